From an optimization exercise on the open Yosys and OpenROAD flow, aimed at small area, a short achievable clock period and few clock cycles per item; shortcuts taken in it are not production practice.
Where RTL was checked, it was by simulation tests only, not by an equivalence proof against the original.
Runs are listed by start time; runs that overlapped did not see each other's results, and the first one shown may already differ from the original design.
Some runs may be left out. An edit can pass the tests and still lose a function that they never use.
No functional check of the RTL was part of run 8.

<file path="run.sh">
#!/bin/bash
# synth_recipe.tcl (not shown) runs the flow's synth.tcl, then flattens the netlist and writes it again
# the make line also repeats each setting of config.mk as NAME=value (left out here)
make -C /OpenROAD-flow-scripts/flow DESIGN_CONFIG=/design/flow/config.mk WORK_HOME=/design/flow/orfs CLKGATE_MAP_FILE= SYNTH_SCRIPT=/design/flow/synth_recipe.tcl finish
</file>
<file path="config.mk">
export PLATFORM = sky130hd
export DESIGN_NAME = nch_complex_square
export DESIGN_NICKNAME = nch_complex_square
export VERILOG_FILES = /design/flow/design.v
export SDC_FILE = /design/flow/constraint.sdc
export NUM_CORES = 4
export LEC_CHECK = 0
export CAP_MARGIN = 20
export CORE_MARGIN = 2
export CORE_UTILIZATION = 40
export SLEW_MARGIN = 20
</file>
<file path="constraint.sdc">
create_clock -name core_clock -period 9.0 [get_ports {clk}]
set_input_delay 1.8000 -clock core_clock [delete_from_list [all_inputs] [get_ports {clk}]]
set_output_delay 1.8000 -clock core_clock [all_outputs]
set_load 0.01 [all_outputs]
</file>
<file path="design.v">
package nch_csq_pkg;
    localparam int   CSQ_LATENCY = 3;
    localparam logic MODE_SQUARE = 1'b0;
    localparam logic MODE_MAG2   = 1'b1;
    typedef struct packed {
        logic               sat;
        logic signed [63:0] value;
    } satResult_t;
    function automatic satResult_t saturate(input logic [63:0] raw, input int inW, input int outW);
        satResult_t         res;
        logic signed [63:0] val;
        logic signed [63:0] maxV;
        logic signed [63:0] minV;
        val  = $signed(raw << (64 - inW));
        val  = val >>> (64 - inW);
        maxV = (64'sd1 <<< (outW - 1)) - 64'sd1;
        minV = -maxV - 64'sd1;
        res.sat   = 1'b0;
        res.value = val;
        if (val > maxV) begin
            res.sat   = 1'b1;
            res.value = maxV;
        end else if (val < minV) begin
            res.sat   = 1'b1;
            res.value = minV;
        end
        saturate = res;
    endfunction
endpackage
module complex_square_lane
#(
    parameter int WIDTH = 16,
    parameter int FRAC  = 14
) (
    input  logic                    clk,
    input  logic                    rst,
    input  logic                    stageEn,
    input  logic signed [WIDTH-1:0] s1Real,
    input  logic signed [WIDTH-1:0] s1Imag,
    input  logic                    s2Mode,
    output logic        [WIDTH-1:0] outReal,
    output logic        [WIDTH-1:0] outImag,
    output logic                    satFlag
);
    localparam int PW = 2 * WIDTH;
    localparam int IW = 2 * WIDTH + 2;
    logic signed [PW-1:0] aExt, bExt;
    logic signed [PW-1:0] pAA, pBB, pAB;
    logic signed [IW-1:0] pAAx, pBBx, pABx;
    logic signed [IW-1:0] sumR, sumI;
    logic signed [IW-1:0] shR, shI;
    nch_csq_pkg::satResult_t           satR, satI;
    logic                 unusedHigh;
    assign aExt = {{WIDTH{s1Real[WIDTH-1]}}, s1Real};
    assign bExt = {{WIDTH{s1Imag[WIDTH-1]}}, s1Imag};
    always_ff @(posedge clk or posedge rst) begin
        if (rst) begin
            pAA <= '0;
            pBB <= '0;
            pAB <= '0;
        end else if (stageEn) begin
            pAA <= aExt * aExt;
            pBB <= bExt * bExt;
            pAB <= aExt * bExt;
        end
    end
    assign pAAx = {{2{pAA[PW-1]}}, pAA};
    assign pBBx = {{2{pBB[PW-1]}}, pBB};
    assign pABx = {{2{pAB[PW-1]}}, pAB};
    always_comb begin
        if (s2Mode == nch_csq_pkg::MODE_MAG2) begin
            sumR = pAAx + pBBx;
            sumI = '0;
        end else begin
            sumR = pAAx - pBBx;
            sumI = pABx + pABx;
        end
    end
    assign shR = sumR >>> FRAC;
    assign shI = sumI >>> FRAC;
    assign satR = nch_csq_pkg::saturate(64'(shR), IW, WIDTH);
    assign satI = nch_csq_pkg::saturate(64'(shI), IW, WIDTH);
    assign unusedHigh = ^{satR.value[63:WIDTH], satI.value[63:WIDTH]};
    always_ff @(posedge clk or posedge rst) begin
        if (rst) begin
            outReal <= '0;
            outImag <= '0;
            satFlag <= 1'b0;
        end else if (stageEn) begin
            outReal <= satR.value[WIDTH-1:0];
            outImag <= satI.value[WIDTH-1:0];
            satFlag <= satR.sat | satI.sat;
        end
    end
endmodule
module nch_complex_square
#(
    parameter int WIDTH = 16,
    parameter int NCH   = 4,
    parameter int FRAC  = 14
) (
    input  logic                 clk,
    input  logic                 rst,
    input  logic [NCH*WIDTH-1:0] inReal,
    input  logic [NCH*WIDTH-1:0] inImag,
    input  logic                 inMode,
    input  logic                 inValid,
    output logic                 inReady,
    output logic [NCH*WIDTH-1:0] outReal,
    output logic [NCH*WIDTH-1:0] outImag,
    output logic                 outValid,
    input  logic                 outReady,
    output logic [NCH-1:0]       satFlag
);
    logic [NCH*WIDTH-1:0] s1Real, s1Imag;
    logic                 s1Valid, s1Mode;
    logic                 s2Valid, s2Mode;
    logic                 adv;
    assign adv     = !outValid || outReady;
    assign inReady = adv;
    always_ff @(posedge clk or posedge rst) begin
        if (rst) begin
            s1Real   <= '0;
            s1Imag   <= '0;
            s1Mode   <= nch_csq_pkg::MODE_SQUARE;
            s1Valid  <= 1'b0;
            s2Mode   <= nch_csq_pkg::MODE_SQUARE;
            s2Valid  <= 1'b0;
            outValid <= 1'b0;
        end else if (adv) begin
            s1Real   <= inReal;
            s1Imag   <= inImag;
            s1Mode   <= inMode;
            s1Valid  <= inValid;
            s2Mode   <= s1Mode;
            s2Valid  <= s1Valid;
            outValid <= s2Valid;
        end
    end
    for (genvar k = 0; k < NCH; k++) begin : gLane
        complex_square_lane #(
            .WIDTH (WIDTH),
            .FRAC  (FRAC)
        ) uLane (
            .clk     (clk),
            .rst     (rst),
            .stageEn (adv),
            .s1Real  (s1Real[k*WIDTH +: WIDTH]),
            .s1Imag  (s1Imag[k*WIDTH +: WIDTH]),
            .s2Mode  (s2Mode),
            .outReal (outReal[k*WIDTH +: WIDTH]),
            .outImag (outImag[k*WIDTH +: WIDTH]),
            .satFlag (satFlag[k])
        );
    end
endmodule
</file>
==> impl_metrics.csv, run 1 <==
group,metric,value,unit
job,drv_cap,0,
yosys,synthArstFlopShare,100,%
cts,clkTransAtPathRegs,60,ps
detailed_routing,drt_iter0_drc,5168,
critical_path,cp-startpoint,"s1Real[17]",
critical_path,required,9710,ps
critical_path,worstPathMaxFanout,26,
global_routing,grtUsageTotal,21.3,%
cts,cts_root_buffer,"clkbuf_16",
yosys,ys.flop_type,"dfrtp_1",
cells_and_area,drive_gt1_share,3.31,%
critical_path,rr_startpoint,"s1Real[17]",
critical_path,worstSetupStartpointType,"flip-flop",
critical_path,cp_top_family,"adder cells",
global_routing,gr-usage-met1,30.5,%
detailed_routing,antenna_left,0,
yosys,ys_types,92,
placement,hpwl,289000,um
yosys,ys.warnings.count,2,
global_routing,antenna_found_initial,10,
critical_path,arrival,8460,ps
global_routing,grt-busiest-layer,"met2",
cts,clk_path_buf_depth,4,
timing,timing.fmax,129,MHz
detailed_routing,drc_errors,0,
global_routing,grt_first_pass_wirelength,580000,um
outcome,outcome,"complete, no violations",
yosys,synth_edf_count,0,
detailed_routing,post_drt_wl_per_cell,18.2,um
cts,htreeDepth,3,
floorplan,core_area,339000,um^2
global_routing,met3_usage,2.25,%
timing,timing.final.crit_share,86.1,%
detailed_routing,routed_wl,356000,um
floorplan,dieHeight,587,um
critical_path,setup.worst_path.end,"gLane[1].uLane.pAA[26]",
floorplan,io_pins,267,
timing,finalClockSkew,53.3,ps
placement,gp_congestion,0.883,
timing,min_period,7750,ps
floorplan,std_cell_rows,214,
critical_path,critPathMaxStageDelay,1020,ps
cts,clock_sinks,589,
detailed_routing,drt_first_pass_iters,6,
timing,hold_viol,0,
cts,cts_setup_buffers,0,
timing,rsz0062_at_grt,"no",
critical_path,cpMostUsedCell,"fa_1",
floorplan,die_area,345000,um^2
cts,cts_resized,0,
critical_path,cp_num_cells,21,
cts,clk_latency,840,ps
detailed_routing,vias,95245,
placement,port-buffer-count,266,
worst_hold_path,worstHoldStart,"gLane[0].uLane.outImag[15]",
cts,tritoncts,"done",
critical_path,timing.rr.end,"gLane[1].uLane.pAA[26]",
yosys,avgSynthCellArea,9.11,um^2
timing,worst_pin_slew,1190,ps
placement,placed_area,144000,um^2
yosys,syn_nets,19139,
cts,numCtsBuffers,91,
yosys,yosysSeqAreaShare,10.8,%
critical_path,rr_worst_depth,21,
global_routing,grt_overflow,0,
critical_path,worst-r2r-setup-slack,1250,ps
timing,slew_headroom,20.1,%
critical_path,path_class,"flip-flop to flip-flop",
cts,hold_buffers,0,
yosys,syn_inst,14928,
critical_path,worst_path_max_delay_cell,"dfrtp_1",
global_routing,grt_max_degree,148,
worst_hold_path,holdCritPathClass,"flip-flop to flip-flop",
yosys,synth_area,136000,um^2
floorplan,die_width,587,um
critical_path,cp_cell_sequence,"and2_1 > fa_1 > inv_1 > fa_1 > fa_1 > fa_1 > inv_1 > fa_1 > fa_1 > ha_1 > a2111oi_0 > inv_1 > o31a_1 > a221oi_1 > o21ai_0 > o31ai_1 > a21oi_1 > a21oi_1 > o21ai_0 > xnor2_1 > mux2_2",
critical_path,path_buf_inv,3,
critical_path,cp-end-kind,"flip-flop",
cells_and_area,area_growth,8.14,%
global_routing,grt_pass1_vias,101638,
cells_and_area,final_nets,19134,
floorplan,start_util,40.1,%
yosys,yosys_register_bits,589,
detailed_routing,viasPerCell,4.88,
global_routing,met2_usage,34.6,%
timing,setup_viol,0,
cells_and_area,fin_area,147000,um^2
timing,maxSlewViolCount,0,
-- kinds of logic after synthesis --
kind of cell | after synthesis | share of synthesized area, %
AND/OR/NAND/NOR | 3806 | 12.7
buffers and inverters | 4338 | 12.0
flip-flops | 589 | 10.8
adder cells (fa/ha/maj) | 4078 | 53.6
AO/OA/AOI/OAI | 1456 | 6.57
XOR/XNOR | 637 | 4.13
multiplexers | 24 | 0.189
-- worst min path at each step --
stage | cells after the start | end | slack [ps]
final | 2 | gLane[0].uLane.outImag[15] | 460
after global routing | 2 | gLane[3].uLane.outImag[15] | 490
after CTS | 2 | gLane[0].uLane.outImag[15] | 470
after detailed placement | 2 | gLane[0].uLane.outImag[15] | 460
after global placement | 2 | s2Valid | 450
after floorplan | 2 | s2Valid | 430
-- Yosys cell counts, types with 24 or more instances --
cell type  instances  area (um^2)
inv_1           3713        13900
fa_1            2912        58300
nand2_1         1650         6190
ha_1            1166        14600
nor2_1           951         3570
and2_1           670         4190
dfrtp_1          589        14700
a21oi_1          556         2780
clkbuf_1         545         2050
xnor2_1          406         3560
o21ai_0          340         1700
xor2_1           228         2000
a21o_1           116          871
nor3_1           101          505
nand3_1           95          475
nand2b_1          84          526
and3_1            53          332
a31oi_1           49          307
o21bai_1          49          368
o31ai_1           43          323
a31o_2            42          368
o21a_1            39          293
nor2b_1           38          238
a211oi_1          36          270
clkinv_1          34          128
or2_2             32          200
buf_1             30          113
or3_1             29          181
a221o_1           24          240
-- placed cells by master (no fill, tap or decap), types with 19 or more instances in the layout --
cell	netlist	final
a31oi_1	49	49
nand3_1	95	95
o21bai_1	49	49
o211ai_1	19	19
inv_1	3713	3711
nor3_1	101	101
nor2b_1	38	37
a211oi_1	36	36
a21o_1	116	116
and2_1	670	670
or2_2	32	32
nand4_1	19	19
ha_1	1166	1166
nand2_1	1650	1650
xor2_1	228	228
o31ai_1	43	39
a21oi_1	556	556
a31o_2	42	42
fa_1	2912	2912
clkbuf_16	0	92
a221o_1	24	24
or3_1	29	29
nor2_1	951	951
o21a_1	39	39
dfrtp_1	589	585
nand2b_1	84	84
and3_1	53	53
buf_4	6	219
clkinv_1	34	33
xnor2_1	406	406
clkdlybuf4s50_1	0	266
o21ai_0	340	339
-- layer usage --
metal	vias to the layer above	share of wire [%]
li1	44367	-
met1	48620	46
met2	1905	47
met3	351	4.8
met4	2	2.7
met5	-	0.0039
-- cell type report --
cell class	instances	area, um^2
Inverter	3747	14100
Clock buffer	117	2550
Timing Repair Buffer	493	4470
Clock inverter	43	624
Multi-Input combinational cell	10001	105000
Sequential cell	589	14700
Antenna cell	4	10.0
Fill cell	33404	192000
Tap cell	4536	5680
-- state kept, by name, summed over array words and instances, names as in the netlist --
register / count
s1Imag: 64
gLane.uLane.outImag: 64
outValid: 1
gLane.uLane.satFlag: 4
gLane.uLane.pBB: 124
s2Valid: 1
s2Mode: 1
gLane.uLane.pAB: 76
s1Mode: 1
s1Valid: 1
gLane.uLane.outReal: 64
gLane.uLane.pAA: 124
s1Real: 64
-- per-stage QoR --
stage	instances	util, %	setup TNS (ps)	setup WS, ps	hold WS (ps)
2_1_floorplan	14928	-	-488500	-829	430
3_3_place_gp	19366	42.4	0	1320	448
3_5_place_dp	19366	42.4	0	1230	455
4_1_cts	19526	43.4	0	1200	470
5_1_grt	19527	43.4	0	677	486
6_report	19530	43.4	0	1250	463
-- worst reg2reg max path, cell delays in order, from the launching register on --
cell	delay, ps
dfrtp_1	1020
and2_1	320
fa_1	430
inv_1	90
fa_1	410
fa_1	500
fa_1	540
inv_1	50
fa_1	500
fa_1	410
ha_1	370
a2111oi_0	530
inv_1	80
o31a_1	280
a221oi_1	510
o21ai_0	270
o31ai_1	460
a21oi_1	120
a21oi_1	230
o21ai_0	150
xnor2_1	140
mux2_2	260
Testbench counts, summed over its fixed seeds: cycles 12,024, items 12,000.
Power of run 1 is left out: the tool's default activity adds up to more than one toggle a clock period on the data nets, which glitch-free logic cannot reach.
==> run 2, diff against run 1 <==
==> design.v (replaced) <==
package nch_csq_pkg;
    localparam logic MODE_SQUARE = 1'b0;
    localparam logic MODE_MAG2   = 1'b1;
endpackage
module complex_square_lane (
    input  logic [15:0] a,
    input  logic [15:0] b,
    input  logic        mode,
    output logic [15:0] outReal,
    output logic [15:0] outImag,
    output logic        satFlag
);
    logic        sub;
    logic [31:0] pP;
    logic [32:0] sumR;
    logic        satRHi, satRLo, satIHi, satILo;
    logic p_1, p_2, p_3, p_4, p_5, p_6, p_7, p_8, p_9, p_10, p_11, p_12, p_13, p_14, p_15, p_16, p_17, p_18, p_19, p_20, p_21, p_22, p_23, p_24, p_25, p_26, p_27, p_28, p_29, p_30, p_31, p_32, p_33, p_34, p_35, p_36, p_37, p_38, p_39, p_40, p_41, p_42, p_43, p_44, p_45, p_46, p_47, p_48, p_49, p_50, p_51, p_52, p_53, p_54, p_55, p_56, p_57, p_58, p_59, p_60, p_61, p_62, p_63, p_64, p_65, p_66, p_67, p_68, p_69, p_70, p_71, p_72, p_73, p_74, p_75, p_76, p_77, p_78, p_79, p_80, p_81, p_82, p_83, p_84, p_85, p_86, p_87, p_88, p_89, p_90, p_91, p_92, p_93, p_94, p_95, p_96, p_97, p_98, p_99, p_100, p_101, p_102, p_103, p_104, p_105, p_106, p_107, p_108, p_109, p_110, p_111, p_112, p_113, p_114, p_115, p_116, p_117, p_118, p_119, p_120, p_121, p_122, p_123, p_124, p_125, p_126, p_127, p_128, p_129, p_130, p_131, p_132, p_133, p_134, p_135, p_136, p_137, p_138, p_139, p_140, p_141, p_142, p_143, p_144, p_145, p_146, p_147, p_148, p_149, p_150, p_151, p_152, p_153, p_154, p_155, p_156, p_157, p_158, p_159, p_160, p_161, p_162, p_163, p_164, p_165, p_166, p_167, p_168, p_169, p_170, p_171, p_172, p_173, p_174, p_175, p_176, p_177, p_178, p_179, p_180, p_181, p_182, p_183, p_184, p_185, p_186, p_187, p_188, p_189, p_190, p_191, p_192, p_193, p_194, p_195, p_196, p_197, p_198, p_199, p_200, p_201, p_202, p_203, p_204, p_205, p_206, p_207, p_208, p_209, p_210, p_211, p_212, p_213, p_214, p_215, p_216, p_217, p_218, p_219, p_220, p_221, p_222, p_223, p_224, p_225, p_226, p_227, p_228, p_229, p_230, p_231, p_232, p_233, p_234, p_235, p_236, p_237, p_238, p_239, p_240, p_241, p_242, p_243, p_244, p_245, p_246, p_247, p_248, p_249, p_250, p_251, p_252, p_253, p_254, p_255, p_256, p_257, p_258, p_259, p_260, p_261, p_262, p_263, p_264, p_265, p_266, p_267, p_268, p_269, p_270, p_271, p_272, p_273, p_274, p_275, p_276, p_277, p_278, p_279, p_280, p_281, p_282, p_283, p_284, p_285, p_286, p_287, p_288, p_289, p_290, p_291, p_292, p_293, p_294, p_295, p_296, p_297, p_298, p_299, p_300, p_301, p_302, p_303, p_304, p_305, p_306, p_307, p_308, p_309, p_310, p_311, p_312, p_313, p_314, p_315, p_316, p_317, p_318, p_319, p_320, p_321, p_322, p_323, p_324, p_325, p_326, p_327, p_328, p_329, p_330, p_331, p_332, p_333, p_334, p_335, p_336, p_337, p_338, p_339, p_340, p_341, p_342, p_343, p_344, p_345, p_346, p_347, p_348, p_349, p_350, p_351, p_352, p_353, p_354, p_355, p_356, p_357, p_358, p_359, p_360, p_361, p_362, p_363, p_364, p_365, p_366, p_367, p_368, p_369, p_370, p_371, p_372, p_373, p_374, p_375, p_376, p_377, p_378, p_379, p_380, p_381, p_382, p_383, p_384, p_385, p_386, p_387, p_388, p_389, p_390, p_391, p_392, p_393, p_394, p_395, p_396, p_397, p_398, p_399, p_400, p_401, p_402, p_403, p_404, p_405, p_406, p_407, p_408, p_409, p_410, p_411, p_412, p_413, p_414, p_415, p_416, p_417, p_418, p_419, p_420;
    logic qa_1, qa_2, qa_3, qa_4, qa_5, qa_6, qa_7, qa_8, qa_9, qa_10, qa_11, qa_12, qa_13, qa_14, qa_15, qa_16, qa_17, qa_18, qa_19, qa_20, qa_21, qa_22, qa_23, qa_24, qa_25, qa_26, qa_27, qa_28, qa_29, qa_30, qa_31, qa_32, qa_33, qa_34, qa_35, qa_36, qa_37, qa_38, qa_39, qa_40, qa_41, qa_42, qa_43, qa_44, qa_45, qa_46, qa_47, qa_48, qa_49, qa_50, qa_51, qa_52, qa_53, qa_54, qa_55, qa_56, qa_57, qa_58, qa_59, qa_60, qa_61, qa_62, qa_63, qa_64, qa_65, qa_66, qa_67, qa_68, qa_69, qa_70, qa_71, qa_72, qa_73, qa_74, qa_75, qa_76, qa_77, qa_78, qa_79, qa_80, qa_81, qa_82, qa_83, qa_84, qa_85, qa_86, qa_87, qa_88, qa_89, qa_90, qa_91, qa_92, qa_93, qa_94, qa_95, qa_96, qa_97, qa_98, qa_99, qa_100, qa_101, qa_102, qa_103, qa_104, qa_105, qa_106, qa_107, qa_108, qa_109, qa_110, qa_111, qa_112, qa_113, qa_114, qa_115, qa_116, qa_117, qa_118, qa_119, qa_120, qa_121, qa_122, qa_123, qa_124, qa_125, qa_126, qa_127, qa_128, qa_129, qa_130, qa_131, qa_132, qa_133, qa_134, qa_135, qa_136, qa_137, qa_138, qa_139, qa_140, qa_141, qa_142, qa_143, qa_144, qa_145, qa_146, qa_147, qa_148, qa_149, qa_150, qa_151, qa_152, qa_153, qa_154, qa_155, qa_156, qa_157, qa_158, qa_159, qa_160, qa_161, qa_162, qa_163, qa_164, qa_165, qa_166, qa_167, qa_168, qa_169, qa_170, qa_171, qa_172, qa_173, qa_174, qa_175, qa_176, qa_177, qa_178, qa_179, qa_180, qa_181, qa_182;
    logic qb_1, qb_2, qb_3, qb_4, qb_5, qb_6, qb_7, qb_8, qb_9, qb_10, qb_11, qb_12, qb_13, qb_14, qb_15, qb_16, qb_17, qb_18, qb_19, qb_20, qb_21, qb_22, qb_23, qb_24, qb_25, qb_26, qb_27, qb_28, qb_29, qb_30, qb_31, qb_32, qb_33, qb_34, qb_35, qb_36, qb_37, qb_38, qb_39, qb_40, qb_41, qb_42, qb_43, qb_44, qb_45, qb_46, qb_47, qb_48, qb_49, qb_50, qb_51, qb_52, qb_53, qb_54, qb_55, qb_56, qb_57, qb_58, qb_59, qb_60, qb_61, qb_62, qb_63, qb_64, qb_65, qb_66, qb_67, qb_68, qb_69, qb_70, qb_71, qb_72, qb_73, qb_74, qb_75, qb_76, qb_77, qb_78, qb_79, qb_80, qb_81, qb_82, qb_83, qb_84, qb_85, qb_86, qb_87, qb_88, qb_89, qb_90, qb_91, qb_92, qb_93, qb_94, qb_95, qb_96, qb_97, qb_98, qb_99, qb_100, qb_101, qb_102, qb_103, qb_104, qb_105, qb_106, qb_107, qb_108, qb_109, qb_110, qb_111, qb_112, qb_113, qb_114, qb_115, qb_116, qb_117, qb_118, qb_119, qb_120, qb_121, qb_122, qb_123, qb_124, qb_125, qb_126, qb_127, qb_128, qb_129, qb_130, qb_131, qb_132, qb_133, qb_134, qb_135, qb_136, qb_137, qb_138, qb_139, qb_140, qb_141, qb_142, qb_143, qb_144, qb_145, qb_146, qb_147, qb_148, qb_149, qb_150, qb_151, qb_152, qb_153, qb_154, qb_155, qb_156, qb_157, qb_158, qb_159, qb_160, qb_161, qb_162, qb_163, qb_164, qb_165, qb_166, qb_167, qb_168, qb_169, qb_170, qb_171, qb_172, qb_173, qb_174, qb_175, qb_176, qb_177, qb_178, qb_179, qb_180, qb_181, qb_182;
    logic r_1, r_2, r_3, r_4, r_5, r_6, r_7, r_8, r_9, r_10, r_11, r_12, r_13, r_14, r_15, r_16, r_17, r_18, r_19, r_20, r_21, r_22, r_23, r_24, r_25, r_26, r_27, r_28, r_29, r_30, r_31, r_32, r_33, r_34, r_35, r_36, r_37, r_38, r_39, r_40, r_41, r_42, r_43, r_44, r_45, r_46, r_47, r_48, r_49, r_50, r_51, r_52, r_53, r_54, r_55, r_56, r_57, r_58, r_59, r_60, r_61, r_62, r_63, r_64, r_65, r_66, r_67, r_68, r_69, r_70, r_71, r_72, r_73, r_74, r_75, r_76, r_77, r_78, r_79, r_80, r_81, r_82, r_83, r_84, r_85, r_86, r_87, r_88, r_89, r_90, r_91, r_92, r_93, r_94, r_95, r_96, r_97, r_98, r_99, r_100, r_101, r_102, r_103, r_104, r_105, r_106, r_107, r_108, r_109, r_110, r_111, r_112, r_113, r_114, r_115, r_116, r_117, r_118, r_119, r_120, r_121, r_122, r_123, r_124, r_125, r_126, r_127, r_128;
    assign sub = (mode != nch_csq_pkg::MODE_MAG2);
    assign p_1 = (a[0] & b[2]) ^ (a[1] & b[1]) ^ (a[2] & b[0]);
    assign p_2 = ((a[0] & b[2]) & (a[1] & b[1])) | ((a[2] & b[0]) & ((a[0] & b[2]) ^ (a[1] & b[1])));
    assign p_3 = (a[0] & b[3]) ^ (a[1] & b[2]) ^ (a[2] & b[1]);
    assign p_4 = ((a[0] & b[3]) & (a[1] & b[2])) | ((a[2] & b[1]) & ((a[0] & b[3]) ^ (a[1] & b[2])));
    assign p_5 = (a[3] & b[0]) ^ p_2 ^ p_3;
    assign p_6 = ((a[3] & b[0]) & p_2) | (p_3 & ((a[3] & b[0]) ^ p_2));
    assign p_7 = (a[0] & b[4]) ^ (a[1] & b[3]) ^ (a[2] & b[2]);
    assign p_8 = ((a[0] & b[4]) & (a[1] & b[3])) | ((a[2] & b[2]) & ((a[0] & b[4]) ^ (a[1] & b[3])));
    assign p_9 = (a[3] & b[1]) ^ (a[4] & b[0]) ^ p_4;
    assign p_10 = ((a[3] & b[1]) & (a[4] & b[0])) | (p_4 & ((a[3] & b[1]) ^ (a[4] & b[0])));
    assign p_11 = p_7 ^ p_6 ^ p_9;
    assign p_12 = (p_7 & p_6) | (p_9 & (p_7 ^ p_6));
    assign p_13 = (a[0] & b[5]) ^ (a[1] & b[4]) ^ (a[2] & b[3]);
    assign p_14 = ((a[0] & b[5]) & (a[1] & b[4])) | ((a[2] & b[3]) & ((a[0] & b[5]) ^ (a[1] & b[4])));
    assign p_15 = (a[3] & b[2]) ^ (a[4] & b[1]) ^ (a[5] & b[0]);
    assign p_16 = ((a[3] & b[2]) & (a[4] & b[1])) | ((a[5] & b[0]) & ((a[3] & b[2]) ^ (a[4] & b[1])));
    assign p_17 = p_8 ^ p_13 ^ p_15;
    assign p_18 = (p_8 & p_13) | (p_15 & (p_8 ^ p_13));
    assign p_19 = p_10 ^ p_17 ^ p_12;
    assign p_20 = (p_10 & p_17) | (p_12 & (p_10 ^ p_17));
    assign p_21 = (a[0] & b[6]) ^ (a[1] & b[5]) ^ (a[2] & b[4]);
    assign p_22 = ((a[0] & b[6]) & (a[1] & b[5])) | ((a[2] & b[4]) & ((a[0] & b[6]) ^ (a[1] & b[5])));
    assign p_23 = (a[3] & b[3]) ^ (a[4] & b[2]) ^ (a[5] & b[1]);
    assign p_24 = ((a[3] & b[3]) & (a[4] & b[2])) | ((a[5] & b[1]) & ((a[3] & b[3]) ^ (a[4] & b[2])));
    assign p_25 = (a[6] & b[0]) ^ p_14 ^ p_16;
    assign p_26 = ((a[6] & b[0]) & p_14) | (p_16 & ((a[6] & b[0]) ^ p_14));
    assign p_27 = p_21 ^ p_23 ^ p_18;
    assign p_28 = (p_21 & p_23) | (p_18 & (p_21 ^ p_23));
    assign p_29 = p_25 ^ p_27 ^ p_20;
    assign p_30 = (p_25 & p_27) | (p_20 & (p_25 ^ p_27));
    assign p_31 = (a[0] & b[7]) ^ (a[1] & b[6]) ^ (a[2] & b[5]);
    assign p_32 = ((a[0] & b[7]) & (a[1] & b[6])) | ((a[2] & b[5]) & ((a[0] & b[7]) ^ (a[1] & b[6])));
    assign p_33 = (a[3] & b[4]) ^ (a[4] & b[3]) ^ (a[5] & b[2]);
    assign p_34 = ((a[3] & b[4]) & (a[4] & b[3])) | ((a[5] & b[2]) & ((a[3] & b[4]) ^ (a[4] & b[3])));
    assign p_35 = (a[6] & b[1]) ^ (a[7] & b[0]) ^ p_22;
    assign p_36 = ((a[6] & b[1]) & (a[7] & b[0])) | (p_22 & ((a[6] & b[1]) ^ (a[7] & b[0])));
    assign p_37 = p_24 ^ p_31 ^ p_33;
    assign p_38 = (p_24 & p_31) | (p_33 & (p_24 ^ p_31));
    assign p_39 = p_26 ^ p_35 ^ p_37;
    assign p_40 = (p_26 & p_35) | (p_37 & (p_26 ^ p_35));
    assign p_41 = p_28 ^ p_39 ^ p_30;
    assign p_42 = (p_28 & p_39) | (p_30 & (p_28 ^ p_39));
    assign p_43 = (a[0] & b[8]) ^ (a[1] & b[7]) ^ (a[2] & b[6]);
    assign p_44 = ((a[0] & b[8]) & (a[1] & b[7])) | ((a[2] & b[6]) & ((a[0] & b[8]) ^ (a[1] & b[7])));
    assign p_45 = (a[3] & b[5]) ^ (a[4] & b[4]) ^ (a[5] & b[3]);
    assign p_46 = ((a[3] & b[5]) & (a[4] & b[4])) | ((a[5] & b[3]) & ((a[3] & b[5]) ^ (a[4] & b[4])));
    assign p_47 = (a[6] & b[2]) ^ (a[7] & b[1]) ^ (a[8] & b[0]);
    assign p_48 = ((a[6] & b[2]) & (a[7] & b[1])) | ((a[8] & b[0]) & ((a[6] & b[2]) ^ (a[7] & b[1])));
    assign p_49 = p_32 ^ p_34 ^ p_43;
    assign p_50 = (p_32 & p_34) | (p_43 & (p_32 ^ p_34));
    assign p_51 = p_45 ^ p_47 ^ p_36;
    assign p_52 = (p_45 & p_47) | (p_36 & (p_45 ^ p_47));
    assign p_53 = p_38 ^ p_49 ^ p_51;
    assign p_54 = (p_38 & p_49) | (p_51 & (p_38 ^ p_49));
    assign p_55 = p_40 ^ p_53 ^ p_42;
    assign p_56 = (p_40 & p_53) | (p_42 & (p_40 ^ p_53));
    assign p_57 = (a[0] & b[9]) ^ (a[1] & b[8]) ^ (a[2] & b[7]);
    assign p_58 = ((a[0] & b[9]) & (a[1] & b[8])) | ((a[2] & b[7]) & ((a[0] & b[9]) ^ (a[1] & b[8])));
    assign p_59 = (a[3] & b[6]) ^ (a[4] & b[5]) ^ (a[5] & b[4]);
    assign p_60 = ((a[3] & b[6]) & (a[4] & b[5])) | ((a[5] & b[4]) & ((a[3] & b[6]) ^ (a[4] & b[5])));
    assign p_61 = (a[6] & b[3]) ^ (a[7] & b[2]) ^ (a[8] & b[1]);
    assign p_62 = ((a[6] & b[3]) & (a[7] & b[2])) | ((a[8] & b[1]) & ((a[6] & b[3]) ^ (a[7] & b[2])));
    assign p_63 = (a[9] & b[0]) ^ p_44 ^ p_46;
    assign p_64 = ((a[9] & b[0]) & p_44) | (p_46 & ((a[9] & b[0]) ^ p_44));
    assign p_65 = p_48 ^ p_57 ^ p_59;
    assign p_66 = (p_48 & p_57) | (p_59 & (p_48 ^ p_57));
    assign p_67 = p_61 ^ p_50 ^ p_63;
    assign p_68 = (p_61 & p_50) | (p_63 & (p_61 ^ p_50));
    assign p_69 = p_65 ^ p_52 ^ p_67;
    assign p_70 = (p_65 & p_52) | (p_67 & (p_65 ^ p_52));
    assign p_71 = p_54 ^ p_69 ^ p_56;
    assign p_72 = (p_54 & p_69) | (p_56 & (p_54 ^ p_69));
    assign p_73 = (a[0] & b[10]) ^ (a[1] & b[9]) ^ (a[2] & b[8]);
    assign p_74 = ((a[0] & b[10]) & (a[1] & b[9])) | ((a[2] & b[8]) & ((a[0] & b[10]) ^ (a[1] & b[9])));
    assign p_75 = (a[3] & b[7]) ^ (a[4] & b[6]) ^ (a[5] & b[5]);
    assign p_76 = ((a[3] & b[7]) & (a[4] & b[6])) | ((a[5] & b[5]) & ((a[3] & b[7]) ^ (a[4] & b[6])));
    assign p_77 = (a[6] & b[4]) ^ (a[7] & b[3]) ^ (a[8] & b[2]);
    assign p_78 = ((a[6] & b[4]) & (a[7] & b[3])) | ((a[8] & b[2]) & ((a[6] & b[4]) ^ (a[7] & b[3])));
    assign p_79 = (a[9] & b[1]) ^ (a[10] & b[0]) ^ p_58;
    assign p_80 = ((a[9] & b[1]) & (a[10] & b[0])) | (p_58 & ((a[9] & b[1]) ^ (a[10] & b[0])));
    assign p_81 = p_60 ^ p_62 ^ p_73;
    assign p_82 = (p_60 & p_62) | (p_73 & (p_60 ^ p_62));
    assign p_83 = p_75 ^ p_77 ^ p_64;
    assign p_84 = (p_75 & p_77) | (p_64 & (p_75 ^ p_77));
    assign p_85 = p_66 ^ p_79 ^ p_81;
    assign p_86 = (p_66 & p_79) | (p_81 & (p_66 ^ p_79));
    assign p_87 = p_68 ^ p_83 ^ p_85;
    assign p_88 = (p_68 & p_83) | (p_85 & (p_68 ^ p_83));
    assign p_89 = p_70 ^ p_87 ^ p_72;
    assign p_90 = (p_70 & p_87) | (p_72 & (p_70 ^ p_87));
    assign p_91 = (a[0] & b[11]) ^ (a[1] & b[10]) ^ (a[2] & b[9]);
    assign p_92 = ((a[0] & b[11]) & (a[1] & b[10])) | ((a[2] & b[9]) & ((a[0] & b[11]) ^ (a[1] & b[10])));
    assign p_93 = (a[3] & b[8]) ^ (a[4] & b[7]) ^ (a[5] & b[6]);
    assign p_94 = ((a[3] & b[8]) & (a[4] & b[7])) | ((a[5] & b[6]) & ((a[3] & b[8]) ^ (a[4] & b[7])));
    assign p_95 = (a[6] & b[5]) ^ (a[7] & b[4]) ^ (a[8] & b[3]);
    assign p_96 = ((a[6] & b[5]) & (a[7] & b[4])) | ((a[8] & b[3]) & ((a[6] & b[5]) ^ (a[7] & b[4])));
    assign p_97 = (a[9] & b[2]) ^ (a[10] & b[1]) ^ (a[11] & b[0]);
    assign p_98 = ((a[9] & b[2]) & (a[10] & b[1])) | ((a[11] & b[0]) & ((a[9] & b[2]) ^ (a[10] & b[1])));
    assign p_99 = p_74 ^ p_76 ^ p_78;
    assign p_100 = (p_74 & p_76) | (p_78 & (p_74 ^ p_76));
    assign p_101 = p_91 ^ p_93 ^ p_95;
    assign p_102 = (p_91 & p_93) | (p_95 & (p_91 ^ p_93));
    assign p_103 = p_97 ^ p_80 ^ p_82;
    assign p_104 = (p_97 & p_80) | (p_82 & (p_97 ^ p_80));
    assign p_105 = p_99 ^ p_101 ^ p_84;
    assign p_106 = (p_99 & p_101) | (p_84 & (p_99 ^ p_101));
    assign p_107 = p_86 ^ p_103 ^ p_105;
    assign p_108 = (p_86 & p_103) | (p_105 & (p_86 ^ p_103));
    assign p_109 = p_88 ^ p_107 ^ p_90;
    assign p_110 = (p_88 & p_107) | (p_90 & (p_88 ^ p_107));
    assign p_111 = (a[0] & b[12]) ^ (a[1] & b[11]) ^ (a[2] & b[10]);
    assign p_112 = ((a[0] & b[12]) & (a[1] & b[11])) | ((a[2] & b[10]) & ((a[0] & b[12]) ^ (a[1] & b[11])));
    assign p_113 = (a[3] & b[9]) ^ (a[4] & b[8]) ^ (a[5] & b[7]);
    assign p_114 = ((a[3] & b[9]) & (a[4] & b[8])) | ((a[5] & b[7]) & ((a[3] & b[9]) ^ (a[4] & b[8])));
    assign p_115 = (a[6] & b[6]) ^ (a[7] & b[5]) ^ (a[8] & b[4]);
    assign p_116 = ((a[6] & b[6]) & (a[7] & b[5])) | ((a[8] & b[4]) & ((a[6] & b[6]) ^ (a[7] & b[5])));
    assign p_117 = (a[9] & b[3]) ^ (a[10] & b[2]) ^ (a[11] & b[1]);
    assign p_118 = ((a[9] & b[3]) & (a[10] & b[2])) | ((a[11] & b[1]) & ((a[9] & b[3]) ^ (a[10] & b[2])));
    assign p_119 = (a[12] & b[0]) ^ p_92 ^ p_94;
    assign p_120 = ((a[12] & b[0]) & p_92) | (p_94 & ((a[12] & b[0]) ^ p_92));
    assign p_121 = p_96 ^ p_98 ^ p_111;
    assign p_122 = (p_96 & p_98) | (p_111 & (p_96 ^ p_98));
    assign p_123 = p_113 ^ p_115 ^ p_117;
    assign p_124 = (p_113 & p_115) | (p_117 & (p_113 ^ p_115));
    assign p_125 = p_100 ^ p_102 ^ p_119;
    assign p_126 = (p_100 & p_102) | (p_119 & (p_100 ^ p_102));
    assign p_127 = p_121 ^ p_123 ^ p_104;
    assign p_128 = (p_121 & p_123) | (p_104 & (p_121 ^ p_123));
    assign p_129 = p_125 ^ p_106 ^ p_127;
    assign p_130 = (p_125 & p_106) | (p_127 & (p_125 ^ p_106));
    assign p_131 = p_108 ^ p_129 ^ p_110;
    assign p_132 = (p_108 & p_129) | (p_110 & (p_108 ^ p_129));
    assign p_133 = (a[0] & b[13]) ^ (a[1] & b[12]) ^ (a[2] & b[11]);
    assign p_134 = ((a[0] & b[13]) & (a[1] & b[12])) | ((a[2] & b[11]) & ((a[0] & b[13]) ^ (a[1] & b[12])));
    assign p_135 = (a[3] & b[10]) ^ (a[4] & b[9]) ^ (a[5] & b[8]);
    assign p_136 = ((a[3] & b[10]) & (a[4] & b[9])) | ((a[5] & b[8]) & ((a[3] & b[10]) ^ (a[4] & b[9])));
    assign p_137 = (a[6] & b[7]) ^ (a[7] & b[6]) ^ (a[8] & b[5]);
    assign p_138 = ((a[6] & b[7]) & (a[7] & b[6])) | ((a[8] & b[5]) & ((a[6] & b[7]) ^ (a[7] & b[6])));
    assign p_139 = (a[9] & b[4]) ^ (a[10] & b[3]) ^ (a[11] & b[2]);
    assign p_140 = ((a[9] & b[4]) & (a[10] & b[3])) | ((a[11] & b[2]) & ((a[9] & b[4]) ^ (a[10] & b[3])));
    assign p_141 = (a[12] & b[1]) ^ (a[13] & b[0]) ^ p_112;
    assign p_142 = ((a[12] & b[1]) & (a[13] & b[0])) | (p_112 & ((a[12] & b[1]) ^ (a[13] & b[0])));
    assign p_143 = p_114 ^ p_116 ^ p_118;
    assign p_144 = (p_114 & p_116) | (p_118 & (p_114 ^ p_116));
    assign p_145 = p_133 ^ p_135 ^ p_137;
    assign p_146 = (p_133 & p_135) | (p_137 & (p_133 ^ p_135));
    assign p_147 = p_139 ^ p_120 ^ p_122;
    assign p_148 = (p_139 & p_120) | (p_122 & (p_139 ^ p_120));
    assign p_149 = p_124 ^ p_141 ^ p_143;
    assign p_150 = (p_124 & p_141) | (p_143 & (p_124 ^ p_141));
    assign p_151 = p_145 ^ p_126 ^ p_147;
    assign p_152 = (p_145 & p_126) | (p_147 & (p_145 ^ p_126));
    assign p_153 = p_149 ^ p_128 ^ p_151;
    assign p_154 = (p_149 & p_128) | (p_151 & (p_149 ^ p_128));
    assign p_155 = p_130 ^ p_153 ^ p_132;
    assign p_156 = (p_130 & p_153) | (p_132 & (p_130 ^ p_153));
    assign p_157 = (a[0] & b[14]) ^ (a[1] & b[13]) ^ (a[2] & b[12]);
    assign p_158 = ((a[0] & b[14]) & (a[1] & b[13])) | ((a[2] & b[12]) & ((a[0] & b[14]) ^ (a[1] & b[13])));
    assign p_159 = (a[3] & b[11]) ^ (a[4] & b[10]) ^ (a[5] & b[9]);
    assign p_160 = ((a[3] & b[11]) & (a[4] & b[10])) | ((a[5] & b[9]) & ((a[3] & b[11]) ^ (a[4] & b[10])));
    assign p_161 = (a[6] & b[8]) ^ (a[7] & b[7]) ^ (a[8] & b[6]);
    assign p_162 = ((a[6] & b[8]) & (a[7] & b[7])) | ((a[8] & b[6]) & ((a[6] & b[8]) ^ (a[7] & b[7])));
    assign p_163 = (a[9] & b[5]) ^ (a[10] & b[4]) ^ (a[11] & b[3]);
    assign p_164 = ((a[9] & b[5]) & (a[10] & b[4])) | ((a[11] & b[3]) & ((a[9] & b[5]) ^ (a[10] & b[4])));
    assign p_165 = (a[12] & b[2]) ^ (a[13] & b[1]) ^ (a[14] & b[0]);
    assign p_166 = ((a[12] & b[2]) & (a[13] & b[1])) | ((a[14] & b[0]) & ((a[12] & b[2]) ^ (a[13] & b[1])));
    assign p_167 = p_134 ^ p_136 ^ p_138;
    assign p_168 = (p_134 & p_136) | (p_138 & (p_134 ^ p_136));
    assign p_169 = p_140 ^ p_157 ^ p_159;
    assign p_170 = (p_140 & p_157) | (p_159 & (p_140 ^ p_157));
    assign p_171 = p_161 ^ p_163 ^ p_165;
    assign p_172 = (p_161 & p_163) | (p_165 & (p_161 ^ p_163));
    assign p_173 = p_142 ^ p_144 ^ p_146;
    assign p_174 = (p_142 & p_144) | (p_146 & (p_142 ^ p_144));
    assign p_175 = p_167 ^ p_169 ^ p_171;
    assign p_176 = (p_167 & p_169) | (p_171 & (p_167 ^ p_169));
    assign p_177 = p_148 ^ p_150 ^ p_173;
    assign p_178 = (p_148 & p_150) | (p_173 & (p_148 ^ p_150));
    assign p_179 = p_175 ^ p_152 ^ p_177;
    assign p_180 = (p_175 & p_152) | (p_177 & (p_175 ^ p_152));
    assign p_181 = p_154 ^ p_179 ^ p_156;
    assign p_182 = (p_154 & p_179) | (p_156 & (p_154 ^ p_179));
    assign p_183 = ~(a[0] & b[15]) ^ (a[1] & b[14]) ^ (a[2] & b[13]);
    assign p_184 = (~(a[0] & b[15]) & (a[1] & b[14])) | ((a[2] & b[13]) & (~(a[0] & b[15]) ^ (a[1] & b[14])));
    assign p_185 = (a[3] & b[12]) ^ (a[4] & b[11]) ^ (a[5] & b[10]);
    assign p_186 = ((a[3] & b[12]) & (a[4] & b[11])) | ((a[5] & b[10]) & ((a[3] & b[12]) ^ (a[4] & b[11])));
    assign p_187 = (a[6] & b[9]) ^ (a[7] & b[8]) ^ (a[8] & b[7]);
    assign p_188 = ((a[6] & b[9]) & (a[7] & b[8])) | ((a[8] & b[7]) & ((a[6] & b[9]) ^ (a[7] & b[8])));
    assign p_189 = (a[9] & b[6]) ^ (a[10] & b[5]) ^ (a[11] & b[4]);
    assign p_190 = ((a[9] & b[6]) & (a[10] & b[5])) | ((a[11] & b[4]) & ((a[9] & b[6]) ^ (a[10] & b[5])));
    assign p_191 = (a[12] & b[3]) ^ (a[13] & b[2]) ^ (a[14] & b[1]);
    assign p_192 = ((a[12] & b[3]) & (a[13] & b[2])) | ((a[14] & b[1]) & ((a[12] & b[3]) ^ (a[13] & b[2])));
    assign p_193 = ~(a[15] & b[0]) ^ p_158 ^ p_160;
    assign p_194 = (~(a[15] & b[0]) & p_158) | (p_160 & (~(a[15] & b[0]) ^ p_158));
    assign p_195 = p_162 ^ p_164 ^ p_166;
    assign p_196 = (p_162 & p_164) | (p_166 & (p_162 ^ p_164));
    assign p_197 = p_183 ^ p_185 ^ p_187;
    assign p_198 = (p_183 & p_185) | (p_187 & (p_183 ^ p_185));
    assign p_199 = p_189 ^ p_191 ^ p_168;
    assign p_200 = (p_189 & p_191) | (p_168 & (p_189 ^ p_191));
    assign p_201 = p_170 ^ p_172 ^ p_193;
    assign p_202 = (p_170 & p_172) | (p_193 & (p_170 ^ p_172));
    assign p_203 = p_195 ^ p_197 ^ p_174;
    assign p_204 = (p_195 & p_197) | (p_174 & (p_195 ^ p_197));
    assign p_205 = p_199 ^ p_176 ^ p_201;
    assign p_206 = (p_199 & p_176) | (p_201 & (p_199 ^ p_176));
    assign p_207 = p_178 ^ p_203 ^ p_205;
    assign p_208 = (p_178 & p_203) | (p_205 & (p_178 ^ p_203));
    assign p_209 = p_180 ^ p_207 ^ p_182;
    assign p_210 = (p_180 & p_207) | (p_182 & (p_180 ^ p_207));
    assign p_211 = 1'b1 ^ ~(a[1] & b[15]) ^ (a[2] & b[14]);
    assign p_212 = (1'b1 & ~(a[1] & b[15])) | ((a[2] & b[14]) & (1'b1 ^ ~(a[1] & b[15])));
    assign p_213 = (a[3] & b[13]) ^ (a[4] & b[12]) ^ (a[5] & b[11]);
    assign p_214 = ((a[3] & b[13]) & (a[4] & b[12])) | ((a[5] & b[11]) & ((a[3] & b[13]) ^ (a[4] & b[12])));
    assign p_215 = (a[6] & b[10]) ^ (a[7] & b[9]) ^ (a[8] & b[8]);
    assign p_216 = ((a[6] & b[10]) & (a[7] & b[9])) | ((a[8] & b[8]) & ((a[6] & b[10]) ^ (a[7] & b[9])));
    assign p_217 = (a[9] & b[7]) ^ (a[10] & b[6]) ^ (a[11] & b[5]);
    assign p_218 = ((a[9] & b[7]) & (a[10] & b[6])) | ((a[11] & b[5]) & ((a[9] & b[7]) ^ (a[10] & b[6])));
    assign p_219 = (a[12] & b[4]) ^ (a[13] & b[3]) ^ (a[14] & b[2]);
    assign p_220 = ((a[12] & b[4]) & (a[13] & b[3])) | ((a[14] & b[2]) & ((a[12] & b[4]) ^ (a[13] & b[3])));
    assign p_221 = ~(a[15] & b[1]) ^ p_184 ^ p_186;
    assign p_222 = (~(a[15] & b[1]) & p_184) | (p_186 & (~(a[15] & b[1]) ^ p_184));
    assign p_223 = p_188 ^ p_190 ^ p_192;
    assign p_224 = (p_188 & p_190) | (p_192 & (p_188 ^ p_190));
    assign p_225 = p_211 ^ p_213 ^ p_215;
    assign p_226 = (p_211 & p_213) | (p_215 & (p_211 ^ p_213));
    assign p_227 = p_217 ^ p_219 ^ p_194;
    assign p_228 = (p_217 & p_219) | (p_194 & (p_217 ^ p_219));
    assign p_229 = p_196 ^ p_198 ^ p_221;
    assign p_230 = (p_196 & p_198) | (p_221 & (p_196 ^ p_198));
    assign p_231 = p_223 ^ p_225 ^ p_200;
    assign p_232 = (p_223 & p_225) | (p_200 & (p_223 ^ p_225));
    assign p_233 = p_202 ^ p_227 ^ p_229;
    assign p_234 = (p_202 & p_227) | (p_229 & (p_202 ^ p_227));
    assign p_235 = p_204 ^ p_231 ^ p_206;
    assign p_236 = (p_204 & p_231) | (p_206 & (p_204 ^ p_231));
    assign p_237 = p_233 ^ p_208 ^ p_235;
    assign p_238 = (p_233 & p_208) | (p_235 & (p_233 ^ p_208));
    assign p_239 = ~(a[2] & b[15]) ^ (a[3] & b[14]) ^ (a[4] & b[13]);
    assign p_240 = (~(a[2] & b[15]) & (a[3] & b[14])) | ((a[4] & b[13]) & (~(a[2] & b[15]) ^ (a[3] & b[14])));
    assign p_241 = (a[5] & b[12]) ^ (a[6] & b[11]) ^ (a[7] & b[10]);
    assign p_242 = ((a[5] & b[12]) & (a[6] & b[11])) | ((a[7] & b[10]) & ((a[5] & b[12]) ^ (a[6] & b[11])));
    assign p_243 = (a[8] & b[9]) ^ (a[9] & b[8]) ^ (a[10] & b[7]);
    assign p_244 = ((a[8] & b[9]) & (a[9] & b[8])) | ((a[10] & b[7]) & ((a[8] & b[9]) ^ (a[9] & b[8])));
    assign p_245 = (a[11] & b[6]) ^ (a[12] & b[5]) ^ (a[13] & b[4]);
    assign p_246 = ((a[11] & b[6]) & (a[12] & b[5])) | ((a[13] & b[4]) & ((a[11] & b[6]) ^ (a[12] & b[5])));
    assign p_247 = (a[14] & b[3]) ^ ~(a[15] & b[2]) ^ p_212;
    assign p_248 = ((a[14] & b[3]) & ~(a[15] & b[2])) | (p_212 & ((a[14] & b[3]) ^ ~(a[15] & b[2])));
    assign p_249 = p_214 ^ p_216 ^ p_218;
    assign p_250 = (p_214 & p_216) | (p_218 & (p_214 ^ p_216));
    assign p_251 = p_220 ^ p_239 ^ p_241;
    assign p_252 = (p_220 & p_239) | (p_241 & (p_220 ^ p_239));
    assign p_253 = p_243 ^ p_245 ^ p_222;
    assign p_254 = (p_243 & p_245) | (p_222 & (p_243 ^ p_245));
    assign p_255 = p_224 ^ p_226 ^ p_247;
    assign p_256 = (p_224 & p_226) | (p_247 & (p_224 ^ p_226));
    assign p_257 = p_249 ^ p_251 ^ p_228;
    assign p_258 = (p_249 & p_251) | (p_228 & (p_249 ^ p_251));
    assign p_259 = p_230 ^ p_253 ^ p_255;
    assign p_260 = (p_230 & p_253) | (p_255 & (p_230 ^ p_253));
    assign p_261 = p_232 ^ p_257 ^ p_234;
    assign p_262 = (p_232 & p_257) | (p_234 & (p_232 ^ p_257));
    assign p_263 = p_259 ^ p_236 ^ p_261;
    assign p_264 = (p_259 & p_236) | (p_261 & (p_259 ^ p_236));
    assign p_265 = ~(a[3] & b[15]) ^ (a[4] & b[14]) ^ (a[5] & b[13]);
    assign p_266 = (~(a[3] & b[15]) & (a[4] & b[14])) | ((a[5] & b[13]) & (~(a[3] & b[15]) ^ (a[4] & b[14])));
    assign p_267 = (a[6] & b[12]) ^ (a[7] & b[11]) ^ (a[8] & b[10]);
    assign p_268 = ((a[6] & b[12]) & (a[7] & b[11])) | ((a[8] & b[10]) & ((a[6] & b[12]) ^ (a[7] & b[11])));
    assign p_269 = (a[9] & b[9]) ^ (a[10] & b[8]) ^ (a[11] & b[7]);
    assign p_270 = ((a[9] & b[9]) & (a[10] & b[8])) | ((a[11] & b[7]) & ((a[9] & b[9]) ^ (a[10] & b[8])));
    assign p_271 = (a[12] & b[6]) ^ (a[13] & b[5]) ^ (a[14] & b[4]);
    assign p_272 = ((a[12] & b[6]) & (a[13] & b[5])) | ((a[14] & b[4]) & ((a[12] & b[6]) ^ (a[13] & b[5])));
    assign p_273 = ~(a[15] & b[3]) ^ p_240 ^ p_242;
    assign p_274 = (~(a[15] & b[3]) & p_240) | (p_242 & (~(a[15] & b[3]) ^ p_240));
    assign p_275 = p_244 ^ p_246 ^ p_265;
    assign p_276 = (p_244 & p_246) | (p_265 & (p_244 ^ p_246));
    assign p_277 = p_267 ^ p_269 ^ p_271;
    assign p_278 = (p_267 & p_269) | (p_271 & (p_267 ^ p_269));
    assign p_279 = p_248 ^ p_250 ^ p_252;
    assign p_280 = (p_248 & p_250) | (p_252 & (p_248 ^ p_250));
    assign p_281 = p_273 ^ p_275 ^ p_277;
    assign p_282 = (p_273 & p_275) | (p_277 & (p_273 ^ p_275));
    assign p_283 = p_254 ^ p_256 ^ p_279;
    assign p_284 = (p_254 & p_256) | (p_279 & (p_254 ^ p_256));
    assign p_285 = p_281 ^ p_258 ^ p_260;
    assign p_286 = (p_281 & p_258) | (p_260 & (p_281 ^ p_258));
    assign p_287 = p_283 ^ p_262 ^ p_285;
    assign p_288 = (p_283 & p_262) | (p_285 & (p_283 ^ p_262));
    assign p_289 = ~(a[4] & b[15]) ^ (a[5] & b[14]) ^ (a[6] & b[13]);
    assign p_290 = (~(a[4] & b[15]) & (a[5] & b[14])) | ((a[6] & b[13]) & (~(a[4] & b[15]) ^ (a[5] & b[14])));
    assign p_291 = (a[7] & b[12]) ^ (a[8] & b[11]) ^ (a[9] & b[10]);
    assign p_292 = ((a[7] & b[12]) & (a[8] & b[11])) | ((a[9] & b[10]) & ((a[7] & b[12]) ^ (a[8] & b[11])));
    assign p_293 = (a[10] & b[9]) ^ (a[11] & b[8]) ^ (a[12] & b[7]);
    assign p_294 = ((a[10] & b[9]) & (a[11] & b[8])) | ((a[12] & b[7]) & ((a[10] & b[9]) ^ (a[11] & b[8])));
    assign p_295 = (a[13] & b[6]) ^ (a[14] & b[5]) ^ ~(a[15] & b[4]);
    assign p_296 = ((a[13] & b[6]) & (a[14] & b[5])) | (~(a[15] & b[4]) & ((a[13] & b[6]) ^ (a[14] & b[5])));
    assign p_297 = p_266 ^ p_268 ^ p_270;
    assign p_298 = (p_266 & p_268) | (p_270 & (p_266 ^ p_268));
    assign p_299 = p_272 ^ p_289 ^ p_291;
    assign p_300 = (p_272 & p_289) | (p_291 & (p_272 ^ p_289));
    assign p_301 = p_293 ^ p_295 ^ p_274;
    assign p_302 = (p_293 & p_295) | (p_274 & (p_293 ^ p_295));
    assign p_303 = p_276 ^ p_278 ^ p_297;
    assign p_304 = (p_276 & p_278) | (p_297 & (p_276 ^ p_278));
    assign p_305 = p_299 ^ p_280 ^ p_301;
    assign p_306 = (p_299 & p_280) | (p_301 & (p_299 ^ p_280));
    assign p_307 = p_282 ^ p_303 ^ p_284;
    assign p_308 = (p_282 & p_303) | (p_284 & (p_282 ^ p_303));
    assign p_309 = p_305 ^ p_286 ^ p_307;
    assign p_310 = (p_305 & p_286) | (p_307 & (p_305 ^ p_286));
    assign p_311 = ~(a[5] & b[15]) ^ (a[6] & b[14]) ^ (a[7] & b[13]);
    assign p_312 = (~(a[5] & b[15]) & (a[6] & b[14])) | ((a[7] & b[13]) & (~(a[5] & b[15]) ^ (a[6] & b[14])));
    assign p_313 = (a[8] & b[12]) ^ (a[9] & b[11]) ^ (a[10] & b[10]);
    assign p_314 = ((a[8] & b[12]) & (a[9] & b[11])) | ((a[10] & b[10]) & ((a[8] & b[12]) ^ (a[9] & b[11])));
    assign p_315 = (a[11] & b[9]) ^ (a[12] & b[8]) ^ (a[13] & b[7]);
    assign p_316 = ((a[11] & b[9]) & (a[12] & b[8])) | ((a[13] & b[7]) & ((a[11] & b[9]) ^ (a[12] & b[8])));
    assign p_317 = (a[14] & b[6]) ^ ~(a[15] & b[5]) ^ p_290;
    assign p_318 = ((a[14] & b[6]) & ~(a[15] & b[5])) | (p_290 & ((a[14] & b[6]) ^ ~(a[15] & b[5])));
    assign p_319 = p_292 ^ p_294 ^ p_296;
    assign p_320 = (p_292 & p_294) | (p_296 & (p_292 ^ p_294));
    assign p_321 = p_311 ^ p_313 ^ p_315;
    assign p_322 = (p_311 & p_313) | (p_315 & (p_311 ^ p_313));
    assign p_323 = p_298 ^ p_300 ^ p_317;
    assign p_324 = (p_298 & p_300) | (p_317 & (p_298 ^ p_300));
    assign p_325 = p_319 ^ p_321 ^ p_302;
    assign p_326 = (p_319 & p_321) | (p_302 & (p_319 ^ p_321));
    assign p_327 = p_304 ^ p_323 ^ p_306;
    assign p_328 = (p_304 & p_323) | (p_306 & (p_304 ^ p_323));
    assign p_329 = p_325 ^ p_308 ^ p_327;
    assign p_330 = (p_325 & p_308) | (p_327 & (p_325 ^ p_308));
    assign p_331 = ~(a[6] & b[15]) ^ (a[7] & b[14]) ^ (a[8] & b[13]);
    assign p_332 = (~(a[6] & b[15]) & (a[7] & b[14])) | ((a[8] & b[13]) & (~(a[6] & b[15]) ^ (a[7] & b[14])));
    assign p_333 = (a[9] & b[12]) ^ (a[10] & b[11]) ^ (a[11] & b[10]);
    assign p_334 = ((a[9] & b[12]) & (a[10] & b[11])) | ((a[11] & b[10]) & ((a[9] & b[12]) ^ (a[10] & b[11])));
    assign p_335 = (a[12] & b[9]) ^ (a[13] & b[8]) ^ (a[14] & b[7]);
    assign p_336 = ((a[12] & b[9]) & (a[13] & b[8])) | ((a[14] & b[7]) & ((a[12] & b[9]) ^ (a[13] & b[8])));
    assign p_337 = ~(a[15] & b[6]) ^ p_312 ^ p_314;
    assign p_338 = (~(a[15] & b[6]) & p_312) | (p_314 & (~(a[15] & b[6]) ^ p_312));
    assign p_339 = p_316 ^ p_331 ^ p_333;
    assign p_340 = (p_316 & p_331) | (p_333 & (p_316 ^ p_331));
    assign p_341 = p_335 ^ p_318 ^ p_320;
    assign p_342 = (p_335 & p_318) | (p_320 & (p_335 ^ p_318));
    assign p_343 = p_322 ^ p_337 ^ p_339;
    assign p_344 = (p_322 & p_337) | (p_339 & (p_322 ^ p_337));
    assign p_345 = p_324 ^ p_341 ^ p_343;
    assign p_346 = (p_324 & p_341) | (p_343 & (p_324 ^ p_341));
    assign p_347 = p_326 ^ p_345 ^ p_328;
    assign p_348 = (p_326 & p_345) | (p_328 & (p_326 ^ p_345));
    assign p_349 = ~(a[7] & b[15]) ^ (a[8] & b[14]) ^ (a[9] & b[13]);
    assign p_350 = (~(a[7] & b[15]) & (a[8] & b[14])) | ((a[9] & b[13]) & (~(a[7] & b[15]) ^ (a[8] & b[14])));
    assign p_351 = (a[10] & b[12]) ^ (a[11] & b[11]) ^ (a[12] & b[10]);
    assign p_352 = ((a[10] & b[12]) & (a[11] & b[11])) | ((a[12] & b[10]) & ((a[10] & b[12]) ^ (a[11] & b[11])));
    assign p_353 = (a[13] & b[9]) ^ (a[14] & b[8]) ^ ~(a[15] & b[7]);
    assign p_354 = ((a[13] & b[9]) & (a[14] & b[8])) | (~(a[15] & b[7]) & ((a[13] & b[9]) ^ (a[14] & b[8])));
    assign p_355 = p_332 ^ p_334 ^ p_336;
    assign p_356 = (p_332 & p_334) | (p_336 & (p_332 ^ p_334));
    assign p_357 = p_349 ^ p_351 ^ p_353;
    assign p_358 = (p_349 & p_351) | (p_353 & (p_349 ^ p_351));
    assign p_359 = p_338 ^ p_340 ^ p_355;
    assign p_360 = (p_338 & p_340) | (p_355 & (p_338 ^ p_340));
    assign p_361 = p_357 ^ p_342 ^ p_344;
    assign p_362 = (p_357 & p_342) | (p_344 & (p_357 ^ p_342));
    assign p_363 = p_359 ^ p_346 ^ p_361;
    assign p_364 = (p_359 & p_346) | (p_361 & (p_359 ^ p_346));
    assign p_365 = ~(a[8] & b[15]) ^ (a[9] & b[14]) ^ (a[10] & b[13]);
    assign p_366 = (~(a[8] & b[15]) & (a[9] & b[14])) | ((a[10] & b[13]) & (~(a[8] & b[15]) ^ (a[9] & b[14])));
    assign p_367 = (a[11] & b[12]) ^ (a[12] & b[11]) ^ (a[13] & b[10]);
    assign p_368 = ((a[11] & b[12]) & (a[12] & b[11])) | ((a[13] & b[10]) & ((a[11] & b[12]) ^ (a[12] & b[11])));
    assign p_369 = (a[14] & b[9]) ^ ~(a[15] & b[8]) ^ p_350;
    assign p_370 = ((a[14] & b[9]) & ~(a[15] & b[8])) | (p_350 & ((a[14] & b[9]) ^ ~(a[15] & b[8])));
    assign p_371 = p_352 ^ p_354 ^ p_365;
    assign p_372 = (p_352 & p_354) | (p_365 & (p_352 ^ p_354));
    assign p_373 = p_367 ^ p_356 ^ p_358;
    assign p_374 = (p_367 & p_356) | (p_358 & (p_367 ^ p_356));
    assign p_375 = p_369 ^ p_371 ^ p_360;
    assign p_376 = (p_369 & p_371) | (p_360 & (p_369 ^ p_371));
    assign p_377 = p_373 ^ p_362 ^ p_375;
    assign p_378 = (p_373 & p_362) | (p_375 & (p_373 ^ p_362));
    assign p_379 = ~(a[9] & b[15]) ^ (a[10] & b[14]) ^ (a[11] & b[13]);
    assign p_380 = (~(a[9] & b[15]) & (a[10] & b[14])) | ((a[11] & b[13]) & (~(a[9] & b[15]) ^ (a[10] & b[14])));
    assign p_381 = (a[12] & b[12]) ^ (a[13] & b[11]) ^ (a[14] & b[10]);
    assign p_382 = ((a[12] & b[12]) & (a[13] & b[11])) | ((a[14] & b[10]) & ((a[12] & b[12]) ^ (a[13] & b[11])));
    assign p_383 = ~(a[15] & b[9]) ^ p_366 ^ p_368;
    assign p_384 = (~(a[15] & b[9]) & p_366) | (p_368 & (~(a[15] & b[9]) ^ p_366));
    assign p_385 = p_379 ^ p_381 ^ p_370;
    assign p_386 = (p_379 & p_381) | (p_370 & (p_379 ^ p_381));
    assign p_387 = p_372 ^ p_383 ^ p_374;
    assign p_388 = (p_372 & p_383) | (p_374 & (p_372 ^ p_383));
    assign p_389 = p_385 ^ p_376 ^ p_387;
    assign p_390 = (p_385 & p_376) | (p_387 & (p_385 ^ p_376));
    assign p_391 = ~(a[10] & b[15]) ^ (a[11] & b[14]) ^ (a[12] & b[13]);
    assign p_392 = (~(a[10] & b[15]) & (a[11] & b[14])) | ((a[12] & b[13]) & (~(a[10] & b[15]) ^ (a[11] & b[14])));
    assign p_393 = (a[13] & b[12]) ^ (a[14] & b[11]) ^ ~(a[15] & b[10]);
    assign p_394 = ((a[13] & b[12]) & (a[14] & b[11])) | (~(a[15] & b[10]) & ((a[13] & b[12]) ^ (a[14] & b[11])));
    assign p_395 = p_380 ^ p_382 ^ p_391;
    assign p_396 = (p_380 & p_382) | (p_391 & (p_380 ^ p_382));
    assign p_397 = p_393 ^ p_384 ^ p_395;
    assign p_398 = (p_393 & p_384) | (p_395 & (p_393 ^ p_384));
    assign p_399 = p_386 ^ p_397 ^ p_388;
    assign p_400 = (p_386 & p_397) | (p_388 & (p_386 ^ p_397));
    assign p_401 = ~(a[11] & b[15]) ^ (a[12] & b[14]) ^ (a[13] & b[13]);
    assign p_402 = (~(a[11] & b[15]) & (a[12] & b[14])) | ((a[13] & b[13]) & (~(a[11] & b[15]) ^ (a[12] & b[14])));
    assign p_403 = (a[14] & b[12]) ^ ~(a[15] & b[11]) ^ p_392;
    assign p_404 = ((a[14] & b[12]) & ~(a[15] & b[11])) | (p_392 & ((a[14] & b[12]) ^ ~(a[15] & b[11])));
    assign p_405 = p_394 ^ p_401 ^ p_396;
    assign p_406 = (p_394 & p_401) | (p_396 & (p_394 ^ p_401));
    assign p_407 = p_403 ^ p_398 ^ p_405;
    assign p_408 = (p_403 & p_398) | (p_405 & (p_403 ^ p_398));
    assign p_409 = ~(a[12] & b[15]) ^ (a[13] & b[14]) ^ (a[14] & b[13]);
    assign p_410 = (~(a[12] & b[15]) & (a[13] & b[14])) | ((a[14] & b[13]) & (~(a[12] & b[15]) ^ (a[13] & b[14])));
    assign p_411 = ~(a[15] & b[12]) ^ p_402 ^ p_409;
    assign p_412 = (~(a[15] & b[12]) & p_402) | (p_409 & (~(a[15] & b[12]) ^ p_402));
    assign p_413 = p_404 ^ p_411 ^ p_406;
    assign p_414 = (p_404 & p_411) | (p_406 & (p_404 ^ p_411));
    assign p_415 = ~(a[13] & b[15]) ^ (a[14] & b[14]) ^ ~(a[15] & b[13]);
    assign p_416 = (~(a[13] & b[15]) & (a[14] & b[14])) | (~(a[15] & b[13]) & (~(a[13] & b[15]) ^ (a[14] & b[14])));
    assign p_417 = p_410 ^ p_415 ^ p_412;
    assign p_418 = (p_410 & p_415) | (p_412 & (p_410 ^ p_415));
    assign p_419 = ~(a[14] & b[15]) ^ ~(a[15] & b[14]) ^ p_416;
    assign p_420 = (~(a[14] & b[15]) & ~(a[15] & b[14])) | (p_416 & (~(a[14] & b[15]) ^ ~(a[15] & b[14])));
    assign qa_1 = a[2] ^ (a[0] & a[3]) ^ (a[1] & a[2]);
    assign qa_2 = (a[2] & (a[0] & a[3])) | ((a[1] & a[2]) & (a[2] ^ (a[0] & a[3])));
    assign qa_3 = (a[0] & a[4]) ^ (a[1] & a[3]) ^ qa_2;
    assign qa_4 = ((a[0] & a[4]) & (a[1] & a[3])) | (qa_2 & ((a[0] & a[4]) ^ (a[1] & a[3])));
    assign qa_5 = a[3] ^ (a[0] & a[5]) ^ (a[1] & a[4]);
    assign qa_6 = (a[3] & (a[0] & a[5])) | ((a[1] & a[4]) & (a[3] ^ (a[0] & a[5])));
    assign qa_7 = (a[2] & a[3]) ^ qa_5 ^ qa_4;
    assign qa_8 = ((a[2] & a[3]) & qa_5) | (qa_4 & ((a[2] & a[3]) ^ qa_5));
    assign qa_9 = (a[0] & a[6]) ^ (a[1] & a[5]) ^ (a[2] & a[4]);
    assign qa_10 = ((a[0] & a[6]) & (a[1] & a[5])) | ((a[2] & a[4]) & ((a[0] & a[6]) ^ (a[1] & a[5])));
    assign qa_11 = qa_6 ^ qa_9 ^ qa_8;
    assign qa_12 = (qa_6 & qa_9) | (qa_8 & (qa_6 ^ qa_9));
    assign qa_13 = a[4] ^ (a[0] & a[7]) ^ (a[1] & a[6]);
    assign qa_14 = (a[4] & (a[0] & a[7])) | ((a[1] & a[6]) & (a[4] ^ (a[0] & a[7])));
    assign qa_15 = (a[2] & a[5]) ^ (a[3] & a[4]) ^ qa_10;
    assign qa_16 = ((a[2] & a[5]) & (a[3] & a[4])) | (qa_10 & ((a[2] & a[5]) ^ (a[3] & a[4])));
    assign qa_17 = qa_13 ^ qa_15 ^ qa_12;
    assign qa_18 = (qa_13 & qa_15) | (qa_12 & (qa_13 ^ qa_15));
    assign qa_19 = (a[0] & a[8]) ^ (a[1] & a[7]) ^ (a[2] & a[6]);
    assign qa_20 = ((a[0] & a[8]) & (a[1] & a[7])) | ((a[2] & a[6]) & ((a[0] & a[8]) ^ (a[1] & a[7])));
    assign qa_21 = (a[3] & a[5]) ^ qa_14 ^ qa_19;
    assign qa_22 = ((a[3] & a[5]) & qa_14) | (qa_19 & ((a[3] & a[5]) ^ qa_14));
    assign qa_23 = qa_16 ^ qa_21 ^ qa_18;
    assign qa_24 = (qa_16 & qa_21) | (qa_18 & (qa_16 ^ qa_21));
    assign qa_25 = a[5] ^ (a[0] & a[9]) ^ (a[1] & a[8]);
    assign qa_26 = (a[5] & (a[0] & a[9])) | ((a[1] & a[8]) & (a[5] ^ (a[0] & a[9])));
    assign qa_27 = (a[2] & a[7]) ^ (a[3] & a[6]) ^ (a[4] & a[5]);
    assign qa_28 = ((a[2] & a[7]) & (a[3] & a[6])) | ((a[4] & a[5]) & ((a[2] & a[7]) ^ (a[3] & a[6])));
    assign qa_29 = qa_20 ^ qa_25 ^ qa_27;
    assign qa_30 = (qa_20 & qa_25) | (qa_27 & (qa_20 ^ qa_25));
    assign qa_31 = qa_22 ^ qa_29 ^ qa_24;
    assign qa_32 = (qa_22 & qa_29) | (qa_24 & (qa_22 ^ qa_29));
    assign qa_33 = (a[0] & a[10]) ^ (a[1] & a[9]) ^ (a[2] & a[8]);
    assign qa_34 = ((a[0] & a[10]) & (a[1] & a[9])) | ((a[2] & a[8]) & ((a[0] & a[10]) ^ (a[1] & a[9])));
    assign qa_35 = (a[3] & a[7]) ^ (a[4] & a[6]) ^ qa_26;
    assign qa_36 = ((a[3] & a[7]) & (a[4] & a[6])) | (qa_26 & ((a[3] & a[7]) ^ (a[4] & a[6])));
    assign qa_37 = qa_28 ^ qa_33 ^ qa_30;
    assign qa_38 = (qa_28 & qa_33) | (qa_30 & (qa_28 ^ qa_33));
    assign qa_39 = qa_35 ^ qa_37 ^ qa_32;
    assign qa_40 = (qa_35 & qa_37) | (qa_32 & (qa_35 ^ qa_37));
    assign qa_41 = a[6] ^ (a[0] & a[11]) ^ (a[1] & a[10]);
    assign qa_42 = (a[6] & (a[0] & a[11])) | ((a[1] & a[10]) & (a[6] ^ (a[0] & a[11])));
    assign qa_43 = (a[2] & a[9]) ^ (a[3] & a[8]) ^ (a[4] & a[7]);
    assign qa_44 = ((a[2] & a[9]) & (a[3] & a[8])) | ((a[4] & a[7]) & ((a[2] & a[9]) ^ (a[3] & a[8])));
    assign qa_45 = (a[5] & a[6]) ^ qa_34 ^ qa_41;
    assign qa_46 = ((a[5] & a[6]) & qa_34) | (qa_41 & ((a[5] & a[6]) ^ qa_34));
    assign qa_47 = qa_43 ^ qa_36 ^ qa_45;
    assign qa_48 = (qa_43 & qa_36) | (qa_45 & (qa_43 ^ qa_36));
    assign qa_49 = qa_38 ^ qa_47 ^ qa_40;
    assign qa_50 = (qa_38 & qa_47) | (qa_40 & (qa_38 ^ qa_47));
    assign qa_51 = (a[0] & a[12]) ^ (a[1] & a[11]) ^ (a[2] & a[10]);
    assign qa_52 = ((a[0] & a[12]) & (a[1] & a[11])) | ((a[2] & a[10]) & ((a[0] & a[12]) ^ (a[1] & a[11])));
    assign qa_53 = (a[3] & a[9]) ^ (a[4] & a[8]) ^ (a[5] & a[7]);
    assign qa_54 = ((a[3] & a[9]) & (a[4] & a[8])) | ((a[5] & a[7]) & ((a[3] & a[9]) ^ (a[4] & a[8])));
    assign qa_55 = qa_42 ^ qa_44 ^ qa_51;
    assign qa_56 = (qa_42 & qa_44) | (qa_51 & (qa_42 ^ qa_44));
    assign qa_57 = qa_53 ^ qa_46 ^ qa_55;
    assign qa_58 = (qa_53 & qa_46) | (qa_55 & (qa_53 ^ qa_46));
    assign qa_59 = qa_48 ^ qa_57 ^ qa_50;
    assign qa_60 = (qa_48 & qa_57) | (qa_50 & (qa_48 ^ qa_57));
    assign qa_61 = a[7] ^ (a[0] & a[13]) ^ (a[1] & a[12]);
    assign qa_62 = (a[7] & (a[0] & a[13])) | ((a[1] & a[12]) & (a[7] ^ (a[0] & a[13])));
    assign qa_63 = (a[2] & a[11]) ^ (a[3] & a[10]) ^ (a[4] & a[9]);
    assign qa_64 = ((a[2] & a[11]) & (a[3] & a[10])) | ((a[4] & a[9]) & ((a[2] & a[11]) ^ (a[3] & a[10])));
    assign qa_65 = (a[5] & a[8]) ^ (a[6] & a[7]) ^ qa_52;
    assign qa_66 = ((a[5] & a[8]) & (a[6] & a[7])) | (qa_52 & ((a[5] & a[8]) ^ (a[6] & a[7])));
    assign qa_67 = qa_54 ^ qa_61 ^ qa_63;
    assign qa_68 = (qa_54 & qa_61) | (qa_63 & (qa_54 ^ qa_61));
    assign qa_69 = qa_56 ^ qa_65 ^ qa_67;
    assign qa_70 = (qa_56 & qa_65) | (qa_67 & (qa_56 ^ qa_65));
    assign qa_71 = qa_58 ^ qa_69 ^ qa_60;
    assign qa_72 = (qa_58 & qa_69) | (qa_60 & (qa_58 ^ qa_69));
    assign qa_73 = (a[0] & a[14]) ^ (a[1] & a[13]) ^ (a[2] & a[12]);
    assign qa_74 = ((a[0] & a[14]) & (a[1] & a[13])) | ((a[2] & a[12]) & ((a[0] & a[14]) ^ (a[1] & a[13])));
    assign qa_75 = (a[3] & a[11]) ^ (a[4] & a[10]) ^ (a[5] & a[9]);
    assign qa_76 = ((a[3] & a[11]) & (a[4] & a[10])) | ((a[5] & a[9]) & ((a[3] & a[11]) ^ (a[4] & a[10])));
    assign qa_77 = (a[6] & a[8]) ^ qa_62 ^ qa_64;
    assign qa_78 = ((a[6] & a[8]) & qa_62) | (qa_64 & ((a[6] & a[8]) ^ qa_62));
    assign qa_79 = qa_73 ^ qa_75 ^ qa_66;
    assign qa_80 = (qa_73 & qa_75) | (qa_66 & (qa_73 ^ qa_75));
    assign qa_81 = qa_68 ^ qa_77 ^ qa_79;
    assign qa_82 = (qa_68 & qa_77) | (qa_79 & (qa_68 ^ qa_77));
    assign qa_83 = qa_70 ^ qa_81 ^ qa_72;
    assign qa_84 = (qa_70 & qa_81) | (qa_72 & (qa_70 ^ qa_81));
    assign qa_85 = a[8] ^ 1'b1 ^ ~(a[0] & a[15]);
    assign qa_86 = (a[8] & 1'b1) | (~(a[0] & a[15]) & (a[8] ^ 1'b1));
    assign qa_87 = (a[1] & a[14]) ^ (a[2] & a[13]) ^ (a[3] & a[12]);
    assign qa_88 = ((a[1] & a[14]) & (a[2] & a[13])) | ((a[3] & a[12]) & ((a[1] & a[14]) ^ (a[2] & a[13])));
    assign qa_89 = (a[4] & a[11]) ^ (a[5] & a[10]) ^ (a[6] & a[9]);
    assign qa_90 = ((a[4] & a[11]) & (a[5] & a[10])) | ((a[6] & a[9]) & ((a[4] & a[11]) ^ (a[5] & a[10])));
    assign qa_91 = (a[7] & a[8]) ^ qa_74 ^ qa_76;
    assign qa_92 = ((a[7] & a[8]) & qa_74) | (qa_76 & ((a[7] & a[8]) ^ qa_74));
    assign qa_93 = qa_85 ^ qa_87 ^ qa_89;
    assign qa_94 = (qa_85 & qa_87) | (qa_89 & (qa_85 ^ qa_87));
    assign qa_95 = qa_78 ^ qa_91 ^ qa_93;
    assign qa_96 = (qa_78 & qa_91) | (qa_93 & (qa_78 ^ qa_91));
    assign qa_97 = qa_80 ^ qa_95 ^ qa_82;
    assign qa_98 = (qa_80 & qa_95) | (qa_82 & (qa_80 ^ qa_95));
    assign qa_99 = ~(a[1] & a[15]) ^ (a[2] & a[14]) ^ (a[3] & a[13]);
    assign qa_100 = (~(a[1] & a[15]) & (a[2] & a[14])) | ((a[3] & a[13]) & (~(a[1] & a[15]) ^ (a[2] & a[14])));
    assign qa_101 = (a[4] & a[12]) ^ (a[5] & a[11]) ^ (a[6] & a[10]);
    assign qa_102 = ((a[4] & a[12]) & (a[5] & a[11])) | ((a[6] & a[10]) & ((a[4] & a[12]) ^ (a[5] & a[11])));
    assign qa_103 = (a[7] & a[9]) ^ qa_86 ^ qa_88;
    assign qa_104 = ((a[7] & a[9]) & qa_86) | (qa_88 & ((a[7] & a[9]) ^ qa_86));
    assign qa_105 = qa_90 ^ qa_99 ^ qa_101;
    assign qa_106 = (qa_90 & qa_99) | (qa_101 & (qa_90 ^ qa_99));
    assign qa_107 = qa_92 ^ qa_94 ^ qa_103;
    assign qa_108 = (qa_92 & qa_94) | (qa_103 & (qa_92 ^ qa_94));
    assign qa_109 = qa_105 ^ qa_96 ^ qa_107;
    assign qa_110 = (qa_105 & qa_96) | (qa_107 & (qa_105 ^ qa_96));
    assign qa_111 = a[9] ^ ~(a[2] & a[15]) ^ (a[3] & a[14]);
    assign qa_112 = (a[9] & ~(a[2] & a[15])) | ((a[3] & a[14]) & (a[9] ^ ~(a[2] & a[15])));
    assign qa_113 = (a[4] & a[13]) ^ (a[5] & a[12]) ^ (a[6] & a[11]);
    assign qa_114 = ((a[4] & a[13]) & (a[5] & a[12])) | ((a[6] & a[11]) & ((a[4] & a[13]) ^ (a[5] & a[12])));
    assign qa_115 = (a[7] & a[10]) ^ (a[8] & a[9]) ^ qa_100;
    assign qa_116 = ((a[7] & a[10]) & (a[8] & a[9])) | (qa_100 & ((a[7] & a[10]) ^ (a[8] & a[9])));
    assign qa_117 = qa_102 ^ qa_111 ^ qa_113;
    assign qa_118 = (qa_102 & qa_111) | (qa_113 & (qa_102 ^ qa_111));
    assign qa_119 = qa_104 ^ qa_106 ^ qa_115;
    assign qa_120 = (qa_104 & qa_106) | (qa_115 & (qa_104 ^ qa_106));
    assign qa_121 = qa_117 ^ qa_108 ^ qa_119;
    assign qa_122 = (qa_117 & qa_108) | (qa_119 & (qa_117 ^ qa_108));
    assign qa_123 = ~(a[3] & a[15]) ^ (a[4] & a[14]) ^ (a[5] & a[13]);
    assign qa_124 = (~(a[3] & a[15]) & (a[4] & a[14])) | ((a[5] & a[13]) & (~(a[3] & a[15]) ^ (a[4] & a[14])));
    assign qa_125 = (a[6] & a[12]) ^ (a[7] & a[11]) ^ (a[8] & a[10]);
    assign qa_126 = ((a[6] & a[12]) & (a[7] & a[11])) | ((a[8] & a[10]) & ((a[6] & a[12]) ^ (a[7] & a[11])));
    assign qa_127 = qa_112 ^ qa_114 ^ qa_123;
    assign qa_128 = (qa_112 & qa_114) | (qa_123 & (qa_112 ^ qa_114));
    assign qa_129 = qa_125 ^ qa_116 ^ qa_118;
    assign qa_130 = (qa_125 & qa_116) | (qa_118 & (qa_125 ^ qa_116));
    assign qa_131 = qa_127 ^ qa_120 ^ qa_129;
    assign qa_132 = (qa_127 & qa_120) | (qa_129 & (qa_127 ^ qa_120));
    assign qa_133 = a[10] ^ ~(a[4] & a[15]) ^ (a[5] & a[14]);
    assign qa_134 = (a[10] & ~(a[4] & a[15])) | ((a[5] & a[14]) & (a[10] ^ ~(a[4] & a[15])));
    assign qa_135 = (a[6] & a[13]) ^ (a[7] & a[12]) ^ (a[8] & a[11]);
    assign qa_136 = ((a[6] & a[13]) & (a[7] & a[12])) | ((a[8] & a[11]) & ((a[6] & a[13]) ^ (a[7] & a[12])));
    assign qa_137 = (a[9] & a[10]) ^ qa_124 ^ qa_126;
    assign qa_138 = ((a[9] & a[10]) & qa_124) | (qa_126 & ((a[9] & a[10]) ^ qa_124));
    assign qa_139 = qa_133 ^ qa_135 ^ qa_128;
    assign qa_140 = (qa_133 & qa_135) | (qa_128 & (qa_133 ^ qa_135));
    assign qa_141 = qa_137 ^ qa_130 ^ qa_139;
    assign qa_142 = (qa_137 & qa_130) | (qa_139 & (qa_137 ^ qa_130));
    assign qa_143 = ~(a[5] & a[15]) ^ (a[6] & a[14]) ^ (a[7] & a[13]);
    assign qa_144 = (~(a[5] & a[15]) & (a[6] & a[14])) | ((a[7] & a[13]) & (~(a[5] & a[15]) ^ (a[6] & a[14])));
    assign qa_145 = (a[8] & a[12]) ^ (a[9] & a[11]) ^ qa_134;
    assign qa_146 = ((a[8] & a[12]) & (a[9] & a[11])) | (qa_134 & ((a[8] & a[12]) ^ (a[9] & a[11])));
    assign qa_147 = qa_136 ^ qa_143 ^ qa_138;
    assign qa_148 = (qa_136 & qa_143) | (qa_138 & (qa_136 ^ qa_143));
    assign qa_149 = qa_145 ^ qa_140 ^ qa_147;
    assign qa_150 = (qa_145 & qa_140) | (qa_147 & (qa_145 ^ qa_140));
    assign qa_151 = a[11] ^ ~(a[6] & a[15]) ^ (a[7] & a[14]);
    assign qa_152 = (a[11] & ~(a[6] & a[15])) | ((a[7] & a[14]) & (a[11] ^ ~(a[6] & a[15])));
    assign qa_153 = (a[8] & a[13]) ^ (a[9] & a[12]) ^ (a[10] & a[11]);
    assign qa_154 = ((a[8] & a[13]) & (a[9] & a[12])) | ((a[10] & a[11]) & ((a[8] & a[13]) ^ (a[9] & a[12])));
    assign qa_155 = qa_144 ^ qa_151 ^ qa_153;
    assign qa_156 = (qa_144 & qa_151) | (qa_153 & (qa_144 ^ qa_151));
    assign qa_157 = qa_146 ^ qa_155 ^ qa_148;
    assign qa_158 = (qa_146 & qa_155) | (qa_148 & (qa_146 ^ qa_155));
    assign qa_159 = ~(a[7] & a[15]) ^ (a[8] & a[14]) ^ (a[9] & a[13]);
    assign qa_160 = (~(a[7] & a[15]) & (a[8] & a[14])) | ((a[9] & a[13]) & (~(a[7] & a[15]) ^ (a[8] & a[14])));
    assign qa_161 = (a[10] & a[12]) ^ qa_152 ^ qa_154;
    assign qa_162 = ((a[10] & a[12]) & qa_152) | (qa_154 & ((a[10] & a[12]) ^ qa_152));
    assign qa_163 = qa_159 ^ qa_156 ^ qa_161;
    assign qa_164 = (qa_159 & qa_156) | (qa_161 & (qa_159 ^ qa_156));
    assign qa_165 = a[12] ^ ~(a[8] & a[15]) ^ (a[9] & a[14]);
    assign qa_166 = (a[12] & ~(a[8] & a[15])) | ((a[9] & a[14]) & (a[12] ^ ~(a[8] & a[15])));
    assign qa_167 = (a[10] & a[13]) ^ (a[11] & a[12]) ^ qa_160;
    assign qa_168 = ((a[10] & a[13]) & (a[11] & a[12])) | (qa_160 & ((a[10] & a[13]) ^ (a[11] & a[12])));
    assign qa_169 = qa_165 ^ qa_162 ^ qa_167;
    assign qa_170 = (qa_165 & qa_162) | (qa_167 & (qa_165 ^ qa_162));
    assign qa_171 = ~(a[9] & a[15]) ^ (a[10] & a[14]) ^ (a[11] & a[13]);
    assign qa_172 = (~(a[9] & a[15]) & (a[10] & a[14])) | ((a[11] & a[13]) & (~(a[9] & a[15]) ^ (a[10] & a[14])));
    assign qa_173 = qa_166 ^ qa_171 ^ qa_168;
    assign qa_174 = (qa_166 & qa_171) | (qa_168 & (qa_166 ^ qa_171));
    assign qa_175 = a[13] ^ ~(a[10] & a[15]) ^ (a[11] & a[14]);
    assign qa_176 = (a[13] & ~(a[10] & a[15])) | ((a[11] & a[14]) & (a[13] ^ ~(a[10] & a[15])));
    assign qa_177 = (a[12] & a[13]) ^ qa_172 ^ qa_175;
    assign qa_178 = ((a[12] & a[13]) & qa_172) | (qa_175 & ((a[12] & a[13]) ^ qa_172));
    assign qa_179 = ~(a[11] & a[15]) ^ (a[12] & a[14]) ^ qa_176;
    assign qa_180 = (~(a[11] & a[15]) & (a[12] & a[14])) | (qa_176 & (~(a[11] & a[15]) ^ (a[12] & a[14])));
    assign qa_181 = a[14] ^ ~(a[12] & a[15]) ^ (a[13] & a[14]);
    assign qa_182 = (a[14] & ~(a[12] & a[15])) | ((a[13] & a[14]) & (a[14] ^ ~(a[12] & a[15])));
    assign qb_1 = b[2] ^ (b[0] & b[3]) ^ (b[1] & b[2]);
    assign qb_2 = (b[2] & (b[0] & b[3])) | ((b[1] & b[2]) & (b[2] ^ (b[0] & b[3])));
    assign qb_3 = (b[0] & b[4]) ^ (b[1] & b[3]) ^ qb_2;
    assign qb_4 = ((b[0] & b[4]) & (b[1] & b[3])) | (qb_2 & ((b[0] & b[4]) ^ (b[1] & b[3])));
    assign qb_5 = b[3] ^ (b[0] & b[5]) ^ (b[1] & b[4]);
    assign qb_6 = (b[3] & (b[0] & b[5])) | ((b[1] & b[4]) & (b[3] ^ (b[0] & b[5])));
    assign qb_7 = (b[2] & b[3]) ^ qb_5 ^ qb_4;
    assign qb_8 = ((b[2] & b[3]) & qb_5) | (qb_4 & ((b[2] & b[3]) ^ qb_5));
    assign qb_9 = (b[0] & b[6]) ^ (b[1] & b[5]) ^ (b[2] & b[4]);
    assign qb_10 = ((b[0] & b[6]) & (b[1] & b[5])) | ((b[2] & b[4]) & ((b[0] & b[6]) ^ (b[1] & b[5])));
    assign qb_11 = qb_6 ^ qb_9 ^ qb_8;
    assign qb_12 = (qb_6 & qb_9) | (qb_8 & (qb_6 ^ qb_9));
    assign qb_13 = b[4] ^ (b[0] & b[7]) ^ (b[1] & b[6]);
    assign qb_14 = (b[4] & (b[0] & b[7])) | ((b[1] & b[6]) & (b[4] ^ (b[0] & b[7])));
    assign qb_15 = (b[2] & b[5]) ^ (b[3] & b[4]) ^ qb_10;
    assign qb_16 = ((b[2] & b[5]) & (b[3] & b[4])) | (qb_10 & ((b[2] & b[5]) ^ (b[3] & b[4])));
    assign qb_17 = qb_13 ^ qb_15 ^ qb_12;
    assign qb_18 = (qb_13 & qb_15) | (qb_12 & (qb_13 ^ qb_15));
    assign qb_19 = (b[0] & b[8]) ^ (b[1] & b[7]) ^ (b[2] & b[6]);
    assign qb_20 = ((b[0] & b[8]) & (b[1] & b[7])) | ((b[2] & b[6]) & ((b[0] & b[8]) ^ (b[1] & b[7])));
    assign qb_21 = (b[3] & b[5]) ^ qb_14 ^ qb_19;
    assign qb_22 = ((b[3] & b[5]) & qb_14) | (qb_19 & ((b[3] & b[5]) ^ qb_14));
    assign qb_23 = qb_16 ^ qb_21 ^ qb_18;
    assign qb_24 = (qb_16 & qb_21) | (qb_18 & (qb_16 ^ qb_21));
    assign qb_25 = b[5] ^ (b[0] & b[9]) ^ (b[1] & b[8]);
    assign qb_26 = (b[5] & (b[0] & b[9])) | ((b[1] & b[8]) & (b[5] ^ (b[0] & b[9])));
    assign qb_27 = (b[2] & b[7]) ^ (b[3] & b[6]) ^ (b[4] & b[5]);
    assign qb_28 = ((b[2] & b[7]) & (b[3] & b[6])) | ((b[4] & b[5]) & ((b[2] & b[7]) ^ (b[3] & b[6])));
    assign qb_29 = qb_20 ^ qb_25 ^ qb_27;
    assign qb_30 = (qb_20 & qb_25) | (qb_27 & (qb_20 ^ qb_25));
    assign qb_31 = qb_22 ^ qb_29 ^ qb_24;
    assign qb_32 = (qb_22 & qb_29) | (qb_24 & (qb_22 ^ qb_29));
    assign qb_33 = (b[0] & b[10]) ^ (b[1] & b[9]) ^ (b[2] & b[8]);
    assign qb_34 = ((b[0] & b[10]) & (b[1] & b[9])) | ((b[2] & b[8]) & ((b[0] & b[10]) ^ (b[1] & b[9])));
    assign qb_35 = (b[3] & b[7]) ^ (b[4] & b[6]) ^ qb_26;
    assign qb_36 = ((b[3] & b[7]) & (b[4] & b[6])) | (qb_26 & ((b[3] & b[7]) ^ (b[4] & b[6])));
    assign qb_37 = qb_28 ^ qb_33 ^ qb_30;
    assign qb_38 = (qb_28 & qb_33) | (qb_30 & (qb_28 ^ qb_33));
    assign qb_39 = qb_35 ^ qb_37 ^ qb_32;
    assign qb_40 = (qb_35 & qb_37) | (qb_32 & (qb_35 ^ qb_37));
    assign qb_41 = b[6] ^ (b[0] & b[11]) ^ (b[1] & b[10]);
    assign qb_42 = (b[6] & (b[0] & b[11])) | ((b[1] & b[10]) & (b[6] ^ (b[0] & b[11])));
    assign qb_43 = (b[2] & b[9]) ^ (b[3] & b[8]) ^ (b[4] & b[7]);
    assign qb_44 = ((b[2] & b[9]) & (b[3] & b[8])) | ((b[4] & b[7]) & ((b[2] & b[9]) ^ (b[3] & b[8])));
    assign qb_45 = (b[5] & b[6]) ^ qb_34 ^ qb_41;
    assign qb_46 = ((b[5] & b[6]) & qb_34) | (qb_41 & ((b[5] & b[6]) ^ qb_34));
    assign qb_47 = qb_43 ^ qb_36 ^ qb_45;
    assign qb_48 = (qb_43 & qb_36) | (qb_45 & (qb_43 ^ qb_36));
    assign qb_49 = qb_38 ^ qb_47 ^ qb_40;
    assign qb_50 = (qb_38 & qb_47) | (qb_40 & (qb_38 ^ qb_47));
    assign qb_51 = (b[0] & b[12]) ^ (b[1] & b[11]) ^ (b[2] & b[10]);
    assign qb_52 = ((b[0] & b[12]) & (b[1] & b[11])) | ((b[2] & b[10]) & ((b[0] & b[12]) ^ (b[1] & b[11])));
    assign qb_53 = (b[3] & b[9]) ^ (b[4] & b[8]) ^ (b[5] & b[7]);
    assign qb_54 = ((b[3] & b[9]) & (b[4] & b[8])) | ((b[5] & b[7]) & ((b[3] & b[9]) ^ (b[4] & b[8])));
    assign qb_55 = qb_42 ^ qb_44 ^ qb_51;
    assign qb_56 = (qb_42 & qb_44) | (qb_51 & (qb_42 ^ qb_44));
    assign qb_57 = qb_53 ^ qb_46 ^ qb_55;
    assign qb_58 = (qb_53 & qb_46) | (qb_55 & (qb_53 ^ qb_46));
    assign qb_59 = qb_48 ^ qb_57 ^ qb_50;
    assign qb_60 = (qb_48 & qb_57) | (qb_50 & (qb_48 ^ qb_57));
    assign qb_61 = b[7] ^ (b[0] & b[13]) ^ (b[1] & b[12]);
    assign qb_62 = (b[7] & (b[0] & b[13])) | ((b[1] & b[12]) & (b[7] ^ (b[0] & b[13])));
    assign qb_63 = (b[2] & b[11]) ^ (b[3] & b[10]) ^ (b[4] & b[9]);
    assign qb_64 = ((b[2] & b[11]) & (b[3] & b[10])) | ((b[4] & b[9]) & ((b[2] & b[11]) ^ (b[3] & b[10])));
    assign qb_65 = (b[5] & b[8]) ^ (b[6] & b[7]) ^ qb_52;
    assign qb_66 = ((b[5] & b[8]) & (b[6] & b[7])) | (qb_52 & ((b[5] & b[8]) ^ (b[6] & b[7])));
    assign qb_67 = qb_54 ^ qb_61 ^ qb_63;
    assign qb_68 = (qb_54 & qb_61) | (qb_63 & (qb_54 ^ qb_61));
    assign qb_69 = qb_56 ^ qb_65 ^ qb_67;
    assign qb_70 = (qb_56 & qb_65) | (qb_67 & (qb_56 ^ qb_65));
    assign qb_71 = qb_58 ^ qb_69 ^ qb_60;
    assign qb_72 = (qb_58 & qb_69) | (qb_60 & (qb_58 ^ qb_69));
    assign qb_73 = (b[0] & b[14]) ^ (b[1] & b[13]) ^ (b[2] & b[12]);
    assign qb_74 = ((b[0] & b[14]) & (b[1] & b[13])) | ((b[2] & b[12]) & ((b[0] & b[14]) ^ (b[1] & b[13])));
    assign qb_75 = (b[3] & b[11]) ^ (b[4] & b[10]) ^ (b[5] & b[9]);
    assign qb_76 = ((b[3] & b[11]) & (b[4] & b[10])) | ((b[5] & b[9]) & ((b[3] & b[11]) ^ (b[4] & b[10])));
    assign qb_77 = (b[6] & b[8]) ^ qb_62 ^ qb_64;
    assign qb_78 = ((b[6] & b[8]) & qb_62) | (qb_64 & ((b[6] & b[8]) ^ qb_62));
    assign qb_79 = qb_73 ^ qb_75 ^ qb_66;
    assign qb_80 = (qb_73 & qb_75) | (qb_66 & (qb_73 ^ qb_75));
    assign qb_81 = qb_68 ^ qb_77 ^ qb_79;
    assign qb_82 = (qb_68 & qb_77) | (qb_79 & (qb_68 ^ qb_77));
    assign qb_83 = qb_70 ^ qb_81 ^ qb_72;
    assign qb_84 = (qb_70 & qb_81) | (qb_72 & (qb_70 ^ qb_81));
    assign qb_85 = b[8] ^ 1'b1 ^ ~(b[0] & b[15]);
    assign qb_86 = (b[8] & 1'b1) | (~(b[0] & b[15]) & (b[8] ^ 1'b1));
    assign qb_87 = (b[1] & b[14]) ^ (b[2] & b[13]) ^ (b[3] & b[12]);
    assign qb_88 = ((b[1] & b[14]) & (b[2] & b[13])) | ((b[3] & b[12]) & ((b[1] & b[14]) ^ (b[2] & b[13])));
    assign qb_89 = (b[4] & b[11]) ^ (b[5] & b[10]) ^ (b[6] & b[9]);
    assign qb_90 = ((b[4] & b[11]) & (b[5] & b[10])) | ((b[6] & b[9]) & ((b[4] & b[11]) ^ (b[5] & b[10])));
    assign qb_91 = (b[7] & b[8]) ^ qb_74 ^ qb_76;
    assign qb_92 = ((b[7] & b[8]) & qb_74) | (qb_76 & ((b[7] & b[8]) ^ qb_74));
    assign qb_93 = qb_85 ^ qb_87 ^ qb_89;
    assign qb_94 = (qb_85 & qb_87) | (qb_89 & (qb_85 ^ qb_87));
    assign qb_95 = qb_78 ^ qb_91 ^ qb_93;
    assign qb_96 = (qb_78 & qb_91) | (qb_93 & (qb_78 ^ qb_91));
    assign qb_97 = qb_80 ^ qb_95 ^ qb_82;
    assign qb_98 = (qb_80 & qb_95) | (qb_82 & (qb_80 ^ qb_95));
    assign qb_99 = ~(b[1] & b[15]) ^ (b[2] & b[14]) ^ (b[3] & b[13]);
    assign qb_100 = (~(b[1] & b[15]) & (b[2] & b[14])) | ((b[3] & b[13]) & (~(b[1] & b[15]) ^ (b[2] & b[14])));
    assign qb_101 = (b[4] & b[12]) ^ (b[5] & b[11]) ^ (b[6] & b[10]);
    assign qb_102 = ((b[4] & b[12]) & (b[5] & b[11])) | ((b[6] & b[10]) & ((b[4] & b[12]) ^ (b[5] & b[11])));
    assign qb_103 = (b[7] & b[9]) ^ qb_86 ^ qb_88;
    assign qb_104 = ((b[7] & b[9]) & qb_86) | (qb_88 & ((b[7] & b[9]) ^ qb_86));
    assign qb_105 = qb_90 ^ qb_99 ^ qb_101;
    assign qb_106 = (qb_90 & qb_99) | (qb_101 & (qb_90 ^ qb_99));
    assign qb_107 = qb_92 ^ qb_94 ^ qb_103;
    assign qb_108 = (qb_92 & qb_94) | (qb_103 & (qb_92 ^ qb_94));
    assign qb_109 = qb_105 ^ qb_96 ^ qb_107;
    assign qb_110 = (qb_105 & qb_96) | (qb_107 & (qb_105 ^ qb_96));
    assign qb_111 = b[9] ^ ~(b[2] & b[15]) ^ (b[3] & b[14]);
    assign qb_112 = (b[9] & ~(b[2] & b[15])) | ((b[3] & b[14]) & (b[9] ^ ~(b[2] & b[15])));
    assign qb_113 = (b[4] & b[13]) ^ (b[5] & b[12]) ^ (b[6] & b[11]);
    assign qb_114 = ((b[4] & b[13]) & (b[5] & b[12])) | ((b[6] & b[11]) & ((b[4] & b[13]) ^ (b[5] & b[12])));
    assign qb_115 = (b[7] & b[10]) ^ (b[8] & b[9]) ^ qb_100;
    assign qb_116 = ((b[7] & b[10]) & (b[8] & b[9])) | (qb_100 & ((b[7] & b[10]) ^ (b[8] & b[9])));
    assign qb_117 = qb_102 ^ qb_111 ^ qb_113;
    assign qb_118 = (qb_102 & qb_111) | (qb_113 & (qb_102 ^ qb_111));
    assign qb_119 = qb_104 ^ qb_106 ^ qb_115;
    assign qb_120 = (qb_104 & qb_106) | (qb_115 & (qb_104 ^ qb_106));
    assign qb_121 = qb_117 ^ qb_108 ^ qb_119;
    assign qb_122 = (qb_117 & qb_108) | (qb_119 & (qb_117 ^ qb_108));
    assign qb_123 = ~(b[3] & b[15]) ^ (b[4] & b[14]) ^ (b[5] & b[13]);
    assign qb_124 = (~(b[3] & b[15]) & (b[4] & b[14])) | ((b[5] & b[13]) & (~(b[3] & b[15]) ^ (b[4] & b[14])));
    assign qb_125 = (b[6] & b[12]) ^ (b[7] & b[11]) ^ (b[8] & b[10]);
    assign qb_126 = ((b[6] & b[12]) & (b[7] & b[11])) | ((b[8] & b[10]) & ((b[6] & b[12]) ^ (b[7] & b[11])));
    assign qb_127 = qb_112 ^ qb_114 ^ qb_123;
    assign qb_128 = (qb_112 & qb_114) | (qb_123 & (qb_112 ^ qb_114));
    assign qb_129 = qb_125 ^ qb_116 ^ qb_118;
    assign qb_130 = (qb_125 & qb_116) | (qb_118 & (qb_125 ^ qb_116));
    assign qb_131 = qb_127 ^ qb_120 ^ qb_129;
    assign qb_132 = (qb_127 & qb_120) | (qb_129 & (qb_127 ^ qb_120));
    assign qb_133 = b[10] ^ ~(b[4] & b[15]) ^ (b[5] & b[14]);
    assign qb_134 = (b[10] & ~(b[4] & b[15])) | ((b[5] & b[14]) & (b[10] ^ ~(b[4] & b[15])));
    assign qb_135 = (b[6] & b[13]) ^ (b[7] & b[12]) ^ (b[8] & b[11]);
    assign qb_136 = ((b[6] & b[13]) & (b[7] & b[12])) | ((b[8] & b[11]) & ((b[6] & b[13]) ^ (b[7] & b[12])));
    assign qb_137 = (b[9] & b[10]) ^ qb_124 ^ qb_126;
    assign qb_138 = ((b[9] & b[10]) & qb_124) | (qb_126 & ((b[9] & b[10]) ^ qb_124));
    assign qb_139 = qb_133 ^ qb_135 ^ qb_128;
    assign qb_140 = (qb_133 & qb_135) | (qb_128 & (qb_133 ^ qb_135));
    assign qb_141 = qb_137 ^ qb_130 ^ qb_139;
    assign qb_142 = (qb_137 & qb_130) | (qb_139 & (qb_137 ^ qb_130));
    assign qb_143 = ~(b[5] & b[15]) ^ (b[6] & b[14]) ^ (b[7] & b[13]);
    assign qb_144 = (~(b[5] & b[15]) & (b[6] & b[14])) | ((b[7] & b[13]) & (~(b[5] & b[15]) ^ (b[6] & b[14])));
    assign qb_145 = (b[8] & b[12]) ^ (b[9] & b[11]) ^ qb_134;
    assign qb_146 = ((b[8] & b[12]) & (b[9] & b[11])) | (qb_134 & ((b[8] & b[12]) ^ (b[9] & b[11])));
    assign qb_147 = qb_136 ^ qb_143 ^ qb_138;
    assign qb_148 = (qb_136 & qb_143) | (qb_138 & (qb_136 ^ qb_143));
    assign qb_149 = qb_145 ^ qb_140 ^ qb_147;
    assign qb_150 = (qb_145 & qb_140) | (qb_147 & (qb_145 ^ qb_140));
    assign qb_151 = b[11] ^ ~(b[6] & b[15]) ^ (b[7] & b[14]);
    assign qb_152 = (b[11] & ~(b[6] & b[15])) | ((b[7] & b[14]) & (b[11] ^ ~(b[6] & b[15])));
    assign qb_153 = (b[8] & b[13]) ^ (b[9] & b[12]) ^ (b[10] & b[11]);
    assign qb_154 = ((b[8] & b[13]) & (b[9] & b[12])) | ((b[10] & b[11]) & ((b[8] & b[13]) ^ (b[9] & b[12])));
    assign qb_155 = qb_144 ^ qb_151 ^ qb_153;
    assign qb_156 = (qb_144 & qb_151) | (qb_153 & (qb_144 ^ qb_151));
    assign qb_157 = qb_146 ^ qb_155 ^ qb_148;
    assign qb_158 = (qb_146 & qb_155) | (qb_148 & (qb_146 ^ qb_155));
    assign qb_159 = ~(b[7] & b[15]) ^ (b[8] & b[14]) ^ (b[9] & b[13]);
    assign qb_160 = (~(b[7] & b[15]) & (b[8] & b[14])) | ((b[9] & b[13]) & (~(b[7] & b[15]) ^ (b[8] & b[14])));
    assign qb_161 = (b[10] & b[12]) ^ qb_152 ^ qb_154;
    assign qb_162 = ((b[10] & b[12]) & qb_152) | (qb_154 & ((b[10] & b[12]) ^ qb_152));
    assign qb_163 = qb_159 ^ qb_156 ^ qb_161;
    assign qb_164 = (qb_159 & qb_156) | (qb_161 & (qb_159 ^ qb_156));
    assign qb_165 = b[12] ^ ~(b[8] & b[15]) ^ (b[9] & b[14]);
    assign qb_166 = (b[12] & ~(b[8] & b[15])) | ((b[9] & b[14]) & (b[12] ^ ~(b[8] & b[15])));
    assign qb_167 = (b[10] & b[13]) ^ (b[11] & b[12]) ^ qb_160;
    assign qb_168 = ((b[10] & b[13]) & (b[11] & b[12])) | (qb_160 & ((b[10] & b[13]) ^ (b[11] & b[12])));
    assign qb_169 = qb_165 ^ qb_162 ^ qb_167;
    assign qb_170 = (qb_165 & qb_162) | (qb_167 & (qb_165 ^ qb_162));
    assign qb_171 = ~(b[9] & b[15]) ^ (b[10] & b[14]) ^ (b[11] & b[13]);
    assign qb_172 = (~(b[9] & b[15]) & (b[10] & b[14])) | ((b[11] & b[13]) & (~(b[9] & b[15]) ^ (b[10] & b[14])));
    assign qb_173 = qb_166 ^ qb_171 ^ qb_168;
    assign qb_174 = (qb_166 & qb_171) | (qb_168 & (qb_166 ^ qb_171));
    assign qb_175 = b[13] ^ ~(b[10] & b[15]) ^ (b[11] & b[14]);
    assign qb_176 = (b[13] & ~(b[10] & b[15])) | ((b[11] & b[14]) & (b[13] ^ ~(b[10] & b[15])));
    assign qb_177 = (b[12] & b[13]) ^ qb_172 ^ qb_175;
    assign qb_178 = ((b[12] & b[13]) & qb_172) | (qb_175 & ((b[12] & b[13]) ^ qb_172));
    assign qb_179 = ~(b[11] & b[15]) ^ (b[12] & b[14]) ^ qb_176;
    assign qb_180 = (~(b[11] & b[15]) & (b[12] & b[14])) | (qb_176 & (~(b[11] & b[15]) ^ (b[12] & b[14])));
    assign qb_181 = b[14] ^ ~(b[12] & b[15]) ^ (b[13] & b[14]);
    assign qb_182 = (b[14] & ~(b[12] & b[15])) | ((b[13] & b[14]) & (b[14] ^ ~(b[12] & b[15])));
    assign r_1 = a[0] ^ sub ^ (b[0] ^ sub);
    assign r_2 = (a[0] & sub) | ((b[0] ^ sub) & (a[0] ^ sub));
    assign r_3 = sub ^ sub ^ sub;
    assign r_4 = (sub & sub) | (sub & (sub ^ sub));
    assign r_5 = a[1] ^ (a[0] & a[1]) ^ (b[1] ^ sub);
    assign r_6 = (a[1] & (a[0] & a[1])) | ((b[1] ^ sub) & (a[1] ^ (a[0] & a[1])));
    assign r_7 = ((b[0] & b[1]) ^ sub) ^ r_4 ^ r_5;
    assign r_8 = (((b[0] & b[1]) ^ sub) & r_4) | (r_5 & (((b[0] & b[1]) ^ sub) ^ r_4));
    assign r_9 = (a[0] & a[2]) ^ sub ^ ((b[0] & b[2]) ^ sub);
    assign r_10 = ((a[0] & a[2]) & sub) | (((b[0] & b[2]) ^ sub) & ((a[0] & a[2]) ^ sub));
    assign r_11 = r_6 ^ r_9 ^ r_8;
    assign r_12 = (r_6 & r_9) | (r_8 & (r_6 ^ r_9));
    assign r_13 = qa_1 ^ sub ^ (qb_1 ^ sub);
    assign r_14 = (qa_1 & sub) | ((qb_1 ^ sub) & (qa_1 ^ sub));
    assign r_15 = r_10 ^ r_13 ^ r_12;
    assign r_16 = (r_10 & r_13) | (r_12 & (r_10 ^ r_13));
    assign r_17 = qa_3 ^ sub ^ (qb_3 ^ sub);
    assign r_18 = (qa_3 & sub) | ((qb_3 ^ sub) & (qa_3 ^ sub));
    assign r_19 = r_14 ^ r_17 ^ r_16;
    assign r_20 = (r_14 & r_17) | (r_16 & (r_14 ^ r_17));
    assign r_21 = qa_7 ^ sub ^ (qb_7 ^ sub);
    assign r_22 = (qa_7 & sub) | ((qb_7 ^ sub) & (qa_7 ^ sub));
    assign r_23 = r_18 ^ r_21 ^ r_20;
    assign r_24 = (r_18 & r_21) | (r_20 & (r_18 ^ r_21));
    assign r_25 = qa_11 ^ sub ^ (qb_11 ^ sub);
    assign r_26 = (qa_11 & sub) | ((qb_11 ^ sub) & (qa_11 ^ sub));
    assign r_27 = r_22 ^ r_25 ^ r_24;
    assign r_28 = (r_22 & r_25) | (r_24 & (r_22 ^ r_25));
    assign r_29 = qa_17 ^ sub ^ (qb_17 ^ sub);
    assign r_30 = (qa_17 & sub) | ((qb_17 ^ sub) & (qa_17 ^ sub));
    assign r_31 = r_26 ^ r_29 ^ r_28;
    assign r_32 = (r_26 & r_29) | (r_28 & (r_26 ^ r_29));
    assign r_33 = qa_23 ^ sub ^ (qb_23 ^ sub);
    assign r_34 = (qa_23 & sub) | ((qb_23 ^ sub) & (qa_23 ^ sub));
    assign r_35 = r_30 ^ r_33 ^ r_32;
    assign r_36 = (r_30 & r_33) | (r_32 & (r_30 ^ r_33));
    assign r_37 = qa_31 ^ sub ^ (qb_31 ^ sub);
    assign r_38 = (qa_31 & sub) | ((qb_31 ^ sub) & (qa_31 ^ sub));
    assign r_39 = r_34 ^ r_37 ^ r_36;
    assign r_40 = (r_34 & r_37) | (r_36 & (r_34 ^ r_37));
    assign r_41 = qa_39 ^ sub ^ (qb_39 ^ sub);
    assign r_42 = (qa_39 & sub) | ((qb_39 ^ sub) & (qa_39 ^ sub));
    assign r_43 = r_38 ^ r_41 ^ r_40;
    assign r_44 = (r_38 & r_41) | (r_40 & (r_38 ^ r_41));
    assign r_45 = qa_49 ^ sub ^ (qb_49 ^ sub);
    assign r_46 = (qa_49 & sub) | ((qb_49 ^ sub) & (qa_49 ^ sub));
    assign r_47 = r_42 ^ r_45 ^ r_44;
    assign r_48 = (r_42 & r_45) | (r_44 & (r_42 ^ r_45));
    assign r_49 = qa_59 ^ sub ^ (qb_59 ^ sub);
    assign r_50 = (qa_59 & sub) | ((qb_59 ^ sub) & (qa_59 ^ sub));
    assign r_51 = r_46 ^ r_49 ^ r_48;
    assign r_52 = (r_46 & r_49) | (r_48 & (r_46 ^ r_49));
    assign r_53 = qa_71 ^ sub ^ (qb_71 ^ sub);
    assign r_54 = (qa_71 & sub) | ((qb_71 ^ sub) & (qa_71 ^ sub));
    assign r_55 = r_50 ^ r_53 ^ r_52;
    assign r_56 = (r_50 & r_53) | (r_52 & (r_50 ^ r_53));
    assign r_57 = qa_83 ^ sub ^ (qb_83 ^ sub);
    assign r_58 = (qa_83 & sub) | ((qb_83 ^ sub) & (qa_83 ^ sub));
    assign r_59 = r_54 ^ r_57 ^ r_56;
    assign r_60 = (r_54 & r_57) | (r_56 & (r_54 ^ r_57));
    assign r_61 = qa_84 ^ qa_97 ^ (qb_84 ^ sub);
    assign r_62 = (qa_84 & qa_97) | ((qb_84 ^ sub) & (qa_84 ^ qa_97));
    assign r_63 = (qb_97 ^ sub) ^ r_58 ^ r_61;
    assign r_64 = ((qb_97 ^ sub) & r_58) | (r_61 & ((qb_97 ^ sub) ^ r_58));
    assign r_65 = qa_98 ^ qa_109 ^ (qb_98 ^ sub);
    assign r_66 = (qa_98 & qa_109) | ((qb_98 ^ sub) & (qa_98 ^ qa_109));
    assign r_67 = (qb_109 ^ sub) ^ r_62 ^ r_65;
    assign r_68 = ((qb_109 ^ sub) & r_62) | (r_65 & ((qb_109 ^ sub) ^ r_62));
    assign r_69 = qa_110 ^ qa_121 ^ (qb_110 ^ sub);
    assign r_70 = (qa_110 & qa_121) | ((qb_110 ^ sub) & (qa_110 ^ qa_121));
    assign r_71 = (qb_121 ^ sub) ^ r_66 ^ r_69;
    assign r_72 = ((qb_121 ^ sub) & r_66) | (r_69 & ((qb_121 ^ sub) ^ r_66));
    assign r_73 = qa_122 ^ qa_131 ^ (qb_122 ^ sub);
    assign r_74 = (qa_122 & qa_131) | ((qb_122 ^ sub) & (qa_122 ^ qa_131));
    assign r_75 = (qb_131 ^ sub) ^ r_70 ^ r_73;
    assign r_76 = ((qb_131 ^ sub) & r_70) | (r_73 & ((qb_131 ^ sub) ^ r_70));
    assign r_77 = qa_132 ^ qa_141 ^ (qb_132 ^ sub);
    assign r_78 = (qa_132 & qa_141) | ((qb_132 ^ sub) & (qa_132 ^ qa_141));
    assign r_79 = (qb_141 ^ sub) ^ r_74 ^ r_77;
    assign r_80 = ((qb_141 ^ sub) & r_74) | (r_77 & ((qb_141 ^ sub) ^ r_74));
    assign r_81 = qa_142 ^ qa_149 ^ (qb_142 ^ sub);
    assign r_82 = (qa_142 & qa_149) | ((qb_142 ^ sub) & (qa_142 ^ qa_149));
    assign r_83 = (qb_149 ^ sub) ^ r_78 ^ r_81;
    assign r_84 = ((qb_149 ^ sub) & r_78) | (r_81 & ((qb_149 ^ sub) ^ r_78));
    assign r_85 = qa_150 ^ qa_157 ^ (qb_150 ^ sub);
    assign r_86 = (qa_150 & qa_157) | ((qb_150 ^ sub) & (qa_150 ^ qa_157));
    assign r_87 = (qb_157 ^ sub) ^ r_82 ^ r_85;
    assign r_88 = ((qb_157 ^ sub) & r_82) | (r_85 & ((qb_157 ^ sub) ^ r_82));
    assign r_89 = qa_158 ^ qa_163 ^ (qb_158 ^ sub);
    assign r_90 = (qa_158 & qa_163) | ((qb_158 ^ sub) & (qa_158 ^ qa_163));
    assign r_91 = (qb_163 ^ sub) ^ r_86 ^ r_89;
    assign r_92 = ((qb_163 ^ sub) & r_86) | (r_89 & ((qb_163 ^ sub) ^ r_86));
    assign r_93 = qa_164 ^ qa_169 ^ (qb_164 ^ sub);
    assign r_94 = (qa_164 & qa_169) | ((qb_164 ^ sub) & (qa_164 ^ qa_169));
    assign r_95 = (qb_169 ^ sub) ^ r_90 ^ r_93;
    assign r_96 = ((qb_169 ^ sub) & r_90) | (r_93 & ((qb_169 ^ sub) ^ r_90));
    assign r_97 = qa_170 ^ qa_173 ^ (qb_170 ^ sub);
    assign r_98 = (qa_170 & qa_173) | ((qb_170 ^ sub) & (qa_170 ^ qa_173));
    assign r_99 = (qb_173 ^ sub) ^ r_94 ^ r_97;
    assign r_100 = ((qb_173 ^ sub) & r_94) | (r_97 & ((qb_173 ^ sub) ^ r_94));
    assign r_101 = qa_174 ^ qa_177 ^ (qb_174 ^ sub);
    assign r_102 = (qa_174 & qa_177) | ((qb_174 ^ sub) & (qa_174 ^ qa_177));
    assign r_103 = (qb_177 ^ sub) ^ r_98 ^ r_101;
    assign r_104 = ((qb_177 ^ sub) & r_98) | (r_101 & ((qb_177 ^ sub) ^ r_98));
    assign r_105 = qa_178 ^ qa_179 ^ (qb_178 ^ sub);
    assign r_106 = (qa_178 & qa_179) | ((qb_178 ^ sub) & (qa_178 ^ qa_179));
    assign r_107 = (qb_179 ^ sub) ^ r_102 ^ r_105;
    assign r_108 = ((qb_179 ^ sub) & r_102) | (r_105 & ((qb_179 ^ sub) ^ r_102));
    assign r_109 = qa_180 ^ qa_181 ^ (qb_180 ^ sub);
    assign r_110 = (qa_180 & qa_181) | ((qb_180 ^ sub) & (qa_180 ^ qa_181));
    assign r_111 = (qb_181 ^ sub) ^ r_106 ^ r_109;
    assign r_112 = ((qb_181 ^ sub) & r_106) | (r_109 & ((qb_181 ^ sub) ^ r_106));
    assign r_113 = ~(a[13] & a[15]) ^ qa_182 ^ (~(b[13] & b[15]) ^ sub);
    assign r_114 = (~(a[13] & a[15]) & qa_182) | ((~(b[13] & b[15]) ^ sub) & (~(a[13] & a[15]) ^ qa_182));
    assign r_115 = (qb_182 ^ sub) ^ r_110 ^ r_113;
    assign r_116 = ((qb_182 ^ sub) & r_110) | (r_113 & ((qb_182 ^ sub) ^ r_110));
    assign r_117 = a[15] ^ ~(a[14] & a[15]) ^ (b[15] ^ sub);
    assign r_118 = (a[15] & ~(a[14] & a[15])) | ((b[15] ^ sub) & (a[15] ^ ~(a[14] & a[15])));
    assign r_119 = (~(b[14] & b[15]) ^ sub) ^ r_114 ^ r_117;
    assign r_120 = ((~(b[14] & b[15]) ^ sub) & r_114) | (r_117 & ((~(b[14] & b[15]) ^ sub) ^ r_114));
    assign r_121 = sub ^ 1'b1 ^ (1'b1 ^ sub);
    assign r_122 = (sub & 1'b1) | ((1'b1 ^ sub) & (sub ^ 1'b1));
    assign r_123 = r_118 ^ r_121 ^ r_120;
    assign r_124 = (r_118 & r_121) | (r_120 & (r_118 ^ r_121));
    assign r_125 = sub ^ 1'b1 ^ (1'b1 ^ sub);
    assign r_126 = (sub & 1'b1) | ((1'b1 ^ sub) & (sub ^ 1'b1));
    assign r_127 = r_122 ^ r_125 ^ r_124;
    assign r_128 = (r_122 & r_125) | (r_124 & (r_122 ^ r_125));
    assign pP = {1'b1, (a[15] & b[15]), p_418, p_414, p_408, p_400, p_390, p_378, p_364, p_348, p_330, p_310, p_288, p_264, p_238, p_210, p_209, p_181, p_155, p_131, p_109, p_89, p_71, p_55, p_41, p_29, p_19, p_11, p_5, p_1, (a[0] & b[1]), (a[0] & b[0])} + {1'b0, p_420, p_419, p_417, p_413, p_407, p_399, p_389, p_377, p_363, p_347, p_329, p_309, p_287, p_263, p_237, 1'b0, 1'b0, 1'b0, 1'b0, 1'b0, 1'b0, 1'b0, 1'b0, 1'b0, 1'b0, 1'b0, 1'b0, 1'b0, 1'b0, (a[1] & b[0]), 1'b0};
    assign sumR = {r_127, r_123, r_116, r_112, r_108, r_104, r_100, r_96, r_92, r_88, r_84, r_80, r_76, r_72, r_68, r_64, r_60, r_59, r_55, r_51, r_47, r_43, r_39, r_35, r_31, r_27, r_23, r_19, r_15, r_11, r_7, r_2, r_1} + {1'b0, 1'b0, r_119, r_115, r_111, r_107, r_103, r_99, r_95, r_91, r_87, r_83, r_79, r_75, r_71, r_67, r_63, 1'b0, 1'b0, 1'b0, 1'b0, 1'b0, 1'b0, 1'b0, 1'b0, 1'b0, 1'b0, 1'b0, 1'b0, 1'b0, 1'b0, r_3, 1'b0};
    assign satRHi = !sumR[32] && (sumR[31:29] != 3'b000);
    assign satRLo =  sumR[32] && (sumR[31:29] != 3'b111);
    assign satIHi = !pP[31] && (pP[30:28] != 3'b000);
    assign satILo =  pP[31] && (pP[30:28] != 3'b111);
    always_comb begin
        if (satRHi)      outReal = 16'h7fff;
        else if (satRLo) outReal = 16'h8000;
        else             outReal = sumR[29:14];
        if (!sub)        outImag = 16'h0000;
        else if (satIHi) outImag = 16'h7fff;
        else if (satILo) outImag = 16'h8000;
        else             outImag = pP[28:13];
        satFlag = satRHi | satRLo | (sub & (satIHi | satILo));
    end
endmodule
module nch_complex_square
#(
    parameter int WIDTH = 16,
    parameter int NCH   = 4,
    parameter int FRAC  = 14
) (
    input  logic                 clk,
    input  logic                 rst,
    input  logic [NCH*WIDTH-1:0] inReal,
    input  logic [NCH*WIDTH-1:0] inImag,
    input  logic                 inMode,
    input  logic                 inValid,
    output logic                 inReady,
    output logic [NCH*WIDTH-1:0] outReal,
    output logic [NCH*WIDTH-1:0] outImag,
    output logic                 outValid,
    input  logic                 outReady,
    output logic [NCH-1:0]       satFlag
);
    logic [NCH*WIDTH-1:0] nxtReal, nxtImag;
    logic [NCH-1:0]       nxtSat;
    logic                 load;
    assign inReady = !outValid || outReady;
    assign load    = inValid && inReady;
    always_ff @(posedge clk or posedge rst) begin
        if (rst) outValid <= 1'b0;
        else if (inReady) outValid <= inValid;
    end
    always_ff @(posedge clk) begin
        if (load) begin
            outReal <= nxtReal;
            outImag <= nxtImag;
            satFlag <= nxtSat;
        end
    end
    for (genvar k = 0; k < NCH; k++) begin : gLane
        complex_square_lane uLane (
            .a       (inReal[k*WIDTH +: WIDTH]),
            .b       (inImag[k*WIDTH +: WIDTH]),
            .mode    (inMode),
            .outReal (nxtReal[k*WIDTH +: WIDTH]),
            .outImag (nxtImag[k*WIDTH +: WIDTH]),
            .satFlag (nxtSat[k])
        );
    end
endmodule
==> impl_metrics.csv, run 2 <==
group,metric,value,unit
critical_path,worstPathMaxFanout,7,
floorplan,die_area,163000,um^2
timing,setup_viol,110,
yosys,ys.flop_type,"edfxtp_1",
placement,placed_area,73300,um^2
timing,finalClockSkew,33.7,ps
global_routing,grtUsageTotal,24.0,%
floorplan,dieHeight,404,um
placement,port-buffer-count,266,
yosys,syn_nets,8924,
cts,clkTransAtPathRegs,70,ps
outcome,outcome,"complete, but fails checks",
cells_and_area,fin_util,48.4,%
cells_and_area,final_common_cell,"fa_1",
yosys,yosys_register_bits,133,
placement,hpwl,149000,um
yosys,synthDominantCellAreaShare,54.0,%
floorplan,core_area,159000,um^2
cells_and_area,drive_gt1_share,17.4,%
detailed_routing,antenna_left,0,
detailed_routing,drc_errors,0,
placement,gp_congestion,0.876,
outcome,so.violations,"setup timing",
yosys,ys_types,104,
cts,tritoncts,"done",
cts,cts_root_buffer,"clkbuf_16",
timing,maxSlewViolCount,0,
timing,setup_ws,-514,ps
critical_path,cpMostUsedCell,"fa_2",
detailed_routing,routed_wl,188000,um
yosys,synth.largest_area_cell,"fa_1",
critical_path,worst_path_max_delay_cell,"a311oi_4",
timing,timing.final.crit_share,106,%
cells_and_area,layout_common_cells,"1521 x fa_1, 1337 x inv_1, 1291 x nand2_1",
critical_path,worstSetupStartpointType,"input port",
cells_and_area,final_nets,9530,
critical_path,cp-end-kind,"flip-flop",
cts,clk_path_buf_depth,2,
yosys,synth.most_common_cell,"fa_1",
timing,min_period,9510,ps
yosys,ys_top_cells_by_count,"1724 x fa_1, 1353 x inv_1, 1321 x nand2_1",
cells_and_area,fill_cells,15021,
global_routing,grt_overflow,0,
detailed_routing,viasPerCell,5.12,
critical_path,required,9280,ps
critical_path,worst-r2r-setup-slack,6900,ps
cts,numCtsBuffers,17,
detailed_routing,drt_first_pass_iters,5,
critical_path,critPathMaxStageDelay,410,ps
timing,slew_headroom,31.7,%
floorplan,die_width,404,um
job,drv_cap,0,
yosys,synth_edf_count,132,
cts,clock_sinks,133,
timing,hold_viol,0,
cts,clk_latency,540,ps
global_routing,grt_max_degree,68,
timing,timing.fmax,105,MHz
critical_path,path_class,"input port to flip-flop",
cells_and_area,area_growth,20.1,%
detailed_routing,vias,49241,
yosys,synth_area,63900,um^2
yosys,ys.warnings.count,2,
timing,rsz0062_at_grt,"yes",
cells_and_area,fin_area,76700,um^2
cts,hold_buffers,0,
yosys,synthTopCellsByArea,"fa_1 54%, inv_1 8.0%, nand2_1 7.8%, edfxtp_1 6.2%, and2_1 5.3%",
cells_and_area,reg_top3,"outImag: 64 flops, outReal: 64 flops, satFlag: 4 flops",
global_routing,grt_first_pass_wirelength,303000,um
detailed_routing,drt_iter0_drc,3137,
yosys,syn_inst,6923,
yosys,avgSynthCellArea,9.23,um^2
global_routing,grt_pass1_vias,54565,
floorplan,io_pins,267,
yosys,synthArstFlopShare,0.752,%
timing,worst_pin_slew,1020,ps
global_routing,antenna_found_initial,11,
floorplan,std_cell_rows,146,
critical_path,arrival,9790,ps
floorplan,start_util,40.3,%
cts,htreeDepth,4,
yosys,yosysSeqAreaShare,6.24,%
worst_hold_path,holdCritPathClass,"flip-flop to flip-flop",
detailed_routing,post_drt_wl_per_cell,19.6,um
[run 2: layout make-up]
type	count	area, um^2	area share, %
sequential	133	3990	5.20
inverter	1378	5200	6.78
multi-input combinational	5004	55000	71.7
tap	2072	2590	3.38
clock buffer	17	425	0.554
clock inverter	15	176	0.230
antenna	6	15.0	0.0196
timing repair buffer	995	9280	12.1
[run 2: final timing paths]
check / from / endpoint / depth (start not counted)
max: inImag[33] / outReal[45] / 30
min: outValid / outValid / 2
max reg2reg: outValid / outReal[48] / 3
min reg2reg: outValid / outValid / 2
max in group asynchronous: rst / outValid / 2
min in group asynchronous: rst / outValid / 2
[run 2: timing repair]
| item | CTS | global route |
|---|---|---|
| setup buffers | 71 | 29 |
| pin swaps | 149 | 119 |
| gates resized for setup | 511 | 162 |
| gates cloned | 14 | 4 |
| setup endpoints to repair | 132 | 131 |
[run 2: stage by stage]
step	setup WS [ps]	hold WS, ps	std cells	setup TNS [ps]
after CTS	-626	554	9585	-41110
after global placement	-1650	541	9471	-186210
after detailed placement	-1710	537	9471	-198980
after global routing	-686	587	9619	-51560
after floorplan	-1100	622	6923	-85470
final	-514	547	9620	-32900
[run 2: worst max-delay path: cells and delay by family]
family          cells  cell delay [ps]
fa+ha+maj          15             5180
compound gates      9             1830
xor+xnor            1              120
buf+inv             3              360
simple gates        2              480
[run 2: cells by family (layout without fill, tap and decap cells)]
logic type               count (synthesis)  count (layout)  share of synthesized area, %
flip-flops                             133             133                          6.24
AO/OA/AOI/OAI                          469             470                          5.08
multiplexers                            15              15                         0.247
buffers and inverters                 1789            2405                          10.6
XOR/XNOR                               293             293                          4.03
AND/OR/NAND/NOR                       2354            2356                          16.9
adder cells (fa/ha/maj)               1870            1870                          56.9
other                                    0               6                             0
[run 2: metal layers]
| layer | vias to the layer above | track usage (%) | wire length, um |
|---|---|---|---|
| met5 | - | 0 | 0 |
| met4 | 0 | 7.26 | 5510 |
| met3 | 307 | 3.46 | 12700 |
| met2 | 1690 | 39.9 | 91300 |
| met1 | 25776 | 32.6 | 78800 |
| li1 | 21468 | - | - |
Testbench counts for the RTL of run 2, summed over its fixed seeds: cycles 12,008, items 12,000.
Power of run 2 is not shown: the default activity estimate is doubtful for this run.
## Run 3: large edit since run 2, in outline
design.v: 996 -> 1094 lines; modules unchanged: 0
  complex_square_lane: edited, 946 -> 1000 lines, shown in part
  nch_complex_square: edited, 46 -> 90 lines
==> module complex_square_lane, changes in run 3, first 20 of 1936 lines <==
@@ -2,945 +2,999 @@
     input  logic [15:0] a,
     input  logic [15:0] b,
     input  logic        mode,
-    output logic [15:0] outReal,
-    output logic [15:0] outImag,
-    output logic        satFlag
+    output logic [18:0] rRow0,
+    output logic [18:0] rRow1,
+    output logic        rCarry,
+    output logic [18:0] pRow0,
+    output logic [18:0] pRow1,
+    output logic        pCarry
 );
     logic        sub;
-    logic [31:0] pP;
-    logic [32:0] sumR;
-    logic        satRHi, satRLo, satIHi, satILo;
+    logic [13:0] pLow;
+    logic [14:0] rLow;
==> module nch_complex_square as of run 3 <==
module nch_complex_square
#(
    parameter int WIDTH = 16,
    parameter int NCH   = 4,
    parameter int FRAC  = 14
) (
    input  logic                 clk,
    input  logic                 rst,
    input  logic [NCH*WIDTH-1:0] inReal,
    input  logic [NCH*WIDTH-1:0] inImag,
    input  logic                 inMode,
    input  logic                 inValid,
    output logic                 inReady,
    output logic [NCH*WIDTH-1:0] outReal,
    output logic [NCH*WIDTH-1:0] outImag,
    output logic                 outValid,
    input  logic                 outReady,
    output logic [NCH-1:0]       satFlag
);
    localparam int HW = 19;      
    logic [NCH*WIDTH-1:0] s1Real, s1Imag;
    logic                 s1Mode, s1Valid;
    logic [NCH*HW-1:0]    nxtR0, nxtR1, nxtP0, nxtP1, s2R0, s2R1, s2P0, s2P1;
    logic [NCH-1:0]       nxtRC, nxtPC, s2RC, s2PC;
    logic                 s2Mode, s2Valid;
    logic [NCH*WIDTH-1:0] nxtReal, nxtImag;
    logic [NCH-1:0]       nxtSat;
    logic                 adv;
    assign adv     = !outValid || outReady;
    assign inReady = adv;
    always_ff @(posedge clk or posedge rst) begin
        if (rst) begin
            s1Valid  <= 1'b0;
            s2Valid  <= 1'b0;
            outValid <= 1'b0;
        end else if (adv) begin
            s1Valid  <= inValid;
            s2Valid  <= s1Valid;
            outValid <= s2Valid;
        end
    end
    always_ff @(posedge clk) begin
        if (adv) begin
            s1Real <= inReal;
            s1Imag <= inImag;
            s1Mode <= inMode;
            s2R0   <= nxtR0;
            s2R1   <= nxtR1;
            s2RC   <= nxtRC;
            s2P0   <= nxtP0;
            s2P1   <= nxtP1;
            s2PC   <= nxtPC;
            s2Mode <= s1Mode;
            outReal <= nxtReal;
            outImag <= nxtImag;
            satFlag <= nxtSat;
        end
    end
    for (genvar k = 0; k < NCH; k++) begin : gLane
        logic [HW-1:0] r, p;
        logic          satRHi, satRLo, satIHi, satILo;
        complex_square_lane uLane (
            .a      (s1Real[k*WIDTH +: WIDTH]),
            .b      (s1Imag[k*WIDTH +: WIDTH]),
            .mode   (s1Mode),
            .rRow0  (nxtR0[k*HW +: HW]),
            .rRow1  (nxtR1[k*HW +: HW]),
            .rCarry (nxtRC[k]),
            .pRow0  (nxtP0[k*HW +: HW]),
            .pRow1  (nxtP1[k*HW +: HW]),
            .pCarry (nxtPC[k])
        );
        assign r = s2R0[k*HW +: HW] + s2R1[k*HW +: HW] + HW'(s2RC[k]);
        assign p = s2P0[k*HW +: HW] + s2P1[k*HW +: HW] + HW'(s2PC[k]);
        assign satRHi = !r[18] && (r[17:15] != 3'b000);
        assign satRLo =  r[18] && (r[17:15] != 3'b111);
        assign satIHi = !p[18] && (p[17:15] != 3'b000);
        assign satILo =  p[18] && (p[17:15] != 3'b111);
        always_comb begin
            if (satRHi)      nxtReal[k*WIDTH +: WIDTH] = 16'h7fff;
            else if (satRLo) nxtReal[k*WIDTH +: WIDTH] = 16'h8000;
            else             nxtReal[k*WIDTH +: WIDTH] = r[15:0];
            if (s2Mode == nch_csq_pkg::MODE_MAG2) nxtImag[k*WIDTH +: WIDTH] = 16'h0000;
            else if (satIHi) nxtImag[k*WIDTH +: WIDTH] = 16'h7fff;
            else if (satILo) nxtImag[k*WIDTH +: WIDTH] = 16'h8000;
            else             nxtImag[k*WIDTH +: WIDTH] = p[15:0];
            nxtSat[k] = satRHi | satRLo | ((s2Mode != nch_csq_pkg::MODE_MAG2) & (satIHi | satILo));
        end
    end
endmodule
==> impl_metrics.csv, run 3 <==
group,metric,value,unit
critical_path,required,7200,ps
cts,clk_path_buf_depth,3,
cts,cts_root_buffer,"clkbuf_16",
timing,rsz0062_at_grt,"no",
critical_path,arrival,3370,ps
outcome,outcome,"complete, no violations",
detailed_routing,viasPerCell,5.00,
yosys,synthDominantCellAreaShare,40.5,%
floorplan,die_area,207000,um^2
critical_path,cp_num_cells,3,
detailed_routing,post_drt_wl_per_cell,18.5,um
floorplan,start_util,40.2,%
global_routing,grt_first_pass_wirelength,323000,um
detailed_routing,drt_first_pass_iters,5,
critical_path,rr_startpoint,"s1Real[16]",
critical_path,cp_cell_sequence,"clkdlybuf4s50_1 > nand2b_4 > clkdlybuf4s50_1",
cts,clk_latency,710,ps
timing,min_period,5170,ps
floorplan,io_pins,267,
critical_path,timing.rr.end,"s2RC[1]",
cts,cts_resized,0,
floorplan,std_cell_rows,165,
global_routing,grt_max_degree,97,
cts,hold_buffers,0,
yosys,synthTopCellsByArea,"fa_1 41%, edfxtp_1 21%, ha_1 7.9%, and2_1 6.5%, inv_1 6.5%",
timing,worst_pin_slew,1070,ps
yosys,ys.warnings.count,1,
cts,cts_setup_buffers,0,
timing,hold_viol,0,
critical_path,setup.worst_path.end,"inReady",
detailed_routing,routed_wl,196000,um
timing,timing.final.crit_share,57.4,%
detailed_routing,drc_errors,0,
floorplan,core_area,202000,um^2
yosys,synthArstFlopShare,0.527,%
critical_path,critPathMaxStageDelay,660,ps
global_routing,antenna_found_initial,1,
critical_path,worst_path_max_delay_cell,"clkdlybuf4s50_1",
yosys,syn_inst,7790,
critical_path,cpMostUsedCell,"clkdlybuf4s50_1",
critical_path,path_buf_inv,2,
job,drv_cap,0,
cts,numCtsBuffers,77,
cells_and_area,area_growth,9.94,%
worst_hold_path,holdCritPathClass,"flip-flop to flip-flop",
yosys,ys_types,70,
global_routing,grt_overflow,0,
timing,slew_headroom,28.9,%
critical_path,rr_worst_depth,15,
yosys,yosysSeqAreaShare,21.0,%
cts,tritoncts,"done",
cts,clock_sinks,569,
cts,clkTransAtPathRegs,60,ps
yosys,synth.largest_area_cell,"fa_1",
timing,finalClockSkew,39.4,ps
timing,finalSetupTns,0,ps
global_routing,grt_pass1_vias,59094,
yosys,avgSynthCellArea,10.4,um^2
yosys,synth_area,81300,um^2
detailed_routing,vias,52962,
placement,hpwl,140000,um
critical_path,worstSetupStartpointType,"input port",
timing,setup_viol,0,
critical_path,worst-r2r-setup-slack,4010,ps
detailed_routing,antenna_left,0,
critical_path,cp-end-kind,"output pin",
placement,gp_congestion,0.854,
global_routing,grtUsageTotal,19.7,%
yosys,ys.flop_type,"edfxtp_1",
floorplan,die_width,455,um
timing,maxSlewViolCount,0,
yosys,yosys_register_bits,569,
detailed_routing,drt_iter0_drc,2947,
cells_and_area,layout_common_cells,"1647 x fa_1, 1413 x inv_1, 1145 x nand2_1",
placement,port-buffer-count,266,
cells_and_area,final_common_cell,"fa_1",
yosys,synth.most_common_cell,"fa_1",
cells_and_area,reg_top3,"s2R0: 76 flops, s2R1: 76 flops",
yosys,synth_edf_count,566,
cells_and_area,drive_gt1_share,3.66,%
floorplan,dieHeight,455,um
timing,timing.fmax,193,MHz
yosys,syn_nets,10083,
cts,htreeDepth,3,
cells_and_area,final_nets,10147,
critical_path,worstPathMaxFanout,14,
critical_path,cp-startpoint,"outReady",
critical_path,cp_top_family,"buffers and inverters",
critical_path,path_class,"input port to output pin",
yosys,ys_top_cells_by_count,"1647 x fa_1, 1414 x inv_1, 1145 x nand2_1",
## run 3: layer usage
metal	share of wire [%]	routed length, um	GRT usage [%]	vias to the layer above
li1	-	-	-	23751
met1	44	85200	26.6	27701
met2	49	95900	33.3	1264
met3	4.9	9580	2.55	246
met4	2.5	4860	5.61	0
met5	0	0	0	-
## run 3: metrics by stage
step	hold WS [ps]	utilization, %	setup slack [ps]	instance area (um^2)	cells
final	467	44.2	3830	89400	10588
after global routing	526	44.2	3570	89400	10586
after CTS	462	44.2	3730	89400	10584
after detailed placement	449	43.0	3740	86900	10446
after global placement	444	43.0	3760	86900	10446
after floorplan	424	-	1500	81400	7790
## run 3: worst min path at each step
| stage | cells past startpoint | from | end |
|---|---|---|---|
| 4_1_cts | 1 | s2Valid | outValid |
| 5_1_grt | 1 | s2Valid | outValid |
| 6_report | 1 | s2Valid | outValid |
| 2_1_floorplan | 0 | s1Mode | s2Mode |
| 3_5_place_dp | 1 | s2Valid | outValid |
| 3_3_place_gp | 1 | s2Valid | outValid |
## run 3: layout make-up
cell class                 instances  area [um^2]
antenna                            3         7.51
fill                           18969       113000
timing repair buffer             411         3770
multi-input combinational       5381        57400
sequential                       569        17100
tap                             2672         3340
clock buffer                      91         2060
inverter                        1414         5310
clock inverter                    47          487
## run 3: cells by family after synthesis
kind of cell             Yosys count  synth area share [%]
adder cells (fa/ha/maj)         2160                  48.4
AO/OA/AOI/OAI                    547                  4.39
XOR/XNOR                         343                  3.69
AND/OR/NAND/NOR                 2322                  13.9
multiplexers                       9                 0.115
buffers and inverters           1840                  8.51
flip-flops                       569                  21.0
Testbench counts for the RTL of run 3, summed over its fixed seeds: cycles 12,024, items 12,000.
Power of run 3 is not shown: the default activity estimate is doubtful for this run.
==> run 4, diff against run 3 <==
--- a/design.v
+++ b/design.v
@@ -16,431 +16,397 @@
     logic        sub;
     logic [13:0] pLow;
     logic [14:0] rLow;
-    logic p_1, p_2, p_3, p_4, p_5, p_6, p_7, p_8, p_9, p_10, p_11, p_12, p_13, p_14, p_15, p_16, p_17, p_18, p_19, p_20, p_21, p_22, p_23, p_24, p_25, p_26, p_27, p_28, p_29, p_30, p_31, p_32, p_33, p_34, p_35, p_36, p_37, p_38, p_39, p_40, p_41, p_42, p_43, p_44, p_45, p_46, p_47, p_48, p_49, p_50, p_51, p_52, p_53, p_54, p_55, p_56, p_57, p_58, p_59, p_60, p_61, p_62, p_63, p_64, p_65, p_66, p_67, p_68, p_69, p_70, p_71, p_72, p_73, p_74, p_75, p_76, p_77, p_78, p_79, p_80, p_81, p_82, p_83, p_84, p_85, p_86, p_87, p_88, p_89, p_90, p_91, p_92, p_93, p_94, p_95, p_96, p_97, p_98, p_99, p_100, p_101, p_102, p_103, p_104, p_105, p_106, p_107, p_108, p_109, p_110, p_111, p_112, p_113, p_114, p_115, p_116, p_117, p_118, p_119, p_120, p_121, p_122, p_123, p_124, p_125, p_126, p_127, p_128, p_129, p_130, p_131, p_132, p_133, p_134, p_135, p_136, p_137, p_138, p_139, p_140, p_141, p_142, p_143, p_144, p_145, p_146, p_147, p_148, p_149, p_150, p_151, p_152, p_153, p_154, p_155, p_156, p_157, p_158, p_159, p_160, p_161, p_162, p_163, p_164, p_165, p_166, p_167, p_168, p_169, p_170, p_171, p_172, p_173, p_174, p_175, p_176, p_177, p_178, p_179, p_180, p_181, p_182, p_183, p_184, p_185, p_186, p_187, p_188, p_189, p_190, p_191, p_192, p_193, p_194, p_195, p_196, p_197, p_198, p_199, p_200, p_201, p_202, p_203, p_204, p_205, p_206, p_207, p_208, p_209, p_210, p_211, p_212, p_213, p_214, p_215, p_216, p_217, p_218, p_219, p_220, p_221, p_222, p_223, p_224, p_225, p_226, p_227, p_228, p_229, p_230, p_231, p_232, p_233, p_234, p_235, p_236, p_237, p_238, p_239, p_240, p_241, p_242, p_243, p_244, p_245, p_246, p_247, p_248, p_249, p_250, p_251, p_252, p_253, p_254, p_255, p_256, p_257, p_258, p_259, p_260, p_261, p_262, p_263, p_264, p_265, p_266, p_267, p_268, p_269, p_270, p_271, p_272, p_273, p_274, p_275, p_276, p_277, p_278, p_279, p_280, p_281, p_282, p_283, p_284, p_285, p_286, p_287, p_288, p_289, p_290, p_291, p_292, p_293, p_294, p_295, p_296, p_297, p_298, p_299, p_300, p_301, p_302, p_303, p_304, p_305, p_306, p_307, p_308, p_309, p_310, p_311, p_312, p_313, p_314, p_315, p_316, p_317, p_318, p_319, p_320, p_321, p_322, p_323, p_324, p_325, p_326, p_327, p_328, p_329, p_330, p_331, p_332, p_333, p_334, p_335, p_336, p_337, p_338, p_339, p_340, p_341, p_342, p_343, p_344, p_345, p_346, p_347, p_348, p_349, p_350, p_351, p_352, p_353, p_354, p_355, p_356, p_357, p_358, p_359, p_360, p_361, p_362, p_363, p_364, p_365, p_366, p_367, p_368, p_369, p_370, p_371, p_372, p_373, p_374, p_375, p_376, p_377, p_378, p_379, p_380, p_381, p_382, p_383, p_384, p_385, p_386, p_387, p_388, p_389, p_390, p_391, p_392, p_393, p_394, p_395, p_396, p_397, p_398, p_399, p_400, p_401, p_402, p_403, p_404, p_405, p_406, p_407, p_408, p_409, p_410, p_411, p_412, p_413, p_414, p_415, p_416, p_417, p_418, p_419, p_420;
+    logic bo0, bt0, bn0, bo1, bt1, bn1, bo2, bt2, bn2, bo3, bt3, bn3, bo4, bt4, bn4, bo5, bt5, bn5, bo6, bt6, bn6, bo7, bt7, bn7;
+    logic bp0_0, bp0_1, bp0_2, bp0_3, bp0_4, bp0_5, bp0_6, bp0_7, bp0_8, bp0_9, bp0_10, bp0_11, bp0_12, bp0_13, bp0_14, bp0_15, bp0_16, bp1_0, bp1_1, bp1_2, bp1_3, bp1_4, bp1_5, bp1_6, bp1_7, bp1_8, bp1_9, bp1_10, bp1_11, bp1_12, bp1_13, bp1_14, bp1_15, bp1_16, bp2_0, bp2_1, bp2_2, bp2_3, bp2_4, bp2_5, bp2_6, bp2_7, bp2_8, bp2_9, bp2_10, bp2_11, bp2_12, bp2_13, bp2_14, bp2_15, bp2_16, bp3_0, bp3_1, bp3_2, bp3_3, bp3_4, bp3_5, bp3_6, bp3_7, bp3_8, bp3_9, bp3_10, bp3_11, bp3_12, bp3_13, bp3_14, bp3_15, bp3_16, bp4_0, bp4_1, bp4_2, bp4_3, bp4_4, bp4_5, bp4_6, bp4_7, bp4_8, bp4_9, bp4_10, bp4_11, bp4_12, bp4_13, bp4_14, bp4_15, bp4_16, bp5_0, bp5_1, bp5_2, bp5_3, bp5_4, bp5_5, bp5_6, bp5_7, bp5_8, bp5_9, bp5_10, bp5_11, bp5_12, bp5_13, bp5_14, bp5_15, bp5_16, bp6_0, bp6_1, bp6_2, bp6_3, bp6_4, bp6_5, bp6_6, bp6_7, bp6_8, bp6_9, bp6_10, bp6_11, bp6_12, bp6_13, bp6_14, bp6_15, bp6_16, bp7_0, bp7_1, bp7_2, bp7_3, bp7_4, bp7_5, bp7_6, bp7_7, bp7_8, bp7_9, bp7_10, bp7_11, bp7_12, bp7_13, bp7_14, bp7_15, bp7_16;
+    logic p_1, p_2, p_3, p_4, p_5, p_6, p_7, p_8, p_9, p_10, p_11, p_12, p_13, p_14, p_15, p_16, p_17, p_18, p_19, p_20, p_21, p_22, p_23, p_24, p_25, p_26, p_27, p_28, p_29, p_30, p_31, p_32, p_33, p_34, p_35, p_36, p_37, p_38, p_39, p_40, p_41, p_42, p_43, p_44, p_45, p_46, p_47, p_48, p_49, p_50, p_51, p_52, p_53, p_54, p_55, p_56, p_57, p_58, p_59, p_60, p_61, p_62, p_63, p_64, p_65, p_66, p_67, p_68, p_69, p_70, p_71, p_72, p_73, p_74, p_75, p_76, p_77, p_78, p_79, p_80, p_81, p_82, p_83, p_84, p_85, p_86, p_87, p_88, p_89, p_90, p_91, p_92, p_93, p_94, p_95, p_96, p_97, p_98, p_99, p_100, p_101, p_102, p_103, p_104, p_105, p_106, p_107, p_108, p_109, p_110, p_111, p_112, p_113, p_114, p_115, p_116, p_117, p_118, p_119, p_120, p_121, p_122, p_123, p_124, p_125, p_126, p_127, p_128, p_129, p_130, p_131, p_132, p_133, p_134, p_135, p_136, p_137, p_138, p_139, p_140, p_141, p_142, p_143, p_144, p_145, p_146, p_147, p_148, p_149, p_150, p_151, p_152, p_153, p_154, p_155, p_156, p_157, p_158, p_159, p_160, p_161, p_162, p_163, p_164, p_165, p_166, p_167, p_168, p_169, p_170, p_171, p_172, p_173, p_174, p_175, p_176, p_177, p_178, p_179, p_180, p_181, p_182, p_183, p_184, p_185, p_186, p_187, p_188, p_189, p_190, p_191, p_192, p_193, p_194, p_195, p_196, p_197, p_198, p_199, p_200, p_201, p_202, p_203, p_204, p_205, p_206, p_207, p_208, p_209, p_210, p_211, p_212, p_213, p_214, p_215, p_216, p_217, p_218, p_219, p_220, p_221, p_222, p_223, p_224;
     logic qa_1, qa_2, qa_3, qa_4, qa_5, qa_6, qa_7, qa_8, qa_9, qa_10, qa_11, qa_12, qa_13, qa_14, qa_15, qa_16, qa_17, qa_18, qa_19, qa_20, qa_21, qa_22, qa_23, qa_24, qa_25, qa_26, qa_27, qa_28, qa_29, qa_30, qa_31, qa_32, qa_33, qa_34, qa_35, qa_36, qa_37, qa_38, qa_39, qa_40, qa_41, qa_42, qa_43, qa_44, qa_45, qa_46, qa_47, qa_48, qa_49, qa_50, qa_51, qa_52, qa_53, qa_54, qa_55, qa_56, qa_57, qa_58, qa_59, qa_60, qa_61, qa_62, qa_63, qa_64, qa_65, qa_66, qa_67, qa_68, qa_69, qa_70, qa_71, qa_72, qa_73, qa_74, qa_75, qa_76, qa_77, qa_78, qa_79, qa_80, qa_81, qa_82, qa_83, qa_84, qa_85, qa_86, qa_87, qa_88, qa_89, qa_90, qa_91, qa_92, qa_93, qa_94, qa_95, qa_96, qa_97, qa_98, qa_99, qa_100, qa_101, qa_102, qa_103, qa_104, qa_105, qa_106, qa_107, qa_108, qa_109, qa_110, qa_111, qa_112, qa_113, qa_114, qa_115, qa_116, qa_117, qa_118, qa_119, qa_120, qa_121, qa_122, qa_123, qa_124, qa_125, qa_126, qa_127, qa_128, qa_129, qa_130, qa_131, qa_132, qa_133, qa_134, qa_135, qa_136, qa_137, qa_138, qa_139, qa_140, qa_141, qa_142, qa_143, qa_144, qa_145, qa_146, qa_147, qa_148, qa_149, qa_150, qa_151, qa_152, qa_153, qa_154, qa_155, qa_156, qa_157, qa_158, qa_159, qa_160, qa_161, qa_162, qa_163, qa_164, qa_165, qa_166, qa_167, qa_168, qa_169, qa_170, qa_171, qa_172, qa_173, qa_174, qa_175, qa_176, qa_177, qa_178, qa_179, qa_180, qa_181, qa_182, qa_183, qa_184, qa_185, qa_186, qa_187, qa_188, qa_189, qa_190, qa_191, qa_192, qa_193, qa_194, qa_195, qa_196, qa_197, qa_198, qa_199, qa_200, qa_201, qa_202, qa_203, qa_204, qa_205, qa_206, qa_207, qa_208, qa_209, qa_210, qa_211, qa_212;
     logic qb_1, qb_2, qb_3, qb_4, qb_5, qb_6, qb_7, qb_8, qb_9, qb_10, qb_11, qb_12, qb_13, qb_14, qb_15, qb_16, qb_17, qb_18, qb_19, qb_20, qb_21, qb_22, qb_23, qb_24, qb_25, qb_26, qb_27, qb_28, qb_29, qb_30, qb_31, qb_32, qb_33, qb_34, qb_35, qb_36, qb_37, qb_38, qb_39, qb_40, qb_41, qb_42, qb_43, qb_44, qb_45, qb_46, qb_47, qb_48, qb_49, qb_50, qb_51, qb_52, qb_53, qb_54, qb_55, qb_56, qb_57, qb_58, qb_59, qb_60, qb_61, qb_62, qb_63, qb_64, qb_65, qb_66, qb_67, qb_68, qb_69, qb_70, qb_71, qb_72, qb_73, qb_74, qb_75, qb_76, qb_77, qb_78, qb_79, qb_80, qb_81, qb_82, qb_83, qb_84, qb_85, qb_86, qb_87, qb_88, qb_89, qb_90, qb_91, qb_92, qb_93, qb_94, qb_95, qb_96, qb_97, qb_98, qb_99, qb_100, qb_101, qb_102, qb_103, qb_104, qb_105, qb_106, qb_107, qb_108, qb_109, qb_110, qb_111, qb_112, qb_113, qb_114, qb_115, qb_116, qb_117, qb_118, qb_119, qb_120, qb_121, qb_122, qb_123, qb_124, qb_125, qb_126, qb_127, qb_128, qb_129, qb_130, qb_131, qb_132, qb_133, qb_134, qb_135, qb_136, qb_137, qb_138, qb_139, qb_140, qb_141, qb_142, qb_143, qb_144, qb_145, qb_146, qb_147, qb_148, qb_149, qb_150, qb_151, qb_152, qb_153, qb_154, qb_155, qb_156, qb_157, qb_158, qb_159, qb_160, qb_161, qb_162, qb_163, qb_164, qb_165, qb_166, qb_167, qb_168, qb_169, qb_170, qb_171, qb_172, qb_173, qb_174, qb_175, qb_176, qb_177, qb_178, qb_179, qb_180, qb_181, qb_182, qb_183, qb_184, qb_185, qb_186, qb_187, qb_188, qb_189, qb_190, qb_191, qb_192, qb_193, qb_194, qb_195, qb_196, qb_197, qb_198, qb_199, qb_200, qb_201, qb_202, qb_203, qb_204, qb_205, qb_206, qb_207, qb_208, qb_209, qb_210, qb_211, qb_212;
     logic r_1, r_2, r_3, r_4, r_5, r_6, r_7, r_8, r_9, r_10, r_11, r_12, r_13, r_14, r_15, r_16, r_17, r_18, r_19, r_20, r_21, r_22, r_23, r_24, r_25, r_26, r_27, r_28, r_29, r_30, r_31, r_32, r_33, r_34, r_35, r_36, r_37, r_38, r_39, r_40, r_41, r_42, r_43, r_44, r_45, r_46, r_47, r_48, r_49, r_50, r_51, r_52, r_53, r_54, r_55, r_56, r_57, r_58, r_59, r_60, r_61, r_62, r_63, r_64, r_65, r_66, r_67, r_68, r_69, r_70, r_71, r_72, r_73, r_74, r_75, r_76, r_77, r_78, r_79, r_80, r_81, r_82, r_83, r_84, r_85, r_86, r_87, r_88, r_89, r_90, r_91, r_92, r_93, r_94, r_95, r_96, r_97, r_98, r_99, r_100, r_101, r_102, r_103, r_104, r_105, r_106, r_107, r_108, r_109, r_110, r_111, r_112, r_113, r_114, r_115, r_116, r_117, r_118, r_119, r_120, r_121, r_122, r_123, r_124, r_125, r_126, r_127, r_128;
     assign sub = (mode != nch_csq_pkg::MODE_MAG2);
-    assign p_1 = (a[0] & b[13]) ^ (a[1] & b[12]);
-    assign p_2 = (a[0] & b[13]) & (a[1] & b[12]);
-    assign p_3 = (a[0] & b[14]) ^ (a[1] & b[13]) ^ (a[2] & b[12]);
-    assign p_4 = ((a[0] & b[14]) & (a[1] & b[13])) | ((a[2] & b[12]) & ((a[0] & b[14]) ^ (a[1] & b[13])));
-    assign p_5 = (a[3] & b[11]) ^ (a[4] & b[10]);
-    assign p_6 = (a[3] & b[11]) & (a[4] & b[10]);
-    assign p_7 = ~(a[0] & b[15]) ^ (a[1] & b[14]) ^ (a[2] & b[13]);
-    assign p_8 = (~(a[0] & b[15]) & (a[1] & b[14])) | ((a[2] & b[13]) & (~(a[0] & b[15]) ^ (a[1] & b[14])));
-    assign p_9 = (a[3] & b[12]) ^ (a[4] & b[11]) ^ (a[5] & b[10]);
-    assign p_10 = ((a[3] & b[12]) & (a[4] & b[11])) | ((a[5] & b[10]) & ((a[3] & b[12]) ^ (a[4] & b[11])));
-    assign p_11 = (a[6] & b[9]) ^ (a[7] & b[8]);
-    assign p_12 = (a[6] & b[9]) & (a[7] & b[8]);
-    assign p_13 = ~((a[2] & b[14]) ^ ~(a[1] & b[15]));
-    assign p_14 = (a[2] & b[14]) | ~(a[1] & b[15]);
-    assign p_15 = (a[3] & b[13]) ^ (a[4] & b[12]) ^ (a[5] & b[11]);
-    assign p_16 = ((a[3] & b[13]) & (a[4] & b[12])) | ((a[5] & b[11]) & ((a[3] & b[13]) ^ (a[4] & b[12])));
-    assign p_17 = (a[6] & b[10]) ^ (a[7] & b[9]) ^ (a[8] & b[8]);
-    assign p_18 = ((a[6] & b[10]) & (a[7] & b[9])) | ((a[8] & b[8]) & ((a[6] & b[10]) ^ (a[7] & b[9])));
-    assign p_19 = ~(a[2] & b[15]) ^ (a[3] & b[14]) ^ (a[4] & b[13]);
-    assign p_20 = (~(a[2] & b[15]) & (a[3] & b[14])) | ((a[4] & b[13]) & (~(a[2] & b[15]) ^ (a[3] & b[14])));
-    assign p_21 = (a[5] & b[12]) ^ (a[6] & b[11]) ^ (a[7] & b[10]);
-    assign p_22 = ((a[5] & b[12]) & (a[6] & b[11])) | ((a[7] & b[10]) & ((a[5] & b[12]) ^ (a[6] & b[11])));
-    assign p_23 = ~(a[3] & b[15]) ^ (a[4] & b[14]) ^ (a[5] & b[13]);
-    assign p_24 = (~(a[3] & b[15]) & (a[4] & b[14])) | ((a[5] & b[13]) & (~(a[3] & b[15]) ^ (a[4] & b[14])));
-    assign p_25 = (a[0] & b[9]) ^ (a[1] & b[8]);
-    assign p_26 = (a[0] & b[9]) & (a[1] & b[8]);
-    assign p_27 = (a[0] & b[10]) ^ (a[1] & b[9]) ^ (a[2] & b[8]);
-    assign p_28 = ((a[0] & b[10]) & (a[1] & b[9])) | ((a[2] & b[8]) & ((a[0] & b[10]) ^ (a[1] & b[9])));
-    assign p_29 = (a[3] & b[7]) ^ (a[4] & b[6]);
-    assign p_30 = (a[3] & b[7]) & (a[4] & b[6]);
-    assign p_31 = (a[0] & b[11]) ^ (a[1] & b[10]) ^ (a[2] & b[9]);
-    assign p_32 = ((a[0] & b[11]) & (a[1] & b[10])) | ((a[2] & b[9]) & ((a[0] & b[11]) ^ (a[1] & b[10])));
-    assign p_33 = (a[3] & b[8]) ^ (a[4] & b[7]) ^ (a[5] & b[6]);
-    assign p_34 = ((a[3] & b[8]) & (a[4] & b[7])) | ((a[5] & b[6]) & ((a[3] & b[8]) ^ (a[4] & b[7])));
-    assign p_35 = (a[6] & b[5]) ^ (a[7] & b[4]);
-    assign p_36 = (a[6] & b[5]) & (a[7] & b[4]);
-    assign p_37 = (a[0] & b[12]) ^ (a[1] & b[11]) ^ (a[2] & b[10]);
-    assign p_38 = ((a[0] & b[12]) & (a[1] & b[11])) | ((a[2] & b[10]) & ((a[0] & b[12]) ^ (a[1] & b[11])));
-    assign p_39 = (a[3] & b[9]) ^ (a[4] & b[8]) ^ (a[5] & b[7]);
-    assign p_40 = ((a[3] & b[9]) & (a[4] & b[8])) | ((a[5] & b[7]) & ((a[3] & b[9]) ^ (a[4] & b[8])));
-    assign p_41 = (a[6] & b[6]) ^ (a[7] & b[5]) ^ (a[8] & b[4]);
-    assign p_42 = ((a[6] & b[6]) & (a[7] & b[5])) | ((a[8] & b[4]) & ((a[6] & b[6]) ^ (a[7] & b[5])));
-    assign p_43 = (a[9] & b[3]) ^ (a[10] & b[2]);
-    assign p_44 = (a[9] & b[3]) & (a[10] & b[2]);
-    assign p_45 = (a[2] & b[11]) ^ (a[3] & b[10]) ^ (a[4] & b[9]);
-    assign p_46 = ((a[2] & b[11]) & (a[3] & b[10])) | ((a[4] & b[9]) & ((a[2] & b[11]) ^ (a[3] & b[10])));
-    assign p_47 = (a[5] & b[8]) ^ (a[6] & b[7]) ^ (a[7] & b[6]);
-    assign p_48 = ((a[5] & b[8]) & (a[6] & b[7])) | ((a[7] & b[6]) & ((a[5] & b[8]) ^ (a[6] & b[7])));
-    assign p_49 = (a[8] & b[5]) ^ (a[9] & b[4]) ^ (a[10] & b[3]);
-    assign p_50 = ((a[8] & b[5]) & (a[9] & b[4])) | ((a[10] & b[3]) & ((a[8] & b[5]) ^ (a[9] & b[4])));
-    assign p_51 = (a[11] & b[2]) ^ (a[12] & b[1]) ^ (a[13] & b[0]);
-    assign p_52 = ((a[11] & b[2]) & (a[12] & b[1])) | ((a[13] & b[0]) & ((a[11] & b[2]) ^ (a[12] & b[1])));
-    assign p_53 = (a[5] & b[9]) ^ (a[6] & b[8]) ^ (a[7] & b[7]);
-    assign p_54 = ((a[5] & b[9]) & (a[6] & b[8])) | ((a[7] & b[7]) & ((a[5] & b[9]) ^ (a[6] & b[8])));
-    assign p_55 = (a[8] & b[6]) ^ (a[9] & b[5]) ^ (a[10] & b[4]);
-    assign p_56 = ((a[8] & b[6]) & (a[9] & b[5])) | ((a[10] & b[4]) & ((a[8] & b[6]) ^ (a[9] & b[5])));
-    assign p_57 = (a[11] & b[3]) ^ (a[12] & b[2]) ^ (a[13] & b[1]);
-    assign p_58 = ((a[11] & b[3]) & (a[12] & b[2])) | ((a[13] & b[1]) & ((a[11] & b[3]) ^ (a[12] & b[2])));
-    assign p_59 = (a[14] & b[0]) ^ p_2 ^ p_5;
-    assign p_60 = ((a[14] & b[0]) & p_2) | (p_5 & ((a[14] & b[0]) ^ p_2));
-    assign p_61 = (a[8] & b[7]) ^ (a[9] & b[6]) ^ (a[10] & b[5]);
-    assign p_62 = ((a[8] & b[7]) & (a[9] & b[6])) | ((a[10] & b[5]) & ((a[8] & b[7]) ^ (a[9] & b[6])));
-    assign p_63 = (a[11] & b[4]) ^ (a[12] & b[3]) ^ (a[13] & b[2]);
-    assign p_64 = ((a[11] & b[4]) & (a[12] & b[3])) | ((a[13] & b[2]) & ((a[11] & b[4]) ^ (a[12] & b[3])));
-    assign p_65 = (a[14] & b[1]) ^ ~(a[15] & b[0]) ^ p_6;
-    assign p_66 = ((a[14] & b[1]) & ~(a[15] & b[0])) | (p_6 & ((a[14] & b[1]) ^ ~(a[15] & b[0])));
-    assign p_67 = p_11 ^ p_4 ^ p_7;
-    assign p_68 = (p_11 & p_4) | (p_7 & (p_11 ^ p_4));
-    assign p_69 = (a[9] & b[7]) ^ (a[10] & b[6]) ^ (a[11] & b[5]);
-    assign p_70 = ((a[9] & b[7]) & (a[10] & b[6])) | ((a[11] & b[5]) & ((a[9] & b[7]) ^ (a[10] & b[6])));
-    assign p_71 = (a[12] & b[4]) ^ (a[13] & b[3]) ^ (a[14] & b[2]);
-    assign p_72 = ((a[12] & b[4]) & (a[13] & b[3])) | ((a[14] & b[2]) & ((a[12] & b[4]) ^ (a[13] & b[3])));
-    assign p_73 = ~(a[15] & b[1]) ^ p_12 ^ p_8;
-    assign p_74 = (~(a[15] & b[1]) & p_12) | (p_8 & (~(a[15] & b[1]) ^ p_12));
-    assign p_75 = p_10 ^ p_13 ^ p_15;
-    assign p_76 = (p_10 & p_13) | (p_15 & (p_10 ^ p_13));
-    assign p_77 = (a[8] & b[9]) ^ (a[9] & b[8]) ^ (a[10] & b[7]);
-    assign p_78 = ((a[8] & b[9]) & (a[9] & b[8])) | ((a[10] & b[7]) & ((a[8] & b[9]) ^ (a[9] & b[8])));
-    assign p_79 = (a[11] & b[6]) ^ (a[12] & b[5]) ^ (a[13] & b[4]);
-    assign p_80 = ((a[11] & b[6]) & (a[12] & b[5])) | ((a[13] & b[4]) & ((a[11] & b[6]) ^ (a[12] & b[5])));
-    assign p_81 = (a[14] & b[3]) ^ ~(a[15] & b[2]) ^ p_14;
-    assign p_82 = ((a[14] & b[3]) & ~(a[15] & b[2])) | (p_14 & ((a[14] & b[3]) ^ ~(a[15] & b[2])));
-    assign p_83 = p_16 ^ p_18 ^ p_19;
-    assign p_84 = (p_16 & p_18) | (p_19 & (p_16 ^ p_18));
-    assign p_85 = (a[6] & b[12]) ^ (a[7] & b[11]) ^ (a[8] & b[10]);
-    assign p_86 = ((a[6] & b[12]) & (a[7] & b[11])) | ((a[8] & b[10]) & ((a[6] & b[12]) ^ (a[7] & b[11])));
-    assign p_87 = (a[9] & b[9]) ^ (a[10] & b[8]) ^ (a[11] & b[7]);
-    assign p_88 = ((a[9] & b[9]) & (a[10] & b[8])) | ((a[11] & b[7]) & ((a[9] & b[9]) ^ (a[10] & b[8])));
-    assign p_89 = (a[12] & b[6]) ^ (a[13] & b[5]) ^ (a[14] & b[4]);
-    assign p_90 = ((a[12] & b[6]) & (a[13] & b[5])) | ((a[14] & b[4]) & ((a[12] & b[6]) ^ (a[13] & b[5])));
-    assign p_91 = ~(a[15] & b[3]) ^ p_20 ^ p_22;
-    assign p_92 = (~(a[15] & b[3]) & p_20) | (p_22 & (~(a[15] & b[3]) ^ p_20));
-    assign p_93 = ~(a[4] & b[15]) ^ (a[5] & b[14]) ^ (a[6] & b[13]);
-    assign p_94 = (~(a[4] & b[15]) & (a[5] & b[14])) | ((a[6] & b[13]) & (~(a[4] & b[15]) ^ (a[5] & b[14])));
-    assign p_95 = (a[7] & b[12]) ^ (a[8] & b[11]) ^ (a[9] & b[10]);
-    assign p_96 = ((a[7] & b[12]) & (a[8] & b[11])) | ((a[9] & b[10]) & ((a[7] & b[12]) ^ (a[8] & b[11])));
-    assign p_97 = (a[10] & b[9]) ^ (a[11] & b[8]) ^ (a[12] & b[7]);
-    assign p_98 = ((a[10] & b[9]) & (a[11] & b[8])) | ((a[12] & b[7]) & ((a[10] & b[9]) ^ (a[11] & b[8])));
-    assign p_99 = (a[13] & b[6]) ^ (a[14] & b[5]) ^ ~(a[15] & b[4]);
-    assign p_100 = ((a[13] & b[6]) & (a[14] & b[5])) | (~(a[15] & b[4]) & ((a[13] & b[6]) ^ (a[14] & b[5])));
-    assign p_101 = ~(a[5] & b[15]) ^ (a[6] & b[14]) ^ (a[7] & b[13]);
-    assign p_102 = (~(a[5] & b[15]) & (a[6] & b[14])) | ((a[7] & b[13]) & (~(a[5] & b[15]) ^ (a[6] & b[14])));
-    assign p_103 = (a[8] & b[12]) ^ (a[9] & b[11]) ^ (a[10] & b[10]);
-    assign p_104 = ((a[8] & b[12]) & (a[9] & b[11])) | ((a[10] & b[10]) & ((a[8] & b[12]) ^ (a[9] & b[11])));
-    assign p_105 = (a[11] & b[9]) ^ (a[12] & b[8]) ^ (a[13] & b[7]);
-    assign p_106 = ((a[11] & b[9]) & (a[12] & b[8])) | ((a[13] & b[7]) & ((a[11] & b[9]) ^ (a[12] & b[8])));
-    assign p_107 = ~(a[6] & b[15]) ^ (a[7] & b[14]) ^ (a[8] & b[13]);
-    assign p_108 = (~(a[6] & b[15]) & (a[7] & b[14])) | ((a[8] & b[13]) & (~(a[6] & b[15]) ^ (a[7] & b[14])));
-    assign p_109 = (a[9] & b[12]) ^ (a[10] & b[11]) ^ (a[11] & b[10]);
-    assign p_110 = ((a[9] & b[12]) & (a[10] & b[11])) | ((a[11] & b[10]) & ((a[9] & b[12]) ^ (a[10] & b[11])));
-    assign p_111 = ~(a[7] & b[15]) ^ (a[8] & b[14]) ^ (a[9] & b[13]);
-    assign p_112 = (~(a[7] & b[15]) & (a[8] & b[14])) | ((a[9] & b[13]) & (~(a[7] & b[15]) ^ (a[8] & b[14])));
-    assign p_113 = (a[0] & b[6]) ^ (a[1] & b[5]);
-    assign p_114 = (a[0] & b[6]) & (a[1] & b[5]);
-    assign p_115 = (a[0] & b[7]) ^ (a[1] & b[6]) ^ (a[2] & b[5]);
-    assign p_116 = ((a[0] & b[7]) & (a[1] & b[6])) | ((a[2] & b[5]) & ((a[0] & b[7]) ^ (a[1] & b[6])));
-    assign p_117 = (a[3] & b[4]) ^ (a[4] & b[3]);
-    assign p_118 = (a[3] & b[4]) & (a[4] & b[3]);
-    assign p_119 = (a[0] & b[8]) ^ (a[1] & b[7]) ^ (a[2] & b[6]);
-    assign p_120 = ((a[0] & b[8]) & (a[1] & b[7])) | ((a[2] & b[6]) & ((a[0] & b[8]) ^ (a[1] & b[7])));
-    assign p_121 = (a[3] & b[5]) ^ (a[4] & b[4]) ^ (a[5] & b[3]);
-    assign p_122 = ((a[3] & b[5]) & (a[4] & b[4])) | ((a[5] & b[3]) & ((a[3] & b[5]) ^ (a[4] & b[4])));
-    assign p_123 = (a[6] & b[2]) ^ (a[7] & b[1]);
-    assign p_124 = (a[6] & b[2]) & (a[7] & b[1]);
-    assign p_125 = (a[2] & b[7]) ^ (a[3] & b[6]) ^ (a[4] & b[5]);
-    assign p_126 = ((a[2] & b[7]) & (a[3] & b[6])) | ((a[4] & b[5]) & ((a[2] & b[7]) ^ (a[3] & b[6])));
-    assign p_127 = (a[5] & b[4]) ^ (a[6] & b[3]) ^ (a[7] & b[2]);
-    assign p_128 = ((a[5] & b[4]) & (a[6] & b[3])) | ((a[7] & b[2]) & ((a[5] & b[4]) ^ (a[6] & b[3])));
-    assign p_129 = (a[8] & b[1]) ^ (a[9] & b[0]) ^ p_25;
-    assign p_130 = ((a[8] & b[1]) & (a[9] & b[0])) | (p_25 & ((a[8] & b[1]) ^ (a[9] & b[0])));
-    assign p_131 = (a[5] & b[5]) ^ (a[6] & b[4]) ^ (a[7] & b[3]);
-    assign p_132 = ((a[5] & b[5]) & (a[6] & b[4])) | ((a[7] & b[3]) & ((a[5] & b[5]) ^ (a[6] & b[4])));
-    assign p_133 = (a[8] & b[2]) ^ (a[9] & b[1]) ^ (a[10] & b[0]);
-    assign p_134 = ((a[8] & b[2]) & (a[9] & b[1])) | ((a[10] & b[0]) & ((a[8] & b[2]) ^ (a[9] & b[1])));
-    assign p_135 = p_26 ^ p_29 ^ p_27;
-    assign p_136 = (p_26 & p_29) | (p_27 & (p_26 ^ p_29));
-    assign p_137 = (a[8] & b[3]) ^ (a[9] & b[2]) ^ (a[10] & b[1]);
-    assign p_138 = ((a[8] & b[3]) & (a[9] & b[2])) | ((a[10] & b[1]) & ((a[8] & b[3]) ^ (a[9] & b[2])));
-    assign p_139 = (a[11] & b[0]) ^ p_30 ^ p_35;
-    assign p_140 = ((a[11] & b[0]) & p_30) | (p_35 & ((a[11] & b[0]) ^ p_30));
-    assign p_141 = p_28 ^ p_31 ^ p_33;
-    assign p_142 = (p_28 & p_31) | (p_33 & (p_28 ^ p_31));
-    assign p_143 = (a[11] & b[1]) ^ (a[12] & b[0]) ^ p_36;
-    assign p_144 = ((a[11] & b[1]) & (a[12] & b[0])) | (p_36 & ((a[11] & b[1]) ^ (a[12] & b[0])));
-    assign p_145 = p_43 ^ p_32 ^ p_34;
-    assign p_146 = (p_43 & p_32) | (p_34 & (p_43 ^ p_32));
-    assign p_147 = p_37 ^ p_39 ^ p_41;
-    assign p_148 = (p_37 & p_39) | (p_41 & (p_37 ^ p_39));
-    assign p_149 = p_44 ^ p_1 ^ p_38;
-    assign p_150 = (p_44 & p_1) | (p_38 & (p_44 ^ p_1));
-    assign p_151 = p_40 ^ p_42 ^ p_45;
-    assign p_152 = (p_40 & p_42) | (p_45 & (p_40 ^ p_42));
-    assign p_153 = p_47 ^ p_49 ^ p_51;
-    assign p_154 = (p_47 & p_49) | (p_51 & (p_47 ^ p_49));
-    assign p_155 = p_46 ^ p_48 ^ p_50;
-    assign p_156 = (p_46 & p_48) | (p_50 & (p_46 ^ p_48));
-    assign p_157 = p_52 ^ p_53 ^ p_55;
-    assign p_158 = (p_52 & p_53) | (p_55 & (p_52 ^ p_53));
-    assign p_159 = p_57 ^ p_3 ^ p_59;
-    assign p_160 = (p_57 & p_3) | (p_59 & (p_57 ^ p_3));
-    assign p_161 = p_54 ^ p_56 ^ p_58;
-    assign p_162 = (p_54 & p_56) | (p_58 & (p_54 ^ p_56));
-    assign p_163 = p_61 ^ p_63 ^ p_9;
-    assign p_164 = (p_61 & p_63) | (p_9 & (p_61 ^ p_63));
-    assign p_165 = p_60 ^ p_65 ^ p_67;
-    assign p_166 = (p_60 & p_65) | (p_67 & (p_60 ^ p_65));
-    assign p_167 = p_62 ^ p_64 ^ p_69;
-    assign p_168 = (p_62 & p_64) | (p_69 & (p_62 ^ p_64));
-    assign p_169 = p_71 ^ p_17 ^ p_66;
-    assign p_170 = (p_71 & p_17) | (p_66 & (p_71 ^ p_17));
-    assign p_171 = p_68 ^ p_73 ^ p_75;
-    assign p_172 = (p_68 & p_73) | (p_75 & (p_68 ^ p_73));
-    assign p_173 = p_70 ^ p_72 ^ p_77;
-    assign p_174 = (p_70 & p_72) | (p_77 & (p_70 ^ p_72));
-    assign p_175 = p_79 ^ p_21 ^ p_74;
-    assign p_176 = (p_79 & p_21) | (p_74 & (p_79 ^ p_21));
-    assign p_177 = p_76 ^ p_81 ^ p_83;
-    assign p_178 = (p_76 & p_81) | (p_83 & (p_76 ^ p_81));
-    assign p_179 = p_78 ^ p_80 ^ p_85;
-    assign p_180 = (p_78 & p_80) | (p_85 & (p_78 ^ p_80));
-    assign p_181 = p_87 ^ p_89 ^ p_23;
-    assign p_182 = (p_87 & p_89) | (p_23 & (p_87 ^ p_89));
-    assign p_183 = p_82 ^ p_84 ^ p_91;
-    assign p_184 = (p_82 & p_84) | (p_91 & (p_82 ^ p_84));
-    assign p_185 = p_86 ^ p_88 ^ p_90;
-    assign p_186 = (p_86 & p_88) | (p_90 & (p_86 ^ p_88));
-    assign p_187 = p_24 ^ p_93 ^ p_95;
-    assign p_188 = (p_24 & p_93) | (p_95 & (p_24 ^ p_93));
-    assign p_189 = p_97 ^ p_99 ^ p_92;
-    assign p_190 = (p_97 & p_99) | (p_92 & (p_97 ^ p_99));
-    assign p_191 = (a[14] & b[6]) ^ ~(a[15] & b[5]) ^ p_94;
-    assign p_192 = ((a[14] & b[6]) & ~(a[15] & b[5])) | (p_94 & ((a[14] & b[6]) ^ ~(a[15] & b[5])));
-    assign p_193 = p_96 ^ p_98 ^ p_100;
-    assign p_194 = (p_96 & p_98) | (p_100 & (p_96 ^ p_98));
-    assign p_195 = p_101 ^ p_103 ^ p_105;
-    assign p_196 = (p_101 & p_103) | (p_105 & (p_101 ^ p_103));
-    assign p_197 = (a[12] & b[9]) ^ (a[13] & b[8]) ^ (a[14] & b[7]);
-    assign p_198 = ((a[12] & b[9]) & (a[13] & b[8])) | ((a[14] & b[7]) & ((a[12] & b[9]) ^ (a[13] & b[8])));
-    assign p_199 = ~(a[15] & b[6]) ^ p_102 ^ p_104;
-    assign p_200 = (~(a[15] & b[6]) & p_102) | (p_104 & (~(a[15] & b[6]) ^ p_102));
-    assign p_201 = p_106 ^ p_107 ^ p_109;
-    assign p_202 = (p_106 & p_107) | (p_109 & (p_106 ^ p_107));
-    assign p_203 = (a[10] & b[12]) ^ (a[11] & b[11]) ^ (a[12] & b[10]);
-    assign p_204 = ((a[10] & b[12]) & (a[11] & b[11])) | ((a[12] & b[10]) & ((a[10] & b[12]) ^ (a[11] & b[11])));
-    assign p_205 = (a[13] & b[9]) ^ (a[14] & b[8]) ^ ~(a[15] & b[7]);
-    assign p_206 = ((a[13] & b[9]) & (a[14] & b[8])) | (~(a[15] & b[7]) & ((a[13] & b[9]) ^ (a[14] & b[8])));
-    assign p_207 = p_108 ^ p_110 ^ p_111;
-    assign p_208 = (p_108 & p_110) | (p_111 & (p_108 ^ p_110));
-    assign p_209 = ~(a[8] & b[15]) ^ (a[9] & b[14]) ^ (a[10] & b[13]);
-    assign p_210 = (~(a[8] & b[15]) & (a[9] & b[14])) | ((a[10] & b[13]) & (~(a[8] & b[15]) ^ (a[9] & b[14])));
-    assign p_211 = (a[11] & b[12]) ^ (a[12] & b[11]) ^ (a[13] & b[10]);
-    assign p_212 = ((a[11] & b[12]) & (a[12] & b[11])) | ((a[13] & b[10]) & ((a[11] & b[12]) ^ (a[12] & b[11])));
-    assign p_213 = (a[14] & b[9]) ^ ~(a[15] & b[8]) ^ p_112;
-    assign p_214 = ((a[14] & b[9]) & ~(a[15] & b[8])) | (p_112 & ((a[14] & b[9]) ^ ~(a[15] & b[8])));
-    assign p_215 = ~(a[9] & b[15]) ^ (a[10] & b[14]) ^ (a[11] & b[13]);
-    assign p_216 = (~(a[9] & b[15]) & (a[10] & b[14])) | ((a[11] & b[13]) & (~(a[9] & b[15]) ^ (a[10] & b[14])));
-    assign p_217 = (a[12] & b[12]) ^ (a[13] & b[11]) ^ (a[14] & b[10]);
-    assign p_218 = ((a[12] & b[12]) & (a[13] & b[11])) | ((a[14] & b[10]) & ((a[12] & b[12]) ^ (a[13] & b[11])));
-    assign p_219 = ~(a[10] & b[15]) ^ (a[11] & b[14]) ^ (a[12] & b[13]);
-    assign p_220 = (~(a[10] & b[15]) & (a[11] & b[14])) | ((a[12] & b[13]) & (~(a[10] & b[15]) ^ (a[11] & b[14])));
-    assign p_221 = (a[0] & b[4]) ^ (a[1] & b[3]);
-    assign p_222 = (a[0] & b[4]) & (a[1] & b[3]);
-    assign p_223 = (a[0] & b[5]) ^ (a[1] & b[4]) ^ (a[2] & b[3]);
-    assign p_224 = ((a[0] & b[5]) & (a[1] & b[4])) | ((a[2] & b[3]) & ((a[0] & b[5]) ^ (a[1] & b[4])));
-    assign p_225 = (a[3] & b[2]) ^ (a[4] & b[1]);
-    assign p_226 = (a[3] & b[2]) & (a[4] & b[1]);
-    assign p_227 = (a[2] & b[4]) ^ (a[3] & b[3]) ^ (a[4] & b[2]);
-    assign p_228 = ((a[2] & b[4]) & (a[3] & b[3])) | ((a[4] & b[2]) & ((a[2] & b[4]) ^ (a[3] & b[3])));
-    assign p_229 = (a[5] & b[1]) ^ (a[6] & b[0]) ^ p_113;
-    assign p_230 = ((a[5] & b[1]) & (a[6] & b[0])) | (p_113 & ((a[5] & b[1]) ^ (a[6] & b[0])));
-    assign p_231 = (a[5] & b[2]) ^ (a[6] & b[1]) ^ (a[7] & b[0]);
-    assign p_232 = ((a[5] & b[2]) & (a[6] & b[1])) | ((a[7] & b[0]) & ((a[5] & b[2]) ^ (a[6] & b[1])));
-    assign p_233 = p_114 ^ p_117 ^ p_115;
-    assign p_234 = (p_114 & p_117) | (p_115 & (p_114 ^ p_117));
-    assign p_235 = (a[8] & b[0]) ^ p_118 ^ p_123;
-    assign p_236 = ((a[8] & b[0]) & p_118) | (p_123 & ((a[8] & b[0]) ^ p_118));
-    assign p_237 = p_116 ^ p_119 ^ p_121;
-    assign p_238 = (p_116 & p_119) | (p_121 & (p_116 ^ p_119));
-    assign p_239 = p_124 ^ p_120 ^ p_122;
-    assign p_240 = (p_124 & p_120) | (p_122 & (p_124 ^ p_120));
-    assign p_241 = p_125 ^ p_127 ^ p_129;
-    assign p_242 = (p_125 & p_127) | (p_129 & (p_125 ^ p_127));
-    assign p_243 = p_126 ^ p_128 ^ p_131;
-    assign p_244 = (p_126 & p_128) | (p_131 & (p_126 ^ p_128));
-    assign p_245 = p_133 ^ p_130 ^ p_135;
-    assign p_246 = (p_133 & p_130) | (p_135 & (p_133 ^ p_130));
-    assign p_247 = p_132 ^ p_134 ^ p_137;
-    assign p_248 = (p_132 & p_134) | (p_137 & (p_132 ^ p_134));
-    assign p_249 = p_139 ^ p_136 ^ p_141;
-    assign p_250 = (p_139 & p_136) | (p_141 & (p_139 ^ p_136));
-    assign p_251 = p_138 ^ p_140 ^ p_143;
-    assign p_252 = (p_138 & p_140) | (p_143 & (p_138 ^ p_140));
-    assign p_253 = p_142 ^ p_145 ^ p_147;
-    assign p_254 = (p_142 & p_145) | (p_147 & (p_142 ^ p_145));
-    assign p_255 = p_144 ^ p_146 ^ p_148;
-    assign p_256 = (p_144 & p_146) | (p_148 & (p_144 ^ p_146));
-    assign p_257 = p_149 ^ p_151 ^ p_153;
-    assign p_258 = (p_149 & p_151) | (p_153 & (p_149 ^ p_151));
-    assign p_259 = p_150 ^ p_152 ^ p_154;
-    assign p_260 = (p_150 & p_152) | (p_154 & (p_150 ^ p_152));
-    assign p_261 = p_155 ^ p_157 ^ p_159;
-    assign p_262 = (p_155 & p_157) | (p_159 & (p_155 ^ p_157));
-    assign p_263 = p_156 ^ p_158 ^ p_161;
-    assign p_264 = (p_156 & p_158) | (p_161 & (p_156 ^ p_158));
-    assign p_265 = p_163 ^ p_160 ^ p_165;
-    assign p_266 = (p_163 & p_160) | (p_165 & (p_163 ^ p_160));
-    assign p_267 = p_162 ^ p_164 ^ p_167;
-    assign p_268 = (p_162 & p_164) | (p_167 & (p_162 ^ p_164));
-    assign p_269 = p_169 ^ p_166 ^ p_171;
-    assign p_270 = (p_169 & p_166) | (p_171 & (p_169 ^ p_166));
-    assign p_271 = p_168 ^ p_173 ^ p_170;
-    assign p_272 = (p_168 & p_173) | (p_170 & (p_168 ^ p_173));
-    assign p_273 = p_175 ^ p_172 ^ p_177;
-    assign p_274 = (p_175 & p_172) | (p_177 & (p_175 ^ p_172));
-    assign p_275 = p_174 ^ p_179 ^ p_181;
-    assign p_276 = (p_174 & p_179) | (p_181 & (p_174 ^ p_179));
-    assign p_277 = p_176 ^ p_178 ^ p_183;
-    assign p_278 = (p_176 & p_178) | (p_183 & (p_176 ^ p_178));
-    assign p_279 = p_180 ^ p_182 ^ p_185;
-    assign p_280 = (p_180 & p_182) | (p_185 & (p_180 ^ p_182));
-    assign p_281 = p_187 ^ p_184 ^ p_189;
-    assign p_282 = (p_187 & p_184) | (p_189 & (p_187 ^ p_184));
-    assign p_283 = p_186 ^ p_188 ^ p_191;
-    assign p_284 = (p_186 & p_188) | (p_191 & (p_186 ^ p_188));
-    assign p_285 = p_193 ^ p_195 ^ p_190;
-    assign p_286 = (p_193 & p_195) | (p_190 & (p_193 ^ p_195));
-    assign p_287 = p_197 ^ p_192 ^ p_194;
-    assign p_288 = (p_197 & p_192) | (p_194 & (p_197 ^ p_192));
-    assign p_289 = p_196 ^ p_199 ^ p_201;
-    assign p_290 = (p_196 & p_199) | (p_201 & (p_196 ^ p_199));
-    assign p_291 = p_198 ^ p_203 ^ p_205;
-    assign p_292 = (p_198 & p_203) | (p_205 & (p_198 ^ p_203));
-    assign p_293 = p_200 ^ p_202 ^ p_207;
-    assign p_294 = (p_200 & p_202) | (p_207 & (p_200 ^ p_202));
-    assign p_295 = p_204 ^ p_206 ^ p_209;
-    assign p_296 = (p_204 & p_206) | (p_209 & (p_204 ^ p_206));
-    assign p_297 = p_211 ^ p_208 ^ p_213;
-    assign p_298 = (p_211 & p_208) | (p_213 & (p_211 ^ p_208));
-    assign p_299 = ~(a[15] & b[9]) ^ p_210 ^ p_212;
-    assign p_300 = (~(a[15] & b[9]) & p_210) | (p_212 & (~(a[15] & b[9]) ^ p_210));
-    assign p_301 = p_215 ^ p_217 ^ p_214;
-    assign p_302 = (p_215 & p_217) | (p_214 & (p_215 ^ p_217));
-    assign p_303 = (a[13] & b[12]) ^ (a[14] & b[11]) ^ ~(a[15] & b[10]);
-    assign p_304 = ((a[13] & b[12]) & (a[14] & b[11])) | (~(a[15] & b[10]) & ((a[13] & b[12]) ^ (a[14] & b[11])));
-    assign p_305 = p_216 ^ p_218 ^ p_219;
-    assign p_306 = (p_216 & p_218) | (p_219 & (p_216 ^ p_218));
-    assign p_307 = ~(a[11] & b[15]) ^ (a[12] & b[14]) ^ (a[13] & b[13]);
-    assign p_308 = (~(a[11] & b[15]) & (a[12] & b[14])) | ((a[13] & b[13]) & (~(a[11] & b[15]) ^ (a[12] & b[14])));
-    assign p_309 = (a[14] & b[12]) ^ ~(a[15] & b[11]) ^ p_220;
-    assign p_310 = ((a[14] & b[12]) & ~(a[15] & b[11])) | (p_220 & ((a[14] & b[12]) ^ ~(a[15] & b[11])));
-    assign p_311 = ~(a[12] & b[15]) ^ (a[13] & b[14]) ^ (a[14] & b[13]);
-    assign p_312 = (~(a[12] & b[15]) & (a[13] & b[14])) | ((a[14] & b[13]) & (~(a[12] & b[15]) ^ (a[13] & b[14])));
-    assign p_313 = (a[0] & b[3]) ^ (a[1] & b[2]);
-    assign p_314 = (a[0] & b[3]) & (a[1] & b[2]);
-    assign p_315 = (a[2] & b[2]) ^ (a[3] & b[1]) ^ (a[4] & b[0]);
-    assign p_316 = ((a[2] & b[2]) & (a[3] & b[1])) | ((a[4] & b[0]) & ((a[2] & b[2]) ^ (a[3] & b[1])));
-    assign p_317 = (a[5] & b[0]) ^ p_222 ^ p_225;
-    assign p_318 = ((a[5] & b[0]) & p_222) | (p_225 & ((a[5] & b[0]) ^ p_222));
-    assign p_319 = p_226 ^ p_224 ^ p_227;
-    assign p_320 = (p_226 & p_224) | (p_227 & (p_226 ^ p_224));
-    assign p_321 = p_228 ^ p_231 ^ p_230;
-    assign p_322 = (p_228 & p_231) | (p_230 & (p_228 ^ p_231));
-    assign p_323 = p_232 ^ p_235 ^ p_234;
-    assign p_324 = (p_232 & p_235) | (p_234 & (p_232 ^ p_235));
-    assign p_325 = p_236 ^ p_238 ^ p_239;
-    assign p_326 = (p_236 & p_238) | (p_239 & (p_236 ^ p_238));
-    assign p_327 = p_240 ^ p_243 ^ p_242;
-    assign p_328 = (p_240 & p_243) | (p_242 & (p_240 ^ p_243));
-    assign p_329 = p_244 ^ p_247 ^ p_246;
-    assign p_330 = (p_244 & p_247) | (p_246 & (p_244 ^ p_247));
-    assign p_331 = p_248 ^ p_251 ^ p_250;
-    assign p_332 = (p_248 & p_251) | (p_250 & (p_248 ^ p_251));
-    assign p_333 = p_252 ^ p_254 ^ p_255;
-    assign p_334 = (p_252 & p_254) | (p_255 & (p_252 ^ p_254));
-    assign p_335 = p_256 ^ p_258 ^ p_259;
-    assign p_336 = (p_256 & p_258) | (p_259 & (p_256 ^ p_258));
-    assign p_337 = p_260 ^ p_263 ^ p_262;
-    assign p_338 = (p_260 & p_263) | (p_262 & (p_260 ^ p_263));
-    assign p_339 = p_264 ^ p_267 ^ p_266;
-    assign p_340 = (p_264 & p_267) | (p_266 & (p_264 ^ p_267));
-    assign p_341 = p_268 ^ p_271 ^ p_270;
-    assign p_342 = (p_268 & p_271) | (p_270 & (p_268 ^ p_271));
-    assign p_343 = p_272 ^ p_275 ^ p_274;
-    assign p_344 = (p_272 & p_275) | (p_274 & (p_272 ^ p_275));
-    assign p_345 = p_276 ^ p_279 ^ p_278;
-    assign p_346 = (p_276 & p_279) | (p_278 & (p_276 ^ p_279));
-    assign p_347 = p_280 ^ p_283 ^ p_282;
-    assign p_348 = (p_280 & p_283) | (p_282 & (p_280 ^ p_283));
-    assign p_349 = p_284 ^ p_287 ^ p_289;
-    assign p_350 = (p_284 & p_287) | (p_289 & (p_284 ^ p_287));
-    assign p_351 = p_291 ^ p_288 ^ p_290;
-    assign p_352 = (p_291 & p_288) | (p_290 & (p_291 ^ p_288));
-    assign p_353 = p_292 ^ p_295 ^ p_294;
-    assign p_354 = (p_292 & p_295) | (p_294 & (p_292 ^ p_295));
-    assign p_355 = p_296 ^ p_299 ^ p_298;
-    assign p_356 = (p_296 & p_299) | (p_298 & (p_296 ^ p_299));
-    assign p_357 = p_303 ^ p_300 ^ p_305;
-    assign p_358 = (p_303 & p_300) | (p_305 & (p_303 ^ p_300));
-    assign p_359 = p_304 ^ p_307 ^ p_306;
-    assign p_360 = (p_304 & p_307) | (p_306 & (p_304 ^ p_307));
-    assign p_361 = ~(a[15] & b[12]) ^ p_308 ^ p_311;
-    assign p_362 = (~(a[15] & b[12]) & p_308) | (p_311 & (~(a[15] & b[12]) ^ p_308));
-    assign p_363 = ~(a[13] & b[15]) ^ (a[14] & b[14]) ^ ~(a[15] & b[13]);
-    assign p_364 = (~(a[13] & b[15]) & (a[14] & b[14])) | (~(a[15] & b[13]) & (~(a[13] & b[15]) ^ (a[14] & b[14])));
-    assign p_365 = (a[0] & b[2]) ^ (a[1] & b[1]);
-    assign p_366 = (a[0] & b[2]) & (a[1] & b[1]);
-    assign p_367 = (a[2] & b[1]) ^ (a[3] & b[0]) ^ p_313;
-    assign p_368 = ((a[2] & b[1]) & (a[3] & b[0])) | (p_313 & ((a[2] & b[1]) ^ (a[3] & b[0])));
-    assign p_369 = p_314 ^ p_221 ^ p_315;
-    assign p_370 = (p_314 & p_221) | (p_315 & (p_314 ^ p_221));
-    assign p_371 = p_316 ^ p_223 ^ p_317;
-    assign p_372 = (p_316 & p_223) | (p_317 & (p_316 ^ p_223));
-    assign p_373 = p_318 ^ p_229 ^ p_319;
-    assign p_374 = (p_318 & p_229) | (p_319 & (p_318 ^ p_229));
-    assign p_375 = p_320 ^ p_233 ^ p_321;
-    assign p_376 = (p_320 & p_233) | (p_321 & (p_320 ^ p_233));
-    assign p_377 = p_237 ^ p_322 ^ p_323;
-    assign p_378 = (p_237 & p_322) | (p_323 & (p_237 ^ p_322));
-    assign p_379 = p_324 ^ p_241 ^ p_325;
-    assign p_380 = (p_324 & p_241) | (p_325 & (p_324 ^ p_241));
-    assign p_381 = p_326 ^ p_245 ^ p_327;
-    assign p_382 = (p_326 & p_245) | (p_327 & (p_326 ^ p_245));
-    assign p_383 = p_249 ^ p_328 ^ p_329;
-    assign p_384 = (p_249 & p_328) | (p_329 & (p_249 ^ p_328));
-    assign p_385 = p_253 ^ p_330 ^ p_331;
-    assign p_386 = (p_253 & p_330) | (p_331 & (p_253 ^ p_330));
-    assign p_387 = p_257 ^ p_332 ^ p_333;
-    assign p_388 = (p_257 & p_332) | (p_333 & (p_257 ^ p_332));
-    assign p_389 = p_334 ^ p_261 ^ p_335;
-    assign p_390 = (p_334 & p_261) | (p_335 & (p_334 ^ p_261));
-    assign p_391 = p_336 ^ p_265 ^ p_337;
-    assign p_392 = (p_336 & p_265) | (p_337 & (p_336 ^ p_265));
-    assign p_393 = p_269 ^ p_338 ^ p_339;
-    assign p_394 = (p_269 & p_338) | (p_339 & (p_269 ^ p_338));
-    assign p_395 = p_273 ^ p_340 ^ p_341;
-    assign p_396 = (p_273 & p_340) | (p_341 & (p_273 ^ p_340));
-    assign p_397 = p_277 ^ p_342 ^ p_343;
-    assign p_398 = (p_277 & p_342) | (p_343 & (p_277 ^ p_342));
-    assign p_399 = p_281 ^ p_344 ^ p_345;
-    assign p_400 = (p_281 & p_344) | (p_345 & (p_281 ^ p_344));
-    assign p_401 = p_285 ^ p_346 ^ p_347;
-    assign p_402 = (p_285 & p_346) | (p_347 & (p_285 ^ p_346));
-    assign p_403 = p_286 ^ p_349 ^ p_348;
-    assign p_404 = (p_286 & p_349) | (p_348 & (p_286 ^ p_349));
-    assign p_405 = p_293 ^ p_350 ^ p_351;
-    assign p_406 = (p_293 & p_350) | (p_351 & (p_293 ^ p_350));
-    assign p_407 = p_297 ^ p_352 ^ p_353;
-    assign p_408 = (p_297 & p_352) | (p_353 & (p_297 ^ p_352));
-    assign p_409 = p_301 ^ p_354 ^ p_355;
-    assign p_410 = (p_301 & p_354) | (p_355 & (p_301 ^ p_354));
-    assign p_411 = p_302 ^ p_357 ^ p_356;
-    assign p_412 = (p_302 & p_357) | (p_356 & (p_302 ^ p_357));
-    assign p_413 = p_309 ^ p_358 ^ p_359;
-    assign p_414 = (p_309 & p_358) | (p_359 & (p_309 ^ p_358));
-    assign p_415 = p_310 ^ p_361 ^ p_360;
-    assign p_416 = (p_310 & p_361) | (p_360 & (p_310 ^ p_361));
-    assign p_417 = p_312 ^ p_363 ^ p_362;
-    assign p_418 = (p_312 & p_363) | (p_362 & (p_312 ^ p_363));
-    assign p_419 = ~(a[14] & b[15]) ^ ~(a[15] & b[14]) ^ p_364;
-    assign p_420 = (~(a[14] & b[15]) & ~(a[15] & b[14])) | (p_364 & (~(a[14] & b[15]) ^ ~(a[15] & b[14])));
+    assign bo0 = b[0] ^ 1'b0;
+    assign bt0 = (b[1] & ~b[0] & ~1'b0) | (~b[1] & b[0] & 1'b0);
+    assign bn0 = b[1];
+    assign bp0_0 = (bo0 & a[0]) ^ bn0;
+    assign bp0_1 = ((bo0 & a[1]) | (bt0 & a[0])) ^ bn0;
+    assign bp0_2 = ((bo0 & a[2]) | (bt0 & a[1])) ^ bn0;
+    assign bp0_3 = ((bo0 & a[3]) | (bt0 & a[2])) ^ bn0;
+    assign bp0_4 = ((bo0 & a[4]) | (bt0 & a[3])) ^ bn0;
+    assign bp0_5 = ((bo0 & a[5]) | (bt0 & a[4])) ^ bn0;
+    assign bp0_6 = ((bo0 & a[6]) | (bt0 & a[5])) ^ bn0;
+    assign bp0_7 = ((bo0 & a[7]) | (bt0 & a[6])) ^ bn0;
+    assign bp0_8 = ((bo0 & a[8]) | (bt0 & a[7])) ^ bn0;
+    assign bp0_9 = ((bo0 & a[9]) | (bt0 & a[8])) ^ bn0;
+    assign bp0_10 = ((bo0 & a[10]) | (bt0 & a[9])) ^ bn0;
+    assign bp0_11 = ((bo0 & a[11]) | (bt0 & a[10])) ^ bn0;
+    assign bp0_12 = ((bo0 & a[12]) | (bt0 & a[11])) ^ bn0;
+    assign bp0_13 = ((bo0 & a[13]) | (bt0 & a[12])) ^ bn0;
+    assign bp0_14 = ((bo0 & a[14]) | (bt0 & a[13])) ^ bn0;
+    assign bp0_15 = ((bo0 & a[15]) | (bt0 & a[14])) ^ bn0;
+    assign bp0_16 = ((bo0 & a[15]) | (bt0 & a[15])) ^ bn0;
+    assign bo1 = b[2] ^ b[1];
+    assign bt1 = (b[3] & ~b[2] & ~b[1]) | (~b[3] & b[2] & b[1]);
+    assign bn1 = b[3];
+    assign bp1_0 = (bo1 & a[0]) ^ bn1;
+    assign bp1_1 = ((bo1 & a[1]) | (bt1 & a[0])) ^ bn1;
+    assign bp1_2 = ((bo1 & a[2]) | (bt1 & a[1])) ^ bn1;
+    assign bp1_3 = ((bo1 & a[3]) | (bt1 & a[2])) ^ bn1;
+    assign bp1_4 = ((bo1 & a[4]) | (bt1 & a[3])) ^ bn1;
+    assign bp1_5 = ((bo1 & a[5]) | (bt1 & a[4])) ^ bn1;
+    assign bp1_6 = ((bo1 & a[6]) | (bt1 & a[5])) ^ bn1;
+    assign bp1_7 = ((bo1 & a[7]) | (bt1 & a[6])) ^ bn1;
+    assign bp1_8 = ((bo1 & a[8]) | (bt1 & a[7])) ^ bn1;
+    assign bp1_9 = ((bo1 & a[9]) | (bt1 & a[8])) ^ bn1;
+    assign bp1_10 = ((bo1 & a[10]) | (bt1 & a[9])) ^ bn1;
+    assign bp1_11 = ((bo1 & a[11]) | (bt1 & a[10])) ^ bn1;
+    assign bp1_12 = ((bo1 & a[12]) | (bt1 & a[11])) ^ bn1;
+    assign bp1_13 = ((bo1 & a[13]) | (bt1 & a[12])) ^ bn1;
+    assign bp1_14 = ((bo1 & a[14]) | (bt1 & a[13])) ^ bn1;
+    assign bp1_15 = ((bo1 & a[15]) | (bt1 & a[14])) ^ bn1;
+    assign bp1_16 = ((bo1 & a[15]) | (bt1 & a[15])) ^ bn1;
+    assign bo2 = b[4] ^ b[3];
+    assign bt2 = (b[5] & ~b[4] & ~b[3]) | (~b[5] & b[4] & b[3]);
+    assign bn2 = b[5];
+    assign bp2_0 = (bo2 & a[0]) ^ bn2;
+    assign bp2_1 = ((bo2 & a[1]) | (bt2 & a[0])) ^ bn2;
+    assign bp2_2 = ((bo2 & a[2]) | (bt2 & a[1])) ^ bn2;
+    assign bp2_3 = ((bo2 & a[3]) | (bt2 & a[2])) ^ bn2;
+    assign bp2_4 = ((bo2 & a[4]) | (bt2 & a[3])) ^ bn2;
+    assign bp2_5 = ((bo2 & a[5]) | (bt2 & a[4])) ^ bn2;
+    assign bp2_6 = ((bo2 & a[6]) | (bt2 & a[5])) ^ bn2;
+    assign bp2_7 = ((bo2 & a[7]) | (bt2 & a[6])) ^ bn2;
+    assign bp2_8 = ((bo2 & a[8]) | (bt2 & a[7])) ^ bn2;
+    assign bp2_9 = ((bo2 & a[9]) | (bt2 & a[8])) ^ bn2;
+    assign bp2_10 = ((bo2 & a[10]) | (bt2 & a[9])) ^ bn2;
+    assign bp2_11 = ((bo2 & a[11]) | (bt2 & a[10])) ^ bn2;
+    assign bp2_12 = ((bo2 & a[12]) | (bt2 & a[11])) ^ bn2;
+    assign bp2_13 = ((bo2 & a[13]) | (bt2 & a[12])) ^ bn2;
+    assign bp2_14 = ((bo2 & a[14]) | (bt2 & a[13])) ^ bn2;
+    assign bp2_15 = ((bo2 & a[15]) | (bt2 & a[14])) ^ bn2;
+    assign bp2_16 = ((bo2 & a[15]) | (bt2 & a[15])) ^ bn2;
+    assign bo3 = b[6] ^ b[5];
+    assign bt3 = (b[7] & ~b[6] & ~b[5]) | (~b[7] & b[6] & b[5]);
+    assign bn3 = b[7];
+    assign bp3_0 = (bo3 & a[0]) ^ bn3;
+    assign bp3_1 = ((bo3 & a[1]) | (bt3 & a[0])) ^ bn3;
+    assign bp3_2 = ((bo3 & a[2]) | (bt3 & a[1])) ^ bn3;
+    assign bp3_3 = ((bo3 & a[3]) | (bt3 & a[2])) ^ bn3;
+    assign bp3_4 = ((bo3 & a[4]) | (bt3 & a[3])) ^ bn3;
+    assign bp3_5 = ((bo3 & a[5]) | (bt3 & a[4])) ^ bn3;
+    assign bp3_6 = ((bo3 & a[6]) | (bt3 & a[5])) ^ bn3;
+    assign bp3_7 = ((bo3 & a[7]) | (bt3 & a[6])) ^ bn3;
+    assign bp3_8 = ((bo3 & a[8]) | (bt3 & a[7])) ^ bn3;
+    assign bp3_9 = ((bo3 & a[9]) | (bt3 & a[8])) ^ bn3;
+    assign bp3_10 = ((bo3 & a[10]) | (bt3 & a[9])) ^ bn3;
+    assign bp3_11 = ((bo3 & a[11]) | (bt3 & a[10])) ^ bn3;
+    assign bp3_12 = ((bo3 & a[12]) | (bt3 & a[11])) ^ bn3;
+    assign bp3_13 = ((bo3 & a[13]) | (bt3 & a[12])) ^ bn3;
+    assign bp3_14 = ((bo3 & a[14]) | (bt3 & a[13])) ^ bn3;
+    assign bp3_15 = ((bo3 & a[15]) | (bt3 & a[14])) ^ bn3;
+    assign bp3_16 = ((bo3 & a[15]) | (bt3 & a[15])) ^ bn3;
+    assign bo4 = b[8] ^ b[7];
+    assign bt4 = (b[9] & ~b[8] & ~b[7]) | (~b[9] & b[8] & b[7]);
+    assign bn4 = b[9];
+    assign bp4_0 = (bo4 & a[0]) ^ bn4;
+    assign bp4_1 = ((bo4 & a[1]) | (bt4 & a[0])) ^ bn4;
+    assign bp4_2 = ((bo4 & a[2]) | (bt4 & a[1])) ^ bn4;
+    assign bp4_3 = ((bo4 & a[3]) | (bt4 & a[2])) ^ bn4;
+    assign bp4_4 = ((bo4 & a[4]) | (bt4 & a[3])) ^ bn4;
+    assign bp4_5 = ((bo4 & a[5]) | (bt4 & a[4])) ^ bn4;
+    assign bp4_6 = ((bo4 & a[6]) | (bt4 & a[5])) ^ bn4;
+    assign bp4_7 = ((bo4 & a[7]) | (bt4 & a[6])) ^ bn4;
+    assign bp4_8 = ((bo4 & a[8]) | (bt4 & a[7])) ^ bn4;
+    assign bp4_9 = ((bo4 & a[9]) | (bt4 & a[8])) ^ bn4;
+    assign bp4_10 = ((bo4 & a[10]) | (bt4 & a[9])) ^ bn4;
+    assign bp4_11 = ((bo4 & a[11]) | (bt4 & a[10])) ^ bn4;
+    assign bp4_12 = ((bo4 & a[12]) | (bt4 & a[11])) ^ bn4;
+    assign bp4_13 = ((bo4 & a[13]) | (bt4 & a[12])) ^ bn4;
+    assign bp4_14 = ((bo4 & a[14]) | (bt4 & a[13])) ^ bn4;
+    assign bp4_15 = ((bo4 & a[15]) | (bt4 & a[14])) ^ bn4;
+    assign bp4_16 = ((bo4 & a[15]) | (bt4 & a[15])) ^ bn4;
+    assign bo5 = b[10] ^ b[9];
+    assign bt5 = (b[11] & ~b[10] & ~b[9]) | (~b[11] & b[10] & b[9]);
+    assign bn5 = b[11];
+    assign bp5_0 = (bo5 & a[0]) ^ bn5;
+    assign bp5_1 = ((bo5 & a[1]) | (bt5 & a[0])) ^ bn5;
+    assign bp5_2 = ((bo5 & a[2]) | (bt5 & a[1])) ^ bn5;
+    assign bp5_3 = ((bo5 & a[3]) | (bt5 & a[2])) ^ bn5;
+    assign bp5_4 = ((bo5 & a[4]) | (bt5 & a[3])) ^ bn5;
+    assign bp5_5 = ((bo5 & a[5]) | (bt5 & a[4])) ^ bn5;
+    assign bp5_6 = ((bo5 & a[6]) | (bt5 & a[5])) ^ bn5;
+    assign bp5_7 = ((bo5 & a[7]) | (bt5 & a[6])) ^ bn5;
+    assign bp5_8 = ((bo5 & a[8]) | (bt5 & a[7])) ^ bn5;
+    assign bp5_9 = ((bo5 & a[9]) | (bt5 & a[8])) ^ bn5;
+    assign bp5_10 = ((bo5 & a[10]) | (bt5 & a[9])) ^ bn5;
+    assign bp5_11 = ((bo5 & a[11]) | (bt5 & a[10])) ^ bn5;
+    assign bp5_12 = ((bo5 & a[12]) | (bt5 & a[11])) ^ bn5;
+    assign bp5_13 = ((bo5 & a[13]) | (bt5 & a[12])) ^ bn5;
+    assign bp5_14 = ((bo5 & a[14]) | (bt5 & a[13])) ^ bn5;
+    assign bp5_15 = ((bo5 & a[15]) | (bt5 & a[14])) ^ bn5;
+    assign bp5_16 = ((bo5 & a[15]) | (bt5 & a[15])) ^ bn5;
+    assign bo6 = b[12] ^ b[11];
+    assign bt6 = (b[13] & ~b[12] & ~b[11]) | (~b[13] & b[12] & b[11]);
+    assign bn6 = b[13];
+    assign bp6_0 = (bo6 & a[0]) ^ bn6;
+    assign bp6_1 = ((bo6 & a[1]) | (bt6 & a[0])) ^ bn6;
+    assign bp6_2 = ((bo6 & a[2]) | (bt6 & a[1])) ^ bn6;
+    assign bp6_3 = ((bo6 & a[3]) | (bt6 & a[2])) ^ bn6;
+    assign bp6_4 = ((bo6 & a[4]) | (bt6 & a[3])) ^ bn6;
+    assign bp6_5 = ((bo6 & a[5]) | (bt6 & a[4])) ^ bn6;
+    assign bp6_6 = ((bo6 & a[6]) | (bt6 & a[5])) ^ bn6;
+    assign bp6_7 = ((bo6 & a[7]) | (bt6 & a[6])) ^ bn6;
+    assign bp6_8 = ((bo6 & a[8]) | (bt6 & a[7])) ^ bn6;
+    assign bp6_9 = ((bo6 & a[9]) | (bt6 & a[8])) ^ bn6;
+    assign bp6_10 = ((bo6 & a[10]) | (bt6 & a[9])) ^ bn6;
+    assign bp6_11 = ((bo6 & a[11]) | (bt6 & a[10])) ^ bn6;
+    assign bp6_12 = ((bo6 & a[12]) | (bt6 & a[11])) ^ bn6;
+    assign bp6_13 = ((bo6 & a[13]) | (bt6 & a[12])) ^ bn6;
+    assign bp6_14 = ((bo6 & a[14]) | (bt6 & a[13])) ^ bn6;
+    assign bp6_15 = ((bo6 & a[15]) | (bt6 & a[14])) ^ bn6;
+    assign bp6_16 = ((bo6 & a[15]) | (bt6 & a[15])) ^ bn6;
+    assign bo7 = b[14] ^ b[13];
+    assign bt7 = (b[15] & ~b[14] & ~b[13]) | (~b[15] & b[14] & b[13]);
+    assign bn7 = b[15];
+    assign bp7_0 = (bo7 & a[0]) ^ bn7;
+    assign bp7_1 = ((bo7 & a[1]) | (bt7 & a[0])) ^ bn7;
+    assign bp7_2 = ((bo7 & a[2]) | (bt7 & a[1])) ^ bn7;
+    assign bp7_3 = ((bo7 & a[3]) | (bt7 & a[2])) ^ bn7;
+    assign bp7_4 = ((bo7 & a[4]) | (bt7 & a[3])) ^ bn7;
+    assign bp7_5 = ((bo7 & a[5]) | (bt7 & a[4])) ^ bn7;
+    assign bp7_6 = ((bo7 & a[6]) | (bt7 & a[5])) ^ bn7;
+    assign bp7_7 = ((bo7 & a[7]) | (bt7 & a[6])) ^ bn7;
+    assign bp7_8 = ((bo7 & a[8]) | (bt7 & a[7])) ^ bn7;
+    assign bp7_9 = ((bo7 & a[9]) | (bt7 & a[8])) ^ bn7;
+    assign bp7_10 = ((bo7 & a[10]) | (bt7 & a[9])) ^ bn7;
+    assign bp7_11 = ((bo7 & a[11]) | (bt7 & a[10])) ^ bn7;
+    assign bp7_12 = ((bo7 & a[12]) | (bt7 & a[11])) ^ bn7;
+    assign bp7_13 = ((bo7 & a[13]) | (bt7 & a[12])) ^ bn7;
+    assign bp7_14 = ((bo7 & a[14]) | (bt7 & a[13])) ^ bn7;
+    assign bp7_15 = ((bo7 & a[15]) | (bt7 & a[14])) ^ bn7;
+    assign bp7_16 = ((bo7 & a[15]) | (bt7 & a[15])) ^ bn7;
+    assign p_1 = bn5 ^ bp0_10;
+    assign p_2 = bn5 & bp0_10;
+    assign p_3 = bp0_11 ^ bp1_9;
+    assign p_4 = bp0_11 & bp1_9;
+    assign p_5 = bn6 ^ bp0_12 ^ bp1_10;
+    assign p_6 = (bn6 & bp0_12) | (bp1_10 & (bn6 ^ bp0_12));
+    assign p_7 = bp2_8 ^ bp3_6;
+    assign p_8 = bp2_8 & bp3_6;
+    assign p_9 = bp0_13 ^ bp1_11 ^ bp2_9;
+    assign p_10 = (bp0_13 & bp1_11) | (bp2_9 & (bp0_13 ^ bp1_11));
+    assign p_11 = bp3_7 ^ bp4_5;
+    assign p_12 = bp3_7 & bp4_5;
+    assign p_13 = bn7 ^ bp0_14 ^ bp1_12;
+    assign p_14 = (bn7 & bp0_14) | (bp1_12 & (bn7 ^ bp0_14));
+    assign p_15 = bp2_10 ^ bp3_8 ^ bp4_6;
+    assign p_16 = (bp2_10 & bp3_8) | (bp4_6 & (bp2_10 ^ bp3_8));
+    assign p_17 = bp5_4 ^ bp6_2;
+    assign p_18 = bp5_4 & bp6_2;
+    assign p_19 = bp0_15 ^ bp1_13 ^ bp2_11;
+    assign p_20 = (bp0_15 & bp1_13) | (bp2_11 & (bp0_15 ^ bp1_13));
+    assign p_21 = bp3_9 ^ bp4_7 ^ bp5_5;
+    assign p_22 = (bp3_9 & bp4_7) | (bp5_5 & (bp3_9 ^ bp4_7));
+    assign p_23 = bp6_3 ^ bp7_1;
+    assign p_24 = bp6_3 & bp7_1;
+    assign p_25 = ~(bp1_14 ^ ~bp0_16);
+    assign p_26 = bp1_14 | ~bp0_16;
+    assign p_27 = bp2_12 ^ bp3_10 ^ bp4_8;
+    assign p_28 = (bp2_12 & bp3_10) | (bp4_8 & (bp2_12 ^ bp3_10));
+    assign p_29 = bp5_6 ^ bp6_4 ^ bp7_2;
+    assign p_30 = (bp5_6 & bp6_4) | (bp7_2 & (bp5_6 ^ bp6_4));
+    assign p_31 = ~(bp2_13 ^ bp1_15);
+    assign p_32 = bp2_13 | bp1_15;
+    assign p_33 = bp3_11 ^ bp4_9 ^ bp5_7;
+    assign p_34 = (bp3_11 & bp4_9) | (bp5_7 & (bp3_11 ^ bp4_9));
+    assign p_35 = bp6_5 ^ bp7_3;
+    assign p_36 = bp6_5 & bp7_3;
+    assign p_37 = ~bp1_16 ^ bp2_14 ^ bp3_12;
+    assign p_38 = (~bp1_16 & bp2_14) | (bp3_12 & (~bp1_16 ^ bp2_14));
+    assign p_39 = bp4_10 ^ bp5_8 ^ bp6_6;
+    assign p_40 = (bp4_10 & bp5_8) | (bp6_6 & (bp4_10 ^ bp5_8));
+    assign p_41 = ~(bp3_13 ^ bp2_15);
+    assign p_42 = bp3_13 | bp2_15;
+    assign p_43 = bp4_11 ^ bp5_9;
+    assign p_44 = bp4_11 & bp5_9;
+    assign p_45 = ~bp2_16 ^ bp3_14 ^ bp4_12;
+    assign p_46 = (~bp2_16 & bp3_14) | (bp4_12 & (~bp2_16 ^ bp3_14));
+    assign p_47 = ~bp3_15;
+    assign p_48 = bp3_15;
+    assign p_49 = bn3 ^ bp0_6;
+    assign p_50 = bn3 & bp0_6;
+    assign p_51 = bp0_7 ^ bp1_5;
+    assign p_52 = bp0_7 & bp1_5;
+    assign p_53 = bn4 ^ bp0_8 ^ bp1_6;
+    assign p_54 = (bn4 & bp0_8) | (bp1_6 & (bn4 ^ bp0_8));
+    assign p_55 = bp2_4 ^ bp3_2;
+    assign p_56 = bp2_4 & bp3_2;
+    assign p_57 = bp0_9 ^ bp1_7 ^ bp2_5;
+    assign p_58 = (bp0_9 & bp1_7) | (bp2_5 & (bp0_9 ^ bp1_7));
+    assign p_59 = bp3_3 ^ bp4_1;
+    assign p_60 = bp3_3 & bp4_1;
+    assign p_61 = bp1_8 ^ bp2_6 ^ bp3_4;
+    assign p_62 = (bp1_8 & bp2_6) | (bp3_4 & (bp1_8 ^ bp2_6));
+    assign p_63 = bp4_2 ^ bp5_0 ^ p_1;
+    assign p_64 = (bp4_2 & bp5_0) | (p_1 & (bp4_2 ^ bp5_0));
+    assign p_65 = bp2_7 ^ bp3_5 ^ bp4_3;
+    assign p_66 = (bp2_7 & bp3_5) | (bp4_3 & (bp2_7 ^ bp3_5));
+    assign p_67 = bp5_1 ^ p_2 ^ p_3;
+    assign p_68 = (bp5_1 & p_2) | (p_3 & (bp5_1 ^ p_2));
+    assign p_69 = bp4_4 ^ bp5_2 ^ bp6_0;
+    assign p_70 = (bp4_4 & bp5_2) | (bp6_0 & (bp4_4 ^ bp5_2));
+    assign p_71 = p_4 ^ p_7 ^ p_5;
+    assign p_72 = (p_4 & p_7) | (p_5 & (p_4 ^ p_7));
+    assign p_73 = bp5_3 ^ bp6_1 ^ p_8;
+    assign p_74 = (bp5_3 & bp6_1) | (p_8 & (bp5_3 ^ bp6_1));
+    assign p_75 = p_11 ^ p_6 ^ p_9;
+    assign p_76 = (p_11 & p_6) | (p_9 & (p_11 ^ p_6));
+    assign p_77 = bp7_0 ^ p_12 ^ p_17;
+    assign p_78 = (bp7_0 & p_12) | (p_17 & (bp7_0 ^ p_12));
+    assign p_79 = p_10 ^ p_13 ^ p_15;
+    assign p_80 = (p_10 & p_13) | (p_15 & (p_10 ^ p_13));
+    assign p_81 = p_18 ^ p_23 ^ p_14;
+    assign p_82 = (p_18 & p_23) | (p_14 & (p_18 ^ p_23));
+    assign p_83 = p_16 ^ p_19 ^ p_21;
+    assign p_84 = (p_16 & p_19) | (p_21 & (p_16 ^ p_19));
+    assign p_85 = p_24 ^ p_20 ^ p_22;
+    assign p_86 = (p_24 & p_20) | (p_22 & (p_24 ^ p_20));
+    assign p_87 = p_25 ^ p_27 ^ p_29;
+    assign p_88 = (p_25 & p_27) | (p_29 & (p_25 ^ p_27));
+    assign p_89 = p_35 ^ p_26 ^ p_28;
+    assign p_90 = (p_35 & p_26) | (p_28 & (p_35 ^ p_26));
+    assign p_91 = p_30 ^ p_31 ^ p_33;
+    assign p_92 = (p_30 & p_31) | (p_33 & (p_30 ^ p_31));
+    assign p_93 = bp7_4 ^ p_36 ^ p_32;
+    assign p_94 = (bp7_4 & p_36) | (p_32 & (bp7_4 ^ p_36));
+    assign p_95 = p_34 ^ p_37 ^ p_39;
+    assign p_96 = (p_34 & p_37) | (p_39 & (p_34 ^ p_37));
+    assign p_97 = bp6_7 ^ bp7_5 ^ p_43;
+    assign p_98 = (bp6_7 & bp7_5) | (p_43 & (bp6_7 ^ bp7_5));
+    assign p_99 = p_38 ^ p_40 ^ p_41;
+    assign p_100 = (p_38 & p_40) | (p_41 & (p_38 ^ p_40));
+    assign p_101 = bp5_10 ^ bp6_8 ^ bp7_6;
+    assign p_102 = (bp5_10 & bp6_8) | (bp7_6 & (bp5_10 ^ bp6_8));
+    assign p_103 = p_44 ^ p_42 ^ p_45;
+    assign p_104 = (p_44 & p_42) | (p_45 & (p_44 ^ p_42));
+    assign p_105 = bp4_13 ^ bp5_11 ^ bp6_9;
+    assign p_106 = (bp4_13 & bp5_11) | (bp6_9 & (bp4_13 ^ bp5_11));
+    assign p_107 = bp7_7 ^ p_47 ^ p_46;
+    assign p_108 = (bp7_7 & p_47) | (p_46 & (bp7_7 ^ p_47));
+    assign p_109 = ~bp3_16 ^ bp4_14 ^ bp5_12;
+    assign p_110 = (~bp3_16 & bp4_14) | (bp5_12 & (~bp3_16 ^ bp4_14));
+    assign p_111 = bp6_10 ^ bp7_8 ^ p_48;
+    assign p_112 = (bp6_10 & bp7_8) | (p_48 & (bp6_10 ^ bp7_8));
+    assign p_113 = ~(bp5_13 ^ bp4_15);
+    assign p_114 = bp5_13 | bp4_15;
+    assign p_115 = bp6_11 ^ bp7_9;
+    assign p_116 = bp6_11 & bp7_9;
+    assign p_117 = ~bp4_16 ^ bp5_14 ^ bp6_12;
+    assign p_118 = (~bp4_16 & bp5_14) | (bp6_12 & (~bp4_16 ^ bp5_14));
+    assign p_119 = ~bp5_15;
+    assign p_120 = bp5_15;
+    assign p_121 = bn2 ^ bp0_4;
+    assign p_122 = bn2 & bp0_4;
+    assign p_123 = bp0_5 ^ bp1_3;
+    assign p_124 = bp0_5 & bp1_3;
+    assign p_125 = bp1_4 ^ bp2_2 ^ bp3_0;
+    assign p_126 = (bp1_4 & bp2_2) | (bp3_0 & (bp1_4 ^ bp2_2));
+    assign p_127 = bp2_3 ^ bp3_1 ^ p_50;
+    assign p_128 = (bp2_3 & bp3_1) | (p_50 & (bp2_3 ^ bp3_1));
+    assign p_129 = bp4_0 ^ p_52 ^ p_55;
+    assign p_130 = (bp4_0 & p_52) | (p_55 & (bp4_0 ^ p_52));
+    assign p_131 = p_56 ^ p_59 ^ p_54;
+    assign p_132 = (p_56 & p_59) | (p_54 & (p_56 ^ p_59));
+    assign p_133 = p_60 ^ p_58 ^ p_61;
+    assign p_134 = (p_60 & p_58) | (p_61 & (p_60 ^ p_58));
+    assign p_135 = p_62 ^ p_65 ^ p_64;
+    assign p_136 = (p_62 & p_65) | (p_64 & (p_62 ^ p_65));
+    assign p_137 = p_66 ^ p_69 ^ p_68;
+    assign p_138 = (p_66 & p_69) | (p_68 & (p_66 ^ p_69));
+    assign p_139 = p_70 ^ p_73 ^ p_72;
+    assign p_140 = (p_70 & p_73) | (p_72 & (p_70 ^ p_73));
+    assign p_141 = p_74 ^ p_77 ^ p_76;
+    assign p_142 = (p_74 & p_77) | (p_76 & (p_74 ^ p_77));
+    assign p_143 = p_78 ^ p_80 ^ p_81;
+    assign p_144 = (p_78 & p_80) | (p_81 & (p_78 ^ p_80));
+    assign p_145 = p_82 ^ p_84 ^ p_85;
+    assign p_146 = (p_82 & p_84) | (p_85 & (p_82 ^ p_84));
+    assign p_147 = p_86 ^ p_88 ^ p_89;
+    assign p_148 = (p_86 & p_88) | (p_89 & (p_86 ^ p_88));
+    assign p_149 = p_90 ^ p_92 ^ p_93;
+    assign p_150 = (p_90 & p_92) | (p_93 & (p_90 ^ p_92));
+    assign p_151 = p_94 ^ p_97 ^ p_96;
+    assign p_152 = (p_94 & p_97) | (p_96 & (p_94 ^ p_97));
+    assign p_153 = p_101 ^ p_98 ^ p_100;
+    assign p_154 = (p_101 & p_98) | (p_100 & (p_101 ^ p_98));
+    assign p_155 = p_102 ^ p_105 ^ p_104;
+    assign p_156 = (p_102 & p_105) | (p_104 & (p_102 ^ p_105));
+    assign p_157 = p_106 ^ p_109 ^ p_108;
+    assign p_158 = (p_106 & p_109) | (p_108 & (p_106 ^ p_109));
+    assign p_159 = p_115 ^ p_110 ^ p_113;
+    assign p_160 = (p_115 & p_110) | (p_113 & (p_115 ^ p_110));
+    assign p_161 = bp7_10 ^ p_116 ^ p_114;
+    assign p_162 = (bp7_10 & p_116) | (p_114 & (bp7_10 ^ p_116));
+    assign p_163 = bp6_13 ^ bp7_11 ^ p_119;
+    assign p_164 = (bp6_13 & bp7_11) | (p_119 & (bp6_13 ^ bp7_11));
+    assign p_165 = ~bp5_16 ^ bp6_14 ^ bp7_12;
+    assign p_166 = (~bp5_16 & bp6_14) | (bp7_12 & (~bp5_16 ^ bp6_14));
+    assign p_167 = ~bp6_15;
+    assign p_168 = bp6_15;
+    assign p_169 = bn1 ^ bp0_2;
+    assign p_170 = bn1 & bp0_2;
+    assign p_171 = bp0_3 ^ bp1_1;
+    assign p_172 = bp0_3 & bp1_1;
+    assign p_173 = bp1_2 ^ bp2_0 ^ p_121;
+    assign p_174 = (bp1_2 & bp2_0) | (p_121 & (bp1_2 ^ bp2_0));
+    assign p_175 = bp2_1 ^ p_122 ^ p_123;
+    assign p_176 = (bp2_1 & p_122) | (p_123 & (bp2_1 ^ p_122));
+    assign p_177 = p_124 ^ p_49 ^ p_125;
+    assign p_178 = (p_124 & p_49) | (p_125 & (p_124 ^ p_49));
+    assign p_179 = p_51 ^ p_126 ^ p_127;
+    assign p_180 = (p_51 & p_126) | (p_127 & (p_51 ^ p_126));
+    assign p_181 = p_53 ^ p_128 ^ p_129;
+    assign p_182 = (p_53 & p_128) | (p_129 & (p_53 ^ p_128));
+    assign p_183 = p_57 ^ p_130 ^ p_131;
+    assign p_184 = (p_57 & p_130) | (p_131 & (p_57 ^ p_130));
+    assign p_185 = p_132 ^ p_63 ^ p_133;
+    assign p_186 = (p_132 & p_63) | (p_133 & (p_132 ^ p_63));
+    assign p_187 = p_67 ^ p_134 ^ p_135;
+    assign p_188 = (p_67 & p_134) | (p_135 & (p_67 ^ p_134));
+    assign p_189 = p_71 ^ p_136 ^ p_137;
+    assign p_190 = (p_71 & p_136) | (p_137 & (p_71 ^ p_136));
+    assign p_191 = p_75 ^ p_138 ^ p_139;
+    assign p_192 = (p_75 & p_138) | (p_139 & (p_75 ^ p_138));
+    assign p_193 = p_79 ^ p_140 ^ p_141;
+    assign p_194 = (p_79 & p_140) | (p_141 & (p_79 ^ p_140));
+    assign p_195 = p_83 ^ p_142 ^ p_143;
+    assign p_196 = (p_83 & p_142) | (p_143 & (p_83 ^ p_142));
+    assign p_197 = p_87 ^ p_144 ^ p_145;
+    assign p_198 = (p_87 & p_144) | (p_145 & (p_87 ^ p_144));
+    assign p_199 = p_91 ^ p_146 ^ p_147;
+    assign p_200 = (p_91 & p_146) | (p_147 & (p_91 ^ p_146));
+    assign p_201 = p_95 ^ p_148 ^ p_149;
+    assign p_202 = (p_95 & p_148) | (p_149 & (p_95 ^ p_148));
+    assign p_203 = p_99 ^ p_150 ^ p_151;
+    assign p_204 = (p_99 & p_150) | (p_151 & (p_99 ^ p_150));
+    assign p_205 = p_103 ^ p_152 ^ p_153;
+    assign p_206 = (p_103 & p_152) | (p_153 & (p_103 ^ p_152));
+    assign p_207 = p_107 ^ p_154 ^ p_155;
+    assign p_208 = (p_107 & p_154) | (p_155 & (p_107 ^ p_154));
+    assign p_209 = p_111 ^ p_156 ^ p_157;
+    assign p_210 = (p_111 & p_156) | (p_157 & (p_111 ^ p_156));
+    assign p_211 = p_112 ^ p_159 ^ p_158;
+    assign p_212 = (p_112 & p_159) | (p_158 & (p_112 ^ p_159));
+    assign p_213 = p_117 ^ p_160 ^ p_161;
+    assign p_214 = (p_117 & p_160) | (p_161 & (p_117 ^ p_160));
+    assign p_215 = p_118 ^ p_162 ^ p_163;
+    assign p_216 = (p_118 & p_162) | (p_163 & (p_118 ^ p_162));
+    assign p_217 = p_120 ^ p_165 ^ p_164;
+    assign p_218 = (p_120 & p_165) | (p_164 & (p_120 ^ p_165));
+    assign p_219 = bp7_13 ^ p_167 ^ p_166;
+    assign p_220 = (bp7_13 & p_167) | (p_166 & (bp7_13 ^ p_167));
+    assign p_221 = ~bp6_16 ^ bp7_14 ^ p_168;
+    assign p_222 = (~bp6_16 & bp7_14) | (p_168 & (~bp6_16 ^ bp7_14));
+    assign p_223 = ~bp7_15;
+    assign p_224 = bp7_15;
     assign qa_1 = ~a[8];
     assign qa_2 = a[8];
     assign qa_3 = a[6] ^ (a[0] & a[11]);
@@ -994,13 +960,13 @@
     assign r_127 = (1'b1 ^ sub) ^ r_61 ^ r_60;
     assign r_128 = ((1'b1 ^ sub) & r_61) | (r_60 & ((1'b1 ^ sub) ^ r_61));
     assign rLow = {1'b0, {r_88, r_86, r_84, r_82, r_80, r_78, r_76, r_74, r_72, r_70, r_68, r_66, r_64, r_63}} + {1'b0, {r_89, r_87, r_85, r_83, r_81, r_79, r_77, r_75, r_73, r_71, r_69, r_67, r_65, (b[0] ^ sub)}};
-    assign pLow = {1'b0, {p_384, p_382, p_380, p_378, p_376, p_374, p_372, p_370, p_368, p_366, p_365, (a[0] & b[1]), (a[0] & b[0])}} + {1'b0, {p_385, p_383, p_381, p_379, p_377, p_375, p_373, p_371, p_369, p_367, (a[2] & b[0]), (a[1] & b[0]), 1'b0}};
+    assign pLow = {1'b0, {p_188, p_186, p_184, p_182, p_180, p_178, p_176, p_174, p_172, p_170, p_169, bp0_1, bn0}} + {1'b0, {p_189, p_187, p_185, p_183, p_181, p_179, p_177, p_175, p_173, p_171, bp1_0, 1'b0, bp0_0}};
     assign rCarry = rLow[14];
     assign pCarry = pLow[13];
     assign rRow0 = {r_126, r_124, r_122, r_120, r_118, r_116, r_114, r_112, r_110, r_108, r_106, r_104, r_102, r_100, r_98, r_96, r_94, r_92, r_90};
     assign rRow1 = {r_127, r_125, r_123, r_121, r_119, r_117, r_115, r_113, r_111, r_109, r_107, r_105, r_103, r_101, r_99, r_97, r_95, r_93, r_91};
-    assign pRow0 = {1'b1, p_420, p_418, p_416, p_414, p_412, p_410, p_408, p_406, p_404, p_402, p_400, p_398, p_396, p_394, p_392, p_390, p_388, p_386};
-    assign pRow1 = {1'b0, (a[15] & b[15]), p_419, p_417, p_415, p_413, p_411, p_409, p_407, p_405, p_403, p_401, p_399, p_397, p_395, p_393, p_391, p_389, p_387};
+    assign pRow0 = {1'b1, p_224, p_222, p_220, p_218, p_216, p_214, p_212, p_210, p_208, p_206, p_204, p_202, p_200, p_198, p_196, p_194, p_192, p_190};
+    assign pRow1 = {1'b0, ~bp7_16, p_223, p_221, p_219, p_217, p_215, p_213, p_211, p_209, p_207, p_205, p_203, p_201, p_199, p_197, p_195, p_193, p_191};
 endmodule
 module nch_complex_square
 #(
==> impl_metrics.csv, run 4 <==
group,metric,value,unit
outcome,outcome,"complete, no violations",
cts,cts_setup_buffers,0,
cts,clk_latency,730,ps
worst_hold_path,holdCritPathClass,"flip-flop to flip-flop",
detailed_routing,drt_iter0_drc,3829,
yosys,yosys_register_bits,569,
cts,numCtsBuffers,76,
cells_and_area,area_growth,9.94,%
floorplan,die_width,443,um
yosys,synthDominantCellAreaShare,31.5,%
cells_and_area,seqCellArea,17100,um^2
cells_and_area,fill_cells,18106,
detailed_routing,vias,53100,
placement,port-buffer-count,266,
timing,timing.fmax,181,MHz
critical_path,arrival,3720,ps
critical_path,path_class,"input port to output pin",
cells_and_area,final_nets,9476,
cells_and_area,drive_gt1_share,4.12,%
yosys,synth.largest_area_cell,"fa_1",
worst_hold_path,hold_depth,1,
global_routing,grtUsageTotal,20.2,%
global_routing,grt_max_degree,116,
floorplan,die_area,196000,um^2
floorplan,dieHeight,443,um
detailed_routing,routed_wl,196000,um
yosys,synth_edf_count,566,
cts,clock_sinks,569,
detailed_routing,antenna_left,0,
critical_path,rr_worst_depth,15,
detailed_routing,drc_errors,0,
timing,slew_headroom,29.7,%
floorplan,core_area,192000,um^2
timing,setup_viol,0,
job,drv_cap,0,
cts,cts_resized,0,
global_routing,grt_first_pass_wirelength,317000,um
critical_path,cp_cell_sequence,"clkdlybuf4s50_1 > nand2b_4 > clkdlybuf4s50_1",
cells_and_area,reg_top3,"s2R0: 76 flops, s2R1: 76 flops",
cts,clk_path_buf_depth,3,
cells_and_area,multi_input_area,53300,um^2
cts,hold_buffers,0,
timing,rsz0062_at_grt,"no",
yosys,avgSynthCellArea,10.2,um^2
yosys,ys.warnings.count,1,
critical_path,required,7200,ps
floorplan,start_util,40.2,%
yosys,synthTopCellsByArea,"fa_1 32%, edfxtp_1 22%, ha_1 9.2%, inv_1 6.3%, xnor2_1 5.1%",
global_routing,grt_overflow,0,
placement,hpwl,139000,um
critical_path,cp-end-kind,"output pin",
detailed_routing,drt_first_pass_iters,6,
detailed_routing,post_drt_wl_per_cell,19.3,um
yosys,synthArstFlopShare,0.527,%
timing,maxSlewViolCount,0,
critical_path,critPathMaxStageDelay,790,ps
global_routing,grt_pass1_vias,56545,
yosys,synth.most_common_cell,"inv_1",
timing,timing.final.crit_share,61.4,%
timing,finalSetupTns,0,ps
yosys,yosysSeqAreaShare,22.1,%
placement,gp_congestion,0.831,
floorplan,io_pins,267,
floorplan,std_cell_rows,161,
global_routing,antenna_found_initial,7,
yosys,syn_inst,7552,
yosys,ys.flop_type,"edfxtp_1",
critical_path,worst_path_max_delay_cell,"clkdlybuf4s50_1",
yosys,syn_nets,9465,
cells_and_area,layout_common_cells,"1302 x inv_1, 1215 x fa_1, 604 x nand2_1",
timing,finalClockSkew,45.9,ps
yosys,ys_top_cells_by_count,"1302 x inv_1, 1215 x fa_1, 604 x nand2_1",
timing,min_period,5520,ps
cells_and_area,final_common_cell,"inv_1",
cts,clkTransAtPathRegs,50,ps
cts,cts_root_buffer,"clkbuf_16",
cts,tritoncts,"done",
detailed_routing,viasPerCell,5.23,
critical_path,cpMostUsedCell,"clkdlybuf4s50_1",
critical_path,worstPathMaxFanout,46,
yosys,ys_types,78,
cts,htreeDepth,3,
timing,worst_pin_slew,1050,ps
timing,hold_viol,0,
yosys,synth_area,77100,um^2
critical_path,worstSetupStartpointType,"input port",
-- run 4: cell types whose count changed after synthesis, moves of 78 or more --
cell	delta
inv_1	-112
xor2_1	+273
nor2_1	+78
nand2_1	-541
fa_1	-432
o21ai_0	+111
and2_1	-478
xnor2_1	+249
a22oi_1	+414
-- run 4: area by class of cell --
cell class,count,area share [%]
clock buffer,86,2.31
clock inverter,50,0.627
sequential,569,20.1
inverter,1316,5.83
multi-input combinational,5181,62.8
tap,2526,3.73
timing repair buffer,419,4.52
antenna,4,0.0118
-- run 4: metal layers --
| layer | up-vias | wire, um | global-route usage (%) |
|---|---|---|---|
| li1 | 24116 | - | - |
| met1 | 27255 | 84200 | 27.3 |
| met2 | 1455 | 95600 | 33.8 |
| met3 | 264 | 10300 | 2.77 |
| met4 | 10 | 5290 | 6.24 |
| met5 | - | 67 | 0 |
-- run 4: cells by family after synthesis --
logic type      count (synthesis)  share of synthesized area (%)
buf+inv                      1802                           8.80
flops                         569                           22.1
fa+ha+maj                    1780                           40.7
mux                             6                         0.0811
xor+xnor                      865                           9.83
simple gates                 1397                           8.59
compound gates               1133                           9.85
-- run 4: worst paths after layout --
check                           start       end  slack, ps
max                          outReady   inReady       3480
min                           s2Valid  outValid        460
max reg2reg                s1Imag[39]   s2PC[2]       3520
min reg2reg                   s2Valid  outValid        460
max in group asynchronous         rst  outValid       7610
min in group asynchronous         rst   s2Valid       1260
-- run 4: metrics by stage --
step / area (um^2) / setup WS, ps / hold slack (ps) / utilization (%) / cells
finish: 84800 / 3480 / 457 / 44.2 / 10151
global route: 84800 / 3290 / 488 / 44.2 / 10150
CTS: 84700 / 3320 / 463 / 44.1 / 10146
detailed placement: 82200 / 3330 / 451 / 42.8 / 10010
global placement: 82200 / 3320 / 438 / 42.8 / 10010
floorplan: 77100 / 1500 / 424 / - / 7552
-- run 4: worst max-delay path, delay by kind of cell --
kind	cells	cell delay (ps)
simple gates	1	630
buf+inv	2	1250
Testbench counts for the RTL of run 4, summed over its fixed seeds: cycles 12,024, items 12,000.
Power of run 4 is not shown: the default activity estimate is doubtful for this run.
==> run 5, diff against run 4 <==
--- a/design.v
+++ b/design.v
@@ -1,21 +1,23 @@
 package nch_csq_pkg;
     localparam logic MODE_SQUARE = 1'b0;
     localparam logic MODE_MAG2   = 1'b1;
+    localparam int   RLO = 10;
+    localparam int   PLO = 9;
 endpackage
 module complex_square_lane (
     input  logic [15:0] a,
     input  logic [15:0] b,
     input  logic        mode,
-    output logic [18:0] rRow0,
-    output logic [18:0] rRow1,
+    output logic [32-nch_csq_pkg::RLO:0] rRow0,
+    output logic [32-nch_csq_pkg::RLO:0] rRow1,
     output logic        rCarry,
-    output logic [18:0] pRow0,
-    output logic [18:0] pRow1,
+    output logic [31-nch_csq_pkg::PLO:0] pRow0,
+    output logic [31-nch_csq_pkg::PLO:0] pRow1,
     output logic        pCarry
 );
     logic        sub;
-    logic [13:0] pLow;
-    logic [14:0] rLow;
+    logic [9:0] pLow;
+    logic [10:0] rLow;
     logic bo0, bt0, bn0, bo1, bt1, bn1, bo2, bt2, bn2, bo3, bt3, bn3, bo4, bt4, bn4, bo5, bt5, bn5, bo6, bt6, bn6, bo7, bt7, bn7;
     logic bp0_0, bp0_1, bp0_2, bp0_3, bp0_4, bp0_5, bp0_6, bp0_7, bp0_8, bp0_9, bp0_10, bp0_11, bp0_12, bp0_13, bp0_14, bp0_15, bp0_16, bp1_0, bp1_1, bp1_2, bp1_3, bp1_4, bp1_5, bp1_6, bp1_7, bp1_8, bp1_9, bp1_10, bp1_11, bp1_12, bp1_13, bp1_14, bp1_15, bp1_16, bp2_0, bp2_1, bp2_2, bp2_3, bp2_4, bp2_5, bp2_6, bp2_7, bp2_8, bp2_9, bp2_10, bp2_11, bp2_12, bp2_13, bp2_14, bp2_15, bp2_16, bp3_0, bp3_1, bp3_2, bp3_3, bp3_4, bp3_5, bp3_6, bp3_7, bp3_8, bp3_9, bp3_10, bp3_11, bp3_12, bp3_13, bp3_14, bp3_15, bp3_16, bp4_0, bp4_1, bp4_2, bp4_3, bp4_4, bp4_5, bp4_6, bp4_7, bp4_8, bp4_9, bp4_10, bp4_11, bp4_12, bp4_13, bp4_14, bp4_15, bp4_16, bp5_0, bp5_1, bp5_2, bp5_3, bp5_4, bp5_5, bp5_6, bp5_7, bp5_8, bp5_9, bp5_10, bp5_11, bp5_12, bp5_13, bp5_14, bp5_15, bp5_16, bp6_0, bp6_1, bp6_2, bp6_3, bp6_4, bp6_5, bp6_6, bp6_7, bp6_8, bp6_9, bp6_10, bp6_11, bp6_12, bp6_13, bp6_14, bp6_15, bp6_16, bp7_0, bp7_1, bp7_2, bp7_3, bp7_4, bp7_5, bp7_6, bp7_7, bp7_8, bp7_9, bp7_10, bp7_11, bp7_12, bp7_13, bp7_14, bp7_15, bp7_16;
     logic p_1, p_2, p_3, p_4, p_5, p_6, p_7, p_8, p_9, p_10, p_11, p_12, p_13, p_14, p_15, p_16, p_17, p_18, p_19, p_20, p_21, p_22, p_23, p_24, p_25, p_26, p_27, p_28, p_29, p_30, p_31, p_32, p_33, p_34, p_35, p_36, p_37, p_38, p_39, p_40, p_41, p_42, p_43, p_44, p_45, p_46, p_47, p_48, p_49, p_50, p_51, p_52, p_53, p_54, p_55, p_56, p_57, p_58, p_59, p_60, p_61, p_62, p_63, p_64, p_65, p_66, p_67, p_68, p_69, p_70, p_71, p_72, p_73, p_74, p_75, p_76, p_77, p_78, p_79, p_80, p_81, p_82, p_83, p_84, p_85, p_86, p_87, p_88, p_89, p_90, p_91, p_92, p_93, p_94, p_95, p_96, p_97, p_98, p_99, p_100, p_101, p_102, p_103, p_104, p_105, p_106, p_107, p_108, p_109, p_110, p_111, p_112, p_113, p_114, p_115, p_116, p_117, p_118, p_119, p_120, p_121, p_122, p_123, p_124, p_125, p_126, p_127, p_128, p_129, p_130, p_131, p_132, p_133, p_134, p_135, p_136, p_137, p_138, p_139, p_140, p_141, p_142, p_143, p_144, p_145, p_146, p_147, p_148, p_149, p_150, p_151, p_152, p_153, p_154, p_155, p_156, p_157, p_158, p_159, p_160, p_161, p_162, p_163, p_164, p_165, p_166, p_167, p_168, p_169, p_170, p_171, p_172, p_173, p_174, p_175, p_176, p_177, p_178, p_179, p_180, p_181, p_182, p_183, p_184, p_185, p_186, p_187, p_188, p_189, p_190, p_191, p_192, p_193, p_194, p_195, p_196, p_197, p_198, p_199, p_200, p_201, p_202, p_203, p_204, p_205, p_206, p_207, p_208, p_209, p_210, p_211, p_212, p_213, p_214, p_215, p_216, p_217, p_218, p_219, p_220, p_221, p_222, p_223, p_224;
@@ -833,32 +835,32 @@
     assign qb_212 = b[15] & ~(b[14] & b[15]);
     assign r_1 = a[1] ^ (a[0] & a[1]);
     assign r_2 = a[1] & (a[0] & a[1]);
-    assign r_3 = (a[0] & a[2]) ^ sub;
-    assign r_4 = (a[0] & a[2]) & sub;
-    assign r_5 = qa_159 ^ (a[1] & a[2]) ^ (qb_159 ^ sub);
-    assign r_6 = (qa_159 & (a[1] & a[2])) | ((qb_159 ^ sub) & (qa_159 ^ (a[1] & a[2])));
+    assign r_3 = sub ^ (a[0] & a[2]);
+    assign r_4 = sub & (a[0] & a[2]);
+    assign r_5 = (a[1] & a[2]) ^ ((b[1] & b[2]) ^ sub) ^ qa_159;
+    assign r_6 = ((a[1] & a[2]) & ((b[1] & b[2]) ^ sub)) | (qa_159 & ((a[1] & a[2]) ^ ((b[1] & b[2]) ^ sub)));
     assign r_7 = qa_160 ^ qa_161 ^ (qb_160 ^ sub);
     assign r_8 = (qa_160 & qa_161) | ((qb_160 ^ sub) & (qa_160 ^ qa_161));
-    assign r_9 = qa_162 ^ qa_163 ^ (qb_162 ^ sub);
-    assign r_10 = (qa_162 & qa_163) | ((qb_162 ^ sub) & (qa_162 ^ qa_163));
+    assign r_9 = qa_162 ^ (qb_162 ^ sub) ^ qa_163;
+    assign r_10 = (qa_162 & (qb_162 ^ sub)) | (qa_163 & (qa_162 ^ (qb_162 ^ sub)));
     assign r_11 = qa_164 ^ qa_165 ^ (qb_164 ^ sub);
     assign r_12 = (qa_164 & qa_165) | ((qb_164 ^ sub) & (qa_164 ^ qa_165));
-    assign r_13 = qa_166 ^ qa_167 ^ (qb_166 ^ sub);
-    assign r_14 = (qa_166 & qa_167) | ((qb_166 ^ sub) & (qa_166 ^ qa_167));
-    assign r_15 = qa_168 ^ qa_169 ^ (qb_168 ^ sub);
-    assign r_16 = (qa_168 & qa_169) | ((qb_168 ^ sub) & (qa_168 ^ qa_169));
+    assign r_13 = qa_166 ^ (qb_166 ^ sub) ^ qa_167;
+    assign r_14 = (qa_166 & (qb_166 ^ sub)) | (qa_167 & (qa_166 ^ (qb_166 ^ sub)));
+    assign r_15 = qa_168 ^ (qb_168 ^ sub) ^ qa_169;
+    assign r_16 = (qa_168 & (qb_168 ^ sub)) | (qa_169 & (qa_168 ^ (qb_168 ^ sub)));
     assign r_17 = qa_170 ^ qa_171 ^ (qb_170 ^ sub);
     assign r_18 = (qa_170 & qa_171) | ((qb_170 ^ sub) & (qa_170 ^ qa_171));
     assign r_19 = qa_172 ^ qa_173 ^ (qb_172 ^ sub);
     assign r_20 = (qa_172 & qa_173) | ((qb_172 ^ sub) & (qa_172 ^ qa_173));
     assign r_21 = qa_174 ^ qa_175 ^ (qb_174 ^ sub);
     assign r_22 = (qa_174 & qa_175) | ((qb_174 ^ sub) & (qa_174 ^ qa_175));
-    assign r_23 = qa_176 ^ qa_177 ^ (qb_176 ^ sub);
-    assign r_24 = (qa_176 & qa_177) | ((qb_176 ^ sub) & (qa_176 ^ qa_177));
+    assign r_23 = qa_176 ^ (qb_176 ^ sub) ^ qa_177;
+    assign r_24 = (qa_176 & (qb_176 ^ sub)) | (qa_177 & (qa_176 ^ (qb_176 ^ sub)));
     assign r_25 = qa_178 ^ qa_179 ^ (qb_178 ^ sub);
     assign r_26 = (qa_178 & qa_179) | ((qb_178 ^ sub) & (qa_178 ^ qa_179));
-    assign r_27 = qa_180 ^ qa_181 ^ (qb_180 ^ sub);
-    assign r_28 = (qa_180 & qa_181) | ((qb_180 ^ sub) & (qa_180 ^ qa_181));
+    assign r_27 = qa_180 ^ (qb_180 ^ sub) ^ qa_181;
+    assign r_28 = (qa_180 & (qb_180 ^ sub)) | (qa_181 & (qa_180 ^ (qb_180 ^ sub)));
     assign r_29 = qa_182 ^ qa_183 ^ (qb_182 ^ sub);
     assign r_30 = (qa_182 & qa_183) | ((qb_182 ^ sub) & (qa_182 ^ qa_183));
     assign r_31 = qa_184 ^ qa_185 ^ (qb_184 ^ sub);
@@ -875,22 +877,22 @@
     assign r_42 = (qa_194 & qa_195) | ((qb_194 ^ sub) & (qa_194 ^ qa_195));
     assign r_43 = qa_196 ^ qa_197 ^ (qb_196 ^ sub);
     assign r_44 = (qa_196 & qa_197) | ((qb_196 ^ sub) & (qa_196 ^ qa_197));
-    assign r_45 = qa_198 ^ qa_199 ^ (qb_198 ^ sub);
-    assign r_46 = (qa_198 & qa_199) | ((qb_198 ^ sub) & (qa_198 ^ qa_199));
+    assign r_45 = qa_199 ^ qa_198 ^ (qb_199 ^ sub);
+    assign r_46 = (qa_199 & qa_198) | ((qb_199 ^ sub) & (qa_199 ^ qa_198));
     assign r_47 = qa_200 ^ qa_201 ^ (qb_200 ^ sub);
     assign r_48 = (qa_200 & qa_201) | ((qb_200 ^ sub) & (qa_200 ^ qa_201));
     assign r_49 = qa_202 ^ qa_203 ^ (qb_202 ^ sub);
     assign r_50 = (qa_202 & qa_203) | ((qb_202 ^ sub) & (qa_202 ^ qa_203));
     assign r_51 = qa_204 ^ qa_205 ^ (qb_204 ^ sub);
     assign r_52 = (qa_204 & qa_205) | ((qb_204 ^ sub) & (qa_204 ^ qa_205));
-    assign r_53 = qa_206 ^ qa_207 ^ (qb_206 ^ sub);
-    assign r_54 = (qa_206 & qa_207) | ((qb_206 ^ sub) & (qa_206 ^ qa_207));
-    assign r_55 = qa_208 ^ qa_209 ^ (qb_208 ^ sub);
-    assign r_56 = (qa_208 & qa_209) | ((qb_208 ^ sub) & (qa_208 ^ qa_209));
-    assign r_57 = qa_210 ^ qa_211 ^ (qb_210 ^ sub);
-    assign r_58 = (qa_210 & qa_211) | ((qb_210 ^ sub) & (qa_210 ^ qa_211));
-    assign r_59 = ~((qb_212 ^ sub) ^ qa_212);
-    assign r_60 = (qb_212 ^ sub) | qa_212;
+    assign r_53 = qa_207 ^ (qb_207 ^ sub) ^ qa_206;
+    assign r_54 = (qa_207 & (qb_207 ^ sub)) | (qa_206 & (qa_207 ^ (qb_207 ^ sub)));
+    assign r_55 = qa_209 ^ qa_208 ^ (qb_209 ^ sub);
+    assign r_56 = (qa_209 & qa_208) | ((qb_209 ^ sub) & (qa_209 ^ qa_208));
+    assign r_57 = qa_211 ^ (qb_211 ^ sub) ^ qa_210;
+    assign r_58 = (qa_211 & (qb_211 ^ sub)) | (qa_210 & (qa_211 ^ (qb_211 ^ sub)));
+    assign r_59 = ~(qa_212 ^ (1'b1 ^ sub));
+    assign r_60 = qa_212 | (1'b1 ^ sub);
     assign r_61 = ~sub;
     assign r_62 = sub;
     assign r_63 = a[0] ^ sub;
@@ -901,26 +903,26 @@
     assign r_68 = ((b[1] ^ sub) & ((b[0] & b[1]) ^ sub)) | (r_1 & ((b[1] ^ sub) ^ ((b[0] & b[1]) ^ sub)));
     assign r_69 = ((b[0] & b[2]) ^ sub) ^ r_2 ^ r_3;
     assign r_70 = (((b[0] & b[2]) ^ sub) & r_2) | (r_3 & (((b[0] & b[2]) ^ sub) ^ r_2));
-    assign r_71 = ((b[1] & b[2]) ^ sub) ^ r_4 ^ r_5;
-    assign r_72 = (((b[1] & b[2]) ^ sub) & r_4) | (r_5 & (((b[1] & b[2]) ^ sub) ^ r_4));
+    assign r_71 = r_4 ^ (qb_159 ^ sub) ^ r_5;
+    assign r_72 = (r_4 & (qb_159 ^ sub)) | (r_5 & (r_4 ^ (qb_159 ^ sub)));
     assign r_73 = (qb_161 ^ sub) ^ r_6 ^ r_7;
     assign r_74 = ((qb_161 ^ sub) & r_6) | (r_7 & ((qb_161 ^ sub) ^ r_6));
-    assign r_75 = (qb_163 ^ sub) ^ r_8 ^ r_9;
-    assign r_76 = ((qb_163 ^ sub) & r_8) | (r_9 & ((qb_163 ^ sub) ^ r_8));
+    assign r_75 = r_8 ^ (qb_163 ^ sub) ^ r_9;
+    assign r_76 = (r_8 & (qb_163 ^ sub)) | (r_9 & (r_8 ^ (qb_163 ^ sub)));
     assign r_77 = (qb_165 ^ sub) ^ r_10 ^ r_11;
     assign r_78 = ((qb_165 ^ sub) & r_10) | (r_11 & ((qb_165 ^ sub) ^ r_10));
     assign r_79 = (qb_167 ^ sub) ^ r_12 ^ r_13;
     assign r_80 = ((qb_167 ^ sub) & r_12) | (r_13 & ((qb_167 ^ sub) ^ r_12));
-    assign r_81 = (qb_169 ^ sub) ^ r_14 ^ r_15;
-    assign r_82 = ((qb_169 ^ sub) & r_14) | (r_15 & ((qb_169 ^ sub) ^ r_14));
+    assign r_81 = r_14 ^ (qb_169 ^ sub) ^ r_15;
+    assign r_82 = (r_14 & (qb_169 ^ sub)) | (r_15 & (r_14 ^ (qb_169 ^ sub)));
     assign r_83 = (qb_171 ^ sub) ^ r_16 ^ r_17;
     assign r_84 = ((qb_171 ^ sub) & r_16) | (r_17 & ((qb_171 ^ sub) ^ r_16));
     assign r_85 = (qb_173 ^ sub) ^ r_18 ^ r_19;
     assign r_86 = ((qb_173 ^ sub) & r_18) | (r_19 & ((qb_173 ^ sub) ^ r_18));
     assign r_87 = (qb_175 ^ sub) ^ r_20 ^ r_21;
     assign r_88 = ((qb_175 ^ sub) & r_20) | (r_21 & ((qb_175 ^ sub) ^ r_20));
-    assign r_89 = (qb_177 ^ sub) ^ r_22 ^ r_23;
-    assign r_90 = ((qb_177 ^ sub) & r_22) | (r_23 & ((qb_177 ^ sub) ^ r_22));
+    assign r_89 = r_22 ^ (qb_177 ^ sub) ^ r_23;
+    assign r_90 = (r_22 & (qb_177 ^ sub)) | (r_23 & (r_22 ^ (qb_177 ^ sub)));
     assign r_91 = (qb_179 ^ sub) ^ r_24 ^ r_25;
     assign r_92 = ((qb_179 ^ sub) & r_24) | (r_25 & ((qb_179 ^ sub) ^ r_24));
     assign r_93 = (qb_181 ^ sub) ^ r_26 ^ r_27;
@@ -941,32 +943,32 @@
     assign r_108 = ((qb_195 ^ sub) & r_40) | (r_41 & ((qb_195 ^ sub) ^ r_40));
     assign r_109 = (qb_197 ^ sub) ^ r_42 ^ r_43;
     assign r_110 = ((qb_197 ^ sub) & r_42) | (r_43 & ((qb_197 ^ sub) ^ r_42));
-    assign r_111 = (qb_199 ^ sub) ^ r_44 ^ r_45;
-    assign r_112 = ((qb_199 ^ sub) & r_44) | (r_45 & ((qb_199 ^ sub) ^ r_44));
+    assign r_111 = (qb_198 ^ sub) ^ r_45 ^ r_44;
+    assign r_112 = ((qb_198 ^ sub) & r_45) | (r_44 & ((qb_198 ^ sub) ^ r_45));
     assign r_113 = (qb_201 ^ sub) ^ r_46 ^ r_47;
     assign r_114 = ((qb_201 ^ sub) & r_46) | (r_47 & ((qb_201 ^ sub) ^ r_46));
     assign r_115 = (qb_203 ^ sub) ^ r_48 ^ r_49;
     assign r_116 = ((qb_203 ^ sub) & r_48) | (r_49 & ((qb_203 ^ sub) ^ r_48));
     assign r_117 = (qb_205 ^ sub) ^ r_50 ^ r_51;
     assign r_118 = ((qb_205 ^ sub) & r_50) | (r_51 & ((qb_205 ^ sub) ^ r_50));
-    assign r_119 = (qb_207 ^ sub) ^ r_52 ^ r_53;
-    assign r_120 = ((qb_207 ^ sub) & r_52) | (r_53 & ((qb_207 ^ sub) ^ r_52));
-    assign r_121 = (qb_209 ^ sub) ^ r_54 ^ r_55;
-    assign r_122 = ((qb_209 ^ sub) & r_54) | (r_55 & ((qb_209 ^ sub) ^ r_54));
-    assign r_123 = (qb_211 ^ sub) ^ r_56 ^ r_57;
-    assign r_124 = ((qb_211 ^ sub) & r_56) | (r_57 & ((qb_211 ^ sub) ^ r_56));
-    assign r_125 = (1'b1 ^ sub) ^ r_58 ^ r_59;
-    assign r_126 = ((1'b1 ^ sub) & r_58) | (r_59 & ((1'b1 ^ sub) ^ r_58));
+    assign r_119 = (qb_206 ^ sub) ^ r_53 ^ r_52;
+    assign r_120 = ((qb_206 ^ sub) & r_53) | (r_52 & ((qb_206 ^ sub) ^ r_53));
+    assign r_121 = (qb_208 ^ sub) ^ r_55 ^ r_54;
+    assign r_122 = ((qb_208 ^ sub) & r_55) | (r_54 & ((qb_208 ^ sub) ^ r_55));
+    assign r_123 = (qb_210 ^ sub) ^ r_57 ^ r_56;
+    assign r_124 = ((qb_210 ^ sub) & r_57) | (r_56 & ((qb_210 ^ sub) ^ r_57));
+    assign r_125 = (qb_212 ^ sub) ^ r_59 ^ r_58;
+    assign r_126 = ((qb_212 ^ sub) & r_59) | (r_58 & ((qb_212 ^ sub) ^ r_59));
     assign r_127 = (1'b1 ^ sub) ^ r_61 ^ r_60;
     assign r_128 = ((1'b1 ^ sub) & r_61) | (r_60 & ((1'b1 ^ sub) ^ r_61));
-    assign rLow = {1'b0, {r_88, r_86, r_84, r_82, r_80, r_78, r_76, r_74, r_72, r_70, r_68, r_66, r_64, r_63}} + {1'b0, {r_89, r_87, r_85, r_83, r_81, r_79, r_77, r_75, r_73, r_71, r_69, r_67, r_65, (b[0] ^ sub)}};
-    assign pLow = {1'b0, {p_188, p_186, p_184, p_182, p_180, p_178, p_176, p_174, p_172, p_170, p_169, bp0_1, bn0}} + {1'b0, {p_189, p_187, p_185, p_183, p_181, p_179, p_177, p_175, p_173, p_171, bp1_0, 1'b0, bp0_0}};
-    assign rCarry = rLow[14];
-    assign pCarry = pLow[13];
-    assign rRow0 = {r_126, r_124, r_122, r_120, r_118, r_116, r_114, r_112, r_110, r_108, r_106, r_104, r_102, r_100, r_98, r_96, r_94, r_92, r_90};
-    assign rRow1 = {r_127, r_125, r_123, r_121, r_119, r_117, r_115, r_113, r_111, r_109, r_107, r_105, r_103, r_101, r_99, r_97, r_95, r_93, r_91};
-    assign pRow0 = {1'b1, p_224, p_222, p_220, p_218, p_216, p_214, p_212, p_210, p_208, p_206, p_204, p_202, p_200, p_198, p_196, p_194, p_192, p_190};
-    assign pRow1 = {1'b0, ~bp7_16, p_223, p_221, p_219, p_217, p_215, p_213, p_211, p_209, p_207, p_205, p_203, p_201, p_199, p_197, p_195, p_193, p_191};
+    assign rLow = {1'b0, {r_80, r_78, r_76, r_74, r_72, r_70, r_68, r_66, r_64, r_63}} + {1'b0, {r_81, r_79, r_77, r_75, r_73, r_71, r_69, r_67, r_65, (b[0] ^ sub)}};
+    assign pLow = {1'b0, {p_180, p_178, p_176, p_174, p_172, p_170, p_169, bp0_1, bn0}} + {1'b0, {p_181, p_179, p_177, p_175, p_173, p_171, bp1_0, 1'b0, bp0_0}};
+    assign rCarry = rLow[10];
+    assign pCarry = pLow[9];
+    assign rRow0 = {r_126, r_124, r_122, r_120, r_118, r_116, r_114, r_112, r_110, r_108, r_106, r_104, r_102, r_100, r_98, r_96, r_94, r_92, r_90, r_88, r_86, r_84, r_82};
+    assign rRow1 = {r_127, r_125, r_123, r_121, r_119, r_117, r_115, r_113, r_111, r_109, r_107, r_105, r_103, r_101, r_99, r_97, r_95, r_93, r_91, r_89, r_87, r_85, r_83};
+    assign pRow0 = {1'b1, p_224, p_222, p_220, p_218, p_216, p_214, p_212, p_210, p_208, p_206, p_204, p_202, p_200, p_198, p_196, p_194, p_192, p_190, p_188, p_186, p_184, p_182};
+    assign pRow1 = {1'b0, ~bp7_16, p_223, p_221, p_219, p_217, p_215, p_213, p_211, p_209, p_207, p_205, p_203, p_201, p_199, p_197, p_195, p_193, p_191, p_189, p_187, p_185, p_183};
 endmodule
 module nch_complex_square
 #(
@@ -987,10 +989,12 @@
     input  logic                 outReady,
     output logic [NCH-1:0]       satFlag
 );
-    localparam int HW = 19;      
+    localparam int RW = 33 - nch_csq_pkg::RLO;   
+    localparam int PW = 32 - nch_csq_pkg::PLO;   
     logic [NCH*WIDTH-1:0] s1Real, s1Imag;
     logic                 s1Mode, s1Valid;
-    logic [NCH*HW-1:0]    nxtR0, nxtR1, nxtP0, nxtP1, s2R0, s2R1, s2P0, s2P1;
+    logic [NCH*RW-1:0]    nxtR0, nxtR1, s2R0, s2R1;
+    logic [NCH*PW-1:0]    nxtP0, nxtP1, s2P0, s2P1;
     logic [NCH-1:0]       nxtRC, nxtPC, s2RC, s2PC;
     logic                 s2Mode, s2Valid;
     logic [NCH*WIDTH-1:0] nxtReal, nxtImag;
@@ -1027,21 +1031,25 @@
         end
     end
     for (genvar k = 0; k < NCH; k++) begin : gLane
-        logic [HW-1:0] r, p;
+        logic [RW-1:0] rSum;
+        logic [PW-1:0] pSum;
+        logic [18:0]   r, p;
         logic          satRHi, satRLo, satIHi, satILo;
         complex_square_lane uLane (
             .a      (s1Real[k*WIDTH +: WIDTH]),
             .b      (s1Imag[k*WIDTH +: WIDTH]),
             .mode   (s1Mode),
-            .rRow0  (nxtR0[k*HW +: HW]),
-            .rRow1  (nxtR1[k*HW +: HW]),
+            .rRow0  (nxtR0[k*RW +: RW]),
+            .rRow1  (nxtR1[k*RW +: RW]),
             .rCarry (nxtRC[k]),
-            .pRow0  (nxtP0[k*HW +: HW]),
-            .pRow1  (nxtP1[k*HW +: HW]),
+            .pRow0  (nxtP0[k*PW +: PW]),
+            .pRow1  (nxtP1[k*PW +: PW]),
             .pCarry (nxtPC[k])
         );
-        assign r = s2R0[k*HW +: HW] + s2R1[k*HW +: HW] + HW'(s2RC[k]);
-        assign p = s2P0[k*HW +: HW] + s2P1[k*HW +: HW] + HW'(s2PC[k]);
+        assign rSum = s2R0[k*RW +: RW] + s2R1[k*RW +: RW] + RW'(s2RC[k]);
+        assign pSum = s2P0[k*PW +: PW] + s2P1[k*PW +: PW] + PW'(s2PC[k]);
+        assign r = rSum[RW-1 -: 19];
+        assign p = pSum[PW-1 -: 19];
         assign satRHi = !r[18] && (r[17:15] != 3'b000);
         assign satRLo =  r[18] && (r[17:15] != 3'b111);
         assign satIHi = !p[18] && (p[17:15] != 3'b000);
==> impl_metrics.csv, run 5 <==
group,metric,value,unit
outcome,outcome,"complete, no violations",
global_routing,grtUsageTotal,20.3,%
placement,numPlacedInstances,10034,
yosys,syn_nets,9387,
cells_and_area,layout_common_cells,"1242 x inv_1, 1199 x fa_1, 630 x edfxtp_1",
yosys,ys_types,92,
yosys,synth_area,78400,um^2
worst_hold_path,worstHoldStart,"s2Valid",
cts,htreeDepth,3,
yosys,synth.most_common_cell,"inv_1",
timing,worst_pin_slew,1130,ps
placement,gp_congestion,0.864,
cells_and_area,fill_cells,18318,
critical_path,path_class,"input port to output pin",
cells_and_area,final_common_cell,"inv_1",
yosys,synthDominantCellAreaShare,30.6,%
detailed_routing,drc_errors,0,
critical_path,timing.rr.end,"s2P1[54]",
cts,numCtsBuffers,82,
floorplan,std_cell_rows,162,
yosys,avgSynthCellArea,10.5,um^2
yosys,ys.warnings.count,1,
critical_path,worstPathMaxFanout,31,
global_routing,antenna_found_initial,4,
critical_path,cp_cell_sequence,"clkdlybuf4s50_1 > nand2b_4 > clkdlybuf4s50_1",
critical_path,critPathMaxStageDelay,870,ps
cts,clk_path_buf_depth,3,
placement,port-buffer-count,266,
floorplan,core_area,195000,um^2
yosys,ys.flop_type,"edfxtp_1",
cts,cts_resized,0,
cts,clkTransAtPathRegs,50,ps
critical_path,rr_startpoint,"s1Imag[37]",
detailed_routing,routed_wl,197000,um
critical_path,required,7200,ps
worst_hold_path,hold-path-endpoint,"outValid",
cells_and_area,drive_gt1_share,4.31,%
yosys,yosys_register_bits,633,
floorplan,die_width,447,um
timing,maxSlewViolCount,0,
yosys,synth-xor-area-share,9.97,%
cells_and_area,seqCellArea,19000,um^2
critical_path,path_buf_inv,2,
timing,timing.final.crit_share,60.5,%
yosys,synth_comb_area_leader,"adder cells",
cts,cts_root_buffer,"clkbuf_16",
yosys,synthTopCellsByArea,"fa_1 31%, edfxtp_1 24%, ha_1 9.1%, inv_1 5.9%, xnor2_1 5.7%",
yosys,ys_top_cells_by_count,"1242 x inv_1, 1199 x fa_1, 630 x edfxtp_1",
cells_and_area,final_nets,9402,
cells_and_area,finalNonFillerCells,10190,
yosys,synthAdderAreaFrac,39.8,%
floorplan,dieHeight,447,um
global_routing,grt_first_pass_wirelength,320000,um
detailed_routing,drt_iter0_drc,3650,
worst_hold_path,holdCritPathClass,"flip-flop to flip-flop",
global_routing,grt_max_degree,155,
cts,clock_sinks,633,
worst_hold_path,hold_depth,1,
yosys,synth_compound_area_share,9.64,%
critical_path,arrival,3640,ps
timing,rsz0062_at_grt,"no",
yosys,synthMuxAreaShare,0.107,%
timing,setup_viol,0,
detailed_routing,vias,52820,
timing,min_period,5440,ps
floorplan,io_pins,267,
yosys,synth_edf_count,630,
cts,hold_buffers,0,
job,drv_cap,0,
global_routing,grt_pass1_vias,57040,
timing,slew_headroom,24.8,%
yosys,synth.largest_area_cell,"fa_1",
critical_path,cpMostUsedCell,"clkdlybuf4s50_1",
critical_path,rr_worst_depth,13,
yosys,syn_inst,7482,
yosys,yosysSeqAreaShare,24.2,%
critical_path,worst_path_max_delay_cell,"clkdlybuf4s50_1",
timing,timing.fmax,184,MHz
critical_path,worstSetupStartpointType,"input port",
timing,finalSetupTns,0,ps
cts,clk_latency,740,ps
detailed_routing,antenna_left,0,
floorplan,die_area,200000,um^2
timing,finalClockSkew,32.7,ps
cells_and_area,reg_top3,"s2R0: 92 flops, s2R1: 92 flops",
timing,hold_viol,0,
critical_path,worst-r2r-setup-slack,3920,ps
detailed_routing,post_drt_wl_per_cell,19.3,um
cts,tritoncts,"done",
floorplan,start_util,40.2,%
cells_and_area,multi_input_area,52800,um^2
critical_path,cp-end-kind,"output pin",
critical_path,cp_top_family,"buffers and inverters",
detailed_routing,drt_first_pass_iters,5,
cts,cts_setup_buffers,0,
detailed_routing,viasPerCell,5.18,
yosys,synthArstFlopShare,0.474,%
cells_and_area,area_growth,10.3,%
yosys,synth-simple-area-share,7.86,%
placement,hpwl,141000,um
global_routing,grt_overflow,0,
run 5: cell families after synthesis:
| group | after synthesis |
|---|---|
| AO/OA/AOI/OAI | 1105 |
| buffers and inverters | 1748 |
| AND/OR/NAND/NOR | 1324 |
| adder cells (fa/ha/maj) | 1772 |
| XOR/XNOR | 892 |
| flip-flops | 633 |
| multiplexers | 8 |
run 5: stage by stage:
| step | hold WS (ps) | setup slack (ps) | cell area (um^2) | utilization, % |
|---|---|---|---|---|
| finish | 452 | 3560 | 86500 | 44.4 |
| global route | 508 | 3450 | 86500 | 44.4 |
| floorplan | 430 | 1070 | 78400 | - |
| detailed placement | 447 | 3430 | 83600 | 42.9 |
| global placement | 438 | 3470 | 83600 | 42.9 |
| CTS | 460 | 3480 | 86400 | 44.4 |
run 5: final cells by class:
| cell class | count | share of cell area [%] |
|---|---|---|
| flip-flops and latches | 633 | 22.0 |
| inverters | 1263 | 5.48 |
| diodes | 1 | 0.00289 |
| clock inverters | 57 | 0.826 |
| clock buffers | 95 | 2.43 |
| multi-input cells | 5101 | 61.1 |
| repair buffers | 416 | 4.42 |
| well taps | 2624 | 3.80 |
run 5: worst max-delay path by stage:
stage / slack [ps] / cells past startpoint / end / start
finish: 3560 / 3 / inReady / outReady
global route: 3450 / 3 / inReady / outReady
CTS: 3480 / 3 / inReady / outReady
detailed placement: 3430 / 5 / outImag[7] / outReady
global placement: 3470 / 3 / inReady / outReady
floorplan: 1070 / 1 / inReady / outReady
run 5: metal layers:
layer	wire, um	global-route usage (%)	vias to the layer above
met5	13	0	-
met3	10500	2.53	323
met1	87800	28.0	26950
met4	5630	6.73	2
met2	92900	33.1	1556
li1	-	-	23989
Testbench counts for the RTL of run 5, summed over its fixed seeds: cycles 12,024, items 12,000.
Power of run 5 is not shown: the default activity estimate is doubtful for this run.
==> run 6, diff against run 5 <==
--- a/config.mk
+++ b/config.mk
@@ -8,4 +8,5 @@
 export CAP_MARGIN = 20
 export CORE_MARGIN = 2
 export CORE_UTILIZATION = 40
+export SETUP_SLACK_MARGIN = 4.5
 export SLEW_MARGIN = 20
==> impl_metrics.csv, run 6 <==
group,metric,value,unit
detailed_routing,drt_iter0_drc,3567,
cells_and_area,final_common_cell,"inv_1",
critical_path,cp-end-kind,"flip-flop",
timing,slew_headroom,34.5,%
timing,setup_viol,0,
cts,numCtsBuffers,82,
floorplan,die_area,200000,um^2
detailed_routing,routed_wl,199000,um
global_routing,antenna_found_initial,5,
timing,worst_pin_slew,983,ps
critical_path,worstPathMaxFanout,26,
detailed_routing,vias,52892,
cts,cts_root_buffer,"clkbuf_16",
detailed_routing,drt_first_pass_iters,5,
critical_path,cpMostUsedCell,"fa_1",
yosys,yosys_register_bits,633,
detailed_routing,viasPerCell,5.17,
yosys,yosysSeqAreaShare,24.2,%
cts,clock_sinks,633,
cts,htreeDepth,3,
floorplan,std_cell_rows,162,
critical_path,cp_cell_sequence,"buf_4 > clkinv_1 > nor2_1 > ha_1 > inv_1 > fa_1 > fa_1 > fa_1 > inv_1 > fa_1 > inv_1 > fa_1 > inv_1",
timing,maxSlewViolCount,0,
timing,finalClockSkew,32.5,ps
cells_and_area,area_growth,10.9,%
detailed_routing,post_drt_wl_per_cell,19.4,um
cts,clkTransAtPathRegs,50,ps
floorplan,io_pins,267,
yosys,synth_edf_count,630,
yosys,synth.most_common_cell,"inv_1",
critical_path,arrival,4850,ps
cells_and_area,fill_cells,18289,
cts,clk_latency,740,ps
placement,hpwl,141000,um
yosys,synthArstFlopShare,0.474,%
critical_path,worstSetupStartpointType,"flip-flop",
yosys,ys.flop_type,"edfxtp_1",
placement,gp_congestion,0.864,
global_routing,grt_first_pass_wirelength,322000,um
yosys,ys.warnings.count,1,
global_routing,grtUsageTotal,20.4,%
cells_and_area,multi_input_area,52900,um^2
detailed_routing,drc_errors,0,
timing,min_period,4370,ps
yosys,syn_inst,7482,
critical_path,path_class,"flip-flop to flip-flop",
floorplan,dieHeight,447,um
critical_path,worst_path_max_delay_cell,"fa_1",
timing,finalSetupTns,0,ps
job,drv_cap,0,
cts,clk_path_buf_depth,3,
cts,tritoncts,"done",
placement,port-buffer-count,266,
floorplan,start_util,40.2,%
timing,hold-worst-slack,452,ps
floorplan,core_area,195000,um^2
yosys,synth_area,78400,um^2
yosys,synthTopCellsByArea,"fa_1 31%, edfxtp_1 24%, ha_1 9.1%, inv_1 5.9%, xnor2_1 5.7%",
cells_and_area,drive_gt1_share,5.00,%
cells_and_area,seqCellArea,19000,um^2
timing,rsz0062_at_grt,"yes",
global_routing,grt_pass1_vias,57169,
cells_and_area,reg_top3,"s2R0: 92 flops, s2R1: 92 flops",
yosys,synthDominantCellAreaShare,30.6,%
timing,hold_viol,0,
timing,timing.final.crit_share,48.6,%
outcome,outcome,"complete, no violations",
worst_hold_path,holdCritPathClass,"flip-flop to flip-flop",
floorplan,die_width,447,um
yosys,ys_types,92,
yosys,avgSynthCellArea,10.5,um^2
cells_and_area,layout_common_cells,"1238 x inv_1, 1199 x fa_1, 630 x edfxtp_1",
yosys,ys_top_cells_by_count,"1242 x inv_1, 1199 x fa_1, 630 x edfxtp_1",
global_routing,grt_overflow,0,
yosys,synth.largest_area_cell,"fa_1",
global_routing,grt_max_degree,155,
cells_and_area,final_nets,9433,
yosys,syn_nets,9387,
timing,timing.fmax,229,MHz
detailed_routing,antenna_left,0,
critical_path,critPathMaxStageDelay,490,ps
critical_path,required,9470,ps
-- run 6: cell count changes in the layout (fill, tap and decap cells not counted), moves of 6 or more --
cell | before | now
buf_4 | 144 | 161
buf_6 | 1 | 8
clkinvlp_4 | 6 | 16
clkinv_1 | 29 | 23
buf_12 | 2 | 10
ha_1 | 573 | 563
ha_2 | 0 | 10
-- run 6: logic make-up (layout without fill, tap and decap cells) --
kind of cell | Yosys count | after routing | synth area share, %
AO/OA/AOI/OAI | 1105 | 1105 | 9.64
XOR/XNOR | 892 | 892 | 9.97
adder cells (fa/ha/maj) | 1772 | 1772 | 39.8
buffers and inverters | 1748 | 1861 | 8.42
flip-flops | 633 | 633 | 24.2
multiplexers | 8 | 8 | 0.107
other | 0 | 1 | 0
AND/OR/NAND/NOR | 1324 | 1325 | 7.86
-- run 6: critical path, delay by kind of cell (launching register included) --
kind,cells,cell delay (ps)
adder cells (fa/ha/maj),6,2530
AND/OR/NAND/NOR,1,340
flip-flops,1,330
buffers and inverters,6,910
-- run 6: path summary, 6_finish.rpt --
kind / startpoint / endpoint / slack [ps] / depth (start not counted)
max in group asynchronous: rst / s2Valid / 7640 / 2
min: s2Valid / outValid / 450 / 1
max reg2reg: s1Real[48] / s2R1[74] / 4630 / 13
max: s1Real[48] / s2R1[74] / 4630 / 13
min reg2reg: s2Valid / outValid / 450 / 1
min in group asynchronous: rst / s1Valid / 1230 / 2
-- run 6: through the flow --
stage / area (um^2) / utilization, % / std cells / setup WS (ps)
finish: 86900 / 44.6 / 10221 / 4630
global route: 86900 / 44.6 / 10221 / 4470
CTS: 86600 / 44.5 / 10201 / 4510
detailed placement: 83600 / 42.9 / 10034 / 3430
global placement: 83600 / 42.9 / 10032 / 3470
floorplan: 78400 / - / 7482 / 1070
-- run 6: layer usage --
| metal | track usage [%] | part of all wire [%] |
|---|---|---|
| met4 | 6.67 | 2.8 |
| met1 | 28.1 | 44 |
| met2 | 33.5 | 47 |
| met5 | 0 | 0.0071 |
| met3 | 2.54 | 5.4 |
-- run 6: layout make-up --
| cell class | count | area share (%) |
|---|---|---|
| clock inverters | 57 | 0.822 |
| repair buffers | 446 | 4.79 |
| flip-flops and latches | 633 | 21.8 |
| well taps | 2624 | 3.78 |
| multi-input cells | 5102 | 60.8 |
| clock buffers | 95 | 2.42 |
| inverters | 1263 | 5.51 |
| diodes | 1 | 0.00288 |
-- run 6: timing repair --
item                       CTS  global route
setup buffers               14            18
gates cloned                 1             0
resized for setup           13            32
setup endpoints to repair  164            42
hold buffers                 0             0
pin swaps                    0             1
Power of run 6 is not shown: the default activity estimate is doubtful for this run.
--- run 7: outline of the changes from run 6 ---
design.v: 1068 -> 1160 lines; modules unchanged: 0
  complex_square_lane: edited, 966 -> 962 lines, shown in part
  csq_final_r: new, 101 lines
  csq_final_p: new, 8 lines
  nch_complex_square: edited, 96 -> 83 lines
  code outside the modules changed too, not shown
==> module complex_square_lane as of run 7, first 22 of 962 lines <==
module complex_square_lane (
    input  logic [15:0] a,
    input  logic [15:0] b,
    input  logic        mode,
    output logic [nch_csq_pkg::RBITS-1:0] rBits,
    output logic [nch_csq_pkg::PBITS-1:0] pBits
);
    logic        sub;
    logic [10:0] rLow;
    logic [9:0] pLow;
    logic bo0, bt0, bn0, bp0_0, bp0_1, bp0_2, bp0_3, bp0_4, bp0_5, bp0_6, bp0_7, bp0_8, bp0_9, bp0_10, bp0_11, bp0_12;
    logic bp0_13, bp0_14, bp0_15, bp0_16, bo1, bt1, bn1, bp1_0, bp1_1, bp1_2, bp1_3, bp1_4, bp1_5, bp1_6, bp1_7, bp1_8;
    logic bp1_9, bp1_10, bp1_11, bp1_12, bp1_13, bp1_14, bp1_15, bp1_16, bo2, bt2, bn2, bp2_0, bp2_1, bp2_2, bp2_3, bp2_4;
    logic bp2_5, bp2_6, bp2_7, bp2_8, bp2_9, bp2_10, bp2_11, bp2_12, bp2_13, bp2_14, bp2_15, bp2_16, bo3, bt3, bn3, bp3_0;
    logic bp3_1, bp3_2, bp3_3, bp3_4, bp3_5, bp3_6, bp3_7, bp3_8, bp3_9, bp3_10, bp3_11, bp3_12, bp3_13, bp3_14, bp3_15, bp3_16;
    logic bo4, bt4, bn4, bp4_0, bp4_1, bp4_2, bp4_3, bp4_4, bp4_5, bp4_6, bp4_7, bp4_8, bp4_9, bp4_10, bp4_11, bp4_12;
    logic bp4_13, bp4_14, bp4_15, bp4_16, bo5, bt5, bn5, bp5_0, bp5_1, bp5_2, bp5_3, bp5_4, bp5_5, bp5_6, bp5_7, bp5_8;
    logic bp5_9, bp5_10, bp5_11, bp5_12, bp5_13, bp5_14, bp5_15, bp5_16, bo6, bt6, bn6, bp6_0, bp6_1, bp6_2, bp6_3, bp6_4;
    logic bp6_5, bp6_6, bp6_7, bp6_8, bp6_9, bp6_10, bp6_11, bp6_12, bp6_13, bp6_14, bp6_15, bp6_16, bo7, bt7, bn7, bp7_0;
    logic bp7_1, bp7_2, bp7_3, bp7_4, bp7_5, bp7_6, bp7_7, bp7_8, bp7_9, bp7_10, bp7_11, bp7_12, bp7_13, bp7_14, bp7_15, bp7_16;
    logic qa_1, qa_2, qa_3, qa_4, qa_5, qa_6, qa_7, qa_8, qa_9, qa_10, qa_11, qa_12, qa_13, qa_14, qa_15, qa_16;
    logic qa_17, qa_18, qa_19, qa_20, qa_21, qa_22, qa_23, qa_24, qa_25, qa_26, qa_27, qa_28, qa_29, qa_30, qa_31, qa_32;
==> module csq_final_r as of run 7 <==
module csq_final_r (
    input  logic [70:0] bits,
    output logic [18:0] top
);
    logic [22:0] sum;
    logic f_1, f_2, f_3, f_4, f_5, f_6, f_7, f_8, f_9, f_10, f_11, f_12, f_13, f_14, f_15, f_16, f_17, f_18, f_19, f_20, f_21, f_22, f_23, f_24, f_25, f_26, f_27, f_28, f_29, f_30, f_31, f_32, f_33, f_34, f_35, f_36, f_37, f_38, f_39, f_40, f_41, f_42, f_43, f_44, f_45, f_46, f_47, f_48, f_49, f_50, f_51, f_52, f_53, f_54, f_55, f_56, f_57, f_58, f_59, f_60, f_61, f_62, f_63, f_64, f_65, f_66, f_67, f_68, f_69, f_70, f_71, f_72, f_73, f_74, f_75, f_76, f_77, f_78, f_79, f_80, f_81, f_82, f_83, f_84, f_85, f_86, f_87, f_88, f_89, f_90, f_91, f_92;
    assign f_1 = bits[0] ^ bits[1];
    assign f_2 = bits[0] & bits[1];
    assign f_3 = bits[4] ^ bits[5];
    assign f_4 = bits[4] & bits[5];
    assign f_5 = bits[7] ^ bits[8];
    assign f_6 = bits[7] & bits[8];
    assign f_7 = bits[10] ^ bits[11];
    assign f_8 = bits[10] & bits[11];
    assign f_9 = bits[13] ^ bits[14];
    assign f_10 = bits[13] & bits[14];
    assign f_11 = bits[16] ^ bits[17];
    assign f_12 = bits[16] & bits[17];
    assign f_13 = bits[19] ^ bits[20];
    assign f_14 = bits[19] & bits[20];
    assign f_15 = bits[22] ^ bits[23];
    assign f_16 = bits[22] & bits[23];
    assign f_17 = bits[25] ^ bits[26];
    assign f_18 = bits[25] & bits[26];
    assign f_19 = bits[28] ^ bits[29];
    assign f_20 = bits[28] & bits[29];
    assign f_21 = bits[31] ^ bits[32];
    assign f_22 = bits[31] & bits[32];
    assign f_23 = bits[34] ^ bits[35];
    assign f_24 = bits[34] & bits[35];
    assign f_25 = bits[37] ^ bits[38];
    assign f_26 = bits[37] & bits[38];
    assign f_27 = bits[40] ^ bits[41];
    assign f_28 = bits[40] & bits[41];
    assign f_29 = bits[43] ^ bits[44];
    assign f_30 = bits[43] & bits[44];
    assign f_31 = bits[46] ^ bits[47];
    assign f_32 = bits[46] & bits[47];
    assign f_33 = bits[49] ^ bits[50];
    assign f_34 = bits[49] & bits[50];
    assign f_35 = bits[52] ^ bits[53];
    assign f_36 = bits[52] & bits[53];
    assign f_37 = bits[55] ^ bits[56];
    assign f_38 = bits[55] & bits[56];
    assign f_39 = bits[58] ^ bits[59];
    assign f_40 = bits[58] & bits[59];
    assign f_41 = bits[61] ^ bits[62];
    assign f_42 = bits[61] & bits[62];
    assign f_43 = bits[64] ^ bits[65];
    assign f_44 = bits[64] & bits[65];
    assign f_45 = bits[67] ^ bits[68];
    assign f_46 = bits[67] & bits[68];
    assign f_47 = bits[2] ^ bits[3];
    assign f_48 = bits[2] & bits[3];
    assign f_49 = bits[6] ^ f_2 ^ f_3;
    assign f_50 = (bits[6] & f_2) | (f_3 & (bits[6] ^ f_2));
    assign f_51 = bits[9] ^ f_4 ^ f_5;
    assign f_52 = (bits[9] & f_4) | (f_5 & (bits[9] ^ f_4));
    assign f_53 = bits[12] ^ f_6 ^ f_7;
    assign f_54 = (bits[12] & f_6) | (f_7 & (bits[12] ^ f_6));
    assign f_55 = bits[15] ^ f_8 ^ f_9;
    assign f_56 = (bits[15] & f_8) | (f_9 & (bits[15] ^ f_8));
    assign f_57 = bits[18] ^ f_10 ^ f_11;
    assign f_58 = (bits[18] & f_10) | (f_11 & (bits[18] ^ f_10));
    assign f_59 = bits[21] ^ f_12 ^ f_13;
    assign f_60 = (bits[21] & f_12) | (f_13 & (bits[21] ^ f_12));
    assign f_61 = bits[24] ^ f_14 ^ f_15;
    assign f_62 = (bits[24] & f_14) | (f_15 & (bits[24] ^ f_14));
    assign f_63 = bits[27] ^ f_16 ^ f_17;
    assign f_64 = (bits[27] & f_16) | (f_17 & (bits[27] ^ f_16));
    assign f_65 = bits[30] ^ f_18 ^ f_19;
    assign f_66 = (bits[30] & f_18) | (f_19 & (bits[30] ^ f_18));
    assign f_67 = bits[33] ^ f_20 ^ f_21;
    assign f_68 = (bits[33] & f_20) | (f_21 & (bits[33] ^ f_20));
    assign f_69 = bits[36] ^ f_22 ^ f_23;
    assign f_70 = (bits[36] & f_22) | (f_23 & (bits[36] ^ f_22));
    assign f_71 = bits[39] ^ f_24 ^ f_25;
    assign f_72 = (bits[39] & f_24) | (f_25 & (bits[39] ^ f_24));
    assign f_73 = bits[42] ^ f_26 ^ f_27;
    assign f_74 = (bits[42] & f_26) | (f_27 & (bits[42] ^ f_26));
    assign f_75 = bits[45] ^ f_28 ^ f_29;
    assign f_76 = (bits[45] & f_28) | (f_29 & (bits[45] ^ f_28));
    assign f_77 = bits[48] ^ f_30 ^ f_31;
    assign f_78 = (bits[48] & f_30) | (f_31 & (bits[48] ^ f_30));
    assign f_79 = bits[51] ^ f_32 ^ f_33;
    assign f_80 = (bits[51] & f_32) | (f_33 & (bits[51] ^ f_32));
    assign f_81 = bits[54] ^ f_34 ^ f_35;
    assign f_82 = (bits[54] & f_34) | (f_35 & (bits[54] ^ f_34));
    assign f_83 = bits[57] ^ f_36 ^ f_37;
    assign f_84 = (bits[57] & f_36) | (f_37 & (bits[57] ^ f_36));
    assign f_85 = bits[60] ^ f_38 ^ f_39;
    assign f_86 = (bits[60] & f_38) | (f_39 & (bits[60] ^ f_38));
    assign f_87 = bits[63] ^ f_40 ^ f_41;
    assign f_88 = (bits[63] & f_40) | (f_41 & (bits[63] ^ f_40));
    assign f_89 = bits[66] ^ f_42 ^ f_43;
    assign f_90 = (bits[66] & f_42) | (f_43 & (bits[66] ^ f_42));
    assign f_91 = bits[69] ^ f_44 ^ f_45;
    assign f_92 = (bits[69] & f_44) | (f_45 & (bits[69] ^ f_44));
    assign sum = {f_90, f_88, f_86, f_84, f_82, f_80, f_78, f_76, f_74, f_72, f_70, f_68, f_66, f_64, f_62, f_60, f_58, f_56, f_54, f_52, f_50, f_48, f_47} + {f_91, f_89, f_87, f_85, f_83, f_81, f_79, f_77, f_75, f_73, f_71, f_69, f_67, f_65, f_63, f_61, f_59, f_57, f_55, f_53, f_51, f_49, f_1} + 23'(bits[70]);
    assign top = sum[22:4];
endmodule
==> module csq_final_p as of run 7 <==
module csq_final_p (
    input  logic [45:0] bits,
    output logic [18:0] top
);
    logic [22:0] sum;
    assign sum = {bits[44], bits[42], bits[40], bits[38], bits[36], bits[34], bits[32], bits[30], bits[28], bits[26], bits[24], bits[22], bits[20], bits[18], bits[16], bits[14], bits[12], bits[10], bits[8], bits[6], bits[4], bits[2], bits[0]} + {1'b0, bits[43], bits[41], bits[39], bits[37], bits[35], bits[33], bits[31], bits[29], bits[27], bits[25], bits[23], bits[21], bits[19], bits[17], bits[15], bits[13], bits[11], bits[9], bits[7], bits[5], bits[3], bits[1]} + 23'(bits[45]);
    assign top = sum[22:4];
endmodule
==> module nch_complex_square as of run 7 <==
module nch_complex_square
#(
    parameter int WIDTH = 16,
    parameter int NCH   = 4,
    parameter int FRAC  = 14
) (
    input  logic                 clk,
    input  logic                 rst,
    input  logic [NCH*WIDTH-1:0] inReal,
    input  logic [NCH*WIDTH-1:0] inImag,
    input  logic                 inMode,
    input  logic                 inValid,
    output logic                 inReady,
    output logic [NCH*WIDTH-1:0] outReal,
    output logic [NCH*WIDTH-1:0] outImag,
    output logic                 outValid,
    input  logic                 outReady,
    output logic [NCH-1:0]       satFlag
);
    localparam int RB = nch_csq_pkg::RBITS;
    localparam int PB = nch_csq_pkg::PBITS;
    logic [NCH*WIDTH-1:0] s1Real, s1Imag;
    logic                 s1Mode, s1Valid;
    logic [NCH*RB-1:0]    nxtR, s2R;
    logic [NCH*PB-1:0]    nxtP, s2P;
    logic                 s2Mode, s2Valid;
    logic [NCH*WIDTH-1:0] nxtReal, nxtImag;
    logic [NCH-1:0]       nxtSat;
    logic                 adv;
    assign adv     = !outValid || outReady;
    assign inReady = adv;
    always_ff @(posedge clk or posedge rst) begin
        if (rst) begin
            s1Valid  <= 1'b0;
            s2Valid  <= 1'b0;
            outValid <= 1'b0;
        end else if (adv) begin
            s1Valid  <= inValid;
            s2Valid  <= s1Valid;
            outValid <= s2Valid;
        end
    end
    always_ff @(posedge clk) begin
        if (adv) begin
            s1Real  <= inReal;
            s1Imag  <= inImag;
            s1Mode  <= inMode;
            s2R     <= nxtR;
            s2P     <= nxtP;
            s2Mode  <= s1Mode;
            outReal <= nxtReal;
            outImag <= nxtImag;
            satFlag <= nxtSat;
        end
    end
    for (genvar k = 0; k < NCH; k++) begin : gLane
        logic [18:0] r, p;
        logic        satRHi, satRLo, satIHi, satILo;
        complex_square_lane uLane (
            .a     (s1Real[k*WIDTH +: WIDTH]),
            .b     (s1Imag[k*WIDTH +: WIDTH]),
            .mode  (s1Mode),
            .rBits (nxtR[k*RB +: RB]),
            .pBits (nxtP[k*PB +: PB])
        );
        csq_final_r uFinR (.bits(s2R[k*RB +: RB]), .top(r));
        csq_final_p uFinP (.bits(s2P[k*PB +: PB]), .top(p));
        assign satRHi = !r[18] && (r[17:15] != 3'b000);
        assign satRLo =  r[18] && (r[17:15] != 3'b111);
        assign satIHi = !p[18] && (p[17:15] != 3'b000);
        assign satILo =  p[18] && (p[17:15] != 3'b111);
        always_comb begin
            if (satRHi)      nxtReal[k*WIDTH +: WIDTH] = 16'h7fff;
            else if (satRLo) nxtReal[k*WIDTH +: WIDTH] = 16'h8000;
            else             nxtReal[k*WIDTH +: WIDTH] = r[15:0];
            if (s2Mode == nch_csq_pkg::MODE_MAG2) nxtImag[k*WIDTH +: WIDTH] = 16'h0000;
            else if (satIHi) nxtImag[k*WIDTH +: WIDTH] = 16'h7fff;
            else if (satILo) nxtImag[k*WIDTH +: WIDTH] = 16'h8000;
            else             nxtImag[k*WIDTH +: WIDTH] = p[15:0];
            nxtSat[k] = satRHi | satRLo | ((s2Mode != nch_csq_pkg::MODE_MAG2) & (satIHi | satILo));
        end
    end
endmodule
--- a/config.mk
+++ b/config.mk
@@ -8,5 +8,5 @@
 export CAP_MARGIN = 20
 export CORE_MARGIN = 2
 export CORE_UTILIZATION = 40
-export SETUP_SLACK_MARGIN = 4.5
+export SETUP_SLACK_MARGIN = 5.0
 export SLEW_MARGIN = 20
==> impl_metrics.csv, run 7 <==
group,metric,value,unit
outcome,outcome,"complete, no violations",
yosys,ys_top_cells_by_count,"1413 x inv_1, 1192 x fa_1, 714 x edfxtp_1",
timing,min_period,4140,ps
critical_path,path_buf_inv,3,
cells_and_area,multi_input_area,55400,um^2
timing,timing.final.crit_share,46.0,%
timing,maxSlewViolCount,0,
critical_path,cp_num_cells,4,
yosys,ys.warnings.count,1,
yosys,synthAdderAreaFrac,38.9,%
critical_path,cp_top_family,"buffers and inverters",
timing,slew_headroom,25.0,%
yosys,synth-simple-area-share,8.24,%
detailed_routing,viasPerCell,5.21,
global_routing,grt_first_pass_wirelength,337000,um
timing,setup_ws,4860,ps
worst_hold_path,hold_depth,1,
yosys,avgSynthCellArea,10.6,um^2
placement,gp_congestion,0.853,
yosys,yosysSeqAreaShare,25.9,%
critical_path,arrival,2340,ps
cells_and_area,final_nets,10021,
worst_hold_path,holdCritPathClass,"flip-flop to flip-flop",
cells_and_area,largest_reg_flops,273,
critical_path,critPathMaxStageDelay,150,ps
yosys,synthArstFlopShare,0.418,%
placement,dp_slack,3430,ps
cts,cts_root_buffer,"clkbuf_16",
detailed_routing,routed_wl,214000,um
detailed_routing,drt_first_pass_iters,5,
cells_and_area,drive_gt1_share,7.94,%
floorplan,io_pins,267,
cells_and_area,seqCellArea,21500,um^2
yosys,synthDominantCellAreaShare,28.7,%
yosys,synth_comb_area_leader,"adder cells",
yosys,synth.most_common_cell,"inv_1",
cells_and_area,layout_common_cells,"1396 x inv_1, 1190 x fa_1, 714 x edfxtp_1",
yosys,synthMuxAreaShare,0.203,%
cts,clk_latency,740,ps
critical_path,required,7200,ps
cells_and_area,top_register,"s2R",
critical_path,cp-end-kind,"output pin",
cts,tritoncts,"done",
yosys,synthTopCellsByArea,"fa_1 29%, edfxtp_1 26%, ha_1 10%, inv_1 6.4%, xnor2_1 4.8%",
yosys,yosys_register_bits,717,
cells_and_area,reg_top3,"s2R: 273 flops, s2P: 180 flops",
global_routing,grtUsageTotal,20.2,%
critical_path,worst_path_max_delay_cell,"buf_12",
detailed_routing,post_drt_wl_per_cell,19.8,um
cells_and_area,fill_cells,19126,
yosys,ys_types,84,
global_routing,grt_max_degree,154,
global_routing,antenna_found_initial,11,
detailed_routing,antenna_left,0,
cells_and_area,final_common_cell,"inv_1",
global_routing,grt_overflow,0,
floorplan,start_util,40.2,%
floorplan,dieHeight,460,um
cts,clkTransAtPathRegs,60,ps
yosys,synth_area,83000,um^2
cts,htreeDepth,3,
detailed_routing,drt_iter0_drc,4238,
cells_and_area,area_growth,13.9,%
timing,timing.fmax,242,MHz
floorplan,die_area,211000,um^2
placement,hpwl,147000,um
placement,port-buffer-count,266,
floorplan,core_area,207000,um^2
critical_path,path_class,"input port to output pin",
cts,clock_sinks,717,
critical_path,worstSetupStartpointType,"input port",
global_routing,grt_pass1_vias,60334,
yosys,synth_compound_area_share,8.68,%
timing,hold_viol,0,
yosys,ys.flop_type,"edfxtp_1",
timing,setup_viol,0,
critical_path,rr_worst_depth,15,
cts,numCtsBuffers,91,
timing,rsz0062_at_grt,"yes",
yosys,synth-xor-area-share,9.41,%
detailed_routing,drc_errors,0,
yosys,syn_nets,9835,
yosys,synth.largest_area_cell,"fa_1",
critical_path,cpMostUsedCell,"buf_6",
yosys,syn_inst,7838,
critical_path,cp_cell_sequence,"buf_6 > nand2b_4 > buf_12 > buf_6",
detailed_routing,vias,56347,
timing,hold-worst-slack,471,ps
timing,finalClockSkew,41.4,ps
critical_path,worstPathMaxFanout,3,
timing,worst_pin_slew,1110,ps
floorplan,std_cell_rows,167,
timing,finalSetupTns,0,ps
floorplan,die_width,460,um
job,drv_cap,0,
yosys,synth_edf_count,714,
cts,clk_path_buf_depth,3,
-- run 7: cell types whose count changed in the layout (fill, tap and decap cells not counted), sizes merged, moves of 15 or more --
cell / before / now
xor2: 380 / 434
ha: 573 / 672
nand2: 608 / 434
o21ai: 145 / 200
a21o: 129 / 70
buf: 181 / 304
o21a: 22 / 48
edfxtp: 630 / 714
inv: 1253 / 1414
clkbuf: 95 / 110
a21oi: 220 / 164
and2: 295 / 511
xnor2: 512 / 458
-- run 7: routing by layer --
layer  part of all wire (%)  GRT usage (%)  routed length (um)
met1                     42           27.0               90900
met2                     48           33.2              102000
met3                    6.5           3.38               13800
met4                    3.4           6.67                7340
met5                  0.069              0                 148
-- run 7: worst paths after layout --
path / start / end / slack [ps]
min in group asynchronous: rst / outValid / 1230
worst min-delay path: s2Valid / outValid / 470
max in group asynchronous: rst / s2Valid / 7630
worst min register to register: s2Valid / outValid / 470
worst max-delay path: outReady / inReady / 4860
worst max register to register: s2R[247] / outReal[50] / 5040
-- run 7: worst reg2reg max path, delay by kind of cell (launching register included) --
| kind | cells | cell delay [ps] |
|---|---|---|
| simple gates | 3 | 800 |
| compound gates | 6 | 1020 |
| flops | 1 | 410 |
| buf+inv | 3 | 450 |
| fa+ha+maj | 3 | 1020 |
-- run 7: kinds of logic (layout without fill, tap and decap cells) --
logic type	Yosys count	count (layout)
AO/OA/AOI/OAI	1063	1066
XOR/XNOR	892	892
adder cells (fa/ha/maj)	1865	1865
buffers and inverters	1917	2172
flip-flops	717	717
multiplexers	16	16
other	0	5
AND/OR/NAND/NOR	1368	1369
-- run 7: area by class of cell --
cell class,instances,area share [%]
Clock buffer,101,2.47
Antenna cell,5,0.0132
Tap cell,2704,3.58
Timing Repair Buffer,577,6.10
Multi-Input combinational cell,5208,58.6
Clock inverter,65,0.753
Timing Repair inverter,2,0.0106
Sequential cell,717,22.7
Inverter,1427,5.77
-- run 7: stage by stage --
| step | utilization (%) | instances | area, um^2 |
|---|---|---|---|
| after CTS | 44.9 | 10722 | 92800 |
| after floorplan | - | 7838 | 83000 |
| after global routing | 45.8 | 10804 | 94600 |
| after detailed placement | 42.8 | 10472 | 88500 |
| after global placement | 42.8 | 10471 | 88400 |
| final | 45.8 | 10806 | 94600 |
-- run 7: repair_timing --
item                                    CTS  global route
pin swaps                                11            52
endpoints found under the setup margin  394           183
setup buffers                            82            66
gates cloned                              2            13
gates resized for setup                 138           218
hold buffers                              0             0
Testbench counts for the RTL of run 7, summed over its fixed seeds: cycles 12,024, items 12,000.
Power of run 7 is not shown: the default activity estimate is doubtful for this run.
==> run 8, diff against run 7 <==
--- a/design.v
+++ b/design.v
@@ -1,7 +1,7 @@
 package nch_csq_pkg;
     localparam logic MODE_SQUARE = 1'b0;
     localparam logic MODE_MAG2   = 1'b1;
-    localparam int   RBITS = 71;
+    localparam int   RBITS = 47;
     localparam int   PBITS = 46;
 endpackage
 module complex_square_lane (
@@ -55,21 +55,24 @@
     logic r_25, r_26, r_27, r_28, r_29, r_30, r_31, r_32, r_33, r_34, r_35, r_36, r_37, r_38, r_39, r_40;
     logic r_41, r_42, r_43, r_44, r_45, r_46, r_47, r_48, r_49, r_50, r_51, r_52, r_53, r_54, r_55, r_56;
     logic r_57, r_58, r_59, r_60, r_61, r_62, r_63, r_64, r_65, r_66, r_67, r_68, r_69, r_70, r_71, r_72;
-    logic r_73, r_74, r_75, r_76, r_77, r_78, r_79, r_80, r_81, r_82, p_1, p_2, p_3, p_4, p_5, p_6;
-    logic p_7, p_8, p_9, p_10, p_11, p_12, p_13, p_14, p_15, p_16, p_17, p_18, p_19, p_20, p_21, p_22;
-    logic p_23, p_24, p_25, p_26, p_27, p_28, p_29, p_30, p_31, p_32, p_33, p_34, p_35, p_36, p_37, p_38;
-    logic p_39, p_40, p_41, p_42, p_43, p_44, p_45, p_46, p_47, p_48, p_49, p_50, p_51, p_52, p_53, p_54;
-    logic p_55, p_56, p_57, p_58, p_59, p_60, p_61, p_62, p_63, p_64, p_65, p_66, p_67, p_68, p_69, p_70;
-    logic p_71, p_72, p_73, p_74, p_75, p_76, p_77, p_78, p_79, p_80, p_81, p_82, p_83, p_84, p_85, p_86;
-    logic p_87, p_88, p_89, p_90, p_91, p_92, p_93, p_94, p_95, p_96, p_97, p_98, p_99, p_100, p_101, p_102;
-    logic p_103, p_104, p_105, p_106, p_107, p_108, p_109, p_110, p_111, p_112, p_113, p_114, p_115, p_116, p_117, p_118;
-    logic p_119, p_120, p_121, p_122, p_123, p_124, p_125, p_126, p_127, p_128, p_129, p_130, p_131, p_132, p_133, p_134;
-    logic p_135, p_136, p_137, p_138, p_139, p_140, p_141, p_142, p_143, p_144, p_145, p_146, p_147, p_148, p_149, p_150;
-    logic p_151, p_152, p_153, p_154, p_155, p_156, p_157, p_158, p_159, p_160, p_161, p_162, p_163, p_164, p_165, p_166;
-    logic p_167, p_168, p_169, p_170, p_171, p_172, p_173, p_174, p_175, p_176, p_177, p_178, p_179, p_180, p_181, p_182;
-    logic p_183, p_184, p_185, p_186, p_187, p_188, p_189, p_190, p_191, p_192, p_193, p_194, p_195, p_196, p_197, p_198;
-    logic p_199, p_200, p_201, p_202, p_203, p_204, p_205, p_206, p_207, p_208, p_209, p_210, p_211, p_212, p_213, p_214;
-    logic p_215, p_216, p_217, p_218, p_219, p_220, p_221, p_222, p_223, p_224;
+    logic r_73, r_74, r_75, r_76, r_77, r_78, r_79, r_80, r_81, r_82, r_83, r_84, r_85, r_86, r_87, r_88;
+    logic r_89, r_90, r_91, r_92, r_93, r_94, r_95, r_96, r_97, r_98, r_99, r_100, r_101, r_102, r_103, r_104;
+    logic r_105, r_106, r_107, r_108, r_109, r_110, r_111, r_112, r_113, r_114, r_115, r_116, r_117, r_118, r_119, r_120;
+    logic r_121, r_122, r_123, r_124, r_125, r_126, r_127, r_128, p_1, p_2, p_3, p_4, p_5, p_6, p_7, p_8;
+    logic p_9, p_10, p_11, p_12, p_13, p_14, p_15, p_16, p_17, p_18, p_19, p_20, p_21, p_22, p_23, p_24;
+    logic p_25, p_26, p_27, p_28, p_29, p_30, p_31, p_32, p_33, p_34, p_35, p_36, p_37, p_38, p_39, p_40;
+    logic p_41, p_42, p_43, p_44, p_45, p_46, p_47, p_48, p_49, p_50, p_51, p_52, p_53, p_54, p_55, p_56;
+    logic p_57, p_58, p_59, p_60, p_61, p_62, p_63, p_64, p_65, p_66, p_67, p_68, p_69, p_70, p_71, p_72;
+    logic p_73, p_74, p_75, p_76, p_77, p_78, p_79, p_80, p_81, p_82, p_83, p_84, p_85, p_86, p_87, p_88;
+    logic p_89, p_90, p_91, p_92, p_93, p_94, p_95, p_96, p_97, p_98, p_99, p_100, p_101, p_102, p_103, p_104;
+    logic p_105, p_106, p_107, p_108, p_109, p_110, p_111, p_112, p_113, p_114, p_115, p_116, p_117, p_118, p_119, p_120;
+    logic p_121, p_122, p_123, p_124, p_125, p_126, p_127, p_128, p_129, p_130, p_131, p_132, p_133, p_134, p_135, p_136;
+    logic p_137, p_138, p_139, p_140, p_141, p_142, p_143, p_144, p_145, p_146, p_147, p_148, p_149, p_150, p_151, p_152;
+    logic p_153, p_154, p_155, p_156, p_157, p_158, p_159, p_160, p_161, p_162, p_163, p_164, p_165, p_166, p_167, p_168;
+    logic p_169, p_170, p_171, p_172, p_173, p_174, p_175, p_176, p_177, p_178, p_179, p_180, p_181, p_182, p_183, p_184;
+    logic p_185, p_186, p_187, p_188, p_189, p_190, p_191, p_192, p_193, p_194, p_195, p_196, p_197, p_198, p_199, p_200;
+    logic p_201, p_202, p_203, p_204, p_205, p_206, p_207, p_208, p_209, p_210, p_211, p_212, p_213, p_214, p_215, p_216;
+    logic p_217, p_218, p_219, p_220, p_221, p_222, p_223, p_224;
     assign sub = (mode != nch_csq_pkg::MODE_MAG2);
     assign bo0 = b[0] ^ 1'b0;
     assign bt0 = (b[1] & ~b[0] & ~1'b0) | (~b[1] & b[0] & 1'b0);
@@ -737,6 +740,52 @@
     assign r_80 = ((qb_167 ^ sub) & r_14) | (r_15 & ((qb_167 ^ sub) ^ r_14));
     assign r_81 = (qb_169 ^ sub) ^ r_16 ^ r_17;
     assign r_82 = ((qb_169 ^ sub) & r_16) | (r_17 & ((qb_169 ^ sub) ^ r_16));
+    assign r_83 = (qb_171 ^ sub) ^ r_18 ^ r_19;
+    assign r_84 = ((qb_171 ^ sub) & r_18) | (r_19 & ((qb_171 ^ sub) ^ r_18));
+    assign r_85 = (qb_173 ^ sub) ^ r_20 ^ r_21;
+    assign r_86 = ((qb_173 ^ sub) & r_20) | (r_21 & ((qb_173 ^ sub) ^ r_20));
+    assign r_87 = (qb_175 ^ sub) ^ r_22 ^ r_23;
+    assign r_88 = ((qb_175 ^ sub) & r_22) | (r_23 & ((qb_175 ^ sub) ^ r_22));
+    assign r_89 = (qb_177 ^ sub) ^ r_24 ^ r_25;
+    assign r_90 = ((qb_177 ^ sub) & r_24) | (r_25 & ((qb_177 ^ sub) ^ r_24));
+    assign r_91 = (qb_179 ^ sub) ^ r_26 ^ r_27;
+    assign r_92 = ((qb_179 ^ sub) & r_26) | (r_27 & ((qb_179 ^ sub) ^ r_26));
+    assign r_93 = (qb_181 ^ sub) ^ r_28 ^ r_29;
+    assign r_94 = ((qb_181 ^ sub) & r_28) | (r_29 & ((qb_181 ^ sub) ^ r_28));
+    assign r_95 = (qb_183 ^ sub) ^ r_30 ^ r_31;
+    assign r_96 = ((qb_183 ^ sub) & r_30) | (r_31 & ((qb_183 ^ sub) ^ r_30));
+    assign r_97 = (qb_185 ^ sub) ^ r_32 ^ r_33;
+    assign r_98 = ((qb_185 ^ sub) & r_32) | (r_33 & ((qb_185 ^ sub) ^ r_32));
+    assign r_99 = (qb_187 ^ sub) ^ r_34 ^ r_35;
+    assign r_100 = ((qb_187 ^ sub) & r_34) | (r_35 & ((qb_187 ^ sub) ^ r_34));
+    assign r_101 = (qb_189 ^ sub) ^ r_36 ^ r_37;
+    assign r_102 = ((qb_189 ^ sub) & r_36) | (r_37 & ((qb_189 ^ sub) ^ r_36));
+    assign r_103 = (qb_191 ^ sub) ^ r_38 ^ r_39;
+    assign r_104 = ((qb_191 ^ sub) & r_38) | (r_39 & ((qb_191 ^ sub) ^ r_38));
+    assign r_105 = (qb_193 ^ sub) ^ r_40 ^ r_41;
+    assign r_106 = ((qb_193 ^ sub) & r_40) | (r_41 & ((qb_193 ^ sub) ^ r_40));
+    assign r_107 = (qb_195 ^ sub) ^ r_42 ^ r_43;
+    assign r_108 = ((qb_195 ^ sub) & r_42) | (r_43 & ((qb_195 ^ sub) ^ r_42));
+    assign r_109 = (qb_197 ^ sub) ^ r_44 ^ r_45;
+    assign r_110 = ((qb_197 ^ sub) & r_44) | (r_45 & ((qb_197 ^ sub) ^ r_44));
+    assign r_111 = (qb_199 ^ sub) ^ r_46 ^ r_47;
+    assign r_112 = ((qb_199 ^ sub) & r_46) | (r_47 & ((qb_199 ^ sub) ^ r_46));
+    assign r_113 = (qb_201 ^ sub) ^ r_49 ^ r_48;
+    assign r_114 = ((qb_201 ^ sub) & r_49) | (r_48 & ((qb_201 ^ sub) ^ r_49));
+    assign r_115 = (qb_203 ^ sub) ^ r_50 ^ r_51;
+    assign r_116 = ((qb_203 ^ sub) & r_50) | (r_51 & ((qb_203 ^ sub) ^ r_50));
+    assign r_117 = (qb_205 ^ sub) ^ r_52 ^ r_53;
+    assign r_118 = ((qb_205 ^ sub) & r_52) | (r_53 & ((qb_205 ^ sub) ^ r_52));
+    assign r_119 = (qb_207 ^ sub) ^ r_54 ^ r_55;
+    assign r_120 = ((qb_207 ^ sub) & r_54) | (r_55 & ((qb_207 ^ sub) ^ r_54));
+    assign r_121 = (qb_209 ^ sub) ^ r_57 ^ r_56;
+    assign r_122 = ((qb_209 ^ sub) & r_57) | (r_56 & ((qb_209 ^ sub) ^ r_57));
+    assign r_123 = (qb_211 ^ sub) ^ r_58 ^ r_59;
+    assign r_124 = ((qb_211 ^ sub) & r_58) | (r_59 & ((qb_211 ^ sub) ^ r_58));
+    assign r_125 = (1'b1 ^ sub) ^ r_61 ^ r_60;
+    assign r_126 = ((1'b1 ^ sub) & r_61) | (r_60 & ((1'b1 ^ sub) ^ r_61));
+    assign r_127 = (1'b1 ^ sub) ^ r_63 ^ r_62;
+    assign r_128 = ((1'b1 ^ sub) & r_63) | (r_62 & ((1'b1 ^ sub) ^ r_63));
     assign rLow = {1'b0, {r_80, r_78, r_76, r_74, r_72, r_70, r_68, r_67, r_66, r_65}} + {1'b0, {r_81, r_79, r_77, r_75, r_73, r_71, r_69, r_3, sub, (b[0] ^ sub)}};
     assign p_1 = bn5 ^ bp0_10;
     assign p_2 = bn5 & bp0_10;
@@ -963,108 +1012,15 @@
     assign p_223 = ~bp7_15;
     assign p_224 = bp7_15;
     assign pLow = {1'b0, {p_180, p_178, p_176, p_174, p_172, p_170, p_169, bp0_1, bn0}} + {1'b0, {p_181, p_179, p_177, p_175, p_173, p_171, bp1_0, 1'b0, bp0_0}};
-    assign rBits = {rLow[10], (1'b1 ^ sub), r_63, r_62, (1'b1 ^ sub), r_61, r_60, (qb_211 ^ sub), r_59, r_58, (qb_209 ^ sub), r_57, r_56, (qb_207 ^ sub), r_55, r_54, (qb_205 ^ sub), r_53, r_52, (qb_203 ^ sub), r_51, r_50, (qb_201 ^ sub), r_49, r_48, (qb_199 ^ sub), r_47, r_46, (qb_197 ^ sub), r_45, r_44, (qb_195 ^ sub), r_43, r_42, (qb_193 ^ sub), r_41, r_40, (qb_191 ^ sub), r_39, r_38, (qb_189 ^ sub), r_37, r_36, (qb_187 ^ sub), r_35, r_34, (qb_185 ^ sub), r_33, r_32, (qb_183 ^ sub), r_31, r_30, (qb_181 ^ sub), r_29, r_28, (qb_179 ^ sub), r_27, r_26, (qb_177 ^ sub), r_25, r_24, (qb_175 ^ sub), r_23, r_22, (qb_173 ^ sub), r_21, r_20, r_82, (qb_171 ^ sub), r_19, r_18};
+    assign rBits = {rLow[10], r_127, r_126, r_125, r_124, r_123, r_122, r_121, r_120, r_119, r_118, r_117, r_116, r_115, r_114, r_113, r_112, r_111, r_110, r_109, r_108, r_107, r_106, r_105, r_104, r_103, r_102, r_101, r_100, r_99, r_98, r_97, r_96, r_95, r_94, r_93, r_92, r_91, r_90, r_89, r_88, r_87, r_86, r_85, r_84, r_83, r_82};
     assign pBits = {pLow[9], 1'b1, ~bp7_16, p_224, p_223, p_222, p_221, p_220, p_219, p_218, p_217, p_216, p_215, p_214, p_213, p_212, p_211, p_210, p_209, p_208, p_207, p_206, p_205, p_204, p_203, p_202, p_201, p_200, p_199, p_198, p_197, p_196, p_195, p_194, p_193, p_192, p_191, p_190, p_189, p_188, p_187, p_186, p_185, p_184, p_183, p_182};
 endmodule
 module csq_final_r (
-    input  logic [70:0] bits,
+    input  logic [46:0] bits,
     output logic [18:0] top
 );
     logic [22:0] sum;
-    logic f_1, f_2, f_3, f_4, f_5, f_6, f_7, f_8, f_9, f_10, f_11, f_12, f_13, f_14, f_15, f_16, f_17, f_18, f_19, f_20, f_21, f_22, f_23, f_24, f_25, f_26, f_27, f_28, f_29, f_30, f_31, f_32, f_33, f_34, f_35, f_36, f_37, f_38, f_39, f_40, f_41, f_42, f_43, f_44, f_45, f_46, f_47, f_48, f_49, f_50, f_51, f_52, f_53, f_54, f_55, f_56, f_57, f_58, f_59, f_60, f_61, f_62, f_63, f_64, f_65, f_66, f_67, f_68, f_69, f_70, f_71, f_72, f_73, f_74, f_75, f_76, f_77, f_78, f_79, f_80, f_81, f_82, f_83, f_84, f_85, f_86, f_87, f_88, f_89, f_90, f_91, f_92;
-    assign f_1 = bits[0] ^ bits[1];
-    assign f_2 = bits[0] & bits[1];
-    assign f_3 = bits[4] ^ bits[5];
-    assign f_4 = bits[4] & bits[5];
-    assign f_5 = bits[7] ^ bits[8];
-    assign f_6 = bits[7] & bits[8];
-    assign f_7 = bits[10] ^ bits[11];
-    assign f_8 = bits[10] & bits[11];
-    assign f_9 = bits[13] ^ bits[14];
-    assign f_10 = bits[13] & bits[14];
-    assign f_11 = bits[16] ^ bits[17];
-    assign f_12 = bits[16] & bits[17];
-    assign f_13 = bits[19] ^ bits[20];
-    assign f_14 = bits[19] & bits[20];
-    assign f_15 = bits[22] ^ bits[23];
-    assign f_16 = bits[22] & bits[23];
-    assign f_17 = bits[25] ^ bits[26];
-    assign f_18 = bits[25] & bits[26];
-    assign f_19 = bits[28] ^ bits[29];
-    assign f_20 = bits[28] & bits[29];
-    assign f_21 = bits[31] ^ bits[32];
-    assign f_22 = bits[31] & bits[32];
-    assign f_23 = bits[34] ^ bits[35];
-    assign f_24 = bits[34] & bits[35];
-    assign f_25 = bits[37] ^ bits[38];
-    assign f_26 = bits[37] & bits[38];
-    assign f_27 = bits[40] ^ bits[41];
-    assign f_28 = bits[40] & bits[41];
-    assign f_29 = bits[43] ^ bits[44];
-    assign f_30 = bits[43] & bits[44];
-    assign f_31 = bits[46] ^ bits[47];
-    assign f_32 = bits[46] & bits[47];
-    assign f_33 = bits[49] ^ bits[50];
-    assign f_34 = bits[49] & bits[50];
-    assign f_35 = bits[52] ^ bits[53];
-    assign f_36 = bits[52] & bits[53];
-    assign f_37 = bits[55] ^ bits[56];
-    assign f_38 = bits[55] & bits[56];
-    assign f_39 = bits[58] ^ bits[59];
-    assign f_40 = bits[58] & bits[59];
-    assign f_41 = bits[61] ^ bits[62];
-    assign f_42 = bits[61] & bits[62];
-    assign f_43 = bits[64] ^ bits[65];
-    assign f_44 = bits[64] & bits[65];
-    assign f_45 = bits[67] ^ bits[68];
-    assign f_46 = bits[67] & bits[68];
-    assign f_47 = bits[2] ^ bits[3];
-    assign f_48 = bits[2] & bits[3];
-    assign f_49 = bits[6] ^ f_2 ^ f_3;
-    assign f_50 = (bits[6] & f_2) | (f_3 & (bits[6] ^ f_2));
-    assign f_51 = bits[9] ^ f_4 ^ f_5;
-    assign f_52 = (bits[9] & f_4) | (f_5 & (bits[9] ^ f_4));
-    assign f_53 = bits[12] ^ f_6 ^ f_7;
-    assign f_54 = (bits[12] & f_6) | (f_7 & (bits[12] ^ f_6));
-    assign f_55 = bits[15] ^ f_8 ^ f_9;
-    assign f_56 = (bits[15] & f_8) | (f_9 & (bits[15] ^ f_8));
-    assign f_57 = bits[18] ^ f_10 ^ f_11;
-    assign f_58 = (bits[18] & f_10) | (f_11 & (bits[18] ^ f_10));
-    assign f_59 = bits[21] ^ f_12 ^ f_13;
-    assign f_60 = (bits[21] & f_12) | (f_13 & (bits[21] ^ f_12));
-    assign f_61 = bits[24] ^ f_14 ^ f_15;
-    assign f_62 = (bits[24] & f_14) | (f_15 & (bits[24] ^ f_14));
-    assign f_63 = bits[27] ^ f_16 ^ f_17;
-    assign f_64 = (bits[27] & f_16) | (f_17 & (bits[27] ^ f_16));
-    assign f_65 = bits[30] ^ f_18 ^ f_19;
-    assign f_66 = (bits[30] & f_18) | (f_19 & (bits[30] ^ f_18));
-    assign f_67 = bits[33] ^ f_20 ^ f_21;
-    assign f_68 = (bits[33] & f_20) | (f_21 & (bits[33] ^ f_20));
-    assign f_69 = bits[36] ^ f_22 ^ f_23;
-    assign f_70 = (bits[36] & f_22) | (f_23 & (bits[36] ^ f_22));
-    assign f_71 = bits[39] ^ f_24 ^ f_25;
-    assign f_72 = (bits[39] & f_24) | (f_25 & (bits[39] ^ f_24));
-    assign f_73 = bits[42] ^ f_26 ^ f_27;
-    assign f_74 = (bits[42] & f_26) | (f_27 & (bits[42] ^ f_26));
-    assign f_75 = bits[45] ^ f_28 ^ f_29;
-    assign f_76 = (bits[45] & f_28) | (f_29 & (bits[45] ^ f_28));
-    assign f_77 = bits[48] ^ f_30 ^ f_31;
-    assign f_78 = (bits[48] & f_30) | (f_31 & (bits[48] ^ f_30));
-    assign f_79 = bits[51] ^ f_32 ^ f_33;
-    assign f_80 = (bits[51] & f_32) | (f_33 & (bits[51] ^ f_32));
-    assign f_81 = bits[54] ^ f_34 ^ f_35;
-    assign f_82 = (bits[54] & f_34) | (f_35 & (bits[54] ^ f_34));
-    assign f_83 = bits[57] ^ f_36 ^ f_37;
-    assign f_84 = (bits[57] & f_36) | (f_37 & (bits[57] ^ f_36));
-    assign f_85 = bits[60] ^ f_38 ^ f_39;
-    assign f_86 = (bits[60] & f_38) | (f_39 & (bits[60] ^ f_38));
-    assign f_87 = bits[63] ^ f_40 ^ f_41;
-    assign f_88 = (bits[63] & f_40) | (f_41 & (bits[63] ^ f_40));
-    assign f_89 = bits[66] ^ f_42 ^ f_43;
-    assign f_90 = (bits[66] & f_42) | (f_43 & (bits[66] ^ f_42));
-    assign f_91 = bits[69] ^ f_44 ^ f_45;
-    assign f_92 = (bits[69] & f_44) | (f_45 & (bits[69] ^ f_44));
-    assign sum = {f_90, f_88, f_86, f_84, f_82, f_80, f_78, f_76, f_74, f_72, f_70, f_68, f_66, f_64, f_62, f_60, f_58, f_56, f_54, f_52, f_50, f_48, f_47} + {f_91, f_89, f_87, f_85, f_83, f_81, f_79, f_77, f_75, f_73, f_71, f_69, f_67, f_65, f_63, f_61, f_59, f_57, f_55, f_53, f_51, f_49, f_1} + 23'(bits[70]);
+    assign sum = {bits[44], bits[42], bits[40], bits[38], bits[36], bits[34], bits[32], bits[30], bits[28], bits[26], bits[24], bits[22], bits[20], bits[18], bits[16], bits[14], bits[12], bits[10], bits[8], bits[6], bits[4], bits[2], bits[0]} + {bits[45], bits[43], bits[41], bits[39], bits[37], bits[35], bits[33], bits[31], bits[29], bits[27], bits[25], bits[23], bits[21], bits[19], bits[17], bits[15], bits[13], bits[11], bits[9], bits[7], bits[5], bits[3], bits[1]} + 23'(bits[46]);
     assign top = sum[22:4];
 endmodule
 module csq_final_p (
==> impl_metrics.csv, run 8 <==
group,metric,value,unit
cells_and_area,top_register,"s2R",
timing,timing.fmax,246,MHz
cells_and_area,final_nets,9798,
yosys,ys.flop_type,"edfxtp_1",
timing,min_period,4060,ps
placement,gp_congestion,0.815,
yosys,yosys_register_bits,633,
cells_and_area,area_growth,19.9,%
cts,clock_sinks,633,
yosys,synth.most_common_cell,"fa_1",
critical_path,worst_path_max_delay_cell,"fa_1",
placement,hpwl,138000,um
cells_and_area,drive_gt1_share,12.6,%
floorplan,io_pins,267,
critical_path,worst-r2r-setup-slack,4940,ps
yosys,ys_top_cells_by_count,"1196 x fa_1, 1194 x inv_1, 643 x nand2_1",
critical_path,worstSetupStartpointType,"flip-flop",
yosys,syn_nets,9327,
global_routing,grt_first_pass_wirelength,330000,um
critical_path,cp_top_family,"adder cells",
timing,hold-worst-slack,452,ps
critical_path,rr_startpoint,"s1Real[32]",
critical_path,required,9480,ps
critical_path,critPathMaxStageDelay,520,ps
detailed_routing,drt_iter0_drc,4353,
yosys,synth_edf_count,630,
worst_hold_path,holdCritPathClass,"flip-flop to flip-flop",
critical_path,cp_cell_sequence,"buf_6 > and2_1 > fa_1 > fa_1 > fa_1 > fa_1 > inv_1 > fa_1 > inv_1 > fa_1 > inv_1",
placement,port-buffer-count,266,
global_routing,grt_max_degree,146,
yosys,synth.largest_area_cell,"fa_1",
critical_path,cp-end-kind,"flip-flop",
timing,rsz0062_at_grt,"yes",
cells_and_area,reg_top3,"s2R: 188 flops, s2P: 180 flops",
critical_path,path_buf_inv,4,
timing,setup_ws,4940,ps
detailed_routing,drc_errors,0,
floorplan,std_cell_rows,162,
yosys,synthArstFlopShare,0.474,%
global_routing,grtUsageTotal,21.1,%
cts,htreeDepth,3,
detailed_routing,post_drt_wl_per_cell,20.8,um
yosys,synth_area,78100,um^2
worst_hold_path,worstHoldStart,"s2Valid",
cells_and_area,largest_reg_flops,188,
cts,numCtsBuffers,85,
cts,cts_root_buffer,"clkbuf_16",
detailed_routing,drt_first_pass_iters,8,
yosys,ys_types,87,
detailed_routing,viasPerCell,5.27,
detailed_routing,routed_wl,219000,um
floorplan,core_area,195000,um^2
yosys,avgSynthCellArea,10.5,um^2
yosys,synthDominantCellAreaShare,30.6,%
global_routing,grt_pass1_vias,58025,
timing,finalSetupTns,0,ps
cts,tritoncts,"done",
floorplan,start_util,40.2,%
timing,maxSlewViolCount,0,
timing,worst_pin_slew,955,ps
cells_and_area,fill_cells,17583,
placement,dp_slack,3770,ps
timing,hold_viol,0,
yosys,yosysSeqAreaShare,24.3,%
detailed_routing,vias,55317,
timing,finalClockSkew,34.1,ps
cts,clk_latency,720,ps
timing,setup_viol,0,
critical_path,cp-startpoint,"s1Real[32]",
cts,hold_buffers,0,
critical_path,worstPathMaxFanout,23,
floorplan,die_area,199000,um^2
cells_and_area,final_common_cell,"inv_1",
cts,clkTransAtPathRegs,60,ps
timing,slew_headroom,36.3,%
yosys,ys.warnings.count,1,
cells_and_area,layout_common_cells,"1160 x inv_1, 1088 x fa_1, 639 x nand2_1",
yosys,synthTopCellsByArea,"fa_1 31%, edfxtp_1 24%, ha_1 9.3%, inv_1 5.7%, xnor2_1 5.4%",
yosys,syn_inst,7418,
global_routing,antenna_found_initial,8,
detailed_routing,antenna_left,0,
floorplan,die_width,446,um
floorplan,dieHeight,446,um
timing,timing.final.crit_share,45.1,%
critical_path,cpMostUsedCell,"fa_1",
global_routing,grt_overflow,0,
job,drv_cap,0,
cells_and_area,fin_area,93700,um^2
cts,clk_path_buf_depth,3,
critical_path,path_class,"flip-flop to flip-flop",
critical_path,arrival,4540,ps
placement,placed_area,83300,um^2
outcome,outcome,"complete, no violations",
-- run 8: cell types whose count changed in the layout (fill, tap and decap cells not counted), moves of 33 or more --
cell	previous run	this run
inv_1	1396	1160
edfxtp_1	714	630
a21oi_1	150	186
fa_1	1190	1088
nor2_1	239	186
buf_4	216	364
bufbuf_16	0	39
and2_1	509	306
nand2_1	432	639
a21o_1	70	113
buf_12	30	113
clkbuf_16	99	132
fa_2	2	108
ha_1	629	546
-- run 8: cell families after synthesis --
logic type,share of synthesized area [%]
fa+ha+maj,39.9
buf+inv,8.19
simple gates,8.08
compound gates,9.28
xor+xnor,10.1
flops,24.3
mux,0.154
-- run 8: worst paths after layout --
check / endpoint / depth (start not counted)
max: s2R[109] / 11
min: outValid / 1
max reg2reg: s2R[109] / 11
min reg2reg: outValid / 1
max in group asynchronous: s2Valid / 2
min in group asynchronous: outValid / 2
-- run 8: per-stage QoR --
step | util, % | instances
final | 48.2 | 10503
after global routing | 48.2 | 10502
after CTS | 46.3 | 10257
after detailed placement | 42.8 | 9887
after global placement | 42.8 | 9887
after floorplan | - | 7418
-- run 8: repair_timing --
item                                    in CTS  in global routing
pin swaps                                   31                116
endpoints found under the setup margin     464                173
setup buffers                              177                193
gates resized for setup                    315                260
cloned                                      39                 47
-- run 8: cell type report --
cell class / count / area [um^2] / share of cell area (%)
tap: 2542 / 3180 / 3.39
antenna: 5 / 12.5 / 0.0134
inverter: 1207 / 4670 / 4.99
sequential: 633 / 19000 / 20.3
timing repair inverter: 1 / 5.00 / 0.00534
clock buffer: 100 / 2200 / 2.35
multi-input combinational: 5089 / 53500 / 57.1
timing repair buffer: 872 / 10600 / 11.3
clock inverter: 54 / 548 / 0.585
-- run 8: routing by layer --
metal  up-vias  routed length (um)  GRT usage, %  share of wire [%]
li1      24745                   -             -                  -
met1     28288               91600          28.4                 42
met2      1969              107000          35.6                 49
met3       311               14800          2.85                6.8
met4         4                5720          6.02                2.6
met5         -                  27             0              0.012
Power of run 8 is not shown: the default activity estimate is doubtful for this run.
==> run 9, diff against run 8 <==
--- a/design.v
+++ b/design.v
@@ -2,7 +2,7 @@
     localparam logic MODE_SQUARE = 1'b0;
     localparam logic MODE_MAG2   = 1'b1;
     localparam int   RBITS = 47;
-    localparam int   PBITS = 46;
+    localparam int   PBITS = 45;
 endpackage
 module complex_square_lane (
     input  logic [15:0] a,
@@ -1013,7 +1013,7 @@
     assign p_224 = bp7_15;
     assign pLow = {1'b0, {p_180, p_178, p_176, p_174, p_172, p_170, p_169, bp0_1, bn0}} + {1'b0, {p_181, p_179, p_177, p_175, p_173, p_171, bp1_0, 1'b0, bp0_0}};
     assign rBits = {rLow[10], r_127, r_126, r_125, r_124, r_123, r_122, r_121, r_120, r_119, r_118, r_117, r_116, r_115, r_114, r_113, r_112, r_111, r_110, r_109, r_108, r_107, r_106, r_105, r_104, r_103, r_102, r_101, r_100, r_99, r_98, r_97, r_96, r_95, r_94, r_93, r_92, r_91, r_90, r_89, r_88, r_87, r_86, r_85, r_84, r_83, r_82};
-    assign pBits = {pLow[9], 1'b1, ~bp7_16, p_224, p_223, p_222, p_221, p_220, p_219, p_218, p_217, p_216, p_215, p_214, p_213, p_212, p_211, p_210, p_209, p_208, p_207, p_206, p_205, p_204, p_203, p_202, p_201, p_200, p_199, p_198, p_197, p_196, p_195, p_194, p_193, p_192, p_191, p_190, p_189, p_188, p_187, p_186, p_185, p_184, p_183, p_182};
+    assign pBits = {pLow[9], ~bp7_16, p_224, p_223, p_222, p_221, p_220, p_219, p_218, p_217, p_216, p_215, p_214, p_213, p_212, p_211, p_210, p_209, p_208, p_207, p_206, p_205, p_204, p_203, p_202, p_201, p_200, p_199, p_198, p_197, p_196, p_195, p_194, p_193, p_192, p_191, p_190, p_189, p_188, p_187, p_186, p_185, p_184, p_183, p_182};
 endmodule
 module csq_final_r (
     input  logic [46:0] bits,
@@ -1024,11 +1024,11 @@
     assign top = sum[22:4];
 endmodule
 module csq_final_p (
-    input  logic [45:0] bits,
+    input  logic [44:0] bits,
     output logic [18:0] top
 );
     logic [22:0] sum;
-    assign sum = {bits[44], bits[42], bits[40], bits[38], bits[36], bits[34], bits[32], bits[30], bits[28], bits[26], bits[24], bits[22], bits[20], bits[18], bits[16], bits[14], bits[12], bits[10], bits[8], bits[6], bits[4], bits[2], bits[0]} + {1'b0, bits[43], bits[41], bits[39], bits[37], bits[35], bits[33], bits[31], bits[29], bits[27], bits[25], bits[23], bits[21], bits[19], bits[17], bits[15], bits[13], bits[11], bits[9], bits[7], bits[5], bits[3], bits[1]} + 23'(bits[45]);
+    assign sum = {1'b1, bits[42], bits[40], bits[38], bits[36], bits[34], bits[32], bits[30], bits[28], bits[26], bits[24], bits[22], bits[20], bits[18], bits[16], bits[14], bits[12], bits[10], bits[8], bits[6], bits[4], bits[2], bits[0]} + {1'b0, bits[43], bits[41], bits[39], bits[37], bits[35], bits[33], bits[31], bits[29], bits[27], bits[25], bits[23], bits[21], bits[19], bits[17], bits[15], bits[13], bits[11], bits[9], bits[7], bits[5], bits[3], bits[1]} + 23'(bits[44]);
     assign top = sum[22:4];
 endmodule
 module nch_complex_square
==> flow/run.sh (new file) <==
#!/bin/bash
# Layout flow: the standard layout, with one change to synthesis: the
# coarse-to-fine synth step runs without its quick ABC pass, so that
# extract_fa sees the design's full adders as written (the ABC pass rewrites
# their polarity and leaves inverters between adders). The final ABC mapping,
# the flip-flop mapping and every later step are the standard ones.
set -euo pipefail
work=$(pwd)
# The synthesis script: the standard flow's own, with its synth wrapper adding -noabc to
# the "fine:" run only.
sed '1s/.*/proc synth {args} { if {[lsearch -exact $args "fine:"] >= 0} { yosys synth -nofsm -noshare -noabc {*}$args } else { yosys synth -nofsm -noshare {*}$args } }/' \
  "$work/synth_recipe.tcl" > "$work/noabc_synth.tcl"
grep -q 'noabc' "$work/noabc_synth.tcl"
sed "s#/synth_recipe.tcl#/noabc_synth.tcl#" "$work/standard.sh" > "$work/noabc_standard.sh"
grep -q 'noabc_synth.tcl' "$work/noabc_standard.sh"
bash "$work/noabc_standard.sh" finish > "$work/flow_make.log" 2>&1
==> standard.sh (new file) <==
#!/bin/bash
# synth_recipe.tcl (not shown) runs the flow's synth.tcl, then flattens the netlist and writes it again
# the make line also repeats each setting of config.mk as NAME=value (left out here)
make -C /OpenROAD-flow-scripts/flow DESIGN_CONFIG=/design/flow/config.mk WORK_HOME=/design/flow/orfs CLKGATE_MAP_FILE= SYNTH_SCRIPT=/design/flow/synth_recipe.tcl "${@:-finish}"
removed: run.sh
==> impl_metrics.csv, run 9 <==
group,metric,value,unit
cells_and_area,largest_reg_flops,188,
critical_path,cp_cell_sequence,"buf_6 > nand2b_4 > buf_6",
yosys,yosys_register_bits,633,
critical_path,rr_startpoint,"s1Real[31]",
timing,timing.fmax,242,MHz
critical_path,worst_path_max_delay_cell,"nand2b_4",
job,drv_cap,0,
timing,finalClockSkew,26.2,ps
cells_and_area,area_growth,21.1,%
cells_and_area,top_register,"s2R",
floorplan,dieHeight,442,um
placement,gp_congestion,0.826,
timing,timing.final.crit_share,45.9,%
critical_path,worst-r2r-setup-slack,4940,ps
placement,port-buffer-count,266,
critical_path,rr_worst_depth,10,
detailed_routing,drt_iter0_drc,4053,
floorplan,start_util,40.3,%
critical_path,critPathMaxStageDelay,250,ps
detailed_routing,routed_wl,216000,um
global_routing,grt_overflow,0,
worst_hold_path,holdCritPathClass,"flip-flop to flip-flop",
cts,htreeDepth,3,
timing,slew_headroom,28.1,%
yosys,synthTopCellsByArea,"fa_1 31%, edfxtp_1 25%, ha_1 9.7%, xnor2_1 8.0%, and2_1 6.1%",
critical_path,cp-end-kind,"output pin",
yosys,synth.largest_area_cell,"fa_1",
detailed_routing,post_drt_wl_per_cell,22.2,um
timing,worst_pin_slew,1070,ps
detailed_routing,vias,52672,
floorplan,die_area,195000,um^2
cts,clock_sinks,633,
outcome,outcome,"complete, no violations",
detailed_routing,drc_errors,0,
global_routing,grtUsageTotal,21.7,%
floorplan,core_area,190000,um^2
cts,numCtsBuffers,85,
timing,maxSlewViolCount,0,
yosys,avgSynthCellArea,11.5,um^2
cells_and_area,drive_gt1_share,14.3,%
yosys,ys.warnings.count,1,
yosys,yosysSeqAreaShare,24.8,%
yosys,synth_area,76600,um^2
cells_and_area,fill_cells,16849,
critical_path,required,7200,ps
critical_path,worstPathMaxFanout,2,
global_routing,grt_pass1_vias,55899,
detailed_routing,viasPerCell,5.42,
yosys,ys_types,82,
yosys,syn_nets,8605,
cts,cts_root_buffer,"clkbuf_16",
cells_and_area,multi_input_area,55400,um^2
worst_hold_path,hold-path-endpoint,"outValid",
cts,clkTransAtPathRegs,50,ps
critical_path,cpMostUsedCell,"buf_6",
global_routing,grt_max_degree,166,
yosys,ys_top_cells_by_count,"1200 x fa_1, 748 x and2_1, 699 x xnor2_1",
timing,hold_viol,0,
cells_and_area,layout_common_cells,"1053 x fa_1, 736 x and2_1, 659 x xnor2_1",
floorplan,std_cell_rows,160,
timing,finalSetupTns,0,ps
critical_path,arrival,2330,ps
cells_and_area,reg_top3,"s2R: 188 flops, s2P: 180 flops",
cts,clk_path_buf_depth,3,
cells_and_area,seqCellArea,19000,um^2
detailed_routing,antenna_left,0,
yosys,synthArstFlopShare,0.474,%
yosys,syn_inst,6676,
yosys,synthDominantCellAreaShare,31.4,%
placement,hpwl,133000,um
floorplan,die_width,442,um
detailed_routing,drt_first_pass_iters,6,
global_routing,grt_first_pass_wirelength,327000,um
timing,min_period,4130,ps
timing,rsz0062_at_grt,"yes",
critical_path,timing.rr.end,"s2R[62]",
cells_and_area,final_common_cell,"fa_1",
global_routing,antenna_found_initial,1,
yosys,synth.most_common_cell,"fa_1",
critical_path,worstSetupStartpointType,"input port",
timing,setup_viol,0,
worst_hold_path,worstHoldStart,"s2Valid",
cells_and_area,final_nets,9065,
floorplan,io_pins,267,
yosys,ys.flop_type,"edfxtp_1",
worst_hold_path,hold_depth,1,
yosys,synth_edf_count,630,
cts,tritoncts,"done",
critical_path,path_class,"input port to output pin",
cts,clk_latency,720,ps
## run 9: worst max path at each step
stage                     slack [ps]       to  cells past startpoint      from
final                           4870  inReady                      3  outReady
after global routing            4830  inReady                      3  outReady
after CTS                       4810  inReady                      3  outReady
after detailed placement        3910  inReady                      3  outReady
after global placement          3900  inReady                      3  outReady
after floorplan                 1070  inReady                      1  outReady
## run 9: per-stage QoR
step	area [um^2]	hold slack [ps]	setup WS, ps	std cells	util [%]
global route	92700	507	4830	9709	48.8
detailed placement	81800	459	3910	9100	43.0
global placement	81800	450	3900	9100	43.0
CTS	89800	473	4810	9519	47.2
finish	92700	471	4870	9710	48.8
floorplan	77200	430	1070	6676	-
## run 9: cell families (layout without fill, tap and decap cells)
logic type	Yosys count	count (layout)	synth area share, %
AND/OR/NAND/NOR	1404	1404	9.89
multiplexers	10	10	0.136
XOR/XNOR	883	883	10.1
adder cells (fa/ha/maj)	1796	1796	41.1
AO/OA/AOI/OAI	1060	1062	9.54
flip-flops	633	633	24.8
other	0	2	0
buffers and inverters	890	1409	4.39
## run 9: what timing repair did
| action | in CTS | in global routing |
|---|---|---|
| hold endpoints to repair | 0 | 0 |
| pin swaps | 70 | 204 |
| gates resized for setup | 354 | 215 |
| setup buffers | 208 | 152 |
| cloned | 63 | 37 |
| hold buffers | 0 | 0 |
| setup endpoints to repair | 391 | 205 |
## run 9: area by class of cell
class	count	area share [%]
well taps	2511	3.39
clock buffers	106	2.45
repair buffers	867	11.8
clock inverters	42	0.515
inverters	394	1.64
diodes	2	0.00540
multi-input cells	5155	59.7
flip-flops and latches	633	20.5
## run 9: worst max-delay path, delay by kind of cell
family	cells	cell delay, ps
buffers and inverters	2	270
and+or+nand+nor	1	250
## run 9: per-layer routing
metal  track usage, %  part of all wire, %  wire length [um]  up-vias
met5                0                    0                 0        -
met4             7.80                  3.7              8020        0
met3             3.15                  6.3             13700      331
met2             36.2                   49            106000     1725
met1             28.7                   41             88600    27321
li1                 -                    -                 -    23295
Testbench counts for the RTL of run 9, summed over its fixed seeds: cycles 12,024, items 12,000.
Power of run 9 is not shown: the default activity estimate is doubtful for this run.
==> run 10, diff against run 9 <==
--- a/design.v
+++ b/design.v
@@ -1,8 +1,8 @@
 package nch_csq_pkg;
     localparam logic MODE_SQUARE = 1'b0;
     localparam logic MODE_MAG2   = 1'b1;
-    localparam int   RBITS = 47;
-    localparam int   PBITS = 45;
+    localparam int   RBITS = 39;
+    localparam int   PBITS = 37;
 endpackage
 module complex_square_lane (
     input  logic [15:0] a,
@@ -12,8 +12,8 @@
     output logic [nch_csq_pkg::PBITS-1:0] pBits
 );
     logic        sub;
-    logic [10:0] rLow;
-    logic [9:0] pLow;
+    logic [14:0] rLow;
+    logic [13:0] pLow;
     logic bo0, bt0, bn0, bp0_0, bp0_1, bp0_2, bp0_3, bp0_4, bp0_5, bp0_6, bp0_7, bp0_8, bp0_9, bp0_10, bp0_11, bp0_12;
     logic bp0_13, bp0_14, bp0_15, bp0_16, bo1, bt1, bn1, bp1_0, bp1_1, bp1_2, bp1_3, bp1_4, bp1_5, bp1_6, bp1_7, bp1_8;
     logic bp1_9, bp1_10, bp1_11, bp1_12, bp1_13, bp1_14, bp1_15, bp1_16, bo2, bt2, bn2, bp2_0, bp2_1, bp2_2, bp2_3, bp2_4;
@@ -786,7 +786,7 @@
     assign r_126 = ((1'b1 ^ sub) & r_61) | (r_60 & ((1'b1 ^ sub) ^ r_61));
     assign r_127 = (1'b1 ^ sub) ^ r_63 ^ r_62;
     assign r_128 = ((1'b1 ^ sub) & r_63) | (r_62 & ((1'b1 ^ sub) ^ r_63));
-    assign rLow = {1'b0, {r_80, r_78, r_76, r_74, r_72, r_70, r_68, r_67, r_66, r_65}} + {1'b0, {r_81, r_79, r_77, r_75, r_73, r_71, r_69, r_3, sub, (b[0] ^ sub)}};
+    assign rLow = {1'b0, {r_88, r_86, r_84, r_82, r_80, r_78, r_76, r_74, r_72, r_70, r_68, r_67, r_66, r_65}} + {1'b0, {r_89, r_87, r_85, r_83, r_81, r_79, r_77, r_75, r_73, r_71, r_69, r_3, sub, (b[0] ^ sub)}};
     assign p_1 = bn5 ^ bp0_10;
     assign p_2 = bn5 & bp0_10;
     assign p_3 = bp0_11 ^ bp1_9;
@@ -1011,25 +1011,25 @@
     assign p_222 = (~bp6_16 & bp7_14) | (p_168 & (~bp6_16 ^ bp7_14));
     assign p_223 = ~bp7_15;
     assign p_224 = bp7_15;
-    assign pLow = {1'b0, {p_180, p_178, p_176, p_174, p_172, p_170, p_169, bp0_1, bn0}} + {1'b0, {p_181, p_179, p_177, p_175, p_173, p_171, bp1_0, 1'b0, bp0_0}};
-    assign rBits = {rLow[10], r_127, r_126, r_125, r_124, r_123, r_122, r_121, r_120, r_119, r_118, r_117, r_116, r_115, r_114, r_113, r_112, r_111, r_110, r_109, r_108, r_107, r_106, r_105, r_104, r_103, r_102, r_101, r_100, r_99, r_98, r_97, r_96, r_95, r_94, r_93, r_92, r_91, r_90, r_89, r_88, r_87, r_86, r_85, r_84, r_83, r_82};
-    assign pBits = {pLow[9], ~bp7_16, p_224, p_223, p_222, p_221, p_220, p_219, p_218, p_217, p_216, p_215, p_214, p_213, p_212, p_211, p_210, p_209, p_208, p_207, p_206, p_205, p_204, p_203, p_202, p_201, p_200, p_199, p_198, p_197, p_196, p_195, p_194, p_193, p_192, p_191, p_190, p_189, p_188, p_187, p_186, p_185, p_184, p_183, p_182};
+    assign pLow = {1'b0, {p_188, p_186, p_184, p_182, p_180, p_178, p_176, p_174, p_172, p_170, p_169, bp0_1, bn0}} + {1'b0, {p_189, p_187, p_185, p_183, p_181, p_179, p_177, p_175, p_173, p_171, bp1_0, 1'b0, bp0_0}};
+    assign rBits = {rLow[14], r_127, r_126, r_125, r_124, r_123, r_122, r_121, r_120, r_119, r_118, r_117, r_116, r_115, r_114, r_113, r_112, r_111, r_110, r_109, r_108, r_107, r_106, r_105, r_104, r_103, r_102, r_101, r_100, r_99, r_98, r_97, r_96, r_95, r_94, r_93, r_92, r_91, r_90};
+    assign pBits = {pLow[13], ~bp7_16, p_224, p_223, p_222, p_221, p_220, p_219, p_218, p_217, p_216, p_215, p_214, p_213, p_212, p_211, p_210, p_209, p_208, p_207, p_206, p_205, p_204, p_203, p_202, p_201, p_200, p_199, p_198, p_197, p_196, p_195, p_194, p_193, p_192, p_191, p_190};
 endmodule
 module csq_final_r (
-    input  logic [46:0] bits,
+    input  logic [38:0] bits,
     output logic [18:0] top
 );
-    logic [22:0] sum;
-    assign sum = {bits[44], bits[42], bits[40], bits[38], bits[36], bits[34], bits[32], bits[30], bits[28], bits[26], bits[24], bits[22], bits[20], bits[18], bits[16], bits[14], bits[12], bits[10], bits[8], bits[6], bits[4], bits[2], bits[0]} + {bits[45], bits[43], bits[41], bits[39], bits[37], bits[35], bits[33], bits[31], bits[29], bits[27], bits[25], bits[23], bits[21], bits[19], bits[17], bits[15], bits[13], bits[11], bits[9], bits[7], bits[5], bits[3], bits[1]} + 23'(bits[46]);
-    assign top = sum[22:4];
+    logic [18:0] sum;
+    assign sum = {bits[36], bits[34], bits[32], bits[30], bits[28], bits[26], bits[24], bits[22], bits[20], bits[18], bits[16], bits[14], bits[12], bits[10], bits[8], bits[6], bits[4], bits[2], bits[0]} + {bits[37], bits[35], bits[33], bits[31], bits[29], bits[27], bits[25], bits[23], bits[21], bits[19], bits[17], bits[15], bits[13], bits[11], bits[9], bits[7], bits[5], bits[3], bits[1]} + 19'(bits[38]);
+    assign top = sum[18:0];
 endmodule
 module csq_final_p (
-    input  logic [44:0] bits,
+    input  logic [36:0] bits,
     output logic [18:0] top
 );
-    logic [22:0] sum;
-    assign sum = {1'b1, bits[42], bits[40], bits[38], bits[36], bits[34], bits[32], bits[30], bits[28], bits[26], bits[24], bits[22], bits[20], bits[18], bits[16], bits[14], bits[12], bits[10], bits[8], bits[6], bits[4], bits[2], bits[0]} + {1'b0, bits[43], bits[41], bits[39], bits[37], bits[35], bits[33], bits[31], bits[29], bits[27], bits[25], bits[23], bits[21], bits[19], bits[17], bits[15], bits[13], bits[11], bits[9], bits[7], bits[5], bits[3], bits[1]} + 23'(bits[44]);
-    assign top = sum[22:4];
+    logic [18:0] sum;
+    assign sum = {1'b1, bits[34], bits[32], bits[30], bits[28], bits[26], bits[24], bits[22], bits[20], bits[18], bits[16], bits[14], bits[12], bits[10], bits[8], bits[6], bits[4], bits[2], bits[0]} + {1'b0, bits[35], bits[33], bits[31], bits[29], bits[27], bits[25], bits[23], bits[21], bits[19], bits[17], bits[15], bits[13], bits[11], bits[9], bits[7], bits[5], bits[3], bits[1]} + 19'(bits[36]);
+    assign top = sum[18:0];
 endmodule
 module nch_complex_square
 #(
==> impl_metrics.csv, run 10 <==
group,metric,value,unit
cts,clk_latency,720,ps
global_routing,grt_pass1_vias,56790,
detailed_routing,viasPerCell,5.45,
worst_hold_path,holdCritPathClass,"flip-flop to flip-flop",
cells_and_area,final_nets,9104,
detailed_routing,drt_iter0_drc,3891,
yosys,yosys_register_bits,569,
timing,timing.final.crit_share,47.3,%
yosys,synth_area,75100,um^2
yosys,ys.flop_type,"edfxtp_1",
global_routing,grtUsageTotal,21.9,%
timing,maxSlewViolCount,0,
yosys,syn_inst,6664,
timing,rsz0062_at_grt,"yes",
detailed_routing,routed_wl,213000,um
floorplan,start_util,40.1,%
yosys,synthArstFlopShare,0.527,%
yosys,ys.warnings.count,1,
global_routing,grt_max_degree,134,
yosys,synth.largest_area_cell,"fa_1",
cells_and_area,num_antenna_cells,0,
cts,htreeDepth,3,
detailed_routing,post_drt_wl_per_cell,21.9,um
detailed_routing,antenna_left,0,
critical_path,cpMostUsedCell,"fa_1",
detailed_routing,drt_first_pass_iters,6,
cells_and_area,layout_common_cells,"934 x fa_1, 702 x and2_1, 618 x xnor2_1",
critical_path,worst-r2r-setup-slack,4750,ps
placement,port-buffer-count,266,
worst_hold_path,hold_depth,1,
critical_path,path_buf_inv,2,
critical_path,cp_cell_sequence,"buf_12 > buf_4 > and2_1 > ha_1 > fa_1 > fa_1 > fa_1 > fa_1 > ha_4 > nand2_4 > or3_4 > a32oi_2",
cts,tritoncts,"done",
cells_and_area,top_register,"s2R",
placement,gp_congestion,0.829,
global_routing,grt_overflow,0,
floorplan,dieHeight,437,um
cells_and_area,largest_reg_flops,156,
job,drv_cap,0,
detailed_routing,vias,52959,
floorplan,die_width,437,um
timing,hold_viol,0,
yosys,ys_types,81,
critical_path,cp-end-kind,"flip-flop",
critical_path,critPathMaxStageDelay,570,ps
critical_path,worstPathMaxFanout,6,
floorplan,io_pins,267,
critical_path,rr_worst_depth,12,
cts,cts_root_buffer,"clkbuf_16",
cts,numCtsBuffers,74,
yosys,yosysSeqAreaShare,22.7,%
global_routing,grt_first_pass_wirelength,327000,um
yosys,syn_nets,8601,
timing,worst_pin_slew,1150,ps
floorplan,core_area,187000,um^2
timing,finalClockSkew,39.9,ps
timing,slew_headroom,23.5,%
critical_path,cp_top_family,"adder cells",
floorplan,die_area,191000,um^2
yosys,synthTopCellsByArea,"fa_1 32%, edfxtp_1 23%, ha_1 9.8%, xnor2_1 8.1%, and2_1 6.2%",
timing,setup_viol,0,
placement,hpwl,132000,um
global_routing,antenna_found_initial,4,
critical_path,arrival,4760,ps
cells_and_area,final_common_cell,"fa_1",
yosys,synth.most_common_cell,"fa_1",
outcome,outcome,"complete, no violations",
cells_and_area,reg_top3,"s2R: 156 flops, s2P: 148 flops",
cells_and_area,drive_gt1_share,19.0,%
critical_path,worstSetupStartpointType,"flip-flop",
yosys,ys_top_cells_by_count,"1216 x fa_1, 741 x and2_1, 691 x xnor2_1",
floorplan,std_cell_rows,159,
timing,min_period,4250,ps
yosys,synth_edf_count,566,
timing,finalSetupTns,0,ps
timing,timing.fmax,235,MHz
critical_path,cp_num_cells,12,
timing,hold-worst-slack,483,ps
cts,clk_path_buf_depth,3,
yosys,synthDominantCellAreaShare,32.4,%
detailed_routing,drc_errors,0,
cts,clock_sinks,569,
critical_path,worst_path_max_delay_cell,"fa_1",
yosys,avgSynthCellArea,11.3,um^2
cells_and_area,area_growth,23.2,%
critical_path,required,9510,ps
cts,clkTransAtPathRegs,60,ps
critical_path,path_class,"flip-flop to flip-flop",
==> run 10: cell types whose count changed after synthesis, moves of 13 or more <==
cell      change
o21ai_1      +47
o21a_1       -16
fa_1         +16
edfxtp_1     -64
inv_1        -18
nand2_1      +41
a31oi_1      +13
nor2_1       -44
a21oi_1      +17
==> run 10: worst paths after layout <==
check | from | to
max reg2reg | s1Real[17] | s2R[77]
min | s2Valid | outValid
max in group asynchronous | rst | outValid
max | s1Real[17] | s2R[77]
min reg2reg | s2Valid | outValid
min in group asynchronous | rst | outValid
==> run 10: timing repair <==
action	CTS	global route
gates cloned	60	19
setup endpoints to repair	434	301
hold endpoints to repair	0	0
setup buffers	311	130
hold buffers	0	0
gates resized for setup	577	365
pin swaps	272	368
==> run 10: through the flow <==
step / setup WS [ps] / utilization [%] / instances / area (um^2)
after floorplan: 1500 / - / 6664 / 76300
after global placement: 3410 / 42.9 / 9066 / 80300
after detailed placement: 3420 / 42.9 / 9066 / 80300
after CTS: 4750 / 47.8 / 9571 / 89600
after global routing: 4670 / 49.4 / 9720 / 92500
final: 4750 / 49.4 / 9720 / 92500
==> run 10: cell families (layout without fill, tap and decap cells) <==
logic type	after synthesis	count (layout)	share of synthesized area, %
compound gates	1126	1126	10.2
xor+xnor	875	875	10.2
fa+ha+maj	1804	1804	42.2
buf+inv	877	1437	4.43
flops	569	569	22.7
mux	9	9	0.123
simple gates	1404	1405	10.1
==> run 10: layer usage <==
layer  share of wire, %  vias to the layer above  GRT usage [%]
met5             0.0056                        -              0
met3                6.0                      441           2.85
li1                   -                    23410              -
met2                 48                     1774           36.5
met4                4.6                        2           9.35
met1                 41                    27332           28.6
==> run 10: area by class of cell <==
class	count	area [um^2]
clock buffers	88	1970
clock inverters	46	503
fillers	16445	94700
inverters	376	1470
multi-input cells	5219	57100
flip-flops and latches	569	17100
well taps	2495	3120
repair buffers	927	11200
==> run 10: worst register-to-register path: stages, from the launching register on <==
cell	delay (ps)
edfxtp_1	430
buf_12	170
buf_4	160
and2_1	140
ha_1	210
fa_1	520
fa_1	450
fa_1	570
fa_1	460
ha_4	300
nand2_4	50
or3_4	370
a32oi_2	230
Testbench counts for the RTL of run 10, summed over its fixed seeds: cycles 12,024, items 12,000.
Power of run 10 is not shown: the default activity estimate is doubtful for this run.
==> run 11, diff against run 10 <==
--- a/config.mk
+++ b/config.mk
@@ -8,5 +8,6 @@
 export CAP_MARGIN = 20
 export CORE_MARGIN = 2
 export CORE_UTILIZATION = 40
+export CTS_BUF_LIST = sky130_fd_sc_hd__clkbuf_8
 export SETUP_SLACK_MARGIN = 5.0
 export SLEW_MARGIN = 20
==> impl_metrics.csv, run 11 <==
group,metric,value,unit
yosys,ys.flop_type,"edfxtp_1",
yosys,syn_nets,8601,
cells_and_area,drive_gt1_share,19.4,%
yosys,yosys_register_bits,569,
detailed_routing,routed_wl,214000,um
cells_and_area,area_growth,23.2,%
placement,gp_congestion,0.829,
cells_and_area,seqCellArea,17100,um^2
yosys,synth_area,75100,um^2
placement,hpwl,132000,um
yosys,synthTopCellsByArea,"fa_1 32%, edfxtp_1 23%, ha_1 9.8%, xnor2_1 8.1%, and2_1 6.2%",
floorplan,die_width,437,um
cts,numCtsBuffers,109,
detailed_routing,drt_iter0_drc,3929,
yosys,synth_edf_count,566,
cells_and_area,largest_reg_flops,156,
global_routing,grtUsageTotal,21.9,%
cts,htreeDepth,3,
yosys,avgSynthCellArea,11.3,um^2
cts,cts_root_buffer,"clkbuf_8",
cts,clk_path_buf_depth,3,
cts,tritoncts,"done",
cells_and_area,layout_common_cells,"969 x fa_1, 702 x and2_1, 617 x xnor2_1",
yosys,ys_types,81,
yosys,ys.warnings.count,1,
cells_and_area,final_common_cell,"fa_1",
cts,clk_latency,900,ps
global_routing,antenna_found_initial,6,
timing,rsz0062_at_grt,"yes",
global_routing,grt_overflow,0,
detailed_routing,vias,53284,
yosys,ys_top_cells_by_count,"1216 x fa_1, 741 x and2_1, 691 x xnor2_1",
global_routing,grt_pass1_vias,57132,
yosys,syn_inst,6664,
detailed_routing,post_drt_wl_per_cell,21.8,um
worst_hold_path,holdCritPathClass,"flip-flop to flip-flop",
cts,clock_sinks,569,
floorplan,io_pins,267,
cells_and_area,top_register,"s2R",
cells_and_area,reg_top3,"s2R: 156 flops, s2P: 148 flops",
timing,hold_viol,0,
cells_and_area,multi_input_area,57100,um^2
critical_path,worstPathMaxFanout,6,
global_routing,grt_first_pass_wirelength,328000,um
critical_path,path_class,"flip-flop to flip-flop",
floorplan,start_util,40.1,%
timing,worst_pin_slew,1110,ps
detailed_routing,viasPerCell,5.43,
timing,maxSlewViolCount,0,
yosys,yosysSeqAreaShare,22.7,%
placement,port-buffer-count,266,
critical_path,arrival,4920,ps
outcome,outcome,"complete, no violations",
floorplan,dieHeight,437,um
detailed_routing,antenna_left,0,
timing,slew_headroom,26.3,%
cts,clkTransAtPathRegs,60,ps
global_routing,grt_max_degree,134,
yosys,synthArstFlopShare,0.527,%
cells_and_area,final_nets,9162,
timing,finalSetupTns,0,ps
timing,min_period,4240,ps
timing,timing.final.crit_share,47.1,%
job,drv_cap,0,
floorplan,core_area,187000,um^2
timing,setup_viol,0,
yosys,synthDominantCellAreaShare,32.4,%
critical_path,worstSetupStartpointType,"flip-flop",
yosys,synth.most_common_cell,"fa_1",
timing,finalClockSkew,68.4,ps
yosys,synth.largest_area_cell,"fa_1",
timing,timing.fmax,236,MHz
floorplan,die_area,191000,um^2
detailed_routing,drt_first_pass_iters,6,
floorplan,std_cell_rows,159,
cells_and_area,fill_cells,16454,
critical_path,cp-end-kind,"flip-flop",
critical_path,required,9680,ps
detailed_routing,drc_errors,0,
[run 11: critical path: stages, from the launching register on]
cell and delay, ps:
edfxtp_1 430, buf_12 160, and2_4 150, fa_2 360
fa_1 540, fa_1 440, fa_1 540, fa_1 450
ha_4 300, nand2_2 60, or3_4 380, a32oi_2 240
[run 11: layer usage]
metal / track usage (%) / vias to the layer above / part of all wire [%]
li1: - / 23547 / -
met1: 28.7 / 27477 / 41
met2: 36.8 / 1812 / 49
met3: 2.93 / 444 / 6.1
met4: 8.26 / 4 / 3.9
met5: 0 / - / 0.012
[run 11: worst paths after layout]
check	end	slack, ps	cells past startpoint	start
max	s2R[77]	4760	11	s1Real[24]
min	outValid	470	1	s2Valid
max reg2reg	s2R[77]	4760	11	s1Real[24]
min reg2reg	outValid	470	1	s2Valid
max in group asynchronous	outValid	7710	2	rst
min in group asynchronous	outValid	1140	2	rst
[run 11: final cells by class]
type                       count  share of cell area [%]
antenna                        8                  0.0216
clock buffer                 110                    1.64
clock inverter                91                   0.638
inverter                     376                    1.59
multi-input combinational   5219                    61.7
sequential                   569                    18.5
tap                         2495                    3.37
timing repair buffer         950                    12.6
[run 11: kinds of logic (layout without fill, tap and decap cells)]
logic type	after synthesis	after routing	share of synthesized area [%]
flops	569	569	22.7
fa+ha+maj	1804	1804	42.2
xor+xnor	875	875	10.2
simple gates	1404	1405	10.1
other cells	0	8	0
buf+inv	877	1527	4.43
compound gates	1126	1126	10.2
mux	9	9	0.123
[run 11: stage by stage]
step	setup slack, ps	std cells	hold WS (ps)	utilization [%]	cell area [um^2]
CTS	4750	9630	470	47.5	88900
global route	4680	9814	488	49.4	92500
finish	4760	9818	472	49.4	92500
floorplan	1500	6664	430	-	76300
detailed placement	3420	9066	444	42.9	80300
global placement	3410	9066	447	42.9	80300
[run 11: what timing repair did]
item,CTS,global route
setup endpoints to repair,364,244
gates resized for setup,534,393
gates cloned,57,34
hold buffers,0,0
pin swaps,242,356
setup buffers,306,146
Power of run 11 is not shown: the default activity estimate is doubtful for this run.
==> run 12, diff against run 11 <==
==> design.v: back to that of run 9 <==
==> flow/run.sh (replaced) <==
#!/bin/bash
# Layout flow: the standard layout, with two changes:
# - synthesis: the coarse-to-fine synth step runs without its quick ABC pass,
#   so that extract_fa sees the design's full adders as written (the ABC pass
#   rewrites their polarity and leaves inverters between adders). The final
#   ABC mapping, the flip-flop mapping and the rest are the standard ones.
# - placement: every input and output port still gets its buffer, but a plain
#   buf_1 (resized later where timing needs it) instead of the delay cell
#   clkdlybuf4s50_1 that buffer_ports picks by default.
set -euo pipefail
work=$(pwd)
# The synthesis script: the standard flow's own, with its synth wrapper adding -noabc to
# the "fine:" run only.
sed '1s/.*/proc synth {args} { if {[lsearch -exact $args "fine:"] >= 0} { yosys synth -nofsm -noshare -noabc {*}$args } else { yosys synth -nofsm -noshare {*}$args } }/' \
  "$work/synth_recipe.tcl" > "$work/noabc_synth.tcl"
grep -q 'noabc' "$work/noabc_synth.tcl"
sed "s#/synth_recipe.tcl#/noabc_synth.tcl#" "$work/standard.sh" > "$work/noabc_standard.sh"
grep -q 'noabc_synth.tcl' "$work/noabc_standard.sh"
bash "$work/noabc_standard.sh" "BUFFER_PORTS_ARGS=-buffer_cell sky130_fd_sc_hd__buf_1" finish > "$work/flow_make.log" 2>&1
--- a/config.mk
+++ b/config.mk
@@ -8,6 +8,5 @@
 export CAP_MARGIN = 20
 export CORE_MARGIN = 2
 export CORE_UTILIZATION = 40
-export CTS_BUF_LIST = sky130_fd_sc_hd__clkbuf_8
 export SETUP_SLACK_MARGIN = 5.0
 export SLEW_MARGIN = 20
==> impl_metrics.csv, run 12 <==
group,metric,value,unit
worst_hold_path,holdCritPathClass,"flip-flop to flip-flop",
yosys,synth.largest_area_cell,"fa_1",
cts,cts_root_buffer,"clkbuf_16",
global_routing,grt_first_pass_wirelength,332000,um
job,drv_cap,0,
yosys,synthArstFlopShare,0.474,%
critical_path,required,7200,ps
timing,rsz0062_at_grt,"yes",
yosys,synthDominantCellAreaShare,31.4,%
critical_path,path_buf_inv,2,
critical_path,cpMostUsedCell,"buf_8",
timing,worst_pin_slew,1040,ps
yosys,ys_top_cells_by_count,"1200 x fa_1, 748 x and2_1, 699 x xnor2_1",
critical_path,worst_path_max_delay_cell,"nand2b_4",
critical_path,cp-end-kind,"output pin",
yosys,yosysSeqAreaShare,24.8,%
yosys,syn_inst,6676,
floorplan,std_cell_rows,160,
global_routing,grt_max_degree,172,
placement,placed_area,80100,um^2
yosys,synth_edf_count,630,
placement,port-buffer-count,266,
global_routing,grt_overflow,0,
floorplan,dieHeight,442,um
global_routing,antenna_found_initial,7,
timing,slew_headroom,30.8,%
floorplan,core_area,190000,um^2
yosys,ys.warnings.count,1,
detailed_routing,drc_errors,0,
cts,htreeDepth,3,
critical_path,critPathMaxStageDelay,230,ps
cells_and_area,drive_gt1_share,14.3,%
detailed_routing,post_drt_wl_per_cell,22.6,um
timing,finalClockSkew,34.7,ps
detailed_routing,vias,52785,
timing,setup_viol,0,
detailed_routing,drt_first_pass_iters,9,
cells_and_area,layout_common_cells,"1056 x fa_1, 730 x and2_1, 662 x xnor2_1",
yosys,synth_area,76600,um^2
cts,hold_buffers,0,
cells_and_area,largest_reg_flops,188,
global_routing,grt_pass1_vias,56514,
cells_and_area,fin_util,47.9,%
yosys,ys_types,82,
yosys,yosys_register_bits,633,
critical_path,cp_cell_sequence,"buf_8 > nand2b_4 > buf_8",
detailed_routing,routed_wl,220000,um
cells_and_area,final_nets,9048,
yosys,syn_nets,8605,
outcome,outcome,"complete, no violations",
floorplan,start_util,40.3,%
cells_and_area,fin_area,91100,um^2
timing,maxSlewViolCount,0,
cts,clk_latency,740,ps
cells_and_area,top_register,"s2R",
detailed_routing,antenna_left,0,
timing,timing.final.crit_share,46.0,%
cts,tritoncts,"done",
placement,gp_congestion,0.832,
yosys,avgSynthCellArea,11.5,um^2
cells_and_area,reg_top3,"s2R: 188 flops, s2P: 180 flops",
timing,timing.fmax,241,MHz
cells_and_area,finalNonFillerCells,9700,
cells_and_area,final_common_cell,"fa_1",
detailed_routing,viasPerCell,5.44,
cts,clk_path_buf_depth,3,
placement,hpwl,134000,um
cells_and_area,area_growth,19.0,%
timing,min_period,4140,ps
cts,clkTransAtPathRegs,50,ps
floorplan,io_pins,267,
critical_path,worstPathMaxFanout,2,
yosys,ys.flop_type,"edfxtp_1",
detailed_routing,drt_iter0_drc,4198,
timing,hold_viol,0,
critical_path,arrival,2340,ps
global_routing,grtUsageTotal,22.1,%
timing,finalSetupTns,0,ps
floorplan,die_width,442,um
cts,clock_sinks,633,
critical_path,worstSetupStartpointType,"input port",
yosys,synth.most_common_cell,"fa_1",
yosys,synthTopCellsByArea,"fa_1 31%, edfxtp_1 25%, ha_1 9.7%, xnor2_1 8.0%, and2_1 6.1%",
critical_path,path_class,"input port to output pin",
placement,numPlacedInstances,9098,
floorplan,die_area,195000,um^2
critical_path,cp_top_family,"buffers and inverters",
cts,numCtsBuffers,85,
## run 12: cell count changes after synthesis, sizes merged, moves of 11 or more
cell / previous run / this run
nor2: 97 / 140
o21a: 28 / 45
o22ai: 4 / 16
a31oi: 19 / 8
nand2: 379 / 338
edfxtp: 566 / 630
a21oi: 146 / 130
a21o: 138 / 127
fa: 1216 / 1200
o21ai: 240 / 202
inv: 371 / 389
## run 12: path summary, 6_finish.rpt
kind,slack (ps),start,endpoint,cells after the start
setup / recovery,4860,outReady,inReady,3
hold / removal,470,s2Valid,outValid,1
setup reg to reg,4900,s1Real[44],s2R[109],9
hold reg to reg,470,s2Valid,outValid,1
max in group asynchronous,7960,rst,s1Valid,2
min in group asynchronous,890,rst,s2Valid,2
## run 12: layout make-up
cell class / instances / area [um^2]
fill: 16988 / 99100
multi-input combinational: 5156 / 55400
sequential: 633 / 19000
timing repair buffer: 849 / 9250
tap: 2511 / 3140
clock buffer: 101 / 2230
inverter: 394 / 1520
clock inverter: 54 / 601
antenna: 2 / 5.00
## run 12: timing repair
action / CTS / global route
gates cloned: 67 / 34
gates resized for setup: 385 / 204
setup endpoints to repair: 236 / 216
pin swaps: 84 / 177
setup buffers: 210 / 133
## run 12: routing by layer
layer | up-vias | routed length (um) | global-route usage (%)
met2 | 1821 | 106000 | 36.6
li1 | 23270 | - | -
met4 | 8 | 10700 | 9.23
met3 | 410 | 13500 | 3.74
met1 | 27276 | 89200 | 28.8
met5 | - | 51 | 0
## run 12: cell families (layout without fill, tap and decap cells)
logic type	count (synthesis)	in the layout	synth area share [%]
mux	10	10	0.136
other cells	0	2	0
buf+inv	890	1398	4.39
simple gates	1404	1406	9.89
flops	633	633	24.8
fa+ha+maj	1796	1796	41.1
xor+xnor	883	883	10.1
compound gates	1060	1061	9.54
## run 12: per-stage QoR
step	setup slack [ps]	hold WS, ps
after floorplan	1070	430
after global placement	4200	443
after detailed placement	4100	450
after CTS	4830	472
after global routing	4830	501
final	4860	469
Testbench counts for the RTL of run 12, summed over its fixed seeds: cycles 12,024, items 12,000.
Power of run 12 is not shown: the default activity estimate is doubtful for this run.
==> run 13, diff against run 12 <==
--- a/design.v
+++ b/design.v
@@ -1,8 +1,8 @@
 package nch_csq_pkg;
     localparam logic MODE_SQUARE = 1'b0;
     localparam logic MODE_MAG2   = 1'b1;
-    localparam int   RBITS = 47;
-    localparam int   PBITS = 45;
+    localparam int   RBITS = 51;
+    localparam int   PBITS = 49;
 endpackage
 module complex_square_lane (
     input  logic [15:0] a,
@@ -12,8 +12,8 @@
     output logic [nch_csq_pkg::PBITS-1:0] pBits
 );
     logic        sub;
-    logic [10:0] rLow;
-    logic [9:0] pLow;
+    logic [8:0] rLow;
+    logic [7:0] pLow;
     logic bo0, bt0, bn0, bp0_0, bp0_1, bp0_2, bp0_3, bp0_4, bp0_5, bp0_6, bp0_7, bp0_8, bp0_9, bp0_10, bp0_11, bp0_12;
     logic bp0_13, bp0_14, bp0_15, bp0_16, bo1, bt1, bn1, bp1_0, bp1_1, bp1_2, bp1_3, bp1_4, bp1_5, bp1_6, bp1_7, bp1_8;
     logic bp1_9, bp1_10, bp1_11, bp1_12, bp1_13, bp1_14, bp1_15, bp1_16, bo2, bt2, bn2, bp2_0, bp2_1, bp2_2, bp2_3, bp2_4;
@@ -786,7 +786,7 @@
     assign r_126 = ((1'b1 ^ sub) & r_61) | (r_60 & ((1'b1 ^ sub) ^ r_61));
     assign r_127 = (1'b1 ^ sub) ^ r_63 ^ r_62;
     assign r_128 = ((1'b1 ^ sub) & r_63) | (r_62 & ((1'b1 ^ sub) ^ r_63));
-    assign rLow = {1'b0, {r_80, r_78, r_76, r_74, r_72, r_70, r_68, r_67, r_66, r_65}} + {1'b0, {r_81, r_79, r_77, r_75, r_73, r_71, r_69, r_3, sub, (b[0] ^ sub)}};
+    assign rLow = {1'b0, {r_76, r_74, r_72, r_70, r_68, r_67, r_66, r_65}} + {1'b0, {r_77, r_75, r_73, r_71, r_69, r_3, sub, (b[0] ^ sub)}};
     assign p_1 = bn5 ^ bp0_10;
     assign p_2 = bn5 & bp0_10;
     assign p_3 = bp0_11 ^ bp1_9;
@@ -1011,25 +1011,25 @@
     assign p_222 = (~bp6_16 & bp7_14) | (p_168 & (~bp6_16 ^ bp7_14));
     assign p_223 = ~bp7_15;
     assign p_224 = bp7_15;
-    assign pLow = {1'b0, {p_180, p_178, p_176, p_174, p_172, p_170, p_169, bp0_1, bn0}} + {1'b0, {p_181, p_179, p_177, p_175, p_173, p_171, bp1_0, 1'b0, bp0_0}};
-    assign rBits = {rLow[10], r_127, r_126, r_125, r_124, r_123, r_122, r_121, r_120, r_119, r_118, r_117, r_116, r_115, r_114, r_113, r_112, r_111, r_110, r_109, r_108, r_107, r_106, r_105, r_104, r_103, r_102, r_101, r_100, r_99, r_98, r_97, r_96, r_95, r_94, r_93, r_92, r_91, r_90, r_89, r_88, r_87, r_86, r_85, r_84, r_83, r_82};
-    assign pBits = {pLow[9], ~bp7_16, p_224, p_223, p_222, p_221, p_220, p_219, p_218, p_217, p_216, p_215, p_214, p_213, p_212, p_211, p_210, p_209, p_208, p_207, p_206, p_205, p_204, p_203, p_202, p_201, p_200, p_199, p_198, p_197, p_196, p_195, p_194, p_193, p_192, p_191, p_190, p_189, p_188, p_187, p_186, p_185, p_184, p_183, p_182};
+    assign pLow = {1'b0, {p_176, p_174, p_172, p_170, p_169, bp0_1, bn0}} + {1'b0, {p_177, p_175, p_173, p_171, bp1_0, 1'b0, bp0_0}};
+    assign rBits = {rLow[8], r_127, r_126, r_125, r_124, r_123, r_122, r_121, r_120, r_119, r_118, r_117, r_116, r_115, r_114, r_113, r_112, r_111, r_110, r_109, r_108, r_107, r_106, r_105, r_104, r_103, r_102, r_101, r_100, r_99, r_98, r_97, r_96, r_95, r_94, r_93, r_92, r_91, r_90, r_89, r_88, r_87, r_86, r_85, r_84, r_83, r_82, r_81, r_80, r_79, r_78};
+    assign pBits = {pLow[7], ~bp7_16, p_224, p_223, p_222, p_221, p_220, p_219, p_218, p_217, p_216, p_215, p_214, p_213, p_212, p_211, p_210, p_209, p_208, p_207, p_206, p_205, p_204, p_203, p_202, p_201, p_200, p_199, p_198, p_197, p_196, p_195, p_194, p_193, p_192, p_191, p_190, p_189, p_188, p_187, p_186, p_185, p_184, p_183, p_182, p_181, p_180, p_179, p_178};
 endmodule
 module csq_final_r (
-    input  logic [46:0] bits,
+    input  logic [50:0] bits,
     output logic [18:0] top
 );
-    logic [22:0] sum;
-    assign sum = {bits[44], bits[42], bits[40], bits[38], bits[36], bits[34], bits[32], bits[30], bits[28], bits[26], bits[24], bits[22], bits[20], bits[18], bits[16], bits[14], bits[12], bits[10], bits[8], bits[6], bits[4], bits[2], bits[0]} + {bits[45], bits[43], bits[41], bits[39], bits[37], bits[35], bits[33], bits[31], bits[29], bits[27], bits[25], bits[23], bits[21], bits[19], bits[17], bits[15], bits[13], bits[11], bits[9], bits[7], bits[5], bits[3], bits[1]} + 23'(bits[46]);
-    assign top = sum[22:4];
+    logic [24:0] sum;
+    assign sum = {bits[48], bits[46], bits[44], bits[42], bits[40], bits[38], bits[36], bits[34], bits[32], bits[30], bits[28], bits[26], bits[24], bits[22], bits[20], bits[18], bits[16], bits[14], bits[12], bits[10], bits[8], bits[6], bits[4], bits[2], bits[0]} + {bits[49], bits[47], bits[45], bits[43], bits[41], bits[39], bits[37], bits[35], bits[33], bits[31], bits[29], bits[27], bits[25], bits[23], bits[21], bits[19], bits[17], bits[15], bits[13], bits[11], bits[9], bits[7], bits[5], bits[3], bits[1]} + 25'(bits[50]);
+    assign top = sum[24:6];
 endmodule
 module csq_final_p (
-    input  logic [44:0] bits,
+    input  logic [48:0] bits,
     output logic [18:0] top
 );
-    logic [22:0] sum;
-    assign sum = {1'b1, bits[42], bits[40], bits[38], bits[36], bits[34], bits[32], bits[30], bits[28], bits[26], bits[24], bits[22], bits[20], bits[18], bits[16], bits[14], bits[12], bits[10], bits[8], bits[6], bits[4], bits[2], bits[0]} + {1'b0, bits[43], bits[41], bits[39], bits[37], bits[35], bits[33], bits[31], bits[29], bits[27], bits[25], bits[23], bits[21], bits[19], bits[17], bits[15], bits[13], bits[11], bits[9], bits[7], bits[5], bits[3], bits[1]} + 23'(bits[44]);
-    assign top = sum[22:4];
+    logic [24:0] sum;
+    assign sum = {1'b1, bits[46], bits[44], bits[42], bits[40], bits[38], bits[36], bits[34], bits[32], bits[30], bits[28], bits[26], bits[24], bits[22], bits[20], bits[18], bits[16], bits[14], bits[12], bits[10], bits[8], bits[6], bits[4], bits[2], bits[0]} + {1'b0, bits[47], bits[45], bits[43], bits[41], bits[39], bits[37], bits[35], bits[33], bits[31], bits[29], bits[27], bits[25], bits[23], bits[21], bits[19], bits[17], bits[15], bits[13], bits[11], bits[9], bits[7], bits[5], bits[3], bits[1]} + 25'(bits[48]);
+    assign top = sum[24:6];
 endmodule
 module nch_complex_square
 #(
==> impl_metrics.csv, run 13 <==
group,metric,value,unit
detailed_routing,viasPerCell,5.44,
timing,setup_ws,4850,ps
yosys,synth.largest_area_cell,"fa_1",
yosys,synthArstFlopShare,0.451,%
floorplan,dieHeight,445,um
detailed_routing,post_drt_wl_per_cell,22.2,um
detailed_routing,drc_errors,0,
critical_path,cp_cell_sequence,"buf_8 > nand2b_4 > buf_8",
detailed_routing,antenna_left,0,
critical_path,worstPathMaxFanout,2,
cts,tritoncts,"done",
timing,rsz0062_at_grt,"yes",
cells_and_area,final_common_cell,"fa_1",
critical_path,path_class,"input port to output pin",
placement,hpwl,134000,um
cts,htreeDepth,3,
timing,maxSlewViolCount,0,
detailed_routing,drt_iter0_drc,4378,
floorplan,std_cell_rows,162,
detailed_routing,vias,53489,
detailed_routing,drt_first_pass_iters,9,
timing,hold_viol,0,
placement,gp_congestion,0.810,
yosys,avgSynthCellArea,11.5,um^2
critical_path,worstSetupStartpointType,"input port",
cts,numCtsBuffers,89,
cells_and_area,drive_gt1_share,14.1,%
cts,hold_buffers,0,
cells_and_area,multi_input_area,55600,um^2
critical_path,arrival,2350,ps
cells_and_area,area_growth,18.5,%
cts,clock_sinks,665,
outcome,outcome,"complete, no violations",
timing,worst_pin_slew,986,ps
yosys,synth_edf_count,662,
global_routing,grt_pass1_vias,57089,
floorplan,io_pins,267,
timing,min_period,4150,ps
global_routing,grt_first_pass_wirelength,328000,um
worst_hold_path,holdCritPathClass,"flip-flop to flip-flop",
timing,timing.final.crit_share,46.1,%
timing,setup_viol,0,
detailed_routing,routed_wl,218000,um
critical_path,rr_startpoint,"s1Imag[43]",
critical_path,worst_path_max_delay_cell,"nand2b_4",
worst_hold_path,hold_depth,1,
floorplan,start_util,40.1,%
timing,slew_headroom,34.1,%
cts,clkTransAtPathRegs,50,ps
yosys,synth_area,77900,um^2
cts,clk_latency,730,ps
cells_and_area,fin_util,47.6,%
yosys,ys_types,82,
worst_hold_path,worstHoldStart,"s2Valid",
yosys,yosys_register_bits,665,
cells_and_area,reg_top3,"s2R: 204 flops, s2P: 196 flops",
timing,timing.fmax,241,MHz
yosys,ys_top_cells_by_count,"1200 x fa_1, 742 x and2_1, 708 x xnor2_1",
cells_and_area,seqCellArea,20000,um^2
timing,finalClockSkew,27.6,ps
cells_and_area,top_register,"s2R",
critical_path,cp-startpoint,"outReady",
yosys,syn_nets,8680,
cells_and_area,final_nets,9151,
floorplan,die_area,198000,um^2
yosys,ys.flop_type,"edfxtp_1",
cells_and_area,fill_cells,17435,
yosys,ys.warnings.count,1,
floorplan,core_area,194000,um^2
cells_and_area,largest_reg_flops,204,
cells_and_area,layout_common_cells,"1074 x fa_1, 731 x and2_1, 672 x xnor2_1",
critical_path,cpMostUsedCell,"buf_8",
yosys,syn_inst,6751,
yosys,synthDominantCellAreaShare,30.8,%
placement,dp_slack,4100,ps
timing,finalSetupTns,0,ps
yosys,synthTopCellsByArea,"fa_1 31%, edfxtp_1 26%, ha_1 9.6%, xnor2_1 8.0%, and2_1 6.0%",
yosys,synth.most_common_cell,"fa_1",
global_routing,grtUsageTotal,21.2,%
critical_path,required,7200,ps
floorplan,die_width,445,um
critical_path,critPathMaxStageDelay,230,ps
global_routing,antenna_found_initial,4,
cts,cts_root_buffer,"clkbuf_16",
global_routing,grt_max_degree,109,
critical_path,cp-end-kind,"output pin",
critical_path,rr_worst_depth,10,
placement,port-buffer-count,266,
cts,clk_path_buf_depth,3,
global_routing,grt_overflow,0,
yosys,yosysSeqAreaShare,25.6,%
job,drv_cap,0,
==> run 13: cell types whose count changed in the layout (fill, tap and decap cells not counted), moves of 14 or more <==
cell	before	now
inv_1	369	354
a21o_1	127	150
fa_2	144	126
buf_4	332	370
o21ai_1	34	92
nor2_1	139	108
clkbuf_16	118	140
o22ai_1	14	0
fa_1	1056	1074
edfxtp_1	630	662
==> run 13: cell type report <==
cell class / count / share of cell area [%]
sequential: 665 / 21.6
clock inverter: 57 / 0.543
clock buffer: 107 / 2.58
inverter: 378 / 1.59
multi-input combinational: 5209 / 60.2
timing repair buffer: 879 / 10.1
tap: 2542 / 3.44
antenna: 2 / 0.00542
==> run 13: metrics by stage <==
step / cell area [um^2] / std cells / hold slack [ps]
floorplan: 78600 / 6751 / 430
global placement: 81500 / 9205 / 446
detailed placement: 81500 / 9205 / 449
CTS: 89000 / 9598 / 465
global route: 92300 / 9837 / 494
finish: 92300 / 9839 / 462
==> run 13: cell families after synthesis <==
group                    share of synthesized area [%]
adder cells (fa/ha/maj)                           40.4
AND/OR/NAND/NOR                                   9.89
AO/OA/AOI/OAI                                     9.56
XOR/XNOR                                          10.1
buffers and inverters                             4.29
flip-flops                                        25.6
multiplexers                                     0.133
==> run 13: worst paths after layout <==
check	end	slack, ps
max reg2reg	s2R[117]	5000
min in group asynchronous	outValid	920
min	outValid	460
max	inReady	4850
min reg2reg	outValid	460
max in group asynchronous	s1Valid	7960
==> run 13: timing repair <==
item                                    in CTS  in global routing
resized for setup                          345                179
pin swaps                                   54                157
gates cloned                                53                 49
endpoints found under the setup margin     309                233
setup buffers                              176                190
==> run 13: worst max-delay path, delay by kind of cell <==
| kind | cells | cell delay (ps) |
|---|---|---|
| buffers and inverters | 2 | 290 |
| and+or+nand+nor | 1 | 230 |
==> run 13: metal layers <==
layer | global-route usage [%] | part of all wire (%)
met1 | 27.9 | 41
met2 | 35.9 | 49
met3 | 2.95 | 5.7
met4 | 7.20 | 3.8
met5 | 0 | 0
Testbench counts for the RTL of run 13, summed over its fixed seeds: cycles 12,024, items 12,000.
Power of run 13 is not shown: the default activity estimate is doubtful for this run.
==> run 14, diff against run 13 <==
==> design.v: back to that of run 9 <==
--- a/config.mk
+++ b/config.mk
@@ -10,3 +10,4 @@
 export CORE_UTILIZATION = 40
 export SETUP_SLACK_MARGIN = 5.0
 export SLEW_MARGIN = 20
+export TNS_END_PERCENT = 0
==> impl_metrics.csv, run 14 <==
group,metric,value,unit
outcome,outcome,"complete, no violations",
timing,maxSlewViolCount,0,
cells_and_area,layout_common_cells,"1197 x fa_1, 748 x and2_1, 686 x xnor2_1",
detailed_routing,post_drt_wl_per_cell,20.8,um
critical_path,rr_startpoint,"s1Real[57]",
detailed_routing,routed_wl,196000,um
floorplan,core_area,190000,um^2
detailed_routing,viasPerCell,5.38,
critical_path,worst_path_max_delay_cell,"clkbuf_16",
cts,clk_latency,750,ps
critical_path,cp-end-kind,"output pin",
cts,tritoncts,"done",
yosys,synthDominantCellAreaShare,31.4,%
cells_and_area,final_common_cell,"fa_1",
placement,numPlacedInstances,9103,
timing,timing.final.crit_share,46.9,%
placement,dp_slack,3960,ps
timing,hold_viol,0,
cells_and_area,multi_input_area,54400,um^2
timing,finalSetupTns,0,ps
timing,finalClockSkew,40.7,ps
critical_path,rr_worst_depth,9,
global_routing,grt_max_degree,165,
global_routing,antenna_found_initial,5,
detailed_routing,antenna_left,0,
placement,gp_congestion,0.831,
cells_and_area,top_register,"s2R",
placement,port-buffer-count,266,
yosys,syn_nets,8605,
detailed_routing,drc_errors,0,
yosys,synth.largest_area_cell,"fa_1",
timing,worst_pin_slew,1220,ps
worst_hold_path,hold_depth,1,
cells_and_area,final_nets,8720,
timing,setup_viol,0,
worst_hold_path,holdCritPathClass,"flip-flop to flip-flop",
critical_path,cp-startpoint,"outReady",
cells_and_area,area_growth,11.0,%
floorplan,std_cell_rows,160,
critical_path,critPathMaxStageDelay,180,ps
timing,min_period,4220,ps
floorplan,die_width,442,um
critical_path,required,7200,ps
detailed_routing,vias,50423,
yosys,avgSynthCellArea,11.5,um^2
worst_hold_path,worstHoldStart,"s2Valid",
yosys,ys_top_cells_by_count,"1200 x fa_1, 748 x and2_1, 699 x xnor2_1",
timing,setup_ws,4780,ps
cells_and_area,seqCellArea,19000,um^2
floorplan,die_area,195000,um^2
yosys,ys_types,82,
yosys,synth_area,76600,um^2
critical_path,worstPathMaxFanout,4,
yosys,syn_inst,6676,
job,drv_cap,0,
placement,hpwl,135000,um
floorplan,start_util,40.3,%
yosys,ys.warnings.count,1,
global_routing,grt_pass1_vias,54298,
critical_path,arrival,2420,ps
yosys,synth.most_common_cell,"fa_1",
detailed_routing,drt_first_pass_iters,6,
floorplan,dieHeight,442,um
cells_and_area,reg_top3,"s2R: 188 flops, s2P: 180 flops",
critical_path,path_class,"input port to output pin",
critical_path,worst-r2r-setup-slack,4790,ps
yosys,synthArstFlopShare,0.474,%
global_routing,grt_first_pass_wirelength,310000,um
yosys,synth_edf_count,630,
yosys,yosys_register_bits,633,
timing,rsz0062_at_grt,"yes",
cells_and_area,fill_cells,17634,
timing,slew_headroom,18.8,%
global_routing,grt_overflow,0,
cts,htreeDepth,3,
yosys,synthTopCellsByArea,"fa_1 31%, edfxtp_1 25%, ha_1 9.7%, xnor2_1 8.0%, and2_1 6.1%",
global_routing,grtUsageTotal,20.3,%
cells_and_area,finalNonFillerCells,9377,
cts,clk_path_buf_depth,3,
critical_path,timing.rr.end,"s2R[160]",
critical_path,worstSetupStartpointType,"input port",
cts,clock_sinks,633,
cts,cts_root_buffer,"clkbuf_16",
cts,clkTransAtPathRegs,50,ps
critical_path,cp_cell_sequence,"buf_8 > nand2b_4 > buf_12 > clkbuf_16",
yosys,ys.flop_type,"edfxtp_1",
worst_hold_path,hold-path-endpoint,"outValid",
floorplan,io_pins,267,
timing,timing.fmax,237,MHz
cells_and_area,largest_reg_flops,188,
cts,hold_buffers,0,
detailed_routing,drt_iter0_drc,3478,
yosys,yosysSeqAreaShare,24.8,%
cts,numCtsBuffers,85,
cells_and_area,drive_gt1_share,6.70,%
## run 14: cell types whose count changed in the layout (fill, tap and decap cells not counted), sizes merged, moves of 12 or more
cell / change
a21o: -24
buf: -272
bufbuf: -44
clkbuf: -48
edfxtp: -32
inv: +22
nand2: -12
nor2: +32
o21a: +13
o21ai: -42
o21bai: +12
o22ai: +15
## run 14: how the worst max path moves through the flow
stage                     cells after the start  endpoint
after floorplan                               1   inReady
after global placement                       11  s2P[160]
after detailed placement                     11   s2P[25]
after CTS                                     4   inReady
after global routing                         10  s2P[115]
final                                         4   inReady
## run 14: critical path, delay by kind of cell
family / cells / cell delay, ps
simple gates: 1 / 130
buf+inv: 3 / 430
## run 14: cell type report
class                           instances  share of cell area, %
Antenna cell                            3                0.00883
Clock buffer                          100                   2.67
Clock inverter                         59                  0.855
Inverter                              394                   1.75
Multi-Input combinational cell       5155                   64.0
Sequential cell                       633                   22.3
Tap cell                             2511                   3.70
Timing Repair Buffer                  522                   4.68
## run 14: metrics by stage
stage	cell area (um^2)	hold slack (ps)	util [%]
final	85000	461	44.7
after global routing	85000	498	44.7
after CTS	84500	461	44.5
after floorplan	76600	430	-
after detailed placement	80000	449	42.1
after global placement	80000	437	42.1
## run 14: cells by family (layout without fill, tap and decap cells)
family | Yosys count | in the layout | synth area share, %
adders and majority gates | 1796 | 1796 | 41.1
and+or+nand+nor | 1404 | 1406 | 9.89
AOI/OAI and AO/OA | 1060 | 1060 | 9.54
buffers and inverters | 890 | 1075 | 4.39
xor gates and xnor gates | 883 | 883 | 10.1
DFF | 633 | 633 | 24.8
muxes | 10 | 10 | 0.136
other | 0 | 3 | 0
## run 14: what timing repair did
item,CTS,global route
endpoints found under the setup margin,272,256
resized for setup,127,35
setup buffers,82,9
gates cloned,10,9
pin swaps,2,3
## run 14: per-layer routing
| metal | vias up | track usage [%] | wire, um |
|---|---|---|---|
| met3 | 289 | 2.91 | 9690 |
| met2 | 1343 | 33.9 | 95300 |
| met5 | - | 0 | 13 |
| li1 | 22575 | - | - |
| met1 | 26214 | 27.0 | 82800 |
| met4 | 2 | 7.31 | 7610 |
Testbench counts for the RTL of run 14, summed over its fixed seeds: cycles 12,024, items 12,000.
Power of run 14 is not shown: the default activity estimate is doubtful for this run.
==> run 15, diff against run 14 <==
--- a/config.mk
+++ b/config.mk
@@ -8,6 +8,5 @@
 export CAP_MARGIN = 20
 export CORE_MARGIN = 2
 export CORE_UTILIZATION = 40
-export SETUP_SLACK_MARGIN = 5.0
+export SETUP_SLACK_MARGIN = 4.85
 export SLEW_MARGIN = 20
-export TNS_END_PERCENT = 0
==> impl_metrics.csv, run 15 <==
group,metric,value,unit
worst_hold_path,worstHoldStart,"s2Valid",
floorplan,die_width,442,um
yosys,synth_area,76600,um^2
global_routing,grtUsageTotal,21.0,%
cells_and_area,seqCellArea,19000,um^2
cells_and_area,area_growth,13.1,%
global_routing,met2_usage,35.4,%
floorplan,die_area,195000,um^2
global_routing,grt_pass1_vias,54889,
cells_and_area,largest_reg_flops,188,
critical_path,cp_num_cells,4,
critical_path,critPathMaxStageDelay,150,ps
cts,htreeDepth,3,
yosys,synthArstFlopShare,0.474,%
cts,tritoncts,"done",
critical_path,worstSetupStartpointType,"input port",
global_routing,grt-busiest-layer,"met2",
timing,finalSetupTns,0,ps
yosys,ys_top_cells_by_count,"1200 x fa_1, 748 x and2_1, 699 x xnor2_1",
floorplan,io_pins,267,
critical_path,cp_cell_sequence,"buf_8 > nand2b_4 > buf_12 > buf_6",
detailed_routing,vias,50875,
yosys,ys.flop_type,"edfxtp_1",
cts,hold_buffers,0,
timing,timing.final.crit_share,46.3,%
yosys,synth_edf_count,630,
outcome,outcome,"complete, no violations",
worst_hold_path,holdCritPathClass,"flip-flop to flip-flop",
cells_and_area,multi_input_area,54700,um^2
cts,clkTransAtPathRegs,60,ps
yosys,ys.warnings.count,1,
yosys,syn_inst,6676,
cells_and_area,drive_gt1_share,8.89,%
yosys,synthDominantCellAreaShare,31.4,%
timing,min_period,4170,ps
global_routing,antenna_found_initial,3,
critical_path,cp-end-kind,"output pin",
floorplan,start_util,40.3,%
detailed_routing,drt_first_pass_iters,5,
timing,hold_viol,0,
detailed_routing,routed_wl,202000,um
cts,clock_sinks,633,
detailed_routing,drt_iter0_drc,3434,
detailed_routing,viasPerCell,5.39,
critical_path,worst-r2r-setup-slack,4890,ps
cells_and_area,top_register,"s2R",
cts,cts_root_buffer,"clkbuf_16",
timing,setup_viol,0,
global_routing,met3_usage,2.59,%
cells_and_area,fill_cells,17403,
detailed_routing,drc_errors,0,
job,drv_cap,0,
placement,dp_slack,4040,ps
yosys,avgSynthCellArea,11.5,um^2
cells_and_area,layout_common_cells,"1159 x fa_1, 747 x and2_1, 670 x xnor2_1",
floorplan,dieHeight,442,um
cts,numCtsBuffers,83,
timing,setup_ws,4830,ps
yosys,syn_nets,8605,
timing,rsz0062_at_grt,"yes",
yosys,ys_types,82,
placement,gp_congestion,0.838,
global_routing,gr-usage-met1,27.7,%
cells_and_area,reg_top3,"s2R: 188 flops, s2P: 180 flops",
critical_path,cp-startpoint,"outReady",
critical_path,required,7200,ps
cells_and_area,final_common_cell,"fa_1",
yosys,synth.most_common_cell,"fa_1",
cts,clk_latency,740,ps
critical_path,rr_startpoint,"s1Real[7]",
critical_path,cp_top_family,"buffers and inverters",
detailed_routing,post_drt_wl_per_cell,21.4,um
critical_path,worstPathMaxFanout,5,
timing,slew_headroom,32.0,%
timing,maxSlewViolCount,0,
global_routing,grt_first_pass_wirelength,319000,um
critical_path,worst_path_max_delay_cell,"buf_12",
placement,port-buffer-count,266,
yosys,synth.largest_area_cell,"fa_1",
critical_path,arrival,2370,ps
floorplan,core_area,190000,um^2
critical_path,setup.worst_path.end,"inReady",
floorplan,std_cell_rows,160,
critical_path,rr_worst_depth,10,
placement,hpwl,135000,um
global_routing,grt_overflow,0,
timing,timing.fmax,240,MHz
yosys,yosys_register_bits,633,
critical_path,timing.rr.end,"s2R[13]",
timing,worst_pin_slew,1020,ps
yosys,yosysSeqAreaShare,24.8,%
global_routing,grt_max_degree,79,
critical_path,path_buf_inv,3,
cells_and_area,final_nets,8794,
yosys,synthTopCellsByArea,"fa_1 31%, edfxtp_1 25%, ha_1 9.7%, xnor2_1 8.0%, and2_1 6.1%",
critical_path,path_class,"input port to output pin",
timing,finalClockSkew,39.1,ps
cts,clk_path_buf_depth,3,
detailed_routing,antenna_left,0,
-- run 15: cell counts after synthesis --
No cell type changed its count.
-- run 15: through the flow --
stage / area [um^2] / utilization [%] / hold slack [ps] / cells
2_1_floorplan: 76800 / - / 430 / 6676
3_3_place_gp: 80000 / 42.1 / 443 / 9106
3_5_place_dp: 80000 / 42.1 / 464 / 9106
4_1_cts: 85200 / 44.8 / 481 / 9387
5_1_grt: 86600 / 45.5 / 490 / 9444
6_report: 86600 / 45.5 / 477 / 9445
-- run 15: cells by family (layout without fill, tap and decap cells) --
family                     count (synthesis)  after routing  share of synthesized area [%]
adders and majority gates               1796           1796                           41.1
and+or+nand+nor                         1404           1406                           9.89
AOI/OAI and AO/OA                       1060           1060                           9.54
buffers and inverters                    890           1145                           4.39
xor gates and xnor gates                 883            883                           10.1
DFF                                      633            633                           24.8
muxes                                     10             10                          0.136
other                                      0              1                              0
-- run 15: cell type report --
cell class / instances / share of cell area (%)
Antenna cell: 1 / 0.00289
Clock buffer: 94 / 2.45
Clock inverter: 59 / 0.780
Inverter: 394 / 1.74
Multi-Input combinational cell: 5155 / 63.2
Sequential cell: 633 / 21.9
Tap cell: 2511 / 3.63
Timing Repair Buffer: 598 / 6.24
-- run 15: what timing repair did --
item                       in CTS  in global routing
cloned                         24                 14
setup buffers                 104                 43
gates resized for setup       177                173
setup endpoints to repair     230                178
pin swaps                      10                 61
-- run 15: how the worst min path moves through the flow --
| stage | to | depth (start not counted) |
|---|---|---|
| 2_1_floorplan | outValid | 1 |
| 3_3_place_gp | outValid | 1 |
| 3_5_place_dp | outValid | 1 |
| 4_1_cts | outValid | 1 |
| 5_1_grt | outValid | 1 |
| 6_report | outValid | 1 |
-- run 15: metal layers --
metal | vias up | share of wire, %
met5 | - | 0
met4 | 0 | 3.3
met2 | 1468 | 49
met3 | 278 | 5.1
met1 | 26425 | 42
li1 | 22704 | -
Power of run 15 is not shown: the default activity estimate is doubtful for this run.
==> run 16, diff against run 15 <==
--- a/design.v
+++ b/design.v
@@ -1,7 +1,7 @@
 package nch_csq_pkg;
     localparam logic MODE_SQUARE = 1'b0;
     localparam logic MODE_MAG2   = 1'b1;
-    localparam int   RBITS = 47;
+    localparam int   RBITS = 71;
     localparam int   PBITS = 45;
 endpackage
 module complex_square_lane (
@@ -55,24 +55,21 @@
     logic r_25, r_26, r_27, r_28, r_29, r_30, r_31, r_32, r_33, r_34, r_35, r_36, r_37, r_38, r_39, r_40;
     logic r_41, r_42, r_43, r_44, r_45, r_46, r_47, r_48, r_49, r_50, r_51, r_52, r_53, r_54, r_55, r_56;
     logic r_57, r_58, r_59, r_60, r_61, r_62, r_63, r_64, r_65, r_66, r_67, r_68, r_69, r_70, r_71, r_72;
-    logic r_73, r_74, r_75, r_76, r_77, r_78, r_79, r_80, r_81, r_82, r_83, r_84, r_85, r_86, r_87, r_88;
-    logic r_89, r_90, r_91, r_92, r_93, r_94, r_95, r_96, r_97, r_98, r_99, r_100, r_101, r_102, r_103, r_104;
-    logic r_105, r_106, r_107, r_108, r_109, r_110, r_111, r_112, r_113, r_114, r_115, r_116, r_117, r_118, r_119, r_120;
-    logic r_121, r_122, r_123, r_124, r_125, r_126, r_127, r_128, p_1, p_2, p_3, p_4, p_5, p_6, p_7, p_8;
-    logic p_9, p_10, p_11, p_12, p_13, p_14, p_15, p_16, p_17, p_18, p_19, p_20, p_21, p_22, p_23, p_24;
-    logic p_25, p_26, p_27, p_28, p_29, p_30, p_31, p_32, p_33, p_34, p_35, p_36, p_37, p_38, p_39, p_40;
-    logic p_41, p_42, p_43, p_44, p_45, p_46, p_47, p_48, p_49, p_50, p_51, p_52, p_53, p_54, p_55, p_56;
-    logic p_57, p_58, p_59, p_60, p_61, p_62, p_63, p_64, p_65, p_66, p_67, p_68, p_69, p_70, p_71, p_72;
-    logic p_73, p_74, p_75, p_76, p_77, p_78, p_79, p_80, p_81, p_82, p_83, p_84, p_85, p_86, p_87, p_88;
-    logic p_89, p_90, p_91, p_92, p_93, p_94, p_95, p_96, p_97, p_98, p_99, p_100, p_101, p_102, p_103, p_104;
-    logic p_105, p_106, p_107, p_108, p_109, p_110, p_111, p_112, p_113, p_114, p_115, p_116, p_117, p_118, p_119, p_120;
-    logic p_121, p_122, p_123, p_124, p_125, p_126, p_127, p_128, p_129, p_130, p_131, p_132, p_133, p_134, p_135, p_136;
-    logic p_137, p_138, p_139, p_140, p_141, p_142, p_143, p_144, p_145, p_146, p_147, p_148, p_149, p_150, p_151, p_152;
-    logic p_153, p_154, p_155, p_156, p_157, p_158, p_159, p_160, p_161, p_162, p_163, p_164, p_165, p_166, p_167, p_168;
-    logic p_169, p_170, p_171, p_172, p_173, p_174, p_175, p_176, p_177, p_178, p_179, p_180, p_181, p_182, p_183, p_184;
-    logic p_185, p_186, p_187, p_188, p_189, p_190, p_191, p_192, p_193, p_194, p_195, p_196, p_197, p_198, p_199, p_200;
-    logic p_201, p_202, p_203, p_204, p_205, p_206, p_207, p_208, p_209, p_210, p_211, p_212, p_213, p_214, p_215, p_216;
-    logic p_217, p_218, p_219, p_220, p_221, p_222, p_223, p_224;
+    logic r_73, r_74, r_75, r_76, r_77, r_78, r_79, r_80, r_81, r_82, p_1, p_2, p_3, p_4, p_5, p_6;
+    logic p_7, p_8, p_9, p_10, p_11, p_12, p_13, p_14, p_15, p_16, p_17, p_18, p_19, p_20, p_21, p_22;
+    logic p_23, p_24, p_25, p_26, p_27, p_28, p_29, p_30, p_31, p_32, p_33, p_34, p_35, p_36, p_37, p_38;
+    logic p_39, p_40, p_41, p_42, p_43, p_44, p_45, p_46, p_47, p_48, p_49, p_50, p_51, p_52, p_53, p_54;
+    logic p_55, p_56, p_57, p_58, p_59, p_60, p_61, p_62, p_63, p_64, p_65, p_66, p_67, p_68, p_69, p_70;
+    logic p_71, p_72, p_73, p_74, p_75, p_76, p_77, p_78, p_79, p_80, p_81, p_82, p_83, p_84, p_85, p_86;
+    logic p_87, p_88, p_89, p_90, p_91, p_92, p_93, p_94, p_95, p_96, p_97, p_98, p_99, p_100, p_101, p_102;
+    logic p_103, p_104, p_105, p_106, p_107, p_108, p_109, p_110, p_111, p_112, p_113, p_114, p_115, p_116, p_117, p_118;
+    logic p_119, p_120, p_121, p_122, p_123, p_124, p_125, p_126, p_127, p_128, p_129, p_130, p_131, p_132, p_133, p_134;
+    logic p_135, p_136, p_137, p_138, p_139, p_140, p_141, p_142, p_143, p_144, p_145, p_146, p_147, p_148, p_149, p_150;
+    logic p_151, p_152, p_153, p_154, p_155, p_156, p_157, p_158, p_159, p_160, p_161, p_162, p_163, p_164, p_165, p_166;
+    logic p_167, p_168, p_169, p_170, p_171, p_172, p_173, p_174, p_175, p_176, p_177, p_178, p_179, p_180, p_181, p_182;
+    logic p_183, p_184, p_185, p_186, p_187, p_188, p_189, p_190, p_191, p_192, p_193, p_194, p_195, p_196, p_197, p_198;
+    logic p_199, p_200, p_201, p_202, p_203, p_204, p_205, p_206, p_207, p_208, p_209, p_210, p_211, p_212, p_213, p_214;
+    logic p_215, p_216, p_217, p_218, p_219, p_220, p_221, p_222, p_223, p_224;
     assign sub = (mode != nch_csq_pkg::MODE_MAG2);
     assign bo0 = b[0] ^ 1'b0;
     assign bt0 = (b[1] & ~b[0] & ~1'b0) | (~b[1] & b[0] & 1'b0);
@@ -740,52 +737,6 @@
     assign r_80 = ((qb_167 ^ sub) & r_14) | (r_15 & ((qb_167 ^ sub) ^ r_14));
     assign r_81 = (qb_169 ^ sub) ^ r_16 ^ r_17;
     assign r_82 = ((qb_169 ^ sub) & r_16) | (r_17 & ((qb_169 ^ sub) ^ r_16));
-    assign r_83 = (qb_171 ^ sub) ^ r_18 ^ r_19;
-    assign r_84 = ((qb_171 ^ sub) & r_18) | (r_19 & ((qb_171 ^ sub) ^ r_18));
-    assign r_85 = (qb_173 ^ sub) ^ r_20 ^ r_21;
-    assign r_86 = ((qb_173 ^ sub) & r_20) | (r_21 & ((qb_173 ^ sub) ^ r_20));
-    assign r_87 = (qb_175 ^ sub) ^ r_22 ^ r_23;
-    assign r_88 = ((qb_175 ^ sub) & r_22) | (r_23 & ((qb_175 ^ sub) ^ r_22));
-    assign r_89 = (qb_177 ^ sub) ^ r_24 ^ r_25;
-    assign r_90 = ((qb_177 ^ sub) & r_24) | (r_25 & ((qb_177 ^ sub) ^ r_24));
-    assign r_91 = (qb_179 ^ sub) ^ r_26 ^ r_27;
-    assign r_92 = ((qb_179 ^ sub) & r_26) | (r_27 & ((qb_179 ^ sub) ^ r_26));
-    assign r_93 = (qb_181 ^ sub) ^ r_28 ^ r_29;
-    assign r_94 = ((qb_181 ^ sub) & r_28) | (r_29 & ((qb_181 ^ sub) ^ r_28));
-    assign r_95 = (qb_183 ^ sub) ^ r_30 ^ r_31;
-    assign r_96 = ((qb_183 ^ sub) & r_30) | (r_31 & ((qb_183 ^ sub) ^ r_30));
-    assign r_97 = (qb_185 ^ sub) ^ r_32 ^ r_33;
-    assign r_98 = ((qb_185 ^ sub) & r_32) | (r_33 & ((qb_185 ^ sub) ^ r_32));
-    assign r_99 = (qb_187 ^ sub) ^ r_34 ^ r_35;
-    assign r_100 = ((qb_187 ^ sub) & r_34) | (r_35 & ((qb_187 ^ sub) ^ r_34));
-    assign r_101 = (qb_189 ^ sub) ^ r_36 ^ r_37;
-    assign r_102 = ((qb_189 ^ sub) & r_36) | (r_37 & ((qb_189 ^ sub) ^ r_36));
-    assign r_103 = (qb_191 ^ sub) ^ r_38 ^ r_39;
-    assign r_104 = ((qb_191 ^ sub) & r_38) | (r_39 & ((qb_191 ^ sub) ^ r_38));
-    assign r_105 = (qb_193 ^ sub) ^ r_40 ^ r_41;
-    assign r_106 = ((qb_193 ^ sub) & r_40) | (r_41 & ((qb_193 ^ sub) ^ r_40));
-    assign r_107 = (qb_195 ^ sub) ^ r_42 ^ r_43;
-    assign r_108 = ((qb_195 ^ sub) & r_42) | (r_43 & ((qb_195 ^ sub) ^ r_42));
-    assign r_109 = (qb_197 ^ sub) ^ r_44 ^ r_45;
-    assign r_110 = ((qb_197 ^ sub) & r_44) | (r_45 & ((qb_197 ^ sub) ^ r_44));
-    assign r_111 = (qb_199 ^ sub) ^ r_46 ^ r_47;
-    assign r_112 = ((qb_199 ^ sub) & r_46) | (r_47 & ((qb_199 ^ sub) ^ r_46));
-    assign r_113 = (qb_201 ^ sub) ^ r_49 ^ r_48;
-    assign r_114 = ((qb_201 ^ sub) & r_49) | (r_48 & ((qb_201 ^ sub) ^ r_49));
-    assign r_115 = (qb_203 ^ sub) ^ r_50 ^ r_51;
-    assign r_116 = ((qb_203 ^ sub) & r_50) | (r_51 & ((qb_203 ^ sub) ^ r_50));
-    assign r_117 = (qb_205 ^ sub) ^ r_52 ^ r_53;
-    assign r_118 = ((qb_205 ^ sub) & r_52) | (r_53 & ((qb_205 ^ sub) ^ r_52));
-    assign r_119 = (qb_207 ^ sub) ^ r_54 ^ r_55;
-    assign r_120 = ((qb_207 ^ sub) & r_54) | (r_55 & ((qb_207 ^ sub) ^ r_54));
-    assign r_121 = (qb_209 ^ sub) ^ r_57 ^ r_56;
-    assign r_122 = ((qb_209 ^ sub) & r_57) | (r_56 & ((qb_209 ^ sub) ^ r_57));
-    assign r_123 = (qb_211 ^ sub) ^ r_58 ^ r_59;
-    assign r_124 = ((qb_211 ^ sub) & r_58) | (r_59 & ((qb_211 ^ sub) ^ r_58));
-    assign r_125 = (1'b1 ^ sub) ^ r_61 ^ r_60;
-    assign r_126 = ((1'b1 ^ sub) & r_61) | (r_60 & ((1'b1 ^ sub) ^ r_61));
-    assign r_127 = (1'b1 ^ sub) ^ r_63 ^ r_62;
-    assign r_128 = ((1'b1 ^ sub) & r_63) | (r_62 & ((1'b1 ^ sub) ^ r_63));
     assign rLow = {1'b0, {r_80, r_78, r_76, r_74, r_72, r_70, r_68, r_67, r_66, r_65}} + {1'b0, {r_81, r_79, r_77, r_75, r_73, r_71, r_69, r_3, sub, (b[0] ^ sub)}};
     assign p_1 = bn5 ^ bp0_10;
     assign p_2 = bn5 & bp0_10;
@@ -1012,15 +963,108 @@
     assign p_223 = ~bp7_15;
     assign p_224 = bp7_15;
     assign pLow = {1'b0, {p_180, p_178, p_176, p_174, p_172, p_170, p_169, bp0_1, bn0}} + {1'b0, {p_181, p_179, p_177, p_175, p_173, p_171, bp1_0, 1'b0, bp0_0}};
-    assign rBits = {rLow[10], r_127, r_126, r_125, r_124, r_123, r_122, r_121, r_120, r_119, r_118, r_117, r_116, r_115, r_114, r_113, r_112, r_111, r_110, r_109, r_108, r_107, r_106, r_105, r_104, r_103, r_102, r_101, r_100, r_99, r_98, r_97, r_96, r_95, r_94, r_93, r_92, r_91, r_90, r_89, r_88, r_87, r_86, r_85, r_84, r_83, r_82};
+    assign rBits = {rLow[10], (1'b1 ^ sub), r_63, r_62, (1'b1 ^ sub), r_61, r_60, (qb_211 ^ sub), r_59, r_58, (qb_209 ^ sub), r_57, r_56, (qb_207 ^ sub), r_55, r_54, (qb_205 ^ sub), r_53, r_52, (qb_203 ^ sub), r_51, r_50, (qb_201 ^ sub), r_49, r_48, (qb_199 ^ sub), r_47, r_46, (qb_197 ^ sub), r_45, r_44, (qb_195 ^ sub), r_43, r_42, (qb_193 ^ sub), r_41, r_40, (qb_191 ^ sub), r_39, r_38, (qb_189 ^ sub), r_37, r_36, (qb_187 ^ sub), r_35, r_34, (qb_185 ^ sub), r_33, r_32, (qb_183 ^ sub), r_31, r_30, (qb_181 ^ sub), r_29, r_28, (qb_179 ^ sub), r_27, r_26, (qb_177 ^ sub), r_25, r_24, (qb_175 ^ sub), r_23, r_22, (qb_173 ^ sub), r_21, r_20, r_82, (qb_171 ^ sub), r_19, r_18};
     assign pBits = {pLow[9], ~bp7_16, p_224, p_223, p_222, p_221, p_220, p_219, p_218, p_217, p_216, p_215, p_214, p_213, p_212, p_211, p_210, p_209, p_208, p_207, p_206, p_205, p_204, p_203, p_202, p_201, p_200, p_199, p_198, p_197, p_196, p_195, p_194, p_193, p_192, p_191, p_190, p_189, p_188, p_187, p_186, p_185, p_184, p_183, p_182};
 endmodule
 module csq_final_r (
-    input  logic [46:0] bits,
+    input  logic [70:0] bits,
     output logic [18:0] top
 );
     logic [22:0] sum;
-    assign sum = {bits[44], bits[42], bits[40], bits[38], bits[36], bits[34], bits[32], bits[30], bits[28], bits[26], bits[24], bits[22], bits[20], bits[18], bits[16], bits[14], bits[12], bits[10], bits[8], bits[6], bits[4], bits[2], bits[0]} + {bits[45], bits[43], bits[41], bits[39], bits[37], bits[35], bits[33], bits[31], bits[29], bits[27], bits[25], bits[23], bits[21], bits[19], bits[17], bits[15], bits[13], bits[11], bits[9], bits[7], bits[5], bits[3], bits[1]} + 23'(bits[46]);
+    logic f_1, f_2, f_3, f_4, f_5, f_6, f_7, f_8, f_9, f_10, f_11, f_12, f_13, f_14, f_15, f_16, f_17, f_18, f_19, f_20, f_21, f_22, f_23, f_24, f_25, f_26, f_27, f_28, f_29, f_30, f_31, f_32, f_33, f_34, f_35, f_36, f_37, f_38, f_39, f_40, f_41, f_42, f_43, f_44, f_45, f_46, f_47, f_48, f_49, f_50, f_51, f_52, f_53, f_54, f_55, f_56, f_57, f_58, f_59, f_60, f_61, f_62, f_63, f_64, f_65, f_66, f_67, f_68, f_69, f_70, f_71, f_72, f_73, f_74, f_75, f_76, f_77, f_78, f_79, f_80, f_81, f_82, f_83, f_84, f_85, f_86, f_87, f_88, f_89, f_90, f_91, f_92;
+    assign f_1 = bits[0] ^ bits[1];
+    assign f_2 = bits[0] & bits[1];
+    assign f_3 = bits[4] ^ bits[5];
+    assign f_4 = bits[4] & bits[5];
+    assign f_5 = bits[7] ^ bits[8];
+    assign f_6 = bits[7] & bits[8];
+    assign f_7 = bits[10] ^ bits[11];
+    assign f_8 = bits[10] & bits[11];
+    assign f_9 = bits[13] ^ bits[14];
+    assign f_10 = bits[13] & bits[14];
+    assign f_11 = bits[16] ^ bits[17];
+    assign f_12 = bits[16] & bits[17];
+    assign f_13 = bits[19] ^ bits[20];
+    assign f_14 = bits[19] & bits[20];
+    assign f_15 = bits[22] ^ bits[23];
+    assign f_16 = bits[22] & bits[23];
+    assign f_17 = bits[25] ^ bits[26];
+    assign f_18 = bits[25] & bits[26];
+    assign f_19 = bits[28] ^ bits[29];
+    assign f_20 = bits[28] & bits[29];
+    assign f_21 = bits[31] ^ bits[32];
+    assign f_22 = bits[31] & bits[32];
+    assign f_23 = bits[34] ^ bits[35];
+    assign f_24 = bits[34] & bits[35];
+    assign f_25 = bits[37] ^ bits[38];
+    assign f_26 = bits[37] & bits[38];
+    assign f_27 = bits[40] ^ bits[41];
+    assign f_28 = bits[40] & bits[41];
+    assign f_29 = bits[43] ^ bits[44];
+    assign f_30 = bits[43] & bits[44];
+    assign f_31 = bits[46] ^ bits[47];
+    assign f_32 = bits[46] & bits[47];
+    assign f_33 = bits[49] ^ bits[50];
+    assign f_34 = bits[49] & bits[50];
+    assign f_35 = bits[52] ^ bits[53];
+    assign f_36 = bits[52] & bits[53];
+    assign f_37 = bits[55] ^ bits[56];
+    assign f_38 = bits[55] & bits[56];
+    assign f_39 = bits[58] ^ bits[59];
+    assign f_40 = bits[58] & bits[59];
+    assign f_41 = bits[61] ^ bits[62];
+    assign f_42 = bits[61] & bits[62];
+    assign f_43 = bits[64] ^ bits[65];
+    assign f_44 = bits[64] & bits[65];
+    assign f_45 = bits[67] ^ bits[68];
+    assign f_46 = bits[67] & bits[68];
+    assign f_47 = bits[2] ^ bits[3];
+    assign f_48 = bits[2] & bits[3];
+    assign f_49 = bits[6] ^ f_2 ^ f_3;
+    assign f_50 = (bits[6] & f_2) | (f_3 & (bits[6] ^ f_2));
+    assign f_51 = bits[9] ^ f_4 ^ f_5;
+    assign f_52 = (bits[9] & f_4) | (f_5 & (bits[9] ^ f_4));
+    assign f_53 = bits[12] ^ f_6 ^ f_7;
+    assign f_54 = (bits[12] & f_6) | (f_7 & (bits[12] ^ f_6));
+    assign f_55 = bits[15] ^ f_8 ^ f_9;
+    assign f_56 = (bits[15] & f_8) | (f_9 & (bits[15] ^ f_8));
+    assign f_57 = bits[18] ^ f_10 ^ f_11;
+    assign f_58 = (bits[18] & f_10) | (f_11 & (bits[18] ^ f_10));
+    assign f_59 = bits[21] ^ f_12 ^ f_13;
+    assign f_60 = (bits[21] & f_12) | (f_13 & (bits[21] ^ f_12));
+    assign f_61 = bits[24] ^ f_14 ^ f_15;
+    assign f_62 = (bits[24] & f_14) | (f_15 & (bits[24] ^ f_14));
+    assign f_63 = bits[27] ^ f_16 ^ f_17;
+    assign f_64 = (bits[27] & f_16) | (f_17 & (bits[27] ^ f_16));
+    assign f_65 = bits[30] ^ f_18 ^ f_19;
+    assign f_66 = (bits[30] & f_18) | (f_19 & (bits[30] ^ f_18));
+    assign f_67 = bits[33] ^ f_20 ^ f_21;
+    assign f_68 = (bits[33] & f_20) | (f_21 & (bits[33] ^ f_20));
+    assign f_69 = bits[36] ^ f_22 ^ f_23;
+    assign f_70 = (bits[36] & f_22) | (f_23 & (bits[36] ^ f_22));
+    assign f_71 = bits[39] ^ f_24 ^ f_25;
+    assign f_72 = (bits[39] & f_24) | (f_25 & (bits[39] ^ f_24));
+    assign f_73 = bits[42] ^ f_26 ^ f_27;
+    assign f_74 = (bits[42] & f_26) | (f_27 & (bits[42] ^ f_26));
+    assign f_75 = bits[45] ^ f_28 ^ f_29;
+    assign f_76 = (bits[45] & f_28) | (f_29 & (bits[45] ^ f_28));
+    assign f_77 = bits[48] ^ f_30 ^ f_31;
+    assign f_78 = (bits[48] & f_30) | (f_31 & (bits[48] ^ f_30));
+    assign f_79 = bits[51] ^ f_32 ^ f_33;
+    assign f_80 = (bits[51] & f_32) | (f_33 & (bits[51] ^ f_32));
+    assign f_81 = bits[54] ^ f_34 ^ f_35;
+    assign f_82 = (bits[54] & f_34) | (f_35 & (bits[54] ^ f_34));
+    assign f_83 = bits[57] ^ f_36 ^ f_37;
+    assign f_84 = (bits[57] & f_36) | (f_37 & (bits[57] ^ f_36));
+    assign f_85 = bits[60] ^ f_38 ^ f_39;
+    assign f_86 = (bits[60] & f_38) | (f_39 & (bits[60] ^ f_38));
+    assign f_87 = bits[63] ^ f_40 ^ f_41;
+    assign f_88 = (bits[63] & f_40) | (f_41 & (bits[63] ^ f_40));
+    assign f_89 = bits[66] ^ f_42 ^ f_43;
+    assign f_90 = (bits[66] & f_42) | (f_43 & (bits[66] ^ f_42));
+    assign f_91 = bits[69] ^ f_44 ^ f_45;
+    assign f_92 = (bits[69] & f_44) | (f_45 & (bits[69] ^ f_44));
+    assign sum = {f_90, f_88, f_86, f_84, f_82, f_80, f_78, f_76, f_74, f_72, f_70, f_68, f_66, f_64, f_62, f_60, f_58, f_56, f_54, f_52, f_50, f_48, f_47} + {f_91, f_89, f_87, f_85, f_83, f_81, f_79, f_77, f_75, f_73, f_71, f_69, f_67, f_65, f_63, f_61, f_59, f_57, f_55, f_53, f_51, f_49, f_1} + 23'(bits[70]);
     assign top = sum[22:4];
 endmodule
 module csq_final_p (
==> impl_metrics.csv, run 16 <==
group,metric,value,unit
cells_and_area,final_nets,8902,
cells_and_area,top_register,"s2R",
critical_path,worstPathMaxFanout,2,
yosys,synthDominantCellAreaShare,29.8,%
cells_and_area,area_growth,9.93,%
global_routing,grtUsageTotal,19.9,%
cells_and_area,drive_gt1_share,7.09,%
detailed_routing,viasPerCell,5.36,
critical_path,arrival,2270,ps
yosys,avgSynthCellArea,11.8,um^2
cells_and_area,largest_reg_flops,273,
yosys,ys.warnings.count,1,
placement,dp_slack,4000,ps
cells_and_area,reg_top3,"s2R: 273 flops, s2P: 180 flops",
timing,timing.final.crit_share,45.2,%
floorplan,core_area,200000,um^2
timing,finalSetupTns,0,ps
floorplan,die_area,205000,um^2
yosys,ys_types,94,
global_routing,antenna_found_initial,5,
global_routing,grt_pass1_vias,56407,
timing,hold_viol,0,
floorplan,io_pins,267,
timing,rsz0062_at_grt,"yes",
global_routing,grt_first_pass_wirelength,322000,um
cts,htreeDepth,3,
detailed_routing,top_layer,"met5",
detailed_routing,wl_met3,10300,um
cells_and_area,fill_cells,18589,
placement,port-buffer-count,266,
timing,hold-worst-slack,472,ps
timing,slew_headroom,27.0,%
critical_path,path_class,"input port to output pin",
critical_path,rr_startpoint,"s1Imag[41]",
yosys,synth.most_common_cell,"fa_1",
floorplan,start_util,40.3,%
placement,hpwl,139000,um
timing,worst_pin_slew,1090,ps
detailed_routing,drc_errors,0,
yosys,synthArstFlopShare,0.418,%
global_routing,grt_overflow,0,
timing,maxSlewViolCount,0,
critical_path,cp-startpoint,"outReady",
critical_path,worstSetupStartpointType,"input port",
detailed_routing,drt_first_pass_iters,6,
cells_and_area,final_common_cell,"fa_1",
outcome,outcome,"complete, no violations",
detailed_routing,drt_iter0_drc,3425,
yosys,synthTopCellsByArea,"fa_1 30%, edfxtp_1 27%, ha_1 11%, xnor2_1 7.7%, and2_1 5.8%",
cts,tritoncts,"done",
yosys,ys.flop_type,"edfxtp_1",
timing,min_period,4070,ps
detailed_routing,antenna_left,0,
detailed_routing,wl_met2,97400,um
floorplan,die_width,452,um
floorplan,std_cell_rows,164,
cells_and_area,layout_common_cells,"1196 x fa_1, 747 x and2_1, 714 x edfxtp_1",
yosys,synth.largest_area_cell,"fa_1",
cts,numCtsBuffers,93,
yosys,yosysSeqAreaShare,26.7,%
global_routing,grt_max_degree,181,
critical_path,required,7200,ps
detailed_routing,wl_met1,85900,um
yosys,syn_inst,6811,
cts,cts_root_buffer,"clkbuf_16",
cts,clk_path_buf_depth,3,
yosys,yosys_register_bits,717,
detailed_routing,post_drt_wl_per_cell,20.8,um
timing,timing.fmax,246,MHz
yosys,syn_nets,8827,
timing,setup_viol,0,
worst_hold_path,worstHoldStart,"s2Valid",
yosys,ys_top_cells_by_count,"1196 x fa_1, 747 x and2_1, 714 x edfxtp_1",
placement,gp_congestion,0.837,
floorplan,dieHeight,452,um
yosys,synth_edf_count,714,
worst_hold_path,holdCritPathClass,"flip-flop to flip-flop",
timing,setup_ws,4930,ps
critical_path,cp-end-kind,"output pin",
cts,clk_latency,730,ps
detailed_routing,vias,51579,
cts,clkTransAtPathRegs,60,ps
cts,clock_sinks,717,
timing,finalClockSkew,33.3,ps
yosys,synth_area,80500,um^2
detailed_routing,routed_wl,200000,um
job,drv_cap,0,
==> run 16: critical path: stages <==
cell      delay (ps)
buf_2            120
nand2b_4         160
buf_12           160
==> run 16: layout make-up <==
type                    count  area (um^2)  share of cell area, %
clock buffers             111         2460                   2.78
multi-input cells        5238        56000                   63.4
clock inverters            61          734                  0.830
inverters                 361         1360                   1.54
diodes                      2         5.00                0.00566
well taps                2656         3320                   3.76
flip-flops and latches    717        21500                   24.3
repair buffers            475         3000                   3.40
==> run 16: worst paths after layout <==
kind                            end  slack, ps  cells after the start
setup / recovery            inReady       4930                      3
hold / removal             outValid        470                      1
setup reg to reg           s2P[115]       4940                     11
hold reg to reg            outValid        470                      1
max in group asynchronous   s1Valid       7950                      2
min in group asynchronous  outValid        920                      2
==> run 16: logic make-up after synthesis <==
family / Yosys count / synth area share, %
adders and majority gates: 1883 / 40.4
and+or+nand+nor: 1409 / 9.55
AOI/OAI and AO/OA: 1043 / 9.31
xor gates and xnor gates: 892 / 9.74
muxes: 10 / 0.134
buffers and inverters: 857 / 4.07
DFF: 717 / 26.7
==> run 16: repair_timing <==
action,4_1_cts,5_1_grt
gates resized for setup,54,62
setup buffers,12,54
endpoints found under the hold margin,0,0
gates cloned,1,1
pin swaps,3,7
setup endpoints to repair,197,302
hold buffers,0,0
==> run 16: per-stage QoR <==
stage,util (%),instance area [um^2],instances
floorplan,-,80500,6811
global placement,42.0,84000,9379
detailed placement,42.0,84000,9379
CTS,43.8,87500,9564
global route,44.3,88400,9619
finish,44.3,88400,9621
==> run 16: routing by layer <==
layer,vias up,GRT usage (%)
li1,23075,-
met1,26948,26.7
met2,1279,33.3
met3,275,2.67
met4,2,6.57
met5,-,0
Testbench counts for the RTL of run 16, summed over its fixed seeds: cycles 12,024, items 12,000.
Power of run 16 is not shown: the default activity estimate is doubtful for this run.
==> run 17, diff against run 16 <==
==> design.v: back to that of run 9 <==
--- a/config.mk
+++ b/config.mk
@@ -10,3 +10,4 @@
 export CORE_UTILIZATION = 40
 export SETUP_SLACK_MARGIN = 4.85
 export SLEW_MARGIN = 20
+export TNS_END_PERCENT = 0
==> impl_metrics.csv, run 17 <==
group,metric,value,unit
critical_path,critPathMaxStageDelay,160,ps
cells_and_area,fill_cells,17667,
critical_path,arrival,2470,ps
floorplan,io_pins,267,
timing,hold_viol,0,
yosys,ys.flop_type,"edfxtp_1",
yosys,synthMuxAreaShare,0.136,%
timing,maxSlewViolCount,0,
cells_and_area,area_growth,10.8,%
detailed_routing,drt_iter0_drc,3533,
yosys,synth-xor-area-share,10.1,%
cts,tritoncts,"done",
detailed_routing,drc_errors,0,
yosys,synth.most_common_cell,"fa_1",
detailed_routing,vias,50356,
global_routing,antenna_found_initial,4,
floorplan,die_width,442,um
placement,gp_congestion,0.831,
floorplan,die_area,195000,um^2
yosys,ys_types,82,
cells_and_area,final_nets,8707,
yosys,ys_top_cells_by_count,"1200 x fa_1, 748 x and2_1, 699 x xnor2_1",
timing,setup_viol,0,
cells_and_area,final_common_cell,"fa_1",
timing,finalClockSkew,41.5,ps
placement,placed_area,80000,um^2
critical_path,required,7200,ps
cts,clock_sinks,633,
yosys,yosys_register_bits,633,
cells_and_area,layout_common_cells,"1199 x fa_1, 748 x and2_1, 685 x xnor2_1",
cts,clkTransAtPathRegs,50,ps
global_routing,grtUsageTotal,20.0,%
placement,hpwl,135000,um
yosys,synthDominantCellAreaShare,31.4,%
timing,min_period,4270,ps
floorplan,dieHeight,442,um
cts,htreeDepth,3,
cells_and_area,largest_reg_flops,188,
cells_and_area,fin_area,84800,um^2
detailed_routing,post_drt_wl_per_cell,20.8,um
floorplan,start_util,40.3,%
placement,numPlacedInstances,9103,
yosys,yosysSeqAreaShare,24.8,%
cells_and_area,reg_top3,"s2R: 188 flops, s2P: 180 flops",
cts,clk_path_buf_depth,3,
detailed_routing,drt_first_pass_iters,6,
global_routing,grt_max_degree,165,
yosys,synthArstFlopShare,0.474,%
cts,numCtsBuffers,85,
yosys,synth_comb_area_leader,"adder cells",
yosys,synth_compound_area_share,9.54,%
timing,timing.fmax,234,MHz
critical_path,worst_path_max_delay_cell,"buf_12",
yosys,ys.warnings.count,1,
cells_and_area,drive_gt1_share,6.51,%
critical_path,path_class,"input port to output pin",
cts,hold_buffers,0,
timing,worst_pin_slew,1210,ps
outcome,outcome,"complete, no violations",
critical_path,worstPathMaxFanout,4,
cells_and_area,top_register,"s2R",
global_routing,grt_overflow,0,
worst_hold_path,holdCritPathClass,"flip-flop to flip-flop",
global_routing,grt_first_pass_wirelength,306000,um
yosys,synthTopCellsByArea,"fa_1 31%, edfxtp_1 25%, ha_1 9.7%, xnor2_1 8.0%, and2_1 6.1%",
detailed_routing,viasPerCell,5.38,
cts,cts_root_buffer,"clkbuf_16",
detailed_routing,antenna_left,0,
yosys,synthAdderAreaFrac,41.1,%
yosys,synth_edf_count,630,
timing,timing.final.crit_share,47.4,%
critical_path,cp-end-kind,"output pin",
detailed_routing,routed_wl,195000,um
yosys,syn_inst,6676,
floorplan,core_area,190000,um^2
placement,port-buffer-count,266,
critical_path,worstSetupStartpointType,"input port",
timing,finalSetupTns,0,ps
job,drv_cap,0,
global_routing,grt_pass1_vias,53809,
timing,rsz0062_at_grt,"yes",
yosys,synth_area,76600,um^2
yosys,syn_nets,8605,
yosys,synth-simple-area-share,9.89,%
cts,clk_latency,750,ps
timing,slew_headroom,19.5,%
yosys,synth.largest_area_cell,"fa_1",
floorplan,std_cell_rows,160,
yosys,avgSynthCellArea,11.5,um^2
critical_path,cp_cell_sequence,"buf_2 > nand2b_4 > buf_12 > buf_6",
cells_and_area,finalNonFillerCells,9364,
==> run 17: repair_timing <==
item / 4_1_cts / 5_1_grt
cloned: 2 / 15
pin swaps: 0 / 7
setup endpoints to repair: 191 / 249
resized for setup: 5 / 182
setup buffers: 5 / 75
==> run 17: path summary, 6_finish.rpt <==
kind | start | to | cells past startpoint | slack (ps)
min | s2Valid | outValid | 1 | 460
max reg2reg | s1Imag[37] | s2R[111] | 9 | 4770
min in group asynchronous | rst | outValid | 2 | 910
min reg2reg | s2Valid | outValid | 1 | 460
max | outReady | inReady | 4 | 4730
max in group asynchronous | rst | s1Valid | 2 | 7970
==> run 17: cell families (layout without fill, tap and decap cells) <==
kind of cell    count (synthesis)  after routing
mux                            10             10
compound gates               1060           1060
other cells                     0              3
simple gates                 1404           1406
flops                         633            633
buf+inv                       890           1062
fa+ha+maj                    1796           1796
xor+xnor                      883            883
==> run 17: stage by stage <==
stage | hold slack (ps) | utilization [%] | worst slack (ps)
after floorplan | 430 | - | 1070
after global placement | 437 | 42.1 | 4020
after detailed placement | 449 | 42.1 | 3960
after CTS | 461 | 43.7 | 4390
after global routing | 498 | 44.6 | 4670
final | 459 | 44.6 | 4730
==> run 17: cell type report <==
class	count	area, um^2	area share (%)
multi-input combinational	5155	54400	64.1
sequential	633	19000	22.4
timing repair buffer	509	3780	4.46
tap	2511	3140	3.70
clock buffer	100	2270	2.67
inverter	394	1490	1.76
clock inverter	59	727	0.857
antenna	3	7.51	0.00885
==> run 17: metal layers <==
| metal | vias to the layer above | track usage (%) | share of wire [%] |
|---|---|---|---|
| met2 | 1368 | 33.3 | 49 |
| met5 | - | 0 | 0.0067 |
| met1 | 26165 | 26.7 | 42 |
| li1 | 22557 | - | - |
| met3 | 264 | 2.77 | 5.0 |
| met4 | 2 | 7.41 | 3.9 |
==> run 17: worst max-delay path, delay by kind of cell <==
kind	cells	cell delay, ps
and+or+nand+nor	1	150
buffers and inverters	3	470
Testbench counts for the RTL of run 17, summed over its fixed seeds: cycles 12,024, items 12,000.
Power of run 17 is not shown: the default activity estimate is doubtful for this run.
==> run 18, diff against run 17 <==
==> design.v: back to that of run 16 <==
==> impl_metrics.csv, run 18 <==
group,metric,value,unit
outcome,outcome,"complete, no violations",
critical_path,worst-r2r-setup-slack,4780,ps
critical_path,rr_startpoint,"s1Imag[41]",
yosys,synth_edf_count,714,
worst_hold_path,hold_depth,1,
critical_path,path_class,"input port to output pin",
cells_and_area,final_nets,8855,
placement,hpwl,139000,um
cells_and_area,fill_cells,18635,
yosys,avgSynthCellArea,11.8,um^2
critical_path,cp-startpoint,"outReady",
yosys,ys_types,94,
critical_path,cp_cell_sequence,"buf_2 > nand2b_4 > buf_4",
detailed_routing,antenna_left,0,
floorplan,core_area,200000,um^2
detailed_routing,routed_wl,200000,um
global_routing,grt_overflow,0,
yosys,ys_top_cells_by_count,"1196 x fa_1, 747 x and2_1, 714 x edfxtp_1",
timing,finalSetupTns,0,ps
cts,htreeDepth,3,
critical_path,cp-end-kind,"output pin",
floorplan,die_width,452,um
cells_and_area,layout_common_cells,"1196 x fa_1, 747 x and2_1, 714 x edfxtp_1",
timing,rsz0062_at_grt,"yes",
cells_and_area,final_common_cell,"fa_1",
yosys,ys.flop_type,"edfxtp_1",
detailed_routing,vias,51470,
global_routing,grt_max_degree,148,
timing,worst_pin_slew,995,ps
timing,slew_headroom,33.7,%
yosys,synth.most_common_cell,"fa_1",
cells_and_area,top_register,"s2R",
cells_and_area,largest_reg_flops,273,
timing,min_period,4290,ps
floorplan,io_pins,267,
global_routing,grt_pass1_vias,56618,
critical_path,worst_path_max_delay_cell,"nand2b_4",
worst_hold_path,hold-path-endpoint,"outValid",
critical_path,arrival,2490,ps
placement,port-buffer-count,266,
critical_path,worstSetupStartpointType,"input port",
timing,maxSlewViolCount,0,
detailed_routing,post_drt_wl_per_cell,20.9,um
yosys,synthArstFlopShare,0.418,%
yosys,synth.largest_area_cell,"fa_1",
critical_path,required,7200,ps
yosys,yosys_register_bits,717,
timing,finalClockSkew,35.6,ps
cts,clock_sinks,717,
yosys,yosysSeqAreaShare,26.7,%
critical_path,worstPathMaxFanout,3,
timing,timing.fmax,233,MHz
detailed_routing,drt_first_pass_iters,7,
timing,timing.final.crit_share,47.6,%
yosys,ys.warnings.count,1,
timing,hold-worst-slack,466,ps
cts,clk_latency,740,ps
yosys,syn_inst,6811,
worst_hold_path,holdCritPathClass,"flip-flop to flip-flop",
cells_and_area,drive_gt1_share,6.30,%
cells_and_area,fin_util,43.8,%
global_routing,antenna_found_initial,4,
cells_and_area,area_growth,8.73,%
yosys,synth_area,80500,um^2
cts,clkTransAtPathRegs,60,ps
critical_path,critPathMaxStageDelay,290,ps
yosys,synthTopCellsByArea,"fa_1 30%, edfxtp_1 27%, ha_1 11%, xnor2_1 7.7%, and2_1 5.8%",
floorplan,dieHeight,452,um
yosys,synthDominantCellAreaShare,29.8,%
cts,numCtsBuffers,91,
global_routing,grtUsageTotal,20.1,%
detailed_routing,viasPerCell,5.38,
global_routing,grt_first_pass_wirelength,323000,um
worst_hold_path,worstHoldStart,"s2Valid",
job,drv_cap,0,
floorplan,die_area,205000,um^2
cts,tritoncts,"done",
floorplan,std_cell_rows,164,
cells_and_area,reg_top3,"s2R: 273 flops, s2P: 180 flops",
timing,hold_viol,0,
critical_path,timing.rr.end,"s2P[115]",
yosys,syn_nets,8827,
critical_path,rr_worst_depth,11,
detailed_routing,drt_iter0_drc,3492,
placement,gp_congestion,0.832,
timing,setup_viol,0,
floorplan,start_util,40.3,%
detailed_routing,drc_errors,0,
cts,clk_path_buf_depth,3,
cts,cts_root_buffer,"clkbuf_16",
## run 18: cell types whose count changed in the layout (fill, tap and decap cells not counted), sizes merged, moves of 19 or more
cell | previous run | this run
nor2 | 140 | 121
edfxtp | 630 | 714
a21o | 127 | 105
ha | 596 | 687
o21a | 45 | 67
inv | 399 | 364
buf | 493 | 428
## run 18: worst max path at each step
stage	end	slack, ps	cells after the start
floorplan	inReady	510	1
global placement	s2P[79]	4050	5
detailed placement	s2P[87]	3960	5
CTS	s2P[64]	4640	13
global route	s2P[115]	4620	11
finish	inReady	4710	3
## run 18: layout make-up
type                    count  area (um^2)  share of cell area (%)
diodes                      2         5.00                 0.00572
clock buffers             105         2350                    2.69
clock inverters            66          746                   0.852
inverters                 361         1360                    1.56
multi-input cells        5239        55800                    63.8
flip-flops and latches    717        21500                    24.6
well taps                2656         3320                    3.80
repair buffers            429         2340                    2.68
## run 18: metrics by stage
stage          worst slack (ps)  cell area [um^2]  cells
2_1_floorplan               513             80500   6811
3_3_place_gp               4050             84000   9383
3_5_place_dp               3960             84000   9383
4_1_cts                    4640             87300   9565
5_1_grt                    4620             87500   9574
6_report                   4710             87500   9575
## run 18: worst max-delay path: cells and delay by family
kind | cells | cell delay (ps)
and+or+nand+nor | 1 | 290
buffers and inverters | 2 | 370
## run 18: cell families (layout without fill, tap and decap cells)
logic type      Yosys count  count (layout)  synth area share [%]
compound gates         1043            1043                  9.31
other cells               0               2                     0
fa+ha+maj              1883            1883                  40.4
flops                   717             717                  26.7
mux                      10              10                 0.134
xor+xnor                892             892                  9.74
simple gates           1409            1411                  9.55
buf+inv                 857             961                  4.07
## run 18: timing repair
item | 4_1_cts | 5_1_grt
setup buffers | 9 | 8
setup endpoints to repair | 236 | 365
hold buffers | 0 | 0
resized for setup | 15 | 36
hold endpoints to repair | 0 | 0
pin swaps | 1 | 2
cloned | 2 | 0
## run 18: layer usage
metal,routed length [um],track usage [%]
met5,0,0
met1,85600,26.9
met3,10600,2.95
met2,97000,32.9
met4,7160,7.62
Testbench counts for the RTL of run 18, summed over its fixed seeds: cycles 12,024, items 12,000.
Power of run 18 is not shown: the default activity estimate is doubtful for this run.
==> run 19, diff against run 18 <==
==> design.v: back to that of run 9 <==
==> flow/run.sh (replaced) <==
#!/bin/bash
set -euo pipefail
work=$(pwd)
# The synthesis script: the standard flow's own, with its synth wrapper adding -noabc to
# the "fine:" run only.
sed '1s/.*/proc synth {args} { if {[lsearch -exact $args "fine:"] >= 0} { yosys synth -nofsm -noshare -noabc {*}$args } else { yosys synth -nofsm -noshare {*}$args } }/' \
  "$work/synth_recipe.tcl" > "$work/noabc_synth.tcl"
grep -q 'noabc' "$work/noabc_synth.tcl"
sed "s#/synth_recipe.tcl#/noabc_synth.tcl#" "$work/standard.sh" > "$work/noabc_standard.sh"
grep -q 'noabc_synth.tcl' "$work/noabc_standard.sh"
bash "$work/noabc_standard.sh" "BUFFER_PORTS_ARGS=-buffer_cell sky130_fd_sc_hd__buf_1" SKIP_GATE_CLONING=1 finish > "$work/flow_make.log" 2>&1
--- a/config.mk
+++ b/config.mk
@@ -10,4 +10,3 @@
 export CORE_UTILIZATION = 40
 export SETUP_SLACK_MARGIN = 4.85
 export SLEW_MARGIN = 20
-export TNS_END_PERCENT = 0
==> impl_metrics.csv, run 19 <==
group,metric,value,unit
outcome,outcome,"complete, no violations",
timing,min_period,4140,ps
critical_path,arrival,2340,ps
worst_hold_path,worstHoldStart,"s2Valid",
critical_path,path_class,"input port to output pin",
cts,clock_sinks,633,
floorplan,die_area,195000,um^2
cells_and_area,layout_common_cells,"1165 x fa_1, 747 x and2_1, 671 x xnor2_1",
critical_path,worstPathMaxFanout,5,
timing,rsz0062_at_grt,"yes",
placement,hpwl,135000,um
timing,setup_viol,0,
yosys,ys_top_cells_by_count,"1200 x fa_1, 748 x and2_1, 699 x xnor2_1",
timing,finalClockSkew,37.1,ps
worst_hold_path,hold-path-endpoint,"outValid",
cts,tritoncts,"done",
yosys,avgSynthCellArea,11.5,um^2
critical_path,required,7200,ps
cells_and_area,final_common_cell,"fa_1",
timing,finalSetupTns,0,ps
yosys,synth_edf_count,630,
cells_and_area,final_nets,8749,
yosys,syn_nets,8605,
timing,hold_viol,0,
cts,numCtsBuffers,83,
cells_and_area,largest_reg_flops,188,
yosys,synth.most_common_cell,"fa_1",
global_routing,antenna_found_initial,3,
placement,numPlacedInstances,9106,
critical_path,worst-r2r-setup-slack,4910,ps
yosys,synthArstFlopShare,0.474,%
detailed_routing,antenna_left,0,
timing,timing.final.crit_share,46.0,%
detailed_routing,drt_first_pass_iters,6,
detailed_routing,drt_iter0_drc,3251,
floorplan,die_width,442,um
cells_and_area,fill_cells,17439,
timing,maxSlewViolCount,0,
global_routing,grt_overflow,0,
cts,clk_latency,740,ps
cells_and_area,area_growth,12.3,%
global_routing,grtUsageTotal,20.8,%
yosys,yosysSeqAreaShare,24.8,%
cts,htreeDepth,3,
cts,hold_buffers,0,
yosys,synth_area,76600,um^2
critical_path,worstSetupStartpointType,"input port",
floorplan,std_cell_rows,160,
worst_hold_path,hold_depth,1,
critical_path,cp-end-kind,"output pin",
yosys,synthTopCellsByArea,"fa_1 31%, edfxtp_1 25%, ha_1 9.7%, xnor2_1 8.0%, and2_1 6.1%",
worst_hold_path,holdCritPathClass,"flip-flop to flip-flop",
floorplan,start_util,40.3,%
global_routing,grt_pass1_vias,54762,
critical_path,rr_worst_depth,8,
cells_and_area,multi_input_area,54700,um^2
global_routing,grt_first_pass_wirelength,317000,um
yosys,yosys_register_bits,633,
placement,gp_congestion,0.838,
cts,clk_path_buf_depth,3,
cells_and_area,finalNonFillerCells,9401,
floorplan,io_pins,267,
detailed_routing,routed_wl,201000,um
yosys,ys.warnings.count,1,
timing,timing.fmax,242,MHz
cells_and_area,top_register,"s2R",
yosys,syn_inst,6676,
critical_path,rr_startpoint,"s1Real[18]",
cells_and_area,drive_gt1_share,8.17,%
floorplan,core_area,190000,um^2
floorplan,dieHeight,442,um
placement,port-buffer-count,266,
cells_and_area,seqCellArea,19000,um^2
detailed_routing,viasPerCell,5.38,
critical_path,timing.rr.end,"s2R[60]",
yosys,synth.largest_area_cell,"fa_1",
job,drv_cap,0,
detailed_routing,drc_errors,0,
detailed_routing,post_drt_wl_per_cell,21.4,um
cts,clkTransAtPathRegs,60,ps
timing,slew_headroom,32.2,%
yosys,synthDominantCellAreaShare,31.4,%
yosys,ys_types,82,
detailed_routing,vias,50546,
cells_and_area,reg_top3,"s2R: 188 flops, s2P: 180 flops",
timing,worst_pin_slew,1020,ps
cts,cts_root_buffer,"clkbuf_16",
yosys,ys.flop_type,"edfxtp_1",
global_routing,grt_max_degree,79,
==> run 19: area by class of cell <==
cell class                 count  area share [%]
clock inverter                59           0.786
sequential                   633            22.1
inverter                     394            1.75
tap                         2511            3.66
clock buffer                  94            2.46
timing repair buffer         555            5.59
antenna                        2         0.00582
multi-input combinational   5153            63.6
==> run 19: worst max-delay path by stage <==
stage	from	to
floorplan	outReady	inReady
global placement	outReady	outReal[7]
detailed placement	outReady	s2R[24]
CTS	s1Imag[47]	s2R[117]
global route	s1Imag[2]	s2R[17]
finish	outReady	inReady
==> run 19: critical path, stage by stage <==
cell	delay [ps]
buf_1	70
nand2b_4	140
buf_12	150
buf_6	140
==> run 19: per-stage QoR <==
step / worst slack (ps) / hold slack (ps) / instance area, um^2 / utilization [%]
after floorplan: 1070 / 430 / 76800 / -
after global placement: 4080 / 443 / 80000 / 42.1
after detailed placement: 4040 / 464 / 80000 / 42.1
after CTS: 4850 / 481 / 84800 / 44.6
after global routing: 4810 / 490 / 85900 / 45.2
final: 4860 / 478 / 85900 / 45.2
==> run 19: cells by family after synthesis <==
kind of cell / synth area share [%]
XOR/XNOR: 10.1
AO/OA/AOI/OAI: 9.54
adder cells (fa/ha/maj): 41.1
buffers and inverters: 4.39
flip-flops: 24.8
AND/OR/NAND/NOR: 9.89
multiplexers: 0.136
==> run 19: layer usage <==
metal	global-route usage [%]	part of all wire (%)
met1	27.5	42
met2	35.3	49
met3	2.55	5.1
met4	7.46	3.4
met5	0	0
==> run 19: what timing repair did <==
item | CTS | global route
pin swaps | 8 | 60
gates cloned | 0 | 0
endpoints found under the setup margin | 230 | 173
resized for setup | 168 | 175
setup buffers | 107 | 33
Testbench counts for the RTL of run 19, summed over its fixed seeds: cycles 12,024, items 12,000.
Power of run 19 is not shown: the default activity estimate is doubtful for this run.
==> run 20, diff against run 19 <==
--- a/flow/run.sh
+++ b/flow/run.sh
@@ -1,4 +1,12 @@
 #!/bin/bash
+# Layout flow: the standard layout, with two changes:
+# - synthesis: the coarse-to-fine synth step runs without its quick ABC pass,
+#   so that extract_fa sees the design's full adders as written (the ABC pass
+#   rewrites their polarity and leaves inverters between adders). The final
+#   ABC mapping, the flip-flop mapping and the rest are the standard ones.
+# - placement: every input and output port still gets its buffer, but a plain
+#   buf_1 (resized later where timing needs it) instead of the delay cell
+#   clkdlybuf4s50_1 that buffer_ports picks by default.
 set -euo pipefail
 work=$(pwd)
 # The synthesis script: the standard flow's own, with its synth wrapper adding -noabc to
@@ -8,4 +16,4 @@
 grep -q 'noabc' "$work/noabc_synth.tcl"
 sed "s#/synth_recipe.tcl#/noabc_synth.tcl#" "$work/standard.sh" > "$work/noabc_standard.sh"
 grep -q 'noabc_synth.tcl' "$work/noabc_standard.sh"
-bash "$work/noabc_standard.sh" "BUFFER_PORTS_ARGS=-buffer_cell sky130_fd_sc_hd__buf_1" SKIP_GATE_CLONING=1 finish > "$work/flow_make.log" 2>&1
+bash "$work/noabc_standard.sh" "BUFFER_PORTS_ARGS=-buffer_cell sky130_fd_sc_hd__buf_1" finish > "$work/flow_make.log" 2>&1
--- a/config.mk
+++ b/config.mk
@@ -8,5 +8,6 @@
 export CAP_MARGIN = 20
 export CORE_MARGIN = 2
 export CORE_UTILIZATION = 40
+export GPL_TIMING_DRIVEN = 0
 export SETUP_SLACK_MARGIN = 4.85
 export SLEW_MARGIN = 20
==> impl_metrics.csv, run 20 <==
group,metric,value,unit
yosys,ys_types,82,
global_routing,grt_overflow,0,
timing,setup_ws,4580,ps
timing,maxSlewViolCount,0,
timing,timing.fmax,226,MHz
critical_path,critPathMaxStageDelay,150,ps
cts,clk_path_buf_depth,3,
cells_and_area,fill_cells,17332,
timing,min_period,4420,ps
cells_and_area,final_common_cell,"fa_1",
outcome,outcome,"complete, no violations",
cts,hold_buffers,0,
detailed_routing,antenna_left,0,
detailed_routing,drt_first_pass_iters,6,
cells_and_area,multi_input_area,55600,um^2
cts,tritoncts,"done",
timing,timing.final.crit_share,49.1,%
yosys,ys_top_cells_by_count,"1200 x fa_1, 748 x and2_1, 699 x xnor2_1",
job,drv_cap,0,
timing,finalClockSkew,33.8,ps
cells_and_area,area_growth,18.1,%
critical_path,cp-end-kind,"output pin",
critical_path,worstSetupStartpointType,"input port",
detailed_routing,vias,53417,
critical_path,required,7200,ps
timing,worst_pin_slew,1090,ps
yosys,yosysSeqAreaShare,24.8,%
cells_and_area,top_register,"s2R",
yosys,synthTopCellsByArea,"fa_1 31%, edfxtp_1 25%, ha_1 9.7%, xnor2_1 8.0%, and2_1 6.1%",
global_routing,grt_first_pass_wirelength,341000,um
floorplan,core_area,190000,um^2
cts,cts_root_buffer,"clkbuf_16",
yosys,synthArstFlopShare,0.474,%
cts,htreeDepth,3,
yosys,syn_inst,6676,
timing,hold_viol,0,
critical_path,arrival,2620,ps
yosys,synthDominantCellAreaShare,31.4,%
detailed_routing,routed_wl,223000,um
cts,numCtsBuffers,83,
critical_path,worst_path_max_delay_cell,"nand2b_4",
yosys,avgSynthCellArea,11.5,um^2
yosys,yosys_register_bits,633,
yosys,synth.most_common_cell,"fa_1",
cts,clk_latency,740,ps
placement,port-buffer-count,266,
critical_path,cpMostUsedCell,"buf_16",
yosys,synth_area,76600,um^2
yosys,syn_nets,8605,
floorplan,start_util,40.3,%
detailed_routing,viasPerCell,5.37,
cts,clkTransAtPathRegs,60,ps
floorplan,dieHeight,442,um
global_routing,grtUsageTotal,23.1,%
cells_and_area,seqCellArea,19000,um^2
detailed_routing,drc_errors,0,
global_routing,grt_pass1_vias,56417,
floorplan,die_width,442,um
timing,rsz0062_at_grt,"yes",
global_routing,grt_max_degree,58,
detailed_routing,post_drt_wl_per_cell,22.4,um
critical_path,worstPathMaxFanout,2,
floorplan,io_pins,267,
global_routing,antenna_found_initial,5,
floorplan,die_area,195000,um^2
placement,dp_slack,3420,ps
timing,setup_viol,0,
yosys,synth.largest_area_cell,"fa_1",
cts,clock_sinks,633,
worst_hold_path,hold_depth,1,
floorplan,std_cell_rows,160,
critical_path,rr_worst_depth,11,
placement,hpwl,170000,um
placement,gp_congestion,0.938,
cells_and_area,final_nets,9306,
cells_and_area,reg_top3,"s2R: 188 flops, s2P: 180 flops",
worst_hold_path,holdCritPathClass,"flip-flop to flip-flop",
cells_and_area,layout_common_cells,"1018 x fa_1, 727 x and2_1, 645 x xnor2_1",
cells_and_area,drive_gt1_share,16.6,%
yosys,ys.flop_type,"edfxtp_1",
yosys,ys.warnings.count,1,
critical_path,cp_cell_sequence,"buf_8 > nand2b_4 > buf_16 > buf_16 > buf_16 > buf_6",
critical_path,path_class,"input port to output pin",
timing,slew_headroom,27.2,%
detailed_routing,drt_iter0_drc,4166,
yosys,synth_edf_count,630,
cells_and_area,largest_reg_flops,188,
## run 20: cell counts after synthesis
No cell type changed its count.
## run 20: kinds of logic after synthesis
family | share of synthesized area, %
xor gates and xnor gates | 10.1
adders and majority gates | 41.1
buffers and inverters | 4.39
DFF | 24.8
and+or+nand+nor | 9.89
AOI/OAI and AO/OA | 9.54
muxes | 0.136
## run 20: final cells by class
cell class,instances,share of cell area [%]
Antenna cell,2,0.00553
Buffer,496,4.55
Clock buffer,99,2.45
Clock inverter,51,0.677
Inverter,394,1.66
Multi-Input combinational cell,5155,61.5
Sequential cell,633,21.0
Tap cell,2511,3.47
Timing Repair Buffer,614,4.72
## run 20: worst paths after layout
check / startpoint / endpoint / slack (ps)
setup / recovery: outReady / inReady / 4580
hold / removal: s2Valid / outValid / 460
setup reg to reg: s1Imag[43] / s2R[111] / 4770
hold reg to reg: s2Valid / outValid / 460
max in group asynchronous: rst / outValid / 7970
min in group asynchronous: rst / s1Valid / 900
## run 20: metal layers
layer  global-route usage, %  wire length [um]  part of all wire [%]  vias up
met2                    37.3            106000                    47     1793
met4                    9.35              9860                   4.4        4
met5                       0                27                 0.012        -
met1                    31.2             93500                    42    27458
li1                        -                 -                     -    23780
met3                    3.34             13600                   6.1      382
## run 20: what timing repair did
item                                    CTS  global route
cloned                                    7             1
pin swaps                               216           198
endpoints found under the hold margin     0             0
resized for setup                       865           409
setup buffers                           257            66
endpoints found under the setup margin  280           202
## run 20: worst max-delay path: cells and delay by family
| kind | cells | cell delay [ps] |
|---|---|---|
| buf+inv | 5 | 640 |
| simple gates | 1 | 150 |
## run 20: through the flow
step / std cells / hold slack, ps / area, um^2 / util, % / TNS, ps
6_report: 9955 / 461 / 90400 / 47.5 / 0
5_1_grt: 9953 / 486 / 90400 / 47.5 / 0
4_1_cts: 9885 / 460 / 89100 / 46.8 / 0
3_5_place_dp: 9471 / 446 / 81400 / 42.8 / 0
3_3_place_gp: 9453 / 439 / 80900 / 42.5 / -1270
2_1_floorplan: 6676 / 430 / 76800 / - / 0
Power of run 20 is not shown: the default activity estimate is doubtful for this run.

afterwards: timing with drivers on the ports:
How much do the figures lean on ideal ports? The routed layouts below were timed once more, with nothing changed but the port constraints.
Step 1 (the two cells are an assumption about what drives the block):
set clk [get_ports {clk}]
set_driving_cell -lib_cell sky130_fd_sc_hd__clkbuf_16 $clk
set_driving_cell -lib_cell sky130_fd_sc_hd__buf_2 [delete_from_list [all_inputs] $clk]
Step 2 adds t to the input delays and takes it off the output delays; t is the mean of the earliest and latest rising clock arrival at the registers after step 1. Input paths then give back, and output paths get back, about the clock's delay inside the block.
Slacks: ideal / step 1 / step 2; pairs: ideal / step 1.
run | t (ns) | setup WS [ns] | worst register clock-pin slew, ns | pins driven straight from the clock port
run 1 | 0.891 | 1.249 / 1.249 / 1.249 | 0.07 / 0.07 | 1
run 2 | 0.597 | -0.514 / -0.474 / -1.072 | 0.09 / 0.09 | 1
run 3 | 0.777 | 3.831 / 3.808 / 3.808 | 0.06 / 0.06 | 1
run 4 | 0.781 | 3.478 / 3.453 / 3.442 | 0.07 / 0.07 | 1
run 5 | 0.798 | 3.559 / 3.538 / 3.538 | 0.08 / 0.08 | 1
run 6 | 0.800 | 4.626 / 4.626 / 4.043 | 0.08 / 0.08 | 1
run 7 | 0.811 | 4.862 / 4.832 / 4.399 | 0.07 / 0.07 | 1
run 8 | 0.792 | 4.937 / 4.937 / 4.450 | 0.07 / 0.07 | 1
run 9 | 0.792 | 4.868 / 4.836 / 4.316 | 0.07 / 0.07 | 1
run 10 | 0.784 | 4.746 / 4.746 / 4.475 | 0.07 / 0.07 | 1
run 11 | 0.940 | 4.763 / 4.763 / 4.357 | 0.07 / 0.07 | 1
run 12 | 0.806 | 4.859 / 4.820 / 4.481 | 0.07 / 0.07 | 1
run 13 | 0.791 | 4.850 / 4.810 / 4.385 | 0.06 / 0.06 | 1
run 14 | 0.811 | 4.781 / 4.743 / 4.536 | 0.07 / 0.07 | 1
run 15 | 0.813 | 4.831 / 4.790 / 4.437 | 0.07 / 0.07 | 1
run 16 | 0.793 | 4.928 / 4.905 / 4.250 | 0.07 / 0.07 | 1
run 17 | 0.806 | 4.731 / 4.710 / 4.432 | 0.06 / 0.06 | 1
run 18 | 0.806 | 4.714 / 4.690 / 4.071 | 0.07 / 0.07 | 1
run 19 | 0.813 | 4.861 / 4.836 / 4.393 | 0.07 / 0.07 | 1
run 20 | 0.812 | 4.579 / 4.541 / 4.541 | 0.06 / 0.06 | 1
The setup slack of run 16, which loses most, moves by -0.023 ns with the drivers and by -0.678 ns with both steps.
